Source: an optimization exercise on an open RTL-to-GDS flow (aim: small area, a short achievable clock period and few clock cycles per item). Production flows keep margins and buffers that such runs may drop. RTL that was checked went through simulation tests only; none was proved equivalent to the original. The runs stand in the order in which they began. Some may have run side by side, so a run need not build on the results above it, and the first need not be the original design. Some runs may be left out. An edit can pass the tests and still lose a function that they never use. The RTL of runs 2, 5 to 9, 13, 17, 18, 20, 21, 24 to 26 and 32 was laid out without a check of its function. Power is estimated from default activity; no workload was simulated.

--- flow/run.sh ---
#!/bin/bash
# synth_recipe.tcl (not shown) runs the flow's synth.tcl, then flattens the netlist and writes it again
# the make line also repeats each setting of config.mk as NAME=value (left out here)
make -C /OpenROAD-flow-scripts/flow DESIGN_CONFIG=/design/flow/config.mk WORK_HOME=/design/flow/orfs CLKGATE_MAP_FILE= SYNTH_SCRIPT=/design/flow/synth_recipe.tcl finish
--- flow/config.mk ---
export PLATFORM = sky130hd
export DESIGN_NAME = div_top
export DESIGN_NICKNAME = div_top
export VERILOG_FILES = /design/flow/design.v
export SDC_FILE = /design/flow/constraint.sdc
export NUM_CORES = 4
export LEC_CHECK = 0
export CAP_MARGIN = 20
export CORE_MARGIN = 2
export CORE_UTILIZATION = 40
export SETUP_SLACK_MARGIN = 0.2
export SLEW_MARGIN = 20
--- flow/constraint.sdc ---
create_clock -name core_clock -period 7.0 [get_ports {CLK}]
set_input_delay 1.4000 -clock core_clock [delete_from_list [all_inputs] [get_ports {CLK}]]
set_output_delay 1.4000 -clock core_clock [all_outputs]
set_load 0.01 [all_outputs]
--- flow/design.v ---
`default_nettype none
package div_pkg;
  localparam int xlen = 32;
  typedef enum logic [1:0] {
    OP_DIV  = 2'd0,
    OP_DIVU = 2'd1,
    OP_REM  = 2'd2,
    OP_REMU = 2'd3
  } div_op_e;
endpackage
`default_nettype wire
`timescale 1ns/1ps
`default_nettype none
module div_operand_prep
(
  input  logic        CLK,
  input  logic        RST_N,
  input  logic        adv,
  input  logic        in_valid,
  input  logic [31:0] in_a,
  input  logic [31:0] in_b,
  input  logic [1:0]  in_op,
  output logic        slot_valid,
  output logic [31:0] slot_dq,
  output logic [31:0] slot_divisor,
  output logic        slot_neg,
  output logic        slot_take_rem
);
  logic        is_signed;
  logic        a_neg;
  logic        b_neg;
  logic        b_zero;
  logic [31:0] a_mag;
  logic [31:0] b_mag;
  logic        neg_d;
  always_comb begin
    is_signed = !in_op[0];
    a_neg     = is_signed & in_a[31];
    b_neg     = is_signed & in_b[31];
    b_zero    = (in_b == '0);
    a_mag = a_neg ? ('0 - in_a) : in_a;
    b_mag = b_neg ? ('0 - in_b) : in_b;
    neg_d = in_op[1] ? a_neg : ((a_neg ^ b_neg) & !b_zero);
  end
  always_ff @(posedge CLK) begin
    if (!RST_N) begin
      slot_valid <= 1'b0;
    end else if (adv) begin
      slot_valid <= in_valid;
    end
  end
  always_ff @(posedge CLK) begin
    if (adv) begin
      slot_dq       <= a_mag;
      slot_divisor  <= b_mag;
      slot_neg      <= neg_d;
      slot_take_rem <= in_op[1];
    end
  end
endmodule
`default_nettype wire
`timescale 1ns/1ps
`default_nettype none
module div_step_stage
#(
  parameter int J0 = 0,
  parameter int K  = 2,
  parameter int RI = (J0 < 1) ? 1 : J0,
  parameter int RO = J0 + K
)
(
  input  logic          CLK,
  input  logic          RST_N,
  input  logic          adv,
  input  logic          prev_valid,
  input  logic [RI-1:0] prev_rem,
  input  logic [31:0]   prev_dq,
  input  logic [31:0]   prev_divisor,
  input  logic          prev_neg,
  input  logic          prev_take_rem,
  output logic          next_valid,
  output logic [RO-1:0] next_rem,
  output logic [31:0]   next_dq,
  output logic [31:0]   next_divisor,
  output logic          next_neg,
  output logic          next_take_rem
);
  logic [31:0] rem [0:K];
  logic [31:0] dq  [0:K];
  assign rem[0] = (J0 == 0) ? 32'd0 : {{(32 - RI){1'b0}}, prev_rem};
  assign dq[0]  = prev_dq;
  for (genvar i = 0; i < K; i++) begin : g_step
    localparam int W = J0 + i + 1;
    logic [W-1:0] t;
    logic [W-1:0] d;
    logic         borrow;
    logic         hi_nz;
    logic         ge;
    if (W == 1) begin : g_t1
      assign t = dq[i][31];
    end else begin : g_tn
      assign t = {rem[i][W-2:0], dq[i][31]};
    end
    if (W < 32) begin : g_hi
      assign hi_nz = |prev_divisor[31:W];
    end else begin : g_nohi
      assign hi_nz = 1'b0;
    end
    assign {borrow, d} = {1'b0, t} - {1'b0, prev_divisor[W-1:0]};
    assign ge = !hi_nz && !borrow;
    if (W < 32) begin : g_rw
      assign rem[i+1] = {{(32 - W){1'b0}}, ge ? d : t};
    end else begin : g_rf
      assign rem[i+1] = ge ? d : t;
    end
    assign dq[i+1] = {dq[i][30:0], ge};
  end
  always_ff @(posedge CLK) begin
    if (!RST_N) begin
      next_valid <= 1'b0;
    end else if (adv) begin
      next_valid <= prev_valid;
    end
  end
  always_ff @(posedge CLK) begin
    if (adv) begin
      next_rem      <= rem[K][RO-1:0];
      next_dq       <= dq[K];
      next_divisor  <= prev_divisor;
      next_neg      <= prev_neg;
      next_take_rem <= prev_take_rem;
    end
  end
endmodule
`default_nettype wire
`timescale 1ns/1ps
`default_nettype none
module div_result_fixup
(
  input  logic        CLK,
  input  logic        RST_N,
  input  logic        r_ready,
  output logic        adv,
  input  logic        prev_valid,
  input  logic [31:0] prev_rem,
  input  logic [31:0] prev_quo,
  input  logic        prev_neg,
  input  logic        prev_take_rem,
  output logic        r_valid,
  output logic [31:0] r_data
);
  logic [31:0] mag;
  logic [31:0] result;
  logic        skid_valid;
  logic [31:0] skid_data;
  logic        pop;
  logic        push;
  logic [1:0]  count_nxt;
  always_comb begin
    mag    = prev_take_rem ? prev_rem : prev_quo;
    result = prev_neg ? ('0 - mag) : mag;
  end
  assign pop  = r_valid & r_ready;
  assign push = adv & prev_valid;
  always_comb begin
    count_nxt = {1'b0, r_valid} + {1'b0, skid_valid} + {1'b0, push} - {1'b0, pop};
  end
  always_ff @(posedge CLK) begin
    if (!RST_N) begin
      r_valid    <= 1'b0;
      skid_valid <= 1'b0;
      adv        <= 1'b1;
    end else begin
      adv <= (count_nxt <= 2'd1);
      if (pop) begin
        if (skid_valid) begin
          skid_valid <= push;
        end else begin
          r_valid <= push;
        end
      end else if (!r_valid) begin
        r_valid <= push;
      end else if (!skid_valid) begin
        skid_valid <= push;
      end
    end
  end
  always_ff @(posedge CLK) begin
    if (pop) begin
      r_data    <= skid_valid ? skid_data : result;
      skid_data <= result;
    end else if (!r_valid) begin
      r_data <= result;
    end else if (!skid_valid) begin
      skid_data <= result;
    end
  end
endmodule
`default_nettype wire
`timescale 1ns/1ps
`default_nettype none
module div_top
(
  input  logic        CLK,
  input  logic        RST_N,
  input  logic        in_valid,
  output logic        in_ready,
  input  logic [31:0] in_a,
  input  logic [31:0] in_b,
  input  logic [1:0]  in_op,
  output logic        r_valid,
  input  logic        r_ready,
  output logic [31:0] r_data
);
  logic adv;
  assign in_ready = adv;
  logic        s0_valid;
  logic [31:0] s0_dq;
  logic [31:0] s0_divisor;
  logic        s0_neg;
  logic        s0_take_rem;
  logic        s1_valid;
  logic [1:0] s1_rem;
  logic [31:0] s1_dq;
  logic [31:0] s1_divisor;
  logic        s1_neg;
  logic        s1_take_rem;
  logic        s2_valid;
  logic [3:0] s2_rem;
  logic [31:0] s2_dq;
  logic [31:0] s2_divisor;
  logic        s2_neg;
  logic        s2_take_rem;
  logic        s3_valid;
  logic [5:0] s3_rem;
  logic [31:0] s3_dq;
  logic [31:0] s3_divisor;
  logic        s3_neg;
  logic        s3_take_rem;
  logic        s4_valid;
  logic [7:0] s4_rem;
  logic [31:0] s4_dq;
  logic [31:0] s4_divisor;
  logic        s4_neg;
  logic        s4_take_rem;
  logic        s5_valid;
  logic [9:0] s5_rem;
  logic [31:0] s5_dq;
  logic [31:0] s5_divisor;
  logic        s5_neg;
  logic        s5_take_rem;
  logic        s6_valid;
  logic [11:0] s6_rem;
  logic [31:0] s6_dq;
  logic [31:0] s6_divisor;
  logic        s6_neg;
  logic        s6_take_rem;
  logic        s7_valid;
  logic [13:0] s7_rem;
  logic [31:0] s7_dq;
  logic [31:0] s7_divisor;
  logic        s7_neg;
  logic        s7_take_rem;
  logic        s8_valid;
  logic [15:0] s8_rem;
  logic [31:0] s8_dq;
  logic [31:0] s8_divisor;
  logic        s8_neg;
  logic        s8_take_rem;
  logic        s9_valid;
  logic [17:0] s9_rem;
  logic [31:0] s9_dq;
  logic [31:0] s9_divisor;
  logic        s9_neg;
  logic        s9_take_rem;
  logic        s10_valid;
  logic [19:0] s10_rem;
  logic [31:0] s10_dq;
  logic [31:0] s10_divisor;
  logic        s10_neg;
  logic        s10_take_rem;
  logic        s11_valid;
  logic [21:0] s11_rem;
  logic [31:0] s11_dq;
  logic [31:0] s11_divisor;
  logic        s11_neg;
  logic        s11_take_rem;
  logic        s12_valid;
  logic [23:0] s12_rem;
  logic [31:0] s12_dq;
  logic [31:0] s12_divisor;
  logic        s12_neg;
  logic        s12_take_rem;
  logic        s13_valid;
  logic [25:0] s13_rem;
  logic [31:0] s13_dq;
  logic [31:0] s13_divisor;
  logic        s13_neg;
  logic        s13_take_rem;
  logic        s14_valid;
  logic [27:0] s14_rem;
  logic [31:0] s14_dq;
  logic [31:0] s14_divisor;
  logic        s14_neg;
  logic        s14_take_rem;
  logic        s15_valid;
  logic [29:0] s15_rem;
  logic [31:0] s15_dq;
  logic [31:0] s15_divisor;
  logic        s15_neg;
  logic        s15_take_rem;
  logic        s16_valid;
  logic [31:0] s16_rem;
  logic [31:0] s16_dq;
  logic [31:0] s16_divisor;
  logic        s16_neg;
  logic        s16_take_rem;
  div_operand_prep u_operand_prep (
    .CLK           (CLK),
    .RST_N         (RST_N),
    .adv           (adv),
    .in_valid      (in_valid),
    .in_a          (in_a),
    .in_b          (in_b),
    .in_op         (in_op),
    .slot_valid    (s0_valid),
    .slot_dq       (s0_dq),
    .slot_divisor  (s0_divisor),
    .slot_neg      (s0_neg),
    .slot_take_rem (s0_take_rem)
  );
  div_step_stage #(.J0(0), .K(2)) u_stage0 (
    .CLK           (CLK),
    .RST_N         (RST_N),
    .adv           (adv),
    .prev_valid    (s0_valid),
    .prev_rem      (1'b0),
    .prev_dq       (s0_dq),
    .prev_divisor  (s0_divisor),
    .prev_neg      (s0_neg),
    .prev_take_rem (s0_take_rem),
    .next_valid    (s1_valid),
    .next_rem      (s1_rem),
    .next_dq       (s1_dq),
    .next_divisor  (s1_divisor),
    .next_neg      (s1_neg),
    .next_take_rem (s1_take_rem)
  );
  div_step_stage #(.J0(2), .K(2)) u_stage1 (
    .CLK           (CLK),
    .RST_N         (RST_N),
    .adv           (adv),
    .prev_valid    (s1_valid),
    .prev_rem      (s1_rem),
    .prev_dq       (s1_dq),
    .prev_divisor  (s1_divisor),
    .prev_neg      (s1_neg),
    .prev_take_rem (s1_take_rem),
    .next_valid    (s2_valid),
    .next_rem      (s2_rem),
    .next_dq       (s2_dq),
    .next_divisor  (s2_divisor),
    .next_neg      (s2_neg),
    .next_take_rem (s2_take_rem)
  );
  div_step_stage #(.J0(4), .K(2)) u_stage2 (
    .CLK           (CLK),
    .RST_N         (RST_N),
    .adv           (adv),
    .prev_valid    (s2_valid),
    .prev_rem      (s2_rem),
    .prev_dq       (s2_dq),
    .prev_divisor  (s2_divisor),
    .prev_neg      (s2_neg),
    .prev_take_rem (s2_take_rem),
    .next_valid    (s3_valid),
    .next_rem      (s3_rem),
    .next_dq       (s3_dq),
    .next_divisor  (s3_divisor),
    .next_neg      (s3_neg),
    .next_take_rem (s3_take_rem)
  );
  div_step_stage #(.J0(6), .K(2)) u_stage3 (
    .CLK           (CLK),
    .RST_N         (RST_N),
    .adv           (adv),
    .prev_valid    (s3_valid),
    .prev_rem      (s3_rem),
    .prev_dq       (s3_dq),
    .prev_divisor  (s3_divisor),
    .prev_neg      (s3_neg),
    .prev_take_rem (s3_take_rem),
    .next_valid    (s4_valid),
    .next_rem      (s4_rem),
    .next_dq       (s4_dq),
    .next_divisor  (s4_divisor),
    .next_neg      (s4_neg),
    .next_take_rem (s4_take_rem)
  );
  div_step_stage #(.J0(8), .K(2)) u_stage4 (
    .CLK           (CLK),
    .RST_N         (RST_N),
    .adv           (adv),
    .prev_valid    (s4_valid),
    .prev_rem      (s4_rem),
    .prev_dq       (s4_dq),
    .prev_divisor  (s4_divisor),
    .prev_neg      (s4_neg),
    .prev_take_rem (s4_take_rem),
    .next_valid    (s5_valid),
    .next_rem      (s5_rem),
    .next_dq       (s5_dq),
    .next_divisor  (s5_divisor),
    .next_neg      (s5_neg),
    .next_take_rem (s5_take_rem)
  );
  div_step_stage #(.J0(10), .K(2)) u_stage5 (
    .CLK           (CLK),
    .RST_N         (RST_N),
    .adv           (adv),
    .prev_valid    (s5_valid),
    .prev_rem      (s5_rem),
    .prev_dq       (s5_dq),
    .prev_divisor  (s5_divisor),
    .prev_neg      (s5_neg),
    .prev_take_rem (s5_take_rem),
    .next_valid    (s6_valid),
    .next_rem      (s6_rem),
    .next_dq       (s6_dq),
    .next_divisor  (s6_divisor),
    .next_neg      (s6_neg),
    .next_take_rem (s6_take_rem)
  );
  div_step_stage #(.J0(12), .K(2)) u_stage6 (
    .CLK           (CLK),
    .RST_N         (RST_N),
    .adv           (adv),
    .prev_valid    (s6_valid),
    .prev_rem      (s6_rem),
    .prev_dq       (s6_dq),
    .prev_divisor  (s6_divisor),
    .prev_neg      (s6_neg),
    .prev_take_rem (s6_take_rem),
    .next_valid    (s7_valid),
    .next_rem      (s7_rem),
    .next_dq       (s7_dq),
    .next_divisor  (s7_divisor),
    .next_neg      (s7_neg),
    .next_take_rem (s7_take_rem)
  );
  div_step_stage #(.J0(14), .K(2)) u_stage7 (
    .CLK           (CLK),
    .RST_N         (RST_N),
    .adv           (adv),
    .prev_valid    (s7_valid),
    .prev_rem      (s7_rem),
    .prev_dq       (s7_dq),
    .prev_divisor  (s7_divisor),
    .prev_neg      (s7_neg),
    .prev_take_rem (s7_take_rem),
    .next_valid    (s8_valid),
    .next_rem      (s8_rem),
    .next_dq       (s8_dq),
    .next_divisor  (s8_divisor),
    .next_neg      (s8_neg),
    .next_take_rem (s8_take_rem)
  );
  div_step_stage #(.J0(16), .K(2)) u_stage8 (
    .CLK           (CLK),
    .RST_N         (RST_N),
    .adv           (adv),
    .prev_valid    (s8_valid),
    .prev_rem      (s8_rem),
    .prev_dq       (s8_dq),
    .prev_divisor  (s8_divisor),
    .prev_neg      (s8_neg),
    .prev_take_rem (s8_take_rem),
    .next_valid    (s9_valid),
    .next_rem      (s9_rem),
    .next_dq       (s9_dq),
    .next_divisor  (s9_divisor),
    .next_neg      (s9_neg),
    .next_take_rem (s9_take_rem)
  );
  div_step_stage #(.J0(18), .K(2)) u_stage9 (
    .CLK           (CLK),
    .RST_N         (RST_N),
    .adv           (adv),
    .prev_valid    (s9_valid),
    .prev_rem      (s9_rem),
    .prev_dq       (s9_dq),
    .prev_divisor  (s9_divisor),
    .prev_neg      (s9_neg),
    .prev_take_rem (s9_take_rem),
    .next_valid    (s10_valid),
    .next_rem      (s10_rem),
    .next_dq       (s10_dq),
    .next_divisor  (s10_divisor),
    .next_neg      (s10_neg),
    .next_take_rem (s10_take_rem)
  );
  div_step_stage #(.J0(20), .K(2)) u_stage10 (
    .CLK           (CLK),
    .RST_N         (RST_N),
    .adv           (adv),
    .prev_valid    (s10_valid),
    .prev_rem      (s10_rem),
    .prev_dq       (s10_dq),
    .prev_divisor  (s10_divisor),
    .prev_neg      (s10_neg),
    .prev_take_rem (s10_take_rem),
    .next_valid    (s11_valid),
    .next_rem      (s11_rem),
    .next_dq       (s11_dq),
    .next_divisor  (s11_divisor),
    .next_neg      (s11_neg),
    .next_take_rem (s11_take_rem)
  );
  div_step_stage #(.J0(22), .K(2)) u_stage11 (
    .CLK           (CLK),
    .RST_N         (RST_N),
    .adv           (adv),
    .prev_valid    (s11_valid),
    .prev_rem      (s11_rem),
    .prev_dq       (s11_dq),
    .prev_divisor  (s11_divisor),
    .prev_neg      (s11_neg),
    .prev_take_rem (s11_take_rem),
    .next_valid    (s12_valid),
    .next_rem      (s12_rem),
    .next_dq       (s12_dq),
    .next_divisor  (s12_divisor),
    .next_neg      (s12_neg),
    .next_take_rem (s12_take_rem)
  );
  div_step_stage #(.J0(24), .K(2)) u_stage12 (
    .CLK           (CLK),
    .RST_N         (RST_N),
    .adv           (adv),
    .prev_valid    (s12_valid),
    .prev_rem      (s12_rem),
    .prev_dq       (s12_dq),
    .prev_divisor  (s12_divisor),
    .prev_neg      (s12_neg),
    .prev_take_rem (s12_take_rem),
    .next_valid    (s13_valid),
    .next_rem      (s13_rem),
    .next_dq       (s13_dq),
    .next_divisor  (s13_divisor),
    .next_neg      (s13_neg),
    .next_take_rem (s13_take_rem)
  );
  div_step_stage #(.J0(26), .K(2)) u_stage13 (
    .CLK           (CLK),
    .RST_N         (RST_N),
    .adv           (adv),
    .prev_valid    (s13_valid),
    .prev_rem      (s13_rem),
    .prev_dq       (s13_dq),
    .prev_divisor  (s13_divisor),
    .prev_neg      (s13_neg),
    .prev_take_rem (s13_take_rem),
    .next_valid    (s14_valid),
    .next_rem      (s14_rem),
    .next_dq       (s14_dq),
    .next_divisor  (s14_divisor),
    .next_neg      (s14_neg),
    .next_take_rem (s14_take_rem)
  );
  div_step_stage #(.J0(28), .K(2)) u_stage14 (
    .CLK           (CLK),
    .RST_N         (RST_N),
    .adv           (adv),
    .prev_valid    (s14_valid),
    .prev_rem      (s14_rem),
    .prev_dq       (s14_dq),
    .prev_divisor  (s14_divisor),
    .prev_neg      (s14_neg),
    .prev_take_rem (s14_take_rem),
    .next_valid    (s15_valid),
    .next_rem      (s15_rem),
    .next_dq       (s15_dq),
    .next_divisor  (s15_divisor),
    .next_neg      (s15_neg),
    .next_take_rem (s15_take_rem)
  );
  div_step_stage #(.J0(30), .K(2)) u_stage15 (
    .CLK           (CLK),
    .RST_N         (RST_N),
    .adv           (adv),
    .prev_valid    (s15_valid),
    .prev_rem      (s15_rem),
    .prev_dq       (s15_dq),
    .prev_divisor  (s15_divisor),
    .prev_neg      (s15_neg),
    .prev_take_rem (s15_take_rem),
    .next_valid    (s16_valid),
    .next_rem      (s16_rem),
    .next_dq       (s16_dq),
    .next_divisor  (s16_divisor),
    .next_neg      (s16_neg),
    .next_take_rem (s16_take_rem)
  );
  div_result_fixup u_result_fixup (
    .CLK           (CLK),
    .RST_N         (RST_N),
    .r_ready       (r_ready),
    .adv           (adv),
    .prev_valid    (s16_valid),
    .prev_rem      (s16_rem),
    .prev_quo      (s16_dq),
    .prev_neg      (s16_neg),
    .prev_take_rem (s16_take_rem),
    .r_valid       (r_valid),
    .r_data        (r_data)
  );
endmodule
`default_nettype wire
==> results.py, run 1 <==
metrics = {
    "outcome": {
        "status": "finished clean",
    },
    "synth": {
        "synth_fp_nets": 7014,
        "synth_flop_cell": "edfxtp_1",
        "synth_edf_count": 1426,
        "synthCells": 6380,
        "ys_async_sr_fraction_pct": 0,
        "netlist.area_leader.share_pct": 55.2,
        "ys_ff_latch": 1446,
        "ys_seq_area_share_pct": 55.7,
        "ys_warn_count": 50,
        "synth.distinct_cells": 89,
        "synth_area_leader_cell": "edfxtp_1",
        "syn-cell-area_um2": 77600,
        "syn_area_per_cell_um2": 12.2,
        "synthTopCellsByArea": "edfxtp_1 55%, ha_1 8.6%, mux2_2 4.8%",
    },
    "global_routing": {
        "grt.total_usage_pct": 16.4,
        "first_global_vias": 48700,
        "busiest_layer": "met2",
        "met3_usage_pct": 2.47,
        "antenna_found_initial": 2,
        "grt_max_degree": 174,
        "grt.overflow.total": 0,
        "grtUsageMet1_pct": 20.8,
        "grt_pass1_wl_um": 262000,
        "use_met2_pct": 29.1,
    },
    "detailed_routing": {
        "wire_per_inst_um": 17.7,
        "drtPass1Iterations": 8,
        "drt-initial-drc-count": 3054,
        "drc": 0,
        "wirelength_um": 165000,
        "ant_nets": 0,
        "num_vias": 49000,
        "routed_via_density": 5.25,
    },
    "cts": {
        "clk_pin_slew_ns": 0.06,
        "cts_buffers": 157,
        "cts_tree": "done",
        "clock_latency_ns": 0.82,
        "htree_levels": 4,
        "clockBufferDepth": 3,
        "hold_buffers": 0,
        "clkSinkCount": 1446,
        "cts_root_buf": "clkbuf_16",
    },
    "sta": {
        "max_freq_mhz": 154,
        "finClkSkew_ns": 0.0614,
        "slew_viol_final": 0,
        "worst_pin_slew_ns": 1.03,
        "rsz0062_at_grt": "no",
        "fin_ws_ns": 0.497,
        "finalSetupViolCount": 0,
        "min_period_ns": 6.50,
        "finalHoldViolCount": 0,
        "layout_worst_path_cycle_share_pct": 92.9,
        "tns_ns": 0,
        "relSlewSlack_pct": 31.2,
    },
    "die": {
        "die_w_um": 444,
        "rows": 161,
        "start_util_pct": 40.3,
        "dieArea_um2": 197000,
        "dieHeight_um": 444,
        "core_um2": 193000,
        "ioPinCount": 104,
    },
    "layout": {
        "fin_nets": 7314,
        "seq_area_um2": 43200,
        "fin_util_pct": 45.6,
        "fillCellCount": 17400,
        "final_cell_mix": "1426 x edfxtp_1, 533 x ha_1, 509 x a21oi_1",
        "multiInputGateArea_um2": 32300,
        "finalInstanceArea_um2": 87900,
        "layout_commonest_cell": "edfxtp_1",
        "drive_above_1_share_pct": 11.7,
        "syn_to_final_growth_pct": 13.3,
    },
    "setup_path": {
        "worst-setup-path-type": "register to register",
        "start_kind": "register",
        "crit_arrival_ns": 7.07,
        "critical_path_required_ns": 7.57,
        "crit_fanout": 34,
        "end_kind": "register",
    },
    "power": {
        "power-per-cell-area_nw_per_um2": 319,
        "cellLeakagePower_uw": 0.0356,
        "total_power_uw": 28000,
        "peakVddDrop_uv": 269,
    },
    "place": {
        "pre_cts_ws_ns": 0.259,
        "gp_congestion": 0.904,
        "portBuffers": 103,
        "hpwl_um": 124000,
        "dpl-instance-area_um2": 82600,
    },
    "worst_hold_path": {
        "hold_class": "register to register",
    },
    "flow_run": {
        "maxCapViolations": 0,
    },
}
worst max-delay path, cell delays in order, from the launching register on:
cell and delay, ns:
edfxtp_1 0.48, inv_2 0.16, ha_1 0.25, nor2b_1 0.14, o2111ai_1 0.28, a31oi_1 0.22, a311o_1 0.49, a21oi_4 0.22
o21ai_2 0.13, o41ai_4 0.28, buf_4 0.25, buf_4 0.28, mux2_2 0.39, ha_1 0.37, o2111a_1 0.25, a211oi_1 0.11
o31ai_1 0.34, a21oi_1 0.19, nor2_1 0.20, nor4bb_1 0.08, buf_4 0.14, a2111oi_4 0.33, buf_12 0.24, mux2_2 0.37
stage by stage:
stage               hold WS, ns  cells
global placement          0.400   9040
global route              0.373   9330
finish                    0.373   9331
CTS                       0.365   9324
floorplan                 0.400   6380
detailed placement        0.405   9041
per-layer routing:
metal | part of all wire, % | vias to the layer above
li1 | - | 24400
met1 | 44 | 23600
met2 | 50 | 744
met3 | 3.3 | 255
met4 | 2.4 | 0
met5 | 0 | -
path summary, 6_finish.rpt:
| check | start | endpoint | slack (ns) | cells after the start |
|---|---|---|---|---|
| max | u_stage9.next_divisor[1] | u_stage10.next_rem[3] | 0.50 | 23 |
| min | u_stage0.next_dq[8] | u_stage1.next_dq[10] | 0.37 | 0 |
| max reg2reg | u_stage9.next_divisor[1] | u_stage10.next_rem[3] | 0.50 | 23 |
| min reg2reg | u_stage0.next_dq[8] | u_stage1.next_dq[10] | 0.37 | 0 |
Yosys cell counts (69+ instances only):
master / count
a21o_1: 167
a21oi_1: 511
clkbuf_1: 69
edfxtp_1: 1426
ha_1: 533
inv_1: 440
mux2_2: 330
mux2i_1: 81
nand2_1: 353
nand2b_1: 71
nand3_1: 73
nor2_1: 435
nor2b_1: 103
nor3_1: 101
nor4_1: 74
o21a_1: 72
o21ai_0: 355
xnor2_1: 317
xor2_1: 172
logic make-up after synthesis:
logic type | share of synthesized area [%]
AOI/OAI and AO/OA | 12.0
DFF | 55.7
and+or+nand+nor | 8.73
adders and majority gates | 9.40
buffers and inverters | 2.77
xor gates and xnor gates | 5.52
muxes | 5.84
cell type report:
type | instances | share of cell area [%]
clock buffer | 185 | 4.60
antenna | 1 | 0.00285
multi-input combinational | 4378 | 36.8
clock inverter | 98 | 1.25
sequential | 1446 | 49.2
tap | 2526 | 3.60
inverter | 442 | 1.89
timing repair buffer | 255 | 2.66
power breakdown:
part | switching (uW) | internal, uW
Combinational | 4580 | 4030
Sequential | 590 | 10700
Clock | 3530 | 4600
timing repair:
item | CTS | global route
endpoints found under the setup margin | 11 | 138
pin swaps | 0 | 3
resized for setup | 1 | 26
cloned | 0 | 1
setup buffers | 0 | 5
Testbench counts, summed over its fixed seeds: cycles 9,744, items 9,600.
==> inputs of run 2 (changes only) <==
--- a/flow/design.v
+++ b/flow/design.v
@@ -67,2 +67,3 @@
   parameter int K  = 2,
+  parameter int SEL = 0,
   parameter int RI = (J0 < 1) ? 1 : J0,
@@ -124,6 +125,106 @@
   end
+  if (SEL) begin : g_sel
+    always_ff @(posedge CLK) begin
+      if (adv) begin
+        next_rem <= prev_take_rem ? rem[K][RO-1:0] : dq[K];
+      end
+    end
+    assign next_dq = '0;
+  end else begin : g_nosel
+    always_ff @(posedge CLK) begin
+      if (adv) begin
+        next_rem <= rem[K][RO-1:0];
+        next_dq  <= dq[K];
+      end
+    end
+  end
   always_ff @(posedge CLK) begin
     if (adv) begin
-      next_rem      <= rem[K][RO-1:0];
-      next_dq       <= dq[K];
+      next_divisor  <= prev_divisor;
+      next_neg      <= prev_neg;
+      next_take_rem <= prev_take_rem;
+    end
+  end
+endmodule
+module div_r4_stage
+#(
+  parameter int J0 = 0,
+  parameter int R  = 1,
+  parameter int RI = (J0 < 1) ? 1 : J0,
+  parameter int RO = J0 + 2 * R
+)
+(
+  input  logic          CLK,
+  input  logic          RST_N,
+  input  logic          adv,
+  input  logic          prev_valid,
+  input  logic [RI-1:0] prev_rem,
+  input  logic [31:0]   prev_dq,
+  input  logic [31:0]   prev_divisor,
+  input  logic          prev_neg,
+  input  logic          prev_take_rem,
+  output logic          next_valid,
+  output logic [RO-1:0] next_rem,
+  output logic [31:0]   next_dq,
+  output logic [31:0]   next_divisor,
+  output logic          next_neg,
+  output logic          next_take_rem
+);
+  logic [31:0] rem [0:R];
+  logic [31:0] dq  [0:R];
+  logic [34:0] b1;
+  logic [34:0] b2;
+  assign rem[0] = (J0 == 0) ? 32'd0 : {{(32 - RI){1'b0}}, prev_rem};
+  assign dq[0]  = prev_dq;
+  assign b1     = {3'b000, prev_divisor};
+  assign b2     = {2'b00, prev_divisor, 1'b0};
+  for (genvar i = 0; i < R; i++) begin : g_step
+    localparam int W = J0 + 2 * i + 2;
+    logic [34:0] t;
+    logic [34:0] d1;
+    logic [34:0] d2;
+    logic [34:0] d3;
+    logic [34:0] cs_s;
+    logic [34:0] cs_c;
+    logic        ge1;
+    logic        ge2;
+    logic        ge3;
+    logic [W-1:0] r_new;
+    if (W == 2) begin : g_t2
+      assign t = {33'd0, dq[i][31:30]};
+    end else begin : g_tn
+      assign t = {{(35 - W){1'b0}}, rem[i][W-3:0], dq[i][31:30]};
+    end
+    assign d1 = t - b1;
+    assign d2 = t - b2;
+    assign cs_s = t ^ ~b1 ^ ~b2;
+    assign cs_c = {(t[33:0] & ~b1[33:0]) | (t[33:0] & ~b2[33:0]) | (~b1[33:0] & ~b2[33:0]), 1'b0};
+    assign d3 = cs_s + cs_c + 35'd2;
+    assign ge1 = !d1[34];
+    assign ge2 = !d2[34];
+    assign ge3 = !d3[34];
+    always_comb begin
+      if (ge3)      r_new = d3[W-1:0];
+      else if (ge2) r_new = d2[W-1:0];
+      else if (ge1) r_new = d1[W-1:0];
+      else          r_new = t[W-1:0];
+    end
+    if (W < 32) begin : g_rw
+      assign rem[i+1] = {{(32 - W){1'b0}}, r_new};
+    end else begin : g_rf
+      assign rem[i+1] = r_new;
+    end
+    assign dq[i+1] = {dq[i][29:0], ge2, ge3 | (ge1 & !ge2)};
+  end
+  always_ff @(posedge CLK) begin
+    if (!RST_N) begin
+      next_valid <= 1'b0;
+    end else if (adv) begin
+      next_valid <= prev_valid;
+    end
+  end
+  always_ff @(posedge CLK) begin
+    if (adv) begin
+      next_rem      <= rem[R][RO-1:0];
+      next_dq       <= dq[R];
       next_divisor  <= prev_divisor;
@@ -138,2 +239,5 @@
 module div_result_fixup
+#(
+  parameter int SEL = 0
+)
 (
@@ -159,3 +263,3 @@
   always_comb begin
-    mag    = prev_take_rem ? prev_rem : prev_quo;
+    mag    = (SEL != 0 || prev_take_rem) ? prev_rem : prev_quo;
     result = prev_neg ? ('0 - mag) : mag;
@@ -234,3 +338,3 @@
   logic        s3_valid;
-  logic [5:0] s3_rem;
+  logic [4:0] s3_rem;
   logic [31:0] s3_dq;
@@ -240,3 +344,3 @@
   logic        s4_valid;
-  logic [7:0] s4_rem;
+  logic [5:0] s4_rem;
   logic [31:0] s4_dq;
@@ -246,3 +350,3 @@
   logic        s5_valid;
-  logic [9:0] s5_rem;
+  logic [6:0] s5_rem;
   logic [31:0] s5_dq;
@@ -252,3 +356,3 @@
   logic        s6_valid;
-  logic [11:0] s6_rem;
+  logic [7:0] s6_rem;
   logic [31:0] s6_dq;
@@ -258,3 +362,3 @@
   logic        s7_valid;
-  logic [13:0] s7_rem;
+  logic [8:0] s7_rem;
   logic [31:0] s7_dq;
@@ -264,3 +368,3 @@
   logic        s8_valid;
-  logic [15:0] s8_rem;
+  logic [9:0] s8_rem;
   logic [31:0] s8_dq;
@@ -270,3 +374,3 @@
   logic        s9_valid;
-  logic [17:0] s9_rem;
+  logic [10:0] s9_rem;
   logic [31:0] s9_dq;
@@ -276,3 +380,3 @@
   logic        s10_valid;
-  logic [19:0] s10_rem;
+  logic [11:0] s10_rem;
   logic [31:0] s10_dq;
@@ -282,3 +386,3 @@
   logic        s11_valid;
-  logic [21:0] s11_rem;
+  logic [12:0] s11_rem;
   logic [31:0] s11_dq;
@@ -288,3 +392,3 @@
   logic        s12_valid;
-  logic [23:0] s12_rem;
+  logic [13:0] s12_rem;
   logic [31:0] s12_dq;
@@ -294,3 +398,3 @@
   logic        s13_valid;
-  logic [25:0] s13_rem;
+  logic [14:0] s13_rem;
   logic [31:0] s13_dq;
@@ -300,3 +404,3 @@
   logic        s14_valid;
-  logic [27:0] s14_rem;
+  logic [15:0] s14_rem;
   logic [31:0] s14_dq;
@@ -306,3 +410,3 @@
   logic        s15_valid;
-  logic [29:0] s15_rem;
+  logic [16:0] s15_rem;
   logic [31:0] s15_dq;
@@ -312,3 +416,3 @@
   logic        s16_valid;
-  logic [31:0] s16_rem;
+  logic [17:0] s16_rem;
   logic [31:0] s16_dq;
@@ -317,2 +421,86 @@
   logic        s16_take_rem;
+  logic        s17_valid;
+  logic [18:0] s17_rem;
+  logic [31:0] s17_dq;
+  logic [31:0] s17_divisor;
+  logic        s17_neg;
+  logic        s17_take_rem;
+  logic        s18_valid;
+  logic [19:0] s18_rem;
+  logic [31:0] s18_dq;
+  logic [31:0] s18_divisor;
+  logic        s18_neg;
+  logic        s18_take_rem;
+  logic        s19_valid;
+  logic [20:0] s19_rem;
+  logic [31:0] s19_dq;
+  logic [31:0] s19_divisor;
+  logic        s19_neg;
+  logic        s19_take_rem;
+  logic        s20_valid;
+  logic [21:0] s20_rem;
+  logic [31:0] s20_dq;
+  logic [31:0] s20_divisor;
+  logic        s20_neg;
+  logic        s20_take_rem;
+  logic        s21_valid;
+  logic [22:0] s21_rem;
+  logic [31:0] s21_dq;
+  logic [31:0] s21_divisor;
+  logic        s21_neg;
+  logic        s21_take_rem;
+  logic        s22_valid;
+  logic [23:0] s22_rem;
+  logic [31:0] s22_dq;
+  logic [31:0] s22_divisor;
+  logic        s22_neg;
+  logic        s22_take_rem;
+  logic        s23_valid;
+  logic [24:0] s23_rem;
+  logic [31:0] s23_dq;
+  logic [31:0] s23_divisor;
+  logic        s23_neg;
+  logic        s23_take_rem;
+  logic        s24_valid;
+  logic [25:0] s24_rem;
+  logic [31:0] s24_dq;
+  logic [31:0] s24_divisor;
+  logic        s24_neg;
+  logic        s24_take_rem;
+  logic        s25_valid;
+  logic [26:0] s25_rem;
+  logic [31:0] s25_dq;
+  logic [31:0] s25_divisor;
+  logic        s25_neg;
+  logic        s25_take_rem;
+  logic        s26_valid;
+  logic [27:0] s26_rem;
+  logic [31:0] s26_dq;
+  logic [31:0] s26_divisor;
+  logic        s26_neg;
+  logic        s26_take_rem;
+  logic        s27_valid;
+  logic [28:0] s27_rem;
+  logic [31:0] s27_dq;
+  logic [31:0] s27_divisor;
+  logic        s27_neg;
+  logic        s27_take_rem;
+  logic        s28_valid;
+  logic [29:0] s28_rem;
+  logic [31:0] s28_dq;
+  logic [31:0] s28_divisor;
+  logic        s28_neg;
+  logic        s28_take_rem;
+  logic        s29_valid;
+  logic [30:0] s29_rem;
+  logic [31:0] s29_dq;
+  logic [31:0] s29_divisor;
+  logic        s29_neg;
+  logic        s29_take_rem;
+  logic        s30_valid;
+  logic [31:0] s30_rem;
+  logic [31:0] s30_dq;
+  logic [31:0] s30_divisor;
+  logic        s30_neg;
+  logic        s30_take_rem;
   div_operand_prep u_operand_prep (
@@ -331,3 +519,3 @@
   );
-  div_step_stage #(.J0(0), .K(2)) u_stage0 (
+  div_step_stage #(.J0(0), .K(2), .SEL(0)) u_stage0 (
     .CLK           (CLK),
@@ -348,3 +536,3 @@
   );
-  div_step_stage #(.J0(2), .K(2)) u_stage1 (
+  div_step_stage #(.J0(2), .K(2), .SEL(0)) u_stage1 (
     .CLK           (CLK),
@@ -365,3 +553,3 @@
   );
-  div_step_stage #(.J0(4), .K(2)) u_stage2 (
+  div_step_stage #(.J0(4), .K(1), .SEL(0)) u_stage2 (
     .CLK           (CLK),
@@ -382,3 +570,3 @@
   );
-  div_step_stage #(.J0(6), .K(2)) u_stage3 (
+  div_step_stage #(.J0(5), .K(1), .SEL(0)) u_stage3 (
     .CLK           (CLK),
@@ -399,3 +587,3 @@
   );
-  div_step_stage #(.J0(8), .K(2)) u_stage4 (
+  div_step_stage #(.J0(6), .K(1), .SEL(0)) u_stage4 (
     .CLK           (CLK),
@@ -416,3 +604,3 @@
   );
-  div_step_stage #(.J0(10), .K(2)) u_stage5 (
+  div_step_stage #(.J0(7), .K(1), .SEL(0)) u_stage5 (
     .CLK           (CLK),
@@ -433,3 +621,3 @@
   );
-  div_step_stage #(.J0(12), .K(2)) u_stage6 (
+  div_step_stage #(.J0(8), .K(1), .SEL(0)) u_stage6 (
     .CLK           (CLK),
@@ -450,3 +638,3 @@
   );
-  div_step_stage #(.J0(14), .K(2)) u_stage7 (
+  div_step_stage #(.J0(9), .K(1), .SEL(0)) u_stage7 (
     .CLK           (CLK),
@@ -467,3 +655,3 @@
   );
-  div_step_stage #(.J0(16), .K(2)) u_stage8 (
+  div_step_stage #(.J0(10), .K(1), .SEL(0)) u_stage8 (
     .CLK           (CLK),
@@ -484,3 +672,3 @@
   );
-  div_step_stage #(.J0(18), .K(2)) u_stage9 (
+  div_step_stage #(.J0(11), .K(1), .SEL(0)) u_stage9 (
     .CLK           (CLK),
@@ -501,3 +689,3 @@
   );
-  div_step_stage #(.J0(20), .K(2)) u_stage10 (
+  div_step_stage #(.J0(12), .K(1), .SEL(0)) u_stage10 (
     .CLK           (CLK),
@@ -518,3 +706,3 @@
   );
-  div_step_stage #(.J0(22), .K(2)) u_stage11 (
+  div_step_stage #(.J0(13), .K(1), .SEL(0)) u_stage11 (
     .CLK           (CLK),
@@ -535,3 +723,3 @@
   );
-  div_step_stage #(.J0(24), .K(2)) u_stage12 (
+  div_step_stage #(.J0(14), .K(1), .SEL(0)) u_stage12 (
     .CLK           (CLK),
@@ -552,3 +740,3 @@
   );
-  div_step_stage #(.J0(26), .K(2)) u_stage13 (
+  div_step_stage #(.J0(15), .K(1), .SEL(0)) u_stage13 (
     .CLK           (CLK),
@@ -569,3 +757,3 @@
   );
-  div_step_stage #(.J0(28), .K(2)) u_stage14 (
+  div_step_stage #(.J0(16), .K(1), .SEL(0)) u_stage14 (
     .CLK           (CLK),
@@ -586,3 +774,3 @@
   );
-  div_step_stage #(.J0(30), .K(2)) u_stage15 (
+  div_step_stage #(.J0(17), .K(1), .SEL(0)) u_stage15 (
     .CLK           (CLK),
@@ -603,6 +791,5 @@
   );
-  div_result_fixup u_result_fixup (
+  div_step_stage #(.J0(18), .K(1), .SEL(0)) u_stage16 (
     .CLK           (CLK),
     .RST_N         (RST_N),
-    .r_ready       (r_ready),
     .adv           (adv),
@@ -610,5 +797,244 @@
     .prev_rem      (s16_rem),
-    .prev_quo      (s16_dq),
+    .prev_dq       (s16_dq),
+    .prev_divisor  (s16_divisor),
     .prev_neg      (s16_neg),
     .prev_take_rem (s16_take_rem),
+    .next_valid    (s17_valid),
+    .next_rem      (s17_rem),
+    .next_dq       (s17_dq),
+    .next_divisor  (s17_divisor),
+    .next_neg      (s17_neg),
+    .next_take_rem (s17_take_rem)
+  );
+  div_step_stage #(.J0(19), .K(1), .SEL(0)) u_stage17 (
+    .CLK           (CLK),
+    .RST_N         (RST_N),
+    .adv           (adv),
+    .prev_valid    (s17_valid),
+    .prev_rem      (s17_rem),
+    .prev_dq       (s17_dq),
+    .prev_divisor  (s17_divisor),
+    .prev_neg      (s17_neg),
+    .prev_take_rem (s17_take_rem),
+    .next_valid    (s18_valid),
+    .next_rem      (s18_rem),
+    .next_dq       (s18_dq),
+    .next_divisor  (s18_divisor),
+    .next_neg      (s18_neg),
+    .next_take_rem (s18_take_rem)
+  );
+  div_step_stage #(.J0(20), .K(1), .SEL(0)) u_stage18 (
+    .CLK           (CLK),
+    .RST_N         (RST_N),
+    .adv           (adv),
+    .prev_valid    (s18_valid),
+    .prev_rem      (s18_rem),
+    .prev_dq       (s18_dq),
+    .prev_divisor  (s18_divisor),
+    .prev_neg      (s18_neg),
+    .prev_take_rem (s18_take_rem),
+    .next_valid    (s19_valid),
+    .next_rem      (s19_rem),
+    .next_dq       (s19_dq),
+    .next_divisor  (s19_divisor),
+    .next_neg      (s19_neg),
+    .next_take_rem (s19_take_rem)
+  );
+  div_step_stage #(.J0(21), .K(1), .SEL(0)) u_stage19 (
+    .CLK           (CLK),
+    .RST_N         (RST_N),
+    .adv           (adv),
+    .prev_valid    (s19_valid),
+    .prev_rem      (s19_rem),
+    .prev_dq       (s19_dq),
+    .prev_divisor  (s19_divisor),
+    .prev_neg      (s19_neg),
+    .prev_take_rem (s19_take_rem),
+    .next_valid    (s20_valid),
+    .next_rem      (s20_rem),
+    .next_dq       (s20_dq),
+    .next_divisor  (s20_divisor),
+    .next_neg      (s20_neg),
+    .next_take_rem (s20_take_rem)
+  );
+  div_step_stage #(.J0(22), .K(1), .SEL(0)) u_stage20 (
+    .CLK           (CLK),
+    .RST_N         (RST_N),
+    .adv           (adv),
+    .prev_valid    (s20_valid),
+    .prev_rem      (s20_rem),
+    .prev_dq       (s20_dq),
+    .prev_divisor  (s20_divisor),
+    .prev_neg      (s20_neg),
+    .prev_take_rem (s20_take_rem),
+    .next_valid    (s21_valid),
+    .next_rem      (s21_rem),
+    .next_dq       (s21_dq),
+    .next_divisor  (s21_divisor),
+    .next_neg      (s21_neg),
+    .next_take_rem (s21_take_rem)
+  );
+  div_step_stage #(.J0(23), .K(1), .SEL(0)) u_stage21 (
+    .CLK           (CLK),
+    .RST_N         (RST_N),
+    .adv           (adv),
+    .prev_valid    (s21_valid),
+    .prev_rem      (s21_rem),
+    .prev_dq       (s21_dq),
+    .prev_divisor  (s21_divisor),
+    .prev_neg      (s21_neg),
+    .prev_take_rem (s21_take_rem),
+    .next_valid    (s22_valid),
+    .next_rem      (s22_rem),
+    .next_dq       (s22_dq),
+    .next_divisor  (s22_divisor),
+    .next_neg      (s22_neg),
+    .next_take_rem (s22_take_rem)
+  );
+  div_step_stage #(.J0(24), .K(1), .SEL(0)) u_stage22 (
+    .CLK           (CLK),
+    .RST_N         (RST_N),
+    .adv           (adv),
+    .prev_valid    (s22_valid),
+    .prev_rem      (s22_rem),
+    .prev_dq       (s22_dq),
+    .prev_divisor  (s22_divisor),
+    .prev_neg      (s22_neg),
+    .prev_take_rem (s22_take_rem),
+    .next_valid    (s23_valid),
+    .next_rem      (s23_rem),
+    .next_dq       (s23_dq),
+    .next_divisor  (s23_divisor),
+    .next_neg      (s23_neg),
+    .next_take_rem (s23_take_rem)
+  );
+  div_step_stage #(.J0(25), .K(1), .SEL(0)) u_stage23 (
+    .CLK           (CLK),
+    .RST_N         (RST_N),
+    .adv           (adv),
+    .prev_valid    (s23_valid),
+    .prev_rem      (s23_rem),
+    .prev_dq       (s23_dq),
+    .prev_divisor  (s23_divisor),
+    .prev_neg      (s23_neg),
+    .prev_take_rem (s23_take_rem),
+    .next_valid    (s24_valid),
+    .next_rem      (s24_rem),
+    .next_dq       (s24_dq),
+    .next_divisor  (s24_divisor),
+    .next_neg      (s24_neg),
+    .next_take_rem (s24_take_rem)
+  );
+  div_step_stage #(.J0(26), .K(1), .SEL(0)) u_stage24 (
+    .CLK           (CLK),
+    .RST_N         (RST_N),
+    .adv           (adv),
+    .prev_valid    (s24_valid),
+    .prev_rem      (s24_rem),
+    .prev_dq       (s24_dq),
+    .prev_divisor  (s24_divisor),
+    .prev_neg      (s24_neg),
+    .prev_take_rem (s24_take_rem),
+    .next_valid    (s25_valid),
+    .next_rem      (s25_rem),
+    .next_dq       (s25_dq),
+    .next_divisor  (s25_divisor),
+    .next_neg      (s25_neg),
+    .next_take_rem (s25_take_rem)
+  );
+  div_step_stage #(.J0(27), .K(1), .SEL(0)) u_stage25 (
+    .CLK           (CLK),
+    .RST_N         (RST_N),
+    .adv           (adv),
+    .prev_valid    (s25_valid),
+    .prev_rem      (s25_rem),
+    .prev_dq       (s25_dq),
+    .prev_divisor  (s25_divisor),
+    .prev_neg      (s25_neg),
+    .prev_take_rem (s25_take_rem),
+    .next_valid    (s26_valid),
+    .next_rem      (s26_rem),
+    .next_dq       (s26_dq),
+    .next_divisor  (s26_divisor),
+    .next_neg      (s26_neg),
+    .next_take_rem (s26_take_rem)
+  );
+  div_step_stage #(.J0(28), .K(1), .SEL(0)) u_stage26 (
+    .CLK           (CLK),
+    .RST_N         (RST_N),
+    .adv           (adv),
+    .prev_valid    (s26_valid),
+    .prev_rem      (s26_rem),
+    .prev_dq       (s26_dq),
+    .prev_divisor  (s26_divisor),
+    .prev_neg      (s26_neg),
+    .prev_take_rem (s26_take_rem),
+    .next_valid    (s27_valid),
+    .next_rem      (s27_rem),
+    .next_dq       (s27_dq),
+    .next_divisor  (s27_divisor),
+    .next_neg      (s27_neg),
+    .next_take_rem (s27_take_rem)
+  );
+  div_step_stage #(.J0(29), .K(1), .SEL(0)) u_stage27 (
+    .CLK           (CLK),
+    .RST_N         (RST_N),
+    .adv           (adv),
+    .prev_valid    (s27_valid),
+    .prev_rem      (s27_rem),
+    .prev_dq       (s27_dq),
+    .prev_divisor  (s27_divisor),
+    .prev_neg      (s27_neg),
+    .prev_take_rem (s27_take_rem),
+    .next_valid    (s28_valid),
+    .next_rem      (s28_rem),
+    .next_dq       (s28_dq),
+    .next_divisor  (s28_divisor),
+    .next_neg      (s28_neg),
+    .next_take_rem (s28_take_rem)
+  );
+  div_step_stage #(.J0(30), .K(1), .SEL(0)) u_stage28 (
+    .CLK           (CLK),
+    .RST_N         (RST_N),
+    .adv           (adv),
+    .prev_valid    (s28_valid),
+    .prev_rem      (s28_rem),
+    .prev_dq       (s28_dq),
+    .prev_divisor  (s28_divisor),
+    .prev_neg      (s28_neg),
+    .prev_take_rem (s28_take_rem),
+    .next_valid    (s29_valid),
+    .next_rem      (s29_rem),
+    .next_dq       (s29_dq),
+    .next_divisor  (s29_divisor),
+    .next_neg      (s29_neg),
+    .next_take_rem (s29_take_rem)
+  );
+  div_step_stage #(.J0(31), .K(1), .SEL(1)) u_stage29 (
+    .CLK           (CLK),
+    .RST_N         (RST_N),
+    .adv           (adv),
+    .prev_valid    (s29_valid),
+    .prev_rem      (s29_rem),
+    .prev_dq       (s29_dq),
+    .prev_divisor  (s29_divisor),
+    .prev_neg      (s29_neg),
+    .prev_take_rem (s29_take_rem),
+    .next_valid    (s30_valid),
+    .next_rem      (s30_rem),
+    .next_dq       (s30_dq),
+    .next_divisor  (s30_divisor),
+    .next_neg      (s30_neg),
+    .next_take_rem (s30_take_rem)
+  );
+  div_result_fixup #(.SEL(1)) u_result_fixup (
+    .CLK           (CLK),
+    .RST_N         (RST_N),
+    .r_ready       (r_ready),
+    .adv           (adv),
+    .prev_valid    (s30_valid),
+    .prev_rem      (s30_rem),
+    .prev_quo      (s30_dq),
+    .prev_neg      (s30_neg),
+    .prev_take_rem (s30_take_rem),
     .r_valid       (r_valid),
==> run 2 against run 1 <==
  * Sequential share of layout area increased by 11 points
  * First-iteration DRC count increased by 24%
  * Fmax increased by 48%
  * Hold slack improved by 0.010 ns
  * Area after synthesis is 47% higher
  * Via count grew 26%
  * Critical endpoint is now u_stage27.next_rem[4]
  * Largest cell class unchanged
  * Highest routed layer unchanged
==> results.py, run 2 <==
metrics = {
    "outcome": {
        "status": "finished clean",
    },
    "die": {
        "start_util_pct": 40.3,
        "ioPinCount": 104,
        "core_um2": 283000,
        "dieArea_um2": 289000,
        "dieHeight_um": 537,
        "die_w_um": 537,
        "rows": 195,
    },
    "synth": {
        "ys_ff_latch": 2603,
        "synth_most_common_cell": "edfxtp_1",
        "ys_async_sr_fraction_pct": 0,
        "synth.distinct_cells": 98,
        "synth_edf_count": 2569,
        "ys_top_cells_by_count": "2569 x edfxtp_1, 736 x inv_1, 533 x ha_1",
        "ys_seq_area_share_pct": 68.4,
        "synth_fp_nets": 8579,
        "synth_area_leader_cell": "edfxtp_1",
        "netlist.area_leader.share_pct": 67.8,
        "syn-cell-area_um2": 114000,
        "synth_flop_cell": "edfxtp_1",
        "synthCells": 7945,
        "ys_warn_count": 92,
        "synthTopCellsByArea": "edfxtp_1 68%, ha_1 5.9%, inv_1 2.4%",
        "syn_area_per_cell_um2": 14.3,
    },
    "power": {
        "p_int_uw": 30900,
        "p_sw_share_pct": 26.0,
        "peakVddDrop_uv": 178,
        "sequentialPowerShare_pct": 47.5,
        "cellLeakagePower_uw": 0.0518,
        "pwr-share-comb_pct": 18.0,
        "clockPowerShare_pct": 34.5,
        "power-per-cell-area_nw_per_um2": 325,
        "p_switching_uw": 10900,
    },
    "setup_path": {
        "start_kind": "register",
        "crit_arrival_ns": 4.94,
        "end_kind": "register",
        "crit_fanout": 28,
        "worstSetupStartpoint": "u_stage26.next_divisor[0]",
        "r2r-start": "u_stage26.next_divisor[0]",
        "worst-setup-path-type": "register to register",
        "reg2regPathDepth": 13,
        "critical_path_required_ns": 7.54,
    },
    "sta": {
        "min_period_ns": 4.41,
        "finClkSkew_ns": 0.0575,
        "rsz0062_at_grt": "no",
        "relSlewSlack_pct": 20.7,
        "finalSetupViolCount": 0,
        "finalHoldViolCount": 0,
        "max_freq_mhz": 227,
        "tns_ns": 0,
        "worst_pin_slew_ns": 1.16,
        "layout_worst_path_cycle_share_pct": 62.9,
        "slew_viol_final": 0,
    },
    "global_routing": {
        "grt_max_degree": 191,
        "first_global_vias": 63800,
        "grt.overflow.total": 0,
        "grt.total_usage_pct": 13.5,
        "grt_pass1_wl_um": 323000,
        "antenna_found_initial": 7,
    },
    "detailed_routing": {
        "ant_nets": 0,
        "wire_per_inst_um": 16.1,
        "drtPass1Iterations": 5,
        "num_vias": 61800,
        "drc": 0,
        "drt-initial-drc-count": 3777,
        "wirelength_um": 196000,
        "routed_via_density": 5.06,
    },
    "place": {
        "hpwl_um": 137000,
        "placedCellCount": 11700,
        "portBuffers": 103,
        "gp_congestion": 0.870,
    },
    "cts": {
        "clockBufferDepth": 4,
        "cts_root_buf": "clkbuf_16",
        "cts_tree": "done",
        "clkSinkCount": 2603,
        "cts.repair.resized": 0,
        "htree_levels": 5,
        "clock_latency_ns": 0.86,
        "hold_buffers": 0,
        "cts_buffers": 282,
        "clk_pin_slew_ns": 0.06,
        "post_cts_buffers": 0,
    },
    "layout": {
        "fin_nets": 8882,
        "drive_above_1_share_pct": 9.27,
        "layout.cells.non_filler": 12200,
        "syn_to_final_growth_pct": 12.9,
        "final_cell_mix": "2569 x edfxtp_1, 736 x inv_1, 533 x ha_1",
        "layout_commonest_cell": "edfxtp_1",
    },
    "worst_hold_path": {
        "worstHoldStart": "u_stage0.next_dq[24]",
        "hold_depth": 0,
        "hold_class": "register to register",
    },
    "flow_run": {
        "maxCapViolations": 0,
    },
}
[run 2: final cells by class]
type / instances / area [um^2]
well taps: 3743 / 4680
clock inverters: 169 / 1540
clock buffers: 331 / 7440
fillers: 24600 / 154000
inverters: 737 / 2770
multi-input cells: 4474 / 32700
flip-flops and latches: 2603 / 77800
diodes: 1 / 2.50
repair buffers: 150 / 1510
[run 2: logic make-up (layout without fill, tap and decap cells)]
logic type | Yosys count | count (layout) | share of synthesized area [%]
buffers and inverters | 868 | 1387 | 2.94
and+or+nand+nor | 1584 | 1584 | 6.86
other | 0 | 1 | 0
xor gates and xnor gates | 437 | 437 | 3.36
muxes | 344 | 344 | 3.41
DFF | 2603 | 2603 | 68.4
adders and majority gates | 564 | 564 | 6.41
AOI/OAI and AO/OA | 1545 | 1545 | 8.61
[run 2: critical path: stages, from the launching register on]
cell	delay, ns
edfxtp_1	0.43
ha_1	0.24
fa_1	0.41
nor2b_1	0.14
o21ai_0	0.11
a21oi_1	0.31
o221a_2	0.32
a311oi_2	0.22
a31oi_1	0.25
a41oi_1	0.23
a211o_2	0.40
o21ai_4	0.22
buf_4	0.48
mux2_4	0.34
[run 2: path summary, 6_finish.rpt]
path | end | slack [ns]
min | u_stage1.next_dq[26] | 0.38
max | u_stage27.next_rem[4] | 2.59
max reg2reg | u_stage27.next_rem[4] | 2.59
min reg2reg | u_stage1.next_dq[26] | 0.38
[run 2: per-layer routing]
layer | part of all wire, % | vias up | wire [um] | GRT usage (%)
li1 | - | 30300 | - | -
met1 | 41 | 30100 | 79800 | 15.4
met2 | 53 | 923 | 104000 | 25.4
met3 | 3.1 | 412 | 6100 | 2.03
met4 | 3.2 | 0 | 6300 | 4.82
met5 | 0 | - | 0 | 0
[run 2: stage by stage]
stage	hold WS [ns]	total power, uW	util [%]	setup WS (ns)	area (um^2)
floorplan	0.400	25500	-	-11.19	114000
global placement	0.400	27400	42.3	2.33	119000
detailed placement	0.405	27700	42.3	2.40	119000
CTS	0.378	42300	45.5	2.57	128000
global route	0.389	43900	45.5	2.30	128000
finish	0.384	41800	45.5	2.59	128000
[run 2: power by group through the flow]
stage               sequential (uW)  combinational [uW]  clock, uW
floorplan                     19800                5730          0
global placement              20200                7190          0
detailed placement            20200                7450          0
CTS                           19900                7500      14900
global route                  20000                8430      15500
finish                        19900                7510      14400
==> inputs of run 3 (changes only) <==
--- a/flow/design.v
+++ b/flow/design.v
@@ -17,4 +17,4 @@
   input  logic        RST_N,
-  input  logic        adv,
   input  logic        in_valid,
+  input  logic        in_ready,
   input  logic [31:0] in_a,
@@ -22,3 +22,8 @@
   input  logic [1:0]  in_op,
+  input  logic        recirc,
+  input  logic        recirc_head,
+  input  logic [31:0] recirc_data,
   output logic        slot_valid,
+  output logic        slot_done,
+  output logic        slot_head,
   output logic [31:0] slot_dq,
@@ -47,4 +52,4 @@
       slot_valid <= 1'b0;
-    end else if (adv) begin
-      slot_valid <= in_valid;
+    end else begin
+      slot_valid <= recirc | (in_valid & in_ready);
     end
@@ -52,8 +57,8 @@
   always_ff @(posedge CLK) begin
-    if (adv) begin
-      slot_dq       <= a_mag;
-      slot_divisor  <= b_mag;
-      slot_neg      <= neg_d;
-      slot_take_rem <= in_op[1];
-    end
+    slot_done     <= recirc;
+    slot_head     <= recirc_head;
+    slot_dq       <= a_mag;
+    slot_divisor  <= recirc ? recirc_data : b_mag;
+    slot_neg      <= neg_d;
+    slot_take_rem <= in_op[1];
   end
@@ -69,3 +74,3 @@
   parameter int RI = (J0 < 1) ? 1 : J0,
-  parameter int RO = J0 + K
+  parameter int RO = (SEL != 0) ? 32 : J0 + K
 )
@@ -74,4 +79,5 @@
   input  logic          RST_N,
-  input  logic          adv,
   input  logic          prev_valid,
+  input  logic          prev_done,
+  input  logic          prev_head,
   input  logic [RI-1:0] prev_rem,
@@ -82,2 +88,4 @@
   output logic          next_valid,
+  output logic          next_done,
+  output logic          next_head,
   output logic [RO-1:0] next_rem,
@@ -121,3 +129,3 @@
       next_valid <= 1'b0;
-    end else if (adv) begin
+    end else begin
       next_valid <= prev_valid;
@@ -127,5 +135,3 @@
     always_ff @(posedge CLK) begin
-      if (adv) begin
-        next_rem <= prev_take_rem ? rem[K][RO-1:0] : dq[K];
-      end
+      next_rem <= prev_take_rem ? rem[K] : dq[K];
     end
@@ -134,91 +140,4 @@
     always_ff @(posedge CLK) begin
-      if (adv) begin
-        next_rem <= rem[K][RO-1:0];
-        next_dq  <= dq[K];
-      end
-    end
-  end
-  always_ff @(posedge CLK) begin
-    if (adv) begin
-      next_divisor  <= prev_divisor;
-      next_neg      <= prev_neg;
-      next_take_rem <= prev_take_rem;
-    end
-  end
-endmodule
-module div_r4_stage
-#(
-  parameter int J0 = 0,
-  parameter int R  = 1,
-  parameter int RI = (J0 < 1) ? 1 : J0,
-  parameter int RO = J0 + 2 * R
-)
-(
-  input  logic          CLK,
-  input  logic          RST_N,
-  input  logic          adv,
-  input  logic          prev_valid,
-  input  logic [RI-1:0] prev_rem,
-  input  logic [31:0]   prev_dq,
-  input  logic [31:0]   prev_divisor,
-  input  logic          prev_neg,
-  input  logic          prev_take_rem,
-  output logic          next_valid,
-  output logic [RO-1:0] next_rem,
-  output logic [31:0]   next_dq,
-  output logic [31:0]   next_divisor,
-  output logic          next_neg,
-  output logic          next_take_rem
-);
-  logic [31:0] rem [0:R];
-  logic [31:0] dq  [0:R];
-  logic [34:0] b1;
-  logic [34:0] b2;
-  assign rem[0] = (J0 == 0) ? 32'd0 : {{(32 - RI){1'b0}}, prev_rem};
-  assign dq[0]  = prev_dq;
-  assign b1     = {3'b000, prev_divisor};
-  assign b2     = {2'b00, prev_divisor, 1'b0};
-  for (genvar i = 0; i < R; i++) begin : g_step
-    localparam int W = J0 + 2 * i + 2;
-    logic [34:0] t;
-    logic [34:0] d1;
-    logic [34:0] d2;
-    logic [34:0] d3;
-    logic [34:0] cs_s;
-    logic [34:0] cs_c;
-    logic        ge1;
-    logic        ge2;
-    logic        ge3;
-    logic [W-1:0] r_new;
-    if (W == 2) begin : g_t2
-      assign t = {33'd0, dq[i][31:30]};
-    end else begin : g_tn
-      assign t = {{(35 - W){1'b0}}, rem[i][W-3:0], dq[i][31:30]};
-    end
-    assign d1 = t - b1;
-    assign d2 = t - b2;
-    assign cs_s = t ^ ~b1 ^ ~b2;
-    assign cs_c = {(t[33:0] & ~b1[33:0]) | (t[33:0] & ~b2[33:0]) | (~b1[33:0] & ~b2[33:0]), 1'b0};
-    assign d3 = cs_s + cs_c + 35'd2;
-    assign ge1 = !d1[34];
-    assign ge2 = !d2[34];
-    assign ge3 = !d3[34];
-    always_comb begin
-      if (ge3)      r_new = d3[W-1:0];
-      else if (ge2) r_new = d2[W-1:0];
-      else if (ge1) r_new = d1[W-1:0];
-      else          r_new = t[W-1:0];
-    end
-    if (W < 32) begin : g_rw
-      assign rem[i+1] = {{(32 - W){1'b0}}, r_new};
-    end else begin : g_rf
-      assign rem[i+1] = r_new;
-    end
-    assign dq[i+1] = {dq[i][29:0], ge2, ge3 | (ge1 & !ge2)};
-  end
-  always_ff @(posedge CLK) begin
-    if (!RST_N) begin
-      next_valid <= 1'b0;
-    end else if (adv) begin
-      next_valid <= prev_valid;
+      next_rem <= rem[K][RO-1:0];
+      next_dq  <= dq[K];
     end
@@ -226,9 +145,7 @@
   always_ff @(posedge CLK) begin
-    if (adv) begin
-      next_rem      <= rem[R][RO-1:0];
-      next_dq       <= dq[R];
-      next_divisor  <= prev_divisor;
-      next_neg      <= prev_neg;
-      next_take_rem <= prev_take_rem;
-    end
+    next_done     <= prev_done;
+    next_head     <= prev_head;
+    next_divisor  <= prev_divisor;
+    next_neg      <= prev_neg;
+    next_take_rem <= prev_take_rem;
   end
@@ -239,5 +156,2 @@
 module div_result_fixup
-#(
-  parameter int SEL = 0
-)
 (
@@ -246,8 +160,12 @@
   input  logic        r_ready,
-  output logic        adv,
+  output logic        in_ready,
   input  logic        prev_valid,
-  input  logic [31:0] prev_rem,
-  input  logic [31:0] prev_quo,
+  input  logic        prev_done,
+  input  logic        prev_head,
+  input  logic [31:0] prev_mag,
+  input  logic [31:0] prev_divisor,
   input  logic        prev_neg,
-  input  logic        prev_take_rem,
+  output logic        recirc,
+  output logic        recirc_head,
+  output logic [31:0] result,
   output logic        r_valid,
@@ -255,17 +173,29 @@
 );
-  logic [31:0] mag;
-  logic [31:0] result;
+  logic        ring;
   logic        skid_valid;
   logic [31:0] skid_data;
+  logic        full;
+  logic        deliver;
   logic        pop;
-  logic        push;
-  logic [1:0]  count_nxt;
   always_comb begin
-    mag    = (SEL != 0 || prev_take_rem) ? prev_rem : prev_quo;
-    result = prev_neg ? ('0 - mag) : mag;
+    if (prev_done) begin
+      result = prev_divisor;
+    end else begin
+      result = prev_neg ? ('0 - prev_mag) : prev_mag;
+    end
   end
-  assign pop  = r_valid & r_ready;
-  assign push = adv & prev_valid;
-  always_comb begin
-    count_nxt = {1'b0, r_valid} + {1'b0, skid_valid} + {1'b0, push} - {1'b0, pop};
+  assign full        = skid_valid;
+  assign deliver     = prev_valid & !full & (!ring | prev_head);
+  assign recirc      = prev_valid & !deliver;
+  assign recirc_head = recirc & (!ring | prev_head);
+  assign in_ready    = !ring & !(prev_valid & full);
+  assign pop         = r_valid & r_ready;
+  always_ff @(posedge CLK) begin
+    if (!RST_N) begin
+      ring <= 1'b0;
+    end else if (recirc_head) begin
+      ring <= 1'b1;
+    end else if (deliver & prev_head) begin
+      ring <= 1'b0;
+    end
   end
@@ -275,15 +205,13 @@
       skid_valid <= 1'b0;
-      adv        <= 1'b1;
     end else begin
-      adv <= (count_nxt <= 2'd1);
       if (pop) begin
         if (skid_valid) begin
-          skid_valid <= push;
+          skid_valid <= deliver;
         end else begin
-          r_valid <= push;
+          r_valid <= deliver;
         end
       end else if (!r_valid) begin
-        r_valid <= push;
+        r_valid <= deliver;
       end else if (!skid_valid) begin
-        skid_valid <= push;
+        skid_valid <= deliver;
       end
@@ -318,5 +246,8 @@
 );
-  logic adv;
-  assign in_ready = adv;
+  logic        recirc;
+  logic        recirc_head;
+  logic [31:0] result;
   logic        s0_valid;
+  logic        s0_done;
+  logic        s0_head;
   logic [31:0] s0_dq;
@@ -326,2 +257,4 @@
   logic        s1_valid;
+  logic        s1_done;
+  logic        s1_head;
   logic [1:0] s1_rem;
@@ -332,2 +265,4 @@
   logic        s2_valid;
+  logic        s2_done;
+  logic        s2_head;
   logic [3:0] s2_rem;
@@ -338,2 +273,4 @@
   logic        s3_valid;
+  logic        s3_done;
+  logic        s3_head;
   logic [4:0] s3_rem;
@@ -344,2 +281,4 @@
   logic        s4_valid;
+  logic        s4_done;
+  logic        s4_head;
   logic [5:0] s4_rem;
@@ -350,2 +289,4 @@
   logic        s5_valid;
+  logic        s5_done;
+  logic        s5_head;
   logic [6:0] s5_rem;
@@ -356,2 +297,4 @@
   logic        s6_valid;
+  logic        s6_done;
+  logic        s6_head;
   logic [7:0] s6_rem;
@@ -362,2 +305,4 @@
   logic        s7_valid;
+  logic        s7_done;
+  logic        s7_head;
   logic [8:0] s7_rem;
@@ -368,2 +313,4 @@
   logic        s8_valid;
+  logic        s8_done;
+  logic        s8_head;
   logic [9:0] s8_rem;
@@ -374,2 +321,4 @@
   logic        s9_valid;
+  logic        s9_done;
+  logic        s9_head;
   logic [10:0] s9_rem;
@@ -380,2 +329,4 @@
   logic        s10_valid;
+  logic        s10_done;
+  logic        s10_head;
   logic [11:0] s10_rem;
@@ -386,2 +337,4 @@
   logic        s11_valid;
+  logic        s11_done;
+  logic        s11_head;
   logic [12:0] s11_rem;
@@ -392,2 +345,4 @@
   logic        s12_valid;
+  logic        s12_done;
+  logic        s12_head;
   logic [13:0] s12_rem;
@@ -398,2 +353,4 @@
   logic        s13_valid;
+  logic        s13_done;
+  logic        s13_head;
   logic [14:0] s13_rem;
@@ -404,2 +361,4 @@
   logic        s14_valid;
+  logic        s14_done;
+  logic        s14_head;
   logic [15:0] s14_rem;
@@ -410,2 +369,4 @@
   logic        s15_valid;
+  logic        s15_done;
+  logic        s15_head;
   logic [16:0] s15_rem;
@@ -416,2 +377,4 @@
   logic        s16_valid;
+  logic        s16_done;
+  logic        s16_head;
   logic [17:0] s16_rem;
@@ -422,2 +385,4 @@
   logic        s17_valid;
+  logic        s17_done;
+  logic        s17_head;
   logic [18:0] s17_rem;
@@ -428,2 +393,4 @@
   logic        s18_valid;
+  logic        s18_done;
+  logic        s18_head;
   logic [19:0] s18_rem;
@@ -434,2 +401,4 @@
   logic        s19_valid;
+  logic        s19_done;
+  logic        s19_head;
   logic [20:0] s19_rem;
@@ -440,2 +409,4 @@
   logic        s20_valid;
+  logic        s20_done;
+  logic        s20_head;
   logic [21:0] s20_rem;
@@ -446,2 +417,4 @@
   logic        s21_valid;
+  logic        s21_done;
+  logic        s21_head;
   logic [22:0] s21_rem;
@@ -452,2 +425,4 @@
   logic        s22_valid;
+  logic        s22_done;
+  logic        s22_head;
   logic [23:0] s22_rem;
@@ -458,2 +433,4 @@
   logic        s23_valid;
+  logic        s23_done;
+  logic        s23_head;
   logic [24:0] s23_rem;
@@ -464,2 +441,4 @@
   logic        s24_valid;
+  logic        s24_done;
+  logic        s24_head;
   logic [25:0] s24_rem;
@@ -470,2 +449,4 @@
   logic        s25_valid;
+  logic        s25_done;
+  logic        s25_head;
   logic [26:0] s25_rem;
@@ -476,2 +457,4 @@
   logic        s26_valid;
+  logic        s26_done;
+  logic        s26_head;
   logic [27:0] s26_rem;
@@ -482,2 +465,4 @@
   logic        s27_valid;
+  logic        s27_done;
+  logic        s27_head;
   logic [28:0] s27_rem;
@@ -488,2 +473,4 @@
   logic        s28_valid;
+  logic        s28_done;
+  logic        s28_head;
   logic [29:0] s28_rem;
@@ -494,2 +481,4 @@
   logic        s29_valid;
+  logic        s29_done;
+  logic        s29_head;
   logic [30:0] s29_rem;
@@ -500,2 +489,4 @@
   logic        s30_valid;
+  logic        s30_done;
+  logic        s30_head;
   logic [31:0] s30_rem;
@@ -508,4 +499,4 @@
     .RST_N         (RST_N),
-    .adv           (adv),
     .in_valid      (in_valid),
+    .in_ready      (in_ready),
     .in_a          (in_a),
@@ -513,3 +504,8 @@
     .in_op         (in_op),
+    .recirc        (recirc),
+    .recirc_head   (recirc_head),
+    .recirc_data   (result),
     .slot_valid    (s0_valid),
+    .slot_done     (s0_done),
+    .slot_head     (s0_head),
     .slot_dq       (s0_dq),
@@ -522,4 +518,5 @@
     .RST_N         (RST_N),
-    .adv           (adv),
     .prev_valid    (s0_valid),
+    .prev_done     (s0_done),
+    .prev_head     (s0_head),
     .prev_rem      (1'b0),
@@ -530,2 +527,4 @@
     .next_valid    (s1_valid),
+    .next_done     (s1_done),
+    .next_head     (s1_head),
     .next_rem      (s1_rem),
@@ -539,4 +538,5 @@
     .RST_N         (RST_N),
-    .adv           (adv),
     .prev_valid    (s1_valid),
+    .prev_done     (s1_done),
+    .prev_head     (s1_head),
     .prev_rem      (s1_rem),
@@ -547,2 +547,4 @@
     .next_valid    (s2_valid),
+    .next_done     (s2_done),
+    .next_head     (s2_head),
     .next_rem      (s2_rem),
@@ -556,4 +558,5 @@
     .RST_N         (RST_N),
-    .adv           (adv),
     .prev_valid    (s2_valid),
+    .prev_done     (s2_done),
+    .prev_head     (s2_head),
     .prev_rem      (s2_rem),
@@ -564,2 +567,4 @@
     .next_valid    (s3_valid),
+    .next_done     (s3_done),
+    .next_head     (s3_head),
     .next_rem      (s3_rem),
@@ -573,4 +578,5 @@
     .RST_N         (RST_N),
-    .adv           (adv),
     .prev_valid    (s3_valid),
+    .prev_done     (s3_done),
+    .prev_head     (s3_head),
     .prev_rem      (s3_rem),
@@ -581,2 +587,4 @@
     .next_valid    (s4_valid),
+    .next_done     (s4_done),
+    .next_head     (s4_head),
     .next_rem      (s4_rem),
@@ -590,4 +598,5 @@
     .RST_N         (RST_N),
-    .adv           (adv),
     .prev_valid    (s4_valid),
+    .prev_done     (s4_done),
+    .prev_head     (s4_head),
     .prev_rem      (s4_rem),
@@ -598,2 +607,4 @@
     .next_valid    (s5_valid),
+    .next_done     (s5_done),
+    .next_head     (s5_head),
     .next_rem      (s5_rem),
@@ -607,4 +618,5 @@
     .RST_N         (RST_N),
-    .adv           (adv),
     .prev_valid    (s5_valid),
+    .prev_done     (s5_done),
+    .prev_head     (s5_head),
     .prev_rem      (s5_rem),
@@ -615,2 +627,4 @@
     .next_valid    (s6_valid),
+    .next_done     (s6_done),
+    .next_head     (s6_head),
     .next_rem      (s6_rem),
@@ -624,4 +638,5 @@
     .RST_N         (RST_N),
-    .adv           (adv),
     .prev_valid    (s6_valid),
+    .prev_done     (s6_done),
+    .prev_head     (s6_head),
     .prev_rem      (s6_rem),
@@ -632,2 +647,4 @@
     .next_valid    (s7_valid),
+    .next_done     (s7_done),
+    .next_head     (s7_head),
     .next_rem      (s7_rem),
@@ -641,4 +658,5 @@
     .RST_N         (RST_N),
-    .adv           (adv),
     .prev_valid    (s7_valid),
+    .prev_done     (s7_done),
+    .prev_head     (s7_head),
     .prev_rem      (s7_rem),
@@ -649,2 +667,4 @@
     .next_valid    (s8_valid),
+    .next_done     (s8_done),
+    .next_head     (s8_head),
     .next_rem      (s8_rem),
@@ -658,4 +678,5 @@
     .RST_N         (RST_N),
-    .adv           (adv),
     .prev_valid    (s8_valid),
+    .prev_done     (s8_done),
+    .prev_head     (s8_head),
     .prev_rem      (s8_rem),
@@ -666,2 +687,4 @@
     .next_valid    (s9_valid),
+    .next_done     (s9_done),
+    .next_head     (s9_head),
     .next_rem      (s9_rem),
@@ -675,4 +698,5 @@
     .RST_N         (RST_N),
-    .adv           (adv),
     .prev_valid    (s9_valid),
+    .prev_done     (s9_done),
+    .prev_head     (s9_head),
     .prev_rem      (s9_rem),
@@ -683,2 +707,4 @@
     .next_valid    (s10_valid),
+    .next_done     (s10_done),
+    .next_head     (s10_head),
     .next_rem      (s10_rem),
@@ -692,4 +718,5 @@
     .RST_N         (RST_N),
-    .adv           (adv),
     .prev_valid    (s10_valid),
+    .prev_done     (s10_done),
+    .prev_head     (s10_head),
     .prev_rem      (s10_rem),
@@ -700,2 +727,4 @@
     .next_valid    (s11_valid),
+    .next_done     (s11_done),
+    .next_head     (s11_head),
     .next_rem      (s11_rem),
@@ -709,4 +738,5 @@
     .RST_N         (RST_N),
-    .adv           (adv),
     .prev_valid    (s11_valid),
+    .prev_done     (s11_done),
+    .prev_head     (s11_head),
     .prev_rem      (s11_rem),
@@ -717,2 +747,4 @@
     .next_valid    (s12_valid),
+    .next_done     (s12_done),
+    .next_head     (s12_head),
     .next_rem      (s12_rem),
@@ -726,4 +758,5 @@
     .RST_N         (RST_N),
-    .adv           (adv),
     .prev_valid    (s12_valid),
+    .prev_done     (s12_done),
+    .prev_head     (s12_head),
     .prev_rem      (s12_rem),
@@ -734,2 +767,4 @@
     .next_valid    (s13_valid),
+    .next_done     (s13_done),
+    .next_head     (s13_head),
     .next_rem      (s13_rem),
@@ -743,4 +778,5 @@
     .RST_N         (RST_N),
-    .adv           (adv),
     .prev_valid    (s13_valid),
+    .prev_done     (s13_done),
+    .prev_head     (s13_head),
     .prev_rem      (s13_rem),
@@ -751,2 +787,4 @@
     .next_valid    (s14_valid),
+    .next_done     (s14_done),
+    .next_head     (s14_head),
     .next_rem      (s14_rem),
@@ -760,4 +798,5 @@
     .RST_N         (RST_N),
-    .adv           (adv),
     .prev_valid    (s14_valid),
+    .prev_done     (s14_done),
+    .prev_head     (s14_head),
     .prev_rem      (s14_rem),
@@ -768,2 +807,4 @@
     .next_valid    (s15_valid),
+    .next_done     (s15_done),
+    .next_head     (s15_head),
     .next_rem      (s15_rem),
@@ -777,4 +818,5 @@
     .RST_N         (RST_N),
-    .adv           (adv),
     .prev_valid    (s15_valid),
+    .prev_done     (s15_done),
+    .prev_head     (s15_head),
     .prev_rem      (s15_rem),
@@ -785,2 +827,4 @@
     .next_valid    (s16_valid),
+    .next_done     (s16_done),
+    .next_head     (s16_head),
     .next_rem      (s16_rem),
@@ -794,4 +838,5 @@
     .RST_N         (RST_N),
-    .adv           (adv),
     .prev_valid    (s16_valid),
+    .prev_done     (s16_done),
+    .prev_head     (s16_head),
     .prev_rem      (s16_rem),
@@ -802,2 +847,4 @@
     .next_valid    (s17_valid),
+    .next_done     (s17_done),
+    .next_head     (s17_head),
     .next_rem      (s17_rem),
@@ -811,4 +858,5 @@
     .RST_N         (RST_N),
-    .adv           (adv),
     .prev_valid    (s17_valid),
+    .prev_done     (s17_done),
+    .prev_head     (s17_head),
     .prev_rem      (s17_rem),
@@ -819,2 +867,4 @@
     .next_valid    (s18_valid),
+    .next_done     (s18_done),
+    .next_head     (s18_head),
     .next_rem      (s18_rem),
@@ -828,4 +878,5 @@
     .RST_N         (RST_N),
-    .adv           (adv),
     .prev_valid    (s18_valid),
+    .prev_done     (s18_done),
+    .prev_head     (s18_head),
     .prev_rem      (s18_rem),
@@ -836,2 +887,4 @@
     .next_valid    (s19_valid),
+    .next_done     (s19_done),
+    .next_head     (s19_head),
     .next_rem      (s19_rem),
@@ -845,4 +898,5 @@
     .RST_N         (RST_N),
-    .adv           (adv),
     .prev_valid    (s19_valid),
+    .prev_done     (s19_done),
+    .prev_head     (s19_head),
     .prev_rem      (s19_rem),
@@ -853,2 +907,4 @@
     .next_valid    (s20_valid),
+    .next_done     (s20_done),
+    .next_head     (s20_head),
     .next_rem      (s20_rem),
@@ -862,4 +918,5 @@
     .RST_N         (RST_N),
-    .adv           (adv),
     .prev_valid    (s20_valid),
+    .prev_done     (s20_done),
+    .prev_head     (s20_head),
     .prev_rem      (s20_rem),
@@ -870,2 +927,4 @@
     .next_valid    (s21_valid),
+    .next_done     (s21_done),
+    .next_head     (s21_head),
     .next_rem      (s21_rem),
@@ -879,4 +938,5 @@
     .RST_N         (RST_N),
-    .adv           (adv),
     .prev_valid    (s21_valid),
+    .prev_done     (s21_done),
+    .prev_head     (s21_head),
     .prev_rem      (s21_rem),
@@ -887,2 +947,4 @@
     .next_valid    (s22_valid),
+    .next_done     (s22_done),
+    .next_head     (s22_head),
     .next_rem      (s22_rem),
@@ -896,4 +958,5 @@
     .RST_N         (RST_N),
-    .adv           (adv),
     .prev_valid    (s22_valid),
+    .prev_done     (s22_done),
+    .prev_head     (s22_head),
     .prev_rem      (s22_rem),
@@ -904,2 +967,4 @@
     .next_valid    (s23_valid),
+    .next_done     (s23_done),
+    .next_head     (s23_head),
     .next_rem      (s23_rem),
@@ -913,4 +978,5 @@
     .RST_N         (RST_N),
-    .adv           (adv),
     .prev_valid    (s23_valid),
+    .prev_done     (s23_done),
+    .prev_head     (s23_head),
     .prev_rem      (s23_rem),
@@ -921,2 +987,4 @@
     .next_valid    (s24_valid),
+    .next_done     (s24_done),
+    .next_head     (s24_head),
     .next_rem      (s24_rem),
@@ -930,4 +998,5 @@
     .RST_N         (RST_N),
-    .adv           (adv),
     .prev_valid    (s24_valid),
+    .prev_done     (s24_done),
+    .prev_head     (s24_head),
     .prev_rem      (s24_rem),
@@ -938,2 +1007,4 @@
     .next_valid    (s25_valid),
+    .next_done     (s25_done),
+    .next_head     (s25_head),
     .next_rem      (s25_rem),
@@ -947,4 +1018,5 @@
     .RST_N         (RST_N),
-    .adv           (adv),
     .prev_valid    (s25_valid),
+    .prev_done     (s25_done),
+    .prev_head     (s25_head),
     .prev_rem      (s25_rem),
@@ -955,2 +1027,4 @@
     .next_valid    (s26_valid),
+    .next_done     (s26_done),
+    .next_head     (s26_head),
     .next_rem      (s26_rem),
@@ -964,4 +1038,5 @@
     .RST_N         (RST_N),
-    .adv           (adv),
     .prev_valid    (s26_valid),
+    .prev_done     (s26_done),
+    .prev_head     (s26_head),
     .prev_rem      (s26_rem),
@@ -972,2 +1047,4 @@
     .next_valid    (s27_valid),
+    .next_done     (s27_done),
+    .next_head     (s27_head),
     .next_rem      (s27_rem),
@@ -981,4 +1058,5 @@
     .RST_N         (RST_N),
-    .adv           (adv),
     .prev_valid    (s27_valid),
+    .prev_done     (s27_done),
+    .prev_head     (s27_head),
     .prev_rem      (s27_rem),
@@ -989,2 +1067,4 @@
     .next_valid    (s28_valid),
+    .next_done     (s28_done),
+    .next_head     (s28_head),
     .next_rem      (s28_rem),
@@ -998,4 +1078,5 @@
     .RST_N         (RST_N),
-    .adv           (adv),
     .prev_valid    (s28_valid),
+    .prev_done     (s28_done),
+    .prev_head     (s28_head),
     .prev_rem      (s28_rem),
@@ -1006,2 +1087,4 @@
     .next_valid    (s29_valid),
+    .next_done     (s29_done),
+    .next_head     (s29_head),
     .next_rem      (s29_rem),
@@ -1015,4 +1098,5 @@
     .RST_N         (RST_N),
-    .adv           (adv),
     .prev_valid    (s29_valid),
+    .prev_done     (s29_done),
+    .prev_head     (s29_head),
     .prev_rem      (s29_rem),
@@ -1023,2 +1107,4 @@
     .next_valid    (s30_valid),
+    .next_done     (s30_done),
+    .next_head     (s30_head),
     .next_rem      (s30_rem),
@@ -1029,3 +1115,3 @@
   );
-  div_result_fixup #(.SEL(1)) u_result_fixup (
+  div_result_fixup u_result_fixup (
     .CLK           (CLK),
@@ -1033,8 +1119,12 @@
     .r_ready       (r_ready),
-    .adv           (adv),
+    .in_ready      (in_ready),
     .prev_valid    (s30_valid),
-    .prev_rem      (s30_rem),
-    .prev_quo      (s30_dq),
+    .prev_done     (s30_done),
+    .prev_head     (s30_head),
+    .prev_mag      (s30_rem),
+    .prev_divisor  (s30_divisor),
     .prev_neg      (s30_neg),
-    .prev_take_rem (s30_take_rem),
+    .recirc        (recirc),
+    .recirc_head   (recirc_head),
+    .result        (result),
     .r_valid       (r_valid),
==> run 3 against run 2 <==
  * Combinational power hardly changed
  * Clock-buffer cell count is 73 higher
  * Sequential power is about 10% lower
  * Synthesized cell count is 1.4% higher
  * Fmax is 5.5% higher
  * First-iteration DRC count is 22% lower
  * Non-clock buffer count is 15 lower
  * Wire length is 10% lower
  * Die area is 21% lower
  * Hold slack worse by 0.10 ns
  * Register-to-register slack better by 0.23 ns
  * Largest power group unchanged
==> results.py, run 3 <==
metrics = {
    "outcome": {
        "status": "finished clean",
    },
    "synth": {
        "ys_async_sr_fraction_pct": 0,
        "synthCells": 8060,
        "synth.distinct_cells": 85,
        "synth_flop_cell": "dfxtp_1",
        "synthTopCellsByArea": "dfxtp_1 59%, ha_1 7.4%, mux2_2 3.0%",
        "ys_top_cells_by_count": "2633 x dfxtp_1, 705 x inv_1, 530 x ha_1",
        "ys_warn_count": 92,
        "synth_area_leader_cell": "dfxtp_1",
        "synth_fp_nets": 8691,
        "synth_edf_count": 64,
        "netlist.area_leader.share_pct": 58.6,
        "ys_seq_area_share_pct": 60.7,
        "synth_most_common_cell": "dfxtp_1",
        "ys_ff_latch": 2697,
        "syn-cell-area_um2": 90000,
        "syn_area_per_cell_um2": 11.2,
    },
    "worst_hold_path": {
        "hold_class": "register to register",
    },
    "sta": {
        "rsz0062_at_grt": "no",
        "max_freq_mhz": 239,
        "finClkSkew_ns": 0.0860,
        "fin_ws_ns": 2.82,
        "min_period_ns": 4.18,
        "slew_viol_final": 0,
        "worst_pin_slew_ns": 1.15,
        "relSlewSlack_pct": 23.3,
        "layout_worst_path_cycle_share_pct": 59.7,
        "finalHoldViolCount": 0,
        "tns_ns": 0,
        "finalSetupViolCount": 0,
        "holdWs_ns": 0.282,
    },
    "cts": {
        "clk_pin_slew_ns": 0.06,
        "htree_levels": 5,
        "hold_buffers": 0,
        "cts_root_buf": "clkbuf_16",
        "cts_tree": "done",
        "clockBufferDepth": 4,
        "post_cts_buffers": 0,
        "cts.repair.resized": 0,
        "cts_buffers": 287,
        "clock_latency_ns": 0.91,
        "clkSinkCount": 2697,
    },
    "die": {
        "start_util_pct": 40.1,
        "ioPinCount": 104,
        "die_w_um": 478,
        "dieHeight_um": 478,
        "dieArea_um2": 229000,
        "rows": 174,
        "core_um2": 224000,
    },
    "global_routing": {
        "grt.total_usage_pct": 15.2,
        "grt_max_degree": 66,
        "first_global_vias": 55300,
        "grt.overflow.total": 0,
        "antenna_found_initial": 11,
        "grt_pass1_wl_um": 284000,
    },
    "detailed_routing": {
        "wire_per_inst_um": 15.2,
        "drtPass1Iterations": 5,
        "drc": 0,
        "ant_nets": 0,
        "wirelength_um": 176000,
        "drt-initial-drc-count": 2945,
        "routed_via_density": 4.77,
        "num_vias": 55100,
    },
    "place": {
        "portBuffers": 103,
        "pre_cts_ws_ns": 2.15,
        "gp_congestion": 0.850,
        "hpwl_um": 131000,
    },
    "setup_path": {
        "critical_path_required_ns": 7.80,
        "end_kind": "register",
        "worst-setup-path-type": "register to register",
        "crit_arrival_ns": 4.98,
        "crit_fanout": 4,
        "start_kind": "register",
    },
    "layout": {
        "fin_nets": 8979,
        "layout_commonest_cell": "dfxtp_1",
        "fin_util_pct": 46.5,
        "syn_to_final_growth_pct": 15.8,
        "final_cell_mix": "2630 x dfxtp_1, 705 x inv_1, 530 x ha_1",
        "drive_above_1_share_pct": 9.23,
    },
    "power": {
        "power-per-cell-area_nw_per_um2": 389,
        "peakVddDrop_uv": 218,
        "cellLeakagePower_uw": 0.0457,
        "total_power_uw": 40500,
    },
    "flow_run": {
        "maxCapViolations": 0,
    },
}
==> run 3: worst paths after layout <==
kind              depth (start not counted)                     end  slack (ns)                  start
setup / recovery                         14  u_stage28.next_rem[26]        2.82  u_stage27.next_dq[31]
hold / removal                            0   u_stage24.next_dq[24]        0.28  u_stage23.next_dq[23]
setup reg to reg                         14  u_stage28.next_rem[26]        2.82  u_stage27.next_dq[31]
hold reg to reg                           0   u_stage24.next_dq[24]        0.28  u_stage23.next_dq[23]
==> run 3: layout make-up <==
cell class / instances / area (um^2)
clock inverter: 85 / 1170
multi-input combinational: 4522 / 32300
clock buffer: 404 / 8380
fill: 20400 / 120000
tap: 2992 / 3740
sequential: 2697 / 54600
timing repair buffer: 135 / 1270
antenna: 5 / 12.5
inverter: 705 / 2650
==> run 3: metal layers <==
metal  track usage (%)  up-vias  share of wire [%]
li1                  -    28000                  -
met1              19.2    25800                 46
met2              25.9      914                 47
met3              2.60      402                4.0
met4              5.19        0                2.9
met5                 0        -                  0
==> run 3: worst max-delay path, stage by stage (launching register included) <==
cell and delay [ns]:
dfxtp_1 0.29, inv_1 0.06, ha_1 0.17, inv_1 0.06, fa_1 0.41, a211oi_1 0.37, o21ai_0 0.23, a2111oi_1 0.66
nor3_1 0.22, a2111oi_1 0.55, o41a_1 0.33, o21bai_1 0.17, a21boi_0 0.25, xnor2_1 0.08, mux2_2 0.26
==> run 3: cell families after synthesis <==
logic type,after synthesis,synth area share (%)
AO/OA/AOI/OAI,1579,10.9
XOR/XNOR,468,4.55
adder cells (fa/ha/maj),561,8.06
buffers and inverters,841,3.52
flip-flops,2697,60.7
multiplexers,287,3.54
AND/OR/NAND/NOR,1627,8.70
==> run 3: per-stage QoR <==
step                area (um^2)  std cells
detailed placement        94600      11100
CTS                      104000      11500
finish                   104000      11500
floorplan                 90000       8060
global route             104000      11500
global placement          94600      11100
==> run 3: report_power, final <==
group	switching, uW	total [uW]	internal, uW	leakage [uW]
Sequential	911	17900	17000	0.0226
Combinational	4200	7520	3330	0.0184
Clock	5810	15100	9250	0.00467
Testbench counts for the RTL of run 3, summed over its fixed seeds: cycles 9,856, items 9,600.
==> inputs of run 4 (changes only) <==
--- a/flow/config.mk
+++ b/flow/config.mk
@@ -10,3 +10,3 @@
 export CORE_UTILIZATION = 40
-export SETUP_SLACK_MARGIN = 0.2
+export SETUP_SLACK_MARGIN = 3.0
 export SLEW_MARGIN = 20
==> run 4 against run 3 <==
  * Clock skew barely moved
  * Critical endpoint is now u_result_fixup.r_data[28]
  * Sequential cell count did not move
  * Wire length rose by 0.11%
  * Via count barely moved
  * Utilization rose by 0.099 points
  * Design area rose by 0.21%
  * Area after synthesis did not move
  * Total power rose by 0.20%
  * Register-to-register slack improved by 0.28 ns
  * Combinational power rose by 1%
  * Non-clock buffer count rose by 2
==> results.py, run 4 <==
metrics = {
    "sta": {
        "finalHoldViolCount": 0,
        "layout_worst_path_cycle_share_pct": 55.7,
        "rsz0062_at_grt": "no",
        "slew_viol_final": 0,
        "holdWs_ns": 0.282,
        "worst_pin_slew_ns": 1.17,
        "max_freq_mhz": 256,
        "finalSetupViolCount": 0,
        "min_period_ns": 3.90,
        "relSlewSlack_pct": 22.2,
        "finClkSkew_ns": 0.0861,
        "tns_ns": 0,
    },
    "synth": {
        "synth_xor_area_share_pct": 4.55,
        "ys_async_sr_fraction_pct": 0,
        "synthSimpleGateAreaFrac_pct": 8.70,
        "synthCells": 8060,
        "ys_top_cells_by_count": "2633 x dfxtp_1, 705 x inv_1, 530 x ha_1",
        "syn_area_per_cell_um2": 11.2,
        "synthAdderAreaFrac_pct": 8.06,
        "synth_edf_count": 64,
        "synth_flop_cell": "dfxtp_1",
        "synth_mux_area_share_pct": 3.54,
        "synth_area_leader_cell": "dfxtp_1",
        "ys_seq_area_share_pct": 60.7,
        "synth_compound_area_share_pct": 10.9,
        "ys_ff_latch": 2697,
        "ys_warn_count": 92,
        "synth.distinct_cells": 85,
        "synth_comb_area_leader": "compound AO/OA/AOI/OAI gates",
        "synthTopCellsByArea": "dfxtp_1 59%, ha_1 7.4%, mux2_2 3.0%",
        "netlist.area_leader.share_pct": 58.6,
        "synth_most_common_cell": "dfxtp_1",
        "synth_fp_nets": 8691,
        "syn-cell-area_um2": 90000,
    },
    "die": {
        "core_um2": 224000,
        "die_w_um": 478,
        "dieArea_um2": 229000,
        "rows": 174,
        "ioPinCount": 104,
        "start_util_pct": 40.1,
        "dieHeight_um": 478,
    },
    "layout": {
        "fin_nets": 8981,
        "fillCellCount": 20400,
        "multiInputGateArea_um2": 32500,
        "layout_commonest_cell": "dfxtp_1",
        "fin_util_pct": 46.6,
        "seq_area_um2": 54600,
        "syn_to_final_growth_pct": 16.0,
        "final_cell_mix": "2630 x dfxtp_1, 705 x inv_1, 530 x ha_1",
        "drive_above_1_share_pct": 9.51,
    },
    "setup_path": {
        "end_kind": "register",
        "ff2ff_setup_slack_ns": 3.10,
        "worst-setup-path-type": "register to register",
        "worstSetupStartpoint": "u_stage29.next_rem[7]",
        "r2r-end": "u_result_fixup.r_data[28]",
        "endpoint": "u_result_fixup.r_data[28]",
        "start_kind": "register",
        "reg2regPathDepth": 9,
        "r2r-start": "u_stage29.next_rem[7]",
        "crit_fanout": 5,
        "critical_path_required_ns": 7.58,
        "crit_arrival_ns": 4.48,
    },
    "cts": {
        "htree_levels": 5,
        "clock_latency_ns": 0.91,
        "clockBufferDepth": 4,
        "cts_tree": "done",
        "cts_buffers": 287,
        "hold_buffers": 0,
        "cts_root_buf": "clkbuf_16",
        "clkSinkCount": 2697,
        "clk_pin_slew_ns": 0.06,
    },
    "outcome": {
        "status": "finished clean",
    },
    "detailed_routing": {
        "ant_nets": 0,
        "routed_via_density": 4.77,
        "wirelength_um": 176000,
        "drtPass1Iterations": 6,
        "drt-initial-drc-count": 2867,
        "drc": 0,
        "wire_per_inst_um": 15.3,
        "num_vias": 55100,
    },
    "power": {
        "cellLeakagePower_uw": 0.0457,
        "power-per-cell-area_nw_per_um2": 389,
        "peakVddDrop_uv": 221,
        "total_power_uw": 40600,
    },
    "global_routing": {
        "grt_pass1_wl_um": 284000,
        "grt_max_degree": 66,
        "antenna_found_initial": 11,
        "grt.total_usage_pct": 15.2,
        "grt.overflow.total": 0,
        "first_global_vias": 55300,
    },
    "place": {
        "gp_congestion": 0.850,
        "hpwl_um": 131000,
        "portBuffers": 103,
    },
    "worst_hold_path": {
        "hold_class": "register to register",
    },
    "flow_run": {
        "maxCapViolations": 0,
    },
}
==> run 4: worst min path at each step <==
| stage | start | to | slack [ns] | cells after the start |
|---|---|---|---|---|
| after floorplan | u_operand_prep.slot_done | u_stage0.next_done | 0.31 | 0 |
| after global placement | u_stage19.next_dq[19] | u_stage20.next_dq[20] | 0.31 | 0 |
| after detailed placement | u_operand_prep.slot_dq[13] | u_stage0.next_dq[15] | 0.31 | 0 |
| after CTS | u_stage23.next_dq[23] | u_stage24.next_dq[24] | 0.29 | 0 |
| after global routing | u_stage25.next_dq[10] | u_stage26.next_dq[11] | 0.29 | 0 |
| final | u_stage23.next_dq[23] | u_stage24.next_dq[24] | 0.28 | 0 |
==> run 4: cell families (layout without fill, tap and decap cells) <==
logic type               after synthesis  in the layout
multiplexers                         287            287
AND/OR/NAND/NOR                     1627           1627
adder cells (fa/ha/maj)              561            561
flip-flops                          2697           2697
XOR/XNOR                             468            468
buffers and inverters                841           1331
AO/OA/AOI/OAI                       1579           1579
other                                  0              5
==> run 4: critical path, cell delays in order (launching register included) <==
cell     delay, ns
dfxtp_1       0.32
or4_4         0.54
or3_1         0.46
or4_4         0.55
or4_4         0.49
o41ai_2       0.25
xor2_1        0.18
nor2_1        0.06
a21oi_2       0.50
o21ai_0       0.24
==> run 4: per-layer routing <==
| layer | routed length, um | track usage (%) |
|---|---|---|
| met1 | 80800 | 19.2 |
| met2 | 83200 | 25.9 |
| met3 | 7010 | 2.60 |
| met4 | 5180 | 5.19 |
| met5 | 0 | 0 |
==> run 4: through the flow <==
step                setup WS, ns  area, um^2  cells
finish                      3.10      104000  11500
global route                3.01      104000  11500
CTS                         3.00      104000  11500
detailed placement          2.15       94600  11100
global placement            2.21       94600  11100
floorplan                   3.44       90000   8060
==> run 4: report_power, final <==
group	internal [uW]	switching, uW	total [uW]
Combinational	3370	4230	7600
Sequential	17000	911	17900
Clock	9250	5810	15100
Total	29600	11000	40600
==> run 4: layout make-up <==
cell class / count / area share (%)
clock buffer: 404 / 8.03
sequential: 2697 / 52.3
multi-input combinational: 4522 / 31.1
timing repair buffer: 137 / 1.27
clock inverter: 85 / 1.12
antenna: 5 / 0.0120
tap: 2992 / 3.59
inverter: 705 / 2.53
==> run 4: repair_timing <==
item | CTS | global route
pin swaps | 0 | 2
setup buffers | 0 | 2
setup endpoints to repair | 45 | 175
resized for setup | 8 | 38
==> inputs of run 5 (changes only) <==
--- a/flow/design.v
+++ b/flow/design.v
@@ -23,3 +23,2 @@
   input  logic        recirc,
-  input  logic        recirc_head,
   input  logic [31:0] recirc_data,
@@ -27,3 +26,2 @@
   output logic        slot_done,
-  output logic        slot_head,
   output logic [31:0] slot_dq,
@@ -58,3 +56,2 @@
     slot_done     <= recirc;
-    slot_head     <= recirc_head;
     slot_dq       <= a_mag;
@@ -81,3 +78,2 @@
   input  logic          prev_done,
-  input  logic          prev_head,
   input  logic [RI-1:0] prev_rem,
@@ -89,3 +85,2 @@
   output logic          next_done,
-  output logic          next_head,
   output logic [RO-1:0] next_rem,
@@ -146,3 +141,2 @@
     next_done     <= prev_done;
-    next_head     <= prev_head;
     next_divisor  <= prev_divisor;
@@ -156,2 +150,5 @@
 module div_result_fixup
+#(
+  parameter int DEPTH = 30
+)
 (
@@ -163,3 +160,2 @@
   input  logic        prev_done,
-  input  logic        prev_head,
   input  logic [31:0] prev_mag,
@@ -168,3 +164,2 @@
   output logic        recirc,
-  output logic        recirc_head,
   output logic [31:0] result,
@@ -174,2 +169,5 @@
   logic        ring;
+  logic [$clog2(DEPTH+1)-1:0] lap;
+  logic        prev_head;
+  logic        recirc_head;
   logic        skid_valid;
@@ -189,2 +187,3 @@
   assign recirc      = prev_valid & !deliver;
+  assign prev_head   = ring & (lap == '0);
   assign recirc_head = recirc & (!ring | prev_head);
@@ -193,2 +192,9 @@
   always_ff @(posedge CLK) begin
+    if (recirc_head) begin
+      lap <= DEPTH[$clog2(DEPTH+1)-1:0];
+    end else if (lap != '0) begin
+      lap <= lap - 1'b1;
+    end
+  end
+  always_ff @(posedge CLK) begin
     if (!RST_N) begin
@@ -247,3 +253,2 @@
   logic        recirc;
-  logic        recirc_head;
   logic [31:0] result;
@@ -251,3 +256,2 @@
   logic        s0_done;
-  logic        s0_head;
   logic [31:0] s0_dq;
@@ -258,3 +262,2 @@
   logic        s1_done;
-  logic        s1_head;
   logic [1:0] s1_rem;
@@ -266,3 +269,2 @@
   logic        s2_done;
-  logic        s2_head;
   logic [3:0] s2_rem;
@@ -274,3 +276,2 @@
   logic        s3_done;
-  logic        s3_head;
   logic [4:0] s3_rem;
@@ -282,3 +283,2 @@
   logic        s4_done;
-  logic        s4_head;
   logic [5:0] s4_rem;
@@ -290,3 +290,2 @@
   logic        s5_done;
-  logic        s5_head;
   logic [6:0] s5_rem;
@@ -298,3 +297,2 @@
   logic        s6_done;
-  logic        s6_head;
   logic [7:0] s6_rem;
@@ -306,3 +304,2 @@
   logic        s7_done;
-  logic        s7_head;
   logic [8:0] s7_rem;
@@ -314,3 +311,2 @@
   logic        s8_done;
-  logic        s8_head;
   logic [9:0] s8_rem;
@@ -322,3 +318,2 @@
   logic        s9_done;
-  logic        s9_head;
   logic [10:0] s9_rem;
@@ -330,3 +325,2 @@
   logic        s10_done;
-  logic        s10_head;
   logic [11:0] s10_rem;
@@ -338,3 +332,2 @@
   logic        s11_done;
-  logic        s11_head;
   logic [12:0] s11_rem;
@@ -346,3 +339,2 @@
   logic        s12_done;
-  logic        s12_head;
   logic [13:0] s12_rem;
@@ -354,3 +346,2 @@
   logic        s13_done;
-  logic        s13_head;
   logic [14:0] s13_rem;
@@ -362,3 +353,2 @@
   logic        s14_done;
-  logic        s14_head;
   logic [15:0] s14_rem;
@@ -370,3 +360,2 @@
   logic        s15_done;
-  logic        s15_head;
   logic [16:0] s15_rem;
@@ -378,3 +367,2 @@
   logic        s16_done;
-  logic        s16_head;
   logic [17:0] s16_rem;
@@ -386,3 +374,2 @@
   logic        s17_done;
-  logic        s17_head;
   logic [18:0] s17_rem;
@@ -394,3 +381,2 @@
   logic        s18_done;
-  logic        s18_head;
   logic [19:0] s18_rem;
@@ -402,3 +388,2 @@
   logic        s19_done;
-  logic        s19_head;
   logic [20:0] s19_rem;
@@ -410,3 +395,2 @@
   logic        s20_done;
-  logic        s20_head;
   logic [21:0] s20_rem;
@@ -418,3 +402,2 @@
   logic        s21_done;
-  logic        s21_head;
   logic [22:0] s21_rem;
@@ -426,3 +409,2 @@
   logic        s22_done;
-  logic        s22_head;
   logic [23:0] s22_rem;
@@ -434,3 +416,2 @@
   logic        s23_done;
-  logic        s23_head;
   logic [24:0] s23_rem;
@@ -442,3 +423,2 @@
   logic        s24_done;
-  logic        s24_head;
   logic [25:0] s24_rem;
@@ -450,3 +430,2 @@
   logic        s25_done;
-  logic        s25_head;
   logic [26:0] s25_rem;
@@ -458,3 +437,2 @@
   logic        s26_done;
-  logic        s26_head;
   logic [27:0] s26_rem;
@@ -466,3 +444,2 @@
   logic        s27_done;
-  logic        s27_head;
   logic [28:0] s27_rem;
@@ -474,3 +451,2 @@
   logic        s28_done;
-  logic        s28_head;
   logic [29:0] s28_rem;
@@ -482,3 +458,2 @@
   logic        s29_done;
-  logic        s29_head;
   logic [30:0] s29_rem;
@@ -490,3 +465,2 @@
   logic        s30_done;
-  logic        s30_head;
   logic [31:0] s30_rem;
@@ -505,3 +479,2 @@
     .recirc        (recirc),
-    .recirc_head   (recirc_head),
     .recirc_data   (result),
@@ -509,3 +482,2 @@
     .slot_done     (s0_done),
-    .slot_head     (s0_head),
     .slot_dq       (s0_dq),
@@ -520,3 +492,2 @@
     .prev_done     (s0_done),
-    .prev_head     (s0_head),
     .prev_rem      (1'b0),
@@ -528,3 +499,2 @@
     .next_done     (s1_done),
-    .next_head     (s1_head),
     .next_rem      (s1_rem),
@@ -540,3 +510,2 @@
     .prev_done     (s1_done),
-    .prev_head     (s1_head),
     .prev_rem      (s1_rem),
@@ -548,3 +517,2 @@
     .next_done     (s2_done),
-    .next_head     (s2_head),
     .next_rem      (s2_rem),
@@ -560,3 +528,2 @@
     .prev_done     (s2_done),
-    .prev_head     (s2_head),
     .prev_rem      (s2_rem),
@@ -568,3 +535,2 @@
     .next_done     (s3_done),
-    .next_head     (s3_head),
     .next_rem      (s3_rem),
@@ -580,3 +546,2 @@
     .prev_done     (s3_done),
-    .prev_head     (s3_head),
     .prev_rem      (s3_rem),
@@ -588,3 +553,2 @@
     .next_done     (s4_done),
-    .next_head     (s4_head),
     .next_rem      (s4_rem),
@@ -600,3 +564,2 @@
     .prev_done     (s4_done),
-    .prev_head     (s4_head),
     .prev_rem      (s4_rem),
@@ -608,3 +571,2 @@
     .next_done     (s5_done),
-    .next_head     (s5_head),
     .next_rem      (s5_rem),
@@ -620,3 +582,2 @@
     .prev_done     (s5_done),
-    .prev_head     (s5_head),
     .prev_rem      (s5_rem),
@@ -628,3 +589,2 @@
     .next_done     (s6_done),
-    .next_head     (s6_head),
     .next_rem      (s6_rem),
@@ -640,3 +600,2 @@
     .prev_done     (s6_done),
-    .prev_head     (s6_head),
     .prev_rem      (s6_rem),
@@ -648,3 +607,2 @@
     .next_done     (s7_done),
-    .next_head     (s7_head),
     .next_rem      (s7_rem),
@@ -660,3 +618,2 @@
     .prev_done     (s7_done),
-    .prev_head     (s7_head),
     .prev_rem      (s7_rem),
@@ -668,3 +625,2 @@
     .next_done     (s8_done),
-    .next_head     (s8_head),
     .next_rem      (s8_rem),
@@ -680,3 +636,2 @@
     .prev_done     (s8_done),
-    .prev_head     (s8_head),
     .prev_rem      (s8_rem),
@@ -688,3 +643,2 @@
     .next_done     (s9_done),
-    .next_head     (s9_head),
     .next_rem      (s9_rem),
@@ -700,3 +654,2 @@
     .prev_done     (s9_done),
-    .prev_head     (s9_head),
     .prev_rem      (s9_rem),
@@ -708,3 +661,2 @@
     .next_done     (s10_done),
-    .next_head     (s10_head),
     .next_rem      (s10_rem),
@@ -720,3 +672,2 @@
     .prev_done     (s10_done),
-    .prev_head     (s10_head),
     .prev_rem      (s10_rem),
@@ -728,3 +679,2 @@
     .next_done     (s11_done),
-    .next_head     (s11_head),
     .next_rem      (s11_rem),
@@ -740,3 +690,2 @@
     .prev_done     (s11_done),
-    .prev_head     (s11_head),
     .prev_rem      (s11_rem),
@@ -748,3 +697,2 @@
     .next_done     (s12_done),
-    .next_head     (s12_head),
     .next_rem      (s12_rem),
@@ -760,3 +708,2 @@
     .prev_done     (s12_done),
-    .prev_head     (s12_head),
     .prev_rem      (s12_rem),
@@ -768,3 +715,2 @@
     .next_done     (s13_done),
-    .next_head     (s13_head),
     .next_rem      (s13_rem),
@@ -780,3 +726,2 @@
     .prev_done     (s13_done),
-    .prev_head     (s13_head),
     .prev_rem      (s13_rem),
@@ -788,3 +733,2 @@
     .next_done     (s14_done),
-    .next_head     (s14_head),
     .next_rem      (s14_rem),
@@ -800,3 +744,2 @@
     .prev_done     (s14_done),
-    .prev_head     (s14_head),
     .prev_rem      (s14_rem),
@@ -808,3 +751,2 @@
     .next_done     (s15_done),
-    .next_head     (s15_head),
     .next_rem      (s15_rem),
@@ -820,3 +762,2 @@
     .prev_done     (s15_done),
-    .prev_head     (s15_head),
     .prev_rem      (s15_rem),
@@ -828,3 +769,2 @@
     .next_done     (s16_done),
-    .next_head     (s16_head),
     .next_rem      (s16_rem),
@@ -840,3 +780,2 @@
     .prev_done     (s16_done),
-    .prev_head     (s16_head),
     .prev_rem      (s16_rem),
@@ -848,3 +787,2 @@
     .next_done     (s17_done),
-    .next_head     (s17_head),
     .next_rem      (s17_rem),
@@ -860,3 +798,2 @@
     .prev_done     (s17_done),
-    .prev_head     (s17_head),
     .prev_rem      (s17_rem),
@@ -868,3 +805,2 @@
     .next_done     (s18_done),
-    .next_head     (s18_head),
     .next_rem      (s18_rem),
@@ -880,3 +816,2 @@
     .prev_done     (s18_done),
-    .prev_head     (s18_head),
     .prev_rem      (s18_rem),
@@ -888,3 +823,2 @@
     .next_done     (s19_done),
-    .next_head     (s19_head),
     .next_rem      (s19_rem),
@@ -900,3 +834,2 @@
     .prev_done     (s19_done),
-    .prev_head     (s19_head),
     .prev_rem      (s19_rem),
@@ -908,3 +841,2 @@
     .next_done     (s20_done),
-    .next_head     (s20_head),
     .next_rem      (s20_rem),
@@ -920,3 +852,2 @@
     .prev_done     (s20_done),
-    .prev_head     (s20_head),
     .prev_rem      (s20_rem),
@@ -928,3 +859,2 @@
     .next_done     (s21_done),
-    .next_head     (s21_head),
     .next_rem      (s21_rem),
@@ -940,3 +870,2 @@
     .prev_done     (s21_done),
-    .prev_head     (s21_head),
     .prev_rem      (s21_rem),
@@ -948,3 +877,2 @@
     .next_done     (s22_done),
-    .next_head     (s22_head),
     .next_rem      (s22_rem),
@@ -960,3 +888,2 @@
     .prev_done     (s22_done),
-    .prev_head     (s22_head),
     .prev_rem      (s22_rem),
@@ -968,3 +895,2 @@
     .next_done     (s23_done),
-    .next_head     (s23_head),
     .next_rem      (s23_rem),
@@ -980,3 +906,2 @@
     .prev_done     (s23_done),
-    .prev_head     (s23_head),
     .prev_rem      (s23_rem),
@@ -988,3 +913,2 @@
     .next_done     (s24_done),
-    .next_head     (s24_head),
     .next_rem      (s24_rem),
@@ -1000,3 +924,2 @@
     .prev_done     (s24_done),
-    .prev_head     (s24_head),
     .prev_rem      (s24_rem),
@@ -1008,3 +931,2 @@
     .next_done     (s25_done),
-    .next_head     (s25_head),
     .next_rem      (s25_rem),
@@ -1020,3 +942,2 @@
     .prev_done     (s25_done),
-    .prev_head     (s25_head),
     .prev_rem      (s25_rem),
@@ -1028,3 +949,2 @@
     .next_done     (s26_done),
-    .next_head     (s26_head),
     .next_rem      (s26_rem),
@@ -1040,3 +960,2 @@
     .prev_done     (s26_done),
-    .prev_head     (s26_head),
     .prev_rem      (s26_rem),
@@ -1048,3 +967,2 @@
     .next_done     (s27_done),
-    .next_head     (s27_head),
     .next_rem      (s27_rem),
@@ -1060,3 +978,2 @@
     .prev_done     (s27_done),
-    .prev_head     (s27_head),
     .prev_rem      (s27_rem),
@@ -1068,3 +985,2 @@
     .next_done     (s28_done),
-    .next_head     (s28_head),
     .next_rem      (s28_rem),
@@ -1080,3 +996,2 @@
     .prev_done     (s28_done),
-    .prev_head     (s28_head),
     .prev_rem      (s28_rem),
@@ -1088,3 +1003,2 @@
     .next_done     (s29_done),
-    .next_head     (s29_head),
     .next_rem      (s29_rem),
@@ -1100,3 +1014,2 @@
     .prev_done     (s29_done),
-    .prev_head     (s29_head),
     .prev_rem      (s29_rem),
@@ -1108,3 +1021,2 @@
     .next_done     (s30_done),
-    .next_head     (s30_head),
     .next_rem      (s30_rem),
@@ -1115,3 +1027,3 @@
   );
-  div_result_fixup u_result_fixup (
+  div_result_fixup #(.DEPTH(30)) u_result_fixup (
     .CLK           (CLK),
@@ -1122,3 +1034,2 @@
     .prev_done     (s30_done),
-    .prev_head     (s30_head),
     .prev_mag      (s30_rem),
@@ -1127,3 +1038,2 @@
     .recirc        (recirc),
-    .recirc_head   (recirc_head),
     .result        (result),
--- a/flow/config.mk
+++ b/flow/config.mk
@@ -10,3 +10,5 @@
 export CORE_UTILIZATION = 40
-export SETUP_SLACK_MARGIN = 3.0
+export CTS_BUF_LIST = sky130_fd_sc_hd__clkbuf_4 sky130_fd_sc_hd__clkbuf_8
+export CTS_CLUSTER_SIZE = 30
+export SETUP_SLACK_MARGIN = 3.4
 export SLEW_MARGIN = 20
==> run 5 against run 4 <==
  * Largest cell class unchanged
  * Synthesized cell count decreased by 1.0%
  * Largest power group unchanged
  * Still clean
  * Critical endpoint is now u_stage25.next_rem[12]
  * Area after synthesis decreased by 1.2%
  * Sequential power about the same
  * Sequential share of layout area decreased by 0.44 points
  * Utilization increased by 0.51 points
==> results.py, run 5 <==
metrics = {
    "outcome": {
        "status": "finished clean",
    },
    "setup_path": {
        "critical_path_required_ns": 7.83,
        "r2r-start": "u_stage24.next_dq[31]",
        "endpoint": "u_stage25.next_rem[12]",
        "ff2ff_setup_slack_ns": 3.38,
        "reg2regPathDepth": 17,
        "worst-setup-path-type": "register to register",
        "crit_fanout": 7,
        "end_kind": "register",
        "worstSetupStartpoint": "u_stage24.next_dq[31]",
        "r2r-end": "u_stage25.next_rem[12]",
        "start_kind": "register",
        "crit_arrival_ns": 4.45,
    },
    "synth": {
        "synthTopCellsByArea": "dfxtp_1 59%, ha_1 7.5%, o21ai_0 3.0%",
        "syn-cell-area_um2": 88900,
        "ys_seq_area_share_pct": 60.9,
        "ys_warn_count": 92,
        "synth.distinct_cells": 83,
        "syn_area_per_cell_um2": 11.1,
        "netlist.area_leader.share_pct": 58.7,
        "synth_area_leader_cell": "dfxtp_1",
        "synth_fp_nets": 8612,
        "synth_edf_count": 64,
        "synth_most_common_cell": "dfxtp_1",
        "ys_ff_latch": 2671,
        "synthCells": 7979,
        "ys_top_cells_by_count": "2607 x dfxtp_1, 672 x inv_1, 553 x nand2_1",
        "synth_flop_cell": "dfxtp_1",
        "ys_async_sr_fraction_pct": 0,
    },
    "detailed_routing": {
        "wirelength_um": 205000,
        "drt-initial-drc-count": 3202,
        "wire_per_inst_um": 17.4,
        "drtPass1Iterations": 6,
        "routed_via_density": 4.78,
        "num_vias": 56300,
        "ant_nets": 0,
        "drc": 0,
    },
    "cts": {
        "cts_tree": "done",
        "clk_pin_slew_ns": 0.06,
        "clock_latency_ns": 1.02,
        "clkSinkCount": 2671,
        "cts_buffers": 400,
        "htree_levels": 5,
        "clockBufferDepth": 4,
        "hold_buffers": 0,
        "cts_root_buf": "clkbuf_8",
    },
    "layout": {
        "fillCellCount": 20300,
        "syn_to_final_growth_pct": 17.4,
        "fin_util_pct": 47.1,
        "layout.cells.non_filler": 11800,
        "drive_above_1_share_pct": 14.1,
        "final_cell_mix": "2587 x dfxtp_1, 669 x inv_1, 553 x nand2_1",
        "finalInstanceArea_um2": 104000,
        "fin_nets": 9124,
        "layout_commonest_cell": "dfxtp_1",
    },
    "place": {
        "portBuffers": 103,
        "gp_congestion": 0.923,
        "hpwl_um": 148000,
        "dpl-instance-area_um2": 93300,
        "placedCellCount": 10900,
    },
    "die": {
        "start_util_pct": 40.1,
        "core_um2": 222000,
        "dieHeight_um": 475,
        "ioPinCount": 104,
        "rows": 173,
        "die_w_um": 475,
        "dieArea_um2": 226000,
    },
    "flow_run": {
        "maxCapViolations": 0,
    },
    "sta": {
        "worst_pin_slew_ns": 1.17,
        "slew_viol_final": 0,
        "finalHoldViolCount": 0,
        "finClkSkew_ns": 0.102,
        "rsz0062_at_grt": "yes",
        "layout_worst_path_cycle_share_pct": 51.8,
        "relSlewSlack_pct": 19.5,
        "finalSetupViolCount": 0,
        "tns_ns": 0,
        "min_period_ns": 3.62,
        "max_freq_mhz": 276,
    },
    "global_routing": {
        "grt.overflow.total": 0,
        "grt_pass1_wl_um": 312000,
        "grt_max_degree": 66,
        "first_global_vias": 56500,
        "grt.total_usage_pct": 17.6,
        "antenna_found_initial": 13,
    },
    "power": {
        "power-per-cell-area_nw_per_um2": 375,
        "peakVddDrop_uv": 262,
        "cellLeakagePower_uw": 0.0462,
    },
    "worst_hold_path": {
        "hold_class": "register to register",
    },
}
==> run 5: routing by layer <==
metal | up-vias | wire, um | GRT usage, %
met1 | 26400 | 87300 | 20.9
li1 | 28200 | - | -
met4 | 2 | 10500 | 8.95
met3 | 478 | 8830 | 3.26
met5 | - | 13 | 0
met2 | 1231 | 98200 | 30.2
==> run 5: power by group <==
part	leakage (uW)	total, uW	switching (uW)	internal, uW
combinational	0.0193	8060	4360	3700
clock	0.00452	13100	5640	7470
sequential	0.0224	18000	1120	16900
total	0.0462	39100	11100	28000
==> run 5: critical path: stages, from the launching register on <==
cell and delay, ns:
dfxtp_2 0.32, inv_2 0.04, ha_4 0.15, fa_2 0.36
nor2b_4 0.16, o31ai_4 0.08, a31o_4 0.25, a21oi_4 0.14
a41oi_2 0.15, o21a_1 0.25, o21ai_2 0.18, a2111oi_2 0.09
or3_4 0.41, o21ai_4 0.18, buf_6 0.14, buf_12 0.10
buf_12 0.12, mux2_4 0.30
==> run 5: area by class of cell <==
type | count | area [um^2] | share of cell area (%)
flip-flops and latches | 2671 | 54100 | 51.9
multi-input cells | 4500 | 32800 | 31.4
clock inverters | 63 | 608 | 0.583
well taps | 2975 | 3720 | 3.57
clock buffers | 623 | 7860 | 7.53
inverters | 672 | 2520 | 2.42
diodes | 10 | 25.0 | 0.0240
repair buffers | 246 | 2640 | 2.53
==> run 5: kinds of logic after synthesis <==
group                    count (synthesis)  share of synthesized area, %
flip-flops                            2671                          60.9
AO/OA/AOI/OAI                         1624                          11.2
AND/OR/NAND/NOR                       1586                          8.48
buffers and inverters                  813                          3.48
adder cells (fa/ha/maj)                563                          8.19
XOR/XNOR                               485                          4.78
multiplexers                           237                          2.95
==> run 5: what timing repair did <==
action / 4_1_cts / 5_1_grt
cloned: 8 / 13
setup endpoints to repair: 396 / 378
setup buffers: 51 / 51
pin swaps: 34 / 75
resized for setup: 137 / 160
==> run 5: worst min-delay path by stage <==
stage,from,to,slack (ns),depth (start not counted)
after floorplan,u_operand_prep.slot_done,u_stage0.next_done,0.31,0
after global placement,u_stage24.next_done,u_stage25.next_done,0.31,0
after detailed placement,u_stage28.next_done,u_stage29.next_done,0.31,0
after CTS,u_stage1.next_dq[25],u_stage2.next_dq[26],0.26,0
after global routing,u_stage1.next_dq[25],u_stage2.next_dq[26],0.29,0
final,u_stage1.next_dq[25],u_stage2.next_dq[26],0.27,0
==> run 5: metrics by stage <==
stage | worst slack (ns) | hold slack, ns | power (uW)
after global placement | 2.52 | 0.310 | 25400
after detailed placement | 2.60 | 0.312 | 25500
after global routing | 3.27 | 0.291 | 41200
after CTS | 3.33 | 0.259 | 39000
after floorplan | 3.43 | 0.310 | 23200
final | 3.38 | 0.270 | 39100
==> inputs of run 6 (changes only) <==
--- a/flow/config.mk
+++ b/flow/config.mk
@@ -10,4 +10,2 @@
 export CORE_UTILIZATION = 40
-export CTS_BUF_LIST = sky130_fd_sc_hd__clkbuf_4 sky130_fd_sc_hd__clkbuf_8
-export CTS_CLUSTER_SIZE = 30
 export SETUP_SLACK_MARGIN = 3.4
==> run 6 against run 5 <==
  * Still clean
  * Design area grew 0.16%
  * Worst setup slack got worse by 0.043 ns
  * Utilization increased by 0.076 points
  * Clock power rose by 5%
  * Fmax shrank 1.2%
  * Sequential power about the same
  * Wire length fell by 1.2%
  * Global-route usage shrank 0.14 points
  * Clock-buffer cell count down 291
  * Sequential cell count unchanged
  * Critical endpoint is now u_stage25.next_rem[18]
  * Largest power group unchanged
  * Highest routed layer is now met4
==> results.py, run 6 <==
metrics = {
    "synth": {
        "syn-cell-area_um2": 88900,
        "synth_edf_count": 64,
        "ys_warn_count": 92,
        "synth_most_common_cell": "dfxtp_1",
        "ys_seq_area_share_pct": 60.9,
        "synthTopCellsByArea": "dfxtp_1 59%, ha_1 7.5%, o21ai_0 3.0%",
        "ys_ff_latch": 2671,
        "synth_fp_nets": 8612,
        "synthCells": 7979,
        "synth_flop_cell": "dfxtp_1",
        "netlist.area_leader.share_pct": 58.7,
        "synth.distinct_cells": 83,
        "ys_top_cells_by_count": "2607 x dfxtp_1, 672 x inv_1, 553 x nand2_1",
        "syn_area_per_cell_um2": 11.1,
        "ys_async_sr_fraction_pct": 0,
        "synth_area_leader_cell": "dfxtp_1",
    },
    "cts": {
        "clkSinkCount": 2671,
        "htree_levels": 4,
        "clk_pin_slew_ns": 0.07,
        "cts_tree": "done",
        "clockBufferDepth": 3,
        "cts_root_buf": "clkbuf_16",
        "clock_latency_ns": 0.89,
        "cts_buffers": 241,
    },
    "power": {
        "p_switching_uw": 11300,
        "total_power_uw": 39900,
        "peakVddDrop_uv": 258,
        "clockPowerShare_pct": 34.7,
        "power-per-cell-area_nw_per_um2": 382,
        "pwr-share-comb_pct": 20.2,
        "p_sw_share_pct": 28.4,
        "cellLeakagePower_uw": 0.0458,
        "p_int_uw": 28600,
        "sequentialPowerShare_pct": 45.1,
    },
    "setup_path": {
        "crit_fanout": 2,
        "r2r-start": "u_stage24.next_dq[31]",
        "start_kind": "register",
        "critical_path_required_ns": 7.69,
        "reg2regPathDepth": 21,
        "ff2ff_setup_slack_ns": 3.33,
        "end_kind": "register",
        "r2r-end": "u_stage25.next_rem[18]",
        "worstSetupStartpoint": "u_stage24.next_dq[31]",
        "crit_arrival_ns": 4.36,
        "worst-setup-path-type": "register to register",
        "endpoint": "u_stage25.next_rem[18]",
    },
    "sta": {
        "layout_worst_path_cycle_share_pct": 52.4,
        "worst_pin_slew_ns": 1.27,
        "tns_ns": 0,
        "finClkSkew_ns": 0.104,
        "min_period_ns": 3.67,
        "slew_viol_final": 0,
        "rsz0062_at_grt": "yes",
        "relSlewSlack_pct": 14.6,
        "max_freq_mhz": 273,
        "finalHoldViolCount": 0,
        "finalSetupViolCount": 0,
    },
    "worst_hold_path": {
        "hold_class": "register to register",
        "hold_depth": 0,
    },
    "flow_run": {
        "maxCapViolations": 0,
    },
    "detailed_routing": {
        "ant_nets": 0,
        "wire_per_inst_um": 17.6,
        "drc": 0,
        "num_vias": 55300,
        "wirelength_um": 202000,
        "drt-initial-drc-count": 3225,
        "routed_via_density": 4.81,
        "drtPass1Iterations": 5,
    },
    "layout": {
        "layout_commonest_cell": "dfxtp_1",
        "drive_above_1_share_pct": 11.2,
        "fin_util_pct": 47.1,
        "syn_to_final_growth_pct": 17.6,
        "final_cell_mix": "2588 x dfxtp_1, 669 x inv_1, 553 x nand2_1",
        "fin_nets": 8960,
        "seq_area_um2": 54100,
        "fillCellCount": 20100,
        "finalInstanceArea_um2": 104000,
        "multiInputGateArea_um2": 32800,
    },
    "die": {
        "core_um2": 222000,
        "start_util_pct": 40.1,
        "dieArea_um2": 226000,
        "rows": 173,
        "dieHeight_um": 475,
        "die_w_um": 475,
        "ioPinCount": 104,
    },
    "global_routing": {
        "grt.overflow.total": 0,
        "first_global_vias": 55100,
        "grt_pass1_wl_um": 309000,
        "grt.total_usage_pct": 17.4,
        "grt_max_degree": 66,
        "antenna_found_initial": 9,
    },
    "place": {
        "gp_congestion": 0.923,
        "hpwl_um": 148000,
        "dpl-instance-area_um2": 93300,
        "portBuffers": 103,
    },
    "outcome": {
        "status": "finished clean",
    },
}
## run 6: how the worst min path moves through the flow
stage                                       end                      from  slack [ns]
final                     u_stage24.next_dq[20]     u_stage23.next_dq[19]        0.25
after global routing      u_stage24.next_dq[20]     u_stage23.next_dq[19]        0.25
after CTS                 u_stage24.next_dq[20]     u_stage23.next_dq[19]        0.25
after detailed placement    u_stage29.next_done       u_stage28.next_done        0.31
after global placement      u_stage25.next_done       u_stage24.next_done        0.31
after floorplan              u_stage0.next_done  u_operand_prep.slot_done        0.31
## run 6: logic make-up (layout without fill, tap and decap cells)
logic type	Yosys count	count (layout)	synth area share [%]
flip-flops	2671	2671	60.9
XOR/XNOR	485	485	4.78
AO/OA/AOI/OAI	1624	1628	11.2
multiplexers	237	237	2.95
AND/OR/NAND/NOR	1586	1586	8.48
other	0	8	0
buffers and inverters	813	1365	3.48
adder cells (fa/ha/maj)	563	563	8.19
## run 6: final cells by class
| class | instances | area share, % |
|---|---|---|
| flip-flops and latches | 2671 | 51.8 |
| multi-input cells | 4499 | 31.4 |
| clock buffers | 332 | 6.58 |
| well taps | 2975 | 3.56 |
| repair buffers | 242 | 2.47 |
| inverters | 672 | 2.41 |
| clock inverters | 119 | 1.71 |
| diodes | 8 | 0.0192 |
## run 6: per-stage QoR
| stage | instances | hold WS, ns | setup WS [ns] |
|---|---|---|---|
| finish | 11500 | 0.248 | 3.33 |
| global route | 11500 | 0.248 | 3.19 |
| CTS | 11500 | 0.250 | 3.26 |
| detailed placement | 10900 | 0.312 | 2.60 |
| global placement | 10900 | 0.310 | 2.52 |
| floorplan | 7979 | 0.310 | 3.43 |
## run 6: repair_timing
item / 4_1_cts / 5_1_grt
endpoints found under the setup margin: 395 / 388
pin swaps: 35 / 68
resized for setup: 143 / 156
setup buffers: 54 / 45
hold buffers: 0 / 0
cloned: 9 / 10
## run 6: power by group through the flow
stage / combinational, uW / clock [uW] / sequential (uW)
after floorplan: 5530 / 0 / 17700
after global placement: 7050 / 0 / 18300
after detailed placement: 7200 / 0 / 18300
after CTS: 7570 / 14200 / 18000
after global routing: 8930 / 14800 / 18100
final: 8060 / 13800 / 18000
## run 6: routing by layer
metal  vias to the layer above  part of all wire (%)  track usage [%]
li1                      27800                     -                -
met1                     26000                    43             21.0
met2                      1118                    48             30.3
met3                       402                   4.1             2.72
met4                         0                   4.9             8.36
met5                         -                     0                0
## run 6: worst max-delay path: stages, from the launching register on
cell and delay (ns):
dfxtp_2 0.32, inv_2 0.04, ha_4 0.15, fa_2 0.37, nor2b_4 0.18, o31ai_4 0.11, a31o_4 0.26, a21oi_4 0.17
a41oi_2 0.15, buf_4 0.17, buf_4 0.13, buf_4 0.13, buf_4 0.12, buf_4 0.12, buf_4 0.12, buf_4 0.12
buf_4 0.12, buf_6 0.10, buf_6 0.10, buf_6 0.11, xnor2_2 0.12, mux2_4 0.26
==> inputs of run 7 (changes only) <==
--- a/flow/config.mk
+++ b/flow/config.mk
@@ -10,3 +10,3 @@
 export CORE_UTILIZATION = 40
-export SETUP_SLACK_MARGIN = 3.4
+export SETUP_SLACK_MARGIN = 3.8
 export SLEW_MARGIN = 20
==> run 7 against run 6 <==
  * Still clean
  * Sequential share of layout area down 2.9 points
  * Sequential cell count unchanged
  * Design area up 6.2%
  * Clock skew fell by 0.044 ns
  * Total power is 6.4% higher
  * Clock power increased by 5%
  * Wire length shrank 2.1%
  * Critical endpoint is now u_stage28.next_rem[1]
  * Largest power group unchanged
  * Highest routed layer unchanged
==> results.py, run 7 <==
metrics = {
    "outcome": {
        "status": "finished clean",
    },
    "sta": {
        "holdWs_ns": 0.299,
        "finClkSkew_ns": 0.0594,
        "finalSetupViolCount": 0,
        "rsz0062_at_grt": "yes",
        "slew_viol_final": 0,
        "max_freq_mhz": 282,
        "tns_ns": 0,
        "min_period_ns": 3.55,
        "relSlewSlack_pct": 19.9,
        "layout_worst_path_cycle_share_pct": 50.7,
        "finalHoldViolCount": 0,
        "worst_pin_slew_ns": 1.20,
    },
    "die": {
        "ioPinCount": 104,
        "dieArea_um2": 226000,
        "die_w_um": 475,
        "dieHeight_um": 475,
        "start_util_pct": 40.1,
        "core_um2": 222000,
        "rows": 173,
    },
    "synth": {
        "synthTopCellsByArea": "dfxtp_1 59%, ha_1 7.5%, o21ai_0 3.0%",
        "synthCells": 7979,
        "syn_area_per_cell_um2": 11.1,
        "synth.distinct_cells": 83,
        "synth_most_common_cell": "dfxtp_1",
        "ys_seq_area_share_pct": 60.9,
        "ys_warn_count": 92,
        "ys_top_cells_by_count": "2607 x dfxtp_1, 672 x inv_1, 553 x nand2_1",
        "syn-cell-area_um2": 88900,
        "ys_async_sr_fraction_pct": 0,
        "ys_ff_latch": 2671,
        "netlist.area_leader.share_pct": 58.7,
        "synth_fp_nets": 8612,
        "synth_edf_count": 64,
        "synth_flop_cell": "dfxtp_1",
        "synth_area_leader_cell": "dfxtp_1",
    },
    "cts": {
        "hold_buffers": 0,
        "cts_tree": "done",
        "clkSinkCount": 2671,
        "htree_levels": 5,
        "clockBufferDepth": 4,
        "clock_latency_ns": 0.91,
        "cts_buffers": 274,
        "clk_pin_slew_ns": 0.06,
        "cts_root_buf": "clkbuf_16",
    },
    "layout": {
        "layout_commonest_cell": "dfxtp_1",
        "final_cell_mix": "2521 x dfxtp_1, 647 x inv_1, 496 x nand2_1",
        "fillCellCount": 19500,
        "fin_nets": 9232,
        "drive_above_1_share_pct": 18.9,
        "syn_to_final_growth_pct": 24.8,
        "multiInputGateArea_um2": 35900,
        "seq_area_um2": 54200,
    },
    "place": {
        "hpwl_um": 129000,
        "portBuffers": 103,
        "gp_congestion": 0.879,
    },
    "power": {
        "peakVddDrop_uv": 228,
        "p_int_uw": 30400,
        "power-per-cell-area_nw_per_um2": 382,
        "p_switching_uw": 12000,
        "pwr-share-comb_pct": 23.6,
        "cellLeakagePower_uw": 0.0485,
        "clockPowerShare_pct": 34.3,
        "sequentialPowerShare_pct": 42.1,
        "p_sw_share_pct": 28.4,
    },
    "detailed_routing": {
        "num_vias": 56900,
        "drt-initial-drc-count": 3196,
        "ant_nets": 0,
        "routed_via_density": 4.84,
        "wirelength_um": 198000,
        "drc": 0,
        "wire_per_inst_um": 16.8,
        "drtPass1Iterations": 5,
    },
    "global_routing": {
        "first_global_vias": 56900,
        "grt.overflow.total": 0,
        "antenna_found_initial": 11,
        "grt_pass1_wl_um": 305000,
        "grt.total_usage_pct": 16.8,
        "grt_max_degree": 66,
    },
    "setup_path": {
        "crit_fanout": 6,
        "worst-setup-path-type": "register to register",
        "start_kind": "register",
        "worstSetupStartpoint": "u_stage27.next_divisor[2]",
        "r2r-start": "u_stage27.next_divisor[2]",
        "end_kind": "register",
        "critical_path_required_ns": 7.78,
        "crit_arrival_ns": 4.33,
    },
    "worst_hold_path": {
        "hold_class": "register to register",
        "worstHoldStart": "u_stage4.next_dq[7]",
    },
    "flow_run": {
        "maxCapViolations": 0,
    },
}
run 7: cell types whose count changed in the layout (fill, tap and decap cells not counted), sizes merged, moves of 4 or more:
| cell | previous run | this run |
|---|---|---|
| a21o | 202 | 208 |
| buf | 131 | 352 |
| bufinv | 29 | 25 |
| clkbuf | 339 | 383 |
| clkdlybuf4s50 | 103 | 59 |
| clkinv | 63 | 49 |
| clkinvlp | 16 | 12 |
| dlygate4sd2 | 0 | 32 |
| dlymetal6s2s | 0 | 10 |
| inv | 683 | 677 |
run 7: metal layers:
layer | share of wire (%) | global-route usage [%] | vias to the layer above
met4 | 3.3 | 5.51 | 0
met2 | 48 | 28.9 | 1061
li1 | - | - | 28400
met1 | 45 | 21.5 | 27000
met3 | 3.8 | 2.59 | 445
met5 | 0 | 0 | -
run 7: kinds of logic after synthesis:
group | count (synthesis) | synth area share [%]
AOI/OAI and AO/OA | 1624 | 11.2
xor gates and xnor gates | 485 | 4.78
and+or+nand+nor | 1586 | 8.48
muxes | 237 | 2.95
buffers and inverters | 813 | 3.48
adders and majority gates | 563 | 8.19
DFF | 2671 | 60.9
run 7: final timing paths:
kind,endpoint,slack [ns],depth (start not counted)
max,u_stage28.next_rem[1],3.45,16
min reg2reg,u_stage5.next_dq[8],0.30,0
min,u_stage5.next_dq[8],0.30,0
max reg2reg,u_stage28.next_rem[1],3.45,16
run 7: cell type report:
type,count,share of cell area [%]
Antenna cell,5,0.0113
Clock inverter,91,1.04
Sequential cell,2671,48.9
Timing Repair Buffer,466,4.89
Clock buffer,373,7.14
Inverter,672,2.28
Tap cell,2975,3.36
Multi-Input combinational cell,4514,32.4
run 7: power groups by stage:
stage	Clock [uW]	Combinational (uW)	Sequential (uW)
global placement	0	7260	18100
finish	14500	10000	17900
global route	15600	10900	18000
CTS	14900	9090	17800
floorplan	0	5610	17700
detailed placement	0	7420	18100
run 7: stage by stage:
step | utilization [%] | worst slack [ns] | power [uW] | instances | instance area, um^2
after floorplan | - | 3.58 | 23300 | 7979 | 89200
after global placement | 42.2 | 2.33 | 25400 | 10900 | 93600
after detailed placement | 42.2 | 2.28 | 25500 | 10900 | 93600
after CTS | 48.7 | 3.37 | 41800 | 11600 | 108000
after global routing | 50.0 | 3.35 | 44500 | 11800 | 111000
final | 50.1 | 3.45 | 42400 | 11800 | 111000
run 7: timing repair:
action,CTS,global route
setup buffers,179,111
endpoints found under the hold margin,0,0
gates cloned,46,21
endpoints found under the setup margin,578,490
resized for setup,742,466
pin swaps,199,221
run 7: critical path, stage by stage (launching register included):
cell and delay, ns:
dfxtp_1 0.37, inv_1 0.09, ha_4 0.24, o21a_1 0.17, o31a_1 0.15, o21ai_4 0.23, a31oi_4 0.12, a311o_1 0.37
a31oi_4 0.23, nor2_1 0.06, o311a_1 0.38, o31ai_4 0.21, buf_6 0.15, buf_6 0.10, buf_12 0.10, buf_12 0.13
mux2_4 0.31
==> inputs of run 8 (changes only) <==
--- a/flow/config.mk
+++ b/flow/config.mk
@@ -10,3 +10,5 @@
 export CORE_UTILIZATION = 40
-export SETUP_SLACK_MARGIN = 3.8
+export CTS_CLUSTER_DIAMETER = 100
+export CTS_CLUSTER_SIZE = 28
+export SETUP_SLACK_MARGIN = 3.4
 export SLEW_MARGIN = 20
==> run 8 against run 7 <==
  * Total power shrank 22%
  * Design area shrank 11%
  * Non-clock buffer count shrank 222
  * Global-route usage grew 0.14 points
  * Worst setup slack lost 0.071 ns
  * Largest power group unchanged
  * Largest cell class unchanged
  * Clock skew grew 0.034 ns
  * Fmax shrank 2.0%
  * Synthesized cell count is the same
  * Utilization shrank 5.6 points
==> results.py, run 8 <==
metrics = {
    "synth": {
        "synth_most_common_cell": "dfxtp_1",
        "synthCells": 7979,
        "netlist.area_leader.share_pct": 58.7,
        "synthTopCellsByArea": "dfxtp_1 59%, ha_1 7.5%, o21ai_0 3.0%",
        "ys_async_sr_fraction_pct": 0,
        "synth_fp_nets": 8612,
        "syn-cell-area_um2": 88900,
        "synth_area_leader_cell": "dfxtp_1",
        "synth_edf_count": 64,
        "syn_area_per_cell_um2": 11.1,
        "ys_ff_latch": 2671,
        "ys_top_cells_by_count": "2607 x dfxtp_1, 672 x inv_1, 553 x nand2_1",
        "synth.distinct_cells": 83,
        "ys_seq_area_share_pct": 60.9,
        "ys_warn_count": 92,
        "synth_flop_cell": "dfxtp_1",
    },
    "sta": {
        "holdWs_ns": 0.281,
        "layout_worst_path_cycle_share_pct": 51.7,
        "relSlewSlack_pct": 20.2,
        "finClkSkew_ns": 0.0930,
        "finalHoldViolCount": 0,
        "rsz0062_at_grt": "yes",
        "tns_ns": 0,
        "fin_ws_ns": 3.38,
        "slew_viol_final": 0,
        "max_freq_mhz": 276,
        "min_period_ns": 3.62,
        "worst_pin_slew_ns": 1.16,
        "finalSetupViolCount": 0,
    },
    "detailed_routing": {
        "wirelength_um": 198000,
        "wl_met2_um": 95100,
        "ant_nets": 0,
        "wire_per_inst_um": 17.7,
        "wl_met3_um": 7300,
        "drtPass1Iterations": 7,
        "routed_via_density": 4.84,
        "top_layer": "met5",
        "wl_met1_um": 86000,
        "num_vias": 54200,
        "drt-initial-drc-count": 3371,
        "drc": 0,
    },
    "cts": {
        "cts_tree": "done",
        "clockBufferDepth": 3,
        "cts_root_buf": "clkbuf_16",
        "clkSinkCount": 2671,
        "hold_buffers": 0,
        "clk_pin_slew_ns": 0.10,
        "clock_latency_ns": 0.80,
        "cts_buffers": 106,
        "htree_levels": 3,
    },
    "flow_run": {
        "maxCapViolations": 0,
    },
    "setup_path": {
        "start_kind": "register",
        "crit_fanout": 2,
        "critical_path_required_ns": 7.64,
        "crit_arrival_ns": 4.25,
        "ff2ff_setup_slack_ns": 3.38,
        "worst-setup-path-type": "register to register",
        "end_kind": "register",
        "reg2regPathDepth": 22,
    },
    "die": {
        "ioPinCount": 104,
        "die_w_um": 475,
        "dieArea_um2": 226000,
        "dieHeight_um": 475,
        "rows": 173,
        "core_um2": 222000,
        "start_util_pct": 40.1,
    },
    "layout": {
        "final_cell_mix": "2587 x dfxtp_1, 671 x inv_1, 553 x nand2_1",
        "drive_above_1_share_pct": 7.82,
        "layout_commonest_cell": "dfxtp_1",
        "seq_area_um2": 54100,
        "fin_nets": 8827,
        "syn_to_final_growth_pct": 11.0,
        "finalInstanceArea_um2": 98600,
        "multiInputGateArea_um2": 32700,
        "fillCellCount": 20600,
    },
    "global_routing": {
        "antenna_found_initial": 9,
        "grt_max_degree": 66,
        "grt.total_usage_pct": 17.0,
        "grt.overflow.total": 0,
        "first_global_vias": 53400,
        "grt_pass1_wl_um": 301000,
    },
    "power": {
        "p_sw_share_pct": 29.9,
        "p_switching_uw": 9930,
        "sequentialPowerShare_pct": 54.0,
        "clockPowerShare_pct": 21.9,
        "p_int_uw": 23300,
        "cellLeakagePower_uw": 0.0431,
        "power-per-cell-area_nw_per_um2": 337,
        "peakVddDrop_uv": 205,
        "total_power_uw": 33200,
        "pwr-share-comb_pct": 24.1,
    },
    "worst_hold_path": {
        "hold_class": "register to register",
        "hold_depth": 0,
    },
    "place": {
        "hpwl_um": 148000,
        "pre_cts_ws_ns": 2.60,
        "portBuffers": 103,
        "gp_congestion": 0.923,
        "dpl-instance-area_um2": 93300,
    },
    "outcome": {
        "status": "finished clean",
    },
}
run 8: cell counts after synthesis:
No cell type changed its count.
run 8: what timing repair did:
| action | 4_1_cts | 5_1_grt |
|---|---|---|
| gates resized for setup | 128 | 152 |
| pin swaps | 27 | 65 |
| setup endpoints to repair | 392 | 409 |
| gates cloned | 7 | 14 |
| setup buffers | 43 | 56 |
| endpoints found under the hold margin | 0 | 0 |
run 8: critical path, cell delays in order (launching register included):
cell and delay [ns]:
dfxtp_2 0.33, inv_2 0.04, ha_4 0.15, fa_2 0.37, nor2b_4 0.16, o31ai_4 0.10
a31o_4 0.25, a21oi_4 0.16, a41oi_2 0.16, buf_4 0.17, buf_6 0.11, buf_6 0.10
buf_4 0.12, buf_4 0.12, buf_6 0.10, buf_4 0.12, buf_4 0.12, buf_6 0.10
buf_6 0.10, buf_6 0.10, buf_6 0.11, xnor2_2 0.12, mux2_4 0.26
run 8: cell type report:
class / instances / share of cell area [%]
clock inverters: 10 / 0.200
well taps: 2975 / 3.77
inverters: 672 / 2.56
diodes: 6 / 0.0152
clock buffers: 114 / 2.72
multi-input cells: 4499 / 33.2
repair buffers: 244 / 2.69
flip-flops and latches: 2671 / 54.9
run 8: path summary, 6_finish.rpt:
check / start / end
worst min-delay path: u_stage23.next_dq[24] / u_stage24.next_dq[25]
worst min register to register: u_stage23.next_dq[24] / u_stage24.next_dq[25]
worst max-delay path: u_stage24.next_dq[31] / u_stage25.next_rem[18]
worst max register to register: u_stage24.next_dq[31] / u_stage25.next_rem[18]
run 8: routing by layer:
layer,up-vias,GRT usage (%)
met4,2,7.48
met2,922,29.6
met1,25600,20.9
met5,-,0
met3,340,2.26
li1,27300,-
run 8: logic make-up (layout without fill, tap and decap cells):
family / count (synthesis) / in the layout / synth area share (%)
and+or+nand+nor: 1586 / 1586 / 8.48
DFF: 2671 / 2671 / 60.9
buffers and inverters: 813 / 1040 / 3.48
adders and majority gates: 563 / 563 / 8.19
other: 0 / 6 / 0
xor gates and xnor gates: 485 / 485 / 4.78
muxes: 237 / 237 / 2.95
AOI/OAI and AO/OA: 1624 / 1628 / 11.2
run 8: stage by stage:
stage                     cells  utilization, %
final                     11200            44.5
after global routing      11200            44.5
after CTS                 11100            43.9
after detailed placement  10900            42.1
after global placement    10900            42.1
after floorplan            7979               -
run 8: power groups by stage:
| stage | combinational, uW | clock (uW) | sequential [uW] |
|---|---|---|---|
| 4_1_cts | 7540 | 7520 | 18000 |
| 2_1_floorplan | 5530 | 0 | 17700 |
| 3_3_place_gp | 7050 | 0 | 18300 |
| 3_5_place_dp | 7200 | 0 | 18300 |
| 5_1_grt | 8910 | 8060 | 18100 |
| 6_report | 8030 | 7270 | 17900 |
==> inputs of run 9 (changes only) <==
--- a/flow/design.v
+++ b/flow/design.v
@@ -172,7 +172,4 @@
   logic        recirc_head;
-  logic        skid_valid;
-  logic [31:0] skid_data;
-  logic        full;
+  logic        space;
   logic        deliver;
-  logic        pop;
   always_comb begin
@@ -184,9 +181,8 @@
   end
-  assign full        = skid_valid;
-  assign deliver     = prev_valid & !full & (!ring | prev_head);
-  assign recirc      = prev_valid & !deliver;
+  assign space       = !r_valid | r_ready;
   assign prev_head   = ring & (lap == '0);
+  assign deliver     = prev_valid & space & (!ring | prev_head);
+  assign recirc      = prev_valid & !deliver;
   assign recirc_head = recirc & (!ring | prev_head);
-  assign in_ready    = !ring & !(prev_valid & full);
-  assign pop         = r_valid & r_ready;
+  assign in_ready    = !ring & !(prev_valid & !space);
   always_ff @(posedge CLK) begin
@@ -209,16 +205,5 @@
     if (!RST_N) begin
-      r_valid    <= 1'b0;
-      skid_valid <= 1'b0;
-    end else begin
-      if (pop) begin
-        if (skid_valid) begin
-          skid_valid <= deliver;
-        end else begin
-          r_valid <= deliver;
-        end
-      end else if (!r_valid) begin
-        r_valid <= deliver;
-      end else if (!skid_valid) begin
-        skid_valid <= deliver;
-      end
+      r_valid <= 1'b0;
+    end else if (space) begin
+      r_valid <= deliver;
     end
@@ -226,9 +211,4 @@
   always_ff @(posedge CLK) begin
-    if (pop) begin
-      r_data    <= skid_valid ? skid_data : result;
-      skid_data <= result;
-    end else if (!r_valid) begin
+    if (deliver) begin
       r_data <= result;
-    end else if (!skid_valid) begin
-      skid_data <= result;
     end
==> run 9 against run 8 <==
  * Fmax up 0.52%
  * Area after synthesis down 1.8%
  * Critical path type unchanged
  * Combinational power down 9.3%
  * Still clean on timing, DRC and antenna
  * Global-route usage down 2.0 points
  * Critical path depth down 13
  * Die area down 1.8%
  * Design area down 2.6%
==> results.py, run 9 <==
metrics = {
    "outcome": {
        "status": "finished clean",
    },
    "setup_path": {
        "crit_slowest_cell": "or4_4",
        "worst-setup-path-type": "register to register",
        "crit_path_frequent_cell": "or4_4",
        "critPathBufInv": 0,
        "critical_path_required_ns": 7.69,
        "end_kind": "register",
        "max_stage_delay_ns": 0.52,
        "crit_fanout": 4,
        "start_kind": "register",
        "crit_arrival_ns": 4.29,
        "crit_chain": "or4_4, or3_4, or4_4, or4_4, or2_4, o41ai_4, xor2_2, o21ai_4, mux2_2",
        "path_delay_family": "simple AND/OR/NAND/NOR gates",
    },
    "global_routing": {
        "busiest_layer": "met2",
        "grt_pass1_wl_um": 271000,
        "grt_max_degree": 70,
        "grt.overflow.total": 0,
        "grtUsageMet1_pct": 19.9,
        "met3_usage_pct": 1.71,
        "use_met2_pct": 25.9,
        "first_global_vias": 51500,
        "grt.total_usage_pct": 15.0,
        "antenna_found_initial": 7,
    },
    "layout": {
        "fin_nets": 8586,
        "multiInputGateArea_um2": 31800,
        "layout_commonest_cell": "dfxtp_1",
        "seq_area_um2": 53200,
        "syn_to_final_growth_pct": 10.1,
        "drive_above_1_share_pct": 8.01,
        "fillCellCount": 20100,
        "final_cell_mix": "2587 x dfxtp_1, 709 x inv_1, 526 x ha_1",
    },
    "synth": {
        "ys_warn_count": 92,
        "synth_area_leader_cell": "dfxtp_1",
        "ys_seq_area_share_pct": 60.9,
        "synthTopCellsByArea": "dfxtp_1 60%, ha_1 7.6%, mux2_2 3.3%",
        "ys_top_cells_by_count": "2606 x dfxtp_1, 712 x inv_1, 531 x ha_1",
        "ys_ff_latch": 2638,
        "synthCells": 7761,
        "synth_most_common_cell": "dfxtp_1",
        "syn_area_per_cell_um2": 11.2,
        "synth_edf_count": 32,
        "synth.distinct_cells": 81,
        "ys_async_sr_fraction_pct": 0,
        "synth_flop_cell": "dfxtp_1",
        "netlist.area_leader.share_pct": 59.8,
        "synth_fp_nets": 8393,
        "syn-cell-area_um2": 87300,
    },
    "place": {
        "gp_congestion": 0.871,
        "hpwl_um": 128000,
        "portBuffers": 103,
    },
    "detailed_routing": {
        "num_vias": 51400,
        "drtPass1Iterations": 5,
        "wirelength_um": 171000,
        "drt-initial-drc-count": 2984,
        "ant_nets": 0,
        "routed_via_density": 4.75,
        "drc": 0,
        "wire_per_inst_um": 15.8,
    },
    "power": {
        "peakVddDrop_uv": 208,
        "total_power_uw": 31900,
        "cellLeakagePower_uw": 0.0421,
        "power-per-cell-area_nw_per_um2": 332,
    },
    "cts": {
        "clock_latency_ns": 0.81,
        "cts_root_buf": "clkbuf_16",
        "htree_levels": 3,
        "clkSinkCount": 2638,
        "clockBufferDepth": 3,
        "clk_pin_slew_ns": 0.12,
        "cts_buffers": 104,
        "cts_tree": "done",
    },
    "die": {
        "dieHeight_um": 471,
        "core_um2": 217000,
        "die_w_um": 471,
        "dieArea_um2": 222000,
        "ioPinCount": 104,
        "rows": 171,
        "start_util_pct": 40.2,
    },
    "sta": {
        "finalHoldViolCount": 0,
        "relSlewSlack_pct": 17.8,
        "min_period_ns": 3.60,
        "slew_viol_final": 0,
        "finClkSkew_ns": 0.0736,
        "worst_pin_slew_ns": 1.22,
        "tns_ns": 0,
        "rsz0062_at_grt": "yes",
        "finalSetupViolCount": 0,
        "max_freq_mhz": 278,
        "layout_worst_path_cycle_share_pct": 51.4,
    },
    "flow_run": {
        "maxCapViolations": 0,
    },
    "worst_hold_path": {
        "hold_class": "register to register",
    },
}
## run 9: cell types whose count changed after synthesis, sizes merged, moves of 18 or more
cell	previous run	this run
o21ai	543	486
edfxtp	64	32
nand3	82	64
a21oi	440	410
a31oi	23	41
clkbuf	111	92
nor2	352	328
inv	672	712
mux2	201	257
nand2	553	467
a21o	201	167
## run 9: path summary, 6_finish.rpt
path / startpoint / to / slack (ns) / depth (start not counted)
setup reg to reg: u_stage29.next_rem[7] / u_operand_prep.slot_divisor[29] / 3.40 / 9
setup / recovery: u_stage29.next_rem[7] / u_operand_prep.slot_divisor[29] / 3.40 / 9
hold reg to reg: u_stage27.next_dq[18] / u_stage28.next_dq[19] / 0.28 / 0
hold / removal: u_stage27.next_dq[18] / u_stage28.next_dq[19] / 0.28 / 0
## run 9: final cells by class
type | instances | area share (%)
inverter | 712 | 2.78
clock buffer | 111 | 2.74
multi-input combinational | 4301 | 33.1
tap | 2854 | 3.72
clock inverter | 10 | 0.242
timing repair buffer | 197 | 2.10
sequential | 2638 | 55.3
antenna | 2 | 0.00521
## run 9: per-layer routing
metal | up-vias | routed length [um]
li1 | 26400 | -
met1 | 24200 | 81300
met2 | 643 | 80500
met3 | 243 | 4540
met4 | 0 | 4510
met5 | - | 0
## run 9: kinds of logic (layout without fill, tap and decap cells)
logic type | count (synthesis) | in the layout | share of synthesized area [%]
AOI/OAI and AO/OA | 1486 | 1488 | 10.4
buffers and inverters | 825 | 1030 | 3.56
and+or+nand+nor | 1466 | 1467 | 8.13
DFF | 2638 | 2638 | 60.9
xor gates and xnor gates | 486 | 486 | 4.88
other | 0 | 2 | 0
muxes | 298 | 298 | 3.79
adders and majority gates | 562 | 562 | 8.32
## run 9: report_power, final
group | leakage [uW] | switching [uW] | internal, uW
clock network | 0.00138 | 4390 | 2740
registers | 0.0221 | 1020 | 16500
logic | 0.0187 | 3980 | 3300
## run 9: repair_timing
action | in CTS | in global routing
endpoints found under the setup margin | 400 | 367
pin swaps | 18 | 37
cloned | 7 | 5
resized for setup | 108 | 120
setup buffers | 23 | 26
hold endpoints to repair | 0 | 0
hold buffers | 0 | 0
## run 9: per-stage QoR
step                      instance area [um^2]  setup WS (ns)  hold slack (ns)  util [%]  instances
after floorplan                          87300           3.44            0.310         -       7761
after global placement                   91800           2.03            0.310      42.3      10600
final                                    96100           3.40            0.284      44.3      10800
after global routing                     96100           3.33            0.285      44.3      10800
after detailed placement                 91800           2.17            0.312      42.3      10600
after CTS                                95300           3.34            0.282      43.9      10800
==> inputs of run 10 (changes only) <==
--- a/flow/design.v
+++ b/flow/design.v
@@ -151,3 +151,4 @@
 #(
-  parameter int DEPTH = 30
+  parameter int DEPTH = 30,
+  parameter int LAPW  = 5
 )
@@ -169,3 +170,3 @@
   logic        ring;
-  logic [$clog2(DEPTH+1)-1:0] lap;
+  logic [LAPW-1:0] lap;
   logic        prev_head;
@@ -189,3 +190,3 @@
     if (recirc_head) begin
-      lap <= DEPTH[$clog2(DEPTH+1)-1:0];
+      lap <= DEPTH[LAPW-1:0];
     end else if (lap != '0) begin
@@ -1007,3 +1008,3 @@
   );
-  div_result_fixup #(.DEPTH(30)) u_result_fixup (
+  div_result_fixup #(.DEPTH(30), .LAPW(5)) u_result_fixup (
     .CLK           (CLK),
==> run 10 against run 9 <==
  * Clock-buffer cell count up 1
  * Worst setup slack better by 0.0076 ns
  * Critical path depth up 1
  * Die area up 1.6%
  * Total power up 0.58%
  * Sequential power about the same
  * Non-clock buffer count down 31
  * Sequential cell count unchanged
  * Combinational power up 3.0%
  * Area after synthesis up 1.6%
==> results.py, run 10 <==
metrics = {
    "synth": {
        "syn-cell-area_um2": 88700,
        "ys_seq_area_share_pct": 59.9,
        "synth_xor_area_share_pct": 4.60,
        "synthCells": 7960,
        "synth_flop_cell": "dfxtp_1",
        "netlist.area_leader.share_pct": 58.8,
        "synth_compound_area_share_pct": 11.3,
        "synth_fp_nets": 8592,
        "syn_area_per_cell_um2": 11.1,
        "synth_mux_area_share_pct": 3.62,
        "ys_ff_latch": 2638,
        "synthSimpleGateAreaFrac_pct": 8.77,
        "ys_async_sr_fraction_pct": 0,
        "synthTopCellsByArea": "dfxtp_1 59%, ha_1 7.5%, inv_1 3.0%",
        "synth_most_common_cell": "dfxtp_1",
        "synthAdderAreaFrac_pct": 8.19,
        "ys_top_cells_by_count": "2606 x dfxtp_1, 697 x inv_1, 531 x ha_1",
        "ys_warn_count": 92,
        "synth_comb_area_leader": "compound AO/OA/AOI/OAI gates",
        "synth_edf_count": 32,
        "synth_area_leader_cell": "dfxtp_1",
        "synth.distinct_cells": 106,
    },
    "place": {
        "portBuffers": 103,
        "hpwl_um": 130000,
        "placedCellCount": 10900,
        "gp_congestion": 0.892,
        "pre_cts_ws_ns": 2.51,
    },
    "global_routing": {
        "grt.overflow.total": 0,
        "grt.total_usage_pct": 15.0,
        "first_global_vias": 52000,
        "antenna_found_initial": 7,
        "grt_max_degree": 63,
        "grt_pass1_wl_um": 275000,
    },
    "die": {
        "die_w_um": 475,
        "core_um2": 220000,
        "dieHeight_um": 475,
        "ioPinCount": 104,
        "dieArea_um2": 225000,
        "start_util_pct": 40.3,
        "rows": 172,
    },
    "worst_hold_path": {
        "hold_class": "register to register",
        "worstHoldStart": "u_stage27.next_dq[16]",
        "hold_depth": 0,
    },
    "cts": {
        "hold_buffers": 0,
        "cts_root_buf": "clkbuf_16",
        "clock_latency_ns": 0.79,
        "clkSinkCount": 2638,
        "htree_levels": 3,
        "clk_pin_slew_ns": 0.11,
        "clockBufferDepth": 3,
        "cts_tree": "done",
        "cts_buffers": 104,
    },
    "sta": {
        "fin_ws_ns": 3.41,
        "tns_ns": 0,
        "finalHoldViolCount": 0,
        "max_freq_mhz": 278,
        "finalSetupViolCount": 0,
        "slew_viol_final": 0,
        "worst_pin_slew_ns": 1.31,
        "layout_worst_path_cycle_share_pct": 51.3,
        "relSlewSlack_pct": 12.3,
        "finClkSkew_ns": 0.0389,
        "rsz0062_at_grt": "yes",
        "min_period_ns": 3.59,
    },
    "outcome": {
        "status": "finished clean",
    },
    "detailed_routing": {
        "num_vias": 53200,
        "drt-initial-drc-count": 2987,
        "drc": 0,
        "ant_nets": 0,
        "drtPass1Iterations": 7,
        "wirelength_um": 173000,
        "wire_per_inst_um": 15.6,
        "routed_via_density": 4.79,
    },
    "layout": {
        "multiInputGateArea_um2": 32900,
        "final_cell_mix": "2598 x dfxtp_1, 696 x inv_1, 529 x ha_1",
        "seq_area_um2": 53100,
        "layout.cells.non_filler": 11100,
        "syn_to_final_growth_pct": 9.35,
        "drive_above_1_share_pct": 6.92,
        "layout_commonest_cell": "dfxtp_1",
        "fin_nets": 8745,
        "fillCellCount": 20400,
        "fin_util_pct": 44.1,
    },
    "setup_path": {
        "reg2regPathDepth": 10,
        "crit_fanout": 5,
        "end_kind": "register",
        "crit_arrival_ns": 4.28,
        "worst-setup-path-type": "register to register",
        "worstSetupStartpoint": "u_stage29.next_rem[3]",
        "start_kind": "register",
        "critical_path_required_ns": 7.69,
        "r2r-start": "u_stage29.next_rem[3]",
    },
    "power": {
        "peakVddDrop_uv": 216,
        "cellLeakagePower_uw": 0.0424,
        "power-per-cell-area_nw_per_um2": 331,
    },
    "flow_run": {
        "maxCapViolations": 0,
    },
}
-- run 10: cell types whose count changed after synthesis, moves of 16 or more --
cell	delta
a21oi_1	-20
buf_2	+16
mux2_2	-35
mux2i_1	+17
nand2_1	+44
nand3_1	+16
nor2_1	+51
o21ai_1	+19
xnor2_1	-26
-- run 10: report_power, final --
group / switching (uW) / internal, uW
clock: 4330 / 2810
sequential: 978 / 16500
combinational: 4160 / 3340
total: 9470 / 22700
-- run 10: kinds of logic (layout without fill, tap and decap cells) --
| kind of cell | count (synthesis) | count (layout) |
|---|---|---|
| flops | 2638 | 2638 |
| simple gates | 1612 | 1614 |
| other cells | 0 | 4 |
| fa+ha+maj | 562 | 562 |
| compound gates | 1571 | 1574 |
| xor+xnor | 466 | 466 |
| buf+inv | 822 | 984 |
| mux | 289 | 289 |
-- run 10: timing repair --
action / in CTS / in global routing
resized for setup: 40 / 82
setup buffers: 10 / 28
endpoints found under the setup margin: 282 / 325
gates cloned: 4 / 5
pin swaps: 5 / 21
-- run 10: final timing paths --
kind	to	slack [ns]
worst min register to register	u_stage28.next_dq[17]	0.32
worst max-delay path	u_operand_prep.slot_divisor[27]	3.41
worst max register to register	u_operand_prep.slot_divisor[27]	3.41
worst min-delay path	u_stage28.next_dq[17]	0.32
-- run 10: final cells by class --
cell class | count | share of cell area (%)
clock buffers | 112 | 2.77
diodes | 4 | 0.0103
flip-flops and latches | 2638 | 54.8
well taps | 2958 | 3.82
clock inverters | 8 | 0.187
multi-input cells | 4505 | 33.9
repair buffers | 166 | 1.78
inverters | 698 | 2.70
-- run 10: stage by stage --
| stage | power (uW) | instance area [um^2] | hold WS (ns) |
|---|---|---|---|
| 6_report | 32100 | 97000 | 0.315 |
| 2_1_floorplan | 23000 | 88700 | 0.310 |
| 4_1_cts | 32300 | 96300 | 0.311 |
| 3_5_place_dp | 25000 | 93100 | 0.312 |
| 3_3_place_gp | 24800 | 93100 | 0.310 |
| 5_1_grt | 33900 | 97000 | 0.321 |
-- run 10: worst max-delay path: stages (launching register included) --
cell and delay, ns:
dfxtp_1 0.36, nor2_2 0.15, nand3_1 0.11, or4_1 0.47, or3_1 0.43, or3_1 0.51
o21ai_0 0.26, xor2_1 0.10, o21ai_1 0.81, nor2_1 0.12, a21oi_1 0.16
-- run 10: per-layer routing --
layer	vias to the layer above	global-route usage (%)	part of all wire (%)
li1	27200	-	-
met1	24900	19.8	47
met2	838	25.8	47
met3	235	1.67	3.3
met4	0	3.96	2.5
met5	-	0	0
Testbench counts for the RTL of run 10, summed over its fixed seeds: cycles 9,856, items 9,600.
==> inputs of run 11 (changes only) <==
--- a/flow/config.mk
+++ b/flow/config.mk
@@ -11,3 +11,3 @@
 export CTS_CLUSTER_DIAMETER = 100
-export CTS_CLUSTER_SIZE = 28
+export CTS_CLUSTER_SIZE = 32
 export SETUP_SLACK_MARGIN = 3.4
==> run 11 against run 10 <==
  * Combinational power is essentially flat
  * Total power down 1.1%
  * Still clean
  * Wire length is 0.27% lower
  * Largest cell class unchanged
  * Largest power group unchanged
==> results.py, run 11 <==
metrics = {
    "sta": {
        "rsz0062_at_grt": "yes",
        "holdWs_ns": 0.313,
        "layout_worst_path_cycle_share_pct": 50.2,
        "relSlewSlack_pct": 22.2,
        "finalSetupViolCount": 0,
        "worst_pin_slew_ns": 1.16,
        "max_freq_mhz": 285,
        "finalHoldViolCount": 0,
        "tns_ns": 0,
        "min_period_ns": 3.51,
        "finClkSkew_ns": 0.0348,
        "slew_viol_final": 0,
    },
    "die": {
        "core_um2": 220000,
        "dieHeight_um": 475,
        "ioPinCount": 104,
        "start_util_pct": 40.3,
        "rows": 172,
        "die_w_um": 475,
        "dieArea_um2": 225000,
    },
    "power": {
        "total_power_uw": 31800,
        "power-per-cell-area_nw_per_um2": 329,
        "peakVddDrop_uv": 217,
        "cellLeakagePower_uw": 0.0423,
    },
    "cts": {
        "cts_root_buf": "clkbuf_16",
        "clk_pin_slew_ns": 0.12,
        "clkSinkCount": 2638,
        "clockBufferDepth": 3,
        "cts_buffers": 93,
        "cts_tree": "done",
        "hold_buffers": 0,
        "clock_latency_ns": 0.76,
        "htree_levels": 3,
    },
    "synth": {
        "netlist.area_leader.share_pct": 58.8,
        "synth_fp_nets": 8592,
        "synth_xor_area_share_pct": 4.60,
        "synth_compound_area_share_pct": 11.3,
        "synthSimpleGateAreaFrac_pct": 8.77,
        "synthAdderAreaFrac_pct": 8.19,
        "synth_comb_area_leader": "compound AO/OA/AOI/OAI gates",
        "ys_top_cells_by_count": "2606 x dfxtp_1, 697 x inv_1, 531 x ha_1",
        "ys_warn_count": 92,
        "synth.distinct_cells": 106,
        "ys_ff_latch": 2638,
        "ys_async_sr_fraction_pct": 0,
        "synth_area_leader_cell": "dfxtp_1",
        "synthCells": 7960,
        "synth_most_common_cell": "dfxtp_1",
        "synth_flop_cell": "dfxtp_1",
        "synth_edf_count": 32,
        "synthTopCellsByArea": "dfxtp_1 59%, ha_1 7.5%, inv_1 3.0%",
        "synth_mux_area_share_pct": 3.62,
        "syn_area_per_cell_um2": 11.1,
        "ys_seq_area_share_pct": 59.9,
        "syn-cell-area_um2": 88700,
    },
    "worst_hold_path": {
        "hold_class": "register to register",
    },
    "layout": {
        "syn_to_final_growth_pct": 9.01,
        "drive_above_1_share_pct": 6.82,
        "multiInputGateArea_um2": 32900,
        "fin_nets": 8734,
        "finalInstanceArea_um2": 96700,
        "seq_area_um2": 53100,
        "final_cell_mix": "2598 x dfxtp_1, 696 x inv_1, 529 x ha_1",
        "layout_commonest_cell": "dfxtp_1",
        "fin_util_pct": 44.0,
        "fillCellCount": 20400,
    },
    "global_routing": {
        "first_global_vias": 51700,
        "grt_max_degree": 63,
        "grt.total_usage_pct": 14.9,
        "grt.overflow.total": 0,
        "antenna_found_initial": 7,
        "grt_pass1_wl_um": 274000,
    },
    "detailed_routing": {
        "num_vias": 52900,
        "drc": 0,
        "drtPass1Iterations": 7,
        "wire_per_inst_um": 15.6,
        "wirelength_um": 173000,
        "ant_nets": 0,
        "routed_via_density": 4.78,
        "drt-initial-drc-count": 2900,
    },
    "place": {
        "portBuffers": 103,
        "hpwl_um": 130000,
        "gp_congestion": 0.892,
        "dpl-instance-area_um2": 93100,
    },
    "setup_path": {
        "start_kind": "primary input",
        "max_stage_delay_ns": 0.59,
        "critical_path_required_ns": 7.68,
        "crit_chain": "clkdlybuf4s50_1, or4_1, or3_1, nor3b_4, and3_2, nand2_1, o41ai_1, xnor2_1",
        "crit_arrival_ns": 4.19,
        "end_kind": "register",
        "crit_fanout": 4,
        "crit_slowest_cell": "or4_1",
        "worst-setup-path-type": "primary input to register",
    },
    "outcome": {
        "status": "finished clean",
    },
    "flow_run": {
        "maxCapViolations": 0,
    },
}
==> run 11: changes by cell type in the layout (fill, tap and decap cells not counted), moves of 2 or more <==
cell,change
clkinv_16,-3
clkbuf_16,-7
clkbuf_1,+2
clkbuf_8,-2
buf_4,-3
clkinv_2,+2
==> run 11: cell families (layout without fill, tap and decap cells) <==
logic type	after synthesis	count (layout)
simple gates	1612	1614
mux	289	289
buf+inv	822	976
compound gates	1571	1574
fa+ha+maj	562	562
xor+xnor	466	466
flops	2638	2638
other cells	0	5
==> run 11: final cells by class <==
| type | instances | share of cell area (%) |
|---|---|---|
| multi-input cells | 4505 | 34.0 |
| clock inverters | 9 | 0.109 |
| repair buffers | 166 | 1.83 |
| diodes | 5 | 0.0129 |
| flip-flops and latches | 2638 | 55.0 |
| inverters | 698 | 2.71 |
| clock buffers | 103 | 2.52 |
| well taps | 2958 | 3.83 |
==> run 11: worst paths after layout <==
check | slack (ns) | cells past startpoint | endpoint | start
min reg2reg | 0.31 | 0 | u_stage21.next_dq[1] | u_stage20.next_dq[0]
max reg2reg | 3.51 | 13 | u_stage28.next_rem[12] | u_stage27.next_divisor[5]
max | 3.49 | 8 | u_operand_prep.slot_dq[29] | in_a[8]
min | 0.31 | 0 | u_stage21.next_dq[1] | u_stage20.next_dq[0]
==> run 11: stage by stage <==
stage	worst slack, ns	cells
finish	3.49	11100
global route	3.33	11100
CTS	3.15	11000
detailed placement	2.51	10900
global placement	2.51	10900
floorplan	3.41	7960
==> run 11: worst max-delay path, delay by kind of cell <==
kind                   cells  cell delay, ns
AO/OA/AOI/OAI              1            0.34
XOR/XNOR                   1            0.16
buffers and inverters      1            0.45
AND/OR/NAND/NOR            5            1.85
==> run 11: power breakdown <==
part | total [uW] | internal (uW) | switching, uW
Sequential | 17500 | 16500 | 973
Clock | 6780 | 2530 | 4250
Combinational | 7500 | 3350 | 4150
Total | 31800 | 22400 | 9370
==> run 11: routing by layer <==
metal	track usage (%)	vias up	wire length [um]	part of all wire (%)
met4	3.59	0	4100	2.4
met2	25.7	747	81600	47
met1	19.7	24800	81600	47
li1	-	27200	-	-
met3	1.92	209	5310	3.1
met5	0	-	0	0
==> run 11: repair_timing <==
item | 4_1_cts | 5_1_grt
setup endpoints to repair | 286 | 324
pin swaps | 6 | 24
cloned | 4 | 7
setup buffers | 10 | 26
resized for setup | 42 | 80
==> inputs of run 12 (changes only) <==
--- a/flow/config.mk
+++ b/flow/config.mk
@@ -7,2 +7,3 @@
 export LEC_CHECK = 0
+export ABC_AREA = 1
 export CAP_MARGIN = 20
==> run 12 against run 11 <==
  * Synthesized cell count is 43% higher
  * Sequential power hardly changed
  * Clock power is 21% higher
  * Utilization is 0.46 points lower
  * Clock skew is 0.030 ns higher
  * Combinational power is about 30% higher
  * Fmax is 4.6% higher
  * Non-clock buffer count is 49 lower
  * Critical path type is now register to output pin
  * Total power is 13% higher
  * Cell count is 33% higher
  * Global-route usage is 7.4 points higher
  * First-iteration DRC count is 70% higher
  * Largest power group unchanged
==> results.py, run 12 <==
metrics = {
    "cts": {
        "cts_tree": "done",
        "clkSinkCount": 2638,
        "cts_buffers": 110,
        "hold_buffers": 0,
        "cts_root_buf": "clkbuf_16",
        "htree_levels": 3,
        "post_cts_buffers": 0,
        "clockBufferDepth": 3,
        "clk_pin_slew_ns": 0.11,
        "clock_latency_ns": 0.84,
    },
    "global_routing": {
        "grt_pass1_wl_um": 423000,
        "grt_max_degree": 48,
        "first_global_vias": 70200,
        "antenna_found_initial": 12,
        "grt.overflow.total": 0,
        "grt.total_usage_pct": 22.3,
    },
    "synth": {
        "ys_async_sr_fraction_pct": 0,
        "syn-cell-area_um2": 97400,
        "netlist.area_leader.share_pct": 53.6,
        "synthTopCellsByArea": "dfxtp_1 54%, nand2_1 12%, ha_1 6.8%",
        "syn_area_per_cell_um2": 8.56,
        "synth_edf_count": 32,
        "synth_flop_cell": "dfxtp_1",
        "synth_area_leader_cell": "dfxtp_1",
        "ys_seq_area_share_pct": 54.5,
        "synthCells": 11400,
        "ys_warn_count": 92,
        "ys_ff_latch": 2638,
        "synth_fp_nets": 12000,
        "ys_top_cells_by_count": "3106 x nand2_1, 2606 x dfxtp_1, 1556 x inv_1",
        "synth_most_common_cell": "nand2_1",
        "synth.distinct_cells": 56,
    },
    "place": {
        "portBuffers": 103,
        "pre_cts_ws_ns": 2.94,
        "gp_congestion": 0.949,
        "hpwl_um": 229000,
    },
    "worst_hold_path": {
        "hold_class": "register to register",
    },
    "die": {
        "die_w_um": 497,
        "start_util_pct": 40.1,
        "ioPinCount": 104,
        "core_um2": 243000,
        "dieArea_um2": 247000,
        "rows": 181,
        "dieHeight_um": 497,
    },
    "setup_path": {
        "critical_path_required_ns": 5.60,
        "crit_slowest_cell": "edfxtp_1",
        "crit_chain": "dlygate4sd2_1",
        "start_kind": "register",
        "crit_fanout": 12,
        "max_stage_delay_ns": 0.79,
        "path_delay_family": "flip-flops",
        "crit_arrival_ns": 1.96,
        "worst-setup-path-type": "register to output pin",
        "end_kind": "output pin",
        "critPathBufInv": 1,
    },
    "sta": {
        "finalHoldViolCount": 0,
        "rsz0062_at_grt": "no",
        "holdWs_ns": 0.292,
        "slew_viol_final": 0,
        "max_freq_mhz": 298,
        "fin_ws_ns": 3.64,
        "finClkSkew_ns": 0.0645,
        "relSlewSlack_pct": 27.9,
        "finalSetupViolCount": 0,
        "min_period_ns": 3.36,
        "tns_ns": 0,
        "layout_worst_path_cycle_share_pct": 48.0,
        "worst_pin_slew_ns": 1.07,
    },
    "detailed_routing": {
        "wirelength_um": 282000,
        "drc": 0,
        "routed_via_density": 4.82,
        "drt-initial-drc-count": 4939,
        "num_vias": 71100,
        "wire_per_inst_um": 19.1,
        "ant_nets": 0,
        "drtPass1Iterations": 6,
    },
    "layout": {
        "final_cell_mix": "3105 x nand2_1, 2605 x dfxtp_1, 1556 x inv_1",
        "fin_nets": 12100,
        "drive_above_1_share_pct": 2.77,
        "layout_commonest_cell": "nand2_1",
        "fillCellCount": 24000,
        "syn_to_final_growth_pct": 8.39,
    },
    "power": {
        "peakVddDrop_uv": 243,
        "power-per-cell-area_nw_per_um2": 339,
        "cellLeakagePower_uw": 0.0513,
        "total_power_uw": 35800,
    },
    "outcome": {
        "status": "finished clean",
    },
    "flow_run": {
        "maxCapViolations": 0,
    },
}
[run 12: final cells by class]
class / instances / area [um^2] / area share, %
sequential: 2638 / 53100 / 50.3
multi-input combinational: 7044 / 37600 / 35.6
inverter: 1573 / 5910 / 5.60
tap: 3202 / 4010 / 3.79
clock buffer: 119 / 2820 / 2.67
timing repair buffer: 117 / 1160 / 1.10
clock inverter: 49 / 907 / 0.859
antenna: 17 / 42.5 / 0.0403
[run 12: final timing paths]
| kind | from | end | slack, ns | cells past startpoint |
|---|---|---|---|---|
| setup / recovery | u_result_fixup.r_data[2] | r_data[2] | 3.64 | 1 |
| hold / removal | u_stage16.next_dq[30] | u_stage17.next_dq[31] | 0.29 | 0 |
| setup reg to reg | u_stage28.next_dq[31] | u_stage29.next_rem[15] | 3.64 | 16 |
| hold reg to reg | u_stage16.next_dq[30] | u_stage17.next_dq[31] | 0.29 | 0 |
[run 12: where the power goes]
part	internal, uW	switching [uW]	leakage (uW)
Combinational	3390	6360	0.0274
Clock	3180	5020	0.00177
Sequential	16500	1290	0.0221
[run 12: timing repair]
| action | CTS | global route |
|---|---|---|
| gates cloned | 0 | 0 |
| pin swaps | 0 | 1 |
| setup endpoints to repair | 3 | 1 |
| gates resized for setup | 6 | 3 |
[run 12: stage by stage]
stage	instances	instance area (um^2)	utilization, %
2_1_floorplan	11400	97400	-
3_3_place_gp	14600	102000	41.9
3_5_place_dp	14600	102000	41.9
4_1_cts	14700	106000	43.5
5_1_grt	14800	106000	43.5
6_report	14800	106000	43.5
[run 12: cell families after synthesis]
| group | after synthesis | share of synthesized area (%) |
|---|---|---|
| xor gates and xnor gates | 368 | 3.31 |
| buffers and inverters | 1695 | 6.87 |
| DFF | 2638 | 54.5 |
| AOI/OAI and AO/OA | 1298 | 7.22 |
| adders and majority gates | 562 | 7.46 |
| and+or+nand+nor | 4816 | 20.6 |
[run 12: per-layer routing]
layer / track usage [%] / part of all wire, % / up-vias
met2: 39.2 / 48 / 1614
met4: 7.69 / 3.7 / 0
met3: 2.38 / 4.0 / 356
met1: 28.2 / 44 / 33000
met5: 0 / 0 / -
li1: - / - / 36100
==> inputs of run 13 (changes only) <==
--- a/flow/design.v
+++ b/flow/design.v
@@ -99,3 +99,2 @@
     logic [W-1:0] d;
-    logic         borrow;
     logic         hi_nz;
@@ -112,4 +111,4 @@
     end
-    assign {borrow, d} = {1'b0, t} - {1'b0, prev_divisor[W-1:0]};
-    assign ge = !hi_nz && !borrow;
+    assign d  = t - prev_divisor[W-1:0];
+    assign ge = !hi_nz && (t >= prev_divisor[W-1:0]);
     if (W < 32) begin : g_rw
--- a/flow/config.mk
+++ b/flow/config.mk
@@ -7,3 +7,2 @@
 export LEC_CHECK = 0
-export ABC_AREA = 1
 export CAP_MARGIN = 20
==> run 13 against run 12 <==
  * Now fails the layout checks on capacitance limit, slew limit
  * Clock power decreased by 15%
  * Wire length decreased by 36%
  * Utilization increased by 0.59 points
  * Clock skew decreased by 0.039 ns
  * First-iteration DRC count decreased by 39%
  * Sequential power about the same
  * Die area decreased by 9.0%
  * Global-route usage decreased by 6.8 points
  * Non-clock buffer count increased by 51
  * Largest cell class unchanged
  * Largest power group unchanged
==> results.py, run 13 <==
metrics = {
    "detailed_routing": {
        "drt-initial-drc-count": 3020,
        "drc": 0,
        "wire_per_inst_um": 16.2,
        "routed_via_density": 4.81,
        "wirelength_um": 179000,
        "num_vias": 53400,
        "drtPass1Iterations": 7,
        "ant_nets": 0,
    },
    "global_routing": {
        "grt_max_degree": 65,
        "grt_pass1_wl_um": 281000,
        "grt.total_usage_pct": 15.4,
        "grt.overflow.total": 0,
        "first_global_vias": 52100,
        "antenna_found_initial": 2,
    },
    "layout": {
        "fin_util_pct": 44.1,
        "layout_commonest_cell": "dfxtp_1",
        "final_cell_mix": "2590 x dfxtp_1, 705 x inv_1, 526 x ha_1",
        "fin_nets": 8751,
        "syn_to_final_growth_pct": 9.42,
        "drive_above_1_share_pct": 7.10,
    },
    "flow_run": {
        "maxCapViolations": 1,
    },
    "synth": {
        "synth_flop_cell": "dfxtp_1",
        "ys_warn_count": 92,
        "synth_area_leader_cell": "dfxtp_1",
        "ys_seq_area_share_pct": 60.0,
        "synth_fp_nets": 8613,
        "synth.distinct_cells": 91,
        "syn-cell-area_um2": 88600,
        "syn_area_per_cell_um2": 11.1,
        "ys_top_cells_by_count": "2606 x dfxtp_1, 706 x inv_1, 533 x ha_1",
        "synth_edf_count": 32,
        "ys_ff_latch": 2638,
        "synthTopCellsByArea": "dfxtp_1 59%, ha_1 7.5%, inv_1 3.0%",
        "synthCells": 7979,
        "netlist.area_leader.share_pct": 58.9,
        "ys_async_sr_fraction_pct": 0,
        "synth_most_common_cell": "dfxtp_1",
    },
    "die": {
        "rows": 172,
        "start_util_pct": 40.3,
        "ioPinCount": 104,
        "dieArea_um2": 225000,
        "die_w_um": 475,
        "dieHeight_um": 475,
        "core_um2": 220000,
    },
    "outcome": {
        "status": "complete, but fails checks",
        "violations": "capacitance limit, slew limit",
    },
    "place": {
        "portBuffers": 103,
        "hpwl_um": 134000,
        "gp_congestion": 0.894,
        "pre_cts_ws_ns": 2.32,
    },
    "worst_hold_path": {
        "worstHoldStart": "u_stage14.next_dq[17]",
        "hold_class": "register to register",
    },
    "power": {
        "clockPowerShare_pct": 21.6,
        "cellLeakagePower_uw": 0.0424,
        "p_int_uw": 22500,
        "peakVddDrop_uv": 210,
        "power-per-cell-area_nw_per_um2": 330,
        "p_switching_uw": 9510,
        "pwr-share-comb_pct": 23.6,
        "total_power_uw": 32000,
        "sequentialPowerShare_pct": 54.8,
        "p_sw_share_pct": 29.7,
    },
    "sta": {
        "finalSetupViolCount": 0,
        "finalHoldViolCount": 0,
        "max_freq_mhz": 283,
        "layout_worst_path_cycle_share_pct": 50.5,
        "fin_ws_ns": 3.47,
        "finClkSkew_ns": 0.0251,
        "slew_viol_final": 3,
        "rsz0062_at_grt": "yes",
        "relSlewSlack_pct": -9.69,
        "holdWs_ns": 0.328,
        "min_period_ns": 3.53,
        "tns_ns": 0,
        "worst_pin_slew_ns": 1.60,
    },
    "cts": {
        "cts_root_buf": "clkbuf_16",
        "cts_tree": "done",
        "clk_pin_slew_ns": 0.12,
        "clock_latency_ns": 0.77,
        "clockBufferDepth": 3,
        "htree_levels": 3,
        "clkSinkCount": 2638,
        "cts_buffers": 94,
    },
    "setup_path": {
        "start_kind": "register",
        "critical_path_required_ns": 7.63,
        "crit_arrival_ns": 4.16,
        "worst-setup-path-type": "register to register",
        "r2r-start": "u_stage26.next_dq[31]",
        "crit_fanout": 15,
        "worstSetupStartpoint": "u_stage26.next_dq[31]",
        "end_kind": "register",
    },
}
run 13: metrics by stage:
step,area [um^2],instances
global route,96900,11100
CTS,96300,11100
global placement,93100,10900
floorplan,88600,7979
finish,96900,11100
detailed placement,93100,10900
run 13: final cells by class:
type,count,area [um^2]
antenna,3,7.51
timing repair buffer,168,1810
fill,20400,123000
inverter,707,2660
multi-input combinational,4508,32900
tap,2958,3700
clock buffer,102,2450
clock inverter,16,221
sequential,2638,53200
run 13: logic make-up after synthesis:
group | Yosys count | share of synthesized area, %
XOR/XNOR | 499 | 4.93
adder cells (fa/ha/maj) | 564 | 8.23
flip-flops | 2638 | 60.0
AND/OR/NAND/NOR | 1564 | 8.61
buffers and inverters | 838 | 3.60
multiplexers | 285 | 3.56
AO/OA/AOI/OAI | 1591 | 11.1
run 13: worst paths after layout:
| path | endpoint | slack (ns) | depth (start not counted) |
|---|---|---|---|
| max | u_stage27.next_rem[16] | 3.47 | 15 |
| min | u_stage15.next_dq[18] | 0.33 | 0 |
| max reg2reg | u_stage27.next_rem[16] | 3.47 | 15 |
| min reg2reg | u_stage15.next_dq[18] | 0.33 | 0 |
run 13: layer usage:
metal  share of wire, %  global-route usage, %  wire (um)
met1                 48                   20.8      85700
met2                 47                   26.2      83800
met3                2.8                   1.74       5050
met4                2.8                   4.09       4940
met5                  0                      0          0
run 13: timing repair:
action                                  4_1_cts  5_1_grt
hold buffers                                  0        0
cloned                                        5        7
endpoints found under the setup margin      238      330
pin swaps                                    13       23
resized for setup                            58       93
setup buffers                                16       17
run 13: worst max-delay path: stages (launching register included):
cell and delay [ns]:
dfxtp_1 0.35, inv_1 0.04, ha_1 0.22, fa_1 0.41, nand2b_1 0.21, a21oi_2 0.22, o21ai_2 0.09, a21oi_2 0.23
o31a_1 0.19, o311a_1 0.20, a211oi_2 0.07, o21ai_2 0.22, a21oi_4 0.09, buf_12 0.14, bufbuf_16 0.28, o41ai_2 0.42
run 13: power by group through the flow:
stage          Clock [uW]  Sequential (uW)  Combinational, uW
6_report             6930            17500               7550
5_1_grt              7720            17700               8430
4_1_cts              7210            17600               7380
3_5_place_dp            0            17900               7160
3_3_place_gp            0            17900               7020
2_1_floorplan           0            17300               5680
==> inputs of run 14 (changes only) <==
--- a/flow/design.v
+++ b/flow/design.v
@@ -99,2 +99,3 @@
     logic [W-1:0] d;
+    logic         borrow;
     logic         hi_nz;
@@ -111,4 +112,4 @@
     end
-    assign d  = t - prev_divisor[W-1:0];
-    assign ge = !hi_nz && (t >= prev_divisor[W-1:0]);
+    assign {borrow, d} = {1'b0, t} - {1'b0, prev_divisor[W-1:0]};
+    assign ge = !hi_nz && !borrow;
     if (W < 32) begin : g_rw
--- a/flow/config.mk
+++ b/flow/config.mk
@@ -9,3 +9,3 @@
 export CORE_MARGIN = 2
-export CORE_UTILIZATION = 40
+export CORE_UTILIZATION = 55
 export CTS_CLUSTER_DIAMETER = 100
==> run 14 against run 13 <==
  * Now clean on timing, DRC and antenna
  * Fmax is 0.17% lower
  * Critical path depth is 2 lower
  * Cell count decreased by 7.3%
  * Wire length is 5.2% lower
  * Sequential cell count stayed put
  * Clock skew increased by 0.038 ns
  * Design area down 1.1%
  * Via count decreased by 0.88%
  * Clock-buffer cell count shrank 3
  * Total power fell by 1.1%
  * Utilization rose by 16 points
  * Area after synthesis about the same
  * Largest cell class unchanged
  * Largest power group unchanged
==> results.py, run 14 <==
metrics = {
    "place": {
        "hpwl_um": 127000,
        "portBuffers": 103,
        "dpl-instance-area_um2": 92100,
        "gp_congestion": 0.894,
        "placedCellCount": 10100,
        "pre_cts_ws_ns": 2.44,
    },
    "synth": {
        "netlist.area_leader.share_pct": 58.8,
        "synth.distinct_cells": 106,
        "synth_area_leader_cell": "dfxtp_1",
        "synth_edf_count": 32,
        "ys_warn_count": 92,
        "synth_flop_cell": "dfxtp_1",
        "syn-cell-area_um2": 88700,
        "syn_area_per_cell_um2": 11.1,
        "ys_top_cells_by_count": "2606 x dfxtp_1, 697 x inv_1, 531 x ha_1",
        "synth_fp_nets": 8592,
        "ys_async_sr_fraction_pct": 0,
        "synthCells": 7960,
        "synth_most_common_cell": "dfxtp_1",
        "synthTopCellsByArea": "dfxtp_1 59%, ha_1 7.5%, inv_1 3.0%",
        "ys_ff_latch": 2638,
        "ys_seq_area_share_pct": 59.9,
    },
    "cts": {
        "cts_tree": "done",
        "cts_buffers": 92,
        "clk_pin_slew_ns": 0.12,
        "clockBufferDepth": 3,
        "htree_levels": 3,
        "hold_buffers": 0,
        "cts_root_buf": "clkbuf_16",
        "clkSinkCount": 2638,
        "clock_latency_ns": 0.77,
    },
    "sta": {
        "worst_pin_slew_ns": 1.20,
        "finalHoldViolCount": 0,
        "fin_ws_ns": 3.46,
        "finClkSkew_ns": 0.0633,
        "finalSetupViolCount": 0,
        "relSlewSlack_pct": 18.9,
        "slew_viol_final": 0,
        "layout_worst_path_cycle_share_pct": 50.6,
        "tns_ns": 0,
        "max_freq_mhz": 283,
        "rsz0062_at_grt": "no",
        "min_period_ns": 3.54,
    },
    "setup_path": {
        "crit_slowest_cell": "a311o_2",
        "path_delay_family": "compound AO/OA/AOI/OAI gates",
        "critPathBufInv": 1,
        "crit_arrival_ns": 4.16,
        "max_stage_delay_ns": 0.45,
        "worst-setup-path-type": "register to register",
        "crit_chain": "ha_4, fa_2, and2b_1, o2111ai_2, a311o_2, a21oi_4, o41ai_4, a21oi_2, a31o_4, a41oi_4, nor2_4, clkbuf_16, mux2_4",
        "end_kind": "register",
        "critical_path_required_ns": 7.63,
        "crit_fanout": 5,
        "start_kind": "register",
    },
    "die": {
        "dieArea_um2": 164000,
        "ioPinCount": 104,
        "start_util_pct": 55.3,
        "core_um2": 160000,
        "rows": 147,
        "dieHeight_um": 406,
        "die_w_um": 406,
    },
    "layout": {
        "layout.cells.non_filler": 10300,
        "syn_to_final_growth_pct": 8.14,
        "fin_nets": 8742,
        "finalInstanceArea_um2": 95900,
        "final_cell_mix": "2599 x dfxtp_1, 695 x inv_1, 529 x ha_1",
        "fin_util_pct": 59.8,
        "layout_commonest_cell": "dfxtp_1",
        "drive_above_1_share_pct": 7.00,
    },
    "global_routing": {
        "grt_max_degree": 63,
        "grt.total_usage_pct": 20.1,
        "first_global_vias": 51000,
        "grt.overflow.total": 0,
        "grt_pass1_wl_um": 267000,
        "antenna_found_initial": 5,
    },
    "detailed_routing": {
        "drtPass1Iterations": 6,
        "routed_via_density": 5.14,
        "num_vias": 52900,
        "wirelength_um": 170000,
        "ant_nets": 0,
        "drc": 0,
        "drt-initial-drc-count": 2961,
        "wire_per_inst_um": 16.5,
    },
    "outcome": {
        "status": "finished clean",
    },
    "power": {
        "peakVddDrop_uv": 213,
        "power-per-cell-area_nw_per_um2": 330,
        "cellLeakagePower_uw": 0.0423,
    },
    "flow_run": {
        "maxCapViolations": 0,
    },
    "worst_hold_path": {
        "hold_class": "register to register",
    },
}
run 14: cell count changes after synthesis, moves of 12 or more:
cell and delta:
a221oi_1 -12, o21a_1 +51, xor2_1 -33, nand3_1 -20, a21o_1 -62, nor2_1 +80, nand4_1 -33, and2_1 +14
clkbuf_1 -21, o21ai_0 -50
run 14: layout make-up:
type | count | area, um^2
Antenna cell | 2 | 5.00
Clock inverter | 10 | 208
Clock buffer | 99 | 2350
Inverter | 698 | 2620
Timing Repair Buffer | 174 | 1910
Tap cell | 2160 | 2700
Sequential cell | 2638 | 53100
Fill cell | 13500 | 64500
Multi-Input combinational cell | 4506 | 33000
run 14: repair_timing:
item / CTS / global route
endpoints found under the setup margin: 245 / 346
resized for setup: 42 / 94
hold endpoints to repair: 0 / 0
pin swaps: 3 / 28
setup buffers: 5 / 33
gates cloned: 3 / 13
run 14: kinds of logic after synthesis:
family | synth area share, %
buffers and inverters | 3.62
and+or+nand+nor | 8.77
adders and majority gates | 8.19
AOI/OAI and AO/OA | 11.3
DFF | 59.9
muxes | 3.62
xor gates and xnor gates | 4.60
run 14: path summary, 6_finish.rpt:
check	from	end	cells after the start	slack (ns)
max	u_stage18.next_divisor[0]	u_stage19.next_rem[14]	13	3.46
min reg2reg	u_stage5.next_dq[6]	u_stage6.next_dq[7]	0	0.29
min	u_stage5.next_dq[6]	u_stage6.next_dq[7]	0	0.29
max reg2reg	u_stage18.next_divisor[0]	u_stage19.next_rem[14]	13	3.46
run 14: through the flow:
| stage | hold WS (ns) | total power, uW |
|---|---|---|
| 5_1_grt | 0.298 | 33500 |
| 3_3_place_gp | 0.310 | 24800 |
| 3_5_place_dp | 0.312 | 24900 |
| 6_report | 0.286 | 31700 |
| 2_1_floorplan | 0.310 | 23000 |
| 4_1_cts | 0.291 | 31700 |
run 14: power by group:
group          internal, uW  switching [uW]  total [uW]
Sequential            16500             916       17400
Clock                  2500            4250        6750
Combinational          3380            4120        7500
Total                 22400            9290       31700
run 14: routing by layer:
metal / share of wire [%] / vias up / track usage (%)
met2: 48 / 717 / 34.8
met1: 46 / 24800 / 26.6
met4: 2.6 / 0 / 4.97
met3: 3.7 / 229 / 2.75
met5: 0 / - / 0
li1: - / 27200 / -
run 14: worst register-to-register path, cell delays in order, from the launching register on:
cell and delay [ns]:
dfxtp_1 0.36, ha_4 0.18, fa_2 0.38, and2b_1 0.24
o2111ai_2 0.19, a311o_2 0.45, a21oi_4 0.18, o41ai_4 0.09
a21oi_2 0.23, a31o_4 0.20, a41oi_4 0.11, nor2_4 0.31
clkbuf_16 0.22, mux2_4 0.30
Testbench counts for the RTL of run 14, summed over its fixed seeds: cycles 9,856, items 9,600.
==> inputs of run 15 (changes only) <==
--- a/flow/design.v
+++ b/flow/design.v
@@ -26,2 +26,3 @@
   output logic        slot_done,
+  output logic [0:0]  slot_rem,
   output logic [31:0] slot_dq,
@@ -38,2 +39,5 @@
   logic        neg_d;
+  logic        t0;
+  logic        b_small;
+  logic        ge0;
   always_comb begin
@@ -46,2 +50,5 @@
     neg_d = in_op[1] ? a_neg : ((a_neg ^ b_neg) & !b_zero);
+    t0      = is_signed ? (in_a == 32'h8000_0000) : in_a[31];
+    b_small = b_zero || (in_b == 32'd1) || (is_signed && (in_b == 32'hFFFF_FFFF));
+    ge0     = b_small && (t0 || !in_b[0]);
   end
@@ -56,3 +63,4 @@
     slot_done     <= recirc;
-    slot_dq       <= a_mag;
+    slot_rem      <= t0 & !(ge0 & in_b[0]);
+    slot_dq       <= {a_mag[30:0], ge0};
     slot_divisor  <= recirc ? recirc_data : b_mag;
@@ -237,2 +245,3 @@
   logic        s0_done;
+  logic [0:0] s0_rem;
   logic [31:0] s0_dq;
@@ -243,3 +252,3 @@
   logic        s1_done;
-  logic [1:0] s1_rem;
+  logic [2:0] s1_rem;
   logic [31:0] s1_dq;
@@ -250,3 +259,3 @@
   logic        s2_done;
-  logic [3:0] s2_rem;
+  logic [4:0] s2_rem;
   logic [31:0] s2_dq;
@@ -257,3 +266,3 @@
   logic        s3_done;
-  logic [4:0] s3_rem;
+  logic [5:0] s3_rem;
   logic [31:0] s3_dq;
@@ -264,3 +273,3 @@
   logic        s4_done;
-  logic [5:0] s4_rem;
+  logic [6:0] s4_rem;
   logic [31:0] s4_dq;
@@ -271,3 +280,3 @@
   logic        s5_done;
-  logic [6:0] s5_rem;
+  logic [7:0] s5_rem;
   logic [31:0] s5_dq;
@@ -278,3 +287,3 @@
   logic        s6_done;
-  logic [7:0] s6_rem;
+  logic [8:0] s6_rem;
   logic [31:0] s6_dq;
@@ -285,3 +294,3 @@
   logic        s7_done;
-  logic [8:0] s7_rem;
+  logic [9:0] s7_rem;
   logic [31:0] s7_dq;
@@ -292,3 +301,3 @@
   logic        s8_done;
-  logic [9:0] s8_rem;
+  logic [10:0] s8_rem;
   logic [31:0] s8_dq;
@@ -299,3 +308,3 @@
   logic        s9_done;
-  logic [10:0] s9_rem;
+  logic [11:0] s9_rem;
   logic [31:0] s9_dq;
@@ -306,3 +315,3 @@
   logic        s10_done;
-  logic [11:0] s10_rem;
+  logic [12:0] s10_rem;
   logic [31:0] s10_dq;
@@ -313,3 +322,3 @@
   logic        s11_done;
-  logic [12:0] s11_rem;
+  logic [13:0] s11_rem;
   logic [31:0] s11_dq;
@@ -320,3 +329,3 @@
   logic        s12_done;
-  logic [13:0] s12_rem;
+  logic [14:0] s12_rem;
   logic [31:0] s12_dq;
@@ -327,3 +336,3 @@
   logic        s13_done;
-  logic [14:0] s13_rem;
+  logic [15:0] s13_rem;
   logic [31:0] s13_dq;
@@ -334,3 +343,3 @@
   logic        s14_done;
-  logic [15:0] s14_rem;
+  logic [16:0] s14_rem;
   logic [31:0] s14_dq;
@@ -341,3 +350,3 @@
   logic        s15_done;
-  logic [16:0] s15_rem;
+  logic [17:0] s15_rem;
   logic [31:0] s15_dq;
@@ -348,3 +357,3 @@
   logic        s16_done;
-  logic [17:0] s16_rem;
+  logic [18:0] s16_rem;
   logic [31:0] s16_dq;
@@ -355,3 +364,3 @@
   logic        s17_done;
-  logic [18:0] s17_rem;
+  logic [19:0] s17_rem;
   logic [31:0] s17_dq;
@@ -362,3 +371,3 @@
   logic        s18_done;
-  logic [19:0] s18_rem;
+  logic [20:0] s18_rem;
   logic [31:0] s18_dq;
@@ -369,3 +378,3 @@
   logic        s19_done;
-  logic [20:0] s19_rem;
+  logic [21:0] s19_rem;
   logic [31:0] s19_dq;
@@ -376,3 +385,3 @@
   logic        s20_done;
-  logic [21:0] s20_rem;
+  logic [22:0] s20_rem;
   logic [31:0] s20_dq;
@@ -383,3 +392,3 @@
   logic        s21_done;
-  logic [22:0] s21_rem;
+  logic [23:0] s21_rem;
   logic [31:0] s21_dq;
@@ -390,3 +399,3 @@
   logic        s22_done;
-  logic [23:0] s22_rem;
+  logic [24:0] s22_rem;
   logic [31:0] s22_dq;
@@ -397,3 +406,3 @@
   logic        s23_done;
-  logic [24:0] s23_rem;
+  logic [25:0] s23_rem;
   logic [31:0] s23_dq;
@@ -404,3 +413,3 @@
   logic        s24_done;
-  logic [25:0] s24_rem;
+  logic [26:0] s24_rem;
   logic [31:0] s24_dq;
@@ -411,3 +420,3 @@
   logic        s25_done;
-  logic [26:0] s25_rem;
+  logic [27:0] s25_rem;
   logic [31:0] s25_dq;
@@ -418,3 +427,3 @@
   logic        s26_done;
-  logic [27:0] s26_rem;
+  logic [28:0] s26_rem;
   logic [31:0] s26_dq;
@@ -425,3 +434,3 @@
   logic        s27_done;
-  logic [28:0] s27_rem;
+  logic [29:0] s27_rem;
   logic [31:0] s27_dq;
@@ -432,3 +441,3 @@
   logic        s28_done;
-  logic [29:0] s28_rem;
+  logic [30:0] s28_rem;
   logic [31:0] s28_dq;
@@ -439,3 +448,3 @@
   logic        s29_done;
-  logic [30:0] s29_rem;
+  logic [31:0] s29_rem;
   logic [31:0] s29_dq;
@@ -444,9 +453,2 @@
   logic        s29_take_rem;
-  logic        s30_valid;
-  logic        s30_done;
-  logic [31:0] s30_rem;
-  logic [31:0] s30_dq;
-  logic [31:0] s30_divisor;
-  logic        s30_neg;
-  logic        s30_take_rem;
   div_operand_prep u_operand_prep (
@@ -463,2 +465,3 @@
     .slot_done     (s0_done),
+    .slot_rem      (s0_rem),
     .slot_dq       (s0_dq),
@@ -468,3 +471,3 @@
   );
-  div_step_stage #(.J0(0), .K(2), .SEL(0)) u_stage0 (
+  div_step_stage #(.J0(1), .K(2), .SEL(0)) u_stage0 (
     .CLK           (CLK),
@@ -473,3 +476,3 @@
     .prev_done     (s0_done),
-    .prev_rem      (1'b0),
+    .prev_rem      (s0_rem),
     .prev_dq       (s0_dq),
@@ -486,3 +489,3 @@
   );
-  div_step_stage #(.J0(2), .K(2), .SEL(0)) u_stage1 (
+  div_step_stage #(.J0(3), .K(2), .SEL(0)) u_stage1 (
     .CLK           (CLK),
@@ -504,3 +507,3 @@
   );
-  div_step_stage #(.J0(4), .K(1), .SEL(0)) u_stage2 (
+  div_step_stage #(.J0(5), .K(1), .SEL(0)) u_stage2 (
     .CLK           (CLK),
@@ -522,3 +525,3 @@
   );
-  div_step_stage #(.J0(5), .K(1), .SEL(0)) u_stage3 (
+  div_step_stage #(.J0(6), .K(1), .SEL(0)) u_stage3 (
     .CLK           (CLK),
@@ -540,3 +543,3 @@
   );
-  div_step_stage #(.J0(6), .K(1), .SEL(0)) u_stage4 (
+  div_step_stage #(.J0(7), .K(1), .SEL(0)) u_stage4 (
     .CLK           (CLK),
@@ -558,3 +561,3 @@
   );
-  div_step_stage #(.J0(7), .K(1), .SEL(0)) u_stage5 (
+  div_step_stage #(.J0(8), .K(1), .SEL(0)) u_stage5 (
     .CLK           (CLK),
@@ -576,3 +579,3 @@
   );
-  div_step_stage #(.J0(8), .K(1), .SEL(0)) u_stage6 (
+  div_step_stage #(.J0(9), .K(1), .SEL(0)) u_stage6 (
     .CLK           (CLK),
@@ -594,3 +597,3 @@
   );
-  div_step_stage #(.J0(9), .K(1), .SEL(0)) u_stage7 (
+  div_step_stage #(.J0(10), .K(1), .SEL(0)) u_stage7 (
     .CLK           (CLK),
@@ -612,3 +615,3 @@
   );
-  div_step_stage #(.J0(10), .K(1), .SEL(0)) u_stage8 (
+  div_step_stage #(.J0(11), .K(1), .SEL(0)) u_stage8 (
     .CLK           (CLK),
@@ -630,3 +633,3 @@
   );
-  div_step_stage #(.J0(11), .K(1), .SEL(0)) u_stage9 (
+  div_step_stage #(.J0(12), .K(1), .SEL(0)) u_stage9 (
     .CLK           (CLK),
@@ -648,3 +651,3 @@
   );
-  div_step_stage #(.J0(12), .K(1), .SEL(0)) u_stage10 (
+  div_step_stage #(.J0(13), .K(1), .SEL(0)) u_stage10 (
     .CLK           (CLK),
@@ -666,3 +669,3 @@
   );
-  div_step_stage #(.J0(13), .K(1), .SEL(0)) u_stage11 (
+  div_step_stage #(.J0(14), .K(1), .SEL(0)) u_stage11 (
     .CLK           (CLK),
@@ -684,3 +687,3 @@
   );
-  div_step_stage #(.J0(14), .K(1), .SEL(0)) u_stage12 (
+  div_step_stage #(.J0(15), .K(1), .SEL(0)) u_stage12 (
     .CLK           (CLK),
@@ -702,3 +705,3 @@
   );
-  div_step_stage #(.J0(15), .K(1), .SEL(0)) u_stage13 (
+  div_step_stage #(.J0(16), .K(1), .SEL(0)) u_stage13 (
     .CLK           (CLK),
@@ -720,3 +723,3 @@
   );
-  div_step_stage #(.J0(16), .K(1), .SEL(0)) u_stage14 (
+  div_step_stage #(.J0(17), .K(1), .SEL(0)) u_stage14 (
     .CLK           (CLK),
@@ -738,3 +741,3 @@
   );
-  div_step_stage #(.J0(17), .K(1), .SEL(0)) u_stage15 (
+  div_step_stage #(.J0(18), .K(1), .SEL(0)) u_stage15 (
     .CLK           (CLK),
@@ -756,3 +759,3 @@
   );
-  div_step_stage #(.J0(18), .K(1), .SEL(0)) u_stage16 (
+  div_step_stage #(.J0(19), .K(1), .SEL(0)) u_stage16 (
     .CLK           (CLK),
@@ -774,3 +777,3 @@
   );
-  div_step_stage #(.J0(19), .K(1), .SEL(0)) u_stage17 (
+  div_step_stage #(.J0(20), .K(1), .SEL(0)) u_stage17 (
     .CLK           (CLK),
@@ -792,3 +795,3 @@
   );
-  div_step_stage #(.J0(20), .K(1), .SEL(0)) u_stage18 (
+  div_step_stage #(.J0(21), .K(1), .SEL(0)) u_stage18 (
     .CLK           (CLK),
@@ -810,3 +813,3 @@
   );
-  div_step_stage #(.J0(21), .K(1), .SEL(0)) u_stage19 (
+  div_step_stage #(.J0(22), .K(1), .SEL(0)) u_stage19 (
     .CLK           (CLK),
@@ -828,3 +831,3 @@
   );
-  div_step_stage #(.J0(22), .K(1), .SEL(0)) u_stage20 (
+  div_step_stage #(.J0(23), .K(1), .SEL(0)) u_stage20 (
     .CLK           (CLK),
@@ -846,3 +849,3 @@
   );
-  div_step_stage #(.J0(23), .K(1), .SEL(0)) u_stage21 (
+  div_step_stage #(.J0(24), .K(1), .SEL(0)) u_stage21 (
     .CLK           (CLK),
@@ -864,3 +867,3 @@
   );
-  div_step_stage #(.J0(24), .K(1), .SEL(0)) u_stage22 (
+  div_step_stage #(.J0(25), .K(1), .SEL(0)) u_stage22 (
     .CLK           (CLK),
@@ -882,3 +885,3 @@
   );
-  div_step_stage #(.J0(25), .K(1), .SEL(0)) u_stage23 (
+  div_step_stage #(.J0(26), .K(1), .SEL(0)) u_stage23 (
     .CLK           (CLK),
@@ -900,3 +903,3 @@
   );
-  div_step_stage #(.J0(26), .K(1), .SEL(0)) u_stage24 (
+  div_step_stage #(.J0(27), .K(1), .SEL(0)) u_stage24 (
     .CLK           (CLK),
@@ -918,3 +921,3 @@
   );
-  div_step_stage #(.J0(27), .K(1), .SEL(0)) u_stage25 (
+  div_step_stage #(.J0(28), .K(1), .SEL(0)) u_stage25 (
     .CLK           (CLK),
@@ -936,3 +939,3 @@
   );
-  div_step_stage #(.J0(28), .K(1), .SEL(0)) u_stage26 (
+  div_step_stage #(.J0(29), .K(1), .SEL(0)) u_stage26 (
     .CLK           (CLK),
@@ -954,3 +957,3 @@
   );
-  div_step_stage #(.J0(29), .K(1), .SEL(0)) u_stage27 (
+  div_step_stage #(.J0(30), .K(1), .SEL(0)) u_stage27 (
     .CLK           (CLK),
@@ -972,3 +975,3 @@
   );
-  div_step_stage #(.J0(30), .K(1), .SEL(0)) u_stage28 (
+  div_step_stage #(.J0(31), .K(1), .SEL(1)) u_stage28 (
     .CLK           (CLK),
@@ -990,30 +993,12 @@
   );
-  div_step_stage #(.J0(31), .K(1), .SEL(1)) u_stage29 (
+  div_result_fixup #(.DEPTH(29), .LAPW(5)) u_result_fixup (
     .CLK           (CLK),
     .RST_N         (RST_N),
+    .r_ready       (r_ready),
+    .in_ready      (in_ready),
     .prev_valid    (s29_valid),
     .prev_done     (s29_done),
-    .prev_rem      (s29_rem),
-    .prev_dq       (s29_dq),
+    .prev_mag      (s29_rem),
     .prev_divisor  (s29_divisor),
     .prev_neg      (s29_neg),
-    .prev_take_rem (s29_take_rem),
-    .next_valid    (s30_valid),
-    .next_done     (s30_done),
-    .next_rem      (s30_rem),
-    .next_dq       (s30_dq),
-    .next_divisor  (s30_divisor),
-    .next_neg      (s30_neg),
-    .next_take_rem (s30_take_rem)
-  );
-  div_result_fixup #(.DEPTH(30), .LAPW(5)) u_result_fixup (
-    .CLK           (CLK),
-    .RST_N         (RST_N),
-    .r_ready       (r_ready),
-    .in_ready      (in_ready),
-    .prev_valid    (s30_valid),
-    .prev_done     (s30_done),
-    .prev_mag      (s30_rem),
-    .prev_divisor  (s30_divisor),
-    .prev_neg      (s30_neg),
     .recirc        (recirc),
--- a/flow/config.mk
+++ b/flow/config.mk
@@ -9,3 +9,3 @@
 export CORE_MARGIN = 2
-export CORE_UTILIZATION = 55
+export CORE_UTILIZATION = 40
 export CTS_CLUSTER_DIAMETER = 100
==> run 15 against run 14 <==
  * Sequential share of layout area shrank 1.1 points
  * Worst setup slack worse by 0.037 ns
  * Synthesized cell count shrank 2.1%
  * Utilization down 16 points
  * First-iteration DRC count fell by 16%
  * Clock skew fell by 0.0060 ns
  * Area after synthesis decreased by 2.3%
  * Global-route usage is 5.1 points lower
  * Largest cell class unchanged
==> results.py, run 15 <==
metrics = {
    "sta": {
        "layout_worst_path_cycle_share_pct": 51.1,
        "tns_ns": 0,
        "min_period_ns": 3.58,
        "finClkSkew_ns": 0.0573,
        "finalHoldViolCount": 0,
        "relSlewSlack_pct": 7.75,
        "rsz0062_at_grt": "yes",
        "worst_pin_slew_ns": 1.37,
        "fin_ws_ns": 3.42,
        "max_freq_mhz": 280,
        "slew_viol_final": 0,
        "finalSetupViolCount": 0,
    },
    "power": {
        "total_power_uw": 31300,
        "peakVddDrop_uv": 221,
        "power-per-cell-area_nw_per_um2": 329,
        "cellLeakagePower_uw": 0.0413,
    },
    "cts": {
        "cts_buffers": 95,
        "clockBufferDepth": 3,
        "cts_tree": "done",
        "clock_latency_ns": 0.81,
        "clkSinkCount": 2568,
        "htree_levels": 3,
        "clk_pin_slew_ns": 0.11,
        "cts_root_buf": "clkbuf_16",
    },
    "global_routing": {
        "first_global_vias": 51700,
        "antenna_found_initial": 10,
        "grt.total_usage_pct": 15.0,
        "grt_max_degree": 68,
        "met3_usage_pct": 1.85,
        "busiest_layer": "met2",
        "grt.overflow.total": 0,
        "grt_pass1_wl_um": 272000,
        "grtUsageMet1_pct": 19.7,
        "use_met2_pct": 26.1,
    },
    "synth": {
        "synth_fp_nets": 8428,
        "synth.distinct_cells": 82,
        "ys_top_cells_by_count": "2536 x dfxtp_1, 686 x inv_1, 532 x ha_1",
        "ys_async_sr_fraction_pct": 0,
        "synthCells": 7795,
        "synth_flop_cell": "dfxtp_1",
        "synth_edf_count": 32,
        "synth_most_common_cell": "dfxtp_1",
        "ys_seq_area_share_pct": 59.7,
        "synth_area_leader_cell": "dfxtp_1",
        "syn-cell-area_um2": 86700,
        "ys_ff_latch": 2568,
        "netlist.area_leader.share_pct": 58.6,
        "synthTopCellsByArea": "dfxtp_1 59%, ha_1 7.7%, mux2_2 3.8%",
        "syn_area_per_cell_um2": 11.1,
        "ys_warn_count": 89,
    },
    "detailed_routing": {
        "ant_nets": 0,
        "drtPass1Iterations": 7,
        "num_vias": 52200,
        "drt-initial-drc-count": 2502,
        "wirelength_um": 172000,
        "wire_per_inst_um": 15.9,
        "drc": 0,
        "routed_via_density": 4.82,
    },
    "die": {
        "die_w_um": 469,
        "dieHeight_um": 469,
        "dieArea_um2": 220000,
        "core_um2": 215000,
        "start_util_pct": 40.3,
        "ioPinCount": 104,
        "rows": 170,
    },
    "setup_path": {
        "crit_fanout": 3,
        "crit_arrival_ns": 4.31,
        "critical_path_required_ns": 7.73,
        "start_kind": "primary input",
        "worst-setup-path-type": "primary input to register",
        "end_kind": "register",
    },
    "place": {
        "hpwl_um": 128000,
        "gp_congestion": 0.856,
        "pre_cts_ws_ns": 1.28,
        "placedCellCount": 10700,
        "portBuffers": 103,
    },
    "outcome": {
        "status": "finished clean",
    },
    "layout": {
        "layout_commonest_cell": "dfxtp_1",
        "syn_to_final_growth_pct": 9.89,
        "fin_nets": 8598,
        "drive_above_1_share_pct": 8.13,
        "final_cell_mix": "2529 x dfxtp_1, 686 x inv_1, 531 x ha_1",
        "layout.cells.non_filler": 10800,
    },
    "flow_run": {
        "maxCapViolations": 0,
    },
    "worst_hold_path": {
        "hold_class": "register to register",
    },
}
run 15: cell types whose count changed in the layout (fill, tap and decap cells not counted), moves of 21 or more:
cell and delta:
dfxtp_1 -70, a31oi_1 +21, a21o_1 -29, xnor2_1 +21, o21ai_0 -38, a21oi_1 -42
xor2_1 -21, mux2_2 +82
run 15: through the flow:
stage          hold slack, ns  util (%)  instance area, um^2
6_report                0.304      44.3                95200
5_1_grt                 0.301      44.3                95200
4_1_cts                 0.301      43.9                94500
3_3_place_gp            0.309      42.4                91100
2_1_floorplan           0.310         -                86700
3_5_place_dp            0.312      42.4                91100
run 15: final timing paths:
kind	from	to	slack, ns	depth (start not counted)
worst max-delay path	in_a[9]	u_operand_prep.slot_dq[30]	3.42	9
worst min-delay path	u_stage5.next_dq[9]	u_stage6.next_dq[10]	0.30	0
worst max register to register	u_stage27.next_dq[31]	u_stage28.next_rem[13]	3.53	14
worst min register to register	u_stage5.next_dq[9]	u_stage6.next_dq[10]	0.30	0
run 15: cell families (layout without fill, tap and decap cells):
kind of cell	Yosys count	after routing	synth area share (%)
flip-flops	2568	2568	59.7
AND/OR/NAND/NOR	1621	1623	9.04
AO/OA/AOI/OAI	1437	1438	10.3
buffers and inverters	801	998	3.51
adder cells (fa/ha/maj)	563	563	8.40
XOR/XNOR	466	466	4.71
multiplexers	339	339	4.34
other	0	2	0
run 15: layout make-up:
| type | count | area, um^2 |
|---|---|---|
| Multi-Input combinational cell | 4429 | 32600 |
| Tap cell | 2838 | 3550 |
| Sequential cell | 2568 | 51700 |
| Clock inverter | 25 | 408 |
| Fill cell | 19800 | 120000 |
| Clock buffer | 102 | 2420 |
| Timing Repair Buffer | 184 | 1890 |
| Inverter | 687 | 2580 |
| Antenna cell | 2 | 5.00 |
run 15: power by group:
part | internal [uW] | leakage (uW) | switching, uW
Sequential | 16100 | 0.0215 | 853
Clock | 2610 | 0.00136 | 4360
Combinational | 3300 | 0.0185 | 4130
run 15: what timing repair did:
| item | CTS | global route |
|---|---|---|
| pin swaps | 15 | 29 |
| gates resized for setup | 83 | 93 |
| cloned | 2 | 9 |
| hold buffers | 0 | 0 |
| setup buffers | 17 | 18 |
| setup endpoints to repair | 392 | 397 |
run 15: routing by layer:
| metal | vias to the layer above | share of wire (%) | wire, um |
|---|---|---|---|
| li1 | 26700 | - | - |
| met5 | - | 0 | 0 |
| met2 | 661 | 47 | 81100 |
| met1 | 24600 | 47 | 80500 |
| met3 | 239 | 3.1 | 5400 |
| met4 | 0 | 2.7 | 4720 |
run 15: worst max-delay path: stages:
cell and delay (ns):
clkdlybuf4s50_1 0.45, or4_4 0.57, or3_4 0.36, or2_4 0.31, nor2_4 0.16, nand3_4 0.13
or4_4 0.54, o41ai_4 0.22, xnor2_1 0.15
Testbench counts for the RTL of run 15, summed over its fixed seeds: cycles 9,848, items 9,600.
==> inputs of run 16 (changes only) <==
--- a/flow/config.mk
+++ b/flow/config.mk
@@ -12,3 +12,3 @@
 export CTS_CLUSTER_SIZE = 32
-export SETUP_SLACK_MARGIN = 3.4
+export SETUP_SLACK_MARGIN = 3.3
 export SLEW_MARGIN = 20
==> run 16 against run 15 <==
  * Via count decreased by 0.27%
  * Critical path depth unchanged
  * Largest cell class unchanged
  * Still clean on timing, DRC and antenna
  * Clock skew is 0.0026 ns lower
  * Utilization fell by 0.21 points
  * Synthesized cell count stayed put
  * Area after synthesis stayed put
  * Global-route usage fell by 0.11 points
  * Die area unchanged
  * Clock-buffer cell count unchanged
  * Largest power group unchanged
==> results.py, run 16 <==
metrics = {
    "layout": {
        "layout_commonest_cell": "dfxtp_1",
        "fin_util_pct": 44.1,
        "drive_above_1_share_pct": 7.64,
        "fin_nets": 8575,
        "final_cell_mix": "2533 x dfxtp_1, 686 x inv_1, 532 x ha_1",
        "fillCellCount": 19800,
        "syn_to_final_growth_pct": 9.37,
    },
    "sta": {
        "fin_ws_ns": 3.33,
        "finClkSkew_ns": 0.0547,
        "min_period_ns": 3.67,
        "worst_pin_slew_ns": 1.34,
        "finalSetupViolCount": 0,
        "rsz0062_at_grt": "no",
        "finalHoldViolCount": 0,
        "relSlewSlack_pct": 10.0,
        "slew_viol_final": 0,
        "tns_ns": 0,
        "max_freq_mhz": 273,
        "layout_worst_path_cycle_share_pct": 52.4,
    },
    "synth": {
        "synthCells": 7795,
        "synthAdderAreaFrac_pct": 8.40,
        "synth_mux_area_share_pct": 4.34,
        "ys_top_cells_by_count": "2536 x dfxtp_1, 686 x inv_1, 532 x ha_1",
        "syn_area_per_cell_um2": 11.1,
        "synth_fp_nets": 8428,
        "ys_seq_area_share_pct": 59.7,
        "ys_warn_count": 89,
        "synth.distinct_cells": 82,
        "netlist.area_leader.share_pct": 58.6,
        "synth_compound_area_share_pct": 10.3,
        "synth_edf_count": 32,
        "synth_comb_area_leader": "compound AO/OA/AOI/OAI gates",
        "synth_xor_area_share_pct": 4.71,
        "synthTopCellsByArea": "dfxtp_1 59%, ha_1 7.7%, mux2_2 3.8%",
        "synth_area_leader_cell": "dfxtp_1",
        "ys_ff_latch": 2568,
        "syn-cell-area_um2": 86700,
        "synth_flop_cell": "dfxtp_1",
        "synthSimpleGateAreaFrac_pct": 9.04,
        "synth_most_common_cell": "dfxtp_1",
        "ys_async_sr_fraction_pct": 0,
    },
    "detailed_routing": {
        "ant_nets": 0,
        "num_vias": 52100,
        "routed_via_density": 4.82,
        "wirelength_um": 169000,
        "drc": 0,
        "wire_per_inst_um": 15.6,
        "drt-initial-drc-count": 2520,
        "drtPass1Iterations": 5,
    },
    "setup_path": {
        "crit_chain": "clkdlybuf4s50_1, or4_4, or3_4, or2_4, nor2_4, nand3_4, or4_4, o41ai_2, xnor2_1",
        "ff2ff_setup_slack_ns": 3.41,
        "r2r-end": "u_operand_prep.slot_divisor[29]",
        "start_kind": "primary input",
        "critical_path_required_ns": 7.73,
        "r2r-start": "u_stage28.next_rem[9]",
        "crit_path_frequent_cell": "or4_4",
        "end_kind": "register",
        "crit_slowest_cell": "or4_4",
        "reg2regPathDepth": 9,
        "crit_arrival_ns": 4.40,
        "max_stage_delay_ns": 0.53,
        "crit_fanout": 5,
        "worst-setup-path-type": "primary input to register",
    },
    "die": {
        "die_w_um": 469,
        "dieArea_um2": 220000,
        "start_util_pct": 40.3,
        "rows": 170,
        "dieHeight_um": 469,
        "core_um2": 215000,
        "ioPinCount": 104,
    },
    "power": {
        "cellLeakagePower_uw": 0.0411,
        "power-per-cell-area_nw_per_um2": 329,
        "total_power_uw": 31200,
        "peakVddDrop_uv": 221,
    },
    "place": {
        "gp_congestion": 0.856,
        "pre_cts_ws_ns": 1.28,
        "hpwl_um": 128000,
        "portBuffers": 103,
    },
    "global_routing": {
        "grt_pass1_wl_um": 270000,
        "use_met2_pct": 25.8,
        "grt_max_degree": 68,
        "antenna_found_initial": 8,
        "met3_usage_pct": 1.86,
        "first_global_vias": 51600,
        "grtUsageMet1_pct": 19.6,
        "busiest_layer": "met2",
        "grt.overflow.total": 0,
        "grt.total_usage_pct": 14.9,
    },
    "worst_hold_path": {
        "hold_end": "u_stage6.next_dq[10]",
        "hold_class": "register to register",
        "hold_depth": 0,
        "worstHoldStart": "u_stage5.next_dq[9]",
    },
    "cts": {
        "clock_latency_ns": 0.80,
        "cts_root_buf": "clkbuf_16",
        "clkSinkCount": 2568,
        "htree_levels": 3,
        "clk_pin_slew_ns": 0.11,
        "clockBufferDepth": 3,
        "hold_buffers": 0,
        "cts_tree": "done",
        "cts_buffers": 95,
    },
    "flow_run": {
        "maxCapViolations": 0,
    },
    "outcome": {
        "status": "finished clean",
    },
}
-- run 16: cell counts after synthesis --
Identical to the previous run, type by type.
-- run 16: stage by stage --
stage | hold WS, ns | instances | cell area, um^2
after floorplan | 0.310 | 7795 | 86700
after global placement | 0.309 | 10700 | 91100
after detailed placement | 0.312 | 10700 | 91100
after CTS | 0.301 | 10800 | 94300
after global routing | 0.301 | 10800 | 94800
final | 0.304 | 10800 | 94800
-- run 16: per-layer routing --
layer  vias up  part of all wire (%)  wire length, um
met5         -                     0                0
met4         0                   2.6             4460
met3       233                   3.1             5210
met2       664                    47            79700
met1     24600                    47            79600
li1      26700                     -                -
-- run 16: worst max-delay path by stage --
stage | from | end | slack (ns) | depth (start not counted)
CTS | in_a[9] | u_operand_prep.slot_dq[30] | 3.26 | 9
global route | u_stage27.next_dq[31] | u_stage28.next_rem[13] | 3.24 | 14
finish | in_a[7] | u_operand_prep.slot_dq[30] | 3.33 | 9
global placement | in_a[9] | u_operand_prep.slot_dq[0] | 1.23 | 10
detailed placement | in_a[9] | u_operand_prep.slot_dq[0] | 1.28 | 10
floorplan | in_a[9] | u_operand_prep.slot_dq[30] | 3.28 | 8
-- run 16: repair_timing --
action                                  CTS  global route
pin swaps                                 6            20
resized for setup                        53            78
cloned                                    0             4
endpoints found under the setup margin  329           344
setup buffers                             7            12
-- run 16: critical path: cells and delay by family --
family | cells | cell delay, ns
xor gates and xnor gates | 1 | 0.15
AOI/OAI and AO/OA | 1 | 0.31
and+or+nand+nor | 6 | 2.02
buffers and inverters | 1 | 0.49
-- run 16: where the power goes --
| group | switching, uW | internal, uW |
|---|---|---|
| clock network | 4360 | 2610 |
| logic | 4060 | 3240 |
| registers | 849 | 16100 |
| total | 9280 | 21900 |
-- run 16: area by class of cell --
type	instances	area [um^2]	area share [%]
flip-flops and latches	2568	51700	54.6
repair buffers	164	1650	1.74
inverters	687	2580	2.72
well taps	2838	3550	3.75
clock inverters	25	408	0.430
clock buffers	102	2420	2.56
multi-input cells	4426	32400	34.2
diodes	2	5.00	0.00528
-- run 16: kinds of logic after synthesis --
family,Yosys count
flip-flops,2568
AND/OR/NAND/NOR,1621
AO/OA/AOI/OAI,1437
buffers and inverters,801
adder cells (fa/ha/maj),563
XOR/XNOR,466
multiplexers,339
==> inputs of run 17 (changes only) <==
--- a/flow/design.v
+++ b/flow/design.v
@@ -25,3 +25,2 @@
   output logic        slot_valid,
-  output logic        slot_done,
   output logic [0:0]  slot_rem,
@@ -57,4 +56,6 @@
       slot_valid <= 1'b0;
+      slot_neg   <= 1'b0;
     end else begin
-      slot_valid <= recirc | (in_valid & in_ready);
+      slot_valid <= in_valid & in_ready;
+      slot_neg   <= recirc | (in_valid & in_ready & neg_d);
     end
@@ -62,3 +63,2 @@
   always_ff @(posedge CLK) begin
-    slot_done     <= recirc;
     slot_rem      <= t0 & !(ge0 & in_b[0]);
@@ -66,3 +66,2 @@
     slot_divisor  <= recirc ? recirc_data : b_mag;
-    slot_neg      <= neg_d;
     slot_take_rem <= in_op[1];
@@ -85,3 +84,2 @@
   input  logic          prev_valid,
-  input  logic          prev_done,
   input  logic [RI-1:0] prev_rem,
@@ -92,3 +90,2 @@
   output logic          next_valid,
-  output logic          next_done,
   output logic [RO-1:0] next_rem,
@@ -132,4 +129,6 @@
       next_valid <= 1'b0;
+      next_neg   <= 1'b0;
     end else begin
       next_valid <= prev_valid;
+      next_neg   <= prev_neg;
     end
@@ -148,5 +147,3 @@
   always_ff @(posedge CLK) begin
-    next_done     <= prev_done;
     next_divisor  <= prev_divisor;
-    next_neg      <= prev_neg;
     next_take_rem <= prev_take_rem;
@@ -168,3 +165,2 @@
   input  logic        prev_valid,
-  input  logic        prev_done,
   input  logic [31:0] prev_mag,
@@ -178,2 +174,3 @@
   logic        ring;
+  logic        occupied;
   logic [LAPW-1:0] lap;
@@ -184,3 +181,3 @@
   always_comb begin
-    if (prev_done) begin
+    if (!prev_valid) begin
       result = prev_divisor;
@@ -190,8 +187,9 @@
   end
+  assign occupied    = prev_valid | prev_neg;
   assign space       = !r_valid | r_ready;
   assign prev_head   = ring & (lap == '0);
-  assign deliver     = prev_valid & space & (!ring | prev_head);
-  assign recirc      = prev_valid & !deliver;
+  assign deliver     = occupied & space & (!ring | prev_head);
+  assign recirc      = occupied & !deliver;
   assign recirc_head = recirc & (!ring | prev_head);
-  assign in_ready    = !ring & !(prev_valid & !space);
+  assign in_ready    = !ring & !(occupied & !space);
   always_ff @(posedge CLK) begin
@@ -244,3 +242,2 @@
   logic        s0_valid;
-  logic        s0_done;
   logic [0:0] s0_rem;
@@ -251,3 +248,2 @@
   logic        s1_valid;
-  logic        s1_done;
   logic [2:0] s1_rem;
@@ -258,3 +254,2 @@
   logic        s2_valid;
-  logic        s2_done;
   logic [4:0] s2_rem;
@@ -265,3 +260,2 @@
   logic        s3_valid;
-  logic        s3_done;
   logic [5:0] s3_rem;
@@ -272,3 +266,2 @@
   logic        s4_valid;
-  logic        s4_done;
   logic [6:0] s4_rem;
@@ -279,3 +272,2 @@
   logic        s5_valid;
-  logic        s5_done;
   logic [7:0] s5_rem;
@@ -286,3 +278,2 @@
   logic        s6_valid;
-  logic        s6_done;
   logic [8:0] s6_rem;
@@ -293,3 +284,2 @@
   logic        s7_valid;
-  logic        s7_done;
   logic [9:0] s7_rem;
@@ -300,3 +290,2 @@
   logic        s8_valid;
-  logic        s8_done;
   logic [10:0] s8_rem;
@@ -307,3 +296,2 @@
   logic        s9_valid;
-  logic        s9_done;
   logic [11:0] s9_rem;
@@ -314,3 +302,2 @@
   logic        s10_valid;
-  logic        s10_done;
   logic [12:0] s10_rem;
@@ -321,3 +308,2 @@
   logic        s11_valid;
-  logic        s11_done;
   logic [13:0] s11_rem;
@@ -328,3 +314,2 @@
   logic        s12_valid;
-  logic        s12_done;
   logic [14:0] s12_rem;
@@ -335,3 +320,2 @@
   logic        s13_valid;
-  logic        s13_done;
   logic [15:0] s13_rem;
@@ -342,3 +326,2 @@
   logic        s14_valid;
-  logic        s14_done;
   logic [16:0] s14_rem;
@@ -349,3 +332,2 @@
   logic        s15_valid;
-  logic        s15_done;
   logic [17:0] s15_rem;
@@ -356,3 +338,2 @@
   logic        s16_valid;
-  logic        s16_done;
   logic [18:0] s16_rem;
@@ -363,3 +344,2 @@
   logic        s17_valid;
-  logic        s17_done;
   logic [19:0] s17_rem;
@@ -370,3 +350,2 @@
   logic        s18_valid;
-  logic        s18_done;
   logic [20:0] s18_rem;
@@ -377,3 +356,2 @@
   logic        s19_valid;
-  logic        s19_done;
   logic [21:0] s19_rem;
@@ -384,3 +362,2 @@
   logic        s20_valid;
-  logic        s20_done;
   logic [22:0] s20_rem;
@@ -391,3 +368,2 @@
   logic        s21_valid;
-  logic        s21_done;
   logic [23:0] s21_rem;
@@ -398,3 +374,2 @@
   logic        s22_valid;
-  logic        s22_done;
   logic [24:0] s22_rem;
@@ -405,3 +380,2 @@
   logic        s23_valid;
-  logic        s23_done;
   logic [25:0] s23_rem;
@@ -412,3 +386,2 @@
   logic        s24_valid;
-  logic        s24_done;
   logic [26:0] s24_rem;
@@ -419,3 +392,2 @@
   logic        s25_valid;
-  logic        s25_done;
   logic [27:0] s25_rem;
@@ -426,3 +398,2 @@
   logic        s26_valid;
-  logic        s26_done;
   logic [28:0] s26_rem;
@@ -433,3 +404,2 @@
   logic        s27_valid;
-  logic        s27_done;
   logic [29:0] s27_rem;
@@ -440,3 +410,2 @@
   logic        s28_valid;
-  logic        s28_done;
   logic [30:0] s28_rem;
@@ -447,3 +416,2 @@
   logic        s29_valid;
-  logic        s29_done;
   logic [31:0] s29_rem;
@@ -464,3 +432,2 @@
     .slot_valid    (s0_valid),
-    .slot_done     (s0_done),
     .slot_rem      (s0_rem),
@@ -475,3 +442,2 @@
     .prev_valid    (s0_valid),
-    .prev_done     (s0_done),
     .prev_rem      (s0_rem),
@@ -482,3 +448,2 @@
     .next_valid    (s1_valid),
-    .next_done     (s1_done),
     .next_rem      (s1_rem),
@@ -493,3 +458,2 @@
     .prev_valid    (s1_valid),
-    .prev_done     (s1_done),
     .prev_rem      (s1_rem),
@@ -500,3 +464,2 @@
     .next_valid    (s2_valid),
-    .next_done     (s2_done),
     .next_rem      (s2_rem),
@@ -511,3 +474,2 @@
     .prev_valid    (s2_valid),
-    .prev_done     (s2_done),
     .prev_rem      (s2_rem),
@@ -518,3 +480,2 @@
     .next_valid    (s3_valid),
-    .next_done     (s3_done),
     .next_rem      (s3_rem),
@@ -529,3 +490,2 @@
     .prev_valid    (s3_valid),
-    .prev_done     (s3_done),
     .prev_rem      (s3_rem),
@@ -536,3 +496,2 @@
     .next_valid    (s4_valid),
-    .next_done     (s4_done),
     .next_rem      (s4_rem),
@@ -547,3 +506,2 @@
     .prev_valid    (s4_valid),
-    .prev_done     (s4_done),
     .prev_rem      (s4_rem),
@@ -554,3 +512,2 @@
     .next_valid    (s5_valid),
-    .next_done     (s5_done),
     .next_rem      (s5_rem),
@@ -565,3 +522,2 @@
     .prev_valid    (s5_valid),
-    .prev_done     (s5_done),
     .prev_rem      (s5_rem),
@@ -572,3 +528,2 @@
     .next_valid    (s6_valid),
-    .next_done     (s6_done),
     .next_rem      (s6_rem),
@@ -583,3 +538,2 @@
     .prev_valid    (s6_valid),
-    .prev_done     (s6_done),
     .prev_rem      (s6_rem),
@@ -590,3 +544,2 @@
     .next_valid    (s7_valid),
-    .next_done     (s7_done),
     .next_rem      (s7_rem),
@@ -601,3 +554,2 @@
     .prev_valid    (s7_valid),
-    .prev_done     (s7_done),
     .prev_rem      (s7_rem),
@@ -608,3 +560,2 @@
     .next_valid    (s8_valid),
-    .next_done     (s8_done),
     .next_rem      (s8_rem),
@@ -619,3 +570,2 @@
     .prev_valid    (s8_valid),
-    .prev_done     (s8_done),
     .prev_rem      (s8_rem),
@@ -626,3 +576,2 @@
     .next_valid    (s9_valid),
-    .next_done     (s9_done),
     .next_rem      (s9_rem),
@@ -637,3 +586,2 @@
     .prev_valid    (s9_valid),
-    .prev_done     (s9_done),
     .prev_rem      (s9_rem),
@@ -644,3 +592,2 @@
     .next_valid    (s10_valid),
-    .next_done     (s10_done),
     .next_rem      (s10_rem),
@@ -655,3 +602,2 @@
     .prev_valid    (s10_valid),
-    .prev_done     (s10_done),
     .prev_rem      (s10_rem),
@@ -662,3 +608,2 @@
     .next_valid    (s11_valid),
-    .next_done     (s11_done),
     .next_rem      (s11_rem),
@@ -673,3 +618,2 @@
     .prev_valid    (s11_valid),
-    .prev_done     (s11_done),
     .prev_rem      (s11_rem),
@@ -680,3 +624,2 @@
     .next_valid    (s12_valid),
-    .next_done     (s12_done),
     .next_rem      (s12_rem),
@@ -691,3 +634,2 @@
     .prev_valid    (s12_valid),
-    .prev_done     (s12_done),
     .prev_rem      (s12_rem),
@@ -698,3 +640,2 @@
     .next_valid    (s13_valid),
-    .next_done     (s13_done),
     .next_rem      (s13_rem),
@@ -709,3 +650,2 @@
     .prev_valid    (s13_valid),
-    .prev_done     (s13_done),
     .prev_rem      (s13_rem),
@@ -716,3 +656,2 @@
     .next_valid    (s14_valid),
-    .next_done     (s14_done),
     .next_rem      (s14_rem),
@@ -727,3 +666,2 @@
     .prev_valid    (s14_valid),
-    .prev_done     (s14_done),
     .prev_rem      (s14_rem),
@@ -734,3 +672,2 @@
     .next_valid    (s15_valid),
-    .next_done     (s15_done),
     .next_rem      (s15_rem),
@@ -745,3 +682,2 @@
     .prev_valid    (s15_valid),
-    .prev_done     (s15_done),
     .prev_rem      (s15_rem),
@@ -752,3 +688,2 @@
     .next_valid    (s16_valid),
-    .next_done     (s16_done),
     .next_rem      (s16_rem),
@@ -763,3 +698,2 @@
     .prev_valid    (s16_valid),
-    .prev_done     (s16_done),
     .prev_rem      (s16_rem),
@@ -770,3 +704,2 @@
     .next_valid    (s17_valid),
-    .next_done     (s17_done),
     .next_rem      (s17_rem),
@@ -781,3 +714,2 @@
     .prev_valid    (s17_valid),
-    .prev_done     (s17_done),
     .prev_rem      (s17_rem),
@@ -788,3 +720,2 @@
     .next_valid    (s18_valid),
-    .next_done     (s18_done),
     .next_rem      (s18_rem),
@@ -799,3 +730,2 @@
     .prev_valid    (s18_valid),
-    .prev_done     (s18_done),
     .prev_rem      (s18_rem),
@@ -806,3 +736,2 @@
     .next_valid    (s19_valid),
-    .next_done     (s19_done),
     .next_rem      (s19_rem),
@@ -817,3 +746,2 @@
     .prev_valid    (s19_valid),
-    .prev_done     (s19_done),
     .prev_rem      (s19_rem),
@@ -824,3 +752,2 @@
     .next_valid    (s20_valid),
-    .next_done     (s20_done),
     .next_rem      (s20_rem),
@@ -835,3 +762,2 @@
     .prev_valid    (s20_valid),
-    .prev_done     (s20_done),
     .prev_rem      (s20_rem),
@@ -842,3 +768,2 @@
     .next_valid    (s21_valid),
-    .next_done     (s21_done),
     .next_rem      (s21_rem),
@@ -853,3 +778,2 @@
     .prev_valid    (s21_valid),
-    .prev_done     (s21_done),
     .prev_rem      (s21_rem),
@@ -860,3 +784,2 @@
     .next_valid    (s22_valid),
-    .next_done     (s22_done),
     .next_rem      (s22_rem),
@@ -871,3 +794,2 @@
     .prev_valid    (s22_valid),
-    .prev_done     (s22_done),
     .prev_rem      (s22_rem),
@@ -878,3 +800,2 @@
     .next_valid    (s23_valid),
-    .next_done     (s23_done),
     .next_rem      (s23_rem),
@@ -889,3 +810,2 @@
     .prev_valid    (s23_valid),
-    .prev_done     (s23_done),
     .prev_rem      (s23_rem),
@@ -896,3 +816,2 @@
     .next_valid    (s24_valid),
-    .next_done     (s24_done),
     .next_rem      (s24_rem),
@@ -907,3 +826,2 @@
     .prev_valid    (s24_valid),
-    .prev_done     (s24_done),
     .prev_rem      (s24_rem),
@@ -914,3 +832,2 @@
     .next_valid    (s25_valid),
-    .next_done     (s25_done),
     .next_rem      (s25_rem),
@@ -925,3 +842,2 @@
     .prev_valid    (s25_valid),
-    .prev_done     (s25_done),
     .prev_rem      (s25_rem),
@@ -932,3 +848,2 @@
     .next_valid    (s26_valid),
-    .next_done     (s26_done),
     .next_rem      (s26_rem),
@@ -943,3 +858,2 @@
     .prev_valid    (s26_valid),
-    .prev_done     (s26_done),
     .prev_rem      (s26_rem),
@@ -950,3 +864,2 @@
     .next_valid    (s27_valid),
-    .next_done     (s27_done),
     .next_rem      (s27_rem),
@@ -961,3 +874,2 @@
     .prev_valid    (s27_valid),
-    .prev_done     (s27_done),
     .prev_rem      (s27_rem),
@@ -968,3 +880,2 @@
     .next_valid    (s28_valid),
-    .next_done     (s28_done),
     .next_rem      (s28_rem),
@@ -979,3 +890,2 @@
     .prev_valid    (s28_valid),
-    .prev_done     (s28_done),
     .prev_rem      (s28_rem),
@@ -986,3 +896,2 @@
     .next_valid    (s29_valid),
-    .next_done     (s29_done),
     .next_rem      (s29_rem),
@@ -999,3 +908,2 @@
     .prev_valid    (s29_valid),
-    .prev_done     (s29_done),
     .prev_mag      (s29_rem),
--- a/flow/config.mk
+++ b/flow/config.mk
@@ -12,3 +12,3 @@
 export CTS_CLUSTER_SIZE = 32
-export SETUP_SLACK_MARGIN = 3.3
+export SETUP_SLACK_MARGIN = 3.8
 export SLEW_MARGIN = 20
==> run 17 against run 16 <==
  * Global-route usage up 0.79 points
  * Total power rose by 3.3%
  * Worst setup slack worse by 0.043 ns
  * Clock power is 3.3% higher
  * Cell count increased by 2.0%
  * Register-to-register slack worse by 0.12 ns
  * First-iteration DRC count rose by 16%
==> results.py, run 17 <==
metrics = {
    "power": {
        "p_int_uw": 22600,
        "sequentialPowerShare_pct": 52.0,
        "total_power_uw": 32200,
        "peakVddDrop_uv": 198,
        "clockPowerShare_pct": 22.3,
        "cellLeakagePower_uw": 0.0433,
        "power-per-cell-area_nw_per_um2": 326,
        "pwr-share-comb_pct": 25.7,
        "p_switching_uw": 9630,
        "p_sw_share_pct": 29.9,
    },
    "setup_path": {
        "critical_path_required_ns": 7.67,
        "ff2ff_setup_slack_ns": 3.29,
        "path_delay_family": "compound AO/OA/AOI/OAI gates",
        "critPathBufInv": 3,
        "crit_arrival_ns": 4.38,
        "crit_slowest_cell": "or4_4",
        "cp.depth": 15,
        "reg2regPathDepth": 15,
        "crit_chain": "inv_2, ha_4, fa_2, nor2b_4, o31a_4, o221a_4, o211ai_4, a211o_1, a21oi_2, a211o_2, a2111oi_4, buf_4, or4_4, buf_12, mux2_4",
        "worst-setup-path-type": "register to register",
        "r2r-end": "u_stage26.next_rem[23]",
        "r2r-start": "u_stage25.next_dq[31]",
        "end_kind": "register",
        "crit_fanout": 6,
        "max_stage_delay_ns": 0.58,
        "start_kind": "register",
        "worstSetupStartpoint": "u_stage25.next_dq[31]",
    },
    "cts": {
        "clock_latency_ns": 0.78,
        "clk_pin_slew_ns": 0.11,
        "htree_levels": 3,
        "cts_tree": "done",
        "cts_buffers": 97,
        "clkSinkCount": 2538,
        "clockBufferDepth": 3,
        "cts_root_buf": "clkbuf_16",
    },
    "synth": {
        "ys_ff_latch": 2538,
        "synth_fp_nets": 8445,
        "synthCells": 7812,
        "ys_seq_area_share_pct": 59.2,
        "netlist.area_leader.share_pct": 58.1,
        "ys_warn_count": 89,
        "syn_area_per_cell_um2": 11.1,
        "synth.distinct_cells": 97,
        "ys_async_sr_fraction_pct": 0,
        "syn-cell-area_um2": 86400,
        "synthTopCellsByArea": "dfxtp_1 58%, ha_1 7.7%, inv_1 3.1%",
        "synth_most_common_cell": "dfxtp_1",
        "ys_top_cells_by_count": "2506 x dfxtp_1, 704 x inv_1, 532 x ha_1",
        "synth_edf_count": 32,
        "synth_flop_cell": "dfxtp_1",
        "synth_area_leader_cell": "dfxtp_1",
    },
    "detailed_routing": {
        "drc": 0,
        "wire_per_inst_um": 16.3,
        "drtPass1Iterations": 5,
        "wirelength_um": 180000,
        "routed_via_density": 4.84,
        "num_vias": 53400,
        "drt-initial-drc-count": 2925,
        "ant_nets": 0,
    },
    "worst_hold_path": {
        "hold_end": "u_stage7.next_dq[24]",
        "worstHoldStart": "u_stage6.next_dq[23]",
        "hold_class": "register to register",
        "hold_depth": 0,
    },
    "global_routing": {
        "grt.overflow.total": 0,
        "antenna_found_initial": 14,
        "grt.total_usage_pct": 15.7,
        "grt_pass1_wl_um": 281000,
        "first_global_vias": 53000,
        "grt_max_degree": 63,
    },
    "sta": {
        "finClkSkew_ns": 0.0648,
        "worst_pin_slew_ns": 1.24,
        "rsz0062_at_grt": "yes",
        "min_period_ns": 3.71,
        "slew_viol_final": 0,
        "relSlewSlack_pct": 17.6,
        "finalHoldViolCount": 0,
        "tns_ns": 0,
        "max_freq_mhz": 270,
        "layout_worst_path_cycle_share_pct": 53.0,
        "finalSetupViolCount": 0,
    },
    "die": {
        "rows": 170,
        "dieHeight_um": 469,
        "core_um2": 215000,
        "start_util_pct": 40.3,
        "dieArea_um2": 220000,
        "ioPinCount": 104,
        "die_w_um": 469,
    },
    "layout": {
        "multiInputGateArea_um2": 34400,
        "final_cell_mix": "2462 x dfxtp_1, 690 x inv_1, 500 x ha_1",
        "drive_above_1_share_pct": 12.5,
        "seq_area_um2": 51200,
        "layout_commonest_cell": "dfxtp_1",
        "fin_nets": 8782,
        "fillCellCount": 19400,
        "syn_to_final_growth_pct": 14.4,
    },
    "flow_run": {
        "maxCapViolations": 0,
    },
    "outcome": {
        "status": "finished clean",
    },
    "place": {
        "portBuffers": 103,
        "gp_congestion": 0.873,
        "hpwl_um": 127000,
    },
}
## run 17: cell type report
class,count,share of cell area [%]
well taps,2838,3.59
repair buffers,350,4.10
diodes,2,0.00506
clock buffers,107,2.56
flip-flops and latches,2538,51.8
clock inverters,27,0.460
inverters,705,2.69
multi-input cells,4457,34.8
## run 17: worst max path at each step
stage,slack [ns],to
2_1_floorplan,3.78,u_stage26.next_rem[10]
3_3_place_gp,1.68,u_operand_prep.slot_dq[0]
3_5_place_dp,1.70,u_operand_prep.slot_dq[0]
4_1_cts,3.30,u_stage26.next_rem[28]
5_1_grt,3.22,u_stage26.next_rem[25]
6_report,3.29,u_stage26.next_rem[23]
## run 17: worst reg2reg max path: cells and delay by family, from the launching register on
family | cells | cell delay [ns]
muxes | 1 | 0.29
buffers and inverters | 3 | 0.37
and+or+nand+nor | 2 | 0.72
DFF | 1 | 0.34
adders and majority gates | 2 | 0.57
AOI/OAI and AO/OA | 7 | 1.32
## run 17: what timing repair did
action                                 CTS  global route
hold buffers                             0             0
setup buffers                          113            72
gates resized for setup                354           319
endpoints found under the hold margin    0             0
pin swaps                              132           132
setup endpoints to repair              437           480
gates cloned                            25            18
## run 17: kinds of logic (layout without fill, tap and decap cells)
group,after synthesis,count (layout),synth area share [%]
xor+xnor,476,476,4.83
compound gates,1491,1494,10.7
fa+ha+maj,563,563,8.42
flops,2538,2538,59.2
mux,307,307,4.08
other cells,0,2,0
simple gates,1614,1617,9.11
buf+inv,823,1189,3.69
## run 17: per-stage QoR
stage          util [%]  instance area (um^2)  setup slack (ns)  hold slack, ns  cells
3_3_place_gp       42.3                 90800              1.68           0.309  10700
3_5_place_dp       42.3                 90800              1.70           0.312  10700
5_1_grt            46.0                 98800              3.22           0.298  11000
2_1_floorplan         -                 86500              3.78           0.310   7812
6_report           46.0                 98800              3.29           0.304  11000
4_1_cts            45.1                 96700              3.30           0.306  10900
## run 17: power by group through the flow
stage	Sequential, uW	Combinational (uW)	Clock [uW]
3_5_place_dp	17100	6810	0
6_report	16800	8280	7200
3_3_place_gp	17100	6630	0
5_1_grt	16900	9170	7970
2_1_floorplan	16700	5510	0
4_1_cts	16800	7740	7480
## run 17: metal layers
| metal | up-vias | GRT usage, % | share of wire (%) |
|---|---|---|---|
| met5 | - | 0 | 0 |
| met4 | 0 | 3.99 | 2.4 |
| met3 | 228 | 1.72 | 3.6 |
| met2 | 683 | 27.6 | 48 |
| met1 | 25400 | 20.6 | 46 |
| li1 | 27100 | - | - |
==> inputs of run 18 (changes only) <==
--- a/flow/config.mk
+++ b/flow/config.mk
@@ -12,3 +12,3 @@
 export CTS_CLUSTER_SIZE = 32
-export SETUP_SLACK_MARGIN = 3.8
+export SETUP_SLACK_MARGIN = 4.1
 export SLEW_MARGIN = 20
==> run 18 against run 17 <==
  * Cell count up 2.2%
  * Design area rose by 5.1%
  * Hold slack worse by 0.0049 ns
  * Worst setup slack improved by 0.12 ns
  * Combinational power is 11% higher
  * First-iteration DRC count is 7.5% lower
  * Still clean on timing, DRC and antenna
==> results.py, run 18 <==
metrics = {
    "place": {
        "portBuffers": 103,
        "gp_congestion": 0.864,
        "hpwl_um": 126000,
    },
    "power": {
        "total_power_uw": 33200,
        "sequentialPowerShare_pct": 50.8,
        "pwr-share-comb_pct": 27.6,
        "clockPowerShare_pct": 21.6,
        "cellLeakagePower_uw": 0.0452,
        "p_sw_share_pct": 30.5,
        "p_int_uw": 23100,
        "p_switching_uw": 10100,
        "peakVddDrop_uv": 208,
        "power-per-cell-area_nw_per_um2": 320,
    },
    "setup_path": {
        "critPathBufInv": 3,
        "path_delay_family": "compound AO/OA/AOI/OAI gates",
        "crit_slowest_cell": "a2111oi_4",
        "crit_arrival_ns": 4.27,
        "crit_fanout": 7,
        "worst-setup-path-type": "register to register",
        "critical_path_required_ns": 7.67,
        "max_stage_delay_ns": 0.39,
        "start_kind": "register",
        "crit_chain": "inv_1, ha_2, fa_2, nor2b_4, o31a_4, o221a_4, o211ai_4, a211o_1, a21oi_4, a211o_4, a2111oi_4, buf_4, or4_4, buf_12, mux2_4",
        "end_kind": "register",
    },
    "synth": {
        "synth_compound_area_share_pct": 10.7,
        "synthCells": 7812,
        "netlist.area_leader.share_pct": 58.1,
        "synth_flop_cell": "dfxtp_1",
        "syn_area_per_cell_um2": 11.1,
        "syn-cell-area_um2": 86400,
        "ys_ff_latch": 2538,
        "ys_async_sr_fraction_pct": 0,
        "synth_comb_area_leader": "compound AO/OA/AOI/OAI gates",
        "synth_area_leader_cell": "dfxtp_1",
        "synthSimpleGateAreaFrac_pct": 9.11,
        "ys_top_cells_by_count": "2506 x dfxtp_1, 704 x inv_1, 532 x ha_1",
        "synth_fp_nets": 8445,
        "synth_xor_area_share_pct": 4.83,
        "synth_edf_count": 32,
        "synthTopCellsByArea": "dfxtp_1 58%, ha_1 7.7%, inv_1 3.1%",
        "ys_warn_count": 89,
        "synth_most_common_cell": "dfxtp_1",
        "synth.distinct_cells": 97,
        "ys_seq_area_share_pct": 59.2,
        "synthAdderAreaFrac_pct": 8.42,
        "synth_mux_area_share_pct": 4.08,
    },
    "layout": {
        "fin_nets": 9023,
        "layout_commonest_cell": "dfxtp_1",
        "drive_above_1_share_pct": 20.4,
        "fin_util_pct": 48.4,
        "fillCellCount": 18900,
        "syn_to_final_growth_pct": 20.2,
        "final_cell_mix": "2388 x dfxtp_1, 660 x inv_1, 458 x ha_1",
    },
    "detailed_routing": {
        "routed_via_density": 4.88,
        "drc": 0,
        "drtPass1Iterations": 5,
        "wirelength_um": 189000,
        "ant_nets": 0,
        "drt-initial-drc-count": 2707,
        "wire_per_inst_um": 16.8,
        "num_vias": 55000,
    },
    "global_routing": {
        "grt_max_degree": 63,
        "antenna_found_initial": 17,
        "first_global_vias": 54800,
        "grt.overflow.total": 0,
        "grt.total_usage_pct": 16.4,
        "grt_pass1_wl_um": 290000,
    },
    "sta": {
        "layout_worst_path_cycle_share_pct": 51.3,
        "finalHoldViolCount": 0,
        "worst_pin_slew_ns": 1.22,
        "holdWs_ns": 0.299,
        "max_freq_mhz": 278,
        "relSlewSlack_pct": 18.5,
        "finClkSkew_ns": 0.0680,
        "slew_viol_final": 0,
        "rsz0062_at_grt": "yes",
        "min_period_ns": 3.59,
        "tns_ns": 0,
        "finalSetupViolCount": 0,
    },
    "cts": {
        "cts_tree": "done",
        "cts_root_buf": "clkbuf_16",
        "clk_pin_slew_ns": 0.11,
        "clock_latency_ns": 0.78,
        "clockBufferDepth": 3,
        "clkSinkCount": 2538,
        "hold_buffers": 0,
        "cts_buffers": 97,
        "htree_levels": 3,
    },
    "die": {
        "ioPinCount": 104,
        "core_um2": 215000,
        "dieHeight_um": 469,
        "start_util_pct": 40.3,
        "dieArea_um2": 220000,
        "die_w_um": 469,
        "rows": 170,
    },
    "outcome": {
        "status": "finished clean",
    },
    "flow_run": {
        "maxCapViolations": 0,
    },
    "worst_hold_path": {
        "hold_class": "register to register",
    },
}
-- run 18: stage by stage --
step / setup slack (ns) / cells / instance area [um^2]
global route: 3.32 / 11300 / 104000
finish: 3.41 / 11300 / 104000
global placement: 2.01 / 10700 / 91300
floorplan: 3.78 / 7812 / 87100
detailed placement: 2.05 / 10700 / 91300
CTS: 3.33 / 11100 / 100000
-- run 18: power by group through the flow --
stage / Sequential, uW / Clock (uW) / Combinational [uW]
2_1_floorplan: 16700 / 0 / 5640
3_5_place_dp: 17100 / 0 / 6870
6_report: 16900 / 7160 / 9170
5_1_grt: 17000 / 7950 / 10100
4_1_cts: 16800 / 7440 / 8160
3_3_place_gp: 17100 / 0 / 6680
-- run 18: final timing paths --
path | start | endpoint | slack, ns | depth (start not counted)
min | u_stage23.next_dq[28] | u_stage24.next_dq[29] | 0.30 | 0
max | u_stage25.next_dq[31] | u_stage26.next_rem[28] | 3.41 | 15
max reg2reg | u_stage25.next_dq[31] | u_stage26.next_rem[28] | 3.41 | 15
min reg2reg | u_stage23.next_dq[28] | u_stage24.next_dq[29] | 0.30 | 0
-- run 18: per-layer routing --
| layer | part of all wire, % | GRT usage (%) | wire length [um] | vias to the layer above |
|---|---|---|---|---|
| met5 | 0 | 0 | 0 | - |
| met4 | 2.7 | 4.95 | 5020 | 0 |
| met3 | 3.6 | 2.14 | 6840 | 289 |
| met2 | 49 | 29.1 | 93400 | 800 |
| met1 | 44 | 20.5 | 83900 | 26300 |
| li1 | - | - | - | 27600 |
-- run 18: what timing repair did --
| action | CTS | global route |
|---|---|---|
| setup buffers | 266 | 134 |
| resized for setup | 806 | 704 |
| pin swaps | 210 | 301 |
| setup endpoints to repair | 613 | 569 |
| gates cloned | 52 | 21 |
-- run 18: logic make-up after synthesis --
| logic type | after synthesis |
|---|---|
| compound gates | 1491 |
| xor+xnor | 476 |
| fa+ha+maj | 563 |
| buf+inv | 823 |
| flops | 2538 |
| mux | 307 |
| simple gates | 1614 |
-- run 18: area by class of cell --
type                    count  area (um^2)  area share [%]
clock inverters            29          468           0.450
clock buffers             104         2500            2.40
repair buffers            582         6550            6.30
multi-input cells        4466        36800            35.5
inverters                 705         2660            2.56
well taps                2838         3550            3.42
diodes                      2         5.00         0.00482
flip-flops and latches   2538        51300            49.4
==> inputs of run 19 (changes only) <==
==> flow/design.v: back to that of run 15 <==
--- a/flow/config.mk
+++ b/flow/config.mk
@@ -12,3 +12,3 @@
 export CTS_CLUSTER_SIZE = 32
-export SETUP_SLACK_MARGIN = 4.1
+export SETUP_SLACK_MARGIN = 3.6
 export SLEW_MARGIN = 20
==> run 19 against run 18 <==
  * Sequential share of layout area up 4.0 points
  * Sequential cell count up 30
  * Largest cell class unchanged
  * Highest routed layer unchanged
  * Clock power decreased by 1%
  * Clock skew fell by 0.030 ns
  * Global-route usage down 1.2 points
==> results.py, run 19 <==
metrics = {
    "layout": {
        "finalInstanceArea_um2": 97000,
        "layout_commonest_cell": "dfxtp_1",
        "syn_to_final_growth_pct": 12.0,
        "layout.cells.non_filler": 10900,
        "fin_util_pct": 45.1,
        "fin_nets": 8695,
        "drive_above_1_share_pct": 10.7,
        "final_cell_mix": "2513 x dfxtp_1, 681 x inv_1, 524 x ha_1",
        "fillCellCount": 19700,
    },
    "die": {
        "dieArea_um2": 220000,
        "rows": 170,
        "ioPinCount": 104,
        "die_w_um": 469,
        "core_um2": 215000,
        "start_util_pct": 40.3,
        "dieHeight_um": 469,
    },
    "detailed_routing": {
        "wl_met2_um": 84400,
        "wire_per_inst_um": 16.0,
        "routed_via_density": 4.83,
        "wl_met1_um": 79200,
        "num_vias": 52800,
        "ant_nets": 0,
        "wirelength_um": 175000,
        "drtPass1Iterations": 5,
        "top_layer": "met4",
        "drt-initial-drc-count": 2780,
        "wl_met3_um": 6420,
        "drc": 0,
    },
    "sta": {
        "tns_ns": 0,
        "finalSetupViolCount": 0,
        "finClkSkew_ns": 0.0380,
        "max_freq_mhz": 292,
        "slew_viol_final": 0,
        "worst_pin_slew_ns": 1.25,
        "relSlewSlack_pct": 15.7,
        "min_period_ns": 3.42,
        "finalHoldViolCount": 0,
        "layout_worst_path_cycle_share_pct": 48.9,
        "rsz0062_at_grt": "yes",
    },
    "outcome": {
        "status": "finished clean",
    },
    "synth": {
        "ys_async_sr_fraction_pct": 0,
        "ys_warn_count": 89,
        "synth_fp_nets": 8428,
        "synth.distinct_cells": 82,
        "synth_flop_cell": "dfxtp_1",
        "syn-cell-area_um2": 86700,
        "ys_seq_area_share_pct": 59.7,
        "synthTopCellsByArea": "dfxtp_1 59%, ha_1 7.7%, mux2_2 3.8%",
        "netlist.area_leader.share_pct": 58.6,
        "ys_top_cells_by_count": "2536 x dfxtp_1, 686 x inv_1, 532 x ha_1",
        "synth_most_common_cell": "dfxtp_1",
        "synth_edf_count": 32,
        "syn_area_per_cell_um2": 11.1,
        "synthCells": 7795,
        "synth_area_leader_cell": "dfxtp_1",
        "ys_ff_latch": 2568,
    },
    "worst_hold_path": {
        "hold_end": "u_stage5.next_dq[9]",
        "hold_depth": 0,
        "worstHoldStart": "u_stage4.next_dq[8]",
        "hold_class": "register to register",
    },
    "setup_path": {
        "worst-setup-path-type": "register to register",
        "crit_arrival_ns": 4.08,
        "critical_path_required_ns": 7.66,
        "r2r-start": "u_stage25.next_dq[31]",
        "crit_fanout": 15,
        "r2r-end": "u_stage26.next_rem[4]",
        "reg2regPathDepth": 15,
        "start_kind": "register",
        "end_kind": "register",
        "ff2ff_setup_slack_ns": 3.58,
    },
    "cts": {
        "clkSinkCount": 2568,
        "clock_latency_ns": 0.80,
        "clk_pin_slew_ns": 0.11,
        "cts_tree": "done",
        "cts_root_buf": "clkbuf_16",
        "cts_buffers": 97,
        "clockBufferDepth": 3,
        "hold_buffers": 0,
        "htree_levels": 3,
    },
    "power": {
        "power-per-cell-area_nw_per_um2": 329,
        "peakVddDrop_uv": 237,
        "total_power_uw": 32000,
        "cellLeakagePower_uw": 0.0421,
    },
    "place": {
        "portBuffers": 103,
        "placedCellCount": 10700,
        "gp_congestion": 0.883,
        "hpwl_um": 128000,
        "dpl-instance-area_um2": 91200,
    },
    "global_routing": {
        "grt_max_degree": 68,
        "grt.overflow.total": 0,
        "grt_pass1_wl_um": 274000,
        "first_global_vias": 52500,
        "antenna_found_initial": 8,
        "grt.total_usage_pct": 15.2,
    },
    "flow_run": {
        "maxCapViolations": 0,
    },
}
run 19: cell types whose count changed after synthesis, moves of 23 or more:
cell | before | now
mux2_2 | 214 | 296
a21oi_1 | 412 | 356
a31oi_1 | 37 | 61
o21ai_0 | 488 | 448
xor2_1 | 206 | 183
and2_1 | 77 | 44
mux2_4 | 37 | 0
dfxtp_1 | 2506 | 2536
run 19: kinds of logic after synthesis:
logic type / count (synthesis) / share of synthesized area [%]
xor+xnor: 466 / 4.71
fa+ha+maj: 563 / 8.40
mux: 339 / 4.34
compound gates: 1437 / 10.3
flops: 2568 / 59.7
buf+inv: 801 / 3.51
simple gates: 1621 / 9.04
run 19: critical path, cell delays in order (launching register included):
cell       delay (ns)
dfxtp_2          0.35
inv_2            0.04
ha_4             0.15
fa_2             0.40
nor2b_2          0.13
o31a_1           0.18
o211ai_1         0.11
buf_4            0.16
a21oi_2          0.11
and3b_2          0.25
o211ai_1         0.19
buf_4            0.16
a2111oi_4        0.06
or4_4            0.55
buf_12           0.18
mux2_2           0.27
run 19: worst max-delay path by stage:
stage / from / to / slack (ns)
after global routing: u_stage25.next_dq[31] / u_stage26.next_rem[25] / 3.40
final: u_stage25.next_dq[31] / u_stage26.next_rem[4] / 3.58
after floorplan: in_a[9] / u_operand_prep.slot_dq[30] / 3.29
after detailed placement: in_a[9] / u_operand_prep.slot_dq[0] / 1.38
after CTS: u_stage26.next_divisor[11] / u_stage27.next_rem[12] / 3.60
after global placement: in_a[9] / u_operand_prep.slot_dq[0] / 1.34
run 19: cell type report:
cell class / count / area, um^2 / share of cell area [%]
Tap cell: 2838 / 3550 / 3.66
Antenna cell: 1 / 2.50 / 0.00258
Timing Repair Buffer: 275 / 2800 / 2.89
Sequential cell: 2568 / 51800 / 53.4
Inverter: 687 / 2580 / 2.66
Multi-Input combinational cell: 4433 / 33400 / 34.4
Clock inverter: 28 / 432 / 0.445
Clock buffer: 101 / 2460 / 2.54
run 19: metrics by stage:
stage / hold slack (ns) / worst slack (ns)
2_1_floorplan: 0.310 / 3.29
3_3_place_gp: 0.310 / 1.34
3_5_place_dp: 0.312 / 1.38
4_1_cts: 0.299 / 3.60
5_1_grt: 0.293 / 3.40
6_report: 0.300 / 3.58
run 19: layer usage:
metal	track usage [%]	vias up
met5	0	-
met4	4.07	0
met3	2.16	243
met2	26.7	720
met1	19.3	25000
li1	-	26900
run 19: timing repair:
action | 4_1_cts | 5_1_grt
setup buffers | 55 | 60
cloned | 8 | 16
gates resized for setup | 171 | 252
setup endpoints to repair | 438 | 485
pin swaps | 57 | 117
run 19: power breakdown:
part           internal (uW)  switching [uW]
registers              16100             887
clock network           2670            4410
logic                   3610            4310
total                  22400            9610
Testbench counts for the RTL of run 19, summed over its fixed seeds: cycles 9,848, items 9,600.
==> inputs of run 20 (changes only) <==
==> flow/design.v: back to that of run 17 <==
==> run 20 against run 19 <==
  * Global-route usage is 0.33 points higher
  * Hold slack better by 0.0085 ns
  * Combinational power is 5.4% lower
  * Wire length is 0.17% lower
  * Critical endpoint is now u_stage26.next_rem[28]
  * Largest power group unchanged
  * Highest routed layer unchanged
==> results.py, run 20 <==
metrics = {
    "synth": {
        "ys_warn_count": 89,
        "synthSimpleGateAreaFrac_pct": 9.11,
        "ys_async_sr_fraction_pct": 0,
        "synth_fp_nets": 8445,
        "synthAdderAreaFrac_pct": 8.42,
        "syn-cell-area_um2": 86400,
        "ys_top_cells_by_count": "2506 x dfxtp_1, 704 x inv_1, 532 x ha_1",
        "synthCells": 7812,
        "synthTopCellsByArea": "dfxtp_1 58%, ha_1 7.7%, inv_1 3.1%",
        "netlist.area_leader.share_pct": 58.1,
        "synth_mux_area_share_pct": 4.08,
        "synth_compound_area_share_pct": 10.7,
        "ys_ff_latch": 2538,
        "syn_area_per_cell_um2": 11.1,
        "synth_area_leader_cell": "dfxtp_1",
        "synth.distinct_cells": 97,
        "synth_comb_area_leader": "compound AO/OA/AOI/OAI gates",
        "synth_edf_count": 32,
        "synth_xor_area_share_pct": 4.83,
        "ys_seq_area_share_pct": 59.2,
        "synth_most_common_cell": "dfxtp_1",
        "synth_flop_cell": "dfxtp_1",
    },
    "sta": {
        "slew_viol_final": 0,
        "worst_pin_slew_ns": 1.16,
        "finalHoldViolCount": 0,
        "max_freq_mhz": 281,
        "min_period_ns": 3.55,
        "tns_ns": 0,
        "relSlewSlack_pct": 22.9,
        "finClkSkew_ns": 0.0618,
        "finalSetupViolCount": 0,
        "rsz0062_at_grt": "yes",
        "holdWs_ns": 0.309,
        "layout_worst_path_cycle_share_pct": 50.8,
    },
    "die": {
        "dieHeight_um": 469,
        "die_w_um": 469,
        "ioPinCount": 104,
        "rows": 170,
        "dieArea_um2": 220000,
        "start_util_pct": 40.3,
        "core_um2": 215000,
    },
    "power": {
        "pwr-share-comb_pct": 23.8,
        "p_sw_share_pct": 29.6,
        "cellLeakagePower_uw": 0.0424,
        "peakVddDrop_uv": 237,
        "p_int_uw": 22200,
        "p_switching_uw": 9330,
        "sequentialPowerShare_pct": 53.3,
        "power-per-cell-area_nw_per_um2": 326,
        "clockPowerShare_pct": 22.9,
    },
    "global_routing": {
        "grt_pass1_wl_um": 276000,
        "first_global_vias": 52400,
        "grt_max_degree": 63,
        "antenna_found_initial": 12,
        "grt.overflow.total": 0,
        "grt.total_usage_pct": 15.5,
    },
    "cts": {
        "clk_pin_slew_ns": 0.11,
        "htree_levels": 3,
        "clock_latency_ns": 0.78,
        "cts_root_buf": "clkbuf_16",
        "hold_buffers": 0,
        "cts_tree": "done",
        "clockBufferDepth": 3,
        "cts_buffers": 97,
        "clkSinkCount": 2538,
    },
    "setup_path": {
        "start_kind": "register",
        "worstSetupStartpoint": "u_stage25.next_dq[31]",
        "crit_fanout": 8,
        "worst-setup-path-type": "register to register",
        "crit_arrival_ns": 4.23,
        "r2r-start": "u_stage25.next_dq[31]",
        "end_kind": "register",
        "critical_path_required_ns": 7.67,
    },
    "flow_run": {
        "maxCapViolations": 0,
    },
    "layout": {
        "seq_area_um2": 51200,
        "fin_nets": 8683,
        "drive_above_1_share_pct": 9.56,
        "syn_to_final_growth_pct": 11.7,
        "layout_commonest_cell": "dfxtp_1",
        "fillCellCount": 19700,
        "final_cell_mix": "2480 x dfxtp_1, 698 x inv_1, 523 x ha_1",
        "multiInputGateArea_um2": 33400,
        "fin_util_pct": 45.0,
    },
    "detailed_routing": {
        "drc": 0,
        "wire_per_inst_um": 16.0,
        "routed_via_density": 4.83,
        "num_vias": 52800,
        "drtPass1Iterations": 5,
        "drt-initial-drc-count": 2855,
        "ant_nets": 0,
        "wirelength_um": 174000,
    },
    "outcome": {
        "status": "finished clean",
    },
    "worst_hold_path": {
        "hold_class": "register to register",
        "worstHoldStart": "u_stage3.next_dq[29]",
    },
    "place": {
        "gp_congestion": 0.874,
        "hpwl_um": 128000,
        "portBuffers": 103,
    },
}
==> run 20: cell types whose count changed in the layout (fill, tap and decap cells not counted), sizes merged, moves of 15 or more <==
cell	before	now
a31oi	61	38
and2	44	77
a21oi	357	415
dfxtp	2536	2506
nand2	513	492
xor2	183	206
buf	161	146
inv	697	717
mux2	296	251
o21ai	454	499
==> run 20: path summary, 6_finish.rpt <==
kind                                                to  depth (start not counted)  slack (ns)
worst max-delay path            u_stage26.next_rem[28]                         15        3.45
worst min-delay path              u_stage4.next_dq[30]                          0        0.31
worst max register to register  u_stage26.next_rem[28]                         15        3.45
worst min register to register    u_stage4.next_dq[30]                          0        0.31
==> run 20: routing by layer <==
metal  track usage, %  share of wire [%]  routed length, um
met1             20.3                 47              81600
met2             27.0                 48              83700
met3             1.66                3.0               5240
met4             4.14                2.2               3830
met5                0                  0                  0
==> run 20: what timing repair did <==
action                                  4_1_cts  5_1_grt
cloned                                       13        7
pin swaps                                    55       67
endpoints found under the setup margin      364      408
setup buffers                                61       46
resized for setup                           164      181
endpoints found under the hold margin         0        0
==> run 20: critical path, stage by stage (launching register included) <==
cell	delay, ns
dfxtp_2	0.34
inv_2	0.05
ha_4	0.16
fa_2	0.36
nor2b_4	0.13
o31a_4	0.14
o221a_4	0.22
o211ai_4	0.10
a211o_1	0.33
a21oi_2	0.21
a211o_2	0.21
a2111oi_4	0.08
buf_4	0.16
or4_4	0.55
buf_12	0.17
mux2_4	0.29
==> run 20: cell families (layout without fill, tap and decap cells) <==
logic type / after synthesis / after routing
XOR/XNOR: 476 / 476
other: 0 / 2
multiplexers: 307 / 307
AO/OA/AOI/OAI: 1491 / 1492
adder cells (fa/ha/maj): 563 / 563
flip-flops: 2538 / 2538
AND/OR/NAND/NOR: 1614 / 1615
buffers and inverters: 823 / 1096
==> run 20: final cells by class <==
type / instances / area share, %
Tap cell: 2838 / 3.68
Sequential cell: 2538 / 53.0
Clock buffer: 105 / 2.59
Antenna cell: 2 / 0.00518
Inverter: 705 / 2.74
Timing Repair Buffer: 255 / 2.92
Clock inverter: 31 / 0.522
Multi-Input combinational cell: 4453 / 34.5
==> run 20: power groups by stage <==
| stage | Sequential (uW) | Combinational (uW) | Clock (uW) |
|---|---|---|---|
| 3_3_place_gp | 17100 | 6600 | 0 |
| 6_report | 16800 | 7500 | 7220 |
| 5_1_grt | 16900 | 8390 | 8020 |
| 2_1_floorplan | 16700 | 5500 | 0 |
| 3_5_place_dp | 17100 | 6780 | 0 |
| 4_1_cts | 16800 | 7240 | 7520 |
==> run 20: per-stage QoR <==
stage | setup WS (ns) | total power [uW] | instance area (um^2) | std cells
after detailed placement | 2.47 | 23900 | 90800 | 10700
after global routing | 3.36 | 33300 | 96500 | 10900
after floorplan | 3.64 | 22200 | 86400 | 7812
final | 3.45 | 31500 | 96500 | 10900
after global placement | 2.44 | 23700 | 90700 | 10700
after CTS | 3.36 | 31600 | 95300 | 10900
==> inputs of run 21 (changes only) <==
--- a/flow/config.mk
+++ b/flow/config.mk
@@ -12,2 +12,3 @@
 export CTS_CLUSTER_SIZE = 32
+export PLACE_DENSITY = 0.72
 export SETUP_SLACK_MARGIN = 3.6
==> run 21 against run 20 <==
  * Register-to-register slack worse by 0.06 ns
  * Still clean
  * Worst setup slack worse by 0.061 ns
  * Total power up 0.56%
==> results.py, run 21 <==
metrics = {
    "setup_path": {
        "crit_arrival_ns": 4.29,
        "max_stage_delay_ns": 0.55,
        "path_delay_family": "compound AO/OA/AOI/OAI gates",
        "crit_slowest_cell": "or4_4",
        "critPathBufInv": 3,
        "worst-setup-path-type": "register to register",
        "end_kind": "register",
        "start_kind": "register",
        "crit_chain": "inv_2, ha_4, fa_2, nor2b_4, o31a_4, o221a_4, o211ai_4, a211o_1, a21oi_2, a211o_2, a2111oi_4, buf_4, or4_4, clkbuf_16, mux2_4",
        "crit_fanout": 4,
        "critical_path_required_ns": 7.68,
    },
    "layout": {
        "fillCellCount": 19400,
        "syn_to_final_growth_pct": 11.6,
        "layout_commonest_cell": "dfxtp_1",
        "drive_above_1_share_pct": 9.53,
        "fin_nets": 8685,
        "final_cell_mix": "2492 x dfxtp_1, 695 x inv_1, 522 x ha_1",
        "finalInstanceArea_um2": 96400,
    },
    "detailed_routing": {
        "drtPass1Iterations": 7,
        "routed_via_density": 4.92,
        "num_vias": 53800,
        "drc": 0,
        "wire_per_inst_um": 15.7,
        "ant_nets": 0,
        "wirelength_um": 172000,
        "drt-initial-drc-count": 3461,
    },
    "sta": {
        "finClkSkew_ns": 0.0532,
        "tns_ns": 0,
        "worst_pin_slew_ns": 1.15,
        "finalHoldViolCount": 0,
        "fin_ws_ns": 3.39,
        "layout_worst_path_cycle_share_pct": 51.6,
        "max_freq_mhz": 277,
        "finalSetupViolCount": 0,
        "rsz0062_at_grt": "yes",
        "min_period_ns": 3.61,
        "slew_viol_final": 0,
        "relSlewSlack_pct": 23.2,
    },
    "cts": {
        "clockBufferDepth": 3,
        "cts_tree": "done",
        "cts_root_buf": "clkbuf_16",
        "clk_pin_slew_ns": 0.12,
        "clkSinkCount": 2538,
        "clock_latency_ns": 0.80,
        "cts_buffers": 97,
        "hold_buffers": 0,
        "htree_levels": 3,
    },
    "synth": {
        "synth_flop_cell": "dfxtp_1",
        "ys_seq_area_share_pct": 59.2,
        "ys_warn_count": 89,
        "synthCells": 7812,
        "synth_area_leader_cell": "dfxtp_1",
        "synth.distinct_cells": 97,
        "ys_ff_latch": 2538,
        "synth_fp_nets": 8445,
        "ys_top_cells_by_count": "2506 x dfxtp_1, 704 x inv_1, 532 x ha_1",
        "netlist.area_leader.share_pct": 58.1,
        "synthTopCellsByArea": "dfxtp_1 58%, ha_1 7.7%, inv_1 3.1%",
        "syn-cell-area_um2": 86400,
        "syn_area_per_cell_um2": 11.1,
        "synth_edf_count": 32,
        "ys_async_sr_fraction_pct": 0,
        "synth_most_common_cell": "dfxtp_1",
    },
    "flow_run": {
        "maxCapViolations": 0,
    },
    "place": {
        "pre_cts_ws_ns": 2.15,
        "dpl-instance-area_um2": 90700,
        "portBuffers": 103,
        "gp_congestion": 0.911,
        "hpwl_um": 125000,
    },
    "die": {
        "die_w_um": 469,
        "dieHeight_um": 469,
        "core_um2": 215000,
        "dieArea_um2": 220000,
        "start_util_pct": 40.3,
        "ioPinCount": 104,
        "rows": 170,
    },
    "global_routing": {
        "grt.overflow.total": 0,
        "grt_pass1_wl_um": 273000,
        "first_global_vias": 53800,
        "antenna_found_initial": 10,
        "grt_max_degree": 63,
        "grt.total_usage_pct": 15.2,
    },
    "power": {
        "peakVddDrop_uv": 243,
        "cellLeakagePower_uw": 0.0423,
        "power-per-cell-area_nw_per_um2": 329,
    },
    "outcome": {
        "status": "finished clean",
    },
    "worst_hold_path": {
        "hold_class": "register to register",
    },
}
[run 21: cell counts after synthesis]
No cell type changed its count.
[run 21: layer usage]
metal | track usage, % | vias up | wire [um]
met5 | 0 | - | 8
met4 | 4.90 | 2 | 4940
met3 | 2.39 | 287 | 8350
met2 | 27.0 | 1048 | 83700
met1 | 18.6 | 25600 | 74700
li1 | - | 26900 | -
[run 21: cells by family (layout without fill, tap and decap cells)]
group / Yosys count / in the layout / share of synthesized area [%]
AO/OA/AOI/OAI: 1491 / 1493 / 10.7
XOR/XNOR: 476 / 476 / 4.83
buffers and inverters: 823 / 1097 / 3.69
flip-flops: 2538 / 2538 / 59.2
adder cells (fa/ha/maj): 563 / 563 / 8.42
multiplexers: 307 / 307 / 4.08
other: 0 / 2 / 0
AND/OR/NAND/NOR: 1614 / 1616 / 9.11
[run 21: final timing paths]
kind	start	endpoint	slack [ns]	cells after the start
max reg2reg	u_stage25.next_dq[31]	u_stage26.next_rem[26]	3.39	15
min	u_stage26.next_dq[21]	u_stage27.next_dq[22]	0.28	0
max	u_stage25.next_dq[31]	u_stage26.next_rem[26]	3.39	15
min reg2reg	u_stage26.next_dq[21]	u_stage27.next_dq[22]	0.28	0
[run 21: repair_timing]
item                       CTS  global route
setup endpoints to repair  374           399
cloned                      12             8
resized for setup          151           183
setup buffers               64            45
pin swaps                   45            76
[run 21: through the flow]
step                      hold WS (ns)  util (%)  instances  power [uW]
final                            0.284      44.9      10900       31700
after global routing             0.315      44.9      10900       33400
after CTS                        0.293      44.4      10900       31500
after detailed placement         0.312      42.3      10700       23900
after global placement           0.309      42.3      10700       23600
after floorplan                  0.310         -       7812       22200
[run 21: power breakdown]
group / total [uW] / switching, uW / internal [uW]
combinational: 7740 / 4130 / 3610
sequential: 16700 / 872 / 15900
clock: 7180 / 4380 / 2800
[run 21: cell type report]
cell class / count / area, um^2 / share of cell area [%]
flip-flops and latches: 2538 / 51100 / 53.1
multi-input cells: 4455 / 33300 / 34.5
well taps: 2838 / 3550 / 3.68
repair buffers: 255 / 2780 / 2.88
inverters: 705 / 2650 / 2.75
clock buffers: 104 / 2480 / 2.58
clock inverters: 33 / 497 / 0.515
diodes: 2 / 5.00 / 0.00519
==> inputs of run 22 (changes only) <==
==> flow/design.v: back to that of run 15 <==
--- a/flow/config.mk
+++ b/flow/config.mk
@@ -12,4 +12,3 @@
 export CTS_CLUSTER_SIZE = 32
-export PLACE_DENSITY = 0.72
-export SETUP_SLACK_MARGIN = 3.6
+export SETUP_SLACK_MARGIN = 3.7
 export SLEW_MARGIN = 20
==> run 22 against run 21 <==
  * Still clean
  * Global-route usage up 0.25 points
  * Clock power decreased by 3%
  * Area after synthesis up 0.30%
==> results.py, run 22 <==
metrics = {
    "synth": {
        "synthCells": 7795,
        "synthAdderAreaFrac_pct": 8.40,
        "ys_seq_area_share_pct": 59.7,
        "ys_warn_count": 89,
        "synth_comb_area_leader": "compound AO/OA/AOI/OAI gates",
        "netlist.area_leader.share_pct": 58.6,
        "synth_most_common_cell": "dfxtp_1",
        "synth_xor_area_share_pct": 4.71,
        "synth_edf_count": 32,
        "syn-cell-area_um2": 86700,
        "syn_area_per_cell_um2": 11.1,
        "synthSimpleGateAreaFrac_pct": 9.04,
        "synth_fp_nets": 8428,
        "synth_mux_area_share_pct": 4.34,
        "ys_async_sr_fraction_pct": 0,
        "synth_flop_cell": "dfxtp_1",
        "ys_top_cells_by_count": "2536 x dfxtp_1, 686 x inv_1, 532 x ha_1",
        "synth.distinct_cells": 82,
        "ys_ff_latch": 2568,
        "synthTopCellsByArea": "dfxtp_1 59%, ha_1 7.7%, mux2_2 3.8%",
        "synth_area_leader_cell": "dfxtp_1",
        "synth_compound_area_share_pct": 10.3,
    },
    "sta": {
        "min_period_ns": 3.40,
        "finalHoldViolCount": 0,
        "finClkSkew_ns": 0.0673,
        "worst_pin_slew_ns": 1.17,
        "max_freq_mhz": 294,
        "rsz0062_at_grt": "yes",
        "layout_worst_path_cycle_share_pct": 48.6,
        "holdWs_ns": 0.312,
        "slew_viol_final": 0,
        "finalSetupViolCount": 0,
        "tns_ns": 0,
        "relSlewSlack_pct": 21.1,
    },
    "detailed_routing": {
        "drtPass1Iterations": 5,
        "drc": 0,
        "wire_per_inst_um": 16.2,
        "routed_via_density": 4.84,
        "num_vias": 53100,
        "drt-initial-drc-count": 2809,
        "ant_nets": 0,
        "wirelength_um": 178000,
    },
    "die": {
        "die_w_um": 469,
        "dieArea_um2": 220000,
        "core_um2": 215000,
        "start_util_pct": 40.3,
        "ioPinCount": 104,
        "rows": 170,
        "dieHeight_um": 469,
    },
    "setup_path": {
        "critical_path_required_ns": 7.68,
        "end_kind": "register",
        "crit_chain": "inv_2, ha_4, fa_2, nor2b_4, o2111ai_2, nand3_2, nand2_4, o31ai_4, a41oi_4, o31ai_4, nor4_2, nor3_2, buf_4, clkbuf_16, mux2_4",
        "crit_arrival_ns": 4.08,
        "max_stage_delay_ns": 0.42,
        "crit_slowest_cell": "fa_2",
        "crit_fanout": 6,
        "crit_path_frequent_cell": "o31ai_4",
        "start_kind": "register",
        "worst-setup-path-type": "register to register",
        "ff2ff_setup_slack_ns": 3.60,
    },
    "global_routing": {
        "grt.overflow.total": 0,
        "antenna_found_initial": 13,
        "grt_pass1_wl_um": 278000,
        "grt.total_usage_pct": 15.4,
        "first_global_vias": 52700,
        "grt_max_degree": 68,
    },
    "cts": {
        "clk_pin_slew_ns": 0.12,
        "clock_latency_ns": 0.78,
        "cts_root_buf": "clkbuf_16",
        "clkSinkCount": 2568,
        "htree_levels": 3,
        "clockBufferDepth": 3,
        "cts_tree": "done",
        "cts_buffers": 95,
    },
    "place": {
        "gp_congestion": 0.877,
        "dpl-instance-area_um2": 91200,
        "portBuffers": 103,
        "hpwl_um": 128000,
    },
    "layout": {
        "layout_commonest_cell": "dfxtp_1",
        "syn_to_final_growth_pct": 13.0,
        "drive_above_1_share_pct": 12.2,
        "finalInstanceArea_um2": 97900,
        "final_cell_mix": "2502 x dfxtp_1, 678 x inv_1, 512 x ha_1",
        "fin_nets": 8720,
    },
    "outcome": {
        "status": "finished clean",
    },
    "flow_run": {
        "maxCapViolations": 0,
    },
    "power": {
        "peakVddDrop_uv": 220,
        "cellLeakagePower_uw": 0.0424,
        "power-per-cell-area_nw_per_um2": 328,
        "total_power_uw": 32100,
    },
    "worst_hold_path": {
        "hold_class": "register to register",
    },
}
[run 22: changes by cell type in the layout (fill, tap and decap cells not counted), sizes merged, moves of 23 or more]
cell   previous run  this run
dfxtp          2506      2536
inv             722       694
a31oi            37        62
a21oi           415       357
buf             148       192
xor2            206       183
o21ai           499       454
mux2            251       296
and2             77        44
[run 22: cells by family (layout without fill, tap and decap cells)]
kind of cell | Yosys count | in the layout
buffers and inverters | 801 | 1118
adder cells (fa/ha/maj) | 563 | 563
other | 0 | 4
flip-flops | 2568 | 2568
XOR/XNOR | 466 | 466
AO/OA/AOI/OAI | 1437 | 1440
multiplexers | 339 | 339
AND/OR/NAND/NOR | 1621 | 1627
[run 22: path summary, 6_finish.rpt]
path	startpoint	end	depth (start not counted)
min	u_stage22.next_divisor[9]	u_stage23.next_divisor[9]	0
max	u_stage23.next_dq[31]	u_stage24.next_rem[26]	15
min reg2reg	u_stage22.next_divisor[9]	u_stage23.next_divisor[9]	0
max reg2reg	u_stage23.next_dq[31]	u_stage24.next_rem[26]	15
[run 22: critical path: cells and delay by family, from the launching register on]
kind	cells	cell delay [ns]
muxes	1	0.30
DFF	1	0.34
and+or+nand+nor	5	0.69
buffers and inverters	3	0.43
adders and majority gates	2	0.58
AOI/OAI and AO/OA	4	0.98
[run 22: layout make-up]
class	instances	area, um^2
clock inverters	24	333
fillers	19600	117000
clock buffers	107	2470
well taps	2838	3550
flip-flops and latches	2568	51800
multi-input cells	4435	34000
repair buffers	300	3160
inverters	687	2580
diodes	4	10.0
[run 22: repair_timing]
item | 4_1_cts | 5_1_grt
hold buffers | 0 | 0
pin swaps | 74 | 138
endpoints found under the setup margin | 483 | 455
gates resized for setup | 269 | 337
cloned | 16 | 17
setup buffers | 78 | 58
[run 22: power breakdown]
part | total [uW] | internal, uW | switching (uW) | leakage [uW]
Sequential | 17000 | 16100 | 883 | 0.0215
Clock | 6990 | 2660 | 4330 | 0.00136
Combinational | 8160 | 3700 | 4460 | 0.0195
[run 22: per-layer routing]
| metal | share of wire, % | global-route usage [%] | vias to the layer above |
|---|---|---|---|
| li1 | - | - | 27000 |
| met1 | 46 | 20.0 | 25100 |
| met2 | 48 | 27.0 | 734 |
| met3 | 3.1 | 1.66 | 244 |
| met4 | 2.5 | 4.57 | 2 |
| met5 | 0.0073 | 0 | - |
[run 22: through the flow]
stage	cells	utilization [%]	setup WS, ns
floorplan	7795	-	3.29
global placement	10700	42.4	1.44
detailed placement	10700	42.4	1.46
CTS	10900	44.6	3.56
global route	11000	45.5	3.48
finish	11000	45.5	3.60
Testbench counts for the RTL of run 22, summed over its fixed seeds: cycles 9,848, items 9,600.
==> inputs of run 23 (changes only) <==
--- a/flow/config.mk
+++ b/flow/config.mk
@@ -7,3 +7,3 @@
 export LEC_CHECK = 0
-export CAP_MARGIN = 20
+export CAP_MARGIN = 5
 export CORE_MARGIN = 2
@@ -12,3 +12,3 @@
 export CTS_CLUSTER_SIZE = 32
-export SETUP_SLACK_MARGIN = 3.7
-export SLEW_MARGIN = 20
+export SETUP_SLACK_MARGIN = 3.6
+export SLEW_MARGIN = 5
==> run 23 against run 22 <==
  * Still clean on timing, DRC and antenna
  * Design area fell by 0.81%
  * Hold slack got worse by 0.022 ns
  * Cell count fell by 0.13%
  * Clock skew rose by 0.013 ns
  * Worst setup slack barely moved
  * First-iteration DRC count fell by 3.9%
  * Die area did not move
  * Register-to-register slack barely moved
  * Fmax barely moved
  * Synthesized cell count did not move
  * Combinational power fell by 3.3%
  * Via count fell by 0.21%
  * Critical endpoint is now u_stage26.next_rem[4]
==> results.py, run 23 <==
metrics = {
    "cts": {
        "clockBufferDepth": 3,
        "clk_pin_slew_ns": 0.11,
        "cts_root_buf": "clkbuf_16",
        "cts_buffers": 98,
        "htree_levels": 3,
        "clock_latency_ns": 0.80,
        "cts_tree": "done",
        "clkSinkCount": 2568,
    },
    "setup_path": {
        "crit_path_frequent_cell": "o211ai_1",
        "critPathBufInv": 2,
        "start_kind": "register",
        "end_kind": "register",
        "max_stage_delay_ns": 0.53,
        "worst-setup-path-type": "register to register",
        "crit_chain": "ha_4, fa_2, nor2b_2, o31a_1, o211ai_1, a21oi_1, and3b_2, o211ai_1, buf_4, a2111oi_4, or4_4, buf_12, mux2_2",
        "critical_path_required_ns": 7.63,
        "crit_fanout": 30,
        "crit_arrival_ns": 4.03,
        "crit_slowest_cell": "or4_4",
        "path_delay_family": "simple AND/OR/NAND/NOR gates",
    },
    "detailed_routing": {
        "wirelength_um": 175000,
        "num_vias": 53000,
        "drtPass1Iterations": 6,
        "routed_via_density": 4.84,
        "wire_per_inst_um": 15.9,
        "drt-initial-drc-count": 2700,
        "drc": 0,
        "ant_nets": 0,
    },
    "flow_run": {
        "maxCapViolations": 0,
    },
    "die": {
        "start_util_pct": 40.3,
        "ioPinCount": 104,
        "dieArea_um2": 220000,
        "rows": 170,
        "die_w_um": 469,
        "dieHeight_um": 469,
        "core_um2": 215000,
    },
    "synth": {
        "synth_flop_cell": "dfxtp_1",
        "synth_edf_count": 32,
        "synthTopCellsByArea": "dfxtp_1 59%, ha_1 7.7%, mux2_2 3.8%",
        "synth_fp_nets": 8428,
        "synth.distinct_cells": 82,
        "synth_most_common_cell": "dfxtp_1",
        "ys_warn_count": 89,
        "ys_async_sr_fraction_pct": 0,
        "ys_top_cells_by_count": "2536 x dfxtp_1, 686 x inv_1, 532 x ha_1",
        "syn_area_per_cell_um2": 11.1,
        "synthCells": 7795,
        "synth_area_leader_cell": "dfxtp_1",
        "ys_seq_area_share_pct": 59.7,
        "syn-cell-area_um2": 86700,
        "ys_ff_latch": 2568,
        "netlist.area_leader.share_pct": 58.6,
    },
    "global_routing": {
        "grt_max_degree": 68,
        "antenna_found_initial": 12,
        "grt.overflow.total": 0,
        "grt_pass1_wl_um": 276000,
        "first_global_vias": 52600,
        "grt.total_usage_pct": 15.3,
    },
    "sta": {
        "rsz0062_at_grt": "yes",
        "max_freq_mhz": 294,
        "worst_pin_slew_ns": 1.38,
        "tns_ns": 0,
        "finClkSkew_ns": 0.0804,
        "holdWs_ns": 0.290,
        "finalHoldViolCount": 0,
        "finalSetupViolCount": 0,
        "min_period_ns": 3.40,
        "layout_worst_path_cycle_share_pct": 48.6,
        "relSlewSlack_pct": 7.32,
        "slew_viol_final": 0,
    },
    "layout": {
        "final_cell_mix": "2517 x dfxtp_1, 680 x inv_1, 523 x ha_1",
        "layout_commonest_cell": "dfxtp_1",
        "fin_nets": 8702,
        "layout.cells.non_filler": 10900,
        "syn_to_final_growth_pct": 12.0,
        "finalInstanceArea_um2": 97100,
        "drive_above_1_share_pct": 10.7,
    },
    "place": {
        "gp_congestion": 0.883,
        "hpwl_um": 128000,
        "placedCellCount": 10700,
        "portBuffers": 103,
        "dpl-instance-area_um2": 91200,
    },
    "power": {
        "cellLeakagePower_uw": 0.0421,
        "peakVddDrop_uv": 265,
        "power-per-cell-area_nw_per_um2": 331,
        "total_power_uw": 32100,
    },
    "worst_hold_path": {
        "hold_class": "register to register",
    },
    "outcome": {
        "status": "finished clean",
    },
}
## run 23: cell counts after synthesis
No cell type changed its count.
## run 23: stage by stage
stage | util (%) | worst slack (ns)
finish | 45.1 | 3.60
global placement | 42.4 | 1.34
detailed placement | 42.4 | 1.38
CTS | 44.5 | 3.57
floorplan | - | 3.29
global route | 45.1 | 3.42
## run 23: metal layers
metal / routed length, um / global-route usage, % / up-vias / part of all wire [%]
li1: - / - / 26900 / -
met1: 78900 / 19.4 / 25000 / 45
met2: 84100 / 26.8 / 773 / 48
met3: 6950 / 2.28 / 255 / 4.0
met4: 4680 / 4.11 / 0 / 2.7
met5: 0 / 0 / - / 0
## run 23: final timing paths
check,start,to,slack [ns],cells past startpoint
worst max register to register,u_stage25.next_divisor[0],u_stage26.next_rem[4],3.60,13
worst min register to register,u_stage26.next_dq[2],u_stage27.next_dq[3],0.29,0
worst max-delay path,u_stage25.next_divisor[0],u_stage26.next_rem[4],3.60,13
worst min-delay path,u_stage26.next_dq[2],u_stage27.next_dq[3],0.29,0
## run 23: logic make-up after synthesis
logic type / count (synthesis) / synth area share (%)
simple gates: 1621 / 9.04
buf+inv: 801 / 3.51
compound gates: 1437 / 10.3
flops: 2568 / 59.7
fa+ha+maj: 563 / 8.40
mux: 339 / 4.34
xor+xnor: 466 / 4.71
## run 23: what timing repair did
| action | 4_1_cts | 5_1_grt |
|---|---|---|
| hold buffers | 0 | 0 |
| hold endpoints to repair | 0 | 0 |
| setup buffers | 56 | 68 |
| endpoints found under the setup margin | 434 | 475 |
| resized for setup | 177 | 196 |
| gates cloned | 10 | 11 |
| pin swaps | 60 | 99 |
## run 23: layout make-up
class | count | area [um^2]
timing repair buffer | 283 | 2900
clock inverter | 35 | 597
fill | 19600 | 118000
antenna | 3 | 7.51
sequential | 2568 | 51800
clock buffer | 104 | 2490
multi-input combinational | 4431 | 33200
tap | 2838 | 3550
inverter | 687 | 2580
## run 23: power breakdown
part	internal, uW	leakage [uW]	switching (uW)	total [uW]
clock	2860	0.00149	4440	7300
sequential	16100	0.0215	876	16900
combinational	3580	0.0191	4300	7890
==> inputs of run 24 (changes only) <==
--- a/flow/design.v
+++ b/flow/design.v
@@ -25,4 +25,3 @@
   output logic        slot_valid,
-  output logic        slot_done,
-  output logic [0:0]  slot_rem,
+  output logic [1:0]  slot_rem,
   output logic [31:0] slot_dq,
@@ -42,2 +41,9 @@
   logic        ge0;
+  logic        r0;
+  logic        a30;
+  logic [1:0]  b_low;
+  logic        b_hi;
+  logic [1:0]  t1;
+  logic        ge1;
+  logic [1:0]  r1;
   always_comb begin
@@ -53,2 +59,9 @@
     ge0     = b_small && (t0 || !in_b[0]);
+    r0      = t0 & !(ge0 & in_b[0]);
+    a30     = in_a[30] ^ (a_neg & (|in_a[29:0]));
+    b_low   = {in_b[1] ^ (b_neg & in_b[0]), in_b[0]};
+    b_hi    = b_neg ? !((&in_b[31:2]) & (|in_b[1:0])) : (|in_b[31:2]);
+    t1      = {r0, a30};
+    ge1     = !b_hi && (t1 >= b_low);
+    r1      = ge1 ? (t1 - b_low) : t1;
   end
@@ -57,4 +70,6 @@
       slot_valid <= 1'b0;
+      slot_neg   <= 1'b0;
     end else begin
-      slot_valid <= recirc | (in_valid & in_ready);
+      slot_valid <= in_valid & in_ready;
+      slot_neg   <= recirc | (in_valid & in_ready & neg_d);
     end
@@ -62,7 +77,5 @@
   always_ff @(posedge CLK) begin
-    slot_done     <= recirc;
-    slot_rem      <= t0 & !(ge0 & in_b[0]);
-    slot_dq       <= {a_mag[30:0], ge0};
+    slot_rem      <= r1;
+    slot_dq       <= {a_mag[29:0], ge0, ge1};
     slot_divisor  <= recirc ? recirc_data : b_mag;
-    slot_neg      <= neg_d;
     slot_take_rem <= in_op[1];
@@ -85,3 +98,2 @@
   input  logic          prev_valid,
-  input  logic          prev_done,
   input  logic [RI-1:0] prev_rem,
@@ -92,3 +104,2 @@
   output logic          next_valid,
-  output logic          next_done,
   output logic [RO-1:0] next_rem,
@@ -132,4 +143,6 @@
       next_valid <= 1'b0;
+      next_neg   <= 1'b0;
     end else begin
       next_valid <= prev_valid;
+      next_neg   <= prev_neg;
     end
@@ -148,5 +161,3 @@
   always_ff @(posedge CLK) begin
-    next_done     <= prev_done;
     next_divisor  <= prev_divisor;
-    next_neg      <= prev_neg;
     next_take_rem <= prev_take_rem;
@@ -168,3 +179,2 @@
   input  logic        prev_valid,
-  input  logic        prev_done,
   input  logic [31:0] prev_mag,
@@ -178,2 +188,3 @@
   logic        ring;
+  logic        occupied;
   logic [LAPW-1:0] lap;
@@ -184,3 +195,3 @@
   always_comb begin
-    if (prev_done) begin
+    if (!prev_valid) begin
       result = prev_divisor;
@@ -190,8 +201,9 @@
   end
+  assign occupied    = prev_valid | prev_neg;
   assign space       = !r_valid | r_ready;
   assign prev_head   = ring & (lap == '0);
-  assign deliver     = prev_valid & space & (!ring | prev_head);
-  assign recirc      = prev_valid & !deliver;
+  assign deliver     = occupied & space & (!ring | prev_head);
+  assign recirc      = occupied & !deliver;
   assign recirc_head = recirc & (!ring | prev_head);
-  assign in_ready    = !ring & !(prev_valid & !space);
+  assign in_ready    = !ring & !(occupied & !space);
   always_ff @(posedge CLK) begin
@@ -244,4 +256,3 @@
   logic        s0_valid;
-  logic        s0_done;
-  logic [0:0] s0_rem;
+  logic [1:0] s0_rem;
   logic [31:0] s0_dq;
@@ -251,4 +262,3 @@
   logic        s1_valid;
-  logic        s1_done;
-  logic [2:0] s1_rem;
+  logic [3:0] s1_rem;
   logic [31:0] s1_dq;
@@ -258,4 +268,3 @@
   logic        s2_valid;
-  logic        s2_done;
-  logic [4:0] s2_rem;
+  logic [5:0] s2_rem;
   logic [31:0] s2_dq;
@@ -265,4 +274,3 @@
   logic        s3_valid;
-  logic        s3_done;
-  logic [5:0] s3_rem;
+  logic [6:0] s3_rem;
   logic [31:0] s3_dq;
@@ -272,4 +280,3 @@
   logic        s4_valid;
-  logic        s4_done;
-  logic [6:0] s4_rem;
+  logic [7:0] s4_rem;
   logic [31:0] s4_dq;
@@ -279,4 +286,3 @@
   logic        s5_valid;
-  logic        s5_done;
-  logic [7:0] s5_rem;
+  logic [8:0] s5_rem;
   logic [31:0] s5_dq;
@@ -286,4 +292,3 @@
   logic        s6_valid;
-  logic        s6_done;
-  logic [8:0] s6_rem;
+  logic [9:0] s6_rem;
   logic [31:0] s6_dq;
@@ -293,4 +298,3 @@
   logic        s7_valid;
-  logic        s7_done;
-  logic [9:0] s7_rem;
+  logic [10:0] s7_rem;
   logic [31:0] s7_dq;
@@ -300,4 +304,3 @@
   logic        s8_valid;
-  logic        s8_done;
-  logic [10:0] s8_rem;
+  logic [11:0] s8_rem;
   logic [31:0] s8_dq;
@@ -307,4 +310,3 @@
   logic        s9_valid;
-  logic        s9_done;
-  logic [11:0] s9_rem;
+  logic [12:0] s9_rem;
   logic [31:0] s9_dq;
@@ -314,4 +316,3 @@
   logic        s10_valid;
-  logic        s10_done;
-  logic [12:0] s10_rem;
+  logic [13:0] s10_rem;
   logic [31:0] s10_dq;
@@ -321,4 +322,3 @@
   logic        s11_valid;
-  logic        s11_done;
-  logic [13:0] s11_rem;
+  logic [14:0] s11_rem;
   logic [31:0] s11_dq;
@@ -328,4 +328,3 @@
   logic        s12_valid;
-  logic        s12_done;
-  logic [14:0] s12_rem;
+  logic [15:0] s12_rem;
   logic [31:0] s12_dq;
@@ -335,4 +334,3 @@
   logic        s13_valid;
-  logic        s13_done;
-  logic [15:0] s13_rem;
+  logic [16:0] s13_rem;
   logic [31:0] s13_dq;
@@ -342,4 +340,3 @@
   logic        s14_valid;
-  logic        s14_done;
-  logic [16:0] s14_rem;
+  logic [17:0] s14_rem;
   logic [31:0] s14_dq;
@@ -349,4 +346,3 @@
   logic        s15_valid;
-  logic        s15_done;
-  logic [17:0] s15_rem;
+  logic [18:0] s15_rem;
   logic [31:0] s15_dq;
@@ -356,4 +352,3 @@
   logic        s16_valid;
-  logic        s16_done;
-  logic [18:0] s16_rem;
+  logic [19:0] s16_rem;
   logic [31:0] s16_dq;
@@ -363,4 +358,3 @@
   logic        s17_valid;
-  logic        s17_done;
-  logic [19:0] s17_rem;
+  logic [20:0] s17_rem;
   logic [31:0] s17_dq;
@@ -370,4 +364,3 @@
   logic        s18_valid;
-  logic        s18_done;
-  logic [20:0] s18_rem;
+  logic [21:0] s18_rem;
   logic [31:0] s18_dq;
@@ -377,4 +370,3 @@
   logic        s19_valid;
-  logic        s19_done;
-  logic [21:0] s19_rem;
+  logic [22:0] s19_rem;
   logic [31:0] s19_dq;
@@ -384,4 +376,3 @@
   logic        s20_valid;
-  logic        s20_done;
-  logic [22:0] s20_rem;
+  logic [23:0] s20_rem;
   logic [31:0] s20_dq;
@@ -391,4 +382,3 @@
   logic        s21_valid;
-  logic        s21_done;
-  logic [23:0] s21_rem;
+  logic [24:0] s21_rem;
   logic [31:0] s21_dq;
@@ -398,4 +388,3 @@
   logic        s22_valid;
-  logic        s22_done;
-  logic [24:0] s22_rem;
+  logic [25:0] s22_rem;
   logic [31:0] s22_dq;
@@ -405,4 +394,3 @@
   logic        s23_valid;
-  logic        s23_done;
-  logic [25:0] s23_rem;
+  logic [26:0] s23_rem;
   logic [31:0] s23_dq;
@@ -412,4 +400,3 @@
   logic        s24_valid;
-  logic        s24_done;
-  logic [26:0] s24_rem;
+  logic [27:0] s24_rem;
   logic [31:0] s24_dq;
@@ -419,4 +406,3 @@
   logic        s25_valid;
-  logic        s25_done;
-  logic [27:0] s25_rem;
+  logic [28:0] s25_rem;
   logic [31:0] s25_dq;
@@ -426,4 +412,3 @@
   logic        s26_valid;
-  logic        s26_done;
-  logic [28:0] s26_rem;
+  logic [29:0] s26_rem;
   logic [31:0] s26_dq;
@@ -433,4 +418,3 @@
   logic        s27_valid;
-  logic        s27_done;
-  logic [29:0] s27_rem;
+  logic [30:0] s27_rem;
   logic [31:0] s27_dq;
@@ -440,4 +424,3 @@
   logic        s28_valid;
-  logic        s28_done;
-  logic [30:0] s28_rem;
+  logic [31:0] s28_rem;
   logic [31:0] s28_dq;
@@ -446,9 +429,2 @@
   logic        s28_take_rem;
-  logic        s29_valid;
-  logic        s29_done;
-  logic [31:0] s29_rem;
-  logic [31:0] s29_dq;
-  logic [31:0] s29_divisor;
-  logic        s29_neg;
-  logic        s29_take_rem;
   div_operand_prep u_operand_prep (
@@ -464,3 +440,2 @@
     .slot_valid    (s0_valid),
-    .slot_done     (s0_done),
     .slot_rem      (s0_rem),
@@ -471,3 +446,3 @@
   );
-  div_step_stage #(.J0(1), .K(2), .SEL(0)) u_stage0 (
+  div_step_stage #(.J0(2), .K(2), .SEL(0)) u_stage0 (
     .CLK           (CLK),
@@ -475,3 +450,2 @@
     .prev_valid    (s0_valid),
-    .prev_done     (s0_done),
     .prev_rem      (s0_rem),
@@ -482,3 +456,2 @@
     .next_valid    (s1_valid),
-    .next_done     (s1_done),
     .next_rem      (s1_rem),
@@ -489,3 +462,3 @@
   );
-  div_step_stage #(.J0(3), .K(2), .SEL(0)) u_stage1 (
+  div_step_stage #(.J0(4), .K(2), .SEL(0)) u_stage1 (
     .CLK           (CLK),
@@ -493,3 +466,2 @@
     .prev_valid    (s1_valid),
-    .prev_done     (s1_done),
     .prev_rem      (s1_rem),
@@ -500,3 +472,2 @@
     .next_valid    (s2_valid),
-    .next_done     (s2_done),
     .next_rem      (s2_rem),
@@ -507,3 +478,3 @@
   );
-  div_step_stage #(.J0(5), .K(1), .SEL(0)) u_stage2 (
+  div_step_stage #(.J0(6), .K(1), .SEL(0)) u_stage2 (
     .CLK           (CLK),
@@ -511,3 +482,2 @@
     .prev_valid    (s2_valid),
-    .prev_done     (s2_done),
     .prev_rem      (s2_rem),
@@ -518,3 +488,2 @@
     .next_valid    (s3_valid),
-    .next_done     (s3_done),
     .next_rem      (s3_rem),
@@ -525,3 +494,3 @@
   );
-  div_step_stage #(.J0(6), .K(1), .SEL(0)) u_stage3 (
+  div_step_stage #(.J0(7), .K(1), .SEL(0)) u_stage3 (
     .CLK           (CLK),
@@ -529,3 +498,2 @@
     .prev_valid    (s3_valid),
-    .prev_done     (s3_done),
     .prev_rem      (s3_rem),
@@ -536,3 +504,2 @@
     .next_valid    (s4_valid),
-    .next_done     (s4_done),
     .next_rem      (s4_rem),
@@ -543,3 +510,3 @@
   );
-  div_step_stage #(.J0(7), .K(1), .SEL(0)) u_stage4 (
+  div_step_stage #(.J0(8), .K(1), .SEL(0)) u_stage4 (
     .CLK           (CLK),
@@ -547,3 +514,2 @@
     .prev_valid    (s4_valid),
-    .prev_done     (s4_done),
     .prev_rem      (s4_rem),
@@ -554,3 +520,2 @@
     .next_valid    (s5_valid),
-    .next_done     (s5_done),
     .next_rem      (s5_rem),
@@ -561,3 +526,3 @@
   );
-  div_step_stage #(.J0(8), .K(1), .SEL(0)) u_stage5 (
+  div_step_stage #(.J0(9), .K(1), .SEL(0)) u_stage5 (
     .CLK           (CLK),
@@ -565,3 +530,2 @@
     .prev_valid    (s5_valid),
-    .prev_done     (s5_done),
     .prev_rem      (s5_rem),
@@ -572,3 +536,2 @@
     .next_valid    (s6_valid),
-    .next_done     (s6_done),
     .next_rem      (s6_rem),
@@ -579,3 +542,3 @@
   );
-  div_step_stage #(.J0(9), .K(1), .SEL(0)) u_stage6 (
+  div_step_stage #(.J0(10), .K(1), .SEL(0)) u_stage6 (
     .CLK           (CLK),
@@ -583,3 +546,2 @@
     .prev_valid    (s6_valid),
-    .prev_done     (s6_done),
     .prev_rem      (s6_rem),
@@ -590,3 +552,2 @@
     .next_valid    (s7_valid),
-    .next_done     (s7_done),
     .next_rem      (s7_rem),
@@ -597,3 +558,3 @@
   );
-  div_step_stage #(.J0(10), .K(1), .SEL(0)) u_stage7 (
+  div_step_stage #(.J0(11), .K(1), .SEL(0)) u_stage7 (
     .CLK           (CLK),
@@ -601,3 +562,2 @@
     .prev_valid    (s7_valid),
-    .prev_done     (s7_done),
     .prev_rem      (s7_rem),
@@ -608,3 +568,2 @@
     .next_valid    (s8_valid),
-    .next_done     (s8_done),
     .next_rem      (s8_rem),
@@ -615,3 +574,3 @@
   );
-  div_step_stage #(.J0(11), .K(1), .SEL(0)) u_stage8 (
+  div_step_stage #(.J0(12), .K(1), .SEL(0)) u_stage8 (
     .CLK           (CLK),
@@ -619,3 +578,2 @@
     .prev_valid    (s8_valid),
-    .prev_done     (s8_done),
     .prev_rem      (s8_rem),
@@ -626,3 +584,2 @@
     .next_valid    (s9_valid),
-    .next_done     (s9_done),
     .next_rem      (s9_rem),
@@ -633,3 +590,3 @@
   );
-  div_step_stage #(.J0(12), .K(1), .SEL(0)) u_stage9 (
+  div_step_stage #(.J0(13), .K(1), .SEL(0)) u_stage9 (
     .CLK           (CLK),
@@ -637,3 +594,2 @@
     .prev_valid    (s9_valid),
-    .prev_done     (s9_done),
     .prev_rem      (s9_rem),
@@ -644,3 +600,2 @@
     .next_valid    (s10_valid),
-    .next_done     (s10_done),
     .next_rem      (s10_rem),
@@ -651,3 +606,3 @@
   );
-  div_step_stage #(.J0(13), .K(1), .SEL(0)) u_stage10 (
+  div_step_stage #(.J0(14), .K(1), .SEL(0)) u_stage10 (
     .CLK           (CLK),
@@ -655,3 +610,2 @@
     .prev_valid    (s10_valid),
-    .prev_done     (s10_done),
     .prev_rem      (s10_rem),
@@ -662,3 +616,2 @@
     .next_valid    (s11_valid),
-    .next_done     (s11_done),
     .next_rem      (s11_rem),
@@ -669,3 +622,3 @@
   );
-  div_step_stage #(.J0(14), .K(1), .SEL(0)) u_stage11 (
+  div_step_stage #(.J0(15), .K(1), .SEL(0)) u_stage11 (
     .CLK           (CLK),
@@ -673,3 +626,2 @@
     .prev_valid    (s11_valid),
-    .prev_done     (s11_done),
     .prev_rem      (s11_rem),
@@ -680,3 +632,2 @@
     .next_valid    (s12_valid),
-    .next_done     (s12_done),
     .next_rem      (s12_rem),
@@ -687,3 +638,3 @@
   );
-  div_step_stage #(.J0(15), .K(1), .SEL(0)) u_stage12 (
+  div_step_stage #(.J0(16), .K(1), .SEL(0)) u_stage12 (
     .CLK           (CLK),
@@ -691,3 +642,2 @@
     .prev_valid    (s12_valid),
-    .prev_done     (s12_done),
     .prev_rem      (s12_rem),
@@ -698,3 +648,2 @@
     .next_valid    (s13_valid),
-    .next_done     (s13_done),
     .next_rem      (s13_rem),
@@ -705,3 +654,3 @@
   );
-  div_step_stage #(.J0(16), .K(1), .SEL(0)) u_stage13 (
+  div_step_stage #(.J0(17), .K(1), .SEL(0)) u_stage13 (
     .CLK           (CLK),
@@ -709,3 +658,2 @@
     .prev_valid    (s13_valid),
-    .prev_done     (s13_done),
     .prev_rem      (s13_rem),
@@ -716,3 +664,2 @@
     .next_valid    (s14_valid),
-    .next_done     (s14_done),
     .next_rem      (s14_rem),
@@ -723,3 +670,3 @@
   );
-  div_step_stage #(.J0(17), .K(1), .SEL(0)) u_stage14 (
+  div_step_stage #(.J0(18), .K(1), .SEL(0)) u_stage14 (
     .CLK           (CLK),
@@ -727,3 +674,2 @@
     .prev_valid    (s14_valid),
-    .prev_done     (s14_done),
     .prev_rem      (s14_rem),
@@ -734,3 +680,2 @@
     .next_valid    (s15_valid),
-    .next_done     (s15_done),
     .next_rem      (s15_rem),
@@ -741,3 +686,3 @@
   );
-  div_step_stage #(.J0(18), .K(1), .SEL(0)) u_stage15 (
+  div_step_stage #(.J0(19), .K(1), .SEL(0)) u_stage15 (
     .CLK           (CLK),
@@ -745,3 +690,2 @@
     .prev_valid    (s15_valid),
-    .prev_done     (s15_done),
     .prev_rem      (s15_rem),
@@ -752,3 +696,2 @@
     .next_valid    (s16_valid),
-    .next_done     (s16_done),
     .next_rem      (s16_rem),
@@ -759,3 +702,3 @@
   );
-  div_step_stage #(.J0(19), .K(1), .SEL(0)) u_stage16 (
+  div_step_stage #(.J0(20), .K(1), .SEL(0)) u_stage16 (
     .CLK           (CLK),
@@ -763,3 +706,2 @@
     .prev_valid    (s16_valid),
-    .prev_done     (s16_done),
     .prev_rem      (s16_rem),
@@ -770,3 +712,2 @@
     .next_valid    (s17_valid),
-    .next_done     (s17_done),
     .next_rem      (s17_rem),
@@ -777,3 +718,3 @@
   );
-  div_step_stage #(.J0(20), .K(1), .SEL(0)) u_stage17 (
+  div_step_stage #(.J0(21), .K(1), .SEL(0)) u_stage17 (
     .CLK           (CLK),
@@ -781,3 +722,2 @@
     .prev_valid    (s17_valid),
-    .prev_done     (s17_done),
     .prev_rem      (s17_rem),
@@ -788,3 +728,2 @@
     .next_valid    (s18_valid),
-    .next_done     (s18_done),
     .next_rem      (s18_rem),
@@ -795,3 +734,3 @@
   );
-  div_step_stage #(.J0(21), .K(1), .SEL(0)) u_stage18 (
+  div_step_stage #(.J0(22), .K(1), .SEL(0)) u_stage18 (
     .CLK           (CLK),
@@ -799,3 +738,2 @@
     .prev_valid    (s18_valid),
-    .prev_done     (s18_done),
     .prev_rem      (s18_rem),
@@ -806,3 +744,2 @@
     .next_valid    (s19_valid),
-    .next_done     (s19_done),
     .next_rem      (s19_rem),
@@ -813,3 +750,3 @@
   );
-  div_step_stage #(.J0(22), .K(1), .SEL(0)) u_stage19 (
+  div_step_stage #(.J0(23), .K(1), .SEL(0)) u_stage19 (
     .CLK           (CLK),
@@ -817,3 +754,2 @@
     .prev_valid    (s19_valid),
-    .prev_done     (s19_done),
     .prev_rem      (s19_rem),
@@ -824,3 +760,2 @@
     .next_valid    (s20_valid),
-    .next_done     (s20_done),
     .next_rem      (s20_rem),
@@ -831,3 +766,3 @@
   );
-  div_step_stage #(.J0(23), .K(1), .SEL(0)) u_stage20 (
+  div_step_stage #(.J0(24), .K(1), .SEL(0)) u_stage20 (
     .CLK           (CLK),
@@ -835,3 +770,2 @@
     .prev_valid    (s20_valid),
-    .prev_done     (s20_done),
     .prev_rem      (s20_rem),
@@ -842,3 +776,2 @@
     .next_valid    (s21_valid),
-    .next_done     (s21_done),
     .next_rem      (s21_rem),
@@ -849,3 +782,3 @@
   );
-  div_step_stage #(.J0(24), .K(1), .SEL(0)) u_stage21 (
+  div_step_stage #(.J0(25), .K(1), .SEL(0)) u_stage21 (
     .CLK           (CLK),
@@ -853,3 +786,2 @@
     .prev_valid    (s21_valid),
-    .prev_done     (s21_done),
     .prev_rem      (s21_rem),
@@ -860,3 +792,2 @@
     .next_valid    (s22_valid),
-    .next_done     (s22_done),
     .next_rem      (s22_rem),
@@ -867,3 +798,3 @@
   );
-  div_step_stage #(.J0(25), .K(1), .SEL(0)) u_stage22 (
+  div_step_stage #(.J0(26), .K(1), .SEL(0)) u_stage22 (
     .CLK           (CLK),
@@ -871,3 +802,2 @@
     .prev_valid    (s22_valid),
-    .prev_done     (s22_done),
     .prev_rem      (s22_rem),
@@ -878,3 +808,2 @@
     .next_valid    (s23_valid),
-    .next_done     (s23_done),
     .next_rem      (s23_rem),
@@ -885,3 +814,3 @@
   );
-  div_step_stage #(.J0(26), .K(1), .SEL(0)) u_stage23 (
+  div_step_stage #(.J0(27), .K(1), .SEL(0)) u_stage23 (
     .CLK           (CLK),
@@ -889,3 +818,2 @@
     .prev_valid    (s23_valid),
-    .prev_done     (s23_done),
     .prev_rem      (s23_rem),
@@ -896,3 +824,2 @@
     .next_valid    (s24_valid),
-    .next_done     (s24_done),
     .next_rem      (s24_rem),
@@ -903,3 +830,3 @@
   );
-  div_step_stage #(.J0(27), .K(1), .SEL(0)) u_stage24 (
+  div_step_stage #(.J0(28), .K(1), .SEL(0)) u_stage24 (
     .CLK           (CLK),
@@ -907,3 +834,2 @@
     .prev_valid    (s24_valid),
-    .prev_done     (s24_done),
     .prev_rem      (s24_rem),
@@ -914,3 +840,2 @@
     .next_valid    (s25_valid),
-    .next_done     (s25_done),
     .next_rem      (s25_rem),
@@ -921,3 +846,3 @@
   );
-  div_step_stage #(.J0(28), .K(1), .SEL(0)) u_stage25 (
+  div_step_stage #(.J0(29), .K(1), .SEL(0)) u_stage25 (
     .CLK           (CLK),
@@ -925,3 +850,2 @@
     .prev_valid    (s25_valid),
-    .prev_done     (s25_done),
     .prev_rem      (s25_rem),
@@ -932,3 +856,2 @@
     .next_valid    (s26_valid),
-    .next_done     (s26_done),
     .next_rem      (s26_rem),
@@ -939,3 +862,3 @@
   );
-  div_step_stage #(.J0(29), .K(1), .SEL(0)) u_stage26 (
+  div_step_stage #(.J0(30), .K(1), .SEL(0)) u_stage26 (
     .CLK           (CLK),
@@ -943,3 +866,2 @@
     .prev_valid    (s26_valid),
-    .prev_done     (s26_done),
     .prev_rem      (s26_rem),
@@ -950,3 +872,2 @@
     .next_valid    (s27_valid),
-    .next_done     (s27_done),
     .next_rem      (s27_rem),
@@ -957,3 +878,3 @@
   );
-  div_step_stage #(.J0(30), .K(1), .SEL(0)) u_stage27 (
+  div_step_stage #(.J0(31), .K(1), .SEL(1)) u_stage27 (
     .CLK           (CLK),
@@ -961,3 +882,2 @@
     .prev_valid    (s27_valid),
-    .prev_done     (s27_done),
     .prev_rem      (s27_rem),
@@ -968,3 +888,2 @@
     .next_valid    (s28_valid),
-    .next_done     (s28_done),
     .next_rem      (s28_rem),
@@ -975,30 +894,11 @@
   );
-  div_step_stage #(.J0(31), .K(1), .SEL(1)) u_stage28 (
+  div_result_fixup #(.DEPTH(28), .LAPW(5)) u_result_fixup (
     .CLK           (CLK),
     .RST_N         (RST_N),
+    .r_ready       (r_ready),
+    .in_ready      (in_ready),
     .prev_valid    (s28_valid),
-    .prev_done     (s28_done),
-    .prev_rem      (s28_rem),
-    .prev_dq       (s28_dq),
+    .prev_mag      (s28_rem),
     .prev_divisor  (s28_divisor),
     .prev_neg      (s28_neg),
-    .prev_take_rem (s28_take_rem),
-    .next_valid    (s29_valid),
-    .next_done     (s29_done),
-    .next_rem      (s29_rem),
-    .next_dq       (s29_dq),
-    .next_divisor  (s29_divisor),
-    .next_neg      (s29_neg),
-    .next_take_rem (s29_take_rem)
-  );
-  div_result_fixup #(.DEPTH(29), .LAPW(5)) u_result_fixup (
-    .CLK           (CLK),
-    .RST_N         (RST_N),
-    .r_ready       (r_ready),
-    .in_ready      (in_ready),
-    .prev_valid    (s29_valid),
-    .prev_done     (s29_done),
-    .prev_mag      (s29_rem),
-    .prev_divisor  (s29_divisor),
-    .prev_neg      (s29_neg),
     .recirc        (recirc),
==> run 24 against run 23 <==
  * First-iteration DRC count up 5.8%
  * Non-clock buffer count up 5
  * Fmax down 21%
  * Sequential share of layout area down 1.3 points
  * Highest routed layer is now met5
  * Worst setup slack worse by 0.88 ns
  * Still clean
  * Critical path depth down 2
==> results.py, run 24 <==
metrics = {
    "power": {
        "sequentialPowerShare_pct": 52.7,
        "p_int_uw": 21700,
        "power-per-cell-area_nw_per_um2": 323,
        "peakVddDrop_uv": 221,
        "pwr-share-comb_pct": 24.8,
        "p_sw_share_pct": 29.9,
        "p_switching_uw": 9250,
        "clockPowerShare_pct": 22.5,
        "cellLeakagePower_uw": 0.0417,
    },
    "layout": {
        "fin_nets": 8556,
        "syn_to_final_growth_pct": 13.3,
        "final_cell_mix": "2398 x dfxtp_1, 668 x inv_1, 507 x ha_1",
        "drive_above_1_share_pct": 11.8,
        "layout_commonest_cell": "dfxtp_1",
    },
    "sta": {
        "min_period_ns": 4.28,
        "relSlewSlack_pct": 17.5,
        "finClkSkew_ns": 0.0509,
        "layout_worst_path_cycle_share_pct": 61.1,
        "max_freq_mhz": 234,
        "finalHoldViolCount": 0,
        "tns_ns": 0,
        "finalSetupViolCount": 0,
        "worst_pin_slew_ns": 1.24,
        "rsz0062_at_grt": "yes",
        "slew_viol_final": 0,
        "fin_ws_ns": 2.72,
    },
    "setup_path": {
        "crit_arrival_ns": 4.96,
        "crit_chain": "clkdlybuf4s50_1, or4_4, or3_4, or2_2, or4_4, o31ai_4, xor2_2, ha_2, fa_2, a22o_4, mux2i_1",
        "end_kind": "register",
        "crit_slowest_cell": "or4_4",
        "max_stage_delay_ns": 0.56,
        "critPathBufInv": 1,
        "critical_path_required_ns": 7.68,
        "r2r-start": "u_stage24.next_dq[31]",
        "crit_fanout": 3,
        "reg2regPathDepth": 17,
        "path_delay_family": "simple AND/OR/NAND/NOR gates",
        "ff2ff_setup_slack_ns": 3.34,
        "start_kind": "primary input",
        "r2r-end": "u_stage25.next_rem[20]",
        "worst-setup-path-type": "primary input to register",
        "crit_path_frequent_cell": "or4_4",
    },
    "cts": {
        "clkSinkCount": 2468,
        "cts_buffers": 94,
        "clockBufferDepth": 3,
        "clock_latency_ns": 0.79,
        "cts_root_buf": "clkbuf_16",
        "cts_tree": "done",
        "htree_levels": 3,
        "clk_pin_slew_ns": 0.11,
        "hold_buffers": 0,
    },
    "worst_hold_path": {
        "hold_class": "register to register",
        "worstHoldStart": "u_stage3.next_dq[26]",
        "hold_end": "u_stage4.next_dq[27]",
        "hold_depth": 0,
    },
    "synth": {
        "ys_ff_latch": 2468,
        "ys_seq_area_share_pct": 58.9,
        "ys_warn_count": 86,
        "syn-cell-area_um2": 84400,
        "synthTopCellsByArea": "dfxtp_1 58%, ha_1 7.9%, mux2_2 3.2%",
        "syn_area_per_cell_um2": 11.0,
        "synth_area_leader_cell": "dfxtp_1",
        "synth_fp_nets": 8287,
        "synth_edf_count": 32,
        "ys_top_cells_by_count": "2436 x dfxtp_1, 678 x inv_1, 533 x ha_1",
        "netlist.area_leader.share_pct": 57.8,
        "synth_most_common_cell": "dfxtp_1",
        "ys_async_sr_fraction_pct": 0,
        "synth.distinct_cells": 94,
        "synthCells": 7653,
        "synth_flop_cell": "dfxtp_1",
    },
    "global_routing": {
        "first_global_vias": 51400,
        "antenna_found_initial": 6,
        "grt.overflow.total": 0,
        "grt_max_degree": 65,
        "grt_pass1_wl_um": 267000,
        "grt.total_usage_pct": 15.1,
    },
    "outcome": {
        "status": "finished clean",
    },
    "die": {
        "dieArea_um2": 215000,
        "die_w_um": 463,
        "dieHeight_um": 463,
        "rows": 168,
        "core_um2": 210000,
        "start_util_pct": 40.2,
        "ioPinCount": 104,
    },
    "place": {
        "hpwl_um": 123000,
        "pre_cts_ws_ns": 1.06,
        "portBuffers": 103,
        "gp_congestion": 0.849,
    },
    "detailed_routing": {
        "wirelength_um": 171000,
        "drt-initial-drc-count": 2856,
        "num_vias": 52100,
        "drc": 0,
        "routed_via_density": 4.84,
        "wire_per_inst_um": 15.9,
        "drtPass1Iterations": 5,
        "ant_nets": 0,
    },
    "flow_run": {
        "maxCapViolations": 0,
    },
}
## run 24: worst register-to-register path, delay by kind of cell, from the launching register on
family | cells | cell delay (ns)
AND/OR/NAND/NOR | 3 | 0.64
adder cells (fa/ha/maj) | 2 | 0.36
buffers and inverters | 4 | 0.50
flip-flops | 1 | 0.35
multiplexers | 1 | 0.26
AO/OA/AOI/OAI | 7 | 1.44
## run 24: worst max-delay path by stage
stage,from,to,depth (start not counted)
after floorplan,in_a[8],u_operand_prep.slot_rem[0],11
after global placement,in_a[6],u_operand_prep.slot_rem[0],13
after detailed placement,in_a[6],u_operand_prep.slot_rem[0],13
after CTS,in_a[7],u_operand_prep.slot_rem[0],13
after global routing,in_a[3],u_operand_prep.slot_rem[0],13
final,in_a[22],u_operand_prep.slot_rem[0],11
## run 24: area by class of cell
type,instances,area (um^2)
fillers,19400,114000
flip-flops and latches,2468,49800
multi-input cells,4387,33800
well taps,2805,3510
repair buffers,288,3070
inverters,680,2580
clock buffers,103,2420
clock inverters,29,488
repair inverters,3,43.8
diodes,4,10.0
## run 24: what timing repair did
action | in CTS | in global routing
resized for setup | 250 | 366
cloned | 20 | 14
setup endpoints to repair | 416 | 468
setup buffers | 57 | 74
pin swaps | 70 | 165
## run 24: cell families (layout without fill, tap and decap cells)
kind of cell	count (synthesis)	count (layout)	share of synthesized area, %
compound gates	1515	1519	11.2
xor+xnor	478	478	4.96
fa+ha+maj	564	564	8.63
buf+inv	802	1103	3.62
flops	2468	2468	58.9
mux	292	292	3.83
other cells	0	4	0
simple gates	1534	1534	8.85
## run 24: metrics by stage
stage | hold slack (ns) | power (uW) | std cells | utilization [%] | area [um^2]
after floorplan | 0.310 | 21700 | 7653 | - | 84600
after global placement | 0.310 | 23100 | 10500 | 42.4 | 88900
after detailed placement | 0.312 | 23300 | 10500 | 42.4 | 88900
after CTS | 0.309 | 30700 | 10700 | 44.6 | 93500
after global routing | 0.307 | 32800 | 10800 | 45.6 | 95700
final | 0.307 | 30900 | 10800 | 45.6 | 95700
## run 24: power groups by stage
stage               clock network, uW  registers [uW]  logic, uW
floorplan                           0           16200       5440
global placement                    0           16600       6510
detailed placement                  0           16600       6690
CTS                              7270           16300       7110
global route                     7750           16500       8570
finish                           6970           16300       7670
## run 24: metal layers
metal / vias to the layer above / share of wire [%] / GRT usage [%]
met3: 225 / 4.3 / 2.56
met4: 4 / 2.5 / 4.36
li1: 26400 / - / -
met2: 683 / 48 / 26.2
met1: 24800 / 46 / 19.2
met5: - / 0.10 / 0.535
==> inputs of run 25 (changes only) <==
--- a/flow/config.mk
+++ b/flow/config.mk
@@ -12,3 +12,3 @@
 export CTS_CLUSTER_SIZE = 32
-export SETUP_SLACK_MARGIN = 3.6
+export SETUP_SLACK_MARGIN = 3.7
 export SLEW_MARGIN = 5
==> run 25 against run 24 <==
  * Critical path type unchanged
  * Worst setup slack improved by 0.089 ns
  * Still clean on timing, DRC and antenna
  * Utilization rose by 0.60 points
  * Largest cell class unchanged
  * Global-route usage rose by 0.38 points
  * Highest routed layer unchanged
  * Critical path depth rose by 2
  * Synthesized cell count did not move
  * Critical endpoint unchanged
  * Register-to-register slack improved by 0.15 ns
  * Sequential cell count did not move
  * First-iteration DRC count rose by 1.2%
  * Area after synthesis did not move
  * Clock power barely moved
  * Cell count rose by 0.39%
  * Wire length rose by 2.4%
==> results.py, run 25 <==
metrics = {
    "flow_run": {
        "maxCapViolations": 0,
    },
    "place": {
        "pre_cts_ws_ns": 1.25,
        "hpwl_um": 124000,
        "portBuffers": 103,
        "gp_congestion": 0.853,
    },
    "synth": {
        "syn_area_per_cell_um2": 11.0,
        "netlist.area_leader.share_pct": 57.8,
        "syn-cell-area_um2": 84400,
        "synth_comb_area_leader": "compound AO/OA/AOI/OAI gates",
        "synth_mux_area_share_pct": 3.83,
        "synth_edf_count": 32,
        "synth_compound_area_share_pct": 11.2,
        "synthCells": 7653,
        "synthTopCellsByArea": "dfxtp_1 58%, ha_1 7.9%, mux2_2 3.2%",
        "synth_flop_cell": "dfxtp_1",
        "ys_seq_area_share_pct": 58.9,
        "ys_ff_latch": 2468,
        "ys_top_cells_by_count": "2436 x dfxtp_1, 678 x inv_1, 533 x ha_1",
        "synthSimpleGateAreaFrac_pct": 8.85,
        "synth_most_common_cell": "dfxtp_1",
        "synth_fp_nets": 8287,
        "synth_area_leader_cell": "dfxtp_1",
        "synth.distinct_cells": 94,
        "ys_warn_count": 86,
        "ys_async_sr_fraction_pct": 0,
        "synthAdderAreaFrac_pct": 8.63,
        "synth_xor_area_share_pct": 4.96,
    },
    "global_routing": {
        "grt_pass1_wl_um": 272000,
        "grt.overflow.total": 0,
        "grt_max_degree": 65,
        "grt.total_usage_pct": 15.5,
        "first_global_vias": 51300,
        "antenna_found_initial": 3,
    },
    "cts": {
        "cts_tree": "done",
        "htree_levels": 3,
        "clockBufferDepth": 3,
        "clk_pin_slew_ns": 0.11,
        "clkSinkCount": 2468,
        "cts_root_buf": "clkbuf_16",
        "cts_buffers": 94,
        "hold_buffers": 0,
        "clock_latency_ns": 0.79,
    },
    "detailed_routing": {
        "drtPass1Iterations": 5,
        "wire_per_inst_um": 16.2,
        "drc": 0,
        "wirelength_um": 175000,
        "num_vias": 52400,
        "drt-initial-drc-count": 2891,
        "routed_via_density": 4.84,
        "ant_nets": 0,
    },
    "layout": {
        "fin_nets": 8604,
        "syn_to_final_growth_pct": 14.8,
        "drive_above_1_share_pct": 13.6,
        "final_cell_mix": "2384 x dfxtp_1, 661 x inv_1, 499 x ha_1",
        "layout_commonest_cell": "dfxtp_1",
        "fin_util_pct": 46.2,
    },
    "sta": {
        "layout_worst_path_cycle_share_pct": 59.9,
        "min_period_ns": 4.19,
        "relSlewSlack_pct": 29.4,
        "max_freq_mhz": 239,
        "rsz0062_at_grt": "yes",
        "finClkSkew_ns": 0.0676,
        "finalSetupViolCount": 0,
        "slew_viol_final": 0,
        "finalHoldViolCount": 0,
        "worst_pin_slew_ns": 1.05,
        "tns_ns": 0,
        "fin_ws_ns": 2.81,
    },
    "setup_path": {
        "reg2regPathDepth": 16,
        "crit_fanout": 3,
        "crit_arrival_ns": 4.87,
        "critical_path_required_ns": 7.68,
        "start_kind": "primary input",
        "r2r-start": "u_stage24.next_dq[31]",
        "ff2ff_setup_slack_ns": 3.49,
        "end_kind": "register",
        "r2r-end": "u_stage25.next_rem[27]",
        "worst-setup-path-type": "primary input to register",
        "worstSetupStartpoint": "in_a[7]",
    },
    "power": {
        "power-per-cell-area_nw_per_um2": 327,
        "peakVddDrop_uv": 240,
        "cellLeakagePower_uw": 0.0421,
    },
    "die": {
        "core_um2": 210000,
        "ioPinCount": 104,
        "start_util_pct": 40.2,
        "dieHeight_um": 463,
        "die_w_um": 463,
        "dieArea_um2": 215000,
        "rows": 168,
    },
    "outcome": {
        "status": "finished clean",
    },
    "worst_hold_path": {
        "hold_depth": 0,
        "hold_end": "u_stage0.next_dq[19]",
        "hold_class": "register to register",
        "worstHoldStart": "u_operand_prep.slot_dq[17]",
    },
}
-- run 25: worst max-delay path by stage --
stage	to	slack (ns)	cells past startpoint
floorplan	u_operand_prep.slot_rem[0]	2.58	11
global placement	u_operand_prep.slot_rem[0]	1.22	13
detailed placement	u_operand_prep.slot_rem[0]	1.25	13
CTS	u_operand_prep.slot_rem[0]	2.65	13
global route	u_operand_prep.slot_rem[0]	2.80	13
finish	u_operand_prep.slot_rem[0]	2.81	13
-- run 25: critical path, stage by stage --
cell and delay, ns:
buf_6 0.09, or4_4 0.53, or3_4 0.40, nor4_4 0.21, nand2_1 0.11, buf_6 0.15
or4_4 0.55, nor4_4 0.39, o21ai_2 0.10, a21o_1 0.20, fa_2 0.34, a22o_4 0.24
mux2i_1 0.12
-- run 25: cells by family (layout without fill, tap and decap cells) --
group,after synthesis,count (layout)
DFF,2468,2468
and+or+nand+nor,1534,1534
AOI/OAI and AO/OA,1515,1520
buffers and inverters,802,1147
adders and majority gates,564,564
xor gates and xnor gates,478,478
muxes,292,292
other,0,1
-- run 25: layout make-up --
type,count,area [um^2]
Inverter,680,2590
Clock inverter,27,520
Tap cell,2805,3510
Fill cell,19200,113000
Clock buffer,102,2440
Sequential cell,2468,49800
Timing Repair Buffer,335,3760
Multi-Input combinational cell,4388,34300
Timing Repair inverter,3,36.3
Antenna cell,1,2.50
-- run 25: power by group --
group          internal (uW)  switching (uW)  total, uW  leakage, uW
logic                   3880            4400       8270       0.0201
clock network           2690            4300       6990      0.00142
registers              15400            1010      16500       0.0206
-- run 25: through the flow --
step	cell area (um^2)	power [uW]	instances	hold slack [ns]
after detailed placement	88900	23500	10500	0.312
final	96900	31700	10800	0.306
after CTS	94400	31100	10700	0.304
after floorplan	84600	21700	7653	0.310
after global placement	88900	23300	10500	0.310
after global routing	96900	33500	10800	0.310
-- run 25: what timing repair did --
item                                    CTS  global route
hold endpoints to repair                  0             0
pin swaps                               120           174
gates cloned                             29            19
setup buffers                            93            72
gates resized for setup                 366           464
endpoints found under the setup margin  447           493
-- run 25: layer usage --
layer	GRT usage (%)	vias up	wire length [um]
met5	0	-	12
met4	5.08	2	5450
met3	1.84	295	6090
met2	26.6	818	83200
met1	20.3	24800	80200
li1	-	26500	-
==> inputs of run 26 (changes only) <==
--- a/flow/design.v
+++ b/flow/design.v
@@ -25,3 +25,3 @@
   output logic        slot_valid,
-  output logic [1:0]  slot_rem,
+  output logic [0:0]  slot_rem,
   output logic [31:0] slot_dq,
@@ -41,9 +41,2 @@
   logic        ge0;
-  logic        r0;
-  logic        a30;
-  logic [1:0]  b_low;
-  logic        b_hi;
-  logic [1:0]  t1;
-  logic        ge1;
-  logic [1:0]  r1;
   always_comb begin
@@ -59,9 +52,2 @@
     ge0     = b_small && (t0 || !in_b[0]);
-    r0      = t0 & !(ge0 & in_b[0]);
-    a30     = in_a[30] ^ (a_neg & (|in_a[29:0]));
-    b_low   = {in_b[1] ^ (b_neg & in_b[0]), in_b[0]};
-    b_hi    = b_neg ? !((&in_b[31:2]) & (|in_b[1:0])) : (|in_b[31:2]);
-    t1      = {r0, a30};
-    ge1     = !b_hi && (t1 >= b_low);
-    r1      = ge1 ? (t1 - b_low) : t1;
   end
@@ -77,4 +63,4 @@
   always_ff @(posedge CLK) begin
-    slot_rem      <= r1;
-    slot_dq       <= {a_mag[29:0], ge0, ge1};
+    slot_rem      <= t0 & !(ge0 & in_b[0]);
+    slot_dq       <= {a_mag[30:0], ge0};
     slot_divisor  <= recirc ? recirc_data : b_mag;
@@ -256,3 +242,3 @@
   logic        s0_valid;
-  logic [1:0] s0_rem;
+  logic [0:0] s0_rem;
   logic [31:0] s0_dq;
@@ -262,3 +248,3 @@
   logic        s1_valid;
-  logic [3:0] s1_rem;
+  logic [2:0] s1_rem;
   logic [31:0] s1_dq;
@@ -268,3 +254,3 @@
   logic        s2_valid;
-  logic [5:0] s2_rem;
+  logic [4:0] s2_rem;
   logic [31:0] s2_dq;
@@ -280,3 +266,3 @@
   logic        s4_valid;
-  logic [7:0] s4_rem;
+  logic [8:0] s4_rem;
   logic [31:0] s4_dq;
@@ -286,3 +272,3 @@
   logic        s5_valid;
-  logic [8:0] s5_rem;
+  logic [9:0] s5_rem;
   logic [31:0] s5_dq;
@@ -292,3 +278,3 @@
   logic        s6_valid;
-  logic [9:0] s6_rem;
+  logic [10:0] s6_rem;
   logic [31:0] s6_dq;
@@ -298,3 +284,3 @@
   logic        s7_valid;
-  logic [10:0] s7_rem;
+  logic [11:0] s7_rem;
   logic [31:0] s7_dq;
@@ -304,3 +290,3 @@
   logic        s8_valid;
-  logic [11:0] s8_rem;
+  logic [12:0] s8_rem;
   logic [31:0] s8_dq;
@@ -310,3 +296,3 @@
   logic        s9_valid;
-  logic [12:0] s9_rem;
+  logic [13:0] s9_rem;
   logic [31:0] s9_dq;
@@ -316,3 +302,3 @@
   logic        s10_valid;
-  logic [13:0] s10_rem;
+  logic [14:0] s10_rem;
   logic [31:0] s10_dq;
@@ -322,3 +308,3 @@
   logic        s11_valid;
-  logic [14:0] s11_rem;
+  logic [15:0] s11_rem;
   logic [31:0] s11_dq;
@@ -328,3 +314,3 @@
   logic        s12_valid;
-  logic [15:0] s12_rem;
+  logic [16:0] s12_rem;
   logic [31:0] s12_dq;
@@ -334,3 +320,3 @@
   logic        s13_valid;
-  logic [16:0] s13_rem;
+  logic [17:0] s13_rem;
   logic [31:0] s13_dq;
@@ -340,3 +326,3 @@
   logic        s14_valid;
-  logic [17:0] s14_rem;
+  logic [18:0] s14_rem;
   logic [31:0] s14_dq;
@@ -346,3 +332,3 @@
   logic        s15_valid;
-  logic [18:0] s15_rem;
+  logic [19:0] s15_rem;
   logic [31:0] s15_dq;
@@ -352,3 +338,3 @@
   logic        s16_valid;
-  logic [19:0] s16_rem;
+  logic [20:0] s16_rem;
   logic [31:0] s16_dq;
@@ -358,3 +344,3 @@
   logic        s17_valid;
-  logic [20:0] s17_rem;
+  logic [21:0] s17_rem;
   logic [31:0] s17_dq;
@@ -364,3 +350,3 @@
   logic        s18_valid;
-  logic [21:0] s18_rem;
+  logic [22:0] s18_rem;
   logic [31:0] s18_dq;
@@ -370,3 +356,3 @@
   logic        s19_valid;
-  logic [22:0] s19_rem;
+  logic [23:0] s19_rem;
   logic [31:0] s19_dq;
@@ -376,3 +362,3 @@
   logic        s20_valid;
-  logic [23:0] s20_rem;
+  logic [24:0] s20_rem;
   logic [31:0] s20_dq;
@@ -382,3 +368,3 @@
   logic        s21_valid;
-  logic [24:0] s21_rem;
+  logic [25:0] s21_rem;
   logic [31:0] s21_dq;
@@ -388,3 +374,3 @@
   logic        s22_valid;
-  logic [25:0] s22_rem;
+  logic [26:0] s22_rem;
   logic [31:0] s22_dq;
@@ -394,3 +380,3 @@
   logic        s23_valid;
-  logic [26:0] s23_rem;
+  logic [27:0] s23_rem;
   logic [31:0] s23_dq;
@@ -400,3 +386,3 @@
   logic        s24_valid;
-  logic [27:0] s24_rem;
+  logic [28:0] s24_rem;
   logic [31:0] s24_dq;
@@ -406,3 +392,3 @@
   logic        s25_valid;
-  logic [28:0] s25_rem;
+  logic [29:0] s25_rem;
   logic [31:0] s25_dq;
@@ -412,3 +398,3 @@
   logic        s26_valid;
-  logic [29:0] s26_rem;
+  logic [30:0] s26_rem;
   logic [31:0] s26_dq;
@@ -418,3 +404,3 @@
   logic        s27_valid;
-  logic [30:0] s27_rem;
+  logic [31:0] s27_rem;
   logic [31:0] s27_dq;
@@ -423,8 +409,2 @@
   logic        s27_take_rem;
-  logic        s28_valid;
-  logic [31:0] s28_rem;
-  logic [31:0] s28_dq;
-  logic [31:0] s28_divisor;
-  logic        s28_neg;
-  logic        s28_take_rem;
   div_operand_prep u_operand_prep (
@@ -446,3 +426,3 @@
   );
-  div_step_stage #(.J0(2), .K(2), .SEL(0)) u_stage0 (
+  div_step_stage #(.J0(1), .K(2), .SEL(0)) u_stage0 (
     .CLK           (CLK),
@@ -462,3 +442,3 @@
   );
-  div_step_stage #(.J0(4), .K(2), .SEL(0)) u_stage1 (
+  div_step_stage #(.J0(3), .K(2), .SEL(0)) u_stage1 (
     .CLK           (CLK),
@@ -478,3 +458,3 @@
   );
-  div_step_stage #(.J0(6), .K(1), .SEL(0)) u_stage2 (
+  div_step_stage #(.J0(5), .K(2), .SEL(0)) u_stage2 (
     .CLK           (CLK),
@@ -494,3 +474,3 @@
   );
-  div_step_stage #(.J0(7), .K(1), .SEL(0)) u_stage3 (
+  div_step_stage #(.J0(7), .K(2), .SEL(0)) u_stage3 (
     .CLK           (CLK),
@@ -510,3 +490,3 @@
   );
-  div_step_stage #(.J0(8), .K(1), .SEL(0)) u_stage4 (
+  div_step_stage #(.J0(9), .K(1), .SEL(0)) u_stage4 (
     .CLK           (CLK),
@@ -526,3 +506,3 @@
   );
-  div_step_stage #(.J0(9), .K(1), .SEL(0)) u_stage5 (
+  div_step_stage #(.J0(10), .K(1), .SEL(0)) u_stage5 (
     .CLK           (CLK),
@@ -542,3 +522,3 @@
   );
-  div_step_stage #(.J0(10), .K(1), .SEL(0)) u_stage6 (
+  div_step_stage #(.J0(11), .K(1), .SEL(0)) u_stage6 (
     .CLK           (CLK),
@@ -558,3 +538,3 @@
   );
-  div_step_stage #(.J0(11), .K(1), .SEL(0)) u_stage7 (
+  div_step_stage #(.J0(12), .K(1), .SEL(0)) u_stage7 (
     .CLK           (CLK),
@@ -574,3 +554,3 @@
   );
-  div_step_stage #(.J0(12), .K(1), .SEL(0)) u_stage8 (
+  div_step_stage #(.J0(13), .K(1), .SEL(0)) u_stage8 (
     .CLK           (CLK),
@@ -590,3 +570,3 @@
   );
-  div_step_stage #(.J0(13), .K(1), .SEL(0)) u_stage9 (
+  div_step_stage #(.J0(14), .K(1), .SEL(0)) u_stage9 (
     .CLK           (CLK),
@@ -606,3 +586,3 @@
   );
-  div_step_stage #(.J0(14), .K(1), .SEL(0)) u_stage10 (
+  div_step_stage #(.J0(15), .K(1), .SEL(0)) u_stage10 (
     .CLK           (CLK),
@@ -622,3 +602,3 @@
   );
-  div_step_stage #(.J0(15), .K(1), .SEL(0)) u_stage11 (
+  div_step_stage #(.J0(16), .K(1), .SEL(0)) u_stage11 (
     .CLK           (CLK),
@@ -638,3 +618,3 @@
   );
-  div_step_stage #(.J0(16), .K(1), .SEL(0)) u_stage12 (
+  div_step_stage #(.J0(17), .K(1), .SEL(0)) u_stage12 (
     .CLK           (CLK),
@@ -654,3 +634,3 @@
   );
-  div_step_stage #(.J0(17), .K(1), .SEL(0)) u_stage13 (
+  div_step_stage #(.J0(18), .K(1), .SEL(0)) u_stage13 (
     .CLK           (CLK),
@@ -670,3 +650,3 @@
   );
-  div_step_stage #(.J0(18), .K(1), .SEL(0)) u_stage14 (
+  div_step_stage #(.J0(19), .K(1), .SEL(0)) u_stage14 (
     .CLK           (CLK),
@@ -686,3 +666,3 @@
   );
-  div_step_stage #(.J0(19), .K(1), .SEL(0)) u_stage15 (
+  div_step_stage #(.J0(20), .K(1), .SEL(0)) u_stage15 (
     .CLK           (CLK),
@@ -702,3 +682,3 @@
   );
-  div_step_stage #(.J0(20), .K(1), .SEL(0)) u_stage16 (
+  div_step_stage #(.J0(21), .K(1), .SEL(0)) u_stage16 (
     .CLK           (CLK),
@@ -718,3 +698,3 @@
   );
-  div_step_stage #(.J0(21), .K(1), .SEL(0)) u_stage17 (
+  div_step_stage #(.J0(22), .K(1), .SEL(0)) u_stage17 (
     .CLK           (CLK),
@@ -734,3 +714,3 @@
   );
-  div_step_stage #(.J0(22), .K(1), .SEL(0)) u_stage18 (
+  div_step_stage #(.J0(23), .K(1), .SEL(0)) u_stage18 (
     .CLK           (CLK),
@@ -750,3 +730,3 @@
   );
-  div_step_stage #(.J0(23), .K(1), .SEL(0)) u_stage19 (
+  div_step_stage #(.J0(24), .K(1), .SEL(0)) u_stage19 (
     .CLK           (CLK),
@@ -766,3 +746,3 @@
   );
-  div_step_stage #(.J0(24), .K(1), .SEL(0)) u_stage20 (
+  div_step_stage #(.J0(25), .K(1), .SEL(0)) u_stage20 (
     .CLK           (CLK),
@@ -782,3 +762,3 @@
   );
-  div_step_stage #(.J0(25), .K(1), .SEL(0)) u_stage21 (
+  div_step_stage #(.J0(26), .K(1), .SEL(0)) u_stage21 (
     .CLK           (CLK),
@@ -798,3 +778,3 @@
   );
-  div_step_stage #(.J0(26), .K(1), .SEL(0)) u_stage22 (
+  div_step_stage #(.J0(27), .K(1), .SEL(0)) u_stage22 (
     .CLK           (CLK),
@@ -814,3 +794,3 @@
   );
-  div_step_stage #(.J0(27), .K(1), .SEL(0)) u_stage23 (
+  div_step_stage #(.J0(28), .K(1), .SEL(0)) u_stage23 (
     .CLK           (CLK),
@@ -830,3 +810,3 @@
   );
-  div_step_stage #(.J0(28), .K(1), .SEL(0)) u_stage24 (
+  div_step_stage #(.J0(29), .K(1), .SEL(0)) u_stage24 (
     .CLK           (CLK),
@@ -846,3 +826,3 @@
   );
-  div_step_stage #(.J0(29), .K(1), .SEL(0)) u_stage25 (
+  div_step_stage #(.J0(30), .K(1), .SEL(0)) u_stage25 (
     .CLK           (CLK),
@@ -862,3 +842,3 @@
   );
-  div_step_stage #(.J0(30), .K(1), .SEL(0)) u_stage26 (
+  div_step_stage #(.J0(31), .K(1), .SEL(1)) u_stage26 (
     .CLK           (CLK),
@@ -878,27 +858,11 @@
   );
-  div_step_stage #(.J0(31), .K(1), .SEL(1)) u_stage27 (
+  div_result_fixup #(.DEPTH(27), .LAPW(5)) u_result_fixup (
     .CLK           (CLK),
     .RST_N         (RST_N),
+    .r_ready       (r_ready),
+    .in_ready      (in_ready),
     .prev_valid    (s27_valid),
-    .prev_rem      (s27_rem),
-    .prev_dq       (s27_dq),
+    .prev_mag      (s27_rem),
     .prev_divisor  (s27_divisor),
     .prev_neg      (s27_neg),
-    .prev_take_rem (s27_take_rem),
-    .next_valid    (s28_valid),
-    .next_rem      (s28_rem),
-    .next_dq       (s28_dq),
-    .next_divisor  (s28_divisor),
-    .next_neg      (s28_neg),
-    .next_take_rem (s28_take_rem)
-  );
-  div_result_fixup #(.DEPTH(28), .LAPW(5)) u_result_fixup (
-    .CLK           (CLK),
-    .RST_N         (RST_N),
-    .r_ready       (r_ready),
-    .in_ready      (in_ready),
-    .prev_valid    (s28_valid),
-    .prev_mag      (s28_rem),
-    .prev_divisor  (s28_divisor),
-    .prev_neg      (s28_neg),
     .recirc        (recirc),
--- a/flow/config.mk
+++ b/flow/config.mk
@@ -12,3 +12,3 @@
 export CTS_CLUSTER_SIZE = 32
-export SETUP_SLACK_MARGIN = 3.7
+export SETUP_SLACK_MARGIN = 3.6
 export SLEW_MARGIN = 5
==> run 26 against run 25 <==
  * Largest cell class unchanged
  * Sequential cell count fell by 78
  * Combinational power fell by 6.0%
  * Critical endpoint is now u_stage3.next_rem[2]
  * Still clean
  * First-iteration DRC count fell by 7.6%
  * Largest power group unchanged
==> results.py, run 26 <==
metrics = {
    "synth": {
        "syn_area_per_cell_um2": 11.0,
        "ys_ff_latch": 2390,
        "ys_top_cells_by_count": "2358 x dfxtp_1, 693 x inv_1, 532 x ha_1",
        "ys_warn_count": 83,
        "synth_fp_nets": 8192,
        "synth_most_common_cell": "dfxtp_1",
        "ys_seq_area_share_pct": 57.9,
        "synth.distinct_cells": 92,
        "synth_edf_count": 32,
        "synth_area_leader_cell": "dfxtp_1",
        "synthTopCellsByArea": "dfxtp_1 57%, ha_1 8.0%, mux2_2 3.7%",
        "netlist.area_leader.share_pct": 56.7,
        "ys_async_sr_fraction_pct": 0,
        "synth_flop_cell": "dfxtp_1",
        "synthCells": 7559,
        "syn-cell-area_um2": 83300,
    },
    "layout": {
        "fin_nets": 8473,
        "drive_above_1_share_pct": 11.8,
        "seq_area_um2": 48200,
        "syn_to_final_growth_pct": 12.9,
        "layout.cells.non_filler": 10700,
        "fillCellCount": 19000,
        "final_cell_mix": "2329 x dfxtp_1, 681 x inv_1, 512 x ha_1",
        "multiInputGateArea_um2": 33900,
        "finalInstanceArea_um2": 94000,
        "layout_commonest_cell": "dfxtp_1",
    },
    "setup_path": {
        "reg2regPathDepth": 23,
        "end_kind": "register",
        "crit_slowest_cell": "mux2_4",
        "crit_chain": "inv_2, ha_4, inv_2, fa_2, a21o_1, a21o_1, a21o_1, a21oi_2, nor2b_1, o21a_1, o21ai_4, mux2_4, ha_4, o21ai_4, a21oi_2, o21ai_2, a21oi_2, o21ai_2, a21oi_2, o21ai_2, a21oi_4, clkbuf_16, mux2_4",
        "crit_arrival_ns": 5.03,
        "max_stage_delay_ns": 0.35,
        "critical_path_required_ns": 7.66,
        "crit_path_frequent_cell": "a21oi_2",
        "start_kind": "register",
        "worst-setup-path-type": "register to register",
        "crit_fanout": 5,
    },
    "sta": {
        "min_period_ns": 4.37,
        "slew_viol_final": 0,
        "rsz0062_at_grt": "yes",
        "finalSetupViolCount": 0,
        "worst_pin_slew_ns": 1.10,
        "relSlewSlack_pct": 26.8,
        "layout_worst_path_cycle_share_pct": 62.4,
        "max_freq_mhz": 229,
        "tns_ns": 0,
        "finalHoldViolCount": 0,
        "finClkSkew_ns": 0.0503,
        "fin_ws_ns": 2.63,
    },
    "detailed_routing": {
        "drtPass1Iterations": 7,
        "wire_per_inst_um": 16.0,
        "drt-initial-drc-count": 2672,
        "routed_via_density": 4.81,
        "wirelength_um": 170000,
        "drc": 0,
        "num_vias": 51200,
        "ant_nets": 0,
    },
    "die": {
        "core_um2": 207000,
        "rows": 167,
        "start_util_pct": 40.2,
        "dieArea_um2": 212000,
        "ioPinCount": 104,
        "die_w_um": 460,
        "dieHeight_um": 460,
    },
    "place": {
        "gp_congestion": 0.879,
        "dpl-instance-area_um2": 87700,
        "hpwl_um": 125000,
        "placedCellCount": 10400,
        "pre_cts_ws_ns": 2.07,
        "portBuffers": 103,
    },
    "worst_hold_path": {
        "hold_class": "register to register",
        "hold_depth": 0,
    },
    "outcome": {
        "status": "finished clean",
    },
    "global_routing": {
        "first_global_vias": 50900,
        "grt_pass1_wl_um": 266000,
        "antenna_found_initial": 11,
        "grt.total_usage_pct": 15.4,
        "grt.overflow.total": 0,
        "grt_max_degree": 64,
    },
    "power": {
        "peakVddDrop_uv": 186,
        "total_power_uw": 30000,
        "cellLeakagePower_uw": 0.0409,
        "power-per-cell-area_nw_per_um2": 319,
    },
    "cts": {
        "cts_root_buf": "clkbuf_16",
        "clock_latency_ns": 0.78,
        "cts_tree": "done",
        "htree_levels": 3,
        "clockBufferDepth": 3,
        "cts_buffers": 87,
        "clk_pin_slew_ns": 0.12,
        "clkSinkCount": 2390,
    },
    "flow_run": {
        "maxCapViolations": 0,
    },
}
## run 26: area by class of cell
class	instances	share of cell area, %
tap	2788	3.71
clock buffer	96	2.37
multi-input combinational	4369	36.0
clock inverter	19	0.328
antenna	2	0.00533
inverter	693	2.77
timing repair buffer	299	3.46
sequential	2390	51.3
## run 26: power by group
| group | internal [uW] | switching [uW] | leakage (uW) |
|---|---|---|---|
| Sequential | 14900 | 833 | 0.0200 |
| Clock | 2440 | 4010 | 0.00123 |
| Combinational | 3660 | 4100 | 0.0197 |
## run 26: logic make-up (layout without fill, tap and decap cells)
family                   Yosys count  count (layout)  synth area share [%]
XOR/XNOR                         462             462                  4.86
flip-flops                      2390            2390                  57.9
AO/OA/AOI/OAI                   1470            1472                  11.3
multiplexers                     346             346                  4.67
other                              0               2                     0
adder cells (fa/ha/maj)          563             563                  8.74
buffers and inverters            802            1107                  3.71
AND/OR/NAND/NOR                 1526            1526                  8.90
## run 26: timing repair
action	4_1_cts	5_1_grt
setup buffers	73	74
hold buffers	0	0
endpoints found under the setup margin	419	442
gates resized for setup	187	269
pin swaps	62	102
cloned	8	18
## run 26: worst max-delay path: cells and delay by family, from the launching register on
family,cells,cell delay [ns]
buffers and inverters,3,0.29
AND/OR/NAND/NOR,1,0.06
AO/OA/AOI/OAI,14,2.18
multiplexers,2,0.64
adder cells (fa/ha/maj),3,0.76
flip-flops,1,0.34
## run 26: per-stage QoR
step	utilization, %	hold WS [ns]
2_1_floorplan	-	0.310
3_3_place_gp	42.4	0.310
3_5_place_dp	42.4	0.312
4_1_cts	44.4	0.276
5_1_grt	45.4	0.281
6_report	45.4	0.287
## run 26: worst paths after layout
path,startpoint,to,slack (ns)
worst max-delay path,u_stage2.next_dq[31],u_stage3.next_rem[2],2.63
worst min register to register,u_operand_prep.slot_dq[12],u_stage0.next_dq[14],0.29
worst max register to register,u_stage2.next_dq[31],u_stage3.next_rem[2],2.63
worst min-delay path,u_operand_prep.slot_dq[12],u_stage0.next_dq[14],0.29
## run 26: per-layer routing
metal	up-vias	GRT usage, %	wire, um
li1	26100	-	-
met1	24200	19.9	78600
met2	651	27.0	82100
met3	257	2.12	5300
met4	2	3.95	4230
met5	-	0	116
==> inputs of run 27 (changes only) <==
==> flow/design.v: back to that of run 15 <==
--- a/flow/config.mk
+++ b/flow/config.mk
@@ -7,3 +7,3 @@
 export LEC_CHECK = 0
-export CAP_MARGIN = 5
+export CAP_MARGIN = 20
 export CORE_MARGIN = 2
@@ -13,2 +13,3 @@
 export SETUP_SLACK_MARGIN = 3.6
-export SLEW_MARGIN = 5
+export SLEW_MARGIN = 20
+export TNS_END_PERCENT = 10
==> run 27 against run 26 <==
  * Still clean on timing, DRC and antenna
  * Total power increased by 5.0%
  * Via count increased by 2.4%
  * Synthesized cell count increased by 3.1%
  * Critical path depth decreased by 14
  * Hold slack improved by 0.018 ns
  * Clock skew increased by 0.0059 ns
  * Area after synthesis increased by 4.1%
  * Critical endpoint is now u_operand_prep.slot_dq[30]
  * Largest cell class unchanged
  * Largest power group unchanged
==> results.py, run 27 <==
metrics = {
    "outcome": {
        "status": "finished clean",
    },
    "detailed_routing": {
        "routed_via_density": 4.84,
        "drc": 0,
        "wirelength_um": 173000,
        "wire_per_inst_um": 15.9,
        "wl_met1_um": 80800,
        "ant_nets": 0,
        "drtPass1Iterations": 5,
        "num_vias": 52500,
        "drt-initial-drc-count": 2587,
        "top_layer": "met5",
        "wl_met3_um": 5430,
        "wl_met2_um": 81400,
    },
    "setup_path": {
        "worst-setup-path-type": "primary input to register",
        "end_kind": "register",
        "crit_fanout": 4,
        "start_kind": "primary input",
        "crit_arrival_ns": 4.39,
        "critical_path_required_ns": 7.73,
    },
    "sta": {
        "slew_viol_final": 0,
        "tns_ns": 0,
        "finalSetupViolCount": 0,
        "min_period_ns": 3.65,
        "finClkSkew_ns": 0.0562,
        "rsz0062_at_grt": "yes",
        "layout_worst_path_cycle_share_pct": 52.2,
        "worst_pin_slew_ns": 1.28,
        "max_freq_mhz": 274,
        "finalHoldViolCount": 0,
        "relSlewSlack_pct": 13.8,
        "holdWs_ns": 0.305,
    },
    "power": {
        "peakVddDrop_uv": 222,
        "cellLeakagePower_uw": 0.0415,
        "power-per-cell-area_nw_per_um2": 329,
    },
    "global_routing": {
        "grt_pass1_wl_um": 270000,
        "grt.overflow.total": 0,
        "grt_max_degree": 68,
        "antenna_found_initial": 11,
        "grt.total_usage_pct": 15.0,
        "first_global_vias": 51600,
    },
    "synth": {
        "ys_ff_latch": 2568,
        "synthAdderAreaFrac_pct": 8.40,
        "ys_warn_count": 89,
        "ys_seq_area_share_pct": 59.7,
        "ys_async_sr_fraction_pct": 0,
        "ys_top_cells_by_count": "2536 x dfxtp_1, 686 x inv_1, 532 x ha_1",
        "synth_area_leader_cell": "dfxtp_1",
        "synth_most_common_cell": "dfxtp_1",
        "synth_fp_nets": 8428,
        "synth_flop_cell": "dfxtp_1",
        "synthSimpleGateAreaFrac_pct": 9.04,
        "synth_compound_area_share_pct": 10.3,
        "synth_edf_count": 32,
        "synth_mux_area_share_pct": 4.34,
        "synth_comb_area_leader": "compound AO/OA/AOI/OAI gates",
        "synth.distinct_cells": 82,
        "synthCells": 7795,
        "synthTopCellsByArea": "dfxtp_1 59%, ha_1 7.7%, mux2_2 3.8%",
        "syn_area_per_cell_um2": 11.1,
        "synth_xor_area_share_pct": 4.71,
        "netlist.area_leader.share_pct": 58.6,
        "syn-cell-area_um2": 86700,
    },
    "die": {
        "dieArea_um2": 220000,
        "start_util_pct": 40.3,
        "ioPinCount": 104,
        "core_um2": 215000,
        "rows": 170,
        "die_w_um": 469,
        "dieHeight_um": 469,
    },
    "layout": {
        "layout_commonest_cell": "dfxtp_1",
        "fin_util_pct": 44.5,
        "seq_area_um2": 51700,
        "syn_to_final_growth_pct": 10.4,
        "fillCellCount": 19800,
        "final_cell_mix": "2523 x dfxtp_1, 683 x inv_1, 526 x ha_1",
        "drive_above_1_share_pct": 8.94,
        "layout.cells.non_filler": 10800,
        "multiInputGateArea_um2": 32900,
        "fin_nets": 8611,
    },
    "worst_hold_path": {
        "hold_class": "register to register",
    },
    "cts": {
        "clock_latency_ns": 0.80,
        "cts_tree": "done",
        "clockBufferDepth": 3,
        "htree_levels": 3,
        "clkSinkCount": 2568,
        "hold_buffers": 0,
        "cts_buffers": 95,
        "cts_root_buf": "clkbuf_16",
        "clk_pin_slew_ns": 0.11,
    },
    "flow_run": {
        "maxCapViolations": 0,
    },
    "place": {
        "placedCellCount": 10700,
        "hpwl_um": 128000,
        "portBuffers": 103,
        "gp_congestion": 0.856,
    },
}
-- run 27: cell type report --
type                       instances  area share (%)
clock inverter                    25           0.426
clock buffer                     102            2.53
tap                             2838            3.71
inverter                         687            2.70
timing repair buffer             195            2.11
sequential                      2568            54.1
antenna                            2         0.00523
multi-input combinational       4431            34.4
-- run 27: final timing paths --
kind | start | endpoint | slack, ns | depth (start not counted)
min | u_stage5.next_dq[9] | u_stage6.next_dq[10] | 0.30 | 0
max reg2reg | u_stage28.next_rem[9] | u_operand_prep.slot_divisor[29] | 3.47 | 9
min reg2reg | u_stage5.next_dq[9] | u_stage6.next_dq[10] | 0.30 | 0
max | in_a[10] | u_operand_prep.slot_dq[30] | 3.35 | 9
-- run 27: per-stage QoR --
stage	cell area [um^2]	setup WS, ns	total power (uW)
after floorplan	86700	3.28	22300
final	95700	3.35	31500
after global routing	95600	3.30	33400
after detailed placement	91100	1.28	24300
after global placement	91100	1.23	24100
after CTS	94300	3.23	31400
-- run 27: cells by family after synthesis --
family / after synthesis
adders and majority gates: 563
xor gates and xnor gates: 466
AOI/OAI and AO/OA: 1437
DFF: 2568
and+or+nand+nor: 1621
muxes: 339
buffers and inverters: 801
-- run 27: worst max-delay path, cell delays in order --
cell and delay (ns):
clkdlybuf4s50_1 0.44, or4_4 0.54, or3_4 0.36, or2_4 0.31, nor2_4 0.19, nand3_4 0.14
or4_4 0.60, o41ai_4 0.23, xnor2_1 0.15
-- run 27: metal layers --
metal	GRT usage, %	vias to the layer above
met1	19.6	24800
li1	-	26700
met5	0	-
met4	4.17	2
met3	1.88	252
met2	25.9	665
-- run 27: timing repair --
item,4_1_cts,5_1_grt
gates resized for setup,59,212
setup endpoints to repair,439,501
endpoints found under the hold margin,0,0
cloned,1,15
setup buffers,11,32
pin swaps,11,60
-- run 27: power by group --
part | total, uW | switching, uW | internal (uW)
Combinational | 7570 | 4200 | 3380
Sequential | 16900 | 867 | 16100
Clock | 6980 | 4370 | 2610
Testbench counts for the RTL of run 27, summed over its fixed seeds: cycles 9,848, items 9,600.
==> inputs of run 28 (changes only) <==
--- a/flow/config.mk
+++ b/flow/config.mk
@@ -12,3 +12,3 @@
 export CTS_CLUSTER_SIZE = 32
-export SETUP_SLACK_MARGIN = 3.6
+export SETUP_SLACK_MARGIN = 3.8
 export SLEW_MARGIN = 20
==> run 28 against run 27 <==
  * Still clean on timing, DRC and antenna
  * Sequential power about the same
  * Critical path depth unchanged
  * Non-clock buffer count increased by 55
  * Worst setup slack improved by 0.12 ns
  * Critical path type is now register to register
  * Critical endpoint is now u_operand_prep.slot_divisor[29]
  * Largest power group unchanged
==> results.py, run 28 <==
metrics = {
    "cts": {
        "cts_tree": "done",
        "clk_pin_slew_ns": 0.12,
        "cts_root_buf": "clkbuf_16",
        "clock_latency_ns": 0.80,
        "cts_buffers": 99,
        "htree_levels": 3,
        "clockBufferDepth": 3,
        "clkSinkCount": 2568,
    },
    "synth": {
        "synth.distinct_cells": 82,
        "synth_fp_nets": 8428,
        "ys_async_sr_fraction_pct": 0,
        "syn_area_per_cell_um2": 11.1,
        "ys_seq_area_share_pct": 59.7,
        "netlist.area_leader.share_pct": 58.6,
        "synth_area_leader_cell": "dfxtp_1",
        "syn-cell-area_um2": 86700,
        "ys_top_cells_by_count": "2536 x dfxtp_1, 686 x inv_1, 532 x ha_1",
        "synth_edf_count": 32,
        "synth_flop_cell": "dfxtp_1",
        "synth_most_common_cell": "dfxtp_1",
        "ys_warn_count": 89,
        "ys_ff_latch": 2568,
        "synthTopCellsByArea": "dfxtp_1 59%, ha_1 7.7%, mux2_2 3.8%",
        "synthCells": 7795,
    },
    "place": {
        "hpwl_um": 130000,
        "pre_cts_ws_ns": 1.74,
        "dpl-instance-area_um2": 91200,
        "gp_congestion": 0.871,
        "portBuffers": 103,
    },
    "sta": {
        "slew_viol_final": 0,
        "relSlewSlack_pct": 16.3,
        "finClkSkew_ns": 0.0743,
        "min_period_ns": 3.54,
        "rsz0062_at_grt": "yes",
        "tns_ns": 0,
        "fin_ws_ns": 3.46,
        "layout_worst_path_cycle_share_pct": 50.5,
        "worst_pin_slew_ns": 1.24,
        "finalSetupViolCount": 0,
        "finalHoldViolCount": 0,
        "max_freq_mhz": 283,
    },
    "global_routing": {
        "grt_pass1_wl_um": 279000,
        "antenna_found_initial": 10,
        "first_global_vias": 52700,
        "grt_max_degree": 68,
        "grt.total_usage_pct": 15.5,
        "grt.overflow.total": 0,
    },
    "setup_path": {
        "worst-setup-path-type": "register to register",
        "start_kind": "register",
        "end_kind": "register",
        "critical_path_required_ns": 7.74,
        "crit_arrival_ns": 4.28,
        "crit_fanout": 4,
    },
    "detailed_routing": {
        "ant_nets": 0,
        "drtPass1Iterations": 5,
        "routed_via_density": 4.84,
        "drc": 0,
        "wire_per_inst_um": 16.3,
        "wirelength_um": 178000,
        "num_vias": 52800,
        "drt-initial-drc-count": 2678,
    },
    "die": {
        "dieHeight_um": 469,
        "rows": 170,
        "die_w_um": 469,
        "dieArea_um2": 220000,
        "core_um2": 215000,
        "start_util_pct": 40.3,
        "ioPinCount": 104,
    },
    "flow_run": {
        "maxCapViolations": 0,
    },
    "worst_hold_path": {
        "hold_class": "register to register",
    },
    "power": {
        "cellLeakagePower_uw": 0.0421,
        "power-per-cell-area_nw_per_um2": 333,
        "peakVddDrop_uv": 199,
    },
    "layout": {
        "final_cell_mix": "2516 x dfxtp_1, 677 x inv_1, 520 x ha_1",
        "syn_to_final_growth_pct": 11.9,
        "layout_commonest_cell": "dfxtp_1",
        "drive_above_1_share_pct": 10.3,
        "finalInstanceArea_um2": 97000,
        "fin_nets": 8669,
        "fillCellCount": 19600,
    },
    "outcome": {
        "status": "finished clean",
    },
}
run 28: stage by stage:
step	cells	total power [uW]	hold slack, ns	util, %
after global routing	10900	34100	0.287	45.1
after global placement	10700	24300	0.310	42.4
after detailed placement	10700	24400	0.312	42.4
after CTS	10900	32300	0.287	44.5
final	10900	32300	0.290	45.1
after floorplan	7795	22300	0.310	-
run 28: where the power goes:
part	internal, uW	total, uW	switching [uW]	leakage [uW]
clock	2900	7380	4480	0.00151
combinational	3560	7980	4410	0.0191
sequential	16100	16900	835	0.0215
run 28: kinds of logic after synthesis:
| logic type | synth area share [%] |
|---|---|
| buf+inv | 3.51 |
| xor+xnor | 4.71 |
| simple gates | 9.04 |
| compound gates | 10.3 |
| mux | 4.34 |
| fa+ha+maj | 8.40 |
| flops | 59.7 |
run 28: per-layer routing:
layer	global-route usage [%]	vias to the layer above	share of wire [%]
met5	0	-	0
met4	4.70	0	2.8
met3	1.72	259	3.3
met2	27.3	710	48
met1	20.0	25000	46
li1	-	26800	-
run 28: final timing paths:
check	endpoint	from	depth (start not counted)	slack [ns]
worst max-delay path	u_operand_prep.slot_divisor[29]	u_stage28.next_rem[9]	9	3.46
worst min-delay path	u_stage1.next_dq[18]	u_stage0.next_dq[16]	0	0.29
worst max register to register	u_operand_prep.slot_divisor[29]	u_stage28.next_rem[9]	9	3.46
worst min register to register	u_stage1.next_dq[18]	u_stage0.next_dq[16]	0	0.29
run 28: what timing repair did:
item | in CTS | in global routing
resized for setup | 182 | 173
gates cloned | 10 | 9
setup endpoints to repair | 516 | 543
hold buffers | 0 | 0
pin swaps | 48 | 80
setup buffers | 42 | 46
run 28: worst max-delay path, cell delays in order (launching register included):
cell     delay [ns]
dfxtp_1        0.37
or4_4          0.59
nor3_4         0.30
nand3_2        0.15
or4_4          0.50
or4_4          0.50
o41ai_2        0.26
xor2_1         0.12
o21ai_2        0.42
mux2_2         0.26
run 28: layout make-up:
class	instances	area [um^2]	share of cell area [%]
Antenna cell	2	5.00	0.00516
Clock buffer	109	2580	2.66
Clock inverter	33	584	0.602
Inverter	687	2610	2.69
Multi-Input combinational cell	4430	33200	34.3
Sequential cell	2568	51800	53.4
Tap cell	2838	3550	3.66
Timing Repair Buffer	250	2650	2.73
==> inputs of run 29 (changes only) <==
--- a/flow/config.mk
+++ b/flow/config.mk
@@ -7,3 +7,3 @@
 export LEC_CHECK = 0
-export CAP_MARGIN = 20
+export CAP_MARGIN = 5
 export CORE_MARGIN = 2
@@ -12,4 +12,3 @@
 export CTS_CLUSTER_SIZE = 32
-export SETUP_SLACK_MARGIN = 3.8
-export SLEW_MARGIN = 20
-export TNS_END_PERCENT = 10
+export SETUP_SLACK_MARGIN = 3.5
+export SLEW_MARGIN = 5
==> run 29 against run 28 <==
  * Hold slack lost 0.011 ns
  * Register-to-register slack better by 0.04 ns
  * Still clean on timing, DRC and antenna
  * Largest power group unchanged
  * Clock-buffer cell count shrank 6
  * Wire length decreased by 2.8%
  * Die area is the same
  * Via count shrank 0.47%
  * Highest routed layer is now met5
==> results.py, run 29 <==
metrics = {
    "die": {
        "die_w_um": 469,
        "dieHeight_um": 469,
        "rows": 170,
        "ioPinCount": 104,
        "dieArea_um2": 220000,
        "start_util_pct": 40.3,
        "core_um2": 215000,
    },
    "global_routing": {
        "busiest_layer": "met2",
        "grt_pass1_wl_um": 274000,
        "grt.overflow.total": 0,
        "met3_usage_pct": 2.00,
        "first_global_vias": 52200,
        "grt.total_usage_pct": 15.2,
        "grtUsageMet1_pct": 19.6,
        "grt_max_degree": 68,
        "use_met2_pct": 26.5,
        "antenna_found_initial": 10,
    },
    "layout": {
        "drive_above_1_share_pct": 9.27,
        "syn_to_final_growth_pct": 11.0,
        "final_cell_mix": "2522 x dfxtp_1, 683 x inv_1, 525 x ha_1",
        "fillCellCount": 19700,
        "layout_commonest_cell": "dfxtp_1",
        "fin_nets": 8647,
        "multiInputGateArea_um2": 33000,
        "seq_area_um2": 51700,
    },
    "flow_run": {
        "maxCapViolations": 0,
    },
    "cts": {
        "clock_latency_ns": 0.80,
        "cts_root_buf": "clkbuf_16",
        "cts_tree": "done",
        "clk_pin_slew_ns": 0.12,
        "htree_levels": 3,
        "cts_buffers": 96,
        "clockBufferDepth": 3,
        "clkSinkCount": 2568,
        "hold_buffers": 0,
    },
    "synth": {
        "ys_top_cells_by_count": "2536 x dfxtp_1, 686 x inv_1, 532 x ha_1",
        "synth.distinct_cells": 82,
        "synth_most_common_cell": "dfxtp_1",
        "synthCells": 7795,
        "syn-cell-area_um2": 86700,
        "synth_flop_cell": "dfxtp_1",
        "synth_fp_nets": 8428,
        "ys_ff_latch": 2568,
        "ys_warn_count": 89,
        "ys_async_sr_fraction_pct": 0,
        "syn_area_per_cell_um2": 11.1,
        "ys_seq_area_share_pct": 59.7,
        "synthTopCellsByArea": "dfxtp_1 59%, ha_1 7.7%, mux2_2 3.8%",
        "synth_edf_count": 32,
        "synth_area_leader_cell": "dfxtp_1",
        "netlist.area_leader.share_pct": 58.6,
    },
    "sta": {
        "rsz0062_at_grt": "yes",
        "slew_viol_final": 0,
        "min_period_ns": 3.50,
        "tns_ns": 0,
        "finalHoldViolCount": 0,
        "relSlewSlack_pct": 18.8,
        "holdWs_ns": 0.279,
        "worst_pin_slew_ns": 1.21,
        "finClkSkew_ns": 0.0611,
        "max_freq_mhz": 286,
        "layout_worst_path_cycle_share_pct": 49.9,
        "finalSetupViolCount": 0,
    },
    "setup_path": {
        "crit_slowest_cell": "o21ai_1",
        "critical_path_required_ns": 7.75,
        "worst-setup-path-type": "register to register",
        "max_stage_delay_ns": 0.59,
        "crit_arrival_ns": 4.24,
        "start_kind": "register",
        "crit_chain": "or4_4, nor3_4, nand3_2, or4_4, or4_4, o21ai_1, xor2_1, o21ai_1, mux2_2",
        "crit_fanout": 4,
        "crit_path_frequent_cell": "or4_4",
        "end_kind": "register",
    },
    "detailed_routing": {
        "wirelength_um": 173000,
        "num_vias": 52600,
        "drtPass1Iterations": 5,
        "ant_nets": 0,
        "wire_per_inst_um": 15.9,
        "drc": 0,
        "drt-initial-drc-count": 2498,
        "routed_via_density": 4.83,
    },
    "power": {
        "cellLeakagePower_uw": 0.0418,
        "power-per-cell-area_nw_per_um2": 330,
        "peakVddDrop_uv": 214,
    },
    "place": {
        "portBuffers": 103,
        "gp_congestion": 0.885,
        "hpwl_um": 128000,
    },
    "outcome": {
        "status": "finished clean",
    },
    "worst_hold_path": {
        "hold_class": "register to register",
    },
}
run 29: cell count changes in the layout (fill, tap and decap cells not counted), moves of 6 or more:
| cell | change |
|---|---|
| dfxtp_1 | +6 |
| mux2_2 | -9 |
| o21ai_2 | -8 |
| inv_1 | +6 |
| o21ai_1 | +9 |
| buf_4 | -8 |
| mux2_4 | +9 |
run 29: timing repair:
item,in CTS,in global routing
setup buffers,26,53
gates resized for setup,125,168
pin swaps,31,65
endpoints found under the setup margin,402,429
cloned,5,8
run 29: metrics by stage:
step | cell area [um^2] | power (uW) | setup slack [ns] | util, % | std cells
after floorplan | 86700 | 22300 | 3.29 | - | 7795
after global placement | 91200 | 24200 | 1.33 | 42.4 | 10700
after detailed placement | 91200 | 24300 | 1.37 | 42.4 | 10700
after CTS | 95000 | 31800 | 3.50 | 44.2 | 10800
after global routing | 96200 | 33600 | 3.39 | 44.7 | 10900
final | 96200 | 31700 | 3.50 | 44.7 | 10900
run 29: path summary, 6_finish.rpt:
| kind | from | end | slack (ns) | depth (start not counted) |
|---|---|---|---|---|
| min | u_stage4.next_dq[8] | u_stage5.next_dq[9] | 0.28 | 0 |
| max reg2reg | u_stage28.next_rem[10] | u_operand_prep.slot_divisor[27] | 3.50 | 9 |
| max | u_stage28.next_rem[10] | u_operand_prep.slot_divisor[27] | 3.50 | 9 |
| min reg2reg | u_stage4.next_dq[8] | u_stage5.next_dq[9] | 0.28 | 0 |
run 29: critical path, delay by kind of cell, from the launching register on:
| family | cells | cell delay [ns] |
|---|---|---|
| flip-flops | 1 | 0.40 |
| XOR/XNOR | 1 | 0.09 |
| AO/OA/AOI/OAI | 2 | 0.76 |
| AND/OR/NAND/NOR | 5 | 1.90 |
| multiplexers | 1 | 0.28 |
run 29: routing by layer:
layer	part of all wire (%)	up-vias
met3	3.4	205
met5	0.0041	-
met4	2.2	2
li1	-	26800
met1	47	24900
met2	48	686
run 29: cell families (layout without fill, tap and decap cells):
kind of cell             after synthesis  count (layout)  synth area share (%)
other                                  0               1                     0
flip-flops                          2568            2568                  59.7
adder cells (fa/ha/maj)              563             563                  8.40
AND/OR/NAND/NOR                     1621            1622                  9.04
XOR/XNOR                             466             466                  4.71
AO/OA/AOI/OAI                       1437            1438                  10.3
buffers and inverters                801            1051                  3.51
multiplexers                         339             339                  4.34
run 29: power by group:
part | leakage, uW | internal [uW] | switching, uW | total [uW]
logic | 0.0189 | 3440 | 4230 | 7670
clock network | 0.00142 | 2740 | 4400 | 7140
registers | 0.0215 | 16100 | 860 | 16900
run 29: final cells by class:
class	instances	area share, %
Sequential cell	2568	53.8
Antenna cell	1	0.00260
Tap cell	2838	3.69
Clock buffer	103	2.54
Timing Repair Buffer	233	2.49
Inverter	687	2.69
Multi-Input combinational cell	4428	34.3
Clock inverter	28	0.514
==> inputs of run 30 (changes only) <==
--- a/flow/config.mk
+++ b/flow/config.mk
@@ -11,4 +11,4 @@
 export CTS_CLUSTER_DIAMETER = 100
-export CTS_CLUSTER_SIZE = 32
-export SETUP_SLACK_MARGIN = 3.5
+export CTS_CLUSTER_SIZE = 28
+export SETUP_SLACK_MARGIN = 3.6
 export SLEW_MARGIN = 5
==> run 30 against run 29 <==
  * Clock power rose by 3.5%
  * Wire length rose by 1.8%
  * Sequential power barely moved
  * Clock skew barely moved
==> results.py, run 30 <==
metrics = {
    "setup_path": {
        "crit_arrival_ns": 4.05,
        "end_kind": "register",
        "worst-setup-path-type": "register to register",
        "worstSetupStartpoint": "u_stage25.next_dq[31]",
        "start_kind": "register",
        "reg2regPathDepth": 17,
        "crit_fanout": 7,
        "r2r-end": "u_stage26.next_rem[27]",
        "endpoint": "u_stage26.next_rem[27]",
        "ff2ff_setup_slack_ns": 3.65,
        "critical_path_required_ns": 7.70,
        "r2r-start": "u_stage25.next_dq[31]",
    },
    "cts": {
        "htree_levels": 3,
        "cts_tree": "done",
        "clk_pin_slew_ns": 0.10,
        "cts_buffers": 107,
        "clock_latency_ns": 0.80,
        "hold_buffers": 0,
        "clkSinkCount": 2568,
        "cts_root_buf": "clkbuf_16",
        "clockBufferDepth": 3,
    },
    "synth": {
        "synth.distinct_cells": 82,
        "ys_async_sr_fraction_pct": 0,
        "synth_edf_count": 32,
        "netlist.area_leader.share_pct": 58.6,
        "synth_fp_nets": 8428,
        "ys_top_cells_by_count": "2536 x dfxtp_1, 686 x inv_1, 532 x ha_1",
        "synth_flop_cell": "dfxtp_1",
        "ys_seq_area_share_pct": 59.7,
        "synth_most_common_cell": "dfxtp_1",
        "ys_warn_count": 89,
        "synth_area_leader_cell": "dfxtp_1",
        "synthTopCellsByArea": "dfxtp_1 59%, ha_1 7.7%, mux2_2 3.8%",
        "syn_area_per_cell_um2": 11.1,
        "syn-cell-area_um2": 86700,
        "synthCells": 7795,
        "ys_ff_latch": 2568,
    },
    "detailed_routing": {
        "wirelength_um": 176000,
        "ant_nets": 0,
        "num_vias": 52900,
        "routed_via_density": 4.83,
        "drt-initial-drc-count": 2749,
        "drtPass1Iterations": 8,
        "drc": 0,
        "wire_per_inst_um": 16.1,
    },
    "power": {
        "p_switching_uw": 9640,
        "peakVddDrop_uv": 207,
        "p_int_uw": 22600,
        "cellLeakagePower_uw": 0.0422,
        "power-per-cell-area_nw_per_um2": 332,
        "p_sw_share_pct": 29.9,
        "sequentialPowerShare_pct": 52.5,
        "clockPowerShare_pct": 22.9,
        "total_power_uw": 32300,
        "pwr-share-comb_pct": 24.6,
    },
    "place": {
        "gp_congestion": 0.883,
        "portBuffers": 103,
        "dpl-instance-area_um2": 91200,
        "hpwl_um": 128000,
    },
    "layout": {
        "syn_to_final_growth_pct": 12.3,
        "fin_nets": 8713,
        "fin_util_pct": 45.2,
        "drive_above_1_share_pct": 11.0,
        "final_cell_mix": "2518 x dfxtp_1, 678 x inv_1, 523 x ha_1",
        "finalInstanceArea_um2": 97300,
        "layout_commonest_cell": "dfxtp_1",
    },
    "die": {
        "start_util_pct": 40.3,
        "dieArea_um2": 220000,
        "ioPinCount": 104,
        "dieHeight_um": 469,
        "rows": 170,
        "die_w_um": 469,
        "core_um2": 215000,
    },
    "sta": {
        "layout_worst_path_cycle_share_pct": 47.9,
        "min_period_ns": 3.35,
        "finalHoldViolCount": 0,
        "worst_pin_slew_ns": 1.27,
        "finalSetupViolCount": 0,
        "slew_viol_final": 0,
        "finClkSkew_ns": 0.0613,
        "rsz0062_at_grt": "yes",
        "relSlewSlack_pct": 14.3,
        "tns_ns": 0,
        "max_freq_mhz": 298,
    },
    "worst_hold_path": {
        "hold_class": "register to register",
        "hold_depth": 0,
    },
    "global_routing": {
        "grt_pass1_wl_um": 276000,
        "antenna_found_initial": 11,
        "grt.total_usage_pct": 15.3,
        "grt_max_degree": 68,
        "first_global_vias": 52700,
        "grt.overflow.total": 0,
    },
    "flow_run": {
        "maxCapViolations": 0,
    },
    "outcome": {
        "status": "finished clean",
    },
}
## run 30: worst min path at each step
stage	startpoint	to	slack, ns
final	u_stage22.next_dq[27]	u_stage23.next_dq[28]	0.31
after global routing	u_stage22.next_dq[27]	u_stage23.next_dq[28]	0.31
after CTS	u_stage21.next_divisor[22]	u_stage22.next_divisor[22]	0.31
after detailed placement	u_operand_prep.slot_dq[15]	u_stage0.next_dq[17]	0.31
after global placement	u_stage6.next_dq[2]	u_stage7.next_dq[3]	0.31
after floorplan	u_operand_prep.slot_done	u_stage0.next_done	0.31
## run 30: critical path: stages, from the launching register on
cell and delay [ns]:
dfxtp_2 0.35, inv_2 0.04, ha_4 0.15, fa_2 0.35, nor2b_2 0.13, o31a_1 0.16, o211ai_1 0.09, buf_4 0.16
a21oi_2 0.13, and3b_2 0.26, o211ai_1 0.16, buf_4 0.17, a2111oi_4 0.07, or4_4 0.53, buf_12 0.18, clkbuf_16 0.18
nand2_2 0.06, o21ai_1 0.05
## run 30: repair_timing
item	in CTS	in global routing
gates cloned	10	13
setup buffers	60	64
resized for setup	174	252
setup endpoints to repair	451	480
pin swaps	64	111
## run 30: cell type report
type                    instances  area [um^2]
well taps                    2838         3550
clock inverters                23          395
repair buffers                285         2880
clock buffers                 114         2740
diodes                          2         5.00
flip-flops and latches       2568        51800
fillers                     19600       118000
multi-input cells            4431        33400
inverters                     687         2580
## run 30: layer usage
| metal | global-route usage (%) | routed length (um) |
|---|---|---|
| met3 | 2.37 | 7460 |
| met2 | 26.8 | 84600 |
| met5 | 0 | 0 |
| met1 | 19.5 | 79400 |
| met4 | 4.35 | 4330 |
## run 30: power by group through the flow
stage | Combinational, uW | Sequential (uW) | Clock [uW]
3_3_place_gp | 6850 | 17300 | 0
5_1_grt | 8830 | 17100 | 8240
4_1_cts | 7400 | 17000 | 7720
6_report | 7940 | 17000 | 7390
2_1_floorplan | 5470 | 16900 | 0
3_5_place_dp | 7010 | 17300 | 0
## run 30: cells by family after synthesis
family,Yosys count,share of synthesized area [%]
compound gates,1437,10.3
xor+xnor,466,4.71
mux,339,4.34
flops,2568,59.7
fa+ha+maj,563,8.40
simple gates,1621,9.04
buf+inv,801,3.51
## run 30: metrics by stage
| step | worst slack [ns] | instances | hold slack [ns] |
|---|---|---|---|
| floorplan | 3.29 | 7795 | 0.310 |
| global placement | 1.34 | 10700 | 0.310 |
| detailed placement | 1.38 | 10700 | 0.312 |
| CTS | 3.55 | 10900 | 0.311 |
| global route | 3.48 | 10900 | 0.313 |
| finish | 3.65 | 10900 | 0.312 |
==> inputs of run 31 (changes only) <==
--- a/flow/config.mk
+++ b/flow/config.mk
@@ -11,3 +11,3 @@
 export CTS_CLUSTER_DIAMETER = 100
-export CTS_CLUSTER_SIZE = 28
+export CTS_CLUSTER_SIZE = 24
 export SETUP_SLACK_MARGIN = 3.6
==> run 31 against run 30 <==
  * Clock power increased by 4.6%
  * Wire length about the same
  * Fmax decreased by 2.0%
  * Critical path depth decreased by 2
  * Sequential power about the same
==> results.py, run 31 <==
metrics = {
    "layout": {
        "seq_area_um2": 51800,
        "drive_above_1_share_pct": 11.0,
        "layout_commonest_cell": "dfxtp_1",
        "final_cell_mix": "2520 x dfxtp_1, 678 x inv_1, 522 x ha_1",
        "syn_to_final_growth_pct": 12.6,
        "fin_nets": 8724,
        "multiInputGateArea_um2": 33300,
        "fillCellCount": 19600,
    },
    "synth": {
        "synth.distinct_cells": 82,
        "synth_fp_nets": 8428,
        "synth_area_leader_cell": "dfxtp_1",
        "synthCells": 7795,
        "synth_edf_count": 32,
        "synthTopCellsByArea": "dfxtp_1 59%, ha_1 7.7%, mux2_2 3.8%",
        "synth_flop_cell": "dfxtp_1",
        "ys_ff_latch": 2568,
        "ys_async_sr_fraction_pct": 0,
        "syn_area_per_cell_um2": 11.1,
        "synth_most_common_cell": "dfxtp_1",
        "ys_top_cells_by_count": "2536 x dfxtp_1, 686 x inv_1, 532 x ha_1",
        "netlist.area_leader.share_pct": 58.6,
        "ys_seq_area_share_pct": 59.7,
        "syn-cell-area_um2": 86700,
        "ys_warn_count": 89,
    },
    "die": {
        "ioPinCount": 104,
        "core_um2": 215000,
        "dieArea_um2": 220000,
        "die_w_um": 469,
        "start_util_pct": 40.3,
        "dieHeight_um": 469,
        "rows": 170,
    },
    "global_routing": {
        "grt_pass1_wl_um": 277000,
        "grt.overflow.total": 0,
        "use_met2_pct": 27.0,
        "grt_max_degree": 68,
        "grt.total_usage_pct": 15.4,
        "met3_usage_pct": 2.36,
        "first_global_vias": 53000,
        "antenna_found_initial": 11,
        "busiest_layer": "met2",
        "grtUsageMet1_pct": 19.4,
    },
    "setup_path": {
        "ff2ff_setup_slack_ns": 3.58,
        "crit_arrival_ns": 4.15,
        "reg2regPathDepth": 15,
        "r2r-start": "u_stage26.next_dq[31]",
        "worst-setup-path-type": "register to register",
        "start_kind": "register",
        "end_kind": "register",
        "r2r-end": "u_stage27.next_rem[30]",
        "critical_path_required_ns": 7.73,
        "crit_fanout": 3,
    },
    "power": {
        "power-per-cell-area_nw_per_um2": 335,
        "total_power_uw": 32600,
        "p_sw_share_pct": 29.6,
        "p_int_uw": 23000,
        "peakVddDrop_uv": 259,
        "sequentialPowerShare_pct": 51.9,
        "pwr-share-comb_pct": 24.4,
        "cellLeakagePower_uw": 0.0423,
        "p_switching_uw": 9670,
        "clockPowerShare_pct": 23.7,
    },
    "worst_hold_path": {
        "hold_end": "u_stage26.next_divisor[2]",
        "hold_class": "register to register",
        "worstHoldStart": "u_stage25.next_divisor[2]",
        "hold_depth": 0,
    },
    "detailed_routing": {
        "wire_per_inst_um": 16.0,
        "wirelength_um": 176000,
        "drt-initial-drc-count": 2597,
        "drtPass1Iterations": 6,
        "num_vias": 53000,
        "drc": 0,
        "ant_nets": 0,
        "routed_via_density": 4.83,
    },
    "cts": {
        "clkSinkCount": 2568,
        "clk_pin_slew_ns": 0.10,
        "clockBufferDepth": 3,
        "clock_latency_ns": 0.83,
        "hold_buffers": 0,
        "cts_buffers": 120,
        "htree_levels": 3,
        "cts_root_buf": "clkbuf_16",
        "cts_tree": "done",
    },
    "sta": {
        "finalSetupViolCount": 0,
        "layout_worst_path_cycle_share_pct": 48.9,
        "min_period_ns": 3.42,
        "relSlewSlack_pct": 8.12,
        "finalHoldViolCount": 0,
        "slew_viol_final": 0,
        "max_freq_mhz": 292,
        "rsz0062_at_grt": "yes",
        "worst_pin_slew_ns": 1.36,
        "tns_ns": 0,
        "finClkSkew_ns": 0.0864,
    },
    "outcome": {
        "status": "finished clean",
    },
    "place": {
        "portBuffers": 103,
        "hpwl_um": 128000,
        "gp_congestion": 0.883,
    },
    "flow_run": {
        "maxCapViolations": 0,
    },
}
-- run 31: cell count changes in the layout (fill, tap and decap cells not counted), sizes merged --
| cell | previous run | this run |
|---|---|---|
| inv | 696 | 689 |
| clkbuf | 124 | 137 |
| clkinv | 11 | 13 |
| buf | 172 | 173 |
-- run 31: kinds of logic after synthesis --
group           share of synthesized area, %
compound gates                          10.3
xor+xnor                                4.71
fa+ha+maj                               8.40
buf+inv                                 3.51
flops                                   59.7
mux                                     4.34
simple gates                            9.04
-- run 31: stage by stage --
step	hold WS [ns]	area, um^2	setup slack [ns]	util (%)	instances
after floorplan	0.310	86700	3.29	-	7795
after global placement	0.310	91200	1.34	42.4	10700
after detailed placement	0.312	91200	1.38	42.4	10700
after CTS	0.291	96000	3.55	44.7	10900
after global routing	0.285	97500	3.49	45.4	11000
final	0.280	97500	3.58	45.4	11000
-- run 31: critical path: stages, from the launching register on --
cell	delay, ns
dfxtp_2	0.32
inv_2	0.06
ha_4	0.14
inv_2	0.04
fa_2	0.37
a211o_1	0.33
a21oi_2	0.18
o21ai_2	0.09
or4_4	0.53
nand3_4	0.10
o211ai_1	0.18
a311oi_2	0.29
buf_4	0.18
o311ai_2	0.10
xor2_1	0.16
mux2_4	0.26
-- run 31: power by group through the flow --
stage / clock [uW] / sequential (uW) / combinational (uW)
2_1_floorplan: 0 / 16900 / 5470
3_3_place_gp: 0 / 17300 / 6850
3_5_place_dp: 0 / 17300 / 7010
4_1_cts: 8070 / 17000 / 7380
5_1_grt: 8580 / 17100 / 8820
6_report: 7730 / 17000 / 7950
-- run 31: final cells by class --
| type | instances | area share [%] |
|---|---|---|
| Timing Repair Buffer | 283 | 2.94 |
| Antenna cell | 2 | 0.00513 |
| Inverter | 687 | 2.65 |
| Sequential cell | 2568 | 53.1 |
| Clock inverter | 18 | 0.377 |
| Multi-Input combinational cell | 4431 | 34.2 |
| Clock buffer | 130 | 3.17 |
| Tap cell | 2838 | 3.64 |
-- run 31: worst max path at each step --
stage          cells past startpoint  slack (ns)                         end                       from
2_1_floorplan                      8        3.29  u_operand_prep.slot_dq[30]                    in_a[9]
3_3_place_gp                      10        1.34   u_operand_prep.slot_dq[0]                    in_a[9]
3_5_place_dp                      10        1.38   u_operand_prep.slot_dq[0]                    in_a[9]
4_1_cts                           13        3.55       u_stage26.next_rem[4]  u_stage25.next_divisor[0]
5_1_grt                           16        3.49      u_stage27.next_rem[22]      u_stage26.next_dq[31]
6_report                          15        3.58      u_stage27.next_rem[30]      u_stage26.next_dq[31]
-- run 31: layer usage --
metal	up-vias	share of wire [%]
met5	-	0
met4	0	2.4
met1	25000	45
met3	246	4.2
li1	26900	-
met2	767	48
-- run 31: timing repair --
| action | 4_1_cts | 5_1_grt |
|---|---|---|
| endpoints found under the hold margin | 0 | 0 |
| setup endpoints to repair | 438 | 474 |
| pin swaps | 64 | 107 |
| cloned | 10 | 10 |
| resized for setup | 169 | 241 |
| setup buffers | 62 | 63 |
==> inputs of run 32 (changes only) <==
==> flow/design.v: back to that of run 17 <==
--- a/flow/config.mk
+++ b/flow/config.mk
@@ -11,3 +11,3 @@
 export CTS_CLUSTER_DIAMETER = 100
-export CTS_CLUSTER_SIZE = 24
+export CTS_CLUSTER_SIZE = 28
 export SETUP_SLACK_MARGIN = 3.6
==> run 32 against run 31 <==
  * Fmax is 2.6% lower
  * Worst setup slack got worse by 0.092 ns
  * Critical path type unchanged
  * Die area down 0.30%
  * Combinational power is 4.0% lower
==> results.py, run 32 <==
metrics = {
    "outcome": {
        "status": "finished clean",
    },
    "sta": {
        "slew_viol_final": 0,
        "min_period_ns": 3.51,
        "layout_worst_path_cycle_share_pct": 50.2,
        "relSlewSlack_pct": 16.9,
        "finClkSkew_ns": 0.0647,
        "finalHoldViolCount": 0,
        "rsz0062_at_grt": "yes",
        "max_freq_mhz": 285,
        "worst_pin_slew_ns": 1.25,
        "finalSetupViolCount": 0,
        "tns_ns": 0,
    },
    "global_routing": {
        "antenna_found_initial": 10,
        "grt_max_degree": 63,
        "grt.total_usage_pct": 15.5,
        "grt.overflow.total": 0,
        "grt_pass1_wl_um": 277000,
        "first_global_vias": 52500,
    },
    "layout": {
        "drive_above_1_share_pct": 9.49,
        "fin_nets": 8684,
        "fin_util_pct": 45.0,
        "layout_commonest_cell": "dfxtp_1",
        "diodes": 0,
        "final_cell_mix": "2491 x dfxtp_1, 696 x inv_1, 519 x ha_1",
        "syn_to_final_growth_pct": 11.8,
    },
    "synth": {
        "synth_fp_nets": 8445,
        "synth_edf_count": 32,
        "ys_warn_count": 89,
        "syn_area_per_cell_um2": 11.1,
        "synth_flop_cell": "dfxtp_1",
        "ys_top_cells_by_count": "2506 x dfxtp_1, 704 x inv_1, 532 x ha_1",
        "syn-cell-area_um2": 86400,
        "netlist.area_leader.share_pct": 58.1,
        "synth.distinct_cells": 97,
        "ys_seq_area_share_pct": 59.2,
        "synth_area_leader_cell": "dfxtp_1",
        "ys_async_sr_fraction_pct": 0,
        "synthCells": 7812,
        "ys_ff_latch": 2538,
        "synthTopCellsByArea": "dfxtp_1 58%, ha_1 7.7%, inv_1 3.1%",
        "synth_most_common_cell": "dfxtp_1",
    },
    "cts": {
        "cts_root_buf": "clkbuf_16",
        "clock_latency_ns": 0.80,
        "hold_buffers": 0,
        "htree_levels": 3,
        "cts_tree": "done",
        "cts_buffers": 107,
        "clk_pin_slew_ns": 0.10,
        "clkSinkCount": 2538,
        "clockBufferDepth": 3,
    },
    "setup_path": {
        "worst-setup-path-type": "register to register",
        "crit_slowest_cell": "or4_4",
        "critical_path_required_ns": 7.67,
        "max_stage_delay_ns": 0.53,
        "crit_fanout": 8,
        "crit_arrival_ns": 4.18,
        "start_kind": "register",
        "crit_chain": "inv_2, ha_4, fa_2, nor2b_4, o31a_4, o221a_4, o211ai_4, a211o_1, a21oi_4, a211o_4, a2111oi_4, buf_4, or4_4, buf_12, mux2_4",
        "end_kind": "register",
    },
    "power": {
        "peakVddDrop_uv": 217,
        "pwr-share-comb_pct": 24.1,
        "clockPowerShare_pct": 23.0,
        "power-per-cell-area_nw_per_um2": 328,
        "sequentialPowerShare_pct": 52.9,
        "cellLeakagePower_uw": 0.0424,
        "p_int_uw": 22400,
        "p_sw_share_pct": 29.5,
        "p_switching_uw": 9340,
    },
    "die": {
        "dieHeight_um": 469,
        "rows": 170,
        "start_util_pct": 40.3,
        "core_um2": 215000,
        "die_w_um": 469,
        "dieArea_um2": 220000,
        "ioPinCount": 104,
    },
    "detailed_routing": {
        "routed_via_density": 4.83,
        "drt-initial-drc-count": 2626,
        "drtPass1Iterations": 7,
        "num_vias": 52800,
        "wire_per_inst_um": 15.9,
        "drc": 0,
        "ant_nets": 0,
        "wirelength_um": 174000,
    },
    "flow_run": {
        "maxCapViolations": 0,
    },
    "worst_hold_path": {
        "hold_class": "register to register",
    },
    "place": {
        "hpwl_um": 128000,
        "portBuffers": 103,
        "gp_congestion": 0.874,
    },
}
## run 32: cell types whose count changed after synthesis, sizes merged, moves of 19 or more
cell,previous run,this run
o21ai,454,499
dfxtp,2536,2506
nand2,513,492
mux2,296,251
inv,686,705
xor2,183,206
a31oi,61,37
a21oi,357,415
and2,44,77
## run 32: path summary, 6_finish.rpt
path / start / endpoint / slack, ns / depth (start not counted)
worst min register to register: u_stage24.next_dq[14] / u_stage25.next_dq[15] / 0.31 / 0
worst min-delay path: u_stage24.next_dq[14] / u_stage25.next_dq[15] / 0.31 / 0
worst max-delay path: u_stage25.next_dq[31] / u_stage26.next_rem[22] / 3.49 / 15
worst max register to register: u_stage25.next_dq[31] / u_stage26.next_rem[22] / 3.49 / 15
## run 32: metal layers
| layer | share of wire [%] | track usage, % | vias to the layer above |
|---|---|---|---|
| met3 | 3.4 | 1.74 | 232 |
| met4 | 2.3 | 4.09 | 0 |
| li1 | - | - | 26800 |
| met1 | 46 | 20.2 | 25000 |
| met5 | 0 | 0 | - |
| met2 | 48 | 27.1 | 710 |
## run 32: power by group through the flow
| stage | combinational, uW | sequential, uW | clock [uW] |
|---|---|---|---|
| 5_1_grt | 8520 | 16900 | 8120 |
| 6_report | 7630 | 16800 | 7300 |
| 3_5_place_dp | 6770 | 17100 | 0 |
| 2_1_floorplan | 5500 | 16700 | 0 |
| 4_1_cts | 7360 | 16800 | 7620 |
| 3_3_place_gp | 6600 | 17100 | 0 |
## run 32: cell type report
type | instances | area [um^2]
fillers | 19600 | 118000
flip-flops and latches | 2538 | 51200
multi-input cells | 4453 | 33400
well taps | 2838 | 3550
clock buffers | 117 | 2750
repair buffers | 246 | 2730
inverters | 705 | 2650
clock inverters | 25 | 349
## run 32: critical path: cells and delay by family, from the launching register on
kind	cells	cell delay [ns]
adder cells (fa/ha/maj)	2	0.53
AO/OA/AOI/OAI	7	1.26
multiplexers	1	0.29
flip-flops	1	0.33
AND/OR/NAND/NOR	2	0.66
buffers and inverters	3	0.38
## run 32: stage by stage
step                std cells  worst slack, ns  instance area, um^2  hold slack (ns)  total power (uW)
floorplan                7812             3.64                86400            0.310             22200
global placement        10700             2.44                90700            0.310             23700
detailed placement      10700             2.41                90700            0.312             23900
CTS                     10900             3.39                95500            0.311             31800
global route            10900             3.38                96600            0.315             33600
finish                  10900             3.49                96600            0.315             31700
## run 32: repair_timing
item                       CTS  global route
setup buffers               58            41
pin swaps                   74            75
gates resized for setup    185           174
cloned                      14             6
setup endpoints to repair  365           411
## run 32: kinds of logic after synthesis
group / share of synthesized area, %
buffers and inverters: 3.69
and+or+nand+nor: 9.11
xor gates and xnor gates: 4.83
muxes: 4.08
DFF: 59.2
AOI/OAI and AO/OA: 10.7
adders and majority gates: 8.42

==> separate check: timing with driven ports <==
In the flow no input, the clock included, has a driving cell. The finished layouts below were timed again as built, in two steps.
Step 1 (the two cells are an assumption about what drives the block):
set clk [get_ports {CLK}]
set_driving_cell -lib_cell sky130_fd_sc_hd__clkbuf_16 $clk
set_driving_cell -lib_cell sky130_fd_sc_hd__buf_2 [delete_from_list [all_inputs] $clk]
Step 2 adds t to the input delays and takes it off the output delays; t is the mean of the earliest and latest rising clock arrival at the registers after step 1. Input paths then give back, and output paths get back, about the clock's delay inside the block.
Slacks: ideal ports / drivers / drivers and shift; pairs: ideal ports / drivers.
run | shift t [ns] | setup slack, ns | worst slew at a driven data input, ns
run 1 | 0.871 | 0.497 / 0.497 / 0.497 | 0.06
run 2 | 0.914 | 2.594 / 2.594 / 2.486 | 0.04
run 3 | 0.960 | 2.822 / 2.822 / 2.276 | 0.07
run 4 | 0.960 | 3.100 / 3.100 / 2.365 | 0.07
run 5 | 1.064 | 3.375 / 3.375 / 2.653 | 0.07
run 6 | 0.935 | 3.332 / 3.332 / 2.750 | 0.06
run 7 | 0.964 | 3.453 / 3.453 / 3.010 | 0.09
run 8 | 0.839 | 3.381 / 3.381 / 2.754 | 0.07
run 9 | 0.861 | 3.400 / 3.400 / 2.700 | 0.05
run 10 | 0.854 | 3.408 / 3.408 / 2.731 | 0.09
run 11 | 0.821 | 3.487 / 3.507 / 2.723 | 0.09
run 12 | 0.893 | 3.642 / 3.557 / 3.314 | 0.08
run 13 | 0.833 | 3.467 / 3.467 / 2.759 | 0.07
run 14 | 0.811 | 3.461 / 3.461 / 2.717 | 0.07
run 15 | 0.858 | 3.425 / 3.473 / 2.615 | 0.06
run 16 | 0.855 | 3.333 / 3.323 / 2.526 | 0.06
run 17 | 0.839 | 3.290 / 3.290 / 3.102 | 0.07
run 18 | 0.841 | 3.406 / 3.406 / 3.376 | 0.06
run 19 | 0.853 | 3.575 / 3.575 / 2.837 | 0.06
run 20 | 0.850 | 3.447 / 3.447 / 2.914 | 0.06
run 21 | 0.842 | 3.386 / 3.386 / 2.957 | 0.10
run 22 | 0.834 | 3.599 / 3.599 / 2.962 | 0.07
run 23 | 0.836 | 3.599 / 3.599 / 2.880 | 0.06
run 24 | 0.847 | 2.720 / 2.776 / 1.930 | 0.07
run 25 | 0.850 | 2.810 / 2.859 / 2.009 | 0.06
run 26 | 0.821 | 2.631 / 2.631 / 2.631 | 0.04
run 27 | 0.857 | 3.348 / 3.408 / 2.550 | 0.06
run 28 | 0.853 | 3.464 / 3.464 / 2.739 | 0.08
run 29 | 0.855 | 3.505 / 3.505 / 2.742 | 0.06
run 30 | 0.865 | 3.648 / 3.627 / 2.866 | 0.06
run 31 | 0.890 | 3.579 / 3.579 / 2.872 | 0.06
run 32 | 0.852 | 3.487 / 3.487 / 2.905 | 0.06
For run 15, which loses most, drivers alone change the setup slack by +0.048 ns; drivers and shift together by -0.810 ns.
